What follows belongs to an exercise in optimizing a design on an open flow for small area, a short achievable clock period and few clock cycles per item; a production flow would make more cautious choices.
Function was checked by simulation only, so behaviour that the tests miss may differ from the original.
Runs are listed by start time; runs that overlapped did not see each other's results, and the first one shown may already differ from the original design.
The series may have gaps, and a smaller design here may also do less where the tests do not look.

$ cat flow/run.sh
#!/bin/bash
# synth_recipe.tcl (not shown) runs the flow's synth.tcl, then flattens the netlist and writes it again
# the make line also repeats each setting of config.mk as NAME=value (left out here)
make -C /OpenROAD-flow-scripts/flow DESIGN_CONFIG=/design/flow/config.mk WORK_HOME=/design/flow/orfs CLKGATE_MAP_FILE= SYNTH_SCRIPT=/design/flow/synth_recipe.tcl finish
$ cat flow/config.mk
export PLATFORM = sky130hd
export DESIGN_NAME = gaussian_rbf_kernel_core
export DESIGN_NICKNAME = gaussian_rbf_kernel_core
export VERILOG_FILES = /design/flow/design.v
export SDC_FILE = /design/flow/constraint.sdc
export NUM_CORES = 4
export LEC_CHECK = 0
export CAP_MARGIN = 20
export CORE_MARGIN = 2
export CORE_UTILIZATION = 40
export SLEW_MARGIN = 20
$ cat flow/constraint.sdc
create_clock -name core_clock -period 11.0 [get_ports {clk}]
set_input_delay 2.2000 -clock core_clock [delete_from_list [all_inputs] [get_ports {clk}]]
set_output_delay 2.2000 -clock core_clock [all_outputs]
set_load 0.01 [all_outputs]
$ cat flow/design.v
`default_nettype none
package gbk_pkg;
    localparam int COORD_W  = 16;
    localparam int INV_W    = 24;
    localparam int KERNEL_W = 17;
    localparam int DIST_W   = 42;
    localparam int MUL_W = 32;
    localparam int EXP_TABLE_BITS = 8;
    localparam int EXP_TABLE_SIZE = 1 << EXP_TABLE_BITS;
    localparam int EXP_ADDR_W     = EXP_TABLE_BITS + 1;
    localparam int EXP_VAL_W      = 33;
    localparam int TAYLOR_TERMS   = 24;
    localparam logic [31:0] LN2_Q32   = 32'd2977044472;
    localparam logic [31:0] LOG2E_Q30 = 32'd1549082005;
    localparam int X_W = 66;
    localparam logic [X_W-1:0] X_CAP_Q32 = 66'd1 << 37;
    localparam logic [5:0] N_LIMIT = 6'd17;
    localparam logic [KERNEL_W-1:0] KERNEL_ONE = 17'd65536;
    localparam logic [DIST_W-1:0]   ACC_MAX    = {DIST_W{1'b1}};
    typedef enum logic [3:0] {
        S_IDLE,
        S_SQ,
        S_ACC,
        S_XLO,
        S_XHI,
        S_XSUM,
        S_LOG,
        S_SPLIT,
        S_TAB0,
        S_TAB1,
        S_DIFF,
        S_IMUL,
        S_INTERP,
        S_ROUND,
        S_PUSH
    } state_t;
    typedef enum logic [2:0] {
        MUL_NONE,
        MUL_SQ,
        MUL_XLO,
        MUL_XHI,
        MUL_LOG,
        MUL_INTERP
    } mul_op_t;
    typedef struct packed {
        logic    in_ready;
        mul_op_t mul_op;
        logic    acc_step;
        logic    x_lo_load;
        logic    x_sum_load;
        logic    split_load;
        logic    rom_next;
        logic    t0_load;
        logic    diff_load;
        logic    v_load;
        logic    round_load;
        logic    kern_one;
        logic    kern_zero;
        logic    push;
    } ctrl_t;
    typedef struct packed {
        logic pair_valid;
        logic last;
        logic trivial;
        logic x_over;
        logic n_over;
        logic out_free;
    } stat_t;
    function automatic logic [63:0] div_by_step(input logic [63:0] t, input int unsigned i);
        logic [63:0] q;
        case (i)
            1:  q = t / 1;
            2:  q = t / 2;
            3:  q = t / 3;
            4:  q = t / 4;
            5:  q = t / 5;
            6:  q = t / 6;
            7:  q = t / 7;
            8:  q = t / 8;
            9:  q = t / 9;
            10: q = t / 10;
            11: q = t / 11;
            12: q = t / 12;
            13: q = t / 13;
            14: q = t / 14;
            15: q = t / 15;
            16: q = t / 16;
            17: q = t / 17;
            18: q = t / 18;
            19: q = t / 19;
            20: q = t / 20;
            21: q = t / 21;
            22: q = t / 22;
            23: q = t / 23;
            24: q = t / 24;
            default: q = t;
        endcase
        div_by_step = q;
    endfunction
    function automatic logic [EXP_VAL_W-1:0] exp_entry(input int unsigned k);
        logic [63:0] z;
        logic [63:0] term;
        logic [63:0] sum;
        int unsigned i;
        z    = (64'(k) * 64'(LN2_Q32)) >> EXP_TABLE_BITS;
        term = 64'd1 << 32;
        sum  = term;
        for (i = 1; i <= TAYLOR_TERMS; i++)
        begin
            term = div_by_step((term * z) >> 32, i);
            if (i[0])
                sum = sum - term;
            else
                sum = sum + term;
        end
        exp_entry = sum[EXP_VAL_W-1:0];
    endfunction
endpackage
`default_nettype wire
`default_nettype none
module gbk_seq (
    input  wire logic             clk,
    input  wire logic             rst_n,
    input  wire gbk_pkg::stat_t   stat,
    output gbk_pkg::ctrl_t        ctrl
);
    gbk_pkg::state_t state_reg;
    gbk_pkg::state_t state_next;
    always_ff @(posedge clk or negedge rst_n)
    begin
        if (!rst_n)
            state_reg <= gbk_pkg::S_IDLE;
        else
            state_reg <= state_next;
    end
    always_comb
    begin
        state_next = state_reg;
        unique case (state_reg)
            gbk_pkg::S_IDLE:
            begin
                if (stat.pair_valid)
                    state_next = gbk_pkg::S_SQ;
            end
            gbk_pkg::S_SQ:     state_next = gbk_pkg::S_ACC;
            gbk_pkg::S_ACC:
            begin
                if (stat.last)
                    state_next = gbk_pkg::S_XLO;
                else
                    state_next = gbk_pkg::S_IDLE;
            end
            gbk_pkg::S_XLO:
            begin
                if (stat.trivial)
                    state_next = gbk_pkg::S_PUSH;
                else
                    state_next = gbk_pkg::S_XHI;
            end
            gbk_pkg::S_XHI:    state_next = gbk_pkg::S_XSUM;
            gbk_pkg::S_XSUM:
            begin
                if (stat.x_over)
                    state_next = gbk_pkg::S_PUSH;
                else
                    state_next = gbk_pkg::S_LOG;
            end
            gbk_pkg::S_LOG:    state_next = gbk_pkg::S_SPLIT;
            gbk_pkg::S_SPLIT:
            begin
                if (stat.n_over)
                    state_next = gbk_pkg::S_PUSH;
                else
                    state_next = gbk_pkg::S_TAB0;
            end
            gbk_pkg::S_TAB0:   state_next = gbk_pkg::S_TAB1;
            gbk_pkg::S_TAB1:   state_next = gbk_pkg::S_DIFF;
            gbk_pkg::S_DIFF:   state_next = gbk_pkg::S_IMUL;
            gbk_pkg::S_IMUL:   state_next = gbk_pkg::S_INTERP;
            gbk_pkg::S_INTERP: state_next = gbk_pkg::S_ROUND;
            gbk_pkg::S_ROUND:  state_next = gbk_pkg::S_PUSH;
            gbk_pkg::S_PUSH:
            begin
                if (stat.out_free)
                    state_next = gbk_pkg::S_IDLE;
            end
            default:           state_next = gbk_pkg::S_IDLE;
        endcase
    end
    always_comb
    begin
        ctrl        = '0;
        ctrl.mul_op = gbk_pkg::MUL_NONE;
        unique case (state_reg)
            gbk_pkg::S_IDLE:   ctrl.in_ready = 1'b1;
            gbk_pkg::S_SQ:     ctrl.mul_op = gbk_pkg::MUL_SQ;
            gbk_pkg::S_ACC:    ctrl.acc_step = 1'b1;
            gbk_pkg::S_XLO:
            begin
                ctrl.mul_op   = gbk_pkg::MUL_XLO;
                ctrl.kern_one = stat.trivial;
            end
            gbk_pkg::S_XHI:
            begin
                ctrl.mul_op    = gbk_pkg::MUL_XHI;
                ctrl.x_lo_load = 1'b1;
            end
            gbk_pkg::S_XSUM:
            begin
                ctrl.x_sum_load = 1'b1;
                ctrl.kern_zero  = stat.x_over;
            end
            gbk_pkg::S_LOG:    ctrl.mul_op = gbk_pkg::MUL_LOG;
            gbk_pkg::S_SPLIT:
            begin
                ctrl.split_load = 1'b1;
                ctrl.kern_zero  = stat.n_over;
            end
            gbk_pkg::S_TAB0:   ctrl.rom_next = 1'b0;
            gbk_pkg::S_TAB1:
            begin
                ctrl.rom_next = 1'b1;
                ctrl.t0_load  = 1'b1;
            end
            gbk_pkg::S_DIFF:   ctrl.diff_load = 1'b1;
            gbk_pkg::S_IMUL:   ctrl.mul_op = gbk_pkg::MUL_INTERP;
            gbk_pkg::S_INTERP: ctrl.v_load = 1'b1;
            gbk_pkg::S_ROUND:  ctrl.round_load = 1'b1;
            gbk_pkg::S_PUSH:   ctrl.push = stat.out_free;
            default:           ctrl.in_ready = 1'b0;
        endcase
    end
endmodule
`default_nettype wire
`default_nettype none
module gbk_mul (
    input  wire logic                          clk,
    input  wire logic [gbk_pkg::MUL_W-1:0]     a,
    input  wire logic [gbk_pkg::MUL_W-1:0]     b,
    output logic      [2*gbk_pkg::MUL_W-1:0]   p
);
    logic [2*gbk_pkg::MUL_W-1:0] p_reg;
    always_ff @(posedge clk)
    begin
        p_reg <= a * b;
    end
    assign p = p_reg;
endmodule
`default_nettype wire
`default_nettype none
module gbk_exp_rom (
    input  wire logic                              clk,
    input  wire logic [gbk_pkg::EXP_ADDR_W-1:0]    addr,
    output logic      [gbk_pkg::EXP_VAL_W-1:0]     q
);
    logic [gbk_pkg::EXP_VAL_W-1:0] exp_tab [0:gbk_pkg::EXP_TABLE_SIZE];
    logic [gbk_pkg::EXP_VAL_W-1:0] q_reg;
    for (genvar k = 0; k <= gbk_pkg::EXP_TABLE_SIZE; k++)
    begin : g_entry
        assign exp_tab[k] = gbk_pkg::exp_entry(k);
    end
    always_ff @(posedge clk)
    begin
        q_reg <= exp_tab[addr];
    end
    assign q = q_reg;
endmodule
`default_nettype wire
`default_nettype none
module gaussian_rbf_kernel_core (
    input  wire logic                          clk,
    input  wire logic                          rst_n,
    input  wire logic                          pair_valid,
    output logic                               pair_ready,
    input  wire logic [gbk_pkg::COORD_W-1:0]   pair_coord_a,
    input  wire logic [gbk_pkg::COORD_W-1:0]   pair_coord_b,
    input  wire logic                          pair_last,
    output logic                               result_valid,
    input  wire logic                          result_ready,
    output logic      [gbk_pkg::KERNEL_W-1:0]  result_kernel_value,
    output logic      [gbk_pkg::DIST_W-1:0]    result_sq_distance,
    input  wire logic                          cfg_valid,
    output logic                               cfg_ready,
    input  wire logic [gbk_pkg::INV_W-1:0]     cfg_inv_bandwidth
);
    localparam int TB = gbk_pkg::EXP_TABLE_BITS;
    localparam int MW = gbk_pkg::MUL_W;
    gbk_pkg::ctrl_t ctrl;
    gbk_pkg::stat_t stat;
    logic [gbk_pkg::DIST_W-1:0]   acc_reg;
    logic [gbk_pkg::INV_W-1:0]    inv_reg;
    logic                         res_valid_reg;
    logic [15:0]                      ud_reg;
    logic                             last_reg;
    logic [gbk_pkg::DIST_W-1:0]       d2_reg;
    logic [44:0]                      x_reg;
    logic [4:0]                       n_reg;
    logic [TB-1:0]                    idx_reg;
    logic [23:0]                      r_reg;
    logic [gbk_pkg::EXP_VAL_W-1:0]    t0_reg;
    logic [31:0]                      diff_reg;
    logic [gbk_pkg::EXP_VAL_W-1:0]    v_reg;
    logic [gbk_pkg::KERNEL_W-1:0]     kern_reg;
    logic [gbk_pkg::KERNEL_W-1:0]     res_kernel_reg;
    logic [gbk_pkg::DIST_W-1:0]       res_dist_reg;
    logic                             accept;
    logic signed [16:0]               diff17;
    logic [16:0]                      abs17;
    logic [MW-1:0]                    mul_a;
    logic [MW-1:0]                    mul_b;
    logic [2*MW-1:0]                  prod;
    logic [gbk_pkg::DIST_W:0]         sum43;
    logic [gbk_pkg::DIST_W-1:0]       acc_sat;
    logic [gbk_pkg::X_W-1:0]          x_sum;
    logic [5:0]                       n_raw;
    logic [23:0]                      frac;
    logic [gbk_pkg::EXP_ADDR_W-1:0]   rom_addr;
    logic [gbk_pkg::EXP_VAL_W-1:0]    rom_q;
    logic [gbk_pkg::EXP_VAL_W:0]      rnd_sum;
    logic [gbk_pkg::EXP_VAL_W:0]      rnd_shift;
    gbk_seq u_seq (
        .clk   (clk),
        .rst_n (rst_n),
        .stat  (stat),
        .ctrl  (ctrl)
    );
    gbk_mul u_mul (
        .clk (clk),
        .a   (mul_a),
        .b   (mul_b),
        .p   (prod)
    );
    gbk_exp_rom u_rom (
        .clk  (clk),
        .addr (rom_addr),
        .q    (rom_q)
    );
    assign accept     = pair_valid && ctrl.in_ready;
    assign pair_ready = ctrl.in_ready;
    assign cfg_ready  = 1'b1;
    assign diff17 = {pair_coord_a[15], pair_coord_a} - {pair_coord_b[15], pair_coord_b};
    assign abs17  = diff17[16] ? 17'(-diff17) : 17'(diff17);
    always_comb
    begin
        mul_a = '0;
        mul_b = '0;
        case (ctrl.mul_op)
            gbk_pkg::MUL_SQ:
            begin
                mul_a = {16'b0, ud_reg};
                mul_b = {16'b0, ud_reg};
            end
            gbk_pkg::MUL_XLO:
            begin
                mul_a = {11'b0, d2_reg[20:0]};
                mul_b = {8'b0, inv_reg};
            end
            gbk_pkg::MUL_XHI:
            begin
                mul_a = {11'b0, d2_reg[41:21]};
                mul_b = {8'b0, inv_reg};
            end
            gbk_pkg::MUL_LOG:
            begin
                mul_a = {2'b0, x_reg[37:8]};
                mul_b = gbk_pkg::LOG2E_Q30;
            end
            gbk_pkg::MUL_INTERP:
            begin
                mul_a = diff_reg;
                mul_b = {8'b0, r_reg};
            end
            default:
            begin
                mul_a = '0;
                mul_b = '0;
            end
        endcase
    end
    assign sum43   = {1'b0, acc_reg} + {11'b0, prod[31:0]};
    assign acc_sat = sum43[gbk_pkg::DIST_W] ? gbk_pkg::ACC_MAX : sum43[gbk_pkg::DIST_W-1:0];
    assign x_sum = {21'b0, x_reg} + {prod[44:0], 21'b0};
    assign n_raw = prod[59:54];
    assign frac  = prod[53:30];
    assign rom_addr = ctrl.rom_next ? ({1'b0, idx_reg} + {{TB{1'b0}}, 1'b1})
                                    : {1'b0, idx_reg};
    assign rnd_sum   = {1'b0, v_reg} + (34'd1 << (6'd15 + {1'b0, n_reg}));
    assign rnd_shift = rnd_sum >> (6'd16 + {1'b0, n_reg});
    always_comb
    begin
        stat.pair_valid = pair_valid;
        stat.last       = last_reg;
        stat.trivial    = (d2_reg == '0) || (inv_reg == '0);
        stat.x_over     = x_sum > gbk_pkg::X_CAP_Q32;
        stat.n_over     = n_raw >= gbk_pkg::N_LIMIT;
        stat.out_free   = !res_valid_reg || result_ready;
    end
    always_ff @(posedge clk or negedge rst_n)
    begin
        if (!rst_n)
        begin
            acc_reg       <= '0;
            inv_reg       <= 24'd32768;
            res_valid_reg <= 1'b0;
        end
        else
        begin
            if (ctrl.acc_step)
                acc_reg <= last_reg ? '0 : acc_sat;
            if (cfg_valid)
                inv_reg <= cfg_inv_bandwidth;
            if (ctrl.push)
                res_valid_reg <= 1'b1;
            else if (result_ready)
                res_valid_reg <= 1'b0;
        end
    end
    always_ff @(posedge clk)
    begin
        if (accept)
        begin
            ud_reg   <= abs17[15:0];
            last_reg <= pair_last;
        end
        if (ctrl.acc_step)
            d2_reg <= acc_sat;
        if (ctrl.x_lo_load)
            x_reg <= prod[44:0];
        else if (ctrl.x_sum_load)
            x_reg <= {7'b0, x_sum[37:0]};
        if (ctrl.split_load)
        begin
            n_reg   <= n_raw[4:0];
            idx_reg <= frac[23 -: TB];
            r_reg   <= {frac[23-TB:0], {TB{1'b0}}};
        end
        if (ctrl.t0_load)
            t0_reg <= rom_q;
        if (ctrl.diff_load)
            diff_reg <= 32'(t0_reg - rom_q);
        if (ctrl.v_load)
            v_reg <= t0_reg - {1'b0, prod[55:24]};
        if (ctrl.kern_one)
            kern_reg <= gbk_pkg::KERNEL_ONE;
        else if (ctrl.kern_zero)
            kern_reg <= '0;
        else if (ctrl.round_load)
            kern_reg <= rnd_shift[gbk_pkg::KERNEL_W-1:0];
        if (ctrl.push)
        begin
            res_kernel_reg <= kern_reg;
            res_dist_reg   <= d2_reg;
        end
    end
    assign result_valid        = res_valid_reg;
    assign result_kernel_value = res_kernel_reg;
    assign result_sq_distance  = res_dist_reg;
endmodule
`default_nettype wire
==> results.py, run 1 <==
metrics = {
    "outcome": {
        "status": "timing/DRC/antenna clean",
    },
    "detailed_routing": {
        "vias": 58600,
        "wl_per_cell_um": 33.1,
        "drtIter0Drc": 7372,
        "firstDrtPassIters": 7,
        "wl_mm": 311,
        "final_antenna_net_count": 0,
        "drt-vias-per-instance": 6.24,
        "drc": 0,
    },
    "floorplanning": {
        "io_pins": 124,
        "die_x_um": 397,
        "floorplan.initialDensity": 0.402,
        "die_area_um2": 158000,
        "core_area_um2": 154000,
        "dieHeight_um": 397,
        "rows": 144,
    },
    "synth": {
        "synth_comb_area_leader": "adder cells",
        "synth_top_area_share": 0.251,
        "synth_mux_area_frac": 0.00896,
        "synthesis.area_um2": 61900,
        "synthFlopType": "edfxtp_1",
        "syn_avg_cell_area_um2": 8.68,
        "synthArstFlopShare": 0.151,
        "synth_area_leaders": "fa_1 (25%), edfxtp_1 (14%), ha_1 (9.9%), inv_1 (6.2%), nor2_1 (4.8%)",
        "synth-compound-area-share": 0.152,
        "ys_seq_area_frac": 0.205,
        "yosysWarnings": 5,
        "synth_top_area_cell": "fa_1",
        "ys_types": 94,
        "ys_seq_elements": 470,
        "netlist_instances": 7129,
        "synthXorXnorAreaFrac": 0.0306,
        "synth-adder-area-share": 0.350,
        "synth_edf_count": 289,
        "yosys.area_share.simple": 0.170,
    },
    "placement": {
        "gp_congestion": 1.09,
        "dp_hpwl_mm": 243,
        "port_buffers": 122,
    },
    "setup_path": {
        "r2r_setup_slack_ns": 0.34,
        "max_stage_delay_ns": 0.68,
        "worst_ep_arrival_time_ns": 11.22,
        "r2r_cells": 30,
        "worst-path-max-fanout": 37,
        "start_kind": "register",
        "path_class": "reg -> reg",
        "rr_startpoint": "u_seq.state_reg[1]$_DFFE_PN0P_",
        "crit_slowest_cell": "nand3_1",
        "reg2reg_to": "u_mul.p_reg[57]$_DFF_P_",
        "endpoint_kind": "register",
        "critPathRequiredTime_ns": 11.56,
        "endpoint": "u_mul.p_reg[57]$_DFF_P_",
        "critPathLaunch": "u_seq.state_reg[1]$_DFFE_PN0P_",
        "crit_top_cell": "fa_1",
    },
    "clock_tree": {
        "clk-insertion-delay-late_ns": 0.72,
        "cts_num_sinks": 470,
        "numCtsBuffers": 55,
        "htreeDepth": 2,
        "post_cts_buffers": 0,
        "cts_tree": "built",
        "cts_hold_buf": 0,
        "cts_max_path_buffers": 3,
        "clkTransAtPathRegs_ns": 0.07,
        "cts_root_buf": "clkbuf_16",
    },
    "global_routing": {
        "antenna_found_initial": 24,
        "grtUsageTotal": 0.390,
        "grt_pass1_vias": 57800,
        "overflow": 0,
        "grt_pass1_wl_mm": 436,
        "grt_start_max_net_pins": 60,
    },
    "finish": {
        "area_delta_synth_final_pct": 11.3,
        "drive_above_1_share": 0.0725,
        "largest_reg_flops": 60,
        "nNetsFinal": 8621,
    },
    "sta": {
        "finalClockSkew_ns": 0.100,
        "fmax_mhz": 93.8,
        "fin_crit_sh": 0.969,
        "setup-tns-final_ns": 0,
        "fin_crit_ns": 10.66,
        "setup_viol_count_final": 0,
        "maxSlewHeadroom": 0.101,
        "slew_violations": 0,
        "tightest_slew_ns": 1.34,
        "rsz0062_at_grt": "false",
        "final-hold-violation-count": 0,
    },
    "hold_path": {
        "hold_class": "reg -> reg",
    },
    "run": {
        "drv_cap": 0,
    },
}
==> layout by cell type (no fill, tap or decap), drive strengths merged, types with 99 or more instances in the layout <==
cell,netlist,final
nand4,99,99
ha,491,491
xnor2,156,156
clkdlybuf4s50,0,121
dfxtp,110,110
edfxtp,289,289
nor2,790,792
nor3,125,125
o21ai,304,304
buf,54,268
nand2,731,731
fa,775,775
inv,1026,1031
a21oi,399,399
nand3,132,132
a21o,120,120
==> kinds of logic after synthesis <==
| group | count (synthesis) |
|---|---|
| xor gates and xnor gates | 215 |
| adders and majority gates | 1266 |
| other | 2 |
| and+or+nand+nor | 2305 |
| AOI/OAI and AO/OA | 1441 |
| buffers and inverters | 1380 |
| muxes | 50 |
| DFF | 470 |
==> worst max-delay path, delay by kind of cell, from the launching register on <==
family,cells,cell delay (ns)
adder cells (fa/ha/maj),9,4.18
AO/OA/AOI/OAI,9,2.74
AND/OR/NAND/NOR,7,2.21
buffers and inverters,4,0.63
flip-flops,1,0.55
XOR/XNOR,1,0.15
==> stage by stage <==
step / setup slack, ns / area (um^2) / hold WS [ns] / instances / util
2_1_floorplan: 1.46 / 62100 / 0.386 / 7199 / -
3_3_place_gp: 0.693 / 66800 / 0.398 / 9276 / 0.434
3_5_place_dp: 0.525 / 66800 / 0.398 / 9276 / 0.434
4_1_cts: 0.398 / 68700 / 0.412 / 9380 / 0.447
5_1_grt: 0.0390 / 68800 / 0.415 / 9386 / 0.447
6_report: 0.344 / 68900 / 0.409 / 9395 / 0.448
==> how the worst min path moves through the flow <==
stage                                 start                   end  slack [ns]  cells past startpoint
finish              u_rom.q_reg[32]$_DFF_P_  t0_reg[32]$_DFFE_PP_        0.41                      0
global route        u_rom.q_reg[32]$_DFF_P_  t0_reg[32]$_DFFE_PP_        0.42                      0
CTS                 u_rom.q_reg[32]$_DFF_P_  t0_reg[32]$_DFFE_PP_        0.41                      0
detailed placement  u_rom.q_reg[32]$_DFF_P_  t0_reg[32]$_DFFE_PP_        0.40                      0
global placement    u_rom.q_reg[32]$_DFF_P_  t0_reg[32]$_DFFE_PP_        0.40                      0
floorplan           u_rom.q_reg[32]$_DFF_P_  t0_reg[32]$_DFFE_PP_        0.39                      0
==> area by class of cell <==
cell class / count / area [um^2]
antenna: 11 / 27.5
clock buffer: 75 / 1540
clock inverter: 29 / 344
fill: 15300 / 85000
inverter: 1026 / 3850
multi-input combinational: 5351 / 44700
sequential: 470 / 12700
tap: 2044 / 2560
timing repair buffer: 389 / 3230
==> metal layers <==
layer / up-vias / share of wire / GRT usage
li1: 24400 / - / -
met1: 29300 / 0.38 / 0.480
met2: 3718 / 0.43 / 0.586
met3: 1194 / 0.11 / 0.118
met4: 18 / 0.087 / 0.264
met5: - / 0.00089 / 0
==> repair_timing <==
action                                  CTS  global route
endpoints found under the hold margin     0             0
resized for setup                         0             8
endpoints found under the setup margin    0             4
==> cell usage after synthesis (53+ instances only) <==
cell type	number
nand3_1	132
nand4_1	99
nor2_1	786
nand2_1	730
a211oi_1	53
fa_1	775
dfrtp_1	70
nand2b_1	59
xor2_1	59
edfxtp_1	289
nor3_1	124
dfxtp_1	110
a21o_1	120
clkbuf_1	299
nor4_1	86
o22ai_1	67
ha_1	491
a21oi_1	399
xnor2_1	155
o21ai_0	286
inv_1	1025
and2_1	63
Testbench counts, summed over its fixed seeds: cycles 26,670, items 512.
Power of run 1 is not shown: the default activity estimate is doubtful for this run.
==> run 2, diff against run 1 <==
==> flow/design.v (replaced) <==
`default_nettype none
package gbk_pkg;
    localparam int COORD_W  = 16;
    localparam int INV_W    = 24;
    localparam int KERNEL_W = 17;
    localparam int DIST_W   = 42;
    localparam logic [30:0] LOG2E_Q30 = 31'd1549082005;
    localparam logic [KERNEL_W-1:0] KERNEL_ONE  = 17'd65536;
    localparam logic [INV_W-1:0]    INV_DEFAULT = 24'd32768;
endpackage
`default_nettype wire
`default_nettype none
module gbk_seq (
    input  wire logic          clk,
    input  wire logic          rst_n,
    input  wire logic          d_valid,
    input  wire logic [41:0]   d_in,
    output logic               d_take,
    input  wire logic [23:0]   inv,
    output logic               res_valid,
    input  wire logic          res_ready,
    output logic [16:0]        res_kernel,
    output logic [41:0]        res_dist,
    output logic               idle_free
);
    localparam logic [3:0] ST_IDLE = 4'd0;
    localparam logic [3:0] ST_S1_0 = 4'd1;
    localparam logic [3:0] ST_S1_1 = 4'd2;
    localparam logic [3:0] ST_S1_2 = 4'd3;
    localparam logic [3:0] ST_S1_3 = 4'd4;
    localparam logic [3:0] ST_S2_0 = 4'd5;
    localparam logic [3:0] ST_S2_1 = 4'd6;
    localparam logic [3:0] ST_S2_2 = 4'd7;
    localparam logic [3:0] ST_S2_3 = 4'd8;
    localparam logic [3:0] ST_R0   = 4'd9;
    localparam logic [3:0] ST_R1   = 4'd10;
    localparam logic [3:0] ST_S3_0 = 4'd11;
    localparam logic [3:0] ST_S3_1 = 4'd12;
    localparam logic [3:0] ST_FIN  = 4'd13;
    localparam logic [30:0] C = gbk_pkg::LOG2E_Q30;
    logic [3:0]  st;
    logic        rv;
    logic [41:0] rd;
    logic [16:0] rk;
    logic [27:0] a_reg;
    logic [8:0]  b_reg;
    logic [37:0] p_reg;
    logic [29:0] y_reg;       
    logic [31:0] t_reg;
    logic        triv;
    logic        zero;
    logic        start;
    logic [28:0] mac_acc;
    logic [37:0] mac_p;
    logic [8:0]  rom_addr;
    logic [31:0] rom_q;
    logic [4:0]  y_n;
    logic [7:0]  y_idx;
    logic [16:0] y_g;
    logic        n_over;
    logic        x_over;
    logic [32:0] v;
    logic [33:0] rnd;
    logic [16:0] res;
    assign start     = (st == ST_IDLE) && d_valid && (!rv || res_ready);
    assign d_take    = start;
    assign idle_free = (st == ST_IDLE);
    always_comb
    begin
        if (st == ST_S1_0 || st == ST_S2_0)
            mac_acc = '0;
        else if (st == ST_S3_0)
            mac_acc = 29'd65535;
        else
            mac_acc = p_reg[37:9];
    end
    gbk_mac u_mac (
        .a   (a_reg),
        .b   (b_reg),
        .acc (mac_acc),
        .p   (mac_p)
    );
    assign y_n    = p_reg[31:27];
    assign y_idx  = p_reg[26:19];
    assign y_g    = 17'h10000 - {1'b0, p_reg[18:3]};
    assign n_over = (p_reg[37:32] != '0) || (y_n >= 5'd17);
    assign x_over = mac_p[37:9] != '0;
    assign rom_addr = (st == ST_R1) ? ({1'b0, y_reg[24:17]} + 9'd1) : {1'b0, y_idx};
    gbk_exp_rom u_rom (
        .addr (rom_addr),
        .q    (rom_q)
    );
    assign v   = {1'b0, t_reg} + {9'b0, p_reg[30:7]};
    assign rnd = {1'b0, v} + (34'd1 << (6'd15 + {1'b0, y_reg[29:25]}));
    assign res = 17'(rnd >> (6'd16 + {1'b0, y_reg[29:25]}));
    always_ff @(posedge clk or negedge rst_n)
    begin
        if (!rst_n)
        begin
            st <= ST_IDLE;
            rv <= 1'b0;
        end
        else
        begin
            if (rv && res_ready)
                rv <= 1'b0;
            unique case (st)
                ST_IDLE:
                begin
                    if (start)
                    begin
                        if (d_in == '0 || inv == '0)
                            st <= ST_FIN;
                        else
                            st <= ST_S1_0;
                    end
                end
                ST_S1_3:
                begin
                    if (zero || x_over)
                        st <= ST_FIN;
                    else
                        st <= ST_S2_0;
                end
                ST_R0:
                begin
                    if (n_over)
                        st <= ST_FIN;
                    else
                        st <= ST_R1;
                end
                ST_FIN:
                begin
                    st <= ST_IDLE;
                    rv <= 1'b1;
                end
                default: st <= st + 4'd1;
            endcase
        end
    end
    always_ff @(posedge clk)
    begin
        p_reg <= mac_p;
        unique case (st)
            ST_IDLE: b_reg <= d_in[8:0];
            ST_S1_0: b_reg <= rd[17:9];
            ST_S1_1: b_reg <= rd[26:18];
            ST_S1_2: b_reg <= rd[35:27];
            ST_S1_3: b_reg <= C[8:0];
            ST_S2_0: b_reg <= C[17:9];
            ST_S2_1: b_reg <= C[26:18];
            ST_S2_2: b_reg <= {5'b0, C[30:27]};
            ST_R1:   b_reg <= y_reg[8:0];
            ST_S3_0: b_reg <= {1'b0, y_reg[16:9]};
            default: b_reg <= b_reg;
        endcase
        if (start)
        begin
            rd    <= d_in;
            a_reg <= {4'b0, inv};
            triv  <= (d_in == '0) || (inv == '0);
            zero  <= d_in[41:36] != '0;
        end
        if (st == ST_S1_0 || st == ST_S1_1 || st == ST_S1_2)
            y_reg[26:0] <= {mac_p[8:0], y_reg[26:9]};
        if (st == ST_S1_3)
        begin
            a_reg <= {mac_p[8:0], y_reg[26:8]};
            zero  <= zero || x_over;
        end
        if (st == ST_R0)
        begin
            y_reg <= {y_n, y_idx, y_g};
            a_reg <= {4'b0, rom_q[23:0]};
            zero  <= n_over;
        end
        if (st == ST_R1)
        begin
            t_reg <= rom_q;
            a_reg <= {4'b0, 24'(a_reg[23:0] - rom_q[23:0])};
        end
        if (st == ST_FIN)
        begin
            if (triv)
                rk <= gbk_pkg::KERNEL_ONE;
            else if (zero)
                rk <= '0;
            else
                rk <= res;
        end
    end
    assign res_valid  = rv;
    assign res_kernel = rk;
    assign res_dist   = rd;
endmodule
`default_nettype wire
`default_nettype none
module gbk_sq (
    input  wire logic [16:0] d,
    output logic      [31:0] p
);
    logic        s;
    logic [15:0] u;
    logic [15:0] su;
    logic [15:0] pp [0:15];
    assign s  = d[16];
    assign u  = d[15:0] ^ {16{s}};
    assign su = u & {16{s}};
    for (genvar i = 0; i < 16; i++)
    begin : g_pp
        assign pp[i] = u & {16{u[i]}};
    end
    logic sq_1;
    logic sq_2;
    logic sq_3;
    logic sq_4;
    logic sq_5;
    logic sq_6;
    logic sq_7;
    logic sq_8;
    logic sq_9;
    logic sq_10;
    logic sq_11;
    logic sq_12;
    logic sq_13;
    logic sq_14;
    logic sq_15;
    logic sq_16;
    logic sq_17;
    logic sq_18;
    logic sq_19;
    logic sq_20;
    logic sq_21;
    logic sq_22;
    logic sq_23;
    logic sq_24;
    logic sq_25;
    logic sq_26;
    logic sq_27;
    logic sq_28;
    logic sq_29;
    logic sq_30;
    logic sq_31;
    logic sq_32;
    logic sq_33;
    logic sq_34;
    logic sq_35;
    logic sq_36;
    logic sq_37;
    logic sq_38;
    logic sq_39;
    logic sq_40;
    logic sq_41;
    logic sq_42;
    logic sq_43;
    logic sq_44;
    logic sq_45;
    logic sq_46;
    logic sq_47;
    logic sq_48;
    logic sq_49;
    logic sq_50;
    logic sq_51;
    logic sq_52;
    logic sq_53;
    logic sq_54;
    logic sq_55;
    logic sq_56;
    logic sq_57;
    logic sq_58;
    logic sq_59;
    logic sq_60;
    logic sq_61;
    logic sq_62;
    logic sq_63;
    logic sq_64;
    logic sq_65;
    logic sq_66;
    logic sq_67;
    logic sq_68;
    logic sq_69;
    logic sq_70;
    logic sq_71;
    logic sq_72;
    logic sq_73;
    logic sq_74;
    logic sq_75;
    logic sq_76;
    logic sq_77;
    logic sq_78;
    logic sq_79;
    logic sq_80;
    logic sq_81;
    logic sq_82;
    logic sq_83;
    logic sq_84;
    logic sq_85;
    logic sq_86;
    logic sq_87;
    logic sq_88;
    logic sq_89;
    logic sq_90;
    logic sq_91;
    logic sq_92;
    logic sq_93;
    logic sq_94;
    logic sq_95;
    logic sq_96;
    logic sq_97;
    logic sq_98;
    logic sq_99;
    logic sq_100;
    logic sq_101;
    logic sq_102;
    logic sq_103;
    logic sq_104;
    logic sq_105;
    logic sq_106;
    logic sq_107;
    logic sq_108;
    logic sq_109;
    logic sq_110;
    logic sq_111;
    logic sq_112;
    logic sq_113;
    logic sq_114;
    logic sq_115;
    logic sq_116;
    logic sq_117;
    logic sq_118;
    logic sq_119;
    logic sq_120;
    logic sq_121;
    logic sq_122;
    logic sq_123;
    logic sq_124;
    logic sq_125;
    logic sq_126;
    logic sq_127;
    logic sq_128;
    logic sq_129;
    logic sq_130;
    logic sq_131;
    logic sq_132;
    logic sq_133;
    logic sq_134;
    logic sq_135;
    logic sq_136;
    logic sq_137;
    logic sq_138;
    logic sq_139;
    logic sq_140;
    logic sq_141;
    logic sq_142;
    logic sq_143;
    logic sq_144;
    logic sq_145;
    logic sq_146;
    logic sq_147;
    logic sq_148;
    logic sq_149;
    logic sq_150;
    logic sq_151;
    logic sq_152;
    logic sq_153;
    logic sq_154;
    logic sq_155;
    logic sq_156;
    logic sq_157;
    logic sq_158;
    logic sq_159;
    logic sq_160;
    logic sq_161;
    logic sq_162;
    logic sq_163;
    logic sq_164;
    logic sq_165;
    logic sq_166;
    logic sq_167;
    logic sq_168;
    logic sq_169;
    logic sq_170;
    logic sq_171;
    logic sq_172;
    logic sq_173;
    logic sq_174;
    logic sq_175;
    logic sq_176;
    logic sq_177;
    logic sq_178;
    logic sq_179;
    logic sq_180;
    logic sq_181;
    logic sq_182;
    logic sq_183;
    logic sq_184;
    logic sq_185;
    logic sq_186;
    logic sq_187;
    logic sq_188;
    logic sq_189;
    logic sq_190;
    logic sq_191;
    logic sq_192;
    logic sq_193;
    logic sq_194;
    logic sq_195;
    logic sq_196;
    logic sq_197;
    logic sq_198;
    logic sq_199;
    logic sq_200;
    logic sq_201;
    logic sq_202;
    logic sq_203;
    logic sq_204;
    logic sq_205;
    logic sq_206;
    logic sq_207;
    logic sq_208;
    logic sq_209;
    logic sq_210;
    logic sq_211;
    logic sq_212;
    logic sq_213;
    logic sq_214;
    logic sq_215;
    logic sq_216;
    logic sq_217;
    logic sq_218;
    logic sq_219;
    logic sq_220;
    logic sq_221;
    logic sq_222;
    logic sq_223;
    logic sq_224;
    logic sq_225;
    logic sq_226;
    logic sq_227;
    logic sq_228;
    logic sq_229;
    logic sq_230;
    logic sq_231;
    logic sq_232;
    logic sq_233;
    logic sq_234;
    logic sq_235;
    logic sq_236;
    logic sq_237;
    logic sq_238;
    logic sq_239;
    logic sq_240;
    assign sq_1 = pp[0][15] ^ pp[1][14];
    assign sq_2 = pp[0][15] & pp[1][14];
    assign sq_3 = pp[0][9] ^ pp[1][8];
    assign sq_4 = pp[0][9] & pp[1][8];
    assign sq_5 = pp[0][10] ^ pp[1][9];
    assign sq_6 = pp[0][10] & pp[1][9];
    assign sq_7 = pp[0][11] ^ pp[1][10] ^ pp[2][9];
    assign sq_8 = (pp[0][11] & pp[1][10]) | (pp[0][11] & pp[2][9]) | (pp[1][10] & pp[2][9]);
    assign sq_9 = pp[3][8] ^ pp[4][7];
    assign sq_10 = pp[3][8] & pp[4][7];
    assign sq_11 = pp[0][12] ^ pp[1][11] ^ pp[2][10];
    assign sq_12 = (pp[0][12] & pp[1][11]) | (pp[0][12] & pp[2][10]) | (pp[1][11] & pp[2][10]);
    assign sq_13 = pp[3][9] ^ pp[4][8];
    assign sq_14 = pp[3][9] & pp[4][8];
    assign sq_15 = pp[0][13] ^ pp[1][12] ^ pp[2][11];
    assign sq_16 = (pp[0][13] & pp[1][12]) | (pp[0][13] & pp[2][11]) | (pp[1][12] & pp[2][11]);
    assign sq_17 = pp[3][10] ^ pp[4][9] ^ pp[5][8];
    assign sq_18 = (pp[3][10] & pp[4][9]) | (pp[3][10] & pp[5][8]) | (pp[4][9] & pp[5][8]);
    assign sq_19 = pp[6][7] ^ u[7];
    assign sq_20 = pp[6][7] & u[7];
    assign sq_21 = pp[0][14] ^ pp[1][13] ^ pp[2][12];
    assign sq_22 = (pp[0][14] & pp[1][13]) | (pp[0][14] & pp[2][12]) | (pp[1][13] & pp[2][12]);
    assign sq_23 = pp[3][11] ^ pp[4][10] ^ pp[5][9];
    assign sq_24 = (pp[3][11] & pp[4][10]) | (pp[3][11] & pp[5][9]) | (pp[4][10] & pp[5][9]);
    assign sq_25 = pp[6][8] ^ su[14];
    assign sq_26 = pp[6][8] & su[14];
    assign sq_27 = sq_1 ^ pp[2][13] ^ pp[3][12];
    assign sq_28 = (sq_1 & pp[2][13]) | (sq_1 & pp[3][12]) | (pp[2][13] & pp[3][12]);
    assign sq_29 = pp[4][11] ^ pp[5][10] ^ pp[6][9];
    assign sq_30 = (pp[4][11] & pp[5][10]) | (pp[4][11] & pp[6][9]) | (pp[5][10] & pp[6][9]);
    assign sq_31 = pp[7][8] ^ u[8] ^ su[15];
    assign sq_32 = (pp[7][8] & u[8]) | (pp[7][8] & su[15]) | (u[8] & su[15]);
    assign sq_33 = pp[1][15] ^ pp[2][14] ^ pp[3][13];
    assign sq_34 = (pp[1][15] & pp[2][14]) | (pp[1][15] & pp[3][13]) | (pp[2][14] & pp[3][13]);
    assign sq_35 = pp[4][12] ^ pp[5][11] ^ pp[6][10];
    assign sq_36 = (pp[4][12] & pp[5][11]) | (pp[4][12] & pp[6][10]) | (pp[5][11] & pp[6][10]);
    assign sq_37 = pp[7][9] ^ sq_2;
    assign sq_38 = pp[7][9] & sq_2;
    assign sq_39 = pp[2][15] ^ pp[3][14] ^ pp[4][13];
    assign sq_40 = (pp[2][15] & pp[3][14]) | (pp[2][15] & pp[4][13]) | (pp[3][14] & pp[4][13]);
    assign sq_41 = pp[5][12] ^ pp[6][11] ^ pp[7][10];
    assign sq_42 = (pp[5][12] & pp[6][11]) | (pp[5][12] & pp[7][10]) | (pp[6][11] & pp[7][10]);
    assign sq_43 = pp[8][9] ^ u[9];
    assign sq_44 = pp[8][9] & u[9];
    assign sq_45 = pp[3][15] ^ pp[4][14] ^ pp[5][13];
    assign sq_46 = (pp[3][15] & pp[4][14]) | (pp[3][15] & pp[5][13]) | (pp[4][14] & pp[5][13]);
    assign sq_47 = pp[6][12] ^ pp[7][11];
    assign sq_48 = pp[6][12] & pp[7][11];
    assign sq_49 = pp[4][15] ^ pp[5][14] ^ pp[6][13];
    assign sq_50 = (pp[4][15] & pp[5][14]) | (pp[4][15] & pp[6][13]) | (pp[5][14] & pp[6][13]);
    assign sq_51 = pp[7][12] ^ pp[8][11];
    assign sq_52 = pp[7][12] & pp[8][11];
    assign sq_53 = pp[5][15] ^ pp[6][14];
    assign sq_54 = pp[5][15] & pp[6][14];
    assign sq_55 = pp[6][15] ^ pp[7][14];
    assign sq_56 = pp[6][15] & pp[7][14];
    assign sq_57 = pp[0][5] ^ pp[1][4];
    assign sq_58 = pp[0][5] & pp[1][4];
    assign sq_59 = pp[0][6] ^ pp[1][5];
    assign sq_60 = pp[0][6] & pp[1][5];
    assign sq_61 = pp[0][7] ^ pp[1][6] ^ pp[2][5];
    assign sq_62 = (pp[0][7] & pp[1][6]) | (pp[0][7] & pp[2][5]) | (pp[1][6] & pp[2][5]);
    assign sq_63 = pp[3][4] ^ u[4];
    assign sq_64 = pp[3][4] & u[4];
    assign sq_65 = pp[0][8] ^ pp[1][7] ^ pp[2][6];
    assign sq_66 = (pp[0][8] & pp[1][7]) | (pp[0][8] & pp[2][6]) | (pp[1][7] & pp[2][6]);
    assign sq_67 = pp[3][5] ^ su[8];
    assign sq_68 = pp[3][5] & su[8];
    assign sq_69 = sq_3 ^ pp[2][7] ^ pp[3][6];
    assign sq_70 = (sq_3 & pp[2][7]) | (sq_3 & pp[3][6]) | (pp[2][7] & pp[3][6]);
    assign sq_71 = pp[4][5] ^ u[5] ^ su[9];
    assign sq_72 = (pp[4][5] & u[5]) | (pp[4][5] & su[9]) | (u[5] & su[9]);
    assign sq_73 = sq_5 ^ pp[2][8] ^ pp[3][7];
    assign sq_74 = (sq_5 & pp[2][8]) | (sq_5 & pp[3][7]) | (pp[2][8] & pp[3][7]);
    assign sq_75 = pp[4][6] ^ su[10] ^ sq_4;
    assign sq_76 = (pp[4][6] & su[10]) | (pp[4][6] & sq_4) | (su[10] & sq_4);
    assign sq_77 = sq_7 ^ sq_9 ^ pp[5][6];
    assign sq_78 = (sq_7 & sq_9) | (sq_7 & pp[5][6]) | (sq_9 & pp[5][6]);
    assign sq_79 = u[6] ^ su[11] ^ sq_6;
    assign sq_80 = (u[6] & su[11]) | (u[6] & sq_6) | (su[11] & sq_6);
    assign sq_81 = sq_11 ^ sq_13 ^ pp[5][7];
    assign sq_82 = (sq_11 & sq_13) | (sq_11 & pp[5][7]) | (sq_13 & pp[5][7]);
    assign sq_83 = su[12] ^ sq_8 ^ sq_10;
    assign sq_84 = (su[12] & sq_8) | (su[12] & sq_10) | (sq_8 & sq_10);
    assign sq_85 = sq_15 ^ sq_17 ^ sq_19;
    assign sq_86 = (sq_15 & sq_17) | (sq_15 & sq_19) | (sq_17 & sq_19);
    assign sq_87 = su[13] ^ sq_12 ^ sq_14;
    assign sq_88 = (su[13] & sq_12) | (su[13] & sq_14) | (sq_12 & sq_14);
    assign sq_89 = sq_21 ^ sq_23 ^ sq_25;
    assign sq_90 = (sq_21 & sq_23) | (sq_21 & sq_25) | (sq_23 & sq_25);
    assign sq_91 = sq_16 ^ sq_18 ^ sq_20;
    assign sq_92 = (sq_16 & sq_18) | (sq_16 & sq_20) | (sq_18 & sq_20);
    assign sq_93 = sq_27 ^ sq_29 ^ sq_31;
    assign sq_94 = (sq_27 & sq_29) | (sq_27 & sq_31) | (sq_29 & sq_31);
    assign sq_95 = sq_22 ^ sq_24 ^ sq_26;
    assign sq_96 = (sq_22 & sq_24) | (sq_22 & sq_26) | (sq_24 & sq_26);
    assign sq_97 = sq_33 ^ sq_35 ^ sq_37;
    assign sq_98 = (sq_33 & sq_35) | (sq_33 & sq_37) | (sq_35 & sq_37);
    assign sq_99 = sq_28 ^ sq_30 ^ sq_32;
    assign sq_100 = (sq_28 & sq_30) | (sq_28 & sq_32) | (sq_30 & sq_32);
    assign sq_101 = sq_39 ^ sq_41 ^ sq_43;
    assign sq_102 = (sq_39 & sq_41) | (sq_39 & sq_43) | (sq_41 & sq_43);
    assign sq_103 = sq_34 ^ sq_36 ^ sq_38;
    assign sq_104 = (sq_34 & sq_36) | (sq_34 & sq_38) | (sq_36 & sq_38);
    assign sq_105 = sq_45 ^ sq_47 ^ pp[8][10];
    assign sq_106 = (sq_45 & sq_47) | (sq_45 & pp[8][10]) | (sq_47 & pp[8][10]);
    assign sq_107 = sq_40 ^ sq_42 ^ sq_44;
    assign sq_108 = (sq_40 & sq_42) | (sq_40 & sq_44) | (sq_42 & sq_44);
    assign sq_109 = sq_49 ^ sq_51 ^ pp[9][10];
    assign sq_110 = (sq_49 & sq_51) | (sq_49 & pp[9][10]) | (sq_51 & pp[9][10]);
    assign sq_111 = u[10] ^ sq_46 ^ sq_48;
    assign sq_112 = (u[10] & sq_46) | (u[10] & sq_48) | (sq_46 & sq_48);
    assign sq_113 = sq_53 ^ pp[7][13] ^ pp[8][12];
    assign sq_114 = (sq_53 & pp[7][13]) | (sq_53 & pp[8][12]) | (pp[7][13] & pp[8][12]);
    assign sq_115 = pp[9][11] ^ sq_50 ^ sq_52;
    assign sq_116 = (pp[9][11] & sq_50) | (pp[9][11] & sq_52) | (sq_50 & sq_52);
    assign sq_117 = sq_55 ^ pp[8][13] ^ pp[9][12];
    assign sq_118 = (sq_55 & pp[8][13]) | (sq_55 & pp[9][12]) | (pp[8][13] & pp[9][12]);
    assign sq_119 = pp[10][11] ^ u[11] ^ sq_54;
    assign sq_120 = (pp[10][11] & u[11]) | (pp[10][11] & sq_54) | (u[11] & sq_54);
    assign sq_121 = pp[7][15] ^ pp[8][14] ^ pp[9][13];
    assign sq_122 = (pp[7][15] & pp[8][14]) | (pp[7][15] & pp[9][13]) | (pp[8][14] & pp[9][13]);
    assign sq_123 = pp[10][12] ^ sq_56;
    assign sq_124 = pp[10][12] & sq_56;
    assign sq_125 = pp[8][15] ^ pp[9][14] ^ pp[10][13];
    assign sq_126 = (pp[8][15] & pp[9][14]) | (pp[8][15] & pp[10][13]) | (pp[9][14] & pp[10][13]);
    assign sq_127 = pp[11][12] ^ u[12];
    assign sq_128 = pp[11][12] & u[12];
    assign sq_129 = pp[9][15] ^ pp[10][14];
    assign sq_130 = pp[9][15] & pp[10][14];
    assign sq_131 = pp[10][15] ^ pp[11][14];
    assign sq_132 = pp[10][15] & pp[11][14];
    assign sq_133 = pp[0][3] ^ pp[1][2];
    assign sq_134 = pp[0][3] & pp[1][2];
    assign sq_135 = pp[0][4] ^ pp[1][3];
    assign sq_136 = pp[0][4] & pp[1][3];
    assign sq_137 = sq_57 ^ pp[2][3] ^ u[3];
    assign sq_138 = (sq_57 & pp[2][3]) | (sq_57 & u[3]) | (pp[2][3] & u[3]);
    assign sq_139 = sq_59 ^ pp[2][4] ^ su[6];
    assign sq_140 = (sq_59 & pp[2][4]) | (sq_59 & su[6]) | (pp[2][4] & su[6]);
    assign sq_141 = sq_61 ^ sq_63 ^ su[7];
    assign sq_142 = (sq_61 & sq_63) | (sq_61 & su[7]) | (sq_63 & su[7]);
    assign sq_143 = sq_65 ^ sq_67 ^ sq_62;
    assign sq_144 = (sq_65 & sq_67) | (sq_65 & sq_62) | (sq_67 & sq_62);
    assign sq_145 = sq_69 ^ sq_71 ^ sq_66;
    assign sq_146 = (sq_69 & sq_71) | (sq_69 & sq_66) | (sq_71 & sq_66);
    assign sq_147 = sq_73 ^ sq_75 ^ sq_70;
    assign sq_148 = (sq_73 & sq_75) | (sq_73 & sq_70) | (sq_75 & sq_70);
    assign sq_149 = sq_77 ^ sq_79 ^ sq_74;
    assign sq_150 = (sq_77 & sq_79) | (sq_77 & sq_74) | (sq_79 & sq_74);
    assign sq_151 = sq_81 ^ sq_83 ^ sq_78;
    assign sq_152 = (sq_81 & sq_83) | (sq_81 & sq_78) | (sq_83 & sq_78);
    assign sq_153 = sq_85 ^ sq_87 ^ sq_82;
    assign sq_154 = (sq_85 & sq_87) | (sq_85 & sq_82) | (sq_87 & sq_82);
    assign sq_155 = sq_89 ^ sq_91 ^ sq_86;
    assign sq_156 = (sq_89 & sq_91) | (sq_89 & sq_86) | (sq_91 & sq_86);
    assign sq_157 = sq_93 ^ sq_95 ^ sq_90;
    assign sq_158 = (sq_93 & sq_95) | (sq_93 & sq_90) | (sq_95 & sq_90);
    assign sq_159 = sq_97 ^ sq_99 ^ sq_94;
    assign sq_160 = (sq_97 & sq_99) | (sq_97 & sq_94) | (sq_99 & sq_94);
    assign sq_161 = sq_101 ^ sq_103 ^ sq_98;
    assign sq_162 = (sq_101 & sq_103) | (sq_101 & sq_98) | (sq_103 & sq_98);
    assign sq_163 = sq_105 ^ sq_107 ^ sq_102;
    assign sq_164 = (sq_105 & sq_107) | (sq_105 & sq_102) | (sq_107 & sq_102);
    assign sq_165 = sq_109 ^ sq_111 ^ sq_106;
    assign sq_166 = (sq_109 & sq_111) | (sq_109 & sq_106) | (sq_111 & sq_106);
    assign sq_167 = sq_113 ^ sq_115 ^ sq_110;
    assign sq_168 = (sq_113 & sq_115) | (sq_113 & sq_110) | (sq_115 & sq_110);
    assign sq_169 = sq_117 ^ sq_119 ^ sq_114;
    assign sq_170 = (sq_117 & sq_119) | (sq_117 & sq_114) | (sq_119 & sq_114);
    assign sq_171 = sq_121 ^ sq_123 ^ sq_118;
    assign sq_172 = (sq_121 & sq_123) | (sq_121 & sq_118) | (sq_123 & sq_118);
    assign sq_173 = sq_125 ^ sq_127 ^ sq_122;
    assign sq_174 = (sq_125 & sq_127) | (sq_125 & sq_122) | (sq_127 & sq_122);
    assign sq_175 = sq_129 ^ pp[11][13] ^ sq_126;
    assign sq_176 = (sq_129 & pp[11][13]) | (sq_129 & sq_126) | (pp[11][13] & sq_126);
    assign sq_177 = sq_131 ^ pp[12][13] ^ u[13];
    assign sq_178 = (sq_131 & pp[12][13]) | (sq_131 & u[13]) | (pp[12][13] & u[13]);
    assign sq_179 = pp[11][15] ^ pp[12][14];
    assign sq_180 = pp[11][15] & pp[12][14];
    assign sq_181 = pp[12][15] ^ pp[13][14];
    assign sq_182 = pp[12][15] & pp[13][14];
    assign sq_183 = pp[0][1] ^ u[1];
    assign sq_184 = pp[0][1] & u[1];
    assign sq_185 = pp[0][2] ^ su[2];
    assign sq_186 = pp[0][2] & su[2];
    assign sq_187 = sq_133 ^ u[2] ^ su[3];
    assign sq_188 = (sq_133 & u[2]) | (sq_133 & su[3]) | (u[2] & su[3]);
    assign sq_189 = sq_135 ^ su[4] ^ sq_134;
    assign sq_190 = (sq_135 & su[4]) | (sq_135 & sq_134) | (su[4] & sq_134);
    assign sq_191 = sq_137 ^ su[5] ^ sq_136;
    assign sq_192 = (sq_137 & su[5]) | (sq_137 & sq_136) | (su[5] & sq_136);
    assign sq_193 = sq_139 ^ sq_58 ^ sq_138;
    assign sq_194 = (sq_139 & sq_58) | (sq_139 & sq_138) | (sq_58 & sq_138);
    assign sq_195 = sq_141 ^ sq_60 ^ sq_140;
    assign sq_196 = (sq_141 & sq_60) | (sq_141 & sq_140) | (sq_60 & sq_140);
    assign sq_197 = sq_143 ^ sq_64 ^ sq_142;
    assign sq_198 = (sq_143 & sq_64) | (sq_143 & sq_142) | (sq_64 & sq_142);
    assign sq_199 = sq_145 ^ sq_68 ^ sq_144;
    assign sq_200 = (sq_145 & sq_68) | (sq_145 & sq_144) | (sq_68 & sq_144);
    assign sq_201 = sq_147 ^ sq_72 ^ sq_146;
    assign sq_202 = (sq_147 & sq_72) | (sq_147 & sq_146) | (sq_72 & sq_146);
    assign sq_203 = sq_149 ^ sq_76 ^ sq_148;
    assign sq_204 = (sq_149 & sq_76) | (sq_149 & sq_148) | (sq_76 & sq_148);
    assign sq_205 = sq_151 ^ sq_80 ^ sq_150;
    assign sq_206 = (sq_151 & sq_80) | (sq_151 & sq_150) | (sq_80 & sq_150);
    assign sq_207 = sq_153 ^ sq_84 ^ sq_152;
    assign sq_208 = (sq_153 & sq_84) | (sq_153 & sq_152) | (sq_84 & sq_152);
    assign sq_209 = sq_155 ^ sq_88 ^ sq_154;
    assign sq_210 = (sq_155 & sq_88) | (sq_155 & sq_154) | (sq_88 & sq_154);
    assign sq_211 = sq_157 ^ sq_92 ^ sq_156;
    assign sq_212 = (sq_157 & sq_92) | (sq_157 & sq_156) | (sq_92 & sq_156);
    assign sq_213 = sq_159 ^ sq_96 ^ sq_158;
    assign sq_214 = (sq_159 & sq_96) | (sq_159 & sq_158) | (sq_96 & sq_158);
    assign sq_215 = sq_161 ^ sq_100 ^ sq_160;
    assign sq_216 = (sq_161 & sq_100) | (sq_161 & sq_160) | (sq_100 & sq_160);
    assign sq_217 = sq_163 ^ sq_104 ^ sq_162;
    assign sq_218 = (sq_163 & sq_104) | (sq_163 & sq_162) | (sq_104 & sq_162);
    assign sq_219 = sq_165 ^ sq_108 ^ sq_164;
    assign sq_220 = (sq_165 & sq_108) | (sq_165 & sq_164) | (sq_108 & sq_164);
    assign sq_221 = sq_167 ^ sq_112 ^ sq_166;
    assign sq_222 = (sq_167 & sq_112) | (sq_167 & sq_166) | (sq_112 & sq_166);
    assign sq_223 = sq_169 ^ sq_116 ^ sq_168;
    assign sq_224 = (sq_169 & sq_116) | (sq_169 & sq_168) | (sq_116 & sq_168);
    assign sq_225 = sq_171 ^ sq_120 ^ sq_170;
    assign sq_226 = (sq_171 & sq_120) | (sq_171 & sq_170) | (sq_120 & sq_170);
    assign sq_227 = sq_173 ^ sq_124 ^ sq_172;
    assign sq_228 = (sq_173 & sq_124) | (sq_173 & sq_172) | (sq_124 & sq_172);
    assign sq_229 = sq_175 ^ sq_128 ^ sq_174;
    assign sq_230 = (sq_175 & sq_128) | (sq_175 & sq_174) | (sq_128 & sq_174);
    assign sq_231 = sq_177 ^ sq_130 ^ sq_176;
    assign sq_232 = (sq_177 & sq_130) | (sq_177 & sq_176) | (sq_130 & sq_176);
    assign sq_233 = sq_179 ^ sq_132 ^ sq_178;
    assign sq_234 = (sq_179 & sq_132) | (sq_179 & sq_178) | (sq_132 & sq_178);
    assign sq_235 = sq_181 ^ u[14] ^ sq_180;
    assign sq_236 = (sq_181 & u[14]) | (sq_181 & sq_180) | (u[14] & sq_180);
    assign sq_237 = pp[13][15] ^ sq_182;
    assign sq_238 = pp[13][15] & sq_182;
    assign sq_239 = pp[14][15] ^ u[15];
    assign sq_240 = pp[14][15] & u[15];
    assign p = {sq_240, sq_239, sq_237, sq_235, sq_233, sq_231, sq_229, sq_227, sq_225, sq_223, sq_221, sq_219, sq_217, sq_215, sq_213, sq_211, sq_209, sq_207, sq_205, sq_203, sq_201, sq_199, sq_197, sq_195, sq_193, sq_191, sq_189, sq_187, sq_185, sq_183, su[0], u[0]} + {1'b0, sq_238, sq_236, sq_234, sq_232, sq_230, sq_228, sq_226, sq_224, sq_222, sq_220, sq_218, sq_216, sq_214, sq_212, sq_210, sq_208, sq_206, sq_204, sq_202, sq_200, sq_198, sq_196, sq_194, sq_192, sq_190, sq_188, sq_186, sq_184, su[1], 1'b0, s};
endmodule
module gbk_mac (
    input  wire logic [27:0] a,
    input  wire logic [8:0]  b,
    input  wire logic [28:0] acc,
    output logic      [37:0] p
);
    logic [27:0] pp [0:8];
    for (genvar j = 0; j < 9; j++)
    begin : g_pp
        assign pp[j] = a & {28{b[j]}};
    end
    logic mc_1;
    logic mc_2;
    logic mc_3;
    logic mc_4;
    logic mc_5;
    logic mc_6;
    logic mc_7;
    logic mc_8;
    logic mc_9;
    logic mc_10;
    logic mc_11;
    logic mc_12;
    logic mc_13;
    logic mc_14;
    logic mc_15;
    logic mc_16;
    logic mc_17;
    logic mc_18;
    logic mc_19;
    logic mc_20;
    logic mc_21;
    logic mc_22;
    logic mc_23;
    logic mc_24;
    logic mc_25;
    logic mc_26;
    logic mc_27;
    logic mc_28;
    logic mc_29;
    logic mc_30;
    logic mc_31;
    logic mc_32;
    logic mc_33;
    logic mc_34;
    logic mc_35;
    logic mc_36;
    logic mc_37;
    logic mc_38;
    logic mc_39;
    logic mc_40;
    logic mc_41;
    logic mc_42;
    logic mc_43;
    logic mc_44;
    logic mc_45;
    logic mc_46;
    logic mc_47;
    logic mc_48;
    logic mc_49;
    logic mc_50;
    logic mc_51;
    logic mc_52;
    logic mc_53;
    logic mc_54;
    logic mc_55;
    logic mc_56;
    logic mc_57;
    logic mc_58;
    logic mc_59;
    logic mc_60;
    logic mc_61;
    logic mc_62;
    logic mc_63;
    logic mc_64;
    logic mc_65;
    logic mc_66;
    logic mc_67;
    logic mc_68;
    logic mc_69;
    logic mc_70;
    logic mc_71;
    logic mc_72;
    logic mc_73;
    logic mc_74;
    logic mc_75;
    logic mc_76;
    logic mc_77;
    logic mc_78;
    logic mc_79;
    logic mc_80;
    logic mc_81;
    logic mc_82;
    logic mc_83;
    logic mc_84;
    logic mc_85;
    logic mc_86;
    logic mc_87;
    logic mc_88;
    logic mc_89;
    logic mc_90;
    logic mc_91;
    logic mc_92;
    logic mc_93;
    logic mc_94;
    logic mc_95;
    logic mc_96;
    logic mc_97;
    logic mc_98;
    logic mc_99;
    logic mc_100;
    logic mc_101;
    logic mc_102;
    logic mc_103;
    logic mc_104;
    logic mc_105;
    logic mc_106;
    logic mc_107;
    logic mc_108;
    logic mc_109;
    logic mc_110;
    logic mc_111;
    logic mc_112;
    logic mc_113;
    logic mc_114;
    logic mc_115;
    logic mc_116;
    logic mc_117;
    logic mc_118;
    logic mc_119;
    logic mc_120;
    logic mc_121;
    logic mc_122;
    logic mc_123;
    logic mc_124;
    logic mc_125;
    logic mc_126;
    logic mc_127;
    logic mc_128;
    logic mc_129;
    logic mc_130;
    logic mc_131;
    logic mc_132;
    logic mc_133;
    logic mc_134;
    logic mc_135;
    logic mc_136;
    logic mc_137;
    logic mc_138;
    logic mc_139;
    logic mc_140;
    logic mc_141;
    logic mc_142;
    logic mc_143;
    logic mc_144;
    logic mc_145;
    logic mc_146;
    logic mc_147;
    logic mc_148;
    logic mc_149;
    logic mc_150;
    logic mc_151;
    logic mc_152;
    logic mc_153;
    logic mc_154;
    logic mc_155;
    logic mc_156;
    logic mc_157;
    logic mc_158;
    logic mc_159;
    logic mc_160;
    logic mc_161;
    logic mc_162;
    logic mc_163;
    logic mc_164;
    logic mc_165;
    logic mc_166;
    logic mc_167;
    logic mc_168;
    logic mc_169;
    logic mc_170;
    logic mc_171;
    logic mc_172;
    logic mc_173;
    logic mc_174;
    logic mc_175;
    logic mc_176;
    logic mc_177;
    logic mc_178;
    logic mc_179;
    logic mc_180;
    logic mc_181;
    logic mc_182;
    logic mc_183;
    logic mc_184;
    logic mc_185;
    logic mc_186;
    logic mc_187;
    logic mc_188;
    logic mc_189;
    logic mc_190;
    logic mc_191;
    logic mc_192;
    logic mc_193;
    logic mc_194;
    logic mc_195;
    logic mc_196;
    logic mc_197;
    logic mc_198;
    logic mc_199;
    logic mc_200;
    logic mc_201;
    logic mc_202;
    logic mc_203;
    logic mc_204;
    logic mc_205;
    logic mc_206;
    logic mc_207;
    logic mc_208;
    logic mc_209;
    logic mc_210;
    logic mc_211;
    logic mc_212;
    logic mc_213;
    logic mc_214;
    logic mc_215;
    logic mc_216;
    logic mc_217;
    logic mc_218;
    logic mc_219;
    logic mc_220;
    logic mc_221;
    logic mc_222;
    logic mc_223;
    logic mc_224;
    logic mc_225;
    logic mc_226;
    logic mc_227;
    logic mc_228;
    logic mc_229;
    logic mc_230;
    logic mc_231;
    logic mc_232;
    logic mc_233;
    logic mc_234;
    logic mc_235;
    logic mc_236;
    logic mc_237;
    logic mc_238;
    logic mc_239;
    logic mc_240;
    logic mc_241;
    logic mc_242;
    logic mc_243;
    logic mc_244;
    logic mc_245;
    logic mc_246;
    logic mc_247;
    logic mc_248;
    logic mc_249;
    logic mc_250;
    logic mc_251;
    logic mc_252;
    logic mc_253;
    logic mc_254;
    logic mc_255;
    logic mc_256;
    logic mc_257;
    logic mc_258;
    logic mc_259;
    logic mc_260;
    logic mc_261;
    logic mc_262;
    logic mc_263;
    logic mc_264;
    logic mc_265;
    logic mc_266;
    logic mc_267;
    logic mc_268;
    logic mc_269;
    logic mc_270;
    logic mc_271;
    logic mc_272;
    logic mc_273;
    logic mc_274;
    logic mc_275;
    logic mc_276;
    logic mc_277;
    logic mc_278;
    logic mc_279;
    logic mc_280;
    logic mc_281;
    logic mc_282;
    logic mc_283;
    logic mc_284;
    logic mc_285;
    logic mc_286;
    logic mc_287;
    logic mc_288;
    logic mc_289;
    logic mc_290;
    logic mc_291;
    logic mc_292;
    logic mc_293;
    logic mc_294;
    logic mc_295;
    logic mc_296;
    logic mc_297;
    logic mc_298;
    logic mc_299;
    logic mc_300;
    logic mc_301;
    logic mc_302;
    logic mc_303;
    logic mc_304;
    logic mc_305;
    logic mc_306;
    logic mc_307;
    logic mc_308;
    logic mc_309;
    logic mc_310;
    logic mc_311;
    logic mc_312;
    logic mc_313;
    logic mc_314;
    logic mc_315;
    logic mc_316;
    logic mc_317;
    logic mc_318;
    logic mc_319;
    logic mc_320;
    logic mc_321;
    logic mc_322;
    logic mc_323;
    logic mc_324;
    logic mc_325;
    logic mc_326;
    logic mc_327;
    logic mc_328;
    logic mc_329;
    logic mc_330;
    logic mc_331;
    logic mc_332;
    logic mc_333;
    logic mc_334;
    logic mc_335;
    logic mc_336;
    logic mc_337;
    logic mc_338;
    logic mc_339;
    logic mc_340;
    logic mc_341;
    logic mc_342;
    logic mc_343;
    logic mc_344;
    logic mc_345;
    logic mc_346;
    logic mc_347;
    logic mc_348;
    logic mc_349;
    logic mc_350;
    logic mc_351;
    logic mc_352;
    logic mc_353;
    logic mc_354;
    logic mc_355;
    logic mc_356;
    logic mc_357;
    logic mc_358;
    logic mc_359;
    logic mc_360;
    logic mc_361;
    logic mc_362;
    logic mc_363;
    logic mc_364;
    logic mc_365;
    logic mc_366;
    logic mc_367;
    logic mc_368;
    logic mc_369;
    logic mc_370;
    logic mc_371;
    logic mc_372;
    logic mc_373;
    logic mc_374;
    logic mc_375;
    logic mc_376;
    logic mc_377;
    logic mc_378;
    logic mc_379;
    logic mc_380;
    logic mc_381;
    logic mc_382;
    logic mc_383;
    logic mc_384;
    logic mc_385;
    logic mc_386;
    logic mc_387;
    logic mc_388;
    logic mc_389;
    logic mc_390;
    logic mc_391;
    logic mc_392;
    logic mc_393;
    logic mc_394;
    logic mc_395;
    logic mc_396;
    logic mc_397;
    logic mc_398;
    logic mc_399;
    logic mc_400;
    logic mc_401;
    logic mc_402;
    logic mc_403;
    logic mc_404;
    logic mc_405;
    logic mc_406;
    logic mc_407;
    logic mc_408;
    logic mc_409;
    logic mc_410;
    logic mc_411;
    logic mc_412;
    logic mc_413;
    logic mc_414;
    logic mc_415;
    logic mc_416;
    logic mc_417;
    logic mc_418;
    logic mc_419;
    logic mc_420;
    logic mc_421;
    logic mc_422;
    logic mc_423;
    logic mc_424;
    logic mc_425;
    logic mc_426;
    logic mc_427;
    logic mc_428;
    logic mc_429;
    logic mc_430;
    logic mc_431;
    logic mc_432;
    logic mc_433;
    logic mc_434;
    logic mc_435;
    logic mc_436;
    logic mc_437;
    logic mc_438;
    logic mc_439;
    logic mc_440;
    logic mc_441;
    logic mc_442;
    logic mc_443;
    logic mc_444;
    logic mc_445;
    logic mc_446;
    logic mc_447;
    logic mc_448;
    assign mc_1 = pp[8][0] ^ pp[7][1];
    assign mc_2 = pp[8][0] & pp[7][1];
    assign mc_3 = pp[8][1] ^ pp[7][2] ^ pp[6][3];
    assign mc_4 = (pp[8][1] & pp[7][2]) | (pp[8][1] & pp[6][3]) | (pp[7][2] & pp[6][3]);
    assign mc_5 = pp[8][2] ^ pp[7][3] ^ pp[6][4];
    assign mc_6 = (pp[8][2] & pp[7][3]) | (pp[8][2] & pp[6][4]) | (pp[7][3] & pp[6][4]);
    assign mc_7 = pp[8][3] ^ pp[7][4] ^ pp[6][5];
    assign mc_8 = (pp[8][3] & pp[7][4]) | (pp[8][3] & pp[6][5]) | (pp[7][4] & pp[6][5]);
    assign mc_9 = pp[8][4] ^ pp[7][5] ^ pp[6][6];
    assign mc_10 = (pp[8][4] & pp[7][5]) | (pp[8][4] & pp[6][6]) | (pp[7][5] & pp[6][6]);
    assign mc_11 = pp[8][5] ^ pp[7][6] ^ pp[6][7];
    assign mc_12 = (pp[8][5] & pp[7][6]) | (pp[8][5] & pp[6][7]) | (pp[7][6] & pp[6][7]);
    assign mc_13 = pp[8][6] ^ pp[7][7] ^ pp[6][8];
    assign mc_14 = (pp[8][6] & pp[7][7]) | (pp[8][6] & pp[6][8]) | (pp[7][7] & pp[6][8]);
    assign mc_15 = pp[8][7] ^ pp[7][8] ^ pp[6][9];
    assign mc_16 = (pp[8][7] & pp[7][8]) | (pp[8][7] & pp[6][9]) | (pp[7][8] & pp[6][9]);
    assign mc_17 = pp[8][8] ^ pp[7][9] ^ pp[6][10];
    assign mc_18 = (pp[8][8] & pp[7][9]) | (pp[8][8] & pp[6][10]) | (pp[7][9] & pp[6][10]);
    assign mc_19 = pp[8][9] ^ pp[7][10] ^ pp[6][11];
    assign mc_20 = (pp[8][9] & pp[7][10]) | (pp[8][9] & pp[6][11]) | (pp[7][10] & pp[6][11]);
    assign mc_21 = pp[8][10] ^ pp[7][11] ^ pp[6][12];
    assign mc_22 = (pp[8][10] & pp[7][11]) | (pp[8][10] & pp[6][12]) | (pp[7][11] & pp[6][12]);
    assign mc_23 = pp[8][11] ^ pp[7][12] ^ pp[6][13];
    assign mc_24 = (pp[8][11] & pp[7][12]) | (pp[8][11] & pp[6][13]) | (pp[7][12] & pp[6][13]);
    assign mc_25 = pp[8][12] ^ pp[7][13] ^ pp[6][14];
    assign mc_26 = (pp[8][12] & pp[7][13]) | (pp[8][12] & pp[6][14]) | (pp[7][13] & pp[6][14]);
    assign mc_27 = pp[8][13] ^ pp[7][14] ^ pp[6][15];
    assign mc_28 = (pp[8][13] & pp[7][14]) | (pp[8][13] & pp[6][15]) | (pp[7][14] & pp[6][15]);
    assign mc_29 = pp[8][14] ^ pp[7][15] ^ pp[6][16];
    assign mc_30 = (pp[8][14] & pp[7][15]) | (pp[8][14] & pp[6][16]) | (pp[7][15] & pp[6][16]);
    assign mc_31 = pp[8][15] ^ pp[7][16] ^ pp[6][17];
    assign mc_32 = (pp[8][15] & pp[7][16]) | (pp[8][15] & pp[6][17]) | (pp[7][16] & pp[6][17]);
    assign mc_33 = pp[8][16] ^ pp[7][17] ^ pp[6][18];
    assign mc_34 = (pp[8][16] & pp[7][17]) | (pp[8][16] & pp[6][18]) | (pp[7][17] & pp[6][18]);
    assign mc_35 = pp[8][17] ^ pp[7][18] ^ pp[6][19];
    assign mc_36 = (pp[8][17] & pp[7][18]) | (pp[8][17] & pp[6][19]) | (pp[7][18] & pp[6][19]);
    assign mc_37 = pp[8][18] ^ pp[7][19] ^ pp[6][20];
    assign mc_38 = (pp[8][18] & pp[7][19]) | (pp[8][18] & pp[6][20]) | (pp[7][19] & pp[6][20]);
    assign mc_39 = pp[8][19] ^ pp[7][20] ^ pp[6][21];
    assign mc_40 = (pp[8][19] & pp[7][20]) | (pp[8][19] & pp[6][21]) | (pp[7][20] & pp[6][21]);
    assign mc_41 = pp[8][20] ^ pp[7][21];
    assign mc_42 = pp[8][20] & pp[7][21];
    assign mc_43 = pp[5][0] ^ pp[4][1];
    assign mc_44 = pp[5][0] & pp[4][1];
    assign mc_45 = pp[6][0] ^ pp[5][1] ^ pp[4][2];
    assign mc_46 = (pp[6][0] & pp[5][1]) | (pp[6][0] & pp[4][2]) | (pp[5][1] & pp[4][2]);
    assign mc_47 = pp[3][3] ^ pp[2][4];
    assign mc_48 = pp[3][3] & pp[2][4];
    assign mc_49 = pp[7][0] ^ pp[6][1] ^ pp[5][2];
    assign mc_50 = (pp[7][0] & pp[6][1]) | (pp[7][0] & pp[5][2]) | (pp[6][1] & pp[5][2]);
    assign mc_51 = pp[4][3] ^ pp[3][4] ^ pp[2][5];
    assign mc_52 = (pp[4][3] & pp[3][4]) | (pp[4][3] & pp[2][5]) | (pp[3][4] & pp[2][5]);
    assign mc_53 = pp[1][6] ^ pp[0][7];
    assign mc_54 = pp[1][6] & pp[0][7];
    assign mc_55 = mc_1 ^ pp[6][2] ^ pp[5][3];
    assign mc_56 = (mc_1 & pp[6][2]) | (mc_1 & pp[5][3]) | (pp[6][2] & pp[5][3]);
    assign mc_57 = pp[4][4] ^ pp[3][5] ^ pp[2][6];
    assign mc_58 = (pp[4][4] & pp[3][5]) | (pp[4][4] & pp[2][6]) | (pp[3][5] & pp[2][6]);
    assign mc_59 = pp[1][7] ^ pp[0][8] ^ acc[8];
    assign mc_60 = (pp[1][7] & pp[0][8]) | (pp[1][7] & acc[8]) | (pp[0][8] & acc[8]);
    assign mc_61 = mc_3 ^ pp[5][4] ^ pp[4][5];
    assign mc_62 = (mc_3 & pp[5][4]) | (mc_3 & pp[4][5]) | (pp[5][4] & pp[4][5]);
    assign mc_63 = pp[3][6] ^ pp[2][7] ^ pp[1][8];
    assign mc_64 = (pp[3][6] & pp[2][7]) | (pp[3][6] & pp[1][8]) | (pp[2][7] & pp[1][8]);
    assign mc_65 = pp[0][9] ^ acc[9] ^ mc_2;
    assign mc_66 = (pp[0][9] & acc[9]) | (pp[0][9] & mc_2) | (acc[9] & mc_2);
    assign mc_67 = mc_5 ^ pp[5][5] ^ pp[4][6];
    assign mc_68 = (mc_5 & pp[5][5]) | (mc_5 & pp[4][6]) | (pp[5][5] & pp[4][6]);
    assign mc_69 = pp[3][7] ^ pp[2][8] ^ pp[1][9];
    assign mc_70 = (pp[3][7] & pp[2][8]) | (pp[3][7] & pp[1][9]) | (pp[2][8] & pp[1][9]);
    assign mc_71 = pp[0][10] ^ acc[10] ^ mc_4;
    assign mc_72 = (pp[0][10] & acc[10]) | (pp[0][10] & mc_4) | (acc[10] & mc_4);
    assign mc_73 = mc_7 ^ pp[5][6] ^ pp[4][7];
    assign mc_74 = (mc_7 & pp[5][6]) | (mc_7 & pp[4][7]) | (pp[5][6] & pp[4][7]);
    assign mc_75 = pp[3][8] ^ pp[2][9] ^ pp[1][10];
    assign mc_76 = (pp[3][8] & pp[2][9]) | (pp[3][8] & pp[1][10]) | (pp[2][9] & pp[1][10]);
    assign mc_77 = pp[0][11] ^ acc[11] ^ mc_6;
    assign mc_78 = (pp[0][11] & acc[11]) | (pp[0][11] & mc_6) | (acc[11] & mc_6);
    assign mc_79 = mc_9 ^ pp[5][7] ^ pp[4][8];
    assign mc_80 = (mc_9 & pp[5][7]) | (mc_9 & pp[4][8]) | (pp[5][7] & pp[4][8]);
    assign mc_81 = pp[3][9] ^ pp[2][10] ^ pp[1][11];
    assign mc_82 = (pp[3][9] & pp[2][10]) | (pp[3][9] & pp[1][11]) | (pp[2][10] & pp[1][11]);
    assign mc_83 = pp[0][12] ^ acc[12] ^ mc_8;
    assign mc_84 = (pp[0][12] & acc[12]) | (pp[0][12] & mc_8) | (acc[12] & mc_8);
    assign mc_85 = mc_11 ^ pp[5][8] ^ pp[4][9];
    assign mc_86 = (mc_11 & pp[5][8]) | (mc_11 & pp[4][9]) | (pp[5][8] & pp[4][9]);
    assign mc_87 = pp[3][10] ^ pp[2][11] ^ pp[1][12];
    assign mc_88 = (pp[3][10] & pp[2][11]) | (pp[3][10] & pp[1][12]) | (pp[2][11] & pp[1][12]);
    assign mc_89 = pp[0][13] ^ acc[13] ^ mc_10;
    assign mc_90 = (pp[0][13] & acc[13]) | (pp[0][13] & mc_10) | (acc[13] & mc_10);
    assign mc_91 = mc_13 ^ pp[5][9] ^ pp[4][10];
    assign mc_92 = (mc_13 & pp[5][9]) | (mc_13 & pp[4][10]) | (pp[5][9] & pp[4][10]);
    assign mc_93 = pp[3][11] ^ pp[2][12] ^ pp[1][13];
    assign mc_94 = (pp[3][11] & pp[2][12]) | (pp[3][11] & pp[1][13]) | (pp[2][12] & pp[1][13]);
    assign mc_95 = pp[0][14] ^ acc[14] ^ mc_12;
    assign mc_96 = (pp[0][14] & acc[14]) | (pp[0][14] & mc_12) | (acc[14] & mc_12);
    assign mc_97 = mc_15 ^ pp[5][10] ^ pp[4][11];
    assign mc_98 = (mc_15 & pp[5][10]) | (mc_15 & pp[4][11]) | (pp[5][10] & pp[4][11]);
    assign mc_99 = pp[3][12] ^ pp[2][13] ^ pp[1][14];
    assign mc_100 = (pp[3][12] & pp[2][13]) | (pp[3][12] & pp[1][14]) | (pp[2][13] & pp[1][14]);
    assign mc_101 = pp[0][15] ^ acc[15] ^ mc_14;
    assign mc_102 = (pp[0][15] & acc[15]) | (pp[0][15] & mc_14) | (acc[15] & mc_14);
    assign mc_103 = mc_17 ^ pp[5][11] ^ pp[4][12];
    assign mc_104 = (mc_17 & pp[5][11]) | (mc_17 & pp[4][12]) | (pp[5][11] & pp[4][12]);
    assign mc_105 = pp[3][13] ^ pp[2][14] ^ pp[1][15];
    assign mc_106 = (pp[3][13] & pp[2][14]) | (pp[3][13] & pp[1][15]) | (pp[2][14] & pp[1][15]);
    assign mc_107 = pp[0][16] ^ acc[16] ^ mc_16;
    assign mc_108 = (pp[0][16] & acc[16]) | (pp[0][16] & mc_16) | (acc[16] & mc_16);
    assign mc_109 = mc_19 ^ pp[5][12] ^ pp[4][13];
    assign mc_110 = (mc_19 & pp[5][12]) | (mc_19 & pp[4][13]) | (pp[5][12] & pp[4][13]);
    assign mc_111 = pp[3][14] ^ pp[2][15] ^ pp[1][16];
    assign mc_112 = (pp[3][14] & pp[2][15]) | (pp[3][14] & pp[1][16]) | (pp[2][15] & pp[1][16]);
    assign mc_113 = pp[0][17] ^ acc[17] ^ mc_18;
    assign mc_114 = (pp[0][17] & acc[17]) | (pp[0][17] & mc_18) | (acc[17] & mc_18);
    assign mc_115 = mc_21 ^ pp[5][13] ^ pp[4][14];
    assign mc_116 = (mc_21 & pp[5][13]) | (mc_21 & pp[4][14]) | (pp[5][13] & pp[4][14]);
    assign mc_117 = pp[3][15] ^ pp[2][16] ^ pp[1][17];
    assign mc_118 = (pp[3][15] & pp[2][16]) | (pp[3][15] & pp[1][17]) | (pp[2][16] & pp[1][17]);
    assign mc_119 = pp[0][18] ^ acc[18] ^ mc_20;
    assign mc_120 = (pp[0][18] & acc[18]) | (pp[0][18] & mc_20) | (acc[18] & mc_20);
    assign mc_121 = mc_23 ^ pp[5][14] ^ pp[4][15];
    assign mc_122 = (mc_23 & pp[5][14]) | (mc_23 & pp[4][15]) | (pp[5][14] & pp[4][15]);
    assign mc_123 = pp[3][16] ^ pp[2][17] ^ pp[1][18];
    assign mc_124 = (pp[3][16] & pp[2][17]) | (pp[3][16] & pp[1][18]) | (pp[2][17] & pp[1][18]);
    assign mc_125 = pp[0][19] ^ acc[19] ^ mc_22;
    assign mc_126 = (pp[0][19] & acc[19]) | (pp[0][19] & mc_22) | (acc[19] & mc_22);
    assign mc_127 = mc_25 ^ pp[5][15] ^ pp[4][16];
    assign mc_128 = (mc_25 & pp[5][15]) | (mc_25 & pp[4][16]) | (pp[5][15] & pp[4][16]);
    assign mc_129 = pp[3][17] ^ pp[2][18] ^ pp[1][19];
    assign mc_130 = (pp[3][17] & pp[2][18]) | (pp[3][17] & pp[1][19]) | (pp[2][18] & pp[1][19]);
    assign mc_131 = pp[0][20] ^ acc[20] ^ mc_24;
    assign mc_132 = (pp[0][20] & acc[20]) | (pp[0][20] & mc_24) | (acc[20] & mc_24);
    assign mc_133 = mc_27 ^ pp[5][16] ^ pp[4][17];
    assign mc_134 = (mc_27 & pp[5][16]) | (mc_27 & pp[4][17]) | (pp[5][16] & pp[4][17]);
    assign mc_135 = pp[3][18] ^ pp[2][19] ^ pp[1][20];
    assign mc_136 = (pp[3][18] & pp[2][19]) | (pp[3][18] & pp[1][20]) | (pp[2][19] & pp[1][20]);
    assign mc_137 = pp[0][21] ^ acc[21] ^ mc_26;
    assign mc_138 = (pp[0][21] & acc[21]) | (pp[0][21] & mc_26) | (acc[21] & mc_26);
    assign mc_139 = mc_29 ^ pp[5][17] ^ pp[4][18];
    assign mc_140 = (mc_29 & pp[5][17]) | (mc_29 & pp[4][18]) | (pp[5][17] & pp[4][18]);
    assign mc_141 = pp[3][19] ^ pp[2][20] ^ pp[1][21];
    assign mc_142 = (pp[3][19] & pp[2][20]) | (pp[3][19] & pp[1][21]) | (pp[2][20] & pp[1][21]);
    assign mc_143 = pp[0][22] ^ acc[22] ^ mc_28;
    assign mc_144 = (pp[0][22] & acc[22]) | (pp[0][22] & mc_28) | (acc[22] & mc_28);
    assign mc_145 = mc_31 ^ pp[5][18] ^ pp[4][19];
    assign mc_146 = (mc_31 & pp[5][18]) | (mc_31 & pp[4][19]) | (pp[5][18] & pp[4][19]);
    assign mc_147 = pp[3][20] ^ pp[2][21] ^ pp[1][22];
    assign mc_148 = (pp[3][20] & pp[2][21]) | (pp[3][20] & pp[1][22]) | (pp[2][21] & pp[1][22]);
    assign mc_149 = pp[0][23] ^ acc[23] ^ mc_30;
    assign mc_150 = (pp[0][23] & acc[23]) | (pp[0][23] & mc_30) | (acc[23] & mc_30);
    assign mc_151 = mc_33 ^ pp[5][19] ^ pp[4][20];
    assign mc_152 = (mc_33 & pp[5][19]) | (mc_33 & pp[4][20]) | (pp[5][19] & pp[4][20]);
    assign mc_153 = pp[3][21] ^ pp[2][22] ^ pp[1][23];
    assign mc_154 = (pp[3][21] & pp[2][22]) | (pp[3][21] & pp[1][23]) | (pp[2][22] & pp[1][23]);
    assign mc_155 = pp[0][24] ^ acc[24] ^ mc_32;
    assign mc_156 = (pp[0][24] & acc[24]) | (pp[0][24] & mc_32) | (acc[24] & mc_32);
    assign mc_157 = mc_35 ^ pp[5][20] ^ pp[4][21];
    assign mc_158 = (mc_35 & pp[5][20]) | (mc_35 & pp[4][21]) | (pp[5][20] & pp[4][21]);
    assign mc_159 = pp[3][22] ^ pp[2][23] ^ pp[1][24];
    assign mc_160 = (pp[3][22] & pp[2][23]) | (pp[3][22] & pp[1][24]) | (pp[2][23] & pp[1][24]);
    assign mc_161 = pp[0][25] ^ acc[25] ^ mc_34;
    assign mc_162 = (pp[0][25] & acc[25]) | (pp[0][25] & mc_34) | (acc[25] & mc_34);
    assign mc_163 = mc_37 ^ pp[5][21] ^ pp[4][22];
    assign mc_164 = (mc_37 & pp[5][21]) | (mc_37 & pp[4][22]) | (pp[5][21] & pp[4][22]);
    assign mc_165 = pp[3][23] ^ pp[2][24] ^ pp[1][25];
    assign mc_166 = (pp[3][23] & pp[2][24]) | (pp[3][23] & pp[1][25]) | (pp[2][24] & pp[1][25]);
    assign mc_167 = pp[0][26] ^ acc[26] ^ mc_36;
    assign mc_168 = (pp[0][26] & acc[26]) | (pp[0][26] & mc_36) | (acc[26] & mc_36);
    assign mc_169 = mc_39 ^ pp[5][22] ^ pp[4][23];
    assign mc_170 = (mc_39 & pp[5][22]) | (mc_39 & pp[4][23]) | (pp[5][22] & pp[4][23]);
    assign mc_171 = pp[3][24] ^ pp[2][25] ^ pp[1][26];
    assign mc_172 = (pp[3][24] & pp[2][25]) | (pp[3][24] & pp[1][26]) | (pp[2][25] & pp[1][26]);
    assign mc_173 = pp[0][27] ^ acc[27] ^ mc_38;
    assign mc_174 = (pp[0][27] & acc[27]) | (pp[0][27] & mc_38) | (acc[27] & mc_38);
    assign mc_175 = mc_41 ^ pp[6][22] ^ pp[5][23];
    assign mc_176 = (mc_41 & pp[6][22]) | (mc_41 & pp[5][23]) | (pp[6][22] & pp[5][23]);
    assign mc_177 = pp[4][24] ^ pp[3][25] ^ pp[2][26];
    assign mc_178 = (pp[4][24] & pp[3][25]) | (pp[4][24] & pp[2][26]) | (pp[3][25] & pp[2][26]);
    assign mc_179 = pp[1][27] ^ acc[28] ^ mc_40;
    assign mc_180 = (pp[1][27] & acc[28]) | (pp[1][27] & mc_40) | (acc[28] & mc_40);
    assign mc_181 = pp[8][21] ^ pp[7][22] ^ pp[6][23];
    assign mc_182 = (pp[8][21] & pp[7][22]) | (pp[8][21] & pp[6][23]) | (pp[7][22] & pp[6][23]);
    assign mc_183 = pp[5][24] ^ pp[4][25] ^ pp[3][26];
    assign mc_184 = (pp[5][24] & pp[4][25]) | (pp[5][24] & pp[3][26]) | (pp[4][25] & pp[3][26]);
    assign mc_185 = pp[2][27] ^ mc_42;
    assign mc_186 = pp[2][27] & mc_42;
    assign mc_187 = pp[8][22] ^ pp[7][23] ^ pp[6][24];
    assign mc_188 = (pp[8][22] & pp[7][23]) | (pp[8][22] & pp[6][24]) | (pp[7][23] & pp[6][24]);
    assign mc_189 = pp[5][25] ^ pp[4][26];
    assign mc_190 = pp[5][25] & pp[4][26];
    assign mc_191 = pp[8][23] ^ pp[7][24];
    assign mc_192 = pp[8][23] & pp[7][24];
    assign mc_193 = pp[3][0] ^ pp[2][1];
    assign mc_194 = pp[3][0] & pp[2][1];
    assign mc_195 = pp[4][0] ^ pp[3][1] ^ pp[2][2];
    assign mc_196 = (pp[4][0] & pp[3][1]) | (pp[4][0] & pp[2][2]) | (pp[3][1] & pp[2][2]);
    assign mc_197 = pp[1][3] ^ pp[0][4];
    assign mc_198 = pp[1][3] & pp[0][4];
    assign mc_199 = mc_43 ^ pp[3][2] ^ pp[2][3];
    assign mc_200 = (mc_43 & pp[3][2]) | (mc_43 & pp[2][3]) | (pp[3][2] & pp[2][3]);
    assign mc_201 = pp[1][4] ^ pp[0][5] ^ acc[5];
    assign mc_202 = (pp[1][4] & pp[0][5]) | (pp[1][4] & acc[5]) | (pp[0][5] & acc[5]);
    assign mc_203 = mc_45 ^ mc_47 ^ pp[1][5];
    assign mc_204 = (mc_45 & mc_47) | (mc_45 & pp[1][5]) | (mc_47 & pp[1][5]);
    assign mc_205 = pp[0][6] ^ acc[6] ^ mc_44;
    assign mc_206 = (pp[0][6] & acc[6]) | (pp[0][6] & mc_44) | (acc[6] & mc_44);
    assign mc_207 = mc_49 ^ mc_51 ^ mc_53;
    assign mc_208 = (mc_49 & mc_51) | (mc_49 & mc_53) | (mc_51 & mc_53);
    assign mc_209 = acc[7] ^ mc_46 ^ mc_48;
    assign mc_210 = (acc[7] & mc_46) | (acc[7] & mc_48) | (mc_46 & mc_48);
    assign mc_211 = mc_55 ^ mc_57 ^ mc_59;
    assign mc_212 = (mc_55 & mc_57) | (mc_55 & mc_59) | (mc_57 & mc_59);
    assign mc_213 = mc_50 ^ mc_52 ^ mc_54;
    assign mc_214 = (mc_50 & mc_52) | (mc_50 & mc_54) | (mc_52 & mc_54);
    assign mc_215 = mc_61 ^ mc_63 ^ mc_65;
    assign mc_216 = (mc_61 & mc_63) | (mc_61 & mc_65) | (mc_63 & mc_65);
    assign mc_217 = mc_56 ^ mc_58 ^ mc_60;
    assign mc_218 = (mc_56 & mc_58) | (mc_56 & mc_60) | (mc_58 & mc_60);
    assign mc_219 = mc_67 ^ mc_69 ^ mc_71;
    assign mc_220 = (mc_67 & mc_69) | (mc_67 & mc_71) | (mc_69 & mc_71);
    assign mc_221 = mc_62 ^ mc_64 ^ mc_66;
    assign mc_222 = (mc_62 & mc_64) | (mc_62 & mc_66) | (mc_64 & mc_66);
    assign mc_223 = mc_73 ^ mc_75 ^ mc_77;
    assign mc_224 = (mc_73 & mc_75) | (mc_73 & mc_77) | (mc_75 & mc_77);
    assign mc_225 = mc_68 ^ mc_70 ^ mc_72;
    assign mc_226 = (mc_68 & mc_70) | (mc_68 & mc_72) | (mc_70 & mc_72);
    assign mc_227 = mc_79 ^ mc_81 ^ mc_83;
    assign mc_228 = (mc_79 & mc_81) | (mc_79 & mc_83) | (mc_81 & mc_83);
    assign mc_229 = mc_74 ^ mc_76 ^ mc_78;
    assign mc_230 = (mc_74 & mc_76) | (mc_74 & mc_78) | (mc_76 & mc_78);
    assign mc_231 = mc_85 ^ mc_87 ^ mc_89;
    assign mc_232 = (mc_85 & mc_87) | (mc_85 & mc_89) | (mc_87 & mc_89);
    assign mc_233 = mc_80 ^ mc_82 ^ mc_84;
    assign mc_234 = (mc_80 & mc_82) | (mc_80 & mc_84) | (mc_82 & mc_84);
    assign mc_235 = mc_91 ^ mc_93 ^ mc_95;
    assign mc_236 = (mc_91 & mc_93) | (mc_91 & mc_95) | (mc_93 & mc_95);
    assign mc_237 = mc_86 ^ mc_88 ^ mc_90;
    assign mc_238 = (mc_86 & mc_88) | (mc_86 & mc_90) | (mc_88 & mc_90);
    assign mc_239 = mc_97 ^ mc_99 ^ mc_101;
    assign mc_240 = (mc_97 & mc_99) | (mc_97 & mc_101) | (mc_99 & mc_101);
    assign mc_241 = mc_92 ^ mc_94 ^ mc_96;
    assign mc_242 = (mc_92 & mc_94) | (mc_92 & mc_96) | (mc_94 & mc_96);
    assign mc_243 = mc_103 ^ mc_105 ^ mc_107;
    assign mc_244 = (mc_103 & mc_105) | (mc_103 & mc_107) | (mc_105 & mc_107);
    assign mc_245 = mc_98 ^ mc_100 ^ mc_102;
    assign mc_246 = (mc_98 & mc_100) | (mc_98 & mc_102) | (mc_100 & mc_102);
    assign mc_247 = mc_109 ^ mc_111 ^ mc_113;
    assign mc_248 = (mc_109 & mc_111) | (mc_109 & mc_113) | (mc_111 & mc_113);
    assign mc_249 = mc_104 ^ mc_106 ^ mc_108;
    assign mc_250 = (mc_104 & mc_106) | (mc_104 & mc_108) | (mc_106 & mc_108);
    assign mc_251 = mc_115 ^ mc_117 ^ mc_119;
    assign mc_252 = (mc_115 & mc_117) | (mc_115 & mc_119) | (mc_117 & mc_119);
    assign mc_253 = mc_110 ^ mc_112 ^ mc_114;
    assign mc_254 = (mc_110 & mc_112) | (mc_110 & mc_114) | (mc_112 & mc_114);
    assign mc_255 = mc_121 ^ mc_123 ^ mc_125;
    assign mc_256 = (mc_121 & mc_123) | (mc_121 & mc_125) | (mc_123 & mc_125);
    assign mc_257 = mc_116 ^ mc_118 ^ mc_120;
    assign mc_258 = (mc_116 & mc_118) | (mc_116 & mc_120) | (mc_118 & mc_120);
    assign mc_259 = mc_127 ^ mc_129 ^ mc_131;
    assign mc_260 = (mc_127 & mc_129) | (mc_127 & mc_131) | (mc_129 & mc_131);
    assign mc_261 = mc_122 ^ mc_124 ^ mc_126;
    assign mc_262 = (mc_122 & mc_124) | (mc_122 & mc_126) | (mc_124 & mc_126);
    assign mc_263 = mc_133 ^ mc_135 ^ mc_137;
    assign mc_264 = (mc_133 & mc_135) | (mc_133 & mc_137) | (mc_135 & mc_137);
    assign mc_265 = mc_128 ^ mc_130 ^ mc_132;
    assign mc_266 = (mc_128 & mc_130) | (mc_128 & mc_132) | (mc_130 & mc_132);
    assign mc_267 = mc_139 ^ mc_141 ^ mc_143;
    assign mc_268 = (mc_139 & mc_141) | (mc_139 & mc_143) | (mc_141 & mc_143);
    assign mc_269 = mc_134 ^ mc_136 ^ mc_138;
    assign mc_270 = (mc_134 & mc_136) | (mc_134 & mc_138) | (mc_136 & mc_138);
    assign mc_271 = mc_145 ^ mc_147 ^ mc_149;
    assign mc_272 = (mc_145 & mc_147) | (mc_145 & mc_149) | (mc_147 & mc_149);
    assign mc_273 = mc_140 ^ mc_142 ^ mc_144;
    assign mc_274 = (mc_140 & mc_142) | (mc_140 & mc_144) | (mc_142 & mc_144);
    assign mc_275 = mc_151 ^ mc_153 ^ mc_155;
    assign mc_276 = (mc_151 & mc_153) | (mc_151 & mc_155) | (mc_153 & mc_155);
    assign mc_277 = mc_146 ^ mc_148 ^ mc_150;
    assign mc_278 = (mc_146 & mc_148) | (mc_146 & mc_150) | (mc_148 & mc_150);
    assign mc_279 = mc_157 ^ mc_159 ^ mc_161;
    assign mc_280 = (mc_157 & mc_159) | (mc_157 & mc_161) | (mc_159 & mc_161);
    assign mc_281 = mc_152 ^ mc_154 ^ mc_156;
    assign mc_282 = (mc_152 & mc_154) | (mc_152 & mc_156) | (mc_154 & mc_156);
    assign mc_283 = mc_163 ^ mc_165 ^ mc_167;
    assign mc_284 = (mc_163 & mc_165) | (mc_163 & mc_167) | (mc_165 & mc_167);
    assign mc_285 = mc_158 ^ mc_160 ^ mc_162;
    assign mc_286 = (mc_158 & mc_160) | (mc_158 & mc_162) | (mc_160 & mc_162);
    assign mc_287 = mc_169 ^ mc_171 ^ mc_173;
    assign mc_288 = (mc_169 & mc_171) | (mc_169 & mc_173) | (mc_171 & mc_173);
    assign mc_289 = mc_164 ^ mc_166 ^ mc_168;
    assign mc_290 = (mc_164 & mc_166) | (mc_164 & mc_168) | (mc_166 & mc_168);
    assign mc_291 = mc_175 ^ mc_177 ^ mc_179;
    assign mc_292 = (mc_175 & mc_177) | (mc_175 & mc_179) | (mc_177 & mc_179);
    assign mc_293 = mc_170 ^ mc_172 ^ mc_174;
    assign mc_294 = (mc_170 & mc_172) | (mc_170 & mc_174) | (mc_172 & mc_174);
    assign mc_295 = mc_181 ^ mc_183 ^ mc_185;
    assign mc_296 = (mc_181 & mc_183) | (mc_181 & mc_185) | (mc_183 & mc_185);
    assign mc_297 = mc_176 ^ mc_178 ^ mc_180;
    assign mc_298 = (mc_176 & mc_178) | (mc_176 & mc_180) | (mc_178 & mc_180);
    assign mc_299 = mc_187 ^ mc_189 ^ pp[3][27];
    assign mc_300 = (mc_187 & mc_189) | (mc_187 & pp[3][27]) | (mc_189 & pp[3][27]);
    assign mc_301 = mc_182 ^ mc_184 ^ mc_186;
    assign mc_302 = (mc_182 & mc_184) | (mc_182 & mc_186) | (mc_184 & mc_186);
    assign mc_303 = mc_191 ^ pp[6][25] ^ pp[5][26];
    assign mc_304 = (mc_191 & pp[6][25]) | (mc_191 & pp[5][26]) | (pp[6][25] & pp[5][26]);
    assign mc_305 = pp[4][27] ^ mc_188 ^ mc_190;
    assign mc_306 = (pp[4][27] & mc_188) | (pp[4][27] & mc_190) | (mc_188 & mc_190);
    assign mc_307 = pp[8][24] ^ pp[7][25] ^ pp[6][26];
    assign mc_308 = (pp[8][24] & pp[7][25]) | (pp[8][24] & pp[6][26]) | (pp[7][25] & pp[6][26]);
    assign mc_309 = pp[5][27] ^ mc_192;
    assign mc_310 = pp[5][27] & mc_192;
    assign mc_311 = pp[8][25] ^ pp[7][26];
    assign mc_312 = pp[8][25] & pp[7][26];
    assign mc_313 = pp[2][0] ^ pp[1][1];
    assign mc_314 = pp[2][0] & pp[1][1];
    assign mc_315 = mc_193 ^ pp[1][2] ^ pp[0][3];
    assign mc_316 = (mc_193 & pp[1][2]) | (mc_193 & pp[0][3]) | (pp[1][2] & pp[0][3]);
    assign mc_317 = mc_195 ^ mc_197 ^ acc[4];
    assign mc_318 = (mc_195 & mc_197) | (mc_195 & acc[4]) | (mc_197 & acc[4]);
    assign mc_319 = mc_199 ^ mc_201 ^ mc_196;
    assign mc_320 = (mc_199 & mc_201) | (mc_199 & mc_196) | (mc_201 & mc_196);
    assign mc_321 = mc_203 ^ mc_205 ^ mc_200;
    assign mc_322 = (mc_203 & mc_205) | (mc_203 & mc_200) | (mc_205 & mc_200);
    assign mc_323 = mc_207 ^ mc_209 ^ mc_204;
    assign mc_324 = (mc_207 & mc_209) | (mc_207 & mc_204) | (mc_209 & mc_204);
    assign mc_325 = mc_211 ^ mc_213 ^ mc_208;
    assign mc_326 = (mc_211 & mc_213) | (mc_211 & mc_208) | (mc_213 & mc_208);
    assign mc_327 = mc_215 ^ mc_217 ^ mc_212;
    assign mc_328 = (mc_215 & mc_217) | (mc_215 & mc_212) | (mc_217 & mc_212);
    assign mc_329 = mc_219 ^ mc_221 ^ mc_216;
    assign mc_330 = (mc_219 & mc_221) | (mc_219 & mc_216) | (mc_221 & mc_216);
    assign mc_331 = mc_223 ^ mc_225 ^ mc_220;
    assign mc_332 = (mc_223 & mc_225) | (mc_223 & mc_220) | (mc_225 & mc_220);
    assign mc_333 = mc_227 ^ mc_229 ^ mc_224;
    assign mc_334 = (mc_227 & mc_229) | (mc_227 & mc_224) | (mc_229 & mc_224);
    assign mc_335 = mc_231 ^ mc_233 ^ mc_228;
    assign mc_336 = (mc_231 & mc_233) | (mc_231 & mc_228) | (mc_233 & mc_228);
    assign mc_337 = mc_235 ^ mc_237 ^ mc_232;
    assign mc_338 = (mc_235 & mc_237) | (mc_235 & mc_232) | (mc_237 & mc_232);
    assign mc_339 = mc_239 ^ mc_241 ^ mc_236;
    assign mc_340 = (mc_239 & mc_241) | (mc_239 & mc_236) | (mc_241 & mc_236);
    assign mc_341 = mc_243 ^ mc_245 ^ mc_240;
    assign mc_342 = (mc_243 & mc_245) | (mc_243 & mc_240) | (mc_245 & mc_240);
    assign mc_343 = mc_247 ^ mc_249 ^ mc_244;
    assign mc_344 = (mc_247 & mc_249) | (mc_247 & mc_244) | (mc_249 & mc_244);
    assign mc_345 = mc_251 ^ mc_253 ^ mc_248;
    assign mc_346 = (mc_251 & mc_253) | (mc_251 & mc_248) | (mc_253 & mc_248);
    assign mc_347 = mc_255 ^ mc_257 ^ mc_252;
    assign mc_348 = (mc_255 & mc_257) | (mc_255 & mc_252) | (mc_257 & mc_252);
    assign mc_349 = mc_259 ^ mc_261 ^ mc_256;
    assign mc_350 = (mc_259 & mc_261) | (mc_259 & mc_256) | (mc_261 & mc_256);
    assign mc_351 = mc_263 ^ mc_265 ^ mc_260;
    assign mc_352 = (mc_263 & mc_265) | (mc_263 & mc_260) | (mc_265 & mc_260);
    assign mc_353 = mc_267 ^ mc_269 ^ mc_264;
    assign mc_354 = (mc_267 & mc_269) | (mc_267 & mc_264) | (mc_269 & mc_264);
    assign mc_355 = mc_271 ^ mc_273 ^ mc_268;
    assign mc_356 = (mc_271 & mc_273) | (mc_271 & mc_268) | (mc_273 & mc_268);
    assign mc_357 = mc_275 ^ mc_277 ^ mc_272;
    assign mc_358 = (mc_275 & mc_277) | (mc_275 & mc_272) | (mc_277 & mc_272);
    assign mc_359 = mc_279 ^ mc_281 ^ mc_276;
    assign mc_360 = (mc_279 & mc_281) | (mc_279 & mc_276) | (mc_281 & mc_276);
    assign mc_361 = mc_283 ^ mc_285 ^ mc_280;
    assign mc_362 = (mc_283 & mc_285) | (mc_283 & mc_280) | (mc_285 & mc_280);
    assign mc_363 = mc_287 ^ mc_289 ^ mc_284;
    assign mc_364 = (mc_287 & mc_289) | (mc_287 & mc_284) | (mc_289 & mc_284);
    assign mc_365 = mc_291 ^ mc_293 ^ mc_288;
    assign mc_366 = (mc_291 & mc_293) | (mc_291 & mc_288) | (mc_293 & mc_288);
    assign mc_367 = mc_295 ^ mc_297 ^ mc_292;
    assign mc_368 = (mc_295 & mc_297) | (mc_295 & mc_292) | (mc_297 & mc_292);
    assign mc_369 = mc_299 ^ mc_301 ^ mc_296;
    assign mc_370 = (mc_299 & mc_301) | (mc_299 & mc_296) | (mc_301 & mc_296);
    assign mc_371 = mc_303 ^ mc_305 ^ mc_300;
    assign mc_372 = (mc_303 & mc_305) | (mc_303 & mc_300) | (mc_305 & mc_300);
    assign mc_373 = mc_307 ^ mc_309 ^ mc_304;
    assign mc_374 = (mc_307 & mc_309) | (mc_307 & mc_304) | (mc_309 & mc_304);
    assign mc_375 = mc_311 ^ pp[6][27] ^ mc_308;
    assign mc_376 = (mc_311 & pp[6][27]) | (mc_311 & mc_308) | (pp[6][27] & mc_308);
    assign mc_377 = pp[8][26] ^ pp[7][27];
    assign mc_378 = pp[8][26] & pp[7][27];
    assign mc_379 = pp[1][0] ^ pp[0][1];
    assign mc_380 = pp[1][0] & pp[0][1];
    assign mc_381 = mc_313 ^ pp[0][2] ^ acc[2];
    assign mc_382 = (mc_313 & pp[0][2]) | (mc_313 & acc[2]) | (pp[0][2] & acc[2]);
    assign mc_383 = mc_315 ^ acc[3] ^ mc_314;
    assign mc_384 = (mc_315 & acc[3]) | (mc_315 & mc_314) | (acc[3] & mc_314);
    assign mc_385 = mc_317 ^ mc_194 ^ mc_316;
    assign mc_386 = (mc_317 & mc_194) | (mc_317 & mc_316) | (mc_194 & mc_316);
    assign mc_387 = mc_319 ^ mc_198 ^ mc_318;
    assign mc_388 = (mc_319 & mc_198) | (mc_319 & mc_318) | (mc_198 & mc_318);
    assign mc_389 = mc_321 ^ mc_202 ^ mc_320;
    assign mc_390 = (mc_321 & mc_202) | (mc_321 & mc_320) | (mc_202 & mc_320);
    assign mc_391 = mc_323 ^ mc_206 ^ mc_322;
    assign mc_392 = (mc_323 & mc_206) | (mc_323 & mc_322) | (mc_206 & mc_322);
    assign mc_393 = mc_325 ^ mc_210 ^ mc_324;
    assign mc_394 = (mc_325 & mc_210) | (mc_325 & mc_324) | (mc_210 & mc_324);
    assign mc_395 = mc_327 ^ mc_214 ^ mc_326;
    assign mc_396 = (mc_327 & mc_214) | (mc_327 & mc_326) | (mc_214 & mc_326);
    assign mc_397 = mc_329 ^ mc_218 ^ mc_328;
    assign mc_398 = (mc_329 & mc_218) | (mc_329 & mc_328) | (mc_218 & mc_328);
    assign mc_399 = mc_331 ^ mc_222 ^ mc_330;
    assign mc_400 = (mc_331 & mc_222) | (mc_331 & mc_330) | (mc_222 & mc_330);
    assign mc_401 = mc_333 ^ mc_226 ^ mc_332;
    assign mc_402 = (mc_333 & mc_226) | (mc_333 & mc_332) | (mc_226 & mc_332);
    assign mc_403 = mc_335 ^ mc_230 ^ mc_334;
    assign mc_404 = (mc_335 & mc_230) | (mc_335 & mc_334) | (mc_230 & mc_334);
    assign mc_405 = mc_337 ^ mc_234 ^ mc_336;
    assign mc_406 = (mc_337 & mc_234) | (mc_337 & mc_336) | (mc_234 & mc_336);
    assign mc_407 = mc_339 ^ mc_238 ^ mc_338;
    assign mc_408 = (mc_339 & mc_238) | (mc_339 & mc_338) | (mc_238 & mc_338);
    assign mc_409 = mc_341 ^ mc_242 ^ mc_340;
    assign mc_410 = (mc_341 & mc_242) | (mc_341 & mc_340) | (mc_242 & mc_340);
    assign mc_411 = mc_343 ^ mc_246 ^ mc_342;
    assign mc_412 = (mc_343 & mc_246) | (mc_343 & mc_342) | (mc_246 & mc_342);
    assign mc_413 = mc_345 ^ mc_250 ^ mc_344;
    assign mc_414 = (mc_345 & mc_250) | (mc_345 & mc_344) | (mc_250 & mc_344);
    assign mc_415 = mc_347 ^ mc_254 ^ mc_346;
    assign mc_416 = (mc_347 & mc_254) | (mc_347 & mc_346) | (mc_254 & mc_346);
    assign mc_417 = mc_349 ^ mc_258 ^ mc_348;
    assign mc_418 = (mc_349 & mc_258) | (mc_349 & mc_348) | (mc_258 & mc_348);
    assign mc_419 = mc_351 ^ mc_262 ^ mc_350;
    assign mc_420 = (mc_351 & mc_262) | (mc_351 & mc_350) | (mc_262 & mc_350);
    assign mc_421 = mc_353 ^ mc_266 ^ mc_352;
    assign mc_422 = (mc_353 & mc_266) | (mc_353 & mc_352) | (mc_266 & mc_352);
    assign mc_423 = mc_355 ^ mc_270 ^ mc_354;
    assign mc_424 = (mc_355 & mc_270) | (mc_355 & mc_354) | (mc_270 & mc_354);
    assign mc_425 = mc_357 ^ mc_274 ^ mc_356;
    assign mc_426 = (mc_357 & mc_274) | (mc_357 & mc_356) | (mc_274 & mc_356);
    assign mc_427 = mc_359 ^ mc_278 ^ mc_358;
    assign mc_428 = (mc_359 & mc_278) | (mc_359 & mc_358) | (mc_278 & mc_358);
    assign mc_429 = mc_361 ^ mc_282 ^ mc_360;
    assign mc_430 = (mc_361 & mc_282) | (mc_361 & mc_360) | (mc_282 & mc_360);
    assign mc_431 = mc_363 ^ mc_286 ^ mc_362;
    assign mc_432 = (mc_363 & mc_286) | (mc_363 & mc_362) | (mc_286 & mc_362);
    assign mc_433 = mc_365 ^ mc_290 ^ mc_364;
    assign mc_434 = (mc_365 & mc_290) | (mc_365 & mc_364) | (mc_290 & mc_364);
    assign mc_435 = mc_367 ^ mc_294 ^ mc_366;
    assign mc_436 = (mc_367 & mc_294) | (mc_367 & mc_366) | (mc_294 & mc_366);
    assign mc_437 = mc_369 ^ mc_298 ^ mc_368;
    assign mc_438 = (mc_369 & mc_298) | (mc_369 & mc_368) | (mc_298 & mc_368);
    assign mc_439 = mc_371 ^ mc_302 ^ mc_370;
    assign mc_440 = (mc_371 & mc_302) | (mc_371 & mc_370) | (mc_302 & mc_370);
    assign mc_441 = mc_373 ^ mc_306 ^ mc_372;
    assign mc_442 = (mc_373 & mc_306) | (mc_373 & mc_372) | (mc_306 & mc_372);
    assign mc_443 = mc_375 ^ mc_310 ^ mc_374;
    assign mc_444 = (mc_375 & mc_310) | (mc_375 & mc_374) | (mc_310 & mc_374);
    assign mc_445 = mc_377 ^ mc_312 ^ mc_376;
    assign mc_446 = (mc_377 & mc_312) | (mc_377 & mc_376) | (mc_312 & mc_376);
    assign mc_447 = pp[8][27] ^ mc_378;
    assign mc_448 = pp[8][27] & mc_378;
    assign p = {1'b0, mc_448, mc_447, mc_445, mc_443, mc_441, mc_439, mc_437, mc_435, mc_433, mc_431, mc_429, mc_427, mc_425, mc_423, mc_421, mc_419, mc_417, mc_415, mc_413, mc_411, mc_409, mc_407, mc_405, mc_403, mc_401, mc_399, mc_397, mc_395, mc_393, mc_391, mc_389, mc_387, mc_385, mc_383, mc_381, mc_379, pp[0][0]} + {1'b0, 1'b0, mc_446, mc_444, mc_442, mc_440, mc_438, mc_436, mc_434, mc_432, mc_430, mc_428, mc_426, mc_424, mc_422, mc_420, mc_418, mc_416, mc_414, mc_412, mc_410, mc_408, mc_406, mc_404, mc_402, mc_400, mc_398, mc_396, mc_394, mc_392, mc_390, mc_388, mc_386, mc_384, mc_382, mc_380, acc[1], acc[0]};
endmodule
`default_nettype wire
`default_nettype none
module gbk_exp_rom (
    input  wire logic [8:0]  addr,
    output logic      [31:0] q
);
    always_comb
    begin
        case (addr)
            9'd1: q = 32'hff4ecb5a;
            9'd2: q = 32'hfe9e115d;
            9'd3: q = 32'hfdedd1b5;
            9'd4: q = 32'hfd3e0c0d;
            9'd5: q = 32'hfc8ec012;
            9'd6: q = 32'hfbdfed6d;
            9'd7: q = 32'hfb3193cd;
            9'd8: q = 32'hfa83b2db;
            9'd9: q = 32'hf9d64a48;
            9'd10: q = 32'hf92959bc;
            9'd11: q = 32'hf87ce0e6;
            9'd12: q = 32'hf7d0df73;
            9'd13: q = 32'hf7255511;
            9'd14: q = 32'hf67a416d;
            9'd15: q = 32'hf5cfa434;
            9'd16: q = 32'hf5257d15;
            9'd17: q = 32'hf47bcbbe;
            9'd18: q = 32'hf3d28fde;
            9'd19: q = 32'hf329c924;
            9'd20: q = 32'hf281773c;
            9'd21: q = 32'hf1d999d8;
            9'd22: q = 32'hf13230a9;
            9'd23: q = 32'hf08b3b59;
            9'd24: q = 32'hefe4b99c;
            9'd25: q = 32'hef3eab21;
            9'd26: q = 32'hee990f98;
            9'd27: q = 32'hedf3e6b2;
            9'd28: q = 32'hed4f301e;
            9'd29: q = 32'hecaaeb90;
            9'd30: q = 32'hec0718b5;
            9'd31: q = 32'heb63b743;
            9'd32: q = 32'heac0c6e7;
            9'd33: q = 32'hea1e4758;
            9'd34: q = 32'he97c3841;
            9'd35: q = 32'he8da9959;
            9'd36: q = 32'he8396a51;
            9'd37: q = 32'he798aadb;
            9'd38: q = 32'he6f85aac;
            9'd39: q = 32'he6587974;
            9'd40: q = 32'he5b906e7;
            9'd41: q = 32'he51a02bb;
            9'd42: q = 32'he47b6ca0;
            9'd43: q = 32'he3dd444c;
            9'd44: q = 32'he33f8974;
            9'd45: q = 32'he2a23bc8;
            9'd46: q = 32'he2055b00;
            9'd47: q = 32'he168e6d0;
            9'd48: q = 32'he0ccdeec;
            9'd49: q = 32'he031430a;
            9'd50: q = 32'hdf9612df;
            9'd51: q = 32'hdefb4e20;
            9'd52: q = 32'hde60f483;
            9'd53: q = 32'hddc705bd;
            9'd54: q = 32'hdd2d8185;
            9'd55: q = 32'hdc946792;
            9'd56: q = 32'hdbfbb798;
            9'd57: q = 32'hdb637150;
            9'd58: q = 32'hdacb9470;
            9'd59: q = 32'hda3420af;
            9'd60: q = 32'hd99d15c1;
            9'd61: q = 32'hd9067366;
            9'd62: q = 32'hd870394c;
            9'd63: q = 32'hd7da6731;
            9'd64: q = 32'hd744fccb;
            9'd65: q = 32'hd6aff9d3;
            9'd66: q = 32'hd61b5e00;
            9'd67: q = 32'hd587290a;
            9'd68: q = 32'hd4f35aac;
            9'd69: q = 32'hd45ff29e;
            9'd70: q = 32'hd3ccf09b;
            9'd71: q = 32'hd33a5458;
            9'd72: q = 32'hd2a81d92;
            9'd73: q = 32'hd2164c02;
            9'd74: q = 32'hd184df62;
            9'd75: q = 32'hd0f3d76d;
            9'd76: q = 32'hd06333da;
            9'd77: q = 32'hcfd2f468;
            9'd78: q = 32'hcf4318d0;
            9'd79: q = 32'hceb3a0ca;
            9'd80: q = 32'hce248c15;
            9'd81: q = 32'hcd95da6a;
            9'd82: q = 32'hcd078b86;
            9'd83: q = 32'hcc799f23;
            9'd84: q = 32'hcbec14ff;
            9'd85: q = 32'hcb5eecd3;
            9'd86: q = 32'hcad2265e;
            9'd87: q = 32'hca45c15c;
            9'd88: q = 32'hc9b9bd86;
            9'd89: q = 32'hc92e1a9c;
            9'd90: q = 32'hc8a2d85d;
            9'd91: q = 32'hc817f680;
            9'd92: q = 32'hc78d74c8;
            9'd93: q = 32'hc70352f0;
            9'd94: q = 32'hc67990b5;
            9'd95: q = 32'hc5f02dd7;
            9'd96: q = 32'hc5672a10;
            9'd97: q = 32'hc4de8524;
            9'd98: q = 32'hc4563ece;
            9'd99: q = 32'hc3ce56c9;
            9'd100: q = 32'hc346ccdb;
            9'd101: q = 32'hc2bfa0bc;
            9'd102: q = 32'hc238d231;
            9'd103: q = 32'hc1b260f6;
            9'd104: q = 32'hc12c4ccb;
            9'd105: q = 32'hc0a6956e;
            9'd106: q = 32'hc0213aa2;
            9'd107: q = 32'hbf9c3c26;
            9'd108: q = 32'hbf1799b6;
            9'd109: q = 32'hbe935318;
            9'd110: q = 32'hbe0f6809;
            9'd111: q = 32'hbd8bd84d;
            9'd112: q = 32'hbd08a3a0;
            9'd113: q = 32'hbc85c9c6;
            9'd114: q = 32'hbc034a7f;
            9'd115: q = 32'hbb81258e;
            9'd116: q = 32'hbaff5ab3;
            9'd117: q = 32'hba7de9af;
            9'd118: q = 32'hb9fcd246;
            9'd119: q = 32'hb97c1437;
            9'd120: q = 32'hb8fbaf48;
            9'd121: q = 32'hb87ba338;
            9'd122: q = 32'hb7fbefcb;
            9'd123: q = 32'hb77c94c3;
            9'd124: q = 32'hb6fd91e4;
            9'd125: q = 32'hb67ee6f0;
            9'd126: q = 32'hb60093a9;
            9'd127: q = 32'hb58297d3;
            9'd128: q = 32'hb504f335;
            9'd129: q = 32'hb487a58d;
            9'd130: q = 32'hb40aaea4;
            9'd131: q = 32'hb38e0e38;
            9'd132: q = 32'hb311c414;
            9'd133: q = 32'hb295cff7;
            9'd134: q = 32'hb21a31a6;
            9'd135: q = 32'hb19ee8e9;
            9'd136: q = 32'hb123f582;
            9'd137: q = 32'hb0a95737;
            9'd138: q = 32'hb02f0dcb;
            9'd139: q = 32'hafb51908;
            9'd140: q = 32'haf3b78ae;
            9'd141: q = 32'haec22c85;
            9'd142: q = 32'hae493453;
            9'd143: q = 32'hadd08fde;
            9'd144: q = 32'had583eea;
            9'd145: q = 32'hace04140;
            9'd146: q = 32'hac6896a6;
            9'd147: q = 32'habf13ee1;
            9'd148: q = 32'hab7a39b6;
            9'd149: q = 32'hab0386ef;
            9'd150: q = 32'haa8d2653;
            9'd151: q = 32'haa1717a7;
            9'd152: q = 32'ha9a15ab5;
            9'd153: q = 32'ha92bef42;
            9'd154: q = 32'ha8b6d516;
            9'd155: q = 32'ha8420bfa;
            9'd156: q = 32'ha7cd93b4;
            9'd157: q = 32'ha7596c0d;
            9'd158: q = 32'ha6e594d0;
            9'd159: q = 32'ha6720dc1;
            9'd160: q = 32'ha5fed6a9;
            9'd161: q = 32'ha58bef53;
            9'd162: q = 32'ha5195786;
            9'd163: q = 32'ha4a70f0d;
            9'd164: q = 32'ha43515af;
            9'd165: q = 32'ha3c36b35;
            9'd166: q = 32'ha3520f6a;
            9'd167: q = 32'ha2e10215;
            9'd168: q = 32'ha2704304;
            9'd169: q = 32'ha1ffd1fb;
            9'd170: q = 32'ha18faeca;
            9'd171: q = 32'ha11fd937;
            9'd172: q = 32'ha0b05110;
            9'd173: q = 32'ha041161b;
            9'd174: q = 32'h9fd22825;
            9'd175: q = 32'h9f6386f9;
            9'd176: q = 32'h9ef53261;
            9'd177: q = 32'h9e872a27;
            9'd178: q = 32'h9e196e18;
            9'd179: q = 32'h9dabfe00;
            9'd180: q = 32'h9d3ed9a8;
            9'd181: q = 32'h9cd200dc;
            9'd182: q = 32'h9c657367;
            9'd183: q = 32'h9bf93117;
            9'd184: q = 32'h9b8d39b9;
            9'd185: q = 32'h9b218d17;
            9'd186: q = 32'h9ab62afc;
            9'd187: q = 32'h9a4b1338;
            9'd188: q = 32'h99e04593;
            9'd189: q = 32'h9975c1dc;
            9'd190: q = 32'h990b87e2;
            9'd191: q = 32'h98a1976e;
            9'd192: q = 32'h9837f051;
            9'd193: q = 32'h97ce9256;
            9'd194: q = 32'h97657d48;
            9'd195: q = 32'h96fcb0fc;
            9'd196: q = 32'h96942d38;
            9'd197: q = 32'h962bf1cd;
            9'd198: q = 32'h95c3fe87;
            9'd199: q = 32'h955c5337;
            9'd200: q = 32'h94f4efaa;
            9'd201: q = 32'h948dd3ac;
            9'd202: q = 32'h9426ff0f;
            9'd203: q = 32'h93c071a0;
            9'd204: q = 32'h935a2b2f;
            9'd205: q = 32'h92f42b87;
            9'd206: q = 32'h928e727f;
            9'd207: q = 32'h9228ffdc;
            9'd208: q = 32'h91c3d374;
            9'd209: q = 32'h915eed14;
            9'd210: q = 32'h90fa4c8c;
            9'd211: q = 32'h9095f1ac;
            9'd212: q = 32'h9031dc42;
            9'd213: q = 32'h8fce0c21;
            9'd214: q = 32'h8f6a8118;
            9'd215: q = 32'h8f073af6;
            9'd216: q = 32'h8ea4398b;
            9'd217: q = 32'h8e417ca9;
            9'd218: q = 32'h8ddf0420;
            9'd219: q = 32'h8d7ccfc0;
            9'd220: q = 32'h8d1adf5c;
            9'd221: q = 32'h8cb932c1;
            9'd222: q = 32'h8c57c9c5;
            9'd223: q = 32'h8bf6a433;
            9'd224: q = 32'h8b95c1e4;
            9'd225: q = 32'h8b3522a5;
            9'd226: q = 32'h8ad4c645;
            9'd227: q = 32'h8a74ac9b;
            9'd228: q = 32'h8a14d574;
            9'd229: q = 32'h89b540a8;
            9'd230: q = 32'h8955ee04;
            9'd231: q = 32'h88f6dd5b;
            9'd232: q = 32'h88980e81;
            9'd233: q = 32'h88398147;
            9'd234: q = 32'h87db3581;
            9'd235: q = 32'h877d2aff;
            9'd236: q = 32'h871f6196;
            9'd237: q = 32'h86c1d919;
            9'd238: q = 32'h8664915c;
            9'd239: q = 32'h86078a2f;
            9'd240: q = 32'h85aac366;
            9'd241: q = 32'h854e3cda;
            9'd242: q = 32'h84f1f656;
            9'd243: q = 32'h8495efb2;
            9'd244: q = 32'h843a28c4;
            9'd245: q = 32'h83dea15b;
            9'd246: q = 32'h8383594f;
            9'd247: q = 32'h83285072;
            9'd248: q = 32'h82cd8698;
            9'd249: q = 32'h8272fb97;
            9'd250: q = 32'h8218af43;
            9'd251: q = 32'h81bea171;
            9'd252: q = 32'h8164d1f3;
            9'd253: q = 32'h810b40a2;
            9'd254: q = 32'h80b1ed4f;
            9'd255: q = 32'h8058d7d4;
            9'd256: q = 32'h80000000;
            default: q = 32'h00000000;
        endcase
    end
endmodule
`default_nettype wire
`default_nettype none
module gaussian_rbf_kernel_core (
    input  wire logic                          clk,
    input  wire logic                          rst_n,
    input  wire logic                          pair_valid,
    output logic                               pair_ready,
    input  wire logic [gbk_pkg::COORD_W-1:0]   pair_coord_a,
    input  wire logic [gbk_pkg::COORD_W-1:0]   pair_coord_b,
    input  wire logic                          pair_last,
    output logic                               result_valid,
    input  wire logic                          result_ready,
    output logic      [gbk_pkg::KERNEL_W-1:0]  result_kernel_value,
    output logic      [gbk_pkg::DIST_W-1:0]    result_sq_distance,
    input  wire logic                          cfg_valid,
    output logic                               cfg_ready,
    input  wire logic [gbk_pkg::INV_W-1:0]     cfg_inv_bandwidth
);
    logic        pr;
    logic        s1_v;
    logic        s1_last;
    logic [16:0] s1_d;
    logic        s2_v;
    logic        s2_last;
    logic [31:0] s2_sq;
    logic [41:0] acc;
    logic        af;
    logic        az;
    logic [41:0] buf_d;
    logic        bv;
    logic [23:0] inv_reg;
    logic        accept;
    logic [16:0] diff;
    logic [31:0] sq;
    logic [42:0] sum;
    logic        stall;
    logic        acc_do;
    logic        bf;
    logic        take;
    logic        idle_free;
    logic        rv;
    logic        s1_v_n;
    logic        s2_v_n;
    logic        af_n;
    logic        bv_n;
    logic        rv_n;
    logic        idle_n;
    assign accept     = pair_valid && pr;
    assign pair_ready = pr;
    assign cfg_ready  = 1'b1;
    assign diff = {pair_coord_a[15], pair_coord_a} - {pair_coord_b[15], pair_coord_b};
    gbk_sq u_sq (
        .d (s1_d),
        .p (sq)
    );
    assign sum = {1'b0, az ? 42'd0 : acc} + {11'b0, s2_sq};
    assign bf     = af && (!bv || take);
    assign acc_do = s2_v && (!af || bf);
    assign stall  = s2_v && !acc_do;
    gbk_seq u_seq (
        .clk        (clk),
        .rst_n      (rst_n),
        .d_valid    (bv),
        .d_in       (buf_d),
        .d_take     (take),
        .inv        (inv_reg),
        .res_valid  (rv),
        .res_ready  (result_ready),
        .res_kernel (result_kernel_value),
        .res_dist   (result_sq_distance),
        .idle_free  (idle_free)
    );
    assign result_valid = rv;
    assign s1_v_n = stall ? s1_v : accept;
    assign s2_v_n = stall ? s2_v : s1_v;
    assign af_n   = acc_do ? s2_last : (af && !bf);
    assign bv_n   = bf || (bv && !take);
    always_ff @(posedge clk or negedge rst_n)
    begin
        if (!rst_n)
        begin
            pr      <= 1'b0;
            s1_v    <= 1'b0;
            s2_v    <= 1'b0;
            af      <= 1'b0;
            az      <= 1'b1;
            bv      <= 1'b0;
            inv_reg <= gbk_pkg::INV_DEFAULT;
        end
        else
        begin
            pr   <= !(s2_v_n && af_n && bv_n && !(idle_free && !take && !(rv && !result_ready)));
            s1_v <= s1_v_n;
            s2_v <= s2_v_n;
            af   <= af_n;
            bv   <= bv_n;
            if (acc_do)
                az <= s2_last;
            if (cfg_valid)
                inv_reg <= cfg_inv_bandwidth;
        end
    end
    always_ff @(posedge clk)
    begin
        if (!stall)
        begin
            s1_last <= pair_last;
            s1_d    <= diff;
            s2_last <= s1_last;
            s2_sq   <= sq;
        end
        if (acc_do)
            acc <= sum[42] ? {42{1'b1}} : sum[41:0];
        if (bf)
            buf_d <= acc;
    end
endmodule
`default_nettype wire
==> run 2 against run 1 <==
  * The flow now stops in 1_2_yosys
==> results.py, run 2 <==
metrics = {
    "outcome": {
        "status": "did not finish",
        "lastStage": "1_2_yosys",
        "error": "ERROR: TCL interpreter returned an error: Source files actually used in the design:",
    },
    "synth": {
        "yosysWarnings": 7,
    },
}
Testbench counts for the RTL of run 2, summed over its fixed seeds: cycles 8,135, items 512.
==> run 3, diff against run 2 <==
--- a/flow/config.mk
+++ b/flow/config.mk
@@ -9,3 +9,4 @@
 export CORE_MARGIN = 2
 export CORE_UTILIZATION = 40
 export SLEW_MARGIN = 20
+export SYNTH_MEMORY_MAX_BITS = 16384
==> run 3 against run 2 <==
  * The run now finishes clean
==> results.py, run 3 <==
metrics = {
    "detailed_routing": {
        "drtIter0Drc": 5851,
        "vias": 40800,
        "wl_per_cell_um": 31.7,
        "final_antenna_net_count": 0,
        "firstDrtPassIters": 6,
        "drc": 0,
        "drt-vias-per-instance": 6.40,
        "wl_mm": 202,
    },
    "global_routing": {
        "use_met3": 0.118,
        "antenna_found_initial": 35,
        "grt_pass1_wl_mm": 287,
        "grt_pass1_vias": 39000,
        "use_met1": 0.495,
        "overflow": 0,
        "grt_start_max_net_pins": 133,
        "grtUsageTotal": 0.369,
        "gr-max-usage-layer": "met2",
        "use_met2": 0.536,
    },
    "sta": {
        "tightest_slew_ns": 1.26,
        "maxSlewHeadroom": 0.159,
        "rsz0062_at_grt": "false",
        "fin_crit_sh": 0.844,
        "final-hold-violation-count": 0,
        "fin_crit_ns": 9.29,
        "setup-tns-final_ns": 0,
        "slew_violations": 0,
        "finalClockSkew_ns": 0.0324,
        "setup_viol_count_final": 0,
        "fmax_mhz": 108,
    },
    "finish": {
        "area_delta_synth_final_pct": 10.6,
        "drive_above_1_share": 0.0749,
        "mostFrequentLayoutCells": "nand2_1 (473), nor2_1 (430), inv_1 (414), fa_1 (320), a21oi_1 (308)",
        "nNetsFinal": 5587,
        "regArea_um2": 10400,
        "final_common_cell": "nand2_1",
        "fillers": 10300,
        "multi_input_area_um2": 28900,
    },
    "clock_tree": {
        "post_cts_buffers": 0,
        "cts_num_sinks": 364,
        "clkTransAtPathRegs_ns": 0.06,
        "cts_root_buf": "clkbuf_16",
        "clk-insertion-delay-late_ns": 0.62,
        "htreeDepth": 2,
        "cts_hold_buf": 0,
        "numCtsBuffers": 43,
        "cts_tree": "built",
        "cts_max_path_buffers": 3,
        "post_cts_resized": 0,
    },
    "floorplanning": {
        "die_area_um2": 108000,
        "die_x_um": 328,
        "rows": 118,
        "floorplan.initialDensity": 0.405,
        "dieHeight_um": 328,
        "core_area_um2": 104000,
        "io_pins": 124,
    },
    "synth": {
        "synthesis.area_um2": 42000,
        "ys_types": 110,
        "ys_seq_elements": 364,
        "synth_commonest_cells": "nand2_1 (475), nor2_1 (435), inv_1 (415)",
        "synth_area_leaders": "edfxtp_1 (21%), fa_1 (15%), ha_1 (7.7%), nand2_1 (4.2%), nor2_1 (3.9%)",
        "syn_avg_cell_area_um2": 8.53,
        "synthArstFlopShare": 0.0962,
        "synth_top_area_share": 0.207,
        "synth.most_common_cell": "nand2_1",
        "yosysWarnings": 7,
        "synthFlopType": "edfxtp_1",
        "synth_edf_count": 290,
        "synth_top_area_cell": "edfxtp_1",
        "ys_seq_area_frac": 0.247,
        "netlist_instances": 4921,
    },
    "hold_path": {
        "hold_class": "reg -> reg",
    },
    "setup_path": {
        "start_kind": "register",
        "path_class": "reg -> reg",
        "critPathRequiredTime_ns": 11.34,
        "endpoint_kind": "register",
        "worst-path-max-fanout": 67,
        "worst_ep_arrival_time_ns": 9.63,
    },
    "placement": {
        "port_buffers": 122,
        "dp_hpwl_mm": 151,
        "gp_congestion": 1.12,
    },
    "run": {
        "drv_cap": 0,
    },
    "outcome": {
        "status": "timing/DRC/antenna clean",
    },
}
run 3: cell families (layout without fill, tap and decap cells):
family                     after synthesis  in the layout  synth area share
xor gates and xnor gates               156            156            0.0327
other                                    2             24          0.000179
and+or+nand+nor                       1689           1689             0.193
adders and majority gates              579            579             0.230
DFF                                    364            364             0.247
muxes                                   64             64            0.0164
AOI/OAI and AO/OA                     1332           1332             0.211
buffers and inverters                  735            781            0.0705
run 3: path summary, 6_finish.rpt:
kind	start	to	slack, ns	cells after the start
min in group asynchronous	rst_n	u_seq.rv$_DFFE_PN0P_	1.71	1
hold / removal	s1_last$_DFFE_PN_	s2_last$_DFFE_PN_	0.42	0
setup reg to reg	u_seq.st[0]$_DFFE_PN0P_	u_seq.a_reg[22]$_DFFE_PP_	1.71	27
max in group asynchronous	rst_n	inv_reg[11]$_DFFE_PN0P_	8.72	1
hold reg to reg	s1_last$_DFFE_PN_	s2_last$_DFFE_PN_	0.42	0
setup / recovery	u_seq.st[0]$_DFFE_PN0P_	u_seq.a_reg[22]$_DFFE_PP_	1.71	27
run 3: cell type report:
cell class,count,area share
well taps,1380,0.0372
diodes,8,0.000431
clock buffers,54,0.0243
inverters,421,0.0342
repair buffers,280,0.0523
clock inverters,26,0.00692
multi-input cells,3836,0.621
flip-flops and latches,364,0.223
run 3: through the flow:
stage	area [um^2]	std cells	hold WS [ns]	util	setup slack (ns)
finish	46400	6369	0.421	0.447	1.71
global route	46400	6362	0.442	0.447	1.45
CTS	46400	6361	0.422	0.447	2.20
detailed placement	45000	6281	0.408	0.433	2.24
global placement	44900	6281	0.405	0.433	2.24
floorplan	42000	4935	0.400	-	4.26
run 3: critical path, cell delays in order, from the launching register on:
cell and delay [ns]:
dfrtp_1 0.44, inv_1 0.14, ha_1 0.45, nand3b_4 0.14
inv_4 0.65, mux2_2 0.66, inv_1 0.63, ha_1 0.30
buf_4 0.27, inv_1 0.15, nor2_2 0.91, a311oi_1 0.08
o21ai_0 0.64, nand3_1 0.22, o22ai_1 0.22, inv_1 0.12
fa_1 0.47, a21o_1 0.20, a21oi_1 0.27, o21ai_0 0.18
a31o_2 0.29, a22o_1 0.23, o41ai_1 0.41, nor2_1 0.10
a211oi_1 0.30, o21ai_0 0.19, xnor2_1 0.18, o21ai_1 0.08
run 3: metal layers:
metal / wire length [um] / share of wire
met1: 82900 / 0.41
met2: 83700 / 0.41
met3: 23500 / 0.12
met4: 11500 / 0.057
met5: 222 / 0.0011
Power of run 3 is not shown: default switching activity piles up to over one toggle a cycle in this logic, so the estimate is an artifact.
## Run 4: large edit since run 3, in outline
flow/design.v: 1990 -> 1801 lines; modules unchanged: 0
  gbk_seq: edited, 183 -> 191 lines
  gbk_sq: edited, 497 -> 376 lines, not shown
  gbk_acc: new, 104 lines
  gbk_mac: edited, 909 -> 685 lines, shown in part
  gbk_fa: new, 10 lines
  gbk_ha: new, 9 lines
  gbk_exp_rom: edited, 267 -> 269 lines
  gaussian_rbf_kernel_core: edited, 115 -> 138 lines
==> module gbk_seq as of run 4 <==
module gbk_seq (
    input  wire logic          clk,
    input  wire logic          rst_n,
    input  wire logic          d_valid,
    input  wire logic [41:0]   d_in,
    output logic               d_take,
    input  wire logic [23:0]   inv,
    output logic               res_valid,
    input  wire logic          res_ready,
    output logic [16:0]        res_kernel,
    output logic [41:0]        res_dist,
    output logic               idle_free
);
    localparam logic [3:0] ST_IDLE = 4'd0;
    localparam logic [3:0] ST_S1_0 = 4'd1;
    localparam logic [3:0] ST_S1_1 = 4'd2;
    localparam logic [3:0] ST_S1_2 = 4'd3;
    localparam logic [3:0] ST_S1_3 = 4'd4;
    localparam logic [3:0] ST_S2_0 = 4'd5;
    localparam logic [3:0] ST_S2_1 = 4'd6;
    localparam logic [3:0] ST_S2_2 = 4'd7;
    localparam logic [3:0] ST_S2_3 = 4'd8;
    localparam logic [3:0] ST_R0   = 4'd9;
    localparam logic [3:0] ST_R1   = 4'd10;
    localparam logic [3:0] ST_R2   = 4'd11;
    localparam logic [3:0] ST_S3_0 = 4'd12;
    localparam logic [3:0] ST_S3_1 = 4'd13;
    localparam logic [3:0] ST_FIN  = 4'd14;
    localparam logic [30:0] C = gbk_pkg::LOG2E_Q30;
    logic [3:0]  st;
    logic        rv;
    logic [41:0] rd;
    logic [16:0] rk;
    logic [27:0] a_reg;
    logic [8:0]  b_reg;
    logic [37:0] p_reg;
    logic [29:0] y_reg;       
    logic [31:0] t_reg;
    logic [8:0]  ra;
    logic        triv;
    logic        zero;
    logic        mz;          
    logic        mk;          
    logic        start;
    logic [28:0] mac_acc;
    logic [37:0] mac_p;
    logic [8:0]  rom_addr;
    logic [31:0] rom_q;
    logic [4:0]  y_n;
    logic [7:0]  y_idx;
    logic [16:0] y_g;
    logic        n_over;
    logic        x_over;
    logic [32:0] v;
    logic [17:0] rnd;
    logic [16:0] res;
    assign start     = (st == ST_IDLE) && d_valid && (!rv || res_ready);
    assign d_take    = start;
    assign idle_free = (st == ST_IDLE);
    always_comb
    begin
        if (mz)
            mac_acc = '0;
        else if (mk)
            mac_acc = 29'd65535;
        else
            mac_acc = p_reg[37:9];
    end
    gbk_mac u_mac (
        .a   (a_reg),
        .b   (b_reg),
        .acc (mac_acc),
        .p   (mac_p)
    );
    assign y_n    = p_reg[31:27];
    assign y_idx  = p_reg[26:19];
    assign y_g    = 17'h10000 - {1'b0, p_reg[18:3]};
    assign n_over = (p_reg[37:32] != '0) || (y_n >= 5'd17);
    assign x_over = p_reg[37:9] != '0;
    assign rom_addr = ra;
    gbk_exp_rom u_rom (
        .addr (rom_addr),
        .q    (rom_q)
    );
    assign v   = {1'b0, t_reg} + {9'b0, p_reg[30:7]};
    assign rnd = 18'(v >> (6'd15 + {1'b0, y_reg[29:25]})) + 18'd1;
    assign res = rnd[17:1];
    always_ff @(posedge clk or negedge rst_n)
    begin
        if (!rst_n)
        begin
            st <= ST_IDLE;
            rv <= 1'b0;
        end
        else
        begin
            if (rv && res_ready)
                rv <= 1'b0;
            unique case (st)
                ST_IDLE:
                begin
                    if (start)
                    begin
                        if (d_in == '0 || inv == '0)
                            st <= ST_FIN;
                        else
                            st <= ST_S1_0;
                    end
                end
                ST_S2_0:
                begin
                    if (zero || x_over)
                        st <= ST_FIN;
                    else
                        st <= ST_S2_1;
                end
                ST_R0:
                begin
                    if (n_over)
                        st <= ST_FIN;
                    else
                        st <= ST_R1;
                end
                ST_FIN:
                begin
                    st <= ST_IDLE;
                    rv <= 1'b1;
                end
                default: st <= st + 4'd1;
            endcase
        end
    end
    always_ff @(posedge clk)
    begin
        p_reg <= mac_p;
        mz    <= start || (st == ST_S1_3);
        mk    <= (st == ST_R2);
        unique case (st)
            ST_IDLE: b_reg <= d_in[8:0];
            ST_S1_0: b_reg <= rd[17:9];
            ST_S1_1: b_reg <= rd[26:18];
            ST_S1_2: b_reg <= rd[35:27];
            ST_S1_3: b_reg <= C[8:0];
            ST_S2_0: b_reg <= C[17:9];
            ST_S2_1: b_reg <= C[26:18];
            ST_S2_2: b_reg <= {5'b0, C[30:27]};
            ST_R2:   b_reg <= y_reg[8:0];
            ST_S3_0: b_reg <= {1'b0, y_reg[16:9]};
            default: b_reg <= b_reg;
        endcase
        if (start)
        begin
            rd    <= d_in;
            a_reg <= {4'b0, inv};
            triv  <= (d_in == '0) || (inv == '0);
            zero  <= d_in[41:36] != '0;
        end
        if (st == ST_S1_0 || st == ST_S1_1 || st == ST_S1_2)
            y_reg[26:0] <= {mac_p[8:0], y_reg[26:9]};
        if (st == ST_S1_3)
            a_reg <= {mac_p[8:0], y_reg[26:8]};
        if (st == ST_S2_0)
            zero  <= zero || x_over;
        if (st == ST_S2_3)
            ra <= {1'b0, mac_p[26:19]};
        else
            ra <= ra + 9'd1;
        if (st == ST_R0)
        begin
            y_reg <= {y_n, y_idx, y_g};
            a_reg <= {4'b0, rom_q[23:0]};
            zero  <= n_over;
        end
        if (st == ST_R1)
            t_reg <= rom_q;
        if (st == ST_R2)
            a_reg <= {4'b0, 24'(a_reg[23:0] - t_reg[23:0])};
        if (st == ST_FIN)
        begin
            if (triv)
                rk <= gbk_pkg::KERNEL_ONE;
            else if (zero)
                rk <= '0;
            else
                rk <= res;
        end
    end
    assign res_valid  = rv;
    assign res_kernel = rk;
    assign res_dist   = rd;
endmodule
==> module gbk_acc as of run 4 <==
module gbk_acc (
    input  wire logic [41:0] a,
    input  wire logic [31:0] ps,
    input  wire logic [31:0] pc,
    output logic      [42:0] s
);
    logic ac_1;
    logic ac_2;
    logic ac_3;
    logic ac_4;
    logic ac_5;
    logic ac_6;
    logic ac_7;
    logic ac_8;
    logic ac_9;
    logic ac_10;
    logic ac_11;
    logic ac_12;
    logic ac_13;
    logic ac_14;
    logic ac_15;
    logic ac_16;
    logic ac_17;
    logic ac_18;
    logic ac_19;
    logic ac_20;
    logic ac_21;
    logic ac_22;
    logic ac_23;
    logic ac_24;
    logic ac_25;
    logic ac_26;
    logic ac_27;
    logic ac_28;
    logic ac_29;
    logic ac_30;
    logic ac_31;
    logic ac_32;
    logic ac_33;
    logic ac_34;
    logic ac_35;
    logic ac_36;
    logic ac_37;
    logic ac_38;
    logic ac_39;
    logic ac_40;
    logic ac_41;
    logic ac_42;
    logic ac_43;
    logic ac_44;
    logic ac_45;
    logic ac_46;
    logic ac_47;
    logic ac_48;
    logic ac_49;
    logic ac_50;
    logic ac_51;
    logic ac_52;
    logic ac_53;
    logic ac_54;
    logic ac_55;
    logic ac_56;
    logic ac_57;
    logic ac_58;
    logic ac_59;
    logic ac_60;
    logic ac_61;
    logic ac_62;
    logic ac_63;
    logic ac_64;
    gbk_ha u_ac_1 (.a(a[0]), .b(ps[0]), .s(ac_1), .co(ac_2));
    gbk_fa u_ac_3 (.a(a[1]), .b(ps[1]), .c(pc[1]), .s(ac_3), .co(ac_4));
    gbk_fa u_ac_5 (.a(a[2]), .b(ps[2]), .c(pc[2]), .s(ac_5), .co(ac_6));
    gbk_fa u_ac_7 (.a(a[3]), .b(ps[3]), .c(pc[3]), .s(ac_7), .co(ac_8));
    gbk_fa u_ac_9 (.a(a[4]), .b(ps[4]), .c(pc[4]), .s(ac_9), .co(ac_10));
    gbk_fa u_ac_11 (.a(a[5]), .b(ps[5]), .c(pc[5]), .s(ac_11), .co(ac_12));
    gbk_fa u_ac_13 (.a(a[6]), .b(ps[6]), .c(pc[6]), .s(ac_13), .co(ac_14));
    gbk_fa u_ac_15 (.a(a[7]), .b(ps[7]), .c(pc[7]), .s(ac_15), .co(ac_16));
    gbk_fa u_ac_17 (.a(a[8]), .b(ps[8]), .c(pc[8]), .s(ac_17), .co(ac_18));
    gbk_fa u_ac_19 (.a(a[9]), .b(ps[9]), .c(pc[9]), .s(ac_19), .co(ac_20));
    gbk_fa u_ac_21 (.a(a[10]), .b(ps[10]), .c(pc[10]), .s(ac_21), .co(ac_22));
    gbk_fa u_ac_23 (.a(a[11]), .b(ps[11]), .c(pc[11]), .s(ac_23), .co(ac_24));
    gbk_fa u_ac_25 (.a(a[12]), .b(ps[12]), .c(pc[12]), .s(ac_25), .co(ac_26));
    gbk_fa u_ac_27 (.a(a[13]), .b(ps[13]), .c(pc[13]), .s(ac_27), .co(ac_28));
    gbk_fa u_ac_29 (.a(a[14]), .b(ps[14]), .c(pc[14]), .s(ac_29), .co(ac_30));
    gbk_fa u_ac_31 (.a(a[15]), .b(ps[15]), .c(pc[15]), .s(ac_31), .co(ac_32));
    gbk_fa u_ac_33 (.a(a[16]), .b(ps[16]), .c(pc[16]), .s(ac_33), .co(ac_34));
    gbk_fa u_ac_35 (.a(a[17]), .b(ps[17]), .c(pc[17]), .s(ac_35), .co(ac_36));
    gbk_fa u_ac_37 (.a(a[18]), .b(ps[18]), .c(pc[18]), .s(ac_37), .co(ac_38));
    gbk_fa u_ac_39 (.a(a[19]), .b(ps[19]), .c(pc[19]), .s(ac_39), .co(ac_40));
    gbk_fa u_ac_41 (.a(a[20]), .b(ps[20]), .c(pc[20]), .s(ac_41), .co(ac_42));
    gbk_fa u_ac_43 (.a(a[21]), .b(ps[21]), .c(pc[21]), .s(ac_43), .co(ac_44));
    gbk_fa u_ac_45 (.a(a[22]), .b(ps[22]), .c(pc[22]), .s(ac_45), .co(ac_46));
    gbk_fa u_ac_47 (.a(a[23]), .b(ps[23]), .c(pc[23]), .s(ac_47), .co(ac_48));
    gbk_fa u_ac_49 (.a(a[24]), .b(ps[24]), .c(pc[24]), .s(ac_49), .co(ac_50));
    gbk_fa u_ac_51 (.a(a[25]), .b(ps[25]), .c(pc[25]), .s(ac_51), .co(ac_52));
    gbk_fa u_ac_53 (.a(a[26]), .b(ps[26]), .c(pc[26]), .s(ac_53), .co(ac_54));
    gbk_fa u_ac_55 (.a(a[27]), .b(ps[27]), .c(pc[27]), .s(ac_55), .co(ac_56));
    gbk_fa u_ac_57 (.a(a[28]), .b(ps[28]), .c(pc[28]), .s(ac_57), .co(ac_58));
    gbk_fa u_ac_59 (.a(a[29]), .b(ps[29]), .c(pc[29]), .s(ac_59), .co(ac_60));
    gbk_fa u_ac_61 (.a(a[30]), .b(ps[30]), .c(pc[30]), .s(ac_61), .co(ac_62));
    gbk_fa u_ac_63 (.a(a[31]), .b(ps[31]), .c(pc[31]), .s(ac_63), .co(ac_64));
    assign s = {1'b0, a[41], a[40], a[39], a[38], a[37], a[36], a[35], a[34], a[33], a[32], ac_63, ac_61, ac_59, ac_57, ac_55, ac_53, ac_51, ac_49, ac_47, ac_45, ac_43, ac_41, ac_39, ac_37, ac_35, ac_33, ac_31, ac_29, ac_27, ac_25, ac_23, ac_21, ac_19, ac_17, ac_15, ac_13, ac_11, ac_9, ac_7, ac_5, ac_3, ac_1} + {1'b0, 1'b0, 1'b0, 1'b0, 1'b0, 1'b0, 1'b0, 1'b0, 1'b0, 1'b0, ac_64, ac_62, ac_60, ac_58, ac_56, ac_54, ac_52, ac_50, ac_48, ac_46, ac_44, ac_42, ac_40, ac_38, ac_36, ac_34, ac_32, ac_30, ac_28, ac_26, ac_24, ac_22, ac_20, ac_18, ac_16, ac_14, ac_12, ac_10, ac_8, ac_6, ac_4, ac_2, pc[0]};
endmodule
==> module gbk_mac as of run 4, first 101 of 685 lines <==
module gbk_mac (
    input  wire logic [27:0] a,
    input  wire logic [8:0]  b,
    input  wire logic [28:0] acc,
    output logic      [37:0] p
);
    logic [27:0] pp [0:8];
    for (genvar j = 0; j < 9; j++)
    begin : g_pp
        assign pp[j] = a & {28{b[j]}};
    end
    logic mc_1;
    logic mc_2;
    logic mc_3;
    logic mc_4;
    logic mc_5;
    logic mc_6;
    logic mc_7;
    logic mc_8;
    logic mc_9;
    logic mc_10;
    logic mc_11;
    logic mc_12;
    logic mc_13;
    logic mc_14;
    logic mc_15;
    logic mc_16;
    logic mc_17;
    logic mc_18;
    logic mc_19;
    logic mc_20;
    logic mc_21;
    logic mc_22;
    logic mc_23;
    logic mc_24;
    logic mc_25;
    logic mc_26;
    logic mc_27;
    logic mc_28;
    logic mc_29;
    logic mc_30;
    logic mc_31;
    logic mc_32;
    logic mc_33;
    logic mc_34;
    logic mc_35;
    logic mc_36;
    logic mc_37;
    logic mc_38;
    logic mc_39;
    logic mc_40;
    logic mc_41;
    logic mc_42;
    logic mc_43;
    logic mc_44;
    logic mc_45;
    logic mc_46;
    logic mc_47;
    logic mc_48;
    logic mc_49;
    logic mc_50;
    logic mc_51;
    logic mc_52;
    logic mc_53;
    logic mc_54;
    logic mc_55;
    logic mc_56;
    logic mc_57;
    logic mc_58;
    logic mc_59;
    logic mc_60;
    logic mc_61;
    logic mc_62;
    logic mc_63;
    logic mc_64;
    logic mc_65;
    logic mc_66;
    logic mc_67;
    logic mc_68;
    logic mc_69;
    logic mc_70;
    logic mc_71;
    logic mc_72;
    logic mc_73;
    logic mc_74;
    logic mc_75;
    logic mc_76;
    logic mc_77;
    logic mc_78;
    logic mc_79;
    logic mc_80;
    logic mc_81;
    logic mc_82;
    logic mc_83;
    logic mc_84;
    logic mc_85;
    logic mc_86;
    logic mc_87;
    logic mc_88;
    logic mc_89;
    logic mc_90;
==> module gbk_fa as of run 4 <==
module gbk_fa (
    input  wire logic a,
    input  wire logic b,
    input  wire logic c,
    output logic      s,
    output logic      co
);
    assign s  = a ^ b ^ c;
    assign co = (a & b) | (a & c) | (b & c);
endmodule
==> module gbk_ha as of run 4 <==
module gbk_ha (
    input  wire logic a,
    input  wire logic b,
    output logic      s,
    output logic      co
);
    assign s  = a ^ b;
    assign co = a & b;
endmodule
==> module gbk_exp_rom as of run 4 <==
module gbk_exp_rom (
    input  wire logic [8:0]  addr,
    output logic      [31:0] q
);
    logic [31:0] q8;
    always_comb
    begin
        case (addr[7:0])
            8'd0: q8 = 32'h00000000;
            8'd1: q8 = 32'hff4ecb5a;
            8'd2: q8 = 32'hfe9e115d;
            8'd3: q8 = 32'hfdedd1b5;
            8'd4: q8 = 32'hfd3e0c0d;
            8'd5: q8 = 32'hfc8ec012;
            8'd6: q8 = 32'hfbdfed6d;
            8'd7: q8 = 32'hfb3193cd;
            8'd8: q8 = 32'hfa83b2db;
            8'd9: q8 = 32'hf9d64a48;
            8'd10: q8 = 32'hf92959bc;
            8'd11: q8 = 32'hf87ce0e6;
            8'd12: q8 = 32'hf7d0df73;
            8'd13: q8 = 32'hf7255511;
            8'd14: q8 = 32'hf67a416d;
            8'd15: q8 = 32'hf5cfa434;
            8'd16: q8 = 32'hf5257d15;
            8'd17: q8 = 32'hf47bcbbe;
            8'd18: q8 = 32'hf3d28fde;
            8'd19: q8 = 32'hf329c924;
            8'd20: q8 = 32'hf281773c;
            8'd21: q8 = 32'hf1d999d8;
            8'd22: q8 = 32'hf13230a9;
            8'd23: q8 = 32'hf08b3b59;
            8'd24: q8 = 32'hefe4b99c;
            8'd25: q8 = 32'hef3eab21;
            8'd26: q8 = 32'hee990f98;
            8'd27: q8 = 32'hedf3e6b2;
            8'd28: q8 = 32'hed4f301e;
            8'd29: q8 = 32'hecaaeb90;
            8'd30: q8 = 32'hec0718b5;
            8'd31: q8 = 32'heb63b743;
            8'd32: q8 = 32'heac0c6e7;
            8'd33: q8 = 32'hea1e4758;
            8'd34: q8 = 32'he97c3841;
            8'd35: q8 = 32'he8da9959;
            8'd36: q8 = 32'he8396a51;
            8'd37: q8 = 32'he798aadb;
            8'd38: q8 = 32'he6f85aac;
            8'd39: q8 = 32'he6587974;
            8'd40: q8 = 32'he5b906e7;
            8'd41: q8 = 32'he51a02bb;
            8'd42: q8 = 32'he47b6ca0;
            8'd43: q8 = 32'he3dd444c;
            8'd44: q8 = 32'he33f8974;
            8'd45: q8 = 32'he2a23bc8;
            8'd46: q8 = 32'he2055b00;
            8'd47: q8 = 32'he168e6d0;
            8'd48: q8 = 32'he0ccdeec;
            8'd49: q8 = 32'he031430a;
            8'd50: q8 = 32'hdf9612df;
            8'd51: q8 = 32'hdefb4e20;
            8'd52: q8 = 32'hde60f483;
            8'd53: q8 = 32'hddc705bd;
            8'd54: q8 = 32'hdd2d8185;
            8'd55: q8 = 32'hdc946792;
            8'd56: q8 = 32'hdbfbb798;
            8'd57: q8 = 32'hdb637150;
            8'd58: q8 = 32'hdacb9470;
            8'd59: q8 = 32'hda3420af;
            8'd60: q8 = 32'hd99d15c1;
            8'd61: q8 = 32'hd9067366;
            8'd62: q8 = 32'hd870394c;
            8'd63: q8 = 32'hd7da6731;
            8'd64: q8 = 32'hd744fccb;
            8'd65: q8 = 32'hd6aff9d3;
            8'd66: q8 = 32'hd61b5e00;
            8'd67: q8 = 32'hd587290a;
            8'd68: q8 = 32'hd4f35aac;
            8'd69: q8 = 32'hd45ff29e;
            8'd70: q8 = 32'hd3ccf09b;
            8'd71: q8 = 32'hd33a5458;
            8'd72: q8 = 32'hd2a81d92;
            8'd73: q8 = 32'hd2164c02;
            8'd74: q8 = 32'hd184df62;
            8'd75: q8 = 32'hd0f3d76d;
            8'd76: q8 = 32'hd06333da;
            8'd77: q8 = 32'hcfd2f468;
            8'd78: q8 = 32'hcf4318d0;
            8'd79: q8 = 32'hceb3a0ca;
            8'd80: q8 = 32'hce248c15;
            8'd81: q8 = 32'hcd95da6a;
            8'd82: q8 = 32'hcd078b86;
            8'd83: q8 = 32'hcc799f23;
            8'd84: q8 = 32'hcbec14ff;
            8'd85: q8 = 32'hcb5eecd3;
            8'd86: q8 = 32'hcad2265e;
            8'd87: q8 = 32'hca45c15c;
            8'd88: q8 = 32'hc9b9bd86;
            8'd89: q8 = 32'hc92e1a9c;
            8'd90: q8 = 32'hc8a2d85d;
            8'd91: q8 = 32'hc817f680;
            8'd92: q8 = 32'hc78d74c8;
            8'd93: q8 = 32'hc70352f0;
            8'd94: q8 = 32'hc67990b5;
            8'd95: q8 = 32'hc5f02dd7;
            8'd96: q8 = 32'hc5672a10;
            8'd97: q8 = 32'hc4de8524;
            8'd98: q8 = 32'hc4563ece;
            8'd99: q8 = 32'hc3ce56c9;
            8'd100: q8 = 32'hc346ccdb;
            8'd101: q8 = 32'hc2bfa0bc;
            8'd102: q8 = 32'hc238d231;
            8'd103: q8 = 32'hc1b260f6;
            8'd104: q8 = 32'hc12c4ccb;
            8'd105: q8 = 32'hc0a6956e;
            8'd106: q8 = 32'hc0213aa2;
            8'd107: q8 = 32'hbf9c3c26;
            8'd108: q8 = 32'hbf1799b6;
            8'd109: q8 = 32'hbe935318;
            8'd110: q8 = 32'hbe0f6809;
            8'd111: q8 = 32'hbd8bd84d;
            8'd112: q8 = 32'hbd08a3a0;
            8'd113: q8 = 32'hbc85c9c6;
            8'd114: q8 = 32'hbc034a7f;
            8'd115: q8 = 32'hbb81258e;
            8'd116: q8 = 32'hbaff5ab3;
            8'd117: q8 = 32'hba7de9af;
            8'd118: q8 = 32'hb9fcd246;
            8'd119: q8 = 32'hb97c1437;
            8'd120: q8 = 32'hb8fbaf48;
            8'd121: q8 = 32'hb87ba338;
            8'd122: q8 = 32'hb7fbefcb;
            8'd123: q8 = 32'hb77c94c3;
            8'd124: q8 = 32'hb6fd91e4;
            8'd125: q8 = 32'hb67ee6f0;
            8'd126: q8 = 32'hb60093a9;
            8'd127: q8 = 32'hb58297d3;
            8'd128: q8 = 32'hb504f335;
            8'd129: q8 = 32'hb487a58d;
            8'd130: q8 = 32'hb40aaea4;
            8'd131: q8 = 32'hb38e0e38;
            8'd132: q8 = 32'hb311c414;
            8'd133: q8 = 32'hb295cff7;
            8'd134: q8 = 32'hb21a31a6;
            8'd135: q8 = 32'hb19ee8e9;
            8'd136: q8 = 32'hb123f582;
            8'd137: q8 = 32'hb0a95737;
            8'd138: q8 = 32'hb02f0dcb;
            8'd139: q8 = 32'hafb51908;
            8'd140: q8 = 32'haf3b78ae;
            8'd141: q8 = 32'haec22c85;
            8'd142: q8 = 32'hae493453;
            8'd143: q8 = 32'hadd08fde;
            8'd144: q8 = 32'had583eea;
            8'd145: q8 = 32'hace04140;
            8'd146: q8 = 32'hac6896a6;
            8'd147: q8 = 32'habf13ee1;
            8'd148: q8 = 32'hab7a39b6;
            8'd149: q8 = 32'hab0386ef;
            8'd150: q8 = 32'haa8d2653;
            8'd151: q8 = 32'haa1717a7;
            8'd152: q8 = 32'ha9a15ab5;
            8'd153: q8 = 32'ha92bef42;
            8'd154: q8 = 32'ha8b6d516;
            8'd155: q8 = 32'ha8420bfa;
            8'd156: q8 = 32'ha7cd93b4;
            8'd157: q8 = 32'ha7596c0d;
            8'd158: q8 = 32'ha6e594d0;
            8'd159: q8 = 32'ha6720dc1;
            8'd160: q8 = 32'ha5fed6a9;
            8'd161: q8 = 32'ha58bef53;
            8'd162: q8 = 32'ha5195786;
            8'd163: q8 = 32'ha4a70f0d;
            8'd164: q8 = 32'ha43515af;
            8'd165: q8 = 32'ha3c36b35;
            8'd166: q8 = 32'ha3520f6a;
            8'd167: q8 = 32'ha2e10215;
            8'd168: q8 = 32'ha2704304;
            8'd169: q8 = 32'ha1ffd1fb;
            8'd170: q8 = 32'ha18faeca;
            8'd171: q8 = 32'ha11fd937;
            8'd172: q8 = 32'ha0b05110;
            8'd173: q8 = 32'ha041161b;
            8'd174: q8 = 32'h9fd22825;
            8'd175: q8 = 32'h9f6386f9;
            8'd176: q8 = 32'h9ef53261;
            8'd177: q8 = 32'h9e872a27;
            8'd178: q8 = 32'h9e196e18;
            8'd179: q8 = 32'h9dabfe00;
            8'd180: q8 = 32'h9d3ed9a8;
            8'd181: q8 = 32'h9cd200dc;
            8'd182: q8 = 32'h9c657367;
            8'd183: q8 = 32'h9bf93117;
            8'd184: q8 = 32'h9b8d39b9;
            8'd185: q8 = 32'h9b218d17;
            8'd186: q8 = 32'h9ab62afc;
            8'd187: q8 = 32'h9a4b1338;
            8'd188: q8 = 32'h99e04593;
            8'd189: q8 = 32'h9975c1dc;
            8'd190: q8 = 32'h990b87e2;
            8'd191: q8 = 32'h98a1976e;
            8'd192: q8 = 32'h9837f051;
            8'd193: q8 = 32'h97ce9256;
            8'd194: q8 = 32'h97657d48;
            8'd195: q8 = 32'h96fcb0fc;
            8'd196: q8 = 32'h96942d38;
            8'd197: q8 = 32'h962bf1cd;
            8'd198: q8 = 32'h95c3fe87;
            8'd199: q8 = 32'h955c5337;
            8'd200: q8 = 32'h94f4efaa;
            8'd201: q8 = 32'h948dd3ac;
            8'd202: q8 = 32'h9426ff0f;
            8'd203: q8 = 32'h93c071a0;
            8'd204: q8 = 32'h935a2b2f;
            8'd205: q8 = 32'h92f42b87;
            8'd206: q8 = 32'h928e727f;
            8'd207: q8 = 32'h9228ffdc;
            8'd208: q8 = 32'h91c3d374;
            8'd209: q8 = 32'h915eed14;
            8'd210: q8 = 32'h90fa4c8c;
            8'd211: q8 = 32'h9095f1ac;
            8'd212: q8 = 32'h9031dc42;
            8'd213: q8 = 32'h8fce0c21;
            8'd214: q8 = 32'h8f6a8118;
            8'd215: q8 = 32'h8f073af6;
            8'd216: q8 = 32'h8ea4398b;
            8'd217: q8 = 32'h8e417ca9;
            8'd218: q8 = 32'h8ddf0420;
            8'd219: q8 = 32'h8d7ccfc0;
            8'd220: q8 = 32'h8d1adf5c;
            8'd221: q8 = 32'h8cb932c1;
            8'd222: q8 = 32'h8c57c9c5;
            8'd223: q8 = 32'h8bf6a433;
            8'd224: q8 = 32'h8b95c1e4;
            8'd225: q8 = 32'h8b3522a5;
            8'd226: q8 = 32'h8ad4c645;
            8'd227: q8 = 32'h8a74ac9b;
            8'd228: q8 = 32'h8a14d574;
            8'd229: q8 = 32'h89b540a8;
            8'd230: q8 = 32'h8955ee04;
            8'd231: q8 = 32'h88f6dd5b;
            8'd232: q8 = 32'h88980e81;
            8'd233: q8 = 32'h88398147;
            8'd234: q8 = 32'h87db3581;
            8'd235: q8 = 32'h877d2aff;
            8'd236: q8 = 32'h871f6196;
            8'd237: q8 = 32'h86c1d919;
            8'd238: q8 = 32'h8664915c;
            8'd239: q8 = 32'h86078a2f;
            8'd240: q8 = 32'h85aac366;
            8'd241: q8 = 32'h854e3cda;
            8'd242: q8 = 32'h84f1f656;
            8'd243: q8 = 32'h8495efb2;
            8'd244: q8 = 32'h843a28c4;
            8'd245: q8 = 32'h83dea15b;
            8'd246: q8 = 32'h8383594f;
            8'd247: q8 = 32'h83285072;
            8'd248: q8 = 32'h82cd8698;
            8'd249: q8 = 32'h8272fb97;
            8'd250: q8 = 32'h8218af43;
            8'd251: q8 = 32'h81bea171;
            8'd252: q8 = 32'h8164d1f3;
            8'd253: q8 = 32'h810b40a2;
            8'd254: q8 = 32'h80b1ed4f;
            8'd255: q8 = 32'h8058d7d4;
            default: q8 = 32'h00000000;
        endcase
    end
    assign q = addr[8] ? 32'h80000000 : q8;
endmodule
==> module gaussian_rbf_kernel_core as of run 4 <==
module gaussian_rbf_kernel_core (
    input  wire logic                          clk,
    input  wire logic                          rst_n,
    input  wire logic                          pair_valid,
    output logic                               pair_ready,
    input  wire logic [gbk_pkg::COORD_W-1:0]   pair_coord_a,
    input  wire logic [gbk_pkg::COORD_W-1:0]   pair_coord_b,
    input  wire logic                          pair_last,
    output logic                               result_valid,
    input  wire logic                          result_ready,
    output logic      [gbk_pkg::KERNEL_W-1:0]  result_kernel_value,
    output logic      [gbk_pkg::DIST_W-1:0]    result_sq_distance,
    input  wire logic                          cfg_valid,
    output logic                               cfg_ready,
    input  wire logic [gbk_pkg::INV_W-1:0]     cfg_inv_bandwidth
);
    logic        pr;
    logic        s0_v;
    logic        s0_last;
    logic [15:0] s0_a;
    logic [15:0] s0_b;
    logic        s1_v;
    logic        s1_last;
    logic [15:0] s1_u;
    logic        s1_s;
    logic        s2_v;
    logic        s2_last;
    logic [31:0] s2_ps;
    logic [31:0] s2_pc;
    logic [41:0] acc;
    logic        af;
    logic        az;
    logic [41:0] buf_d;
    logic        bv;
    logic [23:0] inv_reg;
    logic        accept;
    logic [16:0] diff;
    logic [31:0] sq_s;
    logic [31:0] sq_c;
    logic [42:0] sum;
    logic        stall;
    logic        acc_do;
    logic        bf;
    logic        take;
    logic        idle_free;
    logic        rv;
    logic        s0_v_n;
    logic        s1_v_n;
    logic        s2_v_n;
    logic        af_n;
    logic        bv_n;
    logic        rv_n;
    logic        idle_n;
    assign accept     = pair_valid && pr;
    assign pair_ready = pr;
    assign cfg_ready  = 1'b1;
    assign diff = {s0_a[15], s0_a} - {s0_b[15], s0_b};
    gbk_sq u_sq (
        .u (s1_u),
        .s (s1_s),
        .ps (sq_s),
        .pc (sq_c)
    );
    gbk_acc u_acc (
        .a  (az ? 42'd0 : acc),
        .ps (s2_ps),
        .pc (s2_pc),
        .s  (sum)
    );
    assign bf     = af && (!bv || take);
    assign stall  = !pr;
    assign acc_do = s2_v && pr;
    gbk_seq u_seq (
        .clk        (clk),
        .rst_n      (rst_n),
        .d_valid    (bv),
        .d_in       (buf_d),
        .d_take     (take),
        .inv        (inv_reg),
        .res_valid  (rv),
        .res_ready  (result_ready),
        .res_kernel (result_kernel_value),
        .res_dist   (result_sq_distance),
        .idle_free  (idle_free)
    );
    assign result_valid = rv;
    assign s0_v_n = stall ? s0_v : accept;
    assign s1_v_n = stall ? s1_v : s0_v;
    assign s2_v_n = stall ? s2_v : s1_v;
    assign af_n   = acc_do ? s2_last : (af && !bf);
    assign bv_n   = bf || (bv && !take);
    always_ff @(posedge clk or negedge rst_n)
    begin
        if (!rst_n)
        begin
            pr      <= 1'b0;
            s0_v    <= 1'b0;
            s1_v    <= 1'b0;
            s2_v    <= 1'b0;
            af      <= 1'b0;
            az      <= 1'b1;
            bv      <= 1'b0;
            inv_reg <= gbk_pkg::INV_DEFAULT;
        end
        else
        begin
            pr   <= !(s2_v_n && af_n && bv_n && !(idle_free && !take && !(rv && !result_ready)));
            s0_v <= s0_v_n;
            s1_v <= s1_v_n;
            s2_v <= s2_v_n;
            af   <= af_n;
            bv   <= bv_n;
            if (acc_do)
                az <= s2_last;
            if (cfg_valid)
                inv_reg <= cfg_inv_bandwidth;
        end
    end
    always_ff @(posedge clk)
    begin
        if (!stall)
        begin
            s0_last <= pair_last;
            s0_a    <= pair_coord_a;
            s0_b    <= pair_coord_b;
            s1_last <= s0_last;
            s1_s    <= diff[16];
            s1_u    <= diff[15:0] ^ {16{diff[16]}};
            s2_last <= s1_last;
            s2_ps   <= sq_s;
            s2_pc   <= sq_c;
        end
        if (acc_do)
            acc <= sum[42] ? {42{1'b1}} : sum[41:0];
        if (bf)
            buf_d <= acc;
    end
endmodule
--- a/flow/config.mk
+++ b/flow/config.mk
@@ -9,4 +9,5 @@
 export CORE_MARGIN = 2
 export CORE_UTILIZATION = 40
 export SLEW_MARGIN = 20
+export SYNTH_HIERARCHICAL = 1
 export SYNTH_MEMORY_MAX_BITS = 16384
==> run 4 against run 3 <==
  * Clock skew is 0.035 ns higher
  * Flip-flop and latch count grew 78
  * Critical endpoint is now u_seq.ra[5]$_DFF_P_
  * Die area up 8.5%
  * Utilization fell by 0.96 points
  * Critical path type unchanged
  * Cell area grew 6.4%
  * Routed wire length increased by 3.8%
  * Worst hold slack gained 0.0020 ns
  * Sequential share of layout area up 3.2 points
==> results.py, run 4 <==
metrics = {
    "detailed_routing": {
        "final_antenna_net_count": 0,
        "firstDrtPassIters": 7,
        "drt-vias-per-instance": 6.61,
        "wl_per_cell_um": 33.2,
        "wl_mm": 209,
        "drtIter0Drc": 5510,
        "vias": 41700,
        "drc": 0,
    },
    "synth": {
        "ys_seq_area_frac": 0.276,
        "synth_top_area_share": 0.234,
        "yosysWarnings": 14,
        "ys_seq_elements": 442,
        "synthArstFlopShare": 0.0814,
        "ys_types": 126,
        "synth_edf_count": 356,
        "synth_top_area_cell": "edfxtp_1",
        "synthFlopType": "edfxtp_1",
        "synth_commonest_cells": "and2_1 (372), edfxtp_1 (356), a21oi_1 (353)",
        "synth_area_leaders": "edfxtp_1 (23%), fa_1 (15%), ha_1 (5.7%), and2_1 (5.1%), a21oi_1 (3.9%)",
        "synthesis.area_um2": 45600,
        "synth.most_common_cell": "and2_1",
        "netlist_instances": 4881,
        "syn_avg_cell_area_um2": 9.34,
    },
    "floorplanning": {
        "die_x_um": 342,
        "floorplan.initialDensity": 0.404,
        "dieHeight_um": 342,
        "rows": 123,
        "io_pins": 124,
        "die_area_um2": 117000,
        "core_area_um2": 113000,
    },
    "placement": {
        "place_ws_ns": 5.00,
        "place_inst": 6206,
        "dp_hpwl_mm": 154,
        "port_buffers": 122,
        "gp_congestion": 1.07,
    },
    "sta": {
        "tightest_slew_ns": 1.37,
        "finalClockSkew_ns": 0.0670,
        "timing.final.ws_setup_ns": 5.00,
        "slew_violations": 0,
        "setup_viol_count_final": 0,
        "fin_crit_sh": 0.545,
        "fmax_mhz": 167,
        "rsz0062_at_grt": "false",
        "final-hold-violation-count": 0,
        "maxSlewHeadroom": 0.0777,
        "setup-tns-final_ns": 0,
        "fin_crit_ns": 6.00,
    },
    "global_routing": {
        "grt_pass1_wl_mm": 299,
        "overflow": 0,
        "grt_pass1_vias": 41000,
        "grtUsageTotal": 0.352,
        "antenna_found_initial": 12,
        "grt_start_max_net_pins": 124,
    },
    "hold_path": {
        "hold_class": "reg -> reg",
        "hold_path_end": "s1_last$_DFFE_PP_",
        "holdCritStartpoint": "s0_last$_DFFE_PP_",
        "hold_depth": 0,
    },
    "finish": {
        "final_common_cell": "and2_1",
        "area_delta_synth_final_pct": 8.33,
        "drive_above_1_share": 0.0970,
        "fillers": 10900,
        "mostFrequentLayoutCells": "and2_1 (371), edfxtp_1 (356), a21oi_1 (353), nand2_1 (341), fa_1 (334)",
        "nNetsFinal": 5366,
        "final_cells": 6315,
    },
    "setup_path": {
        "r2r_cells": 15,
        "r2r_setup_slack_ns": 5.00,
        "rr_startpoint": "u_seq.b_reg[7]$_DFFE_PP_",
        "reg2reg_to": "u_seq.ra[5]$_DFF_P_",
        "endpoint_kind": "register",
        "critPathRequiredTime_ns": 11.51,
        "worst-path-max-fanout": 28,
        "path_class": "reg -> reg",
        "worst_ep_arrival_time_ns": 6.52,
        "start_kind": "register",
    },
    "clock_tree": {
        "cts_tree": "built",
        "cts_num_sinks": 442,
        "numCtsBuffers": 52,
        "post_cts_resized": 0,
        "cts_hold_buf": 0,
        "clkTransAtPathRegs_ns": 0.06,
        "post_cts_buffers": 0,
        "clk-insertion-delay-late_ns": 0.66,
        "cts_max_path_buffers": 3,
        "htreeDepth": 2,
        "cts_root_buf": "clkbuf_16",
    },
    "run": {
        "drv_cap": 0,
    },
    "outcome": {
        "status": "timing/DRC/antenna clean",
    },
}
-- run 4: worst max-delay path by stage --
stage	slack [ns]	startpoint	to	cells after the start
4_1_cts	5.00	u_seq.b_reg[7]$_DFFE_PP_	u_seq.p_reg[35]$_DFF_P_	14
2_1_floorplan	4.99	result_ready	buf_d[0]$_DFFE_PP_	5
3_5_place_dp	5.00	u_seq.b_reg[7]$_DFFE_PP_	u_seq.ra[3]$_DFF_P_	16
6_report	5.00	u_seq.b_reg[7]$_DFFE_PP_	u_seq.ra[5]$_DFF_P_	15
5_1_grt	4.62	u_seq.b_reg[7]$_DFFE_PP_	u_seq.ra[5]$_DFF_P_	15
3_3_place_gp	5.02	u_seq.b_reg[6]$_DFFE_PP_	u_seq.p_reg[35]$_DFF_P_	14
-- run 4: per-layer routing --
| layer | global-route usage | share of wire |
|---|---|---|
| met1 | 0.468 | 0.41 |
| met2 | 0.497 | 0.41 |
| met3 | 0.152 | 0.13 |
| met4 | 0.146 | 0.048 |
| met5 | 0.00776 | 0.0015 |
-- run 4: Yosys stat by module, one instance, submodules excluded --
module                    area [um^2]  cells inside  copies in the design  flops+latches
gaussian_rbf_kernel_core         8790           512                     1            231
gbk_exp_rom                      9030          1501                     1              0
gbk_mac                          3730           562                     1              0
gbk_ha                           12.5             1                    46              0
gbk_seq                         13100          1399                     1            211
gbk_fa                           20.0             1                   330              0
gbk_acc                          2160           313                     1              0
gbk_sq                           1590           218                     1              0
-- run 4: cell families (layout without fill, tap and decap cells) --
kind of cell / Yosys count / after routing / synth area share
xor gates and xnor gates: 144 / 144 / 0.0277
and+or+nand+nor: 1714 / 1714 / 0.201
DFF: 442 / 442 / 0.276
buffers and inverters: 543 / 465 / 0.0590
AOI/OAI and AO/OA: 1432 / 1432 / 0.216
other: 2 / 14 / 0.000165
adders and majority gates: 541 / 541 / 0.203
muxes: 63 / 63 / 0.0169
-- run 4: critical path, cell delays in order, from the launching register on --
cell      delay, ns
edfxtp_1       1.09
and2_1         0.27
fa_1           0.47
fa_1           0.54
fa_1           0.52
fa_1           0.54
fa_1           0.53
ha_1           0.38
a21oi_1        0.22
o211ai_1       0.11
a41oi_1        0.30
a21boi_0       0.36
o21ai_0        0.17
xor2_1         0.18
nor2_1         0.11
a21oi_1        0.05
-- run 4: through the flow --
| step | area, um^2 | hold slack (ns) | util |
|---|---|---|---|
| after floorplan | 45600 | 0.400 | - |
| after global routing | 49400 | 0.426 | 0.438 |
| after detailed placement | 47500 | 0.405 | 0.421 |
| final | 49400 | 0.423 | 0.438 |
| after global placement | 47500 | 0.406 | 0.421 |
| after CTS | 49300 | 0.424 | 0.437 |
-- run 4: area by class of cell --
cell class,count,area [um^2],area share
antenna,11,27.5,0.000557
clock buffer,69,1440,0.0291
clock inverter,26,358,0.00725
inverter,127,477,0.00965
multi-input combinational,3897,30400,0.615
sequential,442,12600,0.255
tap,1500,1880,0.0380
timing repair buffer,243,2210,0.0448
Testbench counts for the RTL of run 4, summed over its fixed seeds: cycles 8,462, items 512.
Power of run 4 is left out for the same reason.
## Run 5: large edit since run 4, in outline
flow/design.v: 1801 -> 1734 lines; modules unchanged: 6
  gbk_seq: edited, 191 -> 210 lines
  gbk_mac: edited, 685 -> 582 lines
  gbk_benc: new, 17 lines
==> module gbk_seq as of run 5 <==
module gbk_seq (
    input  wire logic          clk,
    input  wire logic          rst_n,
    input  wire logic          d_valid,
    input  wire logic [41:0]   d_in,
    output logic               d_take,
    input  wire logic [23:0]   inv,
    output logic               res_valid,
    input  wire logic          res_ready,
    output logic [16:0]        res_kernel,
    output logic [41:0]        res_dist,
    output logic               idle_free
);
    localparam logic [3:0] ST_IDLE = 4'd0;
    localparam logic [3:0] ST_S1_0 = 4'd1;
    localparam logic [3:0] ST_S1_1 = 4'd2;
    localparam logic [3:0] ST_S1_2 = 4'd3;
    localparam logic [3:0] ST_S2_0 = 4'd4;
    localparam logic [3:0] ST_S2_1 = 4'd5;
    localparam logic [3:0] ST_S2_2 = 4'd6;
    localparam logic [3:0] ST_R0   = 4'd7;
    localparam logic [3:0] ST_R1   = 4'd8;
    localparam logic [3:0] ST_R2   = 4'd9;
    localparam logic [3:0] ST_S3_0 = 4'd10;
    localparam logic [3:0] ST_S3_1 = 4'd11;
    localparam logic [3:0] ST_FIN  = 4'd12;
    localparam logic [30:0] C = gbk_pkg::LOG2E_Q30;
    logic [3:0]  st;
    logic        rv;
    logic [41:0] rd;
    logic [16:0] rk;
    logic [27:0] a_reg;
    logic [11:0] b_next;      
    logic [5:0]  b_one;       
    logic [5:0]  b_two;
    logic [5:0]  b_neg;
    logic        b_top;
    logic [5:0]  e_one;
    logic [5:0]  e_two;
    logic [5:0]  e_neg;
    logic        e_top;
    logic [40:0] p_reg;
    logic [29:0] y_reg;       
    logic [31:0] t_reg;
    logic [8:0]  ra;
    logic        triv;
    logic        zero;
    logic        mz;          
    logic        mk;          
    logic        start;
    logic [28:0] mac_acc;
    logic [40:0] mac_p;
    logic [31:0] rom_q;
    logic [4:0]  y_n;
    logic [7:0]  y_idx;
    logic [16:0] y_g;
    logic        n_over;
    logic        x_over;
    logic [32:0] v;
    logic [17:0] rnd;
    logic [16:0] res;
    assign start     = (st == ST_IDLE) && d_valid && (!rv || res_ready);
    assign d_take    = start;
    assign idle_free = (st == ST_IDLE);
    always_comb
    begin
        unique case (st)
            ST_IDLE: b_next = d_in[11:0];
            ST_S1_0: b_next = rd[23:12];
            ST_S1_1: b_next = rd[35:24];
            ST_S1_2: b_next = C[11:0];
            ST_S2_0: b_next = C[23:12];
            ST_S2_1: b_next = {5'b0, C[30:24]};
            ST_R2:   b_next = y_reg[11:0];
            ST_S3_0: b_next = {7'b0, y_reg[16:12]};
            default: b_next = '0;
        endcase
    end
    always_comb
    begin
        if (mz)
            mac_acc = '0;
        else if (mk)
            mac_acc = 29'd65535;
        else
            mac_acc = p_reg[40:12];
    end
    gbk_benc u_benc (
        .b     (b_next),
        .b_one (e_one),
        .b_two (e_two),
        .b_neg (e_neg),
        .b_top (e_top)
    );
    gbk_mac u_mac (
        .a     (a_reg),
        .b_one (b_one),
        .b_two (b_two),
        .b_neg (b_neg),
        .b_top (b_top),
        .acc (mac_acc),
        .p   (mac_p)
    );
    assign y_n    = p_reg[34:30];
    assign y_idx  = p_reg[29:22];
    assign y_g    = 17'h10000 - {1'b0, p_reg[21:6]};
    assign n_over = (p_reg[40:35] != '0) || (y_n >= 5'd17);
    assign x_over = p_reg[40:12] != '0;
    gbk_exp_rom u_rom (
        .addr (ra),
        .q    (rom_q)
    );
    assign v   = {1'b0, t_reg} + {9'b0, p_reg[27:4]};
    assign rnd = 18'(v >> (6'd15 + {1'b0, y_reg[29:25]})) + 18'd1;
    assign res = rnd[17:1];
    always_ff @(posedge clk or negedge rst_n)
    begin
        if (!rst_n)
        begin
            st <= ST_IDLE;
            rv <= 1'b0;
        end
        else
        begin
            if (rv && res_ready)
                rv <= 1'b0;
            unique case (st)
                ST_IDLE:
                begin
                    if (start)
                    begin
                        if (d_in == '0 || inv == '0)
                            st <= ST_FIN;
                        else
                            st <= ST_S1_0;
                    end
                end
                ST_S2_0:
                begin
                    if (zero || x_over)
                        st <= ST_FIN;
                    else
                        st <= ST_S2_1;
                end
                ST_R0:
                begin
                    if (n_over)
                        st <= ST_FIN;
                    else
                        st <= ST_R1;
                end
                ST_FIN:
                begin
                    st <= ST_IDLE;
                    rv <= 1'b1;
                end
                default: st <= st + 4'd1;
            endcase
        end
    end
    always_ff @(posedge clk)
    begin
        p_reg <= mac_p;
        mz    <= start || (st == ST_S1_2);
        mk    <= (st == ST_R2);
        b_one <= e_one;
        b_two <= e_two;
        b_neg <= e_neg;
        b_top <= e_top;
        if (start)
        begin
            rd    <= d_in;
            a_reg <= {4'b0, inv};
            triv  <= (d_in == '0) || (inv == '0);
            zero  <= d_in[41:36] != '0;
        end
        if (st == ST_S1_0 || st == ST_S1_1)
            y_reg[23:0] <= {mac_p[11:0], y_reg[23:12]};
        if (st == ST_S1_2)
            a_reg <= {mac_p[11:0], y_reg[23:8]};
        if (st == ST_S2_0)
            zero  <= zero || x_over;
        if (st == ST_S2_2)
            ra <= {1'b0, mac_p[29:22]};
        else
            ra <= ra + 9'd1;
        if (st == ST_R0)
        begin
            y_reg <= {y_n, y_idx, y_g};
            a_reg <= {4'b0, rom_q[23:0]};
            zero  <= n_over;
        end
        if (st == ST_R1)
            t_reg <= rom_q;
        if (st == ST_R2)
            a_reg <= {4'b0, 24'(a_reg[23:0] - t_reg[23:0])};
        if (st == ST_FIN)
        begin
            if (triv)
                rk <= gbk_pkg::KERNEL_ONE;
            else if (zero)
                rk <= '0;
            else
                rk <= res;
        end
    end
    assign res_valid  = rv;
    assign res_kernel = rk;
    assign res_dist   = rd;
endmodule
==> module gbk_mac as of run 5 <==
module gbk_mac (
    input  wire logic [27:0] a,
    input  wire logic [5:0] b_one,
    input  wire logic [5:0] b_two,
    input  wire logic [5:0] b_neg,
    input  wire logic        b_top,
    input  wire logic [28:0] acc,
    output logic      [40:0] p
);
    logic [29:0] ax;
    logic [28:0] x [0:5];
    logic [5:0] neg;
    logic [5:0] nneg;
    logic [27:0] top;
    assign ax = {1'b0, a, 1'b0};
    assign top = a & {28{b_top}};
    assign neg  = b_neg;
    assign nneg = ~b_neg;
    for (genvar i = 0; i < 6; i++)
    begin : g_booth
        for (genvar j = 0; j <= 28; j++)
        begin : g_bit
            assign x[i][j] = ((b_one[i] & ax[j+1]) | (b_two[i] & ax[j])) ^ b_neg[i];
        end
    end
    logic mc_1;
    logic mc_2;
    logic mc_3;
    logic mc_4;
    logic mc_5;
    logic mc_6;
    logic mc_7;
    logic mc_8;
    logic mc_9;
    logic mc_10;
    logic mc_11;
    logic mc_12;
    logic mc_13;
    logic mc_14;
    logic mc_15;
    logic mc_16;
    logic mc_17;
    logic mc_18;
    logic mc_19;
    logic mc_20;
    logic mc_21;
    logic mc_22;
    logic mc_23;
    logic mc_24;
    logic mc_25;
    logic mc_26;
    logic mc_27;
    logic mc_28;
    logic mc_29;
    logic mc_30;
    logic mc_31;
    logic mc_32;
    logic mc_33;
    logic mc_34;
    logic mc_35;
    logic mc_36;
    logic mc_37;
    logic mc_38;
    logic mc_39;
    logic mc_40;
    logic mc_41;
    logic mc_42;
    logic mc_43;
    logic mc_44;
    logic mc_45;
    logic mc_46;
    logic mc_47;
    logic mc_48;
    logic mc_49;
    logic mc_50;
    logic mc_51;
    logic mc_52;
    logic mc_53;
    logic mc_54;
    logic mc_55;
    logic mc_56;
    logic mc_57;
    logic mc_58;
    logic mc_59;
    logic mc_60;
    logic mc_61;
    logic mc_62;
    logic mc_63;
    logic mc_64;
    logic mc_65;
    logic mc_66;
    logic mc_67;
    logic mc_68;
    logic mc_69;
    logic mc_70;
    logic mc_71;
    logic mc_72;
    logic mc_73;
    logic mc_74;
    logic mc_75;
    logic mc_76;
    logic mc_77;
    logic mc_78;
    logic mc_79;
    logic mc_80;
    logic mc_81;
    logic mc_82;
    logic mc_83;
    logic mc_84;
    logic mc_85;
    logic mc_86;
    logic mc_87;
    logic mc_88;
    logic mc_89;
    logic mc_90;
    logic mc_91;
    logic mc_92;
    logic mc_93;
    logic mc_94;
    logic mc_95;
    logic mc_96;
    logic mc_97;
    logic mc_98;
    logic mc_99;
    logic mc_100;
    logic mc_101;
    logic mc_102;
    logic mc_103;
    logic mc_104;
    logic mc_105;
    logic mc_106;
    logic mc_107;
    logic mc_108;
    logic mc_109;
    logic mc_110;
    logic mc_111;
    logic mc_112;
    logic mc_113;
    logic mc_114;
    logic mc_115;
    logic mc_116;
    logic mc_117;
    logic mc_118;
    logic mc_119;
    logic mc_120;
    logic mc_121;
    logic mc_122;
    logic mc_123;
    logic mc_124;
    logic mc_125;
    logic mc_126;
    logic mc_127;
    logic mc_128;
    logic mc_129;
    logic mc_130;
    logic mc_131;
    logic mc_132;
    logic mc_133;
    logic mc_134;
    logic mc_135;
    logic mc_136;
    logic mc_137;
    logic mc_138;
    logic mc_139;
    logic mc_140;
    logic mc_141;
    logic mc_142;
    logic mc_143;
    logic mc_144;
    logic mc_145;
    logic mc_146;
    logic mc_147;
    logic mc_148;
    logic mc_149;
    logic mc_150;
    logic mc_151;
    logic mc_152;
    logic mc_153;
    logic mc_154;
    logic mc_155;
    logic mc_156;
    logic mc_157;
    logic mc_158;
    logic mc_159;
    logic mc_160;
    logic mc_161;
    logic mc_162;
    logic mc_163;
    logic mc_164;
    logic mc_165;
    logic mc_166;
    logic mc_167;
    logic mc_168;
    logic mc_169;
    logic mc_170;
    logic mc_171;
    logic mc_172;
    logic mc_173;
    logic mc_174;
    logic mc_175;
    logic mc_176;
    logic mc_177;
    logic mc_178;
    logic mc_179;
    logic mc_180;
    logic mc_181;
    logic mc_182;
    logic mc_183;
    logic mc_184;
    logic mc_185;
    logic mc_186;
    logic mc_187;
    logic mc_188;
    logic mc_189;
    logic mc_190;
    logic mc_191;
    logic mc_192;
    logic mc_193;
    logic mc_194;
    logic mc_195;
    logic mc_196;
    logic mc_197;
    logic mc_198;
    logic mc_199;
    logic mc_200;
    logic mc_201;
    logic mc_202;
    logic mc_203;
    logic mc_204;
    logic mc_205;
    logic mc_206;
    logic mc_207;
    logic mc_208;
    logic mc_209;
    logic mc_210;
    logic mc_211;
    logic mc_212;
    logic mc_213;
    logic mc_214;
    logic mc_215;
    logic mc_216;
    logic mc_217;
    logic mc_218;
    logic mc_219;
    logic mc_220;
    logic mc_221;
    logic mc_222;
    logic mc_223;
    logic mc_224;
    logic mc_225;
    logic mc_226;
    logic mc_227;
    logic mc_228;
    logic mc_229;
    logic mc_230;
    logic mc_231;
    logic mc_232;
    logic mc_233;
    logic mc_234;
    logic mc_235;
    logic mc_236;
    logic mc_237;
    logic mc_238;
    logic mc_239;
    logic mc_240;
    logic mc_241;
    logic mc_242;
    logic mc_243;
    logic mc_244;
    logic mc_245;
    logic mc_246;
    logic mc_247;
    logic mc_248;
    logic mc_249;
    logic mc_250;
    logic mc_251;
    logic mc_252;
    logic mc_253;
    logic mc_254;
    logic mc_255;
    logic mc_256;
    logic mc_257;
    logic mc_258;
    logic mc_259;
    logic mc_260;
    logic mc_261;
    logic mc_262;
    logic mc_263;
    logic mc_264;
    logic mc_265;
    logic mc_266;
    logic mc_267;
    logic mc_268;
    logic mc_269;
    logic mc_270;
    logic mc_271;
    logic mc_272;
    logic mc_273;
    logic mc_274;
    logic mc_275;
    logic mc_276;
    logic mc_277;
    logic mc_278;
    logic mc_279;
    logic mc_280;
    logic mc_281;
    logic mc_282;
    logic mc_283;
    logic mc_284;
    logic mc_285;
    logic mc_286;
    logic mc_287;
    logic mc_288;
    logic mc_289;
    logic mc_290;
    logic mc_291;
    logic mc_292;
    logic mc_293;
    logic mc_294;
    logic mc_295;
    logic mc_296;
    logic mc_297;
    logic mc_298;
    logic mc_299;
    logic mc_300;
    logic mc_301;
    logic mc_302;
    logic mc_303;
    logic mc_304;
    logic mc_305;
    logic mc_306;
    logic mc_307;
    logic mc_308;
    logic mc_309;
    logic mc_310;
    logic mc_311;
    logic mc_312;
    logic mc_313;
    logic mc_314;
    logic mc_315;
    logic mc_316;
    logic mc_317;
    logic mc_318;
    logic mc_319;
    logic mc_320;
    logic mc_321;
    logic mc_322;
    logic mc_323;
    logic mc_324;
    logic mc_325;
    logic mc_326;
    logic mc_327;
    logic mc_328;
    logic mc_329;
    logic mc_330;
    logic mc_331;
    logic mc_332;
    logic mc_333;
    logic mc_334;
    logic mc_335;
    logic mc_336;
    logic mc_337;
    logic mc_338;
    logic mc_339;
    logic mc_340;
    logic mc_341;
    logic mc_342;
    logic mc_343;
    logic mc_344;
    logic mc_345;
    logic mc_346;
    logic mc_347;
    logic mc_348;
    logic mc_349;
    logic mc_350;
    logic mc_351;
    logic mc_352;
    logic mc_353;
    logic mc_354;
    logic mc_355;
    logic mc_356;
    logic mc_357;
    logic mc_358;
    logic mc_359;
    logic mc_360;
    logic mc_361;
    logic mc_362;
    logic mc_363;
    logic mc_364;
    logic mc_365;
    logic mc_366;
    logic mc_367;
    logic mc_368;
    logic mc_369;
    logic mc_370;
    gbk_ha u_mc_1 (.a(x[0][8]), .b(x[1][6]), .s(mc_1), .co(mc_2));
    gbk_ha u_mc_3 (.a(x[0][9]), .b(x[1][7]), .s(mc_3), .co(mc_4));
    gbk_fa u_mc_5 (.a(x[0][10]), .b(x[1][8]), .c(x[2][6]), .s(mc_5), .co(mc_6));
    gbk_ha u_mc_7 (.a(x[3][4]), .b(x[4][2]), .s(mc_7), .co(mc_8));
    gbk_fa u_mc_9 (.a(x[0][11]), .b(x[1][9]), .c(x[2][7]), .s(mc_9), .co(mc_10));
    gbk_ha u_mc_11 (.a(x[3][5]), .b(x[4][3]), .s(mc_11), .co(mc_12));
    gbk_fa u_mc_13 (.a(x[0][12]), .b(x[1][10]), .c(x[2][8]), .s(mc_13), .co(mc_14));
    gbk_fa u_mc_15 (.a(x[3][6]), .b(x[4][4]), .c(x[5][2]), .s(mc_15), .co(mc_16));
    gbk_fa u_mc_17 (.a(x[0][13]), .b(x[1][11]), .c(x[2][9]), .s(mc_17), .co(mc_18));
    gbk_fa u_mc_19 (.a(x[3][7]), .b(x[4][5]), .c(x[5][3]), .s(mc_19), .co(mc_20));
    gbk_fa u_mc_21 (.a(x[0][14]), .b(x[1][12]), .c(x[2][10]), .s(mc_21), .co(mc_22));
    gbk_fa u_mc_23 (.a(x[3][8]), .b(x[4][6]), .c(x[5][4]), .s(mc_23), .co(mc_24));
    gbk_fa u_mc_25 (.a(x[0][15]), .b(x[1][13]), .c(x[2][11]), .s(mc_25), .co(mc_26));
    gbk_fa u_mc_27 (.a(x[3][9]), .b(x[4][7]), .c(x[5][5]), .s(mc_27), .co(mc_28));
    gbk_fa u_mc_29 (.a(x[0][16]), .b(x[1][14]), .c(x[2][12]), .s(mc_29), .co(mc_30));
    gbk_fa u_mc_31 (.a(x[3][10]), .b(x[4][8]), .c(x[5][6]), .s(mc_31), .co(mc_32));
    gbk_fa u_mc_33 (.a(x[0][17]), .b(x[1][15]), .c(x[2][13]), .s(mc_33), .co(mc_34));
    gbk_fa u_mc_35 (.a(x[3][11]), .b(x[4][9]), .c(x[5][7]), .s(mc_35), .co(mc_36));
    gbk_fa u_mc_37 (.a(x[0][18]), .b(x[1][16]), .c(x[2][14]), .s(mc_37), .co(mc_38));
    gbk_fa u_mc_39 (.a(x[3][12]), .b(x[4][10]), .c(x[5][8]), .s(mc_39), .co(mc_40));
    gbk_fa u_mc_41 (.a(x[0][19]), .b(x[1][17]), .c(x[2][15]), .s(mc_41), .co(mc_42));
    gbk_fa u_mc_43 (.a(x[3][13]), .b(x[4][11]), .c(x[5][9]), .s(mc_43), .co(mc_44));
    gbk_fa u_mc_45 (.a(x[0][20]), .b(x[1][18]), .c(x[2][16]), .s(mc_45), .co(mc_46));
    gbk_fa u_mc_47 (.a(x[3][14]), .b(x[4][12]), .c(x[5][10]), .s(mc_47), .co(mc_48));
    gbk_fa u_mc_49 (.a(x[0][21]), .b(x[1][19]), .c(x[2][17]), .s(mc_49), .co(mc_50));
    gbk_fa u_mc_51 (.a(x[3][15]), .b(x[4][13]), .c(x[5][11]), .s(mc_51), .co(mc_52));
    gbk_fa u_mc_53 (.a(x[0][22]), .b(x[1][20]), .c(x[2][18]), .s(mc_53), .co(mc_54));
    gbk_fa u_mc_55 (.a(x[3][16]), .b(x[4][14]), .c(x[5][12]), .s(mc_55), .co(mc_56));
    gbk_fa u_mc_57 (.a(x[0][23]), .b(x[1][21]), .c(x[2][19]), .s(mc_57), .co(mc_58));
    gbk_fa u_mc_59 (.a(x[3][17]), .b(x[4][15]), .c(x[5][13]), .s(mc_59), .co(mc_60));
    gbk_fa u_mc_61 (.a(x[0][24]), .b(x[1][22]), .c(x[2][20]), .s(mc_61), .co(mc_62));
    gbk_fa u_mc_63 (.a(x[3][18]), .b(x[4][16]), .c(x[5][14]), .s(mc_63), .co(mc_64));
    gbk_fa u_mc_65 (.a(x[0][25]), .b(x[1][23]), .c(x[2][21]), .s(mc_65), .co(mc_66));
    gbk_fa u_mc_67 (.a(x[3][19]), .b(x[4][17]), .c(x[5][15]), .s(mc_67), .co(mc_68));
    gbk_fa u_mc_69 (.a(x[0][26]), .b(x[1][24]), .c(x[2][22]), .s(mc_69), .co(mc_70));
    gbk_fa u_mc_71 (.a(x[3][20]), .b(x[4][18]), .c(x[5][16]), .s(mc_71), .co(mc_72));
    gbk_fa u_mc_73 (.a(x[0][27]), .b(x[1][25]), .c(x[2][23]), .s(mc_73), .co(mc_74));
    gbk_fa u_mc_75 (.a(x[3][21]), .b(x[4][19]), .c(x[5][17]), .s(mc_75), .co(mc_76));
    gbk_fa u_mc_77 (.a(x[0][28]), .b(x[1][26]), .c(x[2][24]), .s(mc_77), .co(mc_78));
    gbk_fa u_mc_79 (.a(x[3][22]), .b(x[4][20]), .c(x[5][18]), .s(mc_79), .co(mc_80));
    gbk_fa u_mc_81 (.a(nneg[0]), .b(x[1][27]), .c(x[2][25]), .s(mc_81), .co(mc_82));
    gbk_fa u_mc_83 (.a(x[3][23]), .b(x[4][21]), .c(x[5][19]), .s(mc_83), .co(mc_84));
    gbk_fa u_mc_85 (.a(x[1][28]), .b(x[2][26]), .c(x[3][24]), .s(mc_85), .co(mc_86));
    gbk_ha u_mc_87 (.a(x[4][22]), .b(x[5][20]), .s(mc_87), .co(mc_88));
    gbk_fa u_mc_89 (.a(nneg[1]), .b(x[2][27]), .c(x[3][25]), .s(mc_89), .co(mc_90));
    gbk_ha u_mc_91 (.a(x[2][28]), .b(x[3][26]), .s(mc_91), .co(mc_92));
    gbk_ha u_mc_93 (.a(x[0][4]), .b(x[1][2]), .s(mc_93), .co(mc_94));
    gbk_ha u_mc_95 (.a(x[0][5]), .b(x[1][3]), .s(mc_95), .co(mc_96));
    gbk_fa u_mc_97 (.a(x[0][6]), .b(x[1][4]), .c(x[2][2]), .s(mc_97), .co(mc_98));
    gbk_ha u_mc_99 (.a(x[3][0]), .b(neg[3]), .s(mc_99), .co(mc_100));
    gbk_fa u_mc_101 (.a(x[0][7]), .b(x[1][5]), .c(x[2][3]), .s(mc_101), .co(mc_102));
    gbk_ha u_mc_103 (.a(x[3][1]), .b(acc[7]), .s(mc_103), .co(mc_104));
    gbk_fa u_mc_105 (.a(mc_1), .b(x[2][4]), .c(x[3][2]), .s(mc_105), .co(mc_106));
    gbk_fa u_mc_107 (.a(x[4][0]), .b(neg[4]), .c(acc[8]), .s(mc_107), .co(mc_108));
    gbk_fa u_mc_109 (.a(mc_3), .b(x[2][5]), .c(x[3][3]), .s(mc_109), .co(mc_110));
    gbk_fa u_mc_111 (.a(x[4][1]), .b(acc[9]), .c(mc_2), .s(mc_111), .co(mc_112));
    gbk_fa u_mc_113 (.a(mc_5), .b(mc_7), .c(x[5][0]), .s(mc_113), .co(mc_114));
    gbk_fa u_mc_115 (.a(neg[5]), .b(acc[10]), .c(mc_4), .s(mc_115), .co(mc_116));
    gbk_fa u_mc_117 (.a(mc_9), .b(mc_11), .c(x[5][1]), .s(mc_117), .co(mc_118));
    gbk_fa u_mc_119 (.a(acc[11]), .b(mc_6), .c(mc_8), .s(mc_119), .co(mc_120));
    gbk_fa u_mc_121 (.a(mc_13), .b(mc_15), .c(top[0]), .s(mc_121), .co(mc_122));
    gbk_fa u_mc_123 (.a(acc[12]), .b(mc_10), .c(mc_12), .s(mc_123), .co(mc_124));
    gbk_fa u_mc_125 (.a(mc_17), .b(mc_19), .c(top[1]), .s(mc_125), .co(mc_126));
    gbk_fa u_mc_127 (.a(acc[13]), .b(mc_14), .c(mc_16), .s(mc_127), .co(mc_128));
    gbk_fa u_mc_129 (.a(mc_21), .b(mc_23), .c(top[2]), .s(mc_129), .co(mc_130));
    gbk_fa u_mc_131 (.a(acc[14]), .b(mc_18), .c(mc_20), .s(mc_131), .co(mc_132));
    gbk_fa u_mc_133 (.a(mc_25), .b(mc_27), .c(top[3]), .s(mc_133), .co(mc_134));
    gbk_fa u_mc_135 (.a(acc[15]), .b(mc_22), .c(mc_24), .s(mc_135), .co(mc_136));
    gbk_fa u_mc_137 (.a(mc_29), .b(mc_31), .c(top[4]), .s(mc_137), .co(mc_138));
    gbk_fa u_mc_139 (.a(acc[16]), .b(mc_26), .c(mc_28), .s(mc_139), .co(mc_140));
    gbk_fa u_mc_141 (.a(mc_33), .b(mc_35), .c(top[5]), .s(mc_141), .co(mc_142));
    gbk_fa u_mc_143 (.a(acc[17]), .b(mc_30), .c(mc_32), .s(mc_143), .co(mc_144));
    gbk_fa u_mc_145 (.a(mc_37), .b(mc_39), .c(top[6]), .s(mc_145), .co(mc_146));
    gbk_fa u_mc_147 (.a(acc[18]), .b(mc_34), .c(mc_36), .s(mc_147), .co(mc_148));
    gbk_fa u_mc_149 (.a(mc_41), .b(mc_43), .c(top[7]), .s(mc_149), .co(mc_150));
    gbk_fa u_mc_151 (.a(acc[19]), .b(mc_38), .c(mc_40), .s(mc_151), .co(mc_152));
    gbk_fa u_mc_153 (.a(mc_45), .b(mc_47), .c(top[8]), .s(mc_153), .co(mc_154));
    gbk_fa u_mc_155 (.a(acc[20]), .b(mc_42), .c(mc_44), .s(mc_155), .co(mc_156));
    gbk_fa u_mc_157 (.a(mc_49), .b(mc_51), .c(top[9]), .s(mc_157), .co(mc_158));
    gbk_fa u_mc_159 (.a(acc[21]), .b(mc_46), .c(mc_48), .s(mc_159), .co(mc_160));
    gbk_fa u_mc_161 (.a(mc_53), .b(mc_55), .c(top[10]), .s(mc_161), .co(mc_162));
    gbk_fa u_mc_163 (.a(acc[22]), .b(mc_50), .c(mc_52), .s(mc_163), .co(mc_164));
    gbk_fa u_mc_165 (.a(mc_57), .b(mc_59), .c(top[11]), .s(mc_165), .co(mc_166));
    gbk_fa u_mc_167 (.a(acc[23]), .b(mc_54), .c(mc_56), .s(mc_167), .co(mc_168));
    gbk_fa u_mc_169 (.a(mc_61), .b(mc_63), .c(top[12]), .s(mc_169), .co(mc_170));
    gbk_fa u_mc_171 (.a(acc[24]), .b(mc_58), .c(mc_60), .s(mc_171), .co(mc_172));
    gbk_fa u_mc_173 (.a(mc_65), .b(mc_67), .c(top[13]), .s(mc_173), .co(mc_174));
    gbk_fa u_mc_175 (.a(acc[25]), .b(mc_62), .c(mc_64), .s(mc_175), .co(mc_176));
    gbk_fa u_mc_177 (.a(mc_69), .b(mc_71), .c(top[14]), .s(mc_177), .co(mc_178));
    gbk_fa u_mc_179 (.a(acc[26]), .b(mc_66), .c(mc_68), .s(mc_179), .co(mc_180));
    gbk_fa u_mc_181 (.a(mc_73), .b(mc_75), .c(top[15]), .s(mc_181), .co(mc_182));
    gbk_fa u_mc_183 (.a(acc[27]), .b(mc_70), .c(mc_72), .s(mc_183), .co(mc_184));
    gbk_fa u_mc_185 (.a(mc_77), .b(mc_79), .c(top[16]), .s(mc_185), .co(mc_186));
    gbk_fa u_mc_187 (.a(acc[28]), .b(mc_74), .c(mc_76), .s(mc_187), .co(mc_188));
    gbk_fa u_mc_189 (.a(mc_81), .b(mc_83), .c(top[17]), .s(mc_189), .co(mc_190));
    gbk_fa u_mc_191 (.a(1'b1), .b(mc_78), .c(mc_80), .s(mc_191), .co(mc_192));
    gbk_fa u_mc_193 (.a(mc_85), .b(mc_87), .c(top[18]), .s(mc_193), .co(mc_194));
    gbk_fa u_mc_195 (.a(1'b1), .b(mc_82), .c(mc_84), .s(mc_195), .co(mc_196));
    gbk_fa u_mc_197 (.a(mc_89), .b(x[4][23]), .c(x[5][21]), .s(mc_197), .co(mc_198));
    gbk_fa u_mc_199 (.a(top[19]), .b(mc_86), .c(mc_88), .s(mc_199), .co(mc_200));
    gbk_fa u_mc_201 (.a(mc_91), .b(x[4][24]), .c(x[5][22]), .s(mc_201), .co(mc_202));
    gbk_fa u_mc_203 (.a(top[20]), .b(1'b1), .c(mc_90), .s(mc_203), .co(mc_204));
    gbk_fa u_mc_205 (.a(nneg[2]), .b(x[3][27]), .c(x[4][25]), .s(mc_205), .co(mc_206));
    gbk_fa u_mc_207 (.a(x[5][23]), .b(top[21]), .c(mc_92), .s(mc_207), .co(mc_208));
    gbk_fa u_mc_209 (.a(x[3][28]), .b(x[4][26]), .c(x[5][24]), .s(mc_209), .co(mc_210));
    gbk_ha u_mc_211 (.a(top[22]), .b(1'b1), .s(mc_211), .co(mc_212));
    gbk_fa u_mc_213 (.a(nneg[3]), .b(x[4][27]), .c(x[5][25]), .s(mc_213), .co(mc_214));
    gbk_ha u_mc_215 (.a(x[4][28]), .b(x[5][26]), .s(mc_215), .co(mc_216));
    gbk_ha u_mc_217 (.a(x[0][2]), .b(x[1][0]), .s(mc_217), .co(mc_218));
    gbk_ha u_mc_219 (.a(x[0][3]), .b(x[1][1]), .s(mc_219), .co(mc_220));
    gbk_fa u_mc_221 (.a(mc_93), .b(x[2][0]), .c(neg[2]), .s(mc_221), .co(mc_222));
    gbk_fa u_mc_223 (.a(mc_95), .b(x[2][1]), .c(acc[5]), .s(mc_223), .co(mc_224));
    gbk_fa u_mc_225 (.a(mc_97), .b(mc_99), .c(acc[6]), .s(mc_225), .co(mc_226));
    gbk_fa u_mc_227 (.a(mc_101), .b(mc_103), .c(mc_98), .s(mc_227), .co(mc_228));
    gbk_fa u_mc_229 (.a(mc_105), .b(mc_107), .c(mc_102), .s(mc_229), .co(mc_230));
    gbk_fa u_mc_231 (.a(mc_109), .b(mc_111), .c(mc_106), .s(mc_231), .co(mc_232));
    gbk_fa u_mc_233 (.a(mc_113), .b(mc_115), .c(mc_110), .s(mc_233), .co(mc_234));
    gbk_fa u_mc_235 (.a(mc_117), .b(mc_119), .c(mc_114), .s(mc_235), .co(mc_236));
    gbk_fa u_mc_237 (.a(mc_121), .b(mc_123), .c(mc_118), .s(mc_237), .co(mc_238));
    gbk_fa u_mc_239 (.a(mc_125), .b(mc_127), .c(mc_122), .s(mc_239), .co(mc_240));
    gbk_fa u_mc_241 (.a(mc_129), .b(mc_131), .c(mc_126), .s(mc_241), .co(mc_242));
    gbk_fa u_mc_243 (.a(mc_133), .b(mc_135), .c(mc_130), .s(mc_243), .co(mc_244));
    gbk_fa u_mc_245 (.a(mc_137), .b(mc_139), .c(mc_134), .s(mc_245), .co(mc_246));
    gbk_fa u_mc_247 (.a(mc_141), .b(mc_143), .c(mc_138), .s(mc_247), .co(mc_248));
    gbk_fa u_mc_249 (.a(mc_145), .b(mc_147), .c(mc_142), .s(mc_249), .co(mc_250));
    gbk_fa u_mc_251 (.a(mc_149), .b(mc_151), .c(mc_146), .s(mc_251), .co(mc_252));
    gbk_fa u_mc_253 (.a(mc_153), .b(mc_155), .c(mc_150), .s(mc_253), .co(mc_254));
    gbk_fa u_mc_255 (.a(mc_157), .b(mc_159), .c(mc_154), .s(mc_255), .co(mc_256));
    gbk_fa u_mc_257 (.a(mc_161), .b(mc_163), .c(mc_158), .s(mc_257), .co(mc_258));
    gbk_fa u_mc_259 (.a(mc_165), .b(mc_167), .c(mc_162), .s(mc_259), .co(mc_260));
    gbk_fa u_mc_261 (.a(mc_169), .b(mc_171), .c(mc_166), .s(mc_261), .co(mc_262));
    gbk_fa u_mc_263 (.a(mc_173), .b(mc_175), .c(mc_170), .s(mc_263), .co(mc_264));
    gbk_fa u_mc_265 (.a(mc_177), .b(mc_179), .c(mc_174), .s(mc_265), .co(mc_266));
    gbk_fa u_mc_267 (.a(mc_181), .b(mc_183), .c(mc_178), .s(mc_267), .co(mc_268));
    gbk_fa u_mc_269 (.a(mc_185), .b(mc_187), .c(mc_182), .s(mc_269), .co(mc_270));
    gbk_fa u_mc_271 (.a(mc_189), .b(mc_191), .c(mc_186), .s(mc_271), .co(mc_272));
    gbk_fa u_mc_273 (.a(mc_193), .b(mc_195), .c(mc_190), .s(mc_273), .co(mc_274));
    gbk_fa u_mc_275 (.a(mc_197), .b(mc_199), .c(mc_194), .s(mc_275), .co(mc_276));
    gbk_fa u_mc_277 (.a(mc_201), .b(mc_203), .c(mc_198), .s(mc_277), .co(mc_278));
    gbk_fa u_mc_279 (.a(mc_205), .b(mc_207), .c(mc_202), .s(mc_279), .co(mc_280));
    gbk_fa u_mc_281 (.a(mc_209), .b(mc_211), .c(mc_206), .s(mc_281), .co(mc_282));
    gbk_fa u_mc_283 (.a(mc_213), .b(top[23]), .c(mc_210), .s(mc_283), .co(mc_284));
    gbk_fa u_mc_285 (.a(mc_215), .b(top[24]), .c(1'b1), .s(mc_285), .co(mc_286));
    gbk_fa u_mc_287 (.a(nneg[4]), .b(x[5][27]), .c(top[25]), .s(mc_287), .co(mc_288));
    gbk_ha u_mc_289 (.a(x[5][28]), .b(top[26]), .s(mc_289), .co(mc_290));
    gbk_ha u_mc_291 (.a(x[0][0]), .b(neg[0]), .s(mc_291), .co(mc_292));
    gbk_ha u_mc_293 (.a(x[0][1]), .b(acc[1]), .s(mc_293), .co(mc_294));
    gbk_fa u_mc_295 (.a(mc_217), .b(neg[1]), .c(acc[2]), .s(mc_295), .co(mc_296));
    gbk_fa u_mc_297 (.a(mc_219), .b(acc[3]), .c(mc_218), .s(mc_297), .co(mc_298));
    gbk_fa u_mc_299 (.a(mc_221), .b(acc[4]), .c(mc_220), .s(mc_299), .co(mc_300));
    gbk_fa u_mc_301 (.a(mc_223), .b(mc_94), .c(mc_222), .s(mc_301), .co(mc_302));
    gbk_fa u_mc_303 (.a(mc_225), .b(mc_96), .c(mc_224), .s(mc_303), .co(mc_304));
    gbk_fa u_mc_305 (.a(mc_227), .b(mc_100), .c(mc_226), .s(mc_305), .co(mc_306));
    gbk_fa u_mc_307 (.a(mc_229), .b(mc_104), .c(mc_228), .s(mc_307), .co(mc_308));
    gbk_fa u_mc_309 (.a(mc_231), .b(mc_108), .c(mc_230), .s(mc_309), .co(mc_310));
    gbk_fa u_mc_311 (.a(mc_233), .b(mc_112), .c(mc_232), .s(mc_311), .co(mc_312));
    gbk_fa u_mc_313 (.a(mc_235), .b(mc_116), .c(mc_234), .s(mc_313), .co(mc_314));
    gbk_fa u_mc_315 (.a(mc_237), .b(mc_120), .c(mc_236), .s(mc_315), .co(mc_316));
    gbk_fa u_mc_317 (.a(mc_239), .b(mc_124), .c(mc_238), .s(mc_317), .co(mc_318));
    gbk_fa u_mc_319 (.a(mc_241), .b(mc_128), .c(mc_240), .s(mc_319), .co(mc_320));
    gbk_fa u_mc_321 (.a(mc_243), .b(mc_132), .c(mc_242), .s(mc_321), .co(mc_322));
    gbk_fa u_mc_323 (.a(mc_245), .b(mc_136), .c(mc_244), .s(mc_323), .co(mc_324));
    gbk_fa u_mc_325 (.a(mc_247), .b(mc_140), .c(mc_246), .s(mc_325), .co(mc_326));
    gbk_fa u_mc_327 (.a(mc_249), .b(mc_144), .c(mc_248), .s(mc_327), .co(mc_328));
    gbk_fa u_mc_329 (.a(mc_251), .b(mc_148), .c(mc_250), .s(mc_329), .co(mc_330));
    gbk_fa u_mc_331 (.a(mc_253), .b(mc_152), .c(mc_252), .s(mc_331), .co(mc_332));
    gbk_fa u_mc_333 (.a(mc_255), .b(mc_156), .c(mc_254), .s(mc_333), .co(mc_334));
    gbk_fa u_mc_335 (.a(mc_257), .b(mc_160), .c(mc_256), .s(mc_335), .co(mc_336));
    gbk_fa u_mc_337 (.a(mc_259), .b(mc_164), .c(mc_258), .s(mc_337), .co(mc_338));
    gbk_fa u_mc_339 (.a(mc_261), .b(mc_168), .c(mc_260), .s(mc_339), .co(mc_340));
    gbk_fa u_mc_341 (.a(mc_263), .b(mc_172), .c(mc_262), .s(mc_341), .co(mc_342));
    gbk_fa u_mc_343 (.a(mc_265), .b(mc_176), .c(mc_264), .s(mc_343), .co(mc_344));
    gbk_fa u_mc_345 (.a(mc_267), .b(mc_180), .c(mc_266), .s(mc_345), .co(mc_346));
    gbk_fa u_mc_347 (.a(mc_269), .b(mc_184), .c(mc_268), .s(mc_347), .co(mc_348));
    gbk_fa u_mc_349 (.a(mc_271), .b(mc_188), .c(mc_270), .s(mc_349), .co(mc_350));
    gbk_fa u_mc_351 (.a(mc_273), .b(mc_192), .c(mc_272), .s(mc_351), .co(mc_352));
    gbk_fa u_mc_353 (.a(mc_275), .b(mc_196), .c(mc_274), .s(mc_353), .co(mc_354));
    gbk_fa u_mc_355 (.a(mc_277), .b(mc_200), .c(mc_276), .s(mc_355), .co(mc_356));
    gbk_fa u_mc_357 (.a(mc_279), .b(mc_204), .c(mc_278), .s(mc_357), .co(mc_358));
    gbk_fa u_mc_359 (.a(mc_281), .b(mc_208), .c(mc_280), .s(mc_359), .co(mc_360));
    gbk_fa u_mc_361 (.a(mc_283), .b(mc_212), .c(mc_282), .s(mc_361), .co(mc_362));
    gbk_fa u_mc_363 (.a(mc_285), .b(mc_214), .c(mc_284), .s(mc_363), .co(mc_364));
    gbk_fa u_mc_365 (.a(mc_287), .b(mc_216), .c(mc_286), .s(mc_365), .co(mc_366));
    gbk_fa u_mc_367 (.a(mc_289), .b(1'b1), .c(mc_288), .s(mc_367), .co(mc_368));
    gbk_fa u_mc_369 (.a(nneg[5]), .b(top[27]), .c(mc_290), .s(mc_369), .co(mc_370));
    assign p = {1'b1, mc_369, mc_367, mc_365, mc_363, mc_361, mc_359, mc_357, mc_355, mc_353, mc_351, mc_349, mc_347, mc_345, mc_343, mc_341, mc_339, mc_337, mc_335, mc_333, mc_331, mc_329, mc_327, mc_325, mc_323, mc_321, mc_319, mc_317, mc_315, mc_313, mc_311, mc_309, mc_307, mc_305, mc_303, mc_301, mc_299, mc_297, mc_295, mc_293, mc_291} + {mc_370, mc_368, mc_366, mc_364, mc_362, mc_360, mc_358, mc_356, mc_354, mc_352, mc_350, mc_348, mc_346, mc_344, mc_342, mc_340, mc_338, mc_336, mc_334, mc_332, mc_330, mc_328, mc_326, mc_324, mc_322, mc_320, mc_318, mc_316, mc_314, mc_312, mc_310, mc_308, mc_306, mc_304, mc_302, mc_300, mc_298, mc_296, mc_294, mc_292, acc[0]};
endmodule
==> module gbk_benc as of run 5 <==
module gbk_benc (
    input  wire logic [11:0] b,
    output logic      [5:0]  b_one,
    output logic      [5:0]  b_two,
    output logic      [5:0]  b_neg,
    output logic             b_top
);
    logic [12:0] bx;
    assign bx    = {b, 1'b0};
    assign b_top = b[11];
    for (genvar i = 0; i < 6; i++)
    begin : g_dig
        assign b_one[i] = bx[2*i+1] ^ bx[2*i];
        assign b_two[i] = (bx[2*i+2] & ~bx[2*i+1] & ~bx[2*i]) | (~bx[2*i+2] & bx[2*i+1] & bx[2*i]);
        assign b_neg[i] = bx[2*i+2] & ~(bx[2*i+1] & bx[2*i]);
    end
endmodule
==> run 5 against run 4 <==
  * Critical endpoint is now u_seq.p_reg[40]$_DFF_P_
  * Register-to-register slack worse by 0.17 ns
  * Synthesized area up 2.8%
  * Flip-flop and latch count is 11 higher
  * Final cell count up 2.5%
==> results.py, run 5 <==
metrics = {
    "setup_path": {
        "start_kind": "register",
        "cp.depth": 16,
        "path_delay_family": "adder cells",
        "reg2reg_to": "u_seq.p_reg[40]$_DFF_P_",
        "r2r_cells": 16,
        "cp_cell_sequence": "buf_4, a22oi_1, xnor2_1, fa_1, fa_1, fa_1, fa_1, ha_1, nand4_1, nor2_1, nand2_1, o41ai_1, o211ai_1, nand3_1, a221oi_2, xor2_1",
        "rr_startpoint": "u_seq.b_one[3]$_DFF_P_",
        "r2r_setup_slack_ns": 4.83,
        "worst_ep_arrival_time_ns": 6.67,
        "worst-path-max-fanout": 18,
        "crit_top_cell": "fa_1",
        "path_class": "reg -> reg",
        "critPathRequiredTime_ns": 11.50,
        "path_buf_inv": 1,
        "crit_slowest_cell": "o41ai_1",
        "max_stage_delay_ns": 0.90,
        "endpoint_kind": "register",
    },
    "hold_path": {
        "hold_path_end": "s1_last$_DFFE_PP_",
        "hold_class": "reg -> reg",
        "holdCritStartpoint": "s0_last$_DFFE_PP_",
        "hold_depth": 0,
    },
    "clock_tree": {
        "htreeDepth": 2,
        "cts_max_path_buffers": 3,
        "clkTransAtPathRegs_ns": 0.07,
        "cts_hold_buf": 0,
        "cts_tree": "built",
        "post_cts_buffers": 0,
        "cts_root_buf": "clkbuf_16",
        "numCtsBuffers": 52,
        "cts_num_sinks": 453,
        "clk-insertion-delay-late_ns": 0.63,
        "post_cts_resized": 0,
    },
    "synth": {
        "synth_edf_count": 346,
        "ys_types": 141,
        "synthesis.area_um2": 46900,
        "synth_top_area_cell": "edfxtp_1",
        "ys_seq_elements": 453,
        "yosysWarnings": 14,
        "synth_area_leaders": "edfxtp_1 (22%), fa_1 (13%), ha_1 (5.8%), xnor2_1 (4.9%), a21oi_1 (3.5%)",
        "synthFlopType": "edfxtp_1",
        "ys_seq_area_frac": 0.271,
        "synth_top_area_share": 0.222,
        "syn_avg_cell_area_um2": 9.22,
        "netlist_instances": 5083,
        "synth.most_common_cell": "nand2_1",
        "synthArstFlopShare": 0.0795,
        "synth_commonest_cells": "nand2_1 (377), edfxtp_1 (346), a21oi_1 (325)",
    },
    "detailed_routing": {
        "final_antenna_net_count": 0,
        "wl_per_cell_um": 32.8,
        "drt-vias-per-instance": 6.69,
        "wl_mm": 212,
        "drc": 0,
        "firstDrtPassIters": 8,
        "vias": 43300,
        "drtIter0Drc": 6676,
    },
    "floorplanning": {
        "core_area_um2": 116000,
        "floorplan.initialDensity": 0.403,
        "die_area_um2": 120000,
        "rows": 125,
        "io_pins": 124,
        "dieHeight_um": 346,
        "die_x_um": 346,
    },
    "global_routing": {
        "antenna_found_initial": 23,
        "grt_start_max_net_pins": 155,
        "grtUsageTotal": 0.346,
        "grt_pass1_vias": 41800,
        "grt_pass1_wl_mm": 304,
        "overflow": 0,
    },
    "sta": {
        "final-hold-violation-count": 0,
        "fin_crit_ns": 6.17,
        "fmax_mhz": 162,
        "rsz0062_at_grt": "false",
        "whs_ns": 0.425,
        "fin_crit_sh": 0.561,
        "maxSlewHeadroom": 0.0945,
        "timing.final.ws_setup_ns": 4.83,
        "setup_viol_count_final": 0,
        "tightest_slew_ns": 1.35,
        "finalClockSkew_ns": 0.0316,
        "setup-tns-final_ns": 0,
        "slew_violations": 0,
    },
    "finish": {
        "area_delta_synth_final_pct": 7.56,
        "multi_input_area_um2": 31200,
        "drive_above_1_share": 0.106,
        "regArea_um2": 12700,
        "final_common_cell": "nand2_1",
        "nNetsFinal": 5472,
        "mostFrequentLayoutCells": "nand2_1 (376), edfxtp_1 (346), a21oi_1 (325), fa_1 (294), nor2_1 (285)",
        "fillers": 11400,
    },
    "placement": {
        "port_buffers": 122,
        "gp_congestion": 1.10,
        "dp_hpwl_mm": 154,
        "place_ws_ns": 4.97,
    },
    "outcome": {
        "status": "timing/DRC/antenna clean",
    },
    "run": {
        "drv_cap": 0,
    },
}
## run 5: cell count changes after synthesis, moves of 15 or more
cell,previous run,this run
clkbuf_1,180,224
and2_1,372,151
nor2b_1,97,116
o22ai_1,36,20
xnor2_1,81,260
a211oi_1,62,43
a22oi_1,17,189
nand2_1,342,377
o221ai_1,40,24
fa_1,334,294
nand2b_1,56,71
nor2_1,273,289
dfxtp_1,50,71
a21oi_1,353,325
## run 5: worst max-delay path by stage
stage	startpoint	end
CTS	u_seq.b_one[3]$_DFF_P_	u_seq.p_reg[40]$_DFF_P_
detailed placement	u_seq.b_one[3]$_DFF_P_	u_seq.p_reg[40]$_DFF_P_
global route	u_seq.b_one[3]$_DFF_P_	u_seq.ra[6]$_DFF_P_
floorplan	result_ready	buf_d[0]$_DFFE_PP_
finish	u_seq.b_one[3]$_DFF_P_	u_seq.p_reg[40]$_DFF_P_
global placement	u_seq.b_neg[3]$_DFF_P_	u_seq.p_reg[40]$_DFF_P_
## run 5: stage by stage
step                      utilization  cells  cell area [um^2]
after floorplan                     -   5089             46900
after global placement          0.417   6366             48500
after detailed placement        0.417   6366             48500
after CTS                       0.433   6464             50300
after global routing            0.434   6466             50400
final                           0.434   6471             50400
## run 5: cell type report
class                           instances  area share
Clock inverter                         35     0.00752
Antenna cell                            5    0.000248
Timing Repair Buffer                  245      0.0437
Tap cell                             1524      0.0378
Sequential cell                       453       0.253
Multi-Input combinational cell       4027       0.620
Clock buffer                           63      0.0293
Inverter                              119     0.00886
## run 5: cell families after synthesis
kind of cell	Yosys count	synth area share
AO/OA/AOI/OAI	1518	0.226
XOR/XNOR	332	0.0629
adder cells (fa/ha/maj)	512	0.184
buffers and inverters	609	0.0643
flip-flops	453	0.271
multiplexers	53	0.0135
other	3	0.000240
AND/OR/NAND/NOR	1603	0.178
## run 5: modules after synthesis, one instance, submodules excluded
module	flip-flops and latches	copies in the design
gbk_exp_rom	0	1
gbk_acc	0	1
gbk_mac	0	1
gbk_fa	0	290
gaussian_rbf_kernel_core	231	1
gbk_sq	0	1
gbk_benc	0	1
gbk_ha	0	47
gbk_seq	222	1
## run 5: worst reg2reg max path, stage by stage, from the launching register on
cell,delay [ns]
dfxtp_1,0.62
buf_4,0.36
a22oi_1,0.14
xnor2_1,0.19
fa_1,0.61
fa_1,0.45
fa_1,0.53
fa_1,0.56
ha_1,0.45
nand4_1,0.24
nor2_1,0.23
nand2_1,0.08
o41ai_1,0.90
o211ai_1,0.25
nand3_1,0.21
a221oi_2,0.08
xor2_1,0.15
## run 5: metal layers
layer	wire [um]	track usage	vias up
met4	11500	0.152	18
met2	86400	0.490	2948
met3	27400	0.128	656
li1	-	-	18200
met5	118	0	-
met1	87100	0.469	21500
Testbench counts for the RTL of run 5, summed over its fixed seeds: cycles 7,937, items 512.
Power of run 5 is left out for the same reason.
==> run 6, diff against run 5 <==
--- a/flow/config.mk
+++ b/flow/config.mk
@@ -8,6 +8,7 @@
 export CAP_MARGIN = 20
 export CORE_MARGIN = 2
 export CORE_UTILIZATION = 40
+export SETUP_SLACK_MARGIN = 5
 export SLEW_MARGIN = 20
 export SYNTH_HIERARCHICAL = 1
 export SYNTH_MEMORY_MAX_BITS = 16384
==> run 6 against run 5 <==
  * Worst setup slack improved by 0.38 ns
  * Via count up 0.18%
  * Synthesized area unchanged
  * Utilization up 0.14 points
  * Flip-flop and latch count unchanged
  * Cell area is 0.33% higher
  * Critical path type unchanged
==> results.py, run 6 <==
metrics = {
    "synth": {
        "ys_types": 141,
        "synth_edf_count": 346,
        "synth_comb_area_leader": "compound AO/OA/AOI/OAI gates",
        "yosysWarnings": 14,
        "synth_top_area_cell": "edfxtp_1",
        "synthesis.area_um2": 46900,
        "synth-compound-area-share": 0.226,
        "synth_mux_area_frac": 0.0135,
        "synth-adder-area-share": 0.184,
        "synth.most_common_cell": "nand2_1",
        "synthXorXnorAreaFrac": 0.0629,
        "synthArstFlopShare": 0.0795,
        "netlist_instances": 5083,
        "synthFlopType": "edfxtp_1",
        "ys_seq_area_frac": 0.271,
        "synth_top_area_share": 0.222,
        "ys_seq_elements": 453,
        "syn_avg_cell_area_um2": 9.22,
        "synth_area_leaders": "edfxtp_1 (22%), fa_1 (13%), ha_1 (5.8%), xnor2_1 (4.9%), a21oi_1 (3.5%)",
        "yosys.area_share.simple": 0.178,
        "synth_commonest_cells": "nand2_1 (377), edfxtp_1 (346), a21oi_1 (325)",
    },
    "setup_path": {
        "path_delay_family": "adder cells",
        "crit_top_cell": "fa_1",
        "crit_slowest_cell": "edfxtp_1",
        "cp_cell_sequence": "a22oi_1, xnor2_1, fa_1, fa_1, fa_1, fa_1, ha_1, a21oi_1, o21bai_1, a21o_1, a311oi_2, o21ai_1, a21oi_1, xnor2_1, nor2_1, a21oi_1",
        "worst-path-max-fanout": 14,
        "worst_ep_arrival_time_ns": 6.34,
        "path_buf_inv": 0,
        "path_class": "reg -> reg",
        "r2r_cells": 16,
        "cp.depth": 16,
        "max_stage_delay_ns": 0.82,
        "start_kind": "register",
        "critPathRequiredTime_ns": 11.55,
        "endpoint_kind": "register",
    },
    "outcome": {
        "status": "timing/DRC/antenna clean",
    },
    "floorplanning": {
        "core_area_um2": 116000,
        "die_x_um": 346,
        "rows": 125,
        "dieHeight_um": 346,
        "io_pins": 124,
        "floorplan.initialDensity": 0.403,
        "die_area_um2": 120000,
    },
    "sta": {
        "slew_violations": 0,
        "final-hold-violation-count": 0,
        "tightest_slew_ns": 1.33,
        "rsz0062_at_grt": "true",
        "setup-tns-final_ns": 0,
        "fmax_mhz": 173,
        "finalClockSkew_ns": 0.0357,
        "fin_crit_sh": 0.526,
        "timing.final.ws_setup_ns": 5.21,
        "setup_viol_count_final": 0,
        "maxSlewHeadroom": 0.111,
        "fin_crit_ns": 5.79,
    },
    "clock_tree": {
        "cts_tree": "built",
        "cts_root_buf": "clkbuf_16",
        "clk-insertion-delay-late_ns": 0.63,
        "cts_max_path_buffers": 3,
        "cts_num_sinks": 453,
        "clkTransAtPathRegs_ns": 0.06,
        "htreeDepth": 2,
        "numCtsBuffers": 52,
        "cts_hold_buf": 0,
    },
    "finish": {
        "drive_above_1_share": 0.109,
        "mostFrequentLayoutCells": "nand2_1 (376), edfxtp_1 (346), a21oi_1 (325), fa_1 (294), nor2_1 (285)",
        "final_cells": 6487,
        "area_delta_synth_final_pct": 7.91,
        "fillers": 11400,
        "nNetsFinal": 5486,
        "final_common_cell": "nand2_1",
    },
    "placement": {
        "port_buffers": 122,
        "place_ws_ns": 4.97,
        "dp_hpwl_mm": 154,
        "gp_congestion": 1.10,
        "place_inst": 6366,
    },
    "detailed_routing": {
        "drtIter0Drc": 6474,
        "wl_per_cell_um": 32.8,
        "vias": 43400,
        "drc": 0,
        "firstDrtPassIters": 6,
        "drt-vias-per-instance": 6.69,
        "wl_mm": 213,
        "final_antenna_net_count": 0,
    },
    "global_routing": {
        "overflow": 0,
        "use_met1": 0.469,
        "grt_pass1_wl_mm": 305,
        "grt_start_max_net_pins": 155,
        "use_met3": 0.127,
        "grt_pass1_vias": 41700,
        "grtUsageTotal": 0.346,
        "use_met2": 0.492,
        "antenna_found_initial": 23,
        "gr-max-usage-layer": "met2",
    },
    "hold_path": {
        "hold_depth": 0,
        "hold_class": "reg -> reg",
    },
    "run": {
        "drv_cap": 0,
    },
}
==> run 6: path summary, 6_finish.rpt <==
check	from	endpoint	slack [ns]
max	u_seq.a_reg[12]$_DFFE_PP_	u_seq.ra[5]$_DFF_P_	5.21
min	s0_last$_DFFE_PP_	s1_last$_DFFE_PP_	0.43
max reg2reg	u_seq.a_reg[12]$_DFFE_PP_	u_seq.ra[5]$_DFF_P_	5.21
min reg2reg	s0_last$_DFFE_PP_	s1_last$_DFFE_PP_	0.43
max in group asynchronous	rst_n	pr$_DFF_PN0_	8.57
min in group asynchronous	rst_n	s0_v$_DFFE_PN0P_	1.72
==> run 6: logic make-up (layout without fill, tap and decap cells) <==
family | Yosys count | in the layout
adders and majority gates | 512 | 512
DFF | 453 | 453
muxes | 53 | 53
buffers and inverters | 609 | 476
and+or+nand+nor | 1603 | 1603
xor gates and xnor gates | 332 | 332
AOI/OAI and AO/OA | 1518 | 1518
other | 3 | 16
==> run 6: routing by layer <==
metal	wire length, um	vias up
li1	-	18300
met1	86900	21500
met2	86500	2927
met3	27600	686
met4	11400	20
met5	135	-
==> run 6: layout make-up <==
type | count | area [um^2] | share of cell area
Multi-Input combinational cell | 4027 | 31200 | 0.618
Sequential cell | 453 | 12700 | 0.252
Timing Repair Buffer | 259 | 2340 | 0.0464
Tap cell | 1524 | 1910 | 0.0377
Clock buffer | 63 | 1480 | 0.0292
Inverter | 119 | 447 | 0.00883
Clock inverter | 35 | 379 | 0.00750
Antenna cell | 7 | 17.5 | 0.000346
==> run 6: what timing repair did <==
item                                   in CTS  in global routing
setup endpoints to repair                   3                 12
resized for setup                           1                  4
endpoints found under the hold margin       0                  0
cloned                                      0                  0
setup buffers                               0                 14
==> run 6: Yosys stat by module, one instance, submodules excluded <==
module                    flops+latches  cells inside  cell area [um^2]  copies in the design
gaussian_rbf_kernel_core            231           499              8750                     1
gbk_fa                                0             1              20.0                   290
gbk_ha                                0             1              12.5                    47
gbk_mac                               0           818              5750                     1
gbk_acc                               0           313              2160                     1
gbk_seq                             222          1343             12800                     1
gbk_benc                              0            29               218                     1
gbk_sq                                0           218              1590                     1
gbk_exp_rom                           0          1526              9170                     1
==> run 6: through the flow <==
step / utilization / instance area, um^2 / hold slack [ns]
2_1_floorplan: - / 46900 / 0.400
3_3_place_gp: 0.417 / 48500 / 0.406
3_5_place_dp: 0.417 / 48500 / 0.415
4_1_cts: 0.433 / 50300 / 0.430
5_1_grt: 0.435 / 50500 / 0.434
6_report: 0.435 / 50600 / 0.428
Power of run 6 is left out for the same reason.
==> run 7, diff against run 6 <==
--- a/flow/design.v
+++ b/flow/design.v
@@ -51,7 +51,7 @@
     logic [5:0]  e_two;
     logic [5:0]  e_neg;
     logic        e_top;
-    logic [40:0] p_reg;
+    logic [48:0] p_reg;
     logic [29:0] y_reg;       
     logic [31:0] t_reg;
     logic [8:0]  ra;
@@ -60,8 +60,8 @@
     logic        mz;          
     logic        mk;          
     logic        start;
-    logic [28:0] mac_acc;
-    logic [40:0] mac_p;
+    logic [47:0] mac_acc;
+    logic [48:0] mac_p;
     logic [31:0] rom_q;
     logic [4:0]  y_n;
     logic [7:0]  y_idx;
@@ -93,9 +93,9 @@
         if (mz)
             mac_acc = '0;
         else if (mk)
-            mac_acc = 29'd65535;
+            mac_acc = {t_reg, 16'hffff};
         else
-            mac_acc = p_reg[40:12];
+            mac_acc = {11'b0, p_reg[48:12]};
     end
     gbk_benc u_benc (
         .b     (b_next),
@@ -116,13 +116,13 @@
     assign y_n    = p_reg[34:30];
     assign y_idx  = p_reg[29:22];
     assign y_g    = 17'h10000 - {1'b0, p_reg[21:6]};
-    assign n_over = (p_reg[40:35] != '0) || (y_n >= 5'd17);
-    assign x_over = p_reg[40:12] != '0;
+    assign n_over = (p_reg[48:35] != '0) || (y_n >= 5'd17);
+    assign x_over = p_reg[48:12] != '0;
     gbk_exp_rom u_rom (
         .addr (ra),
         .q    (rom_q)
     );
-    assign v   = {1'b0, t_reg} + {9'b0, p_reg[27:4]};
+    assign v   = p_reg[36:4];
     assign rnd = 18'(v >> (6'd15 + {1'b0, y_reg[29:25]})) + 18'd1;
     assign res = rnd[17:1];
     always_ff @(posedge clk or negedge rst_n)
@@ -708,8 +708,8 @@
     input  wire logic [5:0] b_two,
     input  wire logic [5:0] b_neg,
     input  wire logic        b_top,
-    input  wire logic [28:0] acc,
-    output logic      [40:0] p
+    input  wire logic [47:0] acc,
+    output logic      [48:0] p
 );
     logic [29:0] ax;
     logic [28:0] x [0:5];
@@ -1097,6 +1097,44 @@
     logic mc_368;
     logic mc_369;
     logic mc_370;
+    logic mc_371;
+    logic mc_372;
+    logic mc_373;
+    logic mc_374;
+    logic mc_375;
+    logic mc_376;
+    logic mc_377;
+    logic mc_378;
+    logic mc_379;
+    logic mc_380;
+    logic mc_381;
+    logic mc_382;
+    logic mc_383;
+    logic mc_384;
+    logic mc_385;
+    logic mc_386;
+    logic mc_387;
+    logic mc_388;
+    logic mc_389;
+    logic mc_390;
+    logic mc_391;
+    logic mc_392;
+    logic mc_393;
+    logic mc_394;
+    logic mc_395;
+    logic mc_396;
+    logic mc_397;
+    logic mc_398;
+    logic mc_399;
+    logic mc_400;
+    logic mc_401;
+    logic mc_402;
+    logic mc_403;
+    logic mc_404;
+    logic mc_405;
+    logic mc_406;
+    logic mc_407;
+    logic mc_408;
     gbk_ha u_mc_1 (.a(x[0][8]), .b(x[1][6]), .s(mc_1), .co(mc_2));
     gbk_ha u_mc_3 (.a(x[0][9]), .b(x[1][7]), .s(mc_3), .co(mc_4));
     gbk_fa u_mc_5 (.a(x[0][10]), .b(x[1][8]), .c(x[2][6]), .s(mc_5), .co(mc_6));
@@ -1139,150 +1177,169 @@
     gbk_fa u_mc_79 (.a(x[3][22]), .b(x[4][20]), .c(x[5][18]), .s(mc_79), .co(mc_80));
     gbk_fa u_mc_81 (.a(nneg[0]), .b(x[1][27]), .c(x[2][25]), .s(mc_81), .co(mc_82));
     gbk_fa u_mc_83 (.a(x[3][23]), .b(x[4][21]), .c(x[5][19]), .s(mc_83), .co(mc_84));
-    gbk_fa u_mc_85 (.a(x[1][28]), .b(x[2][26]), .c(x[3][24]), .s(mc_85), .co(mc_86));
-    gbk_ha u_mc_87 (.a(x[4][22]), .b(x[5][20]), .s(mc_87), .co(mc_88));
-    gbk_fa u_mc_89 (.a(nneg[1]), .b(x[2][27]), .c(x[3][25]), .s(mc_89), .co(mc_90));
-    gbk_ha u_mc_91 (.a(x[2][28]), .b(x[3][26]), .s(mc_91), .co(mc_92));
-    gbk_ha u_mc_93 (.a(x[0][4]), .b(x[1][2]), .s(mc_93), .co(mc_94));
-    gbk_ha u_mc_95 (.a(x[0][5]), .b(x[1][3]), .s(mc_95), .co(mc_96));
-    gbk_fa u_mc_97 (.a(x[0][6]), .b(x[1][4]), .c(x[2][2]), .s(mc_97), .co(mc_98));
-    gbk_ha u_mc_99 (.a(x[3][0]), .b(neg[3]), .s(mc_99), .co(mc_100));
-    gbk_fa u_mc_101 (.a(x[0][7]), .b(x[1][5]), .c(x[2][3]), .s(mc_101), .co(mc_102));
-    gbk_ha u_mc_103 (.a(x[3][1]), .b(acc[7]), .s(mc_103), .co(mc_104));
-    gbk_fa u_mc_105 (.a(mc_1), .b(x[2][4]), .c(x[3][2]), .s(mc_105), .co(mc_106));
-    gbk_fa u_mc_107 (.a(x[4][0]), .b(neg[4]), .c(acc[8]), .s(mc_107), .co(mc_108));
-    gbk_fa u_mc_109 (.a(mc_3), .b(x[2][5]), .c(x[3][3]), .s(mc_109), .co(mc_110));
-    gbk_fa u_mc_111 (.a(x[4][1]), .b(acc[9]), .c(mc_2), .s(mc_111), .co(mc_112));
-    gbk_fa u_mc_113 (.a(mc_5), .b(mc_7), .c(x[5][0]), .s(mc_113), .co(mc_114));
-    gbk_fa u_mc_115 (.a(neg[5]), .b(acc[10]), .c(mc_4), .s(mc_115), .co(mc_116));
-    gbk_fa u_mc_117 (.a(mc_9), .b(mc_11), .c(x[5][1]), .s(mc_117), .co(mc_118));
-    gbk_fa u_mc_119 (.a(acc[11]), .b(mc_6), .c(mc_8), .s(mc_119), .co(mc_120));
-    gbk_fa u_mc_121 (.a(mc_13), .b(mc_15), .c(top[0]), .s(mc_121), .co(mc_122));
-    gbk_fa u_mc_123 (.a(acc[12]), .b(mc_10), .c(mc_12), .s(mc_123), .co(mc_124));
-    gbk_fa u_mc_125 (.a(mc_17), .b(mc_19), .c(top[1]), .s(mc_125), .co(mc_126));
-    gbk_fa u_mc_127 (.a(acc[13]), .b(mc_14), .c(mc_16), .s(mc_127), .co(mc_128));
-    gbk_fa u_mc_129 (.a(mc_21), .b(mc_23), .c(top[2]), .s(mc_129), .co(mc_130));
-    gbk_fa u_mc_131 (.a(acc[14]), .b(mc_18), .c(mc_20), .s(mc_131), .co(mc_132));
-    gbk_fa u_mc_133 (.a(mc_25), .b(mc_27), .c(top[3]), .s(mc_133), .co(mc_134));
-    gbk_fa u_mc_135 (.a(acc[15]), .b(mc_22), .c(mc_24), .s(mc_135), .co(mc_136));
-    gbk_fa u_mc_137 (.a(mc_29), .b(mc_31), .c(top[4]), .s(mc_137), .co(mc_138));
-    gbk_fa u_mc_139 (.a(acc[16]), .b(mc_26), .c(mc_28), .s(mc_139), .co(mc_140));
-    gbk_fa u_mc_141 (.a(mc_33), .b(mc_35), .c(top[5]), .s(mc_141), .co(mc_142));
-    gbk_fa u_mc_143 (.a(acc[17]), .b(mc_30), .c(mc_32), .s(mc_143), .co(mc_144));
-    gbk_fa u_mc_145 (.a(mc_37), .b(mc_39), .c(top[6]), .s(mc_145), .co(mc_146));
-    gbk_fa u_mc_147 (.a(acc[18]), .b(mc_34), .c(mc_36), .s(mc_147), .co(mc_148));
-    gbk_fa u_mc_149 (.a(mc_41), .b(mc_43), .c(top[7]), .s(mc_149), .co(mc_150));
-    gbk_fa u_mc_151 (.a(acc[19]), .b(mc_38), .c(mc_40), .s(mc_151), .co(mc_152));
-    gbk_fa u_mc_153 (.a(mc_45), .b(mc_47), .c(top[8]), .s(mc_153), .co(mc_154));
-    gbk_fa u_mc_155 (.a(acc[20]), .b(mc_42), .c(mc_44), .s(mc_155), .co(mc_156));
-    gbk_fa u_mc_157 (.a(mc_49), .b(mc_51), .c(top[9]), .s(mc_157), .co(mc_158));
-    gbk_fa u_mc_159 (.a(acc[21]), .b(mc_46), .c(mc_48), .s(mc_159), .co(mc_160));
-    gbk_fa u_mc_161 (.a(mc_53), .b(mc_55), .c(top[10]), .s(mc_161), .co(mc_162));
-    gbk_fa u_mc_163 (.a(acc[22]), .b(mc_50), .c(mc_52), .s(mc_163), .co(mc_164));
-    gbk_fa u_mc_165 (.a(mc_57), .b(mc_59), .c(top[11]), .s(mc_165), .co(mc_166));
-    gbk_fa u_mc_167 (.a(acc[23]), .b(mc_54), .c(mc_56), .s(mc_167), .co(mc_168));
-    gbk_fa u_mc_169 (.a(mc_61), .b(mc_63), .c(top[12]), .s(mc_169), .co(mc_170));
-    gbk_fa u_mc_171 (.a(acc[24]), .b(mc_58), .c(mc_60), .s(mc_171), .co(mc_172));
-    gbk_fa u_mc_173 (.a(mc_65), .b(mc_67), .c(top[13]), .s(mc_173), .co(mc_174));
-    gbk_fa u_mc_175 (.a(acc[25]), .b(mc_62), .c(mc_64), .s(mc_175), .co(mc_176));
-    gbk_fa u_mc_177 (.a(mc_69), .b(mc_71), .c(top[14]), .s(mc_177), .co(mc_178));
-    gbk_fa u_mc_179 (.a(acc[26]), .b(mc_66), .c(mc_68), .s(mc_179), .co(mc_180));
-    gbk_fa u_mc_181 (.a(mc_73), .b(mc_75), .c(top[15]), .s(mc_181), .co(mc_182));
-    gbk_fa u_mc_183 (.a(acc[27]), .b(mc_70), .c(mc_72), .s(mc_183), .co(mc_184));
-    gbk_fa u_mc_185 (.a(mc_77), .b(mc_79), .c(top[16]), .s(mc_185), .co(mc_186));
-    gbk_fa u_mc_187 (.a(acc[28]), .b(mc_74), .c(mc_76), .s(mc_187), .co(mc_188));
-    gbk_fa u_mc_189 (.a(mc_81), .b(mc_83), .c(top[17]), .s(mc_189), .co(mc_190));
-    gbk_fa u_mc_191 (.a(1'b1), .b(mc_78), .c(mc_80), .s(mc_191), .co(mc_192));
-    gbk_fa u_mc_193 (.a(mc_85), .b(mc_87), .c(top[18]), .s(mc_193), .co(mc_194));
-    gbk_fa u_mc_195 (.a(1'b1), .b(mc_82), .c(mc_84), .s(mc_195), .co(mc_196));
-    gbk_fa u_mc_197 (.a(mc_89), .b(x[4][23]), .c(x[5][21]), .s(mc_197), .co(mc_198));
-    gbk_fa u_mc_199 (.a(top[19]), .b(mc_86), .c(mc_88), .s(mc_199), .co(mc_200));
-    gbk_fa u_mc_201 (.a(mc_91), .b(x[4][24]), .c(x[5][22]), .s(mc_201), .co(mc_202));
-    gbk_fa u_mc_203 (.a(top[20]), .b(1'b1), .c(mc_90), .s(mc_203), .co(mc_204));
-    gbk_fa u_mc_205 (.a(nneg[2]), .b(x[3][27]), .c(x[4][25]), .s(mc_205), .co(mc_206));
-    gbk_fa u_mc_207 (.a(x[5][23]), .b(top[21]), .c(mc_92), .s(mc_207), .co(mc_208));
-    gbk_fa u_mc_209 (.a(x[3][28]), .b(x[4][26]), .c(x[5][24]), .s(mc_209), .co(mc_210));
-    gbk_ha u_mc_211 (.a(top[22]), .b(1'b1), .s(mc_211), .co(mc_212));
-    gbk_fa u_mc_213 (.a(nneg[3]), .b(x[4][27]), .c(x[5][25]), .s(mc_213), .co(mc_214));
-    gbk_ha u_mc_215 (.a(x[4][28]), .b(x[5][26]), .s(mc_215), .co(mc_216));
-    gbk_ha u_mc_217 (.a(x[0][2]), .b(x[1][0]), .s(mc_217), .co(mc_218));
-    gbk_ha u_mc_219 (.a(x[0][3]), .b(x[1][1]), .s(mc_219), .co(mc_220));
-    gbk_fa u_mc_221 (.a(mc_93), .b(x[2][0]), .c(neg[2]), .s(mc_221), .co(mc_222));
-    gbk_fa u_mc_223 (.a(mc_95), .b(x[2][1]), .c(acc[5]), .s(mc_223), .co(mc_224));
-    gbk_fa u_mc_225 (.a(mc_97), .b(mc_99), .c(acc[6]), .s(mc_225), .co(mc_226));
-    gbk_fa u_mc_227 (.a(mc_101), .b(mc_103), .c(mc_98), .s(mc_227), .co(mc_228));
-    gbk_fa u_mc_229 (.a(mc_105), .b(mc_107), .c(mc_102), .s(mc_229), .co(mc_230));
-    gbk_fa u_mc_231 (.a(mc_109), .b(mc_111), .c(mc_106), .s(mc_231), .co(mc_232));
-    gbk_fa u_mc_233 (.a(mc_113), .b(mc_115), .c(mc_110), .s(mc_233), .co(mc_234));
-    gbk_fa u_mc_235 (.a(mc_117), .b(mc_119), .c(mc_114), .s(mc_235), .co(mc_236));
-    gbk_fa u_mc_237 (.a(mc_121), .b(mc_123), .c(mc_118), .s(mc_237), .co(mc_238));
-    gbk_fa u_mc_239 (.a(mc_125), .b(mc_127), .c(mc_122), .s(mc_239), .co(mc_240));
-    gbk_fa u_mc_241 (.a(mc_129), .b(mc_131), .c(mc_126), .s(mc_241), .co(mc_242));
-    gbk_fa u_mc_243 (.a(mc_133), .b(mc_135), .c(mc_130), .s(mc_243), .co(mc_244));
-    gbk_fa u_mc_245 (.a(mc_137), .b(mc_139), .c(mc_134), .s(mc_245), .co(mc_246));
-    gbk_fa u_mc_247 (.a(mc_141), .b(mc_143), .c(mc_138), .s(mc_247), .co(mc_248));
-    gbk_fa u_mc_249 (.a(mc_145), .b(mc_147), .c(mc_142), .s(mc_249), .co(mc_250));
-    gbk_fa u_mc_251 (.a(mc_149), .b(mc_151), .c(mc_146), .s(mc_251), .co(mc_252));
-    gbk_fa u_mc_253 (.a(mc_153), .b(mc_155), .c(mc_150), .s(mc_253), .co(mc_254));
-    gbk_fa u_mc_255 (.a(mc_157), .b(mc_159), .c(mc_154), .s(mc_255), .co(mc_256));
-    gbk_fa u_mc_257 (.a(mc_161), .b(mc_163), .c(mc_158), .s(mc_257), .co(mc_258));
-    gbk_fa u_mc_259 (.a(mc_165), .b(mc_167), .c(mc_162), .s(mc_259), .co(mc_260));
-    gbk_fa u_mc_261 (.a(mc_169), .b(mc_171), .c(mc_166), .s(mc_261), .co(mc_262));
-    gbk_fa u_mc_263 (.a(mc_173), .b(mc_175), .c(mc_170), .s(mc_263), .co(mc_264));
-    gbk_fa u_mc_265 (.a(mc_177), .b(mc_179), .c(mc_174), .s(mc_265), .co(mc_266));
-    gbk_fa u_mc_267 (.a(mc_181), .b(mc_183), .c(mc_178), .s(mc_267), .co(mc_268));
-    gbk_fa u_mc_269 (.a(mc_185), .b(mc_187), .c(mc_182), .s(mc_269), .co(mc_270));
-    gbk_fa u_mc_271 (.a(mc_189), .b(mc_191), .c(mc_186), .s(mc_271), .co(mc_272));
-    gbk_fa u_mc_273 (.a(mc_193), .b(mc_195), .c(mc_190), .s(mc_273), .co(mc_274));
-    gbk_fa u_mc_275 (.a(mc_197), .b(mc_199), .c(mc_194), .s(mc_275), .co(mc_276));
-    gbk_fa u_mc_277 (.a(mc_201), .b(mc_203), .c(mc_198), .s(mc_277), .co(mc_278));
-    gbk_fa u_mc_279 (.a(mc_205), .b(mc_207), .c(mc_202), .s(mc_279), .co(mc_280));
-    gbk_fa u_mc_281 (.a(mc_209), .b(mc_211), .c(mc_206), .s(mc_281), .co(mc_282));
-    gbk_fa u_mc_283 (.a(mc_213), .b(top[23]), .c(mc_210), .s(mc_283), .co(mc_284));
-    gbk_fa u_mc_285 (.a(mc_215), .b(top[24]), .c(1'b1), .s(mc_285), .co(mc_286));
-    gbk_fa u_mc_287 (.a(nneg[4]), .b(x[5][27]), .c(top[25]), .s(mc_287), .co(mc_288));
-    gbk_ha u_mc_289 (.a(x[5][28]), .b(top[26]), .s(mc_289), .co(mc_290));
-    gbk_ha u_mc_291 (.a(x[0][0]), .b(neg[0]), .s(mc_291), .co(mc_292));
-    gbk_ha u_mc_293 (.a(x[0][1]), .b(acc[1]), .s(mc_293), .co(mc_294));
-    gbk_fa u_mc_295 (.a(mc_217), .b(neg[1]), .c(acc[2]), .s(mc_295), .co(mc_296));
-    gbk_fa u_mc_297 (.a(mc_219), .b(acc[3]), .c(mc_218), .s(mc_297), .co(mc_298));
-    gbk_fa u_mc_299 (.a(mc_221), .b(acc[4]), .c(mc_220), .s(mc_299), .co(mc_300));
-    gbk_fa u_mc_301 (.a(mc_223), .b(mc_94), .c(mc_222), .s(mc_301), .co(mc_302));
-    gbk_fa u_mc_303 (.a(mc_225), .b(mc_96), .c(mc_224), .s(mc_303), .co(mc_304));
-    gbk_fa u_mc_305 (.a(mc_227), .b(mc_100), .c(mc_226), .s(mc_305), .co(mc_306));
-    gbk_fa u_mc_307 (.a(mc_229), .b(mc_104), .c(mc_228), .s(mc_307), .co(mc_308));
-    gbk_fa u_mc_309 (.a(mc_231), .b(mc_108), .c(mc_230), .s(mc_309), .co(mc_310));
-    gbk_fa u_mc_311 (.a(mc_233), .b(mc_112), .c(mc_232), .s(mc_311), .co(mc_312));
-    gbk_fa u_mc_313 (.a(mc_235), .b(mc_116), .c(mc_234), .s(mc_313), .co(mc_314));
-    gbk_fa u_mc_315 (.a(mc_237), .b(mc_120), .c(mc_236), .s(mc_315), .co(mc_316));
-    gbk_fa u_mc_317 (.a(mc_239), .b(mc_124), .c(mc_238), .s(mc_317), .co(mc_318));
-    gbk_fa u_mc_319 (.a(mc_241), .b(mc_128), .c(mc_240), .s(mc_319), .co(mc_320));
-    gbk_fa u_mc_321 (.a(mc_243), .b(mc_132), .c(mc_242), .s(mc_321), .co(mc_322));
-    gbk_fa u_mc_323 (.a(mc_245), .b(mc_136), .c(mc_244), .s(mc_323), .co(mc_324));
-    gbk_fa u_mc_325 (.a(mc_247), .b(mc_140), .c(mc_246), .s(mc_325), .co(mc_326));
-    gbk_fa u_mc_327 (.a(mc_249), .b(mc_144), .c(mc_248), .s(mc_327), .co(mc_328));
-    gbk_fa u_mc_329 (.a(mc_251), .b(mc_148), .c(mc_250), .s(mc_329), .co(mc_330));
-    gbk_fa u_mc_331 (.a(mc_253), .b(mc_152), .c(mc_252), .s(mc_331), .co(mc_332));
-    gbk_fa u_mc_333 (.a(mc_255), .b(mc_156), .c(mc_254), .s(mc_333), .co(mc_334));
-    gbk_fa u_mc_335 (.a(mc_257), .b(mc_160), .c(mc_256), .s(mc_335), .co(mc_336));
-    gbk_fa u_mc_337 (.a(mc_259), .b(mc_164), .c(mc_258), .s(mc_337), .co(mc_338));
-    gbk_fa u_mc_339 (.a(mc_261), .b(mc_168), .c(mc_260), .s(mc_339), .co(mc_340));
-    gbk_fa u_mc_341 (.a(mc_263), .b(mc_172), .c(mc_262), .s(mc_341), .co(mc_342));
-    gbk_fa u_mc_343 (.a(mc_265), .b(mc_176), .c(mc_264), .s(mc_343), .co(mc_344));
-    gbk_fa u_mc_345 (.a(mc_267), .b(mc_180), .c(mc_266), .s(mc_345), .co(mc_346));
-    gbk_fa u_mc_347 (.a(mc_269), .b(mc_184), .c(mc_268), .s(mc_347), .co(mc_348));
-    gbk_fa u_mc_349 (.a(mc_271), .b(mc_188), .c(mc_270), .s(mc_349), .co(mc_350));
-    gbk_fa u_mc_351 (.a(mc_273), .b(mc_192), .c(mc_272), .s(mc_351), .co(mc_352));
-    gbk_fa u_mc_353 (.a(mc_275), .b(mc_196), .c(mc_274), .s(mc_353), .co(mc_354));
-    gbk_fa u_mc_355 (.a(mc_277), .b(mc_200), .c(mc_276), .s(mc_355), .co(mc_356));
-    gbk_fa u_mc_357 (.a(mc_279), .b(mc_204), .c(mc_278), .s(mc_357), .co(mc_358));
-    gbk_fa u_mc_359 (.a(mc_281), .b(mc_208), .c(mc_280), .s(mc_359), .co(mc_360));
-    gbk_fa u_mc_361 (.a(mc_283), .b(mc_212), .c(mc_282), .s(mc_361), .co(mc_362));
-    gbk_fa u_mc_363 (.a(mc_285), .b(mc_214), .c(mc_284), .s(mc_363), .co(mc_364));
-    gbk_fa u_mc_365 (.a(mc_287), .b(mc_216), .c(mc_286), .s(mc_365), .co(mc_366));
-    gbk_fa u_mc_367 (.a(mc_289), .b(1'b1), .c(mc_288), .s(mc_367), .co(mc_368));
-    gbk_fa u_mc_369 (.a(nneg[5]), .b(top[27]), .c(mc_290), .s(mc_369), .co(mc_370));
-    assign p = {1'b1, mc_369, mc_367, mc_365, mc_363, mc_361, mc_359, mc_357, mc_355, mc_353, mc_351, mc_349, mc_347, mc_345, mc_343, mc_341, mc_339, mc_337, mc_335, mc_333, mc_331, mc_329, mc_327, mc_325, mc_323, mc_321, mc_319, mc_317, mc_315, mc_313, mc_311, mc_309, mc_307, mc_305, mc_303, mc_301, mc_299, mc_297, mc_295, mc_293, mc_291} + {mc_370, mc_368, mc_366, mc_364, mc_362, mc_360, mc_358, mc_356, mc_354, mc_352, mc_350, mc_348, mc_346, mc_344, mc_342, mc_340, mc_338, mc_336, mc_334, mc_332, mc_330, mc_328, mc_326, mc_324, mc_322, mc_320, mc_318, mc_316, mc_314, mc_312, mc_310, mc_308, mc_306, mc_304, mc_302, mc_300, mc_298, mc_296, mc_294, mc_292, acc[0]};
+    gbk_ha u_mc_85 (.a(top[17]), .b(acc[29]), .s(mc_85), .co(mc_86));
+    gbk_fa u_mc_87 (.a(x[1][28]), .b(x[2][26]), .c(x[3][24]), .s(mc_87), .co(mc_88));
+    gbk_fa u_mc_89 (.a(x[4][22]), .b(x[5][20]), .c(top[18]), .s(mc_89), .co(mc_90));
+    gbk_ha u_mc_91 (.a(acc[30]), .b(1'b1), .s(mc_91), .co(mc_92));
+    gbk_fa u_mc_93 (.a(nneg[1]), .b(x[2][27]), .c(x[3][25]), .s(mc_93), .co(mc_94));
+    gbk_fa u_mc_95 (.a(x[4][23]), .b(x[5][21]), .c(top[19]), .s(mc_95), .co(mc_96));
+    gbk_fa u_mc_97 (.a(x[2][28]), .b(x[3][26]), .c(x[4][24]), .s(mc_97), .co(mc_98));
+    gbk_ha u_mc_99 (.a(x[5][22]), .b(top[20]), .s(mc_99), .co(mc_100));
+    gbk_fa u_mc_101 (.a(nneg[2]), .b(x[3][27]), .c(x[4][25]), .s(mc_101), .co(mc_102));
+    gbk_ha u_mc_103 (.a(x[3][28]), .b(x[4][26]), .s(mc_103), .co(mc_104));
+    gbk_ha u_mc_105 (.a(x[0][4]), .b(x[1][2]), .s(mc_105), .co(mc_106));
+    gbk_ha u_mc_107 (.a(x[0][5]), .b(x[1][3]), .s(mc_107), .co(mc_108));
+    gbk_fa u_mc_109 (.a(x[0][6]), .b(x[1][4]), .c(x[2][2]), .s(mc_109), .co(mc_110));
+    gbk_ha u_mc_111 (.a(x[3][0]), .b(neg[3]), .s(mc_111), .co(mc_112));
+    gbk_fa u_mc_113 (.a(x[0][7]), .b(x[1][5]), .c(x[2][3]), .s(mc_113), .co(mc_114));
+    gbk_ha u_mc_115 (.a(x[3][1]), .b(acc[7]), .s(mc_115), .co(mc_116));
+    gbk_fa u_mc_117 (.a(mc_1), .b(x[2][4]), .c(x[3][2]), .s(mc_117), .co(mc_118));
+    gbk_fa u_mc_119 (.a(x[4][0]), .b(neg[4]), .c(acc[8]), .s(mc_119), .co(mc_120));
+    gbk_fa u_mc_121 (.a(mc_3), .b(x[2][5]), .c(x[3][3]), .s(mc_121), .co(mc_122));
+    gbk_fa u_mc_123 (.a(x[4][1]), .b(acc[9]), .c(mc_2), .s(mc_123), .co(mc_124));
+    gbk_fa u_mc_125 (.a(mc_5), .b(mc_7), .c(x[5][0]), .s(mc_125), .co(mc_126));
+    gbk_fa u_mc_127 (.a(neg[5]), .b(acc[10]), .c(mc_4), .s(mc_127), .co(mc_128));
+    gbk_fa u_mc_129 (.a(mc_9), .b(mc_11), .c(x[5][1]), .s(mc_129), .co(mc_130));
+    gbk_fa u_mc_131 (.a(acc[11]), .b(mc_6), .c(mc_8), .s(mc_131), .co(mc_132));
+    gbk_fa u_mc_133 (.a(mc_13), .b(mc_15), .c(top[0]), .s(mc_133), .co(mc_134));
+    gbk_fa u_mc_135 (.a(acc[12]), .b(mc_10), .c(mc_12), .s(mc_135), .co(mc_136));
+    gbk_fa u_mc_137 (.a(mc_17), .b(mc_19), .c(top[1]), .s(mc_137), .co(mc_138));
+    gbk_fa u_mc_139 (.a(acc[13]), .b(mc_14), .c(mc_16), .s(mc_139), .co(mc_140));
+    gbk_fa u_mc_141 (.a(mc_21), .b(mc_23), .c(top[2]), .s(mc_141), .co(mc_142));
+    gbk_fa u_mc_143 (.a(acc[14]), .b(mc_18), .c(mc_20), .s(mc_143), .co(mc_144));
+    gbk_fa u_mc_145 (.a(mc_25), .b(mc_27), .c(top[3]), .s(mc_145), .co(mc_146));
+    gbk_fa u_mc_147 (.a(acc[15]), .b(mc_22), .c(mc_24), .s(mc_147), .co(mc_148));
+    gbk_fa u_mc_149 (.a(mc_29), .b(mc_31), .c(top[4]), .s(mc_149), .co(mc_150));
+    gbk_fa u_mc_151 (.a(acc[16]), .b(mc_26), .c(mc_28), .s(mc_151), .co(mc_152));
+    gbk_fa u_mc_153 (.a(mc_33), .b(mc_35), .c(top[5]), .s(mc_153), .co(mc_154));
+    gbk_fa u_mc_155 (.a(acc[17]), .b(mc_30), .c(mc_32), .s(mc_155), .co(mc_156));
+    gbk_fa u_mc_157 (.a(mc_37), .b(mc_39), .c(top[6]), .s(mc_157), .co(mc_158));
+    gbk_fa u_mc_159 (.a(acc[18]), .b(mc_34), .c(mc_36), .s(mc_159), .co(mc_160));
+    gbk_fa u_mc_161 (.a(mc_41), .b(mc_43), .c(top[7]), .s(mc_161), .co(mc_162));
+    gbk_fa u_mc_163 (.a(acc[19]), .b(mc_38), .c(mc_40), .s(mc_163), .co(mc_164));
+    gbk_fa u_mc_165 (.a(mc_45), .b(mc_47), .c(top[8]), .s(mc_165), .co(mc_166));
+    gbk_fa u_mc_167 (.a(acc[20]), .b(mc_42), .c(mc_44), .s(mc_167), .co(mc_168));
+    gbk_fa u_mc_169 (.a(mc_49), .b(mc_51), .c(top[9]), .s(mc_169), .co(mc_170));
+    gbk_fa u_mc_171 (.a(acc[21]), .b(mc_46), .c(mc_48), .s(mc_171), .co(mc_172));
+    gbk_fa u_mc_173 (.a(mc_53), .b(mc_55), .c(top[10]), .s(mc_173), .co(mc_174));
+    gbk_fa u_mc_175 (.a(acc[22]), .b(mc_50), .c(mc_52), .s(mc_175), .co(mc_176));
+    gbk_fa u_mc_177 (.a(mc_57), .b(mc_59), .c(top[11]), .s(mc_177), .co(mc_178));
+    gbk_fa u_mc_179 (.a(acc[23]), .b(mc_54), .c(mc_56), .s(mc_179), .co(mc_180));
+    gbk_fa u_mc_181 (.a(mc_61), .b(mc_63), .c(top[12]), .s(mc_181), .co(mc_182));
+    gbk_fa u_mc_183 (.a(acc[24]), .b(mc_58), .c(mc_60), .s(mc_183), .co(mc_184));
+    gbk_fa u_mc_185 (.a(mc_65), .b(mc_67), .c(top[13]), .s(mc_185), .co(mc_186));
+    gbk_fa u_mc_187 (.a(acc[25]), .b(mc_62), .c(mc_64), .s(mc_187), .co(mc_188));
+    gbk_fa u_mc_189 (.a(mc_69), .b(mc_71), .c(top[14]), .s(mc_189), .co(mc_190));
+    gbk_fa u_mc_191 (.a(acc[26]), .b(mc_66), .c(mc_68), .s(mc_191), .co(mc_192));
+    gbk_fa u_mc_193 (.a(mc_73), .b(mc_75), .c(top[15]), .s(mc_193), .co(mc_194));
+    gbk_fa u_mc_195 (.a(acc[27]), .b(mc_70), .c(mc_72), .s(mc_195), .co(mc_196));
+    gbk_fa u_mc_197 (.a(mc_77), .b(mc_79), .c(top[16]), .s(mc_197), .co(mc_198));
+    gbk_fa u_mc_199 (.a(acc[28]), .b(mc_74), .c(mc_76), .s(mc_199), .co(mc_200));
+    gbk_fa u_mc_201 (.a(mc_81), .b(mc_83), .c(mc_85), .s(mc_201), .co(mc_202));
+    gbk_fa u_mc_203 (.a(1'b1), .b(mc_78), .c(mc_80), .s(mc_203), .co(mc_204));
+    gbk_fa u_mc_205 (.a(mc_87), .b(mc_89), .c(mc_91), .s(mc_205), .co(mc_206));
+    gbk_fa u_mc_207 (.a(mc_82), .b(mc_84), .c(mc_86), .s(mc_207), .co(mc_208));
+    gbk_fa u_mc_209 (.a(mc_93), .b(mc_95), .c(acc[31]), .s(mc_209), .co(mc_210));
+    gbk_fa u_mc_211 (.a(mc_88), .b(mc_90), .c(mc_92), .s(mc_211), .co(mc_212));
+    gbk_fa u_mc_213 (.a(mc_97), .b(mc_99), .c(acc[32]), .s(mc_213), .co(mc_214));
+    gbk_fa u_mc_215 (.a(1'b1), .b(mc_94), .c(mc_96), .s(mc_215), .co(mc_216));
+    gbk_fa u_mc_217 (.a(mc_101), .b(x[5][23]), .c(top[21]), .s(mc_217), .co(mc_218));
+    gbk_fa u_mc_219 (.a(acc[33]), .b(mc_98), .c(mc_100), .s(mc_219), .co(mc_220));
+    gbk_fa u_mc_221 (.a(mc_103), .b(x[5][24]), .c(top[22]), .s(mc_221), .co(mc_222));
+    gbk_fa u_mc_223 (.a(acc[34]), .b(1'b1), .c(mc_102), .s(mc_223), .co(mc_224));
+    gbk_fa u_mc_225 (.a(nneg[3]), .b(x[4][27]), .c(x[5][25]), .s(mc_225), .co(mc_226));
+    gbk_fa u_mc_227 (.a(top[23]), .b(acc[35]), .c(mc_104), .s(mc_227), .co(mc_228));
+    gbk_fa u_mc_229 (.a(x[4][28]), .b(x[5][26]), .c(top[24]), .s(mc_229), .co(mc_230));
+    gbk_ha u_mc_231 (.a(acc[36]), .b(1'b1), .s(mc_231), .co(mc_232));
+    gbk_fa u_mc_233 (.a(nneg[4]), .b(x[5][27]), .c(top[25]), .s(mc_233), .co(mc_234));
+    gbk_ha u_mc_235 (.a(x[5][28]), .b(top[26]), .s(mc_235), .co(mc_236));
+    gbk_ha u_mc_237 (.a(x[0][2]), .b(x[1][0]), .s(mc_237), .co(mc_238));
+    gbk_ha u_mc_239 (.a(x[0][3]), .b(x[1][1]), .s(mc_239), .co(mc_240));
+    gbk_fa u_mc_241 (.a(mc_105), .b(x[2][0]), .c(neg[2]), .s(mc_241), .co(mc_242));
+    gbk_fa u_mc_243 (.a(mc_107), .b(x[2][1]), .c(acc[5]), .s(mc_243), .co(mc_244));
+    gbk_fa u_mc_245 (.a(mc_109), .b(mc_111), .c(acc[6]), .s(mc_245), .co(mc_246));
+    gbk_fa u_mc_247 (.a(mc_113), .b(mc_115), .c(mc_110), .s(mc_247), .co(mc_248));
+    gbk_fa u_mc_249 (.a(mc_117), .b(mc_119), .c(mc_114), .s(mc_249), .co(mc_250));
+    gbk_fa u_mc_251 (.a(mc_121), .b(mc_123), .c(mc_118), .s(mc_251), .co(mc_252));
+    gbk_fa u_mc_253 (.a(mc_125), .b(mc_127), .c(mc_122), .s(mc_253), .co(mc_254));
+    gbk_fa u_mc_255 (.a(mc_129), .b(mc_131), .c(mc_126), .s(mc_255), .co(mc_256));
+    gbk_fa u_mc_257 (.a(mc_133), .b(mc_135), .c(mc_130), .s(mc_257), .co(mc_258));
+    gbk_fa u_mc_259 (.a(mc_137), .b(mc_139), .c(mc_134), .s(mc_259), .co(mc_260));
+    gbk_fa u_mc_261 (.a(mc_141), .b(mc_143), .c(mc_138), .s(mc_261), .co(mc_262));
+    gbk_fa u_mc_263 (.a(mc_145), .b(mc_147), .c(mc_142), .s(mc_263), .co(mc_264));
+    gbk_fa u_mc_265 (.a(mc_149), .b(mc_151), .c(mc_146), .s(mc_265), .co(mc_266));
+    gbk_fa u_mc_267 (.a(mc_153), .b(mc_155), .c(mc_150), .s(mc_267), .co(mc_268));
+    gbk_fa u_mc_269 (.a(mc_157), .b(mc_159), .c(mc_154), .s(mc_269), .co(mc_270));
+    gbk_fa u_mc_271 (.a(mc_161), .b(mc_163), .c(mc_158), .s(mc_271), .co(mc_272));
+    gbk_fa u_mc_273 (.a(mc_165), .b(mc_167), .c(mc_162), .s(mc_273), .co(mc_274));
+    gbk_fa u_mc_275 (.a(mc_169), .b(mc_171), .c(mc_166), .s(mc_275), .co(mc_276));
+    gbk_fa u_mc_277 (.a(mc_173), .b(mc_175), .c(mc_170), .s(mc_277), .co(mc_278));
+    gbk_fa u_mc_279 (.a(mc_177), .b(mc_179), .c(mc_174), .s(mc_279), .co(mc_280));
+    gbk_fa u_mc_281 (.a(mc_181), .b(mc_183), .c(mc_178), .s(mc_281), .co(mc_282));
+    gbk_fa u_mc_283 (.a(mc_185), .b(mc_187), .c(mc_182), .s(mc_283), .co(mc_284));
+    gbk_fa u_mc_285 (.a(mc_189), .b(mc_191), .c(mc_186), .s(mc_285), .co(mc_286));
+    gbk_fa u_mc_287 (.a(mc_193), .b(mc_195), .c(mc_190), .s(mc_287), .co(mc_288));
+    gbk_fa u_mc_289 (.a(mc_197), .b(mc_199), .c(mc_194), .s(mc_289), .co(mc_290));
+    gbk_fa u_mc_291 (.a(mc_201), .b(mc_203), .c(mc_198), .s(mc_291), .co(mc_292));
+    gbk_fa u_mc_293 (.a(mc_205), .b(mc_207), .c(mc_202), .s(mc_293), .co(mc_294));
+    gbk_fa u_mc_295 (.a(mc_209), .b(mc_211), .c(mc_206), .s(mc_295), .co(mc_296));
+    gbk_fa u_mc_297 (.a(mc_213), .b(mc_215), .c(mc_210), .s(mc_297), .co(mc_298));
+    gbk_fa u_mc_299 (.a(mc_217), .b(mc_219), .c(mc_214), .s(mc_299), .co(mc_300));
+    gbk_fa u_mc_301 (.a(mc_221), .b(mc_223), .c(mc_218), .s(mc_301), .co(mc_302));
+    gbk_fa u_mc_303 (.a(mc_225), .b(mc_227), .c(mc_222), .s(mc_303), .co(mc_304));
+    gbk_fa u_mc_305 (.a(mc_229), .b(mc_231), .c(mc_226), .s(mc_305), .co(mc_306));
+    gbk_fa u_mc_307 (.a(mc_233), .b(acc[37]), .c(mc_230), .s(mc_307), .co(mc_308));
+    gbk_fa u_mc_309 (.a(mc_235), .b(acc[38]), .c(1'b1), .s(mc_309), .co(mc_310));
+    gbk_fa u_mc_311 (.a(nneg[5]), .b(top[27]), .c(acc[39]), .s(mc_311), .co(mc_312));
+    gbk_ha u_mc_313 (.a(x[0][0]), .b(neg[0]), .s(mc_313), .co(mc_314));
+    gbk_ha u_mc_315 (.a(x[0][1]), .b(acc[1]), .s(mc_315), .co(mc_316));
+    gbk_fa u_mc_317 (.a(mc_237), .b(neg[1]), .c(acc[2]), .s(mc_317), .co(mc_318));
+    gbk_fa u_mc_319 (.a(mc_239), .b(acc[3]), .c(mc_238), .s(mc_319), .co(mc_320));
+    gbk_fa u_mc_321 (.a(mc_241), .b(acc[4]), .c(mc_240), .s(mc_321), .co(mc_322));
+    gbk_fa u_mc_323 (.a(mc_243), .b(mc_106), .c(mc_242), .s(mc_323), .co(mc_324));
+    gbk_fa u_mc_325 (.a(mc_245), .b(mc_108), .c(mc_244), .s(mc_325), .co(mc_326));
+    gbk_fa u_mc_327 (.a(mc_247), .b(mc_112), .c(mc_246), .s(mc_327), .co(mc_328));
+    gbk_fa u_mc_329 (.a(mc_249), .b(mc_116), .c(mc_248), .s(mc_329), .co(mc_330));
+    gbk_fa u_mc_331 (.a(mc_251), .b(mc_120), .c(mc_250), .s(mc_331), .co(mc_332));
+    gbk_fa u_mc_333 (.a(mc_253), .b(mc_124), .c(mc_252), .s(mc_333), .co(mc_334));
+    gbk_fa u_mc_335 (.a(mc_255), .b(mc_128), .c(mc_254), .s(mc_335), .co(mc_336));
+    gbk_fa u_mc_337 (.a(mc_257), .b(mc_132), .c(mc_256), .s(mc_337), .co(mc_338));
+    gbk_fa u_mc_339 (.a(mc_259), .b(mc_136), .c(mc_258), .s(mc_339), .co(mc_340));
+    gbk_fa u_mc_341 (.a(mc_261), .b(mc_140), .c(mc_260), .s(mc_341), .co(mc_342));
+    gbk_fa u_mc_343 (.a(mc_263), .b(mc_144), .c(mc_262), .s(mc_343), .co(mc_344));
+    gbk_fa u_mc_345 (.a(mc_265), .b(mc_148), .c(mc_264), .s(mc_345), .co(mc_346));
+    gbk_fa u_mc_347 (.a(mc_267), .b(mc_152), .c(mc_266), .s(mc_347), .co(mc_348));
+    gbk_fa u_mc_349 (.a(mc_269), .b(mc_156), .c(mc_268), .s(mc_349), .co(mc_350));
+    gbk_fa u_mc_351 (.a(mc_271), .b(mc_160), .c(mc_270), .s(mc_351), .co(mc_352));
+    gbk_fa u_mc_353 (.a(mc_273), .b(mc_164), .c(mc_272), .s(mc_353), .co(mc_354));
+    gbk_fa u_mc_355 (.a(mc_275), .b(mc_168), .c(mc_274), .s(mc_355), .co(mc_356));
+    gbk_fa u_mc_357 (.a(mc_277), .b(mc_172), .c(mc_276), .s(mc_357), .co(mc_358));
+    gbk_fa u_mc_359 (.a(mc_279), .b(mc_176), .c(mc_278), .s(mc_359), .co(mc_360));
+    gbk_fa u_mc_361 (.a(mc_281), .b(mc_180), .c(mc_280), .s(mc_361), .co(mc_362));
+    gbk_fa u_mc_363 (.a(mc_283), .b(mc_184), .c(mc_282), .s(mc_363), .co(mc_364));
+    gbk_fa u_mc_365 (.a(mc_285), .b(mc_188), .c(mc_284), .s(mc_365), .co(mc_366));
+    gbk_fa u_mc_367 (.a(mc_287), .b(mc_192), .c(mc_286), .s(mc_367), .co(mc_368));
+    gbk_fa u_mc_369 (.a(mc_289), .b(mc_196), .c(mc_288), .s(mc_369), .co(mc_370));
+    gbk_fa u_mc_371 (.a(mc_291), .b(mc_200), .c(mc_290), .s(mc_371), .co(mc_372));
+    gbk_fa u_mc_373 (.a(mc_293), .b(mc_204), .c(mc_292), .s(mc_373), .co(mc_374));
+    gbk_fa u_mc_375 (.a(mc_295), .b(mc_208), .c(mc_294), .s(mc_375), .co(mc_376));
+    gbk_fa u_mc_377 (.a(mc_297), .b(mc_212), .c(mc_296), .s(mc_377), .co(mc_378));
+    gbk_fa u_mc_379 (.a(mc_299), .b(mc_216), .c(mc_298), .s(mc_379), .co(mc_380));
+    gbk_fa u_mc_381 (.a(mc_301), .b(mc_220), .c(mc_300), .s(mc_381), .co(mc_382));
+    gbk_fa u_mc_383 (.a(mc_303), .b(mc_224), .c(mc_302), .s(mc_383), .co(mc_384));
+    gbk_fa u_mc_385 (.a(mc_305), .b(mc_228), .c(mc_304), .s(mc_385), .co(mc_386));
+    gbk_fa u_mc_387 (.a(mc_307), .b(mc_232), .c(mc_306), .s(mc_387), .co(mc_388));
+    gbk_fa u_mc_389 (.a(mc_309), .b(mc_234), .c(mc_308), .s(mc_389), .co(mc_390));
+    gbk_fa u_mc_391 (.a(mc_311), .b(mc_236), .c(mc_310), .s(mc_391), .co(mc_392));
+    gbk_fa u_mc_393 (.a(acc[40]), .b(1'b1), .c(mc_312), .s(mc_393), .co(mc_394));
+    gbk_ha u_mc_395 (.a(acc[41]), .b(1'b1), .s(mc_395), .co(mc_396));
+    gbk_ha u_mc_397 (.a(acc[42]), .b(1'b1), .s(mc_397), .co(mc_398));
+    gbk_ha u_mc_399 (.a(acc[43]), .b(1'b1), .s(mc_399), .co(mc_400));
+    gbk_ha u_mc_401 (.a(acc[44]), .b(1'b1), .s(mc_401), .co(mc_402));
+    gbk_ha u_mc_403 (.a(acc[45]), .b(1'b1), .s(mc_403), .co(mc_404));
+    gbk_ha u_mc_405 (.a(acc[46]), .b(1'b1), .s(mc_405), .co(mc_406));
+    gbk_ha u_mc_407 (.a(acc[47]), .b(1'b1), .s(mc_407), .co(mc_408));
+    assign p = {1'b1, mc_407, mc_405, mc_403, mc_401, mc_399, mc_397, mc_395, mc_393, mc_391, mc_389, mc_387, mc_385, mc_383, mc_381, mc_379, mc_377, mc_375, mc_373, mc_371, mc_369, mc_367, mc_365, mc_363, mc_361, mc_359, mc_357, mc_355, mc_353, mc_351, mc_349, mc_347, mc_345, mc_343, mc_341, mc_339, mc_337, mc_335, mc_333, mc_331, mc_329, mc_327, mc_325, mc_323, mc_321, mc_319, mc_317, mc_315, mc_313} + {mc_408, mc_406, mc_404, mc_402, mc_400, mc_398, mc_396, mc_394, mc_392, mc_390, mc_388, mc_386, mc_384, mc_382, mc_380, mc_378, mc_376, mc_374, mc_372, mc_370, mc_368, mc_366, mc_364, mc_362, mc_360, mc_358, mc_356, mc_354, mc_352, mc_350, mc_348, mc_346, mc_344, mc_342, mc_340, mc_338, mc_336, mc_334, mc_332, mc_330, mc_328, mc_326, mc_324, mc_322, mc_320, mc_318, mc_316, mc_314, acc[0]};
 endmodule
 module gbk_benc (
     input  wire logic [11:0] b,
--- a/flow/config.mk
+++ b/flow/config.mk
@@ -8,7 +8,6 @@
 export CAP_MARGIN = 20
 export CORE_MARGIN = 2
 export CORE_UTILIZATION = 40
-export SETUP_SLACK_MARGIN = 5
 export SLEW_MARGIN = 20
 export SYNTH_HIERARCHICAL = 1
 export SYNTH_MEMORY_MAX_BITS = 16384
==> run 7 against run 6 <==
  * First-iteration DRC count is 11% lower
  * Utilization is 0.23 points lower
  * Via count is 4.6% lower
  * Register-to-register slack worse by 0.35 ns
  * Synthesized cell count is 3.8% lower
  * Worst hold slack worse by 0.011 ns
==> results.py, run 7 <==
metrics = {
    "synth": {
        "synth.most_common_cell": "nand2_1",
        "ys_seq_area_frac": 0.277,
        "synth_top_area_cell": "edfxtp_1",
        "synth_area_leaders": "edfxtp_1 (22%), fa_1 (13%), ha_1 (5.7%), xnor2_1 (5.0%), a21oi_1 (3.5%)",
        "synthArstFlopShare": 0.0784,
        "synthesis.area_um2": 46300,
        "synth_edf_count": 346,
        "ys_types": 135,
        "synthFlopType": "edfxtp_1",
        "ys_seq_elements": 459,
        "netlist_instances": 4892,
        "syn_avg_cell_area_um2": 9.46,
        "synth_top_area_share": 0.225,
        "synth_commonest_cells": "nand2_1 (355), edfxtp_1 (346), a21oi_1 (320)",
        "yosysWarnings": 14,
    },
    "sta": {
        "finalClockSkew_ns": 0.0274,
        "slew_violations": 0,
        "setup-tns-final_ns": 0,
        "final-hold-violation-count": 0,
        "fmax_mhz": 163,
        "setup_viol_count_final": 0,
        "tightest_slew_ns": 1.28,
        "fin_crit_ns": 6.14,
        "fin_crit_sh": 0.558,
        "maxSlewHeadroom": 0.140,
        "rsz0062_at_grt": "false",
    },
    "placement": {
        "place_inst": 6161,
        "dp_hpwl_mm": 148,
        "port_buffers": 122,
        "gp_congestion": 1.08,
        "placed_cell_area_um2": 47800,
    },
    "clock_tree": {
        "cts_hold_buf": 0,
        "cts_num_sinks": 459,
        "clk-insertion-delay-late_ns": 0.66,
        "numCtsBuffers": 53,
        "cts_root_buf": "clkbuf_16",
        "cts_max_path_buffers": 3,
        "clkTransAtPathRegs_ns": 0.06,
        "post_cts_resized": 0,
        "post_cts_buffers": 0,
        "htreeDepth": 2,
        "cts_tree": "built",
    },
    "floorplanning": {
        "rows": 124,
        "floorplan.initialDensity": 0.404,
        "dieHeight_um": 344,
        "core_area_um2": 115000,
        "io_pins": 124,
        "die_x_um": 344,
        "die_area_um2": 118000,
    },
    "outcome": {
        "status": "timing/DRC/antenna clean",
    },
    "finish": {
        "nNetsFinal": 5284,
        "largest_reg_flops": 43,
        "fillers": 11100,
        "mostFrequentLayoutCells": "nand2_1 (353), edfxtp_1 (346), a21oi_1 (320), fa_1 (305), nor2_1 (280)",
        "final_cells": 6273,
        "area_delta_synth_final_pct": 7.12,
        "design_area_um2": 49600,
        "final_common_cell": "nand2_1",
        "drive_above_1_share": 0.106,
    },
    "setup_path": {
        "cp_cell_sequence": "buf_4, inv_1, ha_1, buf_4, nand2b_1, a32oi_1, nor2_1, a311oi_1, a221oi_1, a311oi_1, a21oi_1, o21ai_0",
        "endpoint_kind": "register",
        "worst_ep_arrival_time_ns": 6.64,
        "critPathRequiredTime_ns": 11.50,
        "max_stage_delay_ns": 0.95,
        "path_buf_inv": 3,
        "path_class": "reg -> reg",
        "crit_slowest_cell": "a311oi_1",
        "worst-path-max-fanout": 24,
        "start_kind": "register",
        "path_delay_family": "compound AO/OA/AOI/OAI gates",
        "r2r_setup_slack_ns": 4.86,
    },
    "detailed_routing": {
        "wl_mm": 207,
        "vias": 41400,
        "drt-vias-per-instance": 6.59,
        "firstDrtPassIters": 9,
        "drtIter0Drc": 5736,
        "wl_per_cell_um": 33.0,
        "drc": 0,
        "final_antenna_net_count": 0,
    },
    "hold_path": {
        "hold_class": "reg -> reg",
    },
    "global_routing": {
        "antenna_found_initial": 20,
        "overflow": 0,
        "grt_start_max_net_pins": 172,
        "grt_pass1_wl_mm": 293,
        "grtUsageTotal": 0.343,
        "grt_pass1_vias": 39500,
    },
    "run": {
        "drv_cap": 0,
    },
}
-- run 7: changes by cell type after synthesis, moves of 13 or more --
cell and change:
a21o_1 -17, a32oi_1 +13, and3_1 -14, mux2_2 +14, mux2i_1 +25, mux4_2 +17
nand2_1 -22, nand3_1 -18, nor2b_1 -16, nor3_1 -25, o31ai_1 -13
-- run 7: cell type report --
type                       instances  area (um^2)  share of cell area
multi-input combinational       3850        30600               0.617
sequential                       459        12900               0.260
timing repair buffer             235         2110              0.0425
tap                             1512         1890              0.0382
clock inverter                    29          258             0.00520
antenna                           10         25.0            0.000505
inverter                         108          405             0.00818
clock buffer                      70         1420              0.0287
-- run 7: through the flow --
stage | worst slack [ns] | utilization | hold WS, ns
2_1_floorplan | 5.03 | - | 0.400
3_3_place_gp | 5.06 | 0.417 | 0.407
3_5_place_dp | 5.04 | 0.417 | 0.405
4_1_cts | 5.03 | 0.432 | 0.419
5_1_grt | 4.85 | 0.433 | 0.427
6_report | 4.86 | 0.433 | 0.417
-- run 7: modules after synthesis (local to each module, per instance) --
module / flops+latches / cells / times used / area (um^2)
gbk_ha: 0 / 1 / 55 / 12.5
gbk_sq: 0 / 218 / 1 / 1590
gbk_seq: 228 / 1084 / 1 / 11500
gbk_fa: 0 / 1 / 301 / 20.0
gbk_benc: 0 / 29 / 1 / 218
gbk_mac: 0 / 881 / 1 / 6190
gbk_acc: 0 / 313 / 1 / 2160
gaussian_rbf_kernel_core: 231 / 510 / 1 / 8900
gbk_exp_rom: 0 / 1501 / 1 / 9030
-- run 7: cell families (layout without fill, tap and decap cells) --
kind of cell,count (synthesis),in the layout,share of synthesized area
compound gates,1425,1425,0.212
flops,459,459,0.277
simple gates,1447,1447,0.161
buf+inv,597,442,0.0641
mux,109,109,0.0310
xor+xnor,337,337,0.0651
other cells,3,27,0.000243
fa+ha+maj,515,515,0.189
-- run 7: final timing paths --
check | cells after the start | endpoint | from
setup / recovery | 12 | u_seq.a_reg[7]$_DFFE_PP_ | u_seq.ra[0]$_DFF_P_
hold / removal | 0 | s2_last$_DFFE_PP_ | s1_last$_DFFE_PP_
setup reg to reg | 12 | u_seq.a_reg[7]$_DFFE_PP_ | u_seq.ra[0]$_DFF_P_
hold reg to reg | 0 | s2_last$_DFFE_PP_ | s1_last$_DFFE_PP_
max in group asynchronous | 2 | pr$_DFF_PN0_ | rst_n
min in group asynchronous | 2 | u_seq.rv$_DFFE_PN0P_ | rst_n
-- run 7: metal layers --
| layer | global-route usage | share of wire | vias to the layer above |
|---|---|---|---|
| met2 | 0.472 | 0.40 | 2829 |
| met4 | 0.185 | 0.066 | 24 |
| met5 | 0.00601 | 0.0011 | - |
| li1 | - | - | 17500 |
| met1 | 0.458 | 0.41 | 20400 |
| met3 | 0.134 | 0.13 | 676 |
Testbench counts for the RTL of run 7, summed over its fixed seeds: cycles 7,937, items 512.
Power of run 7 is left out for the same reason.
==> run 8, diff against run 7 <==
==> flow/flow/run.sh (new file) <==
#!/bin/bash
set -euo pipefail
bash standard.sh SETUP_SLACK_MARGIN=6 finish > standard_flow.log 2>&1
==> flow/standard.sh (new file) <==
#!/bin/bash
# synth_recipe.tcl (not shown) runs the flow's synth.tcl, then flattens the netlist and writes it again
# the make line also repeats each setting of config.mk as NAME=value (left out here)
make -C /OpenROAD-flow-scripts/flow DESIGN_CONFIG=/design/flow/config.mk WORK_HOME=/design/flow/orfs CLKGATE_MAP_FILE= SYNTH_SCRIPT=/design/flow/synth_recipe.tcl "${@:-finish}"
removed: flow/run.sh
==> run 8 against run 7 <==
  * Worst setup slack better by 1.1 ns
  * Worst hold slack better by 0.0083 ns
  * Synthesized area unchanged
  * Cell area up 5.3%
  * Maximum frequency up 21%
  * Flip-flop and latch count unchanged
  * Synthesized cell count unchanged
  * Final cell count up 1.9%
  * Still clean on timing, DRC and antenna
  * First-iteration DRC count up 3.0%
==> results.py, run 8 <==
metrics = {
    "finish": {
        "largest_reg_flops": 43,
        "area_delta_synth_final_pct": 12.7,
        "nNetsFinal": 5406,
        "fillers": 10900,
        "final_common_cell": "nand2_1",
        "mostFrequentLayoutCells": "nand2_1 (349), edfxtp_1 (346), a21oi_1 (299), fa_1 (292), nor2_1 (274)",
        "drive_above_1_share": 0.160,
    },
    "clock_tree": {
        "cts_num_sinks": 459,
        "cts_max_path_buffers": 3,
        "cts_tree": "built",
        "cts_root_buf": "clkbuf_16",
        "numCtsBuffers": 53,
        "htreeDepth": 2,
        "clk-insertion-delay-late_ns": 0.67,
        "clkTransAtPathRegs_ns": 0.08,
    },
    "setup_path": {
        "worst-path-max-fanout": 14,
        "r2r_setup_slack_ns": 5.92,
        "worst_ep_arrival_time_ns": 5.63,
        "endpoint_kind": "register",
        "critPathRequiredTime_ns": 11.55,
        "path_class": "reg -> reg",
        "start_kind": "register",
    },
    "placement": {
        "dp_hpwl_mm": 151,
        "gp_congestion": 1.08,
        "port_buffers": 122,
    },
    "detailed_routing": {
        "drtIter0Drc": 5909,
        "drt-vias-per-instance": 6.61,
        "vias": 42300,
        "wl_mm": 215,
        "final_antenna_net_count": 0,
        "firstDrtPassIters": 6,
        "drc": 0,
        "wl_per_cell_um": 33.7,
    },
    "sta": {
        "setup-tns-final_ns": 0,
        "fin_crit_sh": 0.462,
        "maxSlewHeadroom": 0.122,
        "final-hold-violation-count": 0,
        "fmax_mhz": 197,
        "fin_crit_ns": 5.08,
        "tightest_slew_ns": 1.31,
        "finalClockSkew_ns": 0.0237,
        "setup_viol_count_final": 0,
        "rsz0062_at_grt": "true",
        "slew_violations": 0,
    },
    "floorplanning": {
        "rows": 124,
        "die_area_um2": 118000,
        "floorplan.initialDensity": 0.404,
        "dieHeight_um": 344,
        "die_x_um": 344,
        "core_area_um2": 115000,
        "io_pins": 124,
    },
    "global_routing": {
        "grtUsageTotal": 0.352,
        "grt_pass1_wl_mm": 301,
        "grt_start_max_net_pins": 126,
        "grt_pass1_vias": 40700,
        "antenna_found_initial": 14,
        "overflow": 0,
    },
    "synth": {
        "synthesis.area_um2": 46300,
        "synth_top_area_cell": "edfxtp_1",
        "synthArstFlopShare": 0.0784,
        "synth_area_leaders": "edfxtp_1 (22%), fa_1 (13%), ha_1 (5.7%), xnor2_1 (5.0%), a21oi_1 (3.5%)",
        "synth_top_area_share": 0.225,
        "synthFlopType": "edfxtp_1",
        "yosysWarnings": 14,
        "synth_commonest_cells": "nand2_1 (355), edfxtp_1 (346), a21oi_1 (320)",
        "syn_avg_cell_area_um2": 9.46,
        "ys_seq_area_frac": 0.277,
        "synth.most_common_cell": "nand2_1",
        "ys_seq_elements": 459,
        "netlist_instances": 4892,
        "ys_types": 135,
        "synth_edf_count": 346,
    },
    "run": {
        "drv_cap": 0,
    },
    "hold_path": {
        "hold_class": "reg -> reg",
    },
    "outcome": {
        "status": "timing/DRC/antenna clean",
    },
}
==> run 8: cell counts after synthesis <==
No cell type changed its count.
==> run 8: critical path, cell delays in order (launching register included) <==
cell and delay [ns]:
edfxtp_1 0.41, buf_12 0.18, a22oi_2 0.24, xnor2_2 0.10, fa_1 0.52, fa_1 0.55, fa_2 0.60, fa_1 0.47
ha_4 0.27, buf_4 0.14, nand2_1 0.15, a2111oi_4 0.07, o31ai_4 0.38, nand3_4 0.16, a31oi_4 0.35, buf_4 0.18
o21ai_2 0.05, xor2_1 0.14
==> run 8: worst paths after layout <==
check / from / to / cells past startpoint
setup / recovery: u_seq.a_reg[10]$_DFFE_PP_ / u_seq.p_reg[41]$_DFF_P_ / 17
hold / removal: s0_last$_DFFE_PP_ / s1_last$_DFFE_PP_ / 0
setup reg to reg: u_seq.a_reg[10]$_DFFE_PP_ / u_seq.p_reg[41]$_DFF_P_ / 17
hold reg to reg: s0_last$_DFFE_PP_ / s1_last$_DFFE_PP_ / 0
max in group asynchronous: rst_n / inv_reg[16]$_DFFE_PN0P_ / 2
min in group asynchronous: rst_n / s0_v$_DFFE_PN0P_ / 2
==> run 8: cells by family after synthesis <==
kind of cell,share of synthesized area
simple gates,0.161
mux,0.0310
other cells,0.000243
flops,0.277
compound gates,0.212
fa+ha+maj,0.189
xor+xnor,0.0651
buf+inv,0.0641
==> run 8: Yosys stat by module (local to each module, per instance), a selection <==
module	times used	cells inside
gbk_mac	1	881
gbk_acc	1	313
gbk_seq	1	1084
gbk_sq	1	218
gbk_ha	55	1
gbk_exp_rom	1	1501
gbk_fa	301	1
gaussian_rbf_kernel_core	1	510
==> run 8: through the flow <==
step	area (um^2)	hold slack, ns	util	setup WS, ns	instances
2_1_floorplan	46400	0.400	-	6.00	4906
3_3_place_gp	47900	0.405	0.418	4.98	6169
3_5_place_dp	47900	0.408	0.418	4.99	6171
4_1_cts	51000	0.427	0.445	5.90	6343
5_1_grt	52100	0.441	0.455	5.79	6384
6_report	52200	0.426	0.456	5.92	6394
==> run 8: cell type report <==
type                            count  area (um^2)  area share
Timing Repair Buffer              357         3610      0.0693
Tap cell                         1512         1890      0.0363
Inverter                          108          409     0.00784
Multi-Input combinational cell   3850        31600       0.605
Antenna cell                       10         25.0    0.000480
Clock inverter                     28          269     0.00516
Sequential cell                   459        12900       0.248
Clock buffer                       70         1470      0.0282
==> run 8: routing by layer <==
metal / vias up / track usage / wire (um)
li1: 17700 / - / -
met1: 20900 / 0.474 / 86800
met3: 723 / 0.124 / 27700
met5: - / 0 / 187
met4: 10 / 0.203 / 15200
met2: 2894 / 0.486 / 85500
==> run 8: timing repair <==
item	4_1_cts	5_1_grt
endpoints found under the hold margin	0	0
pin swaps	51	90
endpoints found under the setup margin	58	88
gates cloned	1	2
hold buffers	0	0
setup buffers	73	38
resized for setup	112	145
Power of run 8 is left out for the same reason.
==> run 9, diff against run 8 <==
==> flow/flow/run.sh (replaced) <==
#!/bin/bash
set -euo pipefail
bash standard.sh SETUP_SLACK_MARGIN=7 finish > standard_flow.log 2>&1
==> run 9 against run 8 <==
  * Still clean
  * Sequential share of layout area down 1.5 points
  * Global-route usage up 0.95 points
  * Utilization up 3.0 points
  * Routed wire length up 2.5%
  * Register-to-register slack about the same
  * Die area unchanged
  * Maximum frequency up 0.30%
  * Clock skew up 0.012 ns
==> results.py, run 9 <==
metrics = {
    "setup_path": {
        "r2r_cells": 18,
        "rr_startpoint": "u_seq.a_reg[10]$_DFFE_PP_",
        "start_kind": "register",
        "critPathLaunch": "u_seq.a_reg[10]$_DFFE_PP_",
        "endpoint_kind": "register",
        "reg2reg_to": "u_seq.p_reg[48]$_DFF_P_",
        "worst_ep_arrival_time_ns": 5.63,
        "worst-path-max-fanout": 6,
        "path_class": "reg -> reg",
        "r2r_setup_slack_ns": 5.94,
        "critPathRequiredTime_ns": 11.57,
    },
    "finish": {
        "fin_util": 0.486,
        "regArea_um2": 12900,
        "multi_input_area_um2": 33500,
        "nNetsFinal": 5537,
        "drive_above_1_share": 0.235,
        "fillers": 10600,
        "largest_reg_flops": 43,
        "final_common_cell": "edfxtp_1",
        "area_delta_synth_final_pct": 20.3,
        "mostFrequentLayoutCells": "edfxtp_1 (346), nand2_1 (324), fa_1 (279), a21oi_1 (278), nor2_1 (258)",
        "design_area_um2": 55600,
    },
    "global_routing": {
        "grt_start_max_net_pins": 131,
        "grt_pass1_wl_mm": 309,
        "antenna_found_initial": 16,
        "overflow": 0,
        "grt_pass1_vias": 41900,
        "grtUsageTotal": 0.362,
    },
    "clock_tree": {
        "cts_num_sinks": 459,
        "cts_root_buf": "clkbuf_16",
        "cts_max_path_buffers": 3,
        "cts_tree": "built",
        "clk-insertion-delay-late_ns": 0.66,
        "clkTransAtPathRegs_ns": 0.06,
        "numCtsBuffers": 53,
        "htreeDepth": 2,
    },
    "detailed_routing": {
        "wl_per_cell_um": 33.8,
        "drc": 0,
        "firstDrtPassIters": 7,
        "drt-vias-per-instance": 6.63,
        "final_antenna_net_count": 0,
        "wl_mm": 221,
        "drtIter0Drc": 5835,
        "vias": 43300,
    },
    "synth": {
        "synthArstFlopShare": 0.0784,
        "syn_avg_cell_area_um2": 9.46,
        "synth_top_area_share": 0.225,
        "synthesis.area_um2": 46300,
        "synthFlopType": "edfxtp_1",
        "ys_types": 135,
        "ys_seq_elements": 459,
        "synth_edf_count": 346,
        "ys_seq_area_frac": 0.277,
        "netlist_instances": 4892,
        "synth.most_common_cell": "nand2_1",
        "yosysWarnings": 14,
        "synth_top_area_cell": "edfxtp_1",
        "synth_area_leaders": "edfxtp_1 (22%), fa_1 (13%), ha_1 (5.7%), xnor2_1 (5.0%), a21oi_1 (3.5%)",
        "synth_commonest_cells": "nand2_1 (355), edfxtp_1 (346), a21oi_1 (320)",
    },
    "sta": {
        "slew_violations": 0,
        "final-hold-violation-count": 0,
        "finalClockSkew_ns": 0.0356,
        "setup-tns-final_ns": 0,
        "maxSlewHeadroom": 0.170,
        "fin_crit_sh": 0.460,
        "tightest_slew_ns": 1.24,
        "fin_crit_ns": 5.06,
        "setup_viol_count_final": 0,
        "rsz0062_at_grt": "true",
        "timing.final.ws_setup_ns": 5.94,
        "fmax_mhz": 197,
    },
    "hold_path": {
        "hold_path_end": "s2_last$_DFFE_PP_",
        "hold_depth": 0,
        "hold_class": "reg -> reg",
        "holdCritStartpoint": "s1_last$_DFFE_PP_",
    },
    "floorplanning": {
        "io_pins": 124,
        "floorplan.initialDensity": 0.404,
        "dieHeight_um": 344,
        "core_area_um2": 115000,
        "die_area_um2": 118000,
        "die_x_um": 344,
        "rows": 124,
    },
    "outcome": {
        "status": "timing/DRC/antenna clean",
    },
    "run": {
        "drv_cap": 0,
    },
    "placement": {
        "gp_congestion": 1.08,
        "dp_hpwl_mm": 150,
        "port_buffers": 122,
        "place_ws_ns": 5.36,
        "placed_cell_area_um2": 48400,
    },
}
[run 9: layer usage]
metal | part of all wire | GRT usage | wire length, um
met1 | 0.39 | 0.480 | 86900
met2 | 0.40 | 0.502 | 88500
met3 | 0.13 | 0.136 | 29300
met4 | 0.071 | 0.206 | 15700
met5 | 0.0012 | 0.00681 | 270
[run 9: layout make-up]
cell class / count / share of cell area
Multi-Input combinational cell: 3857 / 0.601
Timing Repair Buffer: 480 / 0.0906
Clock inverter: 24 / 0.00596
Timing Repair inverter: 1 / 0.000135
Antenna cell: 8 / 0.000360
Tap cell: 1512 / 0.0340
Clock buffer: 76 / 0.0276
Inverter: 108 / 0.00762
Sequential cell: 459 / 0.232
[run 9: critical path: stages, from the launching register on]
cell and delay [ns]:
edfxtp_1 0.46, buf_12 0.18, buf_4 0.13, a22oi_2 0.17
xnor2_1 0.16, fa_1 0.47, fa_1 0.59, fa_1 0.45
fa_1 0.54, ha_4 0.24, buf_6 0.12, nand4_1 0.14
o211ai_1 0.17, a211o_1 0.35, nand2_2 0.09, a21oi_4 0.05
a211o_1 0.32, a41oi_2 0.16, xor2_1 0.16
[run 9: cells by family (layout without fill, tap and decap cells)]
kind of cell	after synthesis	in the layout	share of synthesized area
adders and majority gates	515	515	0.189
buffers and inverters	597	689	0.0641
other	3	25	0.000243
AOI/OAI and AO/OA	1425	1425	0.212
DFF	459	459	0.277
and+or+nand+nor	1447	1454	0.161
xor gates and xnor gates	337	337	0.0651
muxes	109	109	0.0310
[run 9: modules after synthesis, one instance, submodules excluded]
module                    cell area [um^2]  cells  flip-flops and latches
gaussian_rbf_kernel_core              8900    510                     231
gbk_acc                               2160    313                       0
gbk_benc                               218     29                       0
gbk_exp_rom                           9030   1501                       0
gbk_fa                                20.0      1                       0
gbk_ha                                12.5      1                       0
gbk_mac                               6190    881                       0
gbk_seq                              11500   1084                     228
gbk_sq                                1590    218                       0
[run 9: what timing repair did]
| item | CTS | global route |
|---|---|---|
| resized for setup | 352 | 251 |
| gates cloned | 8 | 8 |
| endpoints found under the setup margin | 222 | 204 |
| pin swaps | 137 | 130 |
| setup buffers | 173 | 55 |
| hold buffers | 0 | 0 |
[run 9: worst max-delay path by stage]
stage,end
3_3_place_gp,u_seq.p_reg[46]$_DFF_P_
3_5_place_dp,u_seq.p_reg[46]$_DFF_P_
5_1_grt,u_seq.p_reg[46]$_DFF_P_
2_1_floorplan,u_seq.p_reg[48]$_DFF_P_
6_report,u_seq.p_reg[48]$_DFF_P_
4_1_cts,u_seq.p_reg[46]$_DFF_P_
[run 9: per-stage QoR]
stage	hold slack (ns)	instances
2_1_floorplan	0.400	4906
3_3_place_gp	0.404	6172
3_5_place_dp	0.406	6172
4_1_cts	0.420	6453
5_1_grt	0.434	6518
6_report	0.419	6525
Power of run 9 is left out for the same reason.
==> run 10, diff against run 9 <==
--- a/flow/design.v
+++ b/flow/design.v
@@ -21,7 +21,7 @@
     input  wire logic          res_ready,
     output logic [16:0]        res_kernel,
     output logic [41:0]        res_dist,
-    output logic               idle_free
+    output logic               take_sure
 );
     localparam logic [3:0] ST_IDLE = 4'd0;
     localparam logic [3:0] ST_S1_0 = 4'd1;
@@ -60,6 +60,7 @@
     logic        mz;          
     logic        mk;          
     logic        start;
+    logic        hold;
     logic [47:0] mac_acc;
     logic [48:0] mac_p;
     logic [31:0] rom_q;
@@ -71,14 +72,17 @@
     logic [32:0] v;
     logic [17:0] rnd;
     logic [16:0] res;
-    assign start     = (st == ST_IDLE) && d_valid && (!rv || res_ready);
-    assign d_take    = start;
-    assign idle_free = (st == ST_IDLE);
+    assign start     = (st == ST_IDLE || st == ST_FIN) && d_valid;
+    assign hold      = rv && !res_ready;
+    assign d_take    = (st == ST_S1_0) && !hold;
+    assign take_sure = (((st == ST_IDLE || st == ST_FIN) && start) || (st == ST_S1_0 && hold))
+                       && !(st == ST_FIN) && !(rv && !res_ready);
     always_comb
     begin
         unique case (st)
             ST_IDLE: b_next = d_in[11:0];
-            ST_S1_0: b_next = rd[23:12];
+            ST_FIN:  b_next = d_in[11:0];
+            ST_S1_0: b_next = hold ? d_in[11:0] : d_in[23:12];
             ST_S1_1: b_next = rd[35:24];
             ST_S1_2: b_next = C[11:0];
             ST_S2_0: b_next = C[23:12];
@@ -140,11 +144,16 @@
                 ST_IDLE:
                 begin
                     if (start)
+                        st <= ST_S1_0;
+                end
+                ST_S1_0:
+                begin
+                    if (!hold)
                     begin
-                        if (d_in == '0 || inv == '0)
+                        if (triv)
                             st <= ST_FIN;
                         else
-                            st <= ST_S1_0;
+                            st <= ST_S1_1;
                     end
                 end
                 ST_S2_0:
@@ -163,7 +172,7 @@
                 end
                 ST_FIN:
                 begin
-                    st <= ST_IDLE;
+                    st <= start ? ST_S1_0 : ST_IDLE;
                     rv <= 1'b1;
                 end
                 default: st <= st + 4'd1;
@@ -173,15 +182,16 @@
     always_ff @(posedge clk)
     begin
         p_reg <= mac_p;
-        mz    <= start || (st == ST_S1_2);
+        mz    <= start || (st == ST_S1_0 && hold) || (st == ST_S1_2);
         mk    <= (st == ST_R2);
         b_one <= e_one;
         b_two <= e_two;
         b_neg <= e_neg;
         b_top <= e_top;
+        if (d_take)
+            rd    <= d_in;
         if (start)
         begin
-            rd    <= d_in;
             a_reg <= {4'b0, inv};
             triv  <= (d_in == '0) || (inv == '0);
             zero  <= d_in[41:36] != '0;
@@ -225,8 +235,7 @@
 module gbk_sq (
     input  wire logic [15:0] u,
     input  wire logic        s,
-    output logic      [31:0] ps,
-    output logic      [31:0] pc
+    output logic      [31:0] p
 );
     logic [15:0] su;
     logic [15:0] pp [0:15];
@@ -595,112 +604,7 @@
     gbk_fa u_sq_235 (.a(sq_181), .b(u[14]), .c(sq_180), .s(sq_235), .co(sq_236));
     gbk_ha u_sq_237 (.a(pp[13][15]), .b(sq_182), .s(sq_237), .co(sq_238));
     gbk_ha u_sq_239 (.a(pp[14][15]), .b(u[15]), .s(sq_239), .co(sq_240));
-    assign ps = {sq_240, sq_239, sq_237, sq_235, sq_233, sq_231, sq_229, sq_227, sq_225, sq_223, sq_221, sq_219, sq_217, sq_215, sq_213, sq_211, sq_209, sq_207, sq_205, sq_203, sq_201, sq_199, sq_197, sq_195, sq_193, sq_191, sq_189, sq_187, sq_185, sq_183, su[0], u[0]};
-    assign pc = {1'b0, sq_238, sq_236, sq_234, sq_232, sq_230, sq_228, sq_226, sq_224, sq_222, sq_220, sq_218, sq_216, sq_214, sq_212, sq_210, sq_208, sq_206, sq_204, sq_202, sq_200, sq_198, sq_196, sq_194, sq_192, sq_190, sq_188, sq_186, sq_184, su[1], 1'b0, s};
-endmodule
-module gbk_acc (
-    input  wire logic [41:0] a,
-    input  wire logic [31:0] ps,
-    input  wire logic [31:0] pc,
-    output logic      [42:0] s
-);
-    logic ac_1;
-    logic ac_2;
-    logic ac_3;
-    logic ac_4;
-    logic ac_5;
-    logic ac_6;
-    logic ac_7;
-    logic ac_8;
-    logic ac_9;
-    logic ac_10;
-    logic ac_11;
-    logic ac_12;
-    logic ac_13;
-    logic ac_14;
-    logic ac_15;
-    logic ac_16;
-    logic ac_17;
-    logic ac_18;
-    logic ac_19;
-    logic ac_20;
-    logic ac_21;
-    logic ac_22;
-    logic ac_23;
-    logic ac_24;
-    logic ac_25;
-    logic ac_26;
-    logic ac_27;
-    logic ac_28;
-    logic ac_29;
-    logic ac_30;
-    logic ac_31;
-    logic ac_32;
-    logic ac_33;
-    logic ac_34;
-    logic ac_35;
-    logic ac_36;
-    logic ac_37;
-    logic ac_38;
-    logic ac_39;
-    logic ac_40;
-    logic ac_41;
-    logic ac_42;
-    logic ac_43;
-    logic ac_44;
-    logic ac_45;
-    logic ac_46;
-    logic ac_47;
-    logic ac_48;
-    logic ac_49;
-    logic ac_50;
-    logic ac_51;
-    logic ac_52;
-    logic ac_53;
-    logic ac_54;
-    logic ac_55;
-    logic ac_56;
-    logic ac_57;
-    logic ac_58;
-    logic ac_59;
-    logic ac_60;
-    logic ac_61;
-    logic ac_62;
-    logic ac_63;
-    logic ac_64;
-    gbk_ha u_ac_1 (.a(a[0]), .b(ps[0]), .s(ac_1), .co(ac_2));
-    gbk_fa u_ac_3 (.a(a[1]), .b(ps[1]), .c(pc[1]), .s(ac_3), .co(ac_4));
-    gbk_fa u_ac_5 (.a(a[2]), .b(ps[2]), .c(pc[2]), .s(ac_5), .co(ac_6));
-    gbk_fa u_ac_7 (.a(a[3]), .b(ps[3]), .c(pc[3]), .s(ac_7), .co(ac_8));
-    gbk_fa u_ac_9 (.a(a[4]), .b(ps[4]), .c(pc[4]), .s(ac_9), .co(ac_10));
-    gbk_fa u_ac_11 (.a(a[5]), .b(ps[5]), .c(pc[5]), .s(ac_11), .co(ac_12));
-    gbk_fa u_ac_13 (.a(a[6]), .b(ps[6]), .c(pc[6]), .s(ac_13), .co(ac_14));
-    gbk_fa u_ac_15 (.a(a[7]), .b(ps[7]), .c(pc[7]), .s(ac_15), .co(ac_16));
-    gbk_fa u_ac_17 (.a(a[8]), .b(ps[8]), .c(pc[8]), .s(ac_17), .co(ac_18));
-    gbk_fa u_ac_19 (.a(a[9]), .b(ps[9]), .c(pc[9]), .s(ac_19), .co(ac_20));
-    gbk_fa u_ac_21 (.a(a[10]), .b(ps[10]), .c(pc[10]), .s(ac_21), .co(ac_22));
-    gbk_fa u_ac_23 (.a(a[11]), .b(ps[11]), .c(pc[11]), .s(ac_23), .co(ac_24));
-    gbk_fa u_ac_25 (.a(a[12]), .b(ps[12]), .c(pc[12]), .s(ac_25), .co(ac_26));
-    gbk_fa u_ac_27 (.a(a[13]), .b(ps[13]), .c(pc[13]), .s(ac_27), .co(ac_28));
-    gbk_fa u_ac_29 (.a(a[14]), .b(ps[14]), .c(pc[14]), .s(ac_29), .co(ac_30));
-    gbk_fa u_ac_31 (.a(a[15]), .b(ps[15]), .c(pc[15]), .s(ac_31), .co(ac_32));
-    gbk_fa u_ac_33 (.a(a[16]), .b(ps[16]), .c(pc[16]), .s(ac_33), .co(ac_34));
-    gbk_fa u_ac_35 (.a(a[17]), .b(ps[17]), .c(pc[17]), .s(ac_35), .co(ac_36));
-    gbk_fa u_ac_37 (.a(a[18]), .b(ps[18]), .c(pc[18]), .s(ac_37), .co(ac_38));
-    gbk_fa u_ac_39 (.a(a[19]), .b(ps[19]), .c(pc[19]), .s(ac_39), .co(ac_40));
-    gbk_fa u_ac_41 (.a(a[20]), .b(ps[20]), .c(pc[20]), .s(ac_41), .co(ac_42));
-    gbk_fa u_ac_43 (.a(a[21]), .b(ps[21]), .c(pc[21]), .s(ac_43), .co(ac_44));
-    gbk_fa u_ac_45 (.a(a[22]), .b(ps[22]), .c(pc[22]), .s(ac_45), .co(ac_46));
-    gbk_fa u_ac_47 (.a(a[23]), .b(ps[23]), .c(pc[23]), .s(ac_47), .co(ac_48));
-    gbk_fa u_ac_49 (.a(a[24]), .b(ps[24]), .c(pc[24]), .s(ac_49), .co(ac_50));
-    gbk_fa u_ac_51 (.a(a[25]), .b(ps[25]), .c(pc[25]), .s(ac_51), .co(ac_52));
-    gbk_fa u_ac_53 (.a(a[26]), .b(ps[26]), .c(pc[26]), .s(ac_53), .co(ac_54));
-    gbk_fa u_ac_55 (.a(a[27]), .b(ps[27]), .c(pc[27]), .s(ac_55), .co(ac_56));
-    gbk_fa u_ac_57 (.a(a[28]), .b(ps[28]), .c(pc[28]), .s(ac_57), .co(ac_58));
-    gbk_fa u_ac_59 (.a(a[29]), .b(ps[29]), .c(pc[29]), .s(ac_59), .co(ac_60));
-    gbk_fa u_ac_61 (.a(a[30]), .b(ps[30]), .c(pc[30]), .s(ac_61), .co(ac_62));
-    gbk_fa u_ac_63 (.a(a[31]), .b(ps[31]), .c(pc[31]), .s(ac_63), .co(ac_64));
-    assign s = {1'b0, a[41], a[40], a[39], a[38], a[37], a[36], a[35], a[34], a[33], a[32], ac_63, ac_61, ac_59, ac_57, ac_55, ac_53, ac_51, ac_49, ac_47, ac_45, ac_43, ac_41, ac_39, ac_37, ac_35, ac_33, ac_31, ac_29, ac_27, ac_25, ac_23, ac_21, ac_19, ac_17, ac_15, ac_13, ac_11, ac_9, ac_7, ac_5, ac_3, ac_1} + {1'b0, 1'b0, 1'b0, 1'b0, 1'b0, 1'b0, 1'b0, 1'b0, 1'b0, 1'b0, ac_64, ac_62, ac_60, ac_58, ac_56, ac_54, ac_52, ac_50, ac_48, ac_46, ac_44, ac_42, ac_40, ac_38, ac_36, ac_34, ac_32, ac_30, ac_28, ac_26, ac_24, ac_22, ac_20, ac_18, ac_16, ac_14, ac_12, ac_10, ac_8, ac_6, ac_4, ac_2, pc[0]};
+    assign p = {sq_240, sq_239, sq_237, sq_235, sq_233, sq_231, sq_229, sq_227, sq_225, sq_223, sq_221, sq_219, sq_217, sq_215, sq_213, sq_211, sq_209, sq_207, sq_205, sq_203, sq_201, sq_199, sq_197, sq_195, sq_193, sq_191, sq_189, sq_187, sq_185, sq_183, su[0], u[0]} + {1'b0, sq_238, sq_236, sq_234, sq_232, sq_230, sq_228, sq_226, sq_224, sq_222, sq_220, sq_218, sq_216, sq_214, sq_212, sq_210, sq_208, sq_206, sq_204, sq_202, sq_200, sq_198, sq_196, sq_194, sq_192, sq_190, sq_188, sq_186, sq_184, su[1], 1'b0, s};
 endmodule
 module gbk_mac (
     input  wire logic [27:0] a,
@@ -1667,18 +1571,13 @@
     input  wire logic [gbk_pkg::INV_W-1:0]     cfg_inv_bandwidth
 );
     logic        pr;
-    logic        s0_v;
-    logic        s0_last;
-    logic [15:0] s0_a;
-    logic [15:0] s0_b;
     logic        s1_v;
     logic        s1_last;
     logic [15:0] s1_u;
     logic        s1_s;
     logic        s2_v;
     logic        s2_last;
-    logic [31:0] s2_ps;
-    logic [31:0] s2_pc;
+    logic [31:0] s2_sq;
     logic [41:0] acc;
     logic        af;
     logic        az;
@@ -1687,16 +1586,14 @@
     logic [23:0] inv_reg;
     logic        accept;
     logic [16:0] diff;
-    logic [31:0] sq_s;
-    logic [31:0] sq_c;
+    logic [31:0] sq;
     logic [42:0] sum;
     logic        stall;
     logic        acc_do;
     logic        bf;
     logic        take;
-    logic        idle_free;
+    logic        take_sure;
     logic        rv;
-    logic        s0_v_n;
     logic        s1_v_n;
     logic        s2_v_n;
     logic        af_n;
@@ -1706,19 +1603,13 @@
     assign accept     = pair_valid && pr;
     assign pair_ready = pr;
     assign cfg_ready  = 1'b1;
-    assign diff = {s0_a[15], s0_a} - {s0_b[15], s0_b};
+    assign diff = {pair_coord_a[15], pair_coord_a} - {pair_coord_b[15], pair_coord_b};
     gbk_sq u_sq (
         .u (s1_u),
         .s (s1_s),
-        .ps (sq_s),
-        .pc (sq_c)
-    );
-    gbk_acc u_acc (
-        .a  (az ? 42'd0 : acc),
-        .ps (s2_ps),
-        .pc (s2_pc),
-        .s  (sum)
+        .p (sq)
     );
+    assign sum = {1'b0, az ? 42'd0 : acc} + {11'b0, s2_sq};
     assign bf     = af && (!bv || take);
     assign stall  = !pr;
     assign acc_do = s2_v && pr;
@@ -1733,11 +1624,10 @@
         .res_ready  (result_ready),
         .res_kernel (result_kernel_value),
         .res_dist   (result_sq_distance),
-        .idle_free  (idle_free)
+        .take_sure  (take_sure)
     );
     assign result_valid = rv;
-    assign s0_v_n = stall ? s0_v : accept;
-    assign s1_v_n = stall ? s1_v : s0_v;
+    assign s1_v_n = stall ? s1_v : accept;
     assign s2_v_n = stall ? s2_v : s1_v;
     assign af_n   = acc_do ? s2_last : (af && !bf);
     assign bv_n   = bf || (bv && !take);
@@ -1746,7 +1636,6 @@
         if (!rst_n)
         begin
             pr      <= 1'b0;
-            s0_v    <= 1'b0;
             s1_v    <= 1'b0;
             s2_v    <= 1'b0;
             af      <= 1'b0;
@@ -1756,8 +1645,7 @@
         end
         else
         begin
-            pr   <= !(s2_v_n && af_n && bv_n && !(idle_free && !take && !(rv && !result_ready)));
-            s0_v <= s0_v_n;
+            pr   <= !(s2_v_n && af_n && bv_n && !take_sure);
             s1_v <= s1_v_n;
             s2_v <= s2_v_n;
             af   <= af_n;
@@ -1772,15 +1660,11 @@
     begin
         if (!stall)
         begin
-            s0_last <= pair_last;
-            s0_a    <= pair_coord_a;
-            s0_b    <= pair_coord_b;
-            s1_last <= s0_last;
+            s1_last <= pair_last;
             s1_s    <= diff[16];
             s1_u    <= diff[15:0] ^ {16{diff[16]}};
             s2_last <= s1_last;
-            s2_ps   <= sq_s;
-            s2_pc   <= sq_c;
+            s2_sq   <= sq;
         end
         if (acc_do)
             acc <= sum[42] ? {42{1'b1}} : sum[41:0];
==> flow/flow/run.sh (replaced) <==
#!/bin/bash
set -euo pipefail
bash standard.sh SETUP_SLACK_MARGIN=6 finish > standard_flow.log 2>&1
==> run 10 against run 9 <==
  * Final cell count decreased by 0.21%
  * Register-to-register slack got worse by 0.20 ns
  * First-iteration DRC count decreased by 11%
  * Sequential share of layout area decreased by 1.9 points
  * Critical path type unchanged
  * Synthesized cell count up 0.49%
  * Utilization shrank 1.6 points
  * Worst hold slack improved by 0.021 ns
  * Global-route usage is 0.17 points higher
  * Die area fell by 4.4%
  * Count of clock-buffer cells in the layout decreased by 21
  * Non-clock buffer count decreased by 38
==> results.py, run 10 <==
metrics = {
    "synth": {
        "synth_top_area_cell": "edfxtp_1",
        "synth.most_common_cell": "nand2_1",
        "synth_edf_count": 281,
        "synthesis.area_um2": 44200,
        "synthFlopType": "edfxtp_1",
        "synth_area_leaders": "edfxtp_1 (19%), fa_1 (12%), ha_1 (6.8%), xnor2_1 (5.5%), a21oi_1 (4.0%)",
        "ys_seq_elements": 393,
        "synth_top_area_share": 0.191,
        "yosysWarnings": 14,
        "ys_types": 129,
        "synth_commonest_cells": "nand2_1 (391), a21oi_1 (351), nor2_1 (294)",
        "ys_seq_area_frac": 0.246,
        "syn_avg_cell_area_um2": 8.99,
        "synthArstFlopShare": 0.0891,
        "netlist_instances": 4916,
    },
    "detailed_routing": {
        "vias": 42800,
        "drt-vias-per-instance": 6.57,
        "wl_mm": 213,
        "wl_met3_mm": 25.8,
        "drtIter0Drc": 5202,
        "top_layer_used": "met5",
        "drc": 0,
        "final_antenna_net_count": 0,
        "wl_met2_mm": 87.8,
        "firstDrtPassIters": 8,
        "wl_met1_mm": 85.9,
        "wl_per_cell_um": 32.7,
    },
    "placement": {
        "place_ws_ns": 4.80,
        "port_buffers": 122,
        "dp_hpwl_mm": 150,
        "gp_congestion": 1.04,
        "place_inst": 6214,
    },
    "sta": {
        "final-hold-violation-count": 0,
        "fin_crit_sh": 0.478,
        "tightest_slew_ns": 1.28,
        "setup-tns-final_ns": 0,
        "timing.final.ws_setup_ns": 5.74,
        "slew_violations": 0,
        "rsz0062_at_grt": "true",
        "finalClockSkew_ns": 0.0338,
        "fmax_mhz": 190,
        "setup_viol_count_final": 0,
        "maxSlewHeadroom": 0.144,
        "fin_crit_ns": 5.26,
    },
    "setup_path": {
        "path_class": "reg -> reg",
        "endpoint_kind": "register",
        "worst_ep_arrival_time_ns": 5.79,
        "start_kind": "register",
        "critPathRequiredTime_ns": 11.53,
        "worst-path-max-fanout": 14,
    },
    "floorplanning": {
        "die_area_um2": 113000,
        "die_x_um": 336,
        "io_pins": 124,
        "core_area_um2": 109000,
        "rows": 121,
        "floorplan.initialDensity": 0.405,
        "dieHeight_um": 336,
    },
    "finish": {
        "area_delta_synth_final_pct": 16.2,
        "nNetsFinal": 5569,
        "final_common_cell": "nand2_1",
        "final_cells": 6511,
        "largest_reg_flops": 43,
        "fin_util": 0.470,
        "mostFrequentLayoutCells": "nand2_1 (387), a21oi_1 (332), edfxtp_1 (281), nor2_1 (276)",
        "drive_above_1_share": 0.161,
    },
    "run": {
        "drv_cap": 0,
    },
    "global_routing": {
        "antenna_found_initial": 16,
        "grt_pass1_wl_mm": 298,
        "grt_start_max_net_pins": 142,
        "overflow": 0,
        "grt_pass1_vias": 41000,
        "grtUsageTotal": 0.363,
    },
    "hold_path": {
        "hold_class": "reg -> reg",
    },
    "clock_tree": {
        "clk-insertion-delay-late_ns": 0.65,
        "cts_tree": "built",
        "clkTransAtPathRegs_ns": 0.06,
        "cts_num_sinks": 393,
        "cts_root_buf": "clkbuf_16",
        "htreeDepth": 2,
        "numCtsBuffers": 46,
        "cts_max_path_buffers": 3,
    },
    "outcome": {
        "status": "timing/DRC/antenna clean",
    },
}
run 10: cell count changes in the layout (fill, tap and decap cells not counted), moves of 35 or more:
cell      delta
or2_4       -42
and2_2      -57
and2_1      +56
edfxtp_1    -65
a21oi_1     +54
a22oi_2     -35
nand2_1     +63
ha_1        +38
run 10: cells by family after synthesis:
logic type,Yosys count,synth area share
other,3,0.000255
adders and majority gates,514,0.192
AOI/OAI and AO/OA,1522,0.235
muxes,99,0.0294
and+or+nand+nor,1489,0.171
DFF,393,0.246
xor gates and xnor gates,360,0.0714
buffers and inverters,536,0.0552
run 10: final cells by class:
type                            count  area (um^2)
Antenna cell                        5         12.5
Clock buffer                       55         1230
Clock inverter                     30          383
Fill cell                       10400        57800
Inverter                          110          413
Multi-Input combinational cell   4000        32300
Sequential cell                   393        10900
Tap cell                         1476         1850
Timing Repair Buffer              442         4180
run 10: repair_timing:
action                                  4_1_cts  5_1_grt
pin swaps                                    57      144
hold buffers                                  0        0
endpoints found under the setup margin       58       59
cloned                                        0        2
gates resized for setup                     185      134
setup buffers                               142       62
run 10: routing by layer:
layer / vias up / track usage
li1: 18200 / -
met1: 21100 / 0.481
met2: 2729 / 0.525
met3: 642 / 0.125
met4: 22 / 0.182
met5: - / 0
run 10: critical path, stage by stage, from the launching register on:
cell and delay, ns:
edfxtp_1 0.42, buf_12 0.18, a22oi_1 0.22, xnor2_1 0.16
fa_1 0.47, fa_1 0.59, fa_1 0.44, fa_1 0.51
ha_4 0.35, nand4_1 0.20, buf_4 0.21, nor3_4 0.26
nor3_4 0.07, buf_6 0.14, o311ai_4 0.31, a311oi_2 0.20
buf_4 0.18, buf_6 0.11, xnor2_2 0.11
run 10: final timing paths:
path,start,to,slack (ns),cells past startpoint
max in group asynchronous,rst_n,pr$_DFF_PN0_,8.76,1
min in group asynchronous,rst_n,inv_reg[14]$_DFFE_PN0P_,1.66,1
worst min register to register,acc[17]$_SDFFCE_PP1P_,buf_d[17]$_DFFE_PP_,0.44,0
worst max register to register,u_seq.a_reg[9]$_DFFE_PP_,u_seq.p_reg[37]$_DFF_P_,5.74,18
worst max-delay path,u_seq.a_reg[9]$_DFFE_PP_,u_seq.p_reg[37]$_DFF_P_,5.74,18
worst min-delay path,acc[17]$_SDFFCE_PP1P_,buf_d[17]$_DFFE_PP_,0.44,0
run 10: stage by stage:
stage               hold slack, ns  cell area [um^2]
global placement             0.422             46300
floorplan                    0.400             44400
CTS                          0.447             50100
global route                 0.458             51300
finish                       0.440             51300
detailed placement           0.432             46300
run 10: Yosys stat by module, one instance, submodules excluded:
module / area [um^2] / cells
gbk_fa: 20.0 / 1
gbk_sq: 2550 / 377
gbk_mac: 6160 / 877
gbk_seq: 11500 / 1104
gbk_ha: 12.5 / 1
gbk_benc: 218 / 29
gaussian_rbf_kernel_core: 8690 / 704
gbk_exp_rom: 9030 / 1501
Testbench counts for the RTL of run 10, summed over its fixed seeds: cycles 7,804, items 512.
Power of run 10 is left out for the same reason.
==> run 11, diff against run 10 <==
--- a/flow/design.v
+++ b/flow/design.v
@@ -235,7 +235,8 @@
 module gbk_sq (
     input  wire logic [15:0] u,
     input  wire logic        s,
-    output logic      [31:0] p
+    input  wire logic [41:0] acc,
+    output logic      [42:0] p
 );
     logic [15:0] su;
     logic [15:0] pp [0:15];
@@ -484,127 +485,223 @@
     logic sq_238;
     logic sq_239;
     logic sq_240;
-    gbk_ha u_sq_1 (.a(pp[0][15]), .b(pp[1][14]), .s(sq_1), .co(sq_2));
-    gbk_ha u_sq_3 (.a(pp[0][9]), .b(pp[1][8]), .s(sq_3), .co(sq_4));
-    gbk_ha u_sq_5 (.a(pp[0][10]), .b(pp[1][9]), .s(sq_5), .co(sq_6));
-    gbk_fa u_sq_7 (.a(pp[0][11]), .b(pp[1][10]), .c(pp[2][9]), .s(sq_7), .co(sq_8));
-    gbk_ha u_sq_9 (.a(pp[3][8]), .b(pp[4][7]), .s(sq_9), .co(sq_10));
-    gbk_fa u_sq_11 (.a(pp[0][12]), .b(pp[1][11]), .c(pp[2][10]), .s(sq_11), .co(sq_12));
-    gbk_ha u_sq_13 (.a(pp[3][9]), .b(pp[4][8]), .s(sq_13), .co(sq_14));
-    gbk_fa u_sq_15 (.a(pp[0][13]), .b(pp[1][12]), .c(pp[2][11]), .s(sq_15), .co(sq_16));
-    gbk_fa u_sq_17 (.a(pp[3][10]), .b(pp[4][9]), .c(pp[5][8]), .s(sq_17), .co(sq_18));
-    gbk_ha u_sq_19 (.a(pp[6][7]), .b(u[7]), .s(sq_19), .co(sq_20));
-    gbk_fa u_sq_21 (.a(pp[0][14]), .b(pp[1][13]), .c(pp[2][12]), .s(sq_21), .co(sq_22));
-    gbk_fa u_sq_23 (.a(pp[3][11]), .b(pp[4][10]), .c(pp[5][9]), .s(sq_23), .co(sq_24));
-    gbk_ha u_sq_25 (.a(pp[6][8]), .b(su[14]), .s(sq_25), .co(sq_26));
-    gbk_fa u_sq_27 (.a(sq_1), .b(pp[2][13]), .c(pp[3][12]), .s(sq_27), .co(sq_28));
-    gbk_fa u_sq_29 (.a(pp[4][11]), .b(pp[5][10]), .c(pp[6][9]), .s(sq_29), .co(sq_30));
-    gbk_fa u_sq_31 (.a(pp[7][8]), .b(u[8]), .c(su[15]), .s(sq_31), .co(sq_32));
-    gbk_fa u_sq_33 (.a(pp[1][15]), .b(pp[2][14]), .c(pp[3][13]), .s(sq_33), .co(sq_34));
-    gbk_fa u_sq_35 (.a(pp[4][12]), .b(pp[5][11]), .c(pp[6][10]), .s(sq_35), .co(sq_36));
-    gbk_ha u_sq_37 (.a(pp[7][9]), .b(sq_2), .s(sq_37), .co(sq_38));
-    gbk_fa u_sq_39 (.a(pp[2][15]), .b(pp[3][14]), .c(pp[4][13]), .s(sq_39), .co(sq_40));
-    gbk_fa u_sq_41 (.a(pp[5][12]), .b(pp[6][11]), .c(pp[7][10]), .s(sq_41), .co(sq_42));
-    gbk_ha u_sq_43 (.a(pp[8][9]), .b(u[9]), .s(sq_43), .co(sq_44));
-    gbk_fa u_sq_45 (.a(pp[3][15]), .b(pp[4][14]), .c(pp[5][13]), .s(sq_45), .co(sq_46));
-    gbk_ha u_sq_47 (.a(pp[6][12]), .b(pp[7][11]), .s(sq_47), .co(sq_48));
-    gbk_fa u_sq_49 (.a(pp[4][15]), .b(pp[5][14]), .c(pp[6][13]), .s(sq_49), .co(sq_50));
-    gbk_ha u_sq_51 (.a(pp[7][12]), .b(pp[8][11]), .s(sq_51), .co(sq_52));
-    gbk_ha u_sq_53 (.a(pp[5][15]), .b(pp[6][14]), .s(sq_53), .co(sq_54));
-    gbk_ha u_sq_55 (.a(pp[6][15]), .b(pp[7][14]), .s(sq_55), .co(sq_56));
-    gbk_ha u_sq_57 (.a(pp[0][5]), .b(pp[1][4]), .s(sq_57), .co(sq_58));
-    gbk_ha u_sq_59 (.a(pp[0][6]), .b(pp[1][5]), .s(sq_59), .co(sq_60));
-    gbk_fa u_sq_61 (.a(pp[0][7]), .b(pp[1][6]), .c(pp[2][5]), .s(sq_61), .co(sq_62));
-    gbk_ha u_sq_63 (.a(pp[3][4]), .b(u[4]), .s(sq_63), .co(sq_64));
-    gbk_fa u_sq_65 (.a(pp[0][8]), .b(pp[1][7]), .c(pp[2][6]), .s(sq_65), .co(sq_66));
-    gbk_ha u_sq_67 (.a(pp[3][5]), .b(su[8]), .s(sq_67), .co(sq_68));
-    gbk_fa u_sq_69 (.a(sq_3), .b(pp[2][7]), .c(pp[3][6]), .s(sq_69), .co(sq_70));
-    gbk_fa u_sq_71 (.a(pp[4][5]), .b(u[5]), .c(su[9]), .s(sq_71), .co(sq_72));
-    gbk_fa u_sq_73 (.a(sq_5), .b(pp[2][8]), .c(pp[3][7]), .s(sq_73), .co(sq_74));
-    gbk_fa u_sq_75 (.a(pp[4][6]), .b(su[10]), .c(sq_4), .s(sq_75), .co(sq_76));
-    gbk_fa u_sq_77 (.a(sq_7), .b(sq_9), .c(pp[5][6]), .s(sq_77), .co(sq_78));
-    gbk_fa u_sq_79 (.a(u[6]), .b(su[11]), .c(sq_6), .s(sq_79), .co(sq_80));
-    gbk_fa u_sq_81 (.a(sq_11), .b(sq_13), .c(pp[5][7]), .s(sq_81), .co(sq_82));
-    gbk_fa u_sq_83 (.a(su[12]), .b(sq_8), .c(sq_10), .s(sq_83), .co(sq_84));
-    gbk_fa u_sq_85 (.a(sq_15), .b(sq_17), .c(sq_19), .s(sq_85), .co(sq_86));
-    gbk_fa u_sq_87 (.a(su[13]), .b(sq_12), .c(sq_14), .s(sq_87), .co(sq_88));
-    gbk_fa u_sq_89 (.a(sq_21), .b(sq_23), .c(sq_25), .s(sq_89), .co(sq_90));
-    gbk_fa u_sq_91 (.a(sq_16), .b(sq_18), .c(sq_20), .s(sq_91), .co(sq_92));
-    gbk_fa u_sq_93 (.a(sq_27), .b(sq_29), .c(sq_31), .s(sq_93), .co(sq_94));
-    gbk_fa u_sq_95 (.a(sq_22), .b(sq_24), .c(sq_26), .s(sq_95), .co(sq_96));
-    gbk_fa u_sq_97 (.a(sq_33), .b(sq_35), .c(sq_37), .s(sq_97), .co(sq_98));
-    gbk_fa u_sq_99 (.a(sq_28), .b(sq_30), .c(sq_32), .s(sq_99), .co(sq_100));
-    gbk_fa u_sq_101 (.a(sq_39), .b(sq_41), .c(sq_43), .s(sq_101), .co(sq_102));
-    gbk_fa u_sq_103 (.a(sq_34), .b(sq_36), .c(sq_38), .s(sq_103), .co(sq_104));
-    gbk_fa u_sq_105 (.a(sq_45), .b(sq_47), .c(pp[8][10]), .s(sq_105), .co(sq_106));
-    gbk_fa u_sq_107 (.a(sq_40), .b(sq_42), .c(sq_44), .s(sq_107), .co(sq_108));
-    gbk_fa u_sq_109 (.a(sq_49), .b(sq_51), .c(pp[9][10]), .s(sq_109), .co(sq_110));
-    gbk_fa u_sq_111 (.a(u[10]), .b(sq_46), .c(sq_48), .s(sq_111), .co(sq_112));
-    gbk_fa u_sq_113 (.a(sq_53), .b(pp[7][13]), .c(pp[8][12]), .s(sq_113), .co(sq_114));
-    gbk_fa u_sq_115 (.a(pp[9][11]), .b(sq_50), .c(sq_52), .s(sq_115), .co(sq_116));
-    gbk_fa u_sq_117 (.a(sq_55), .b(pp[8][13]), .c(pp[9][12]), .s(sq_117), .co(sq_118));
-    gbk_fa u_sq_119 (.a(pp[10][11]), .b(u[11]), .c(sq_54), .s(sq_119), .co(sq_120));
-    gbk_fa u_sq_121 (.a(pp[7][15]), .b(pp[8][14]), .c(pp[9][13]), .s(sq_121), .co(sq_122));
-    gbk_ha u_sq_123 (.a(pp[10][12]), .b(sq_56), .s(sq_123), .co(sq_124));
-    gbk_fa u_sq_125 (.a(pp[8][15]), .b(pp[9][14]), .c(pp[10][13]), .s(sq_125), .co(sq_126));
-    gbk_ha u_sq_127 (.a(pp[11][12]), .b(u[12]), .s(sq_127), .co(sq_128));
-    gbk_ha u_sq_129 (.a(pp[9][15]), .b(pp[10][14]), .s(sq_129), .co(sq_130));
-    gbk_ha u_sq_131 (.a(pp[10][15]), .b(pp[11][14]), .s(sq_131), .co(sq_132));
-    gbk_ha u_sq_133 (.a(pp[0][3]), .b(pp[1][2]), .s(sq_133), .co(sq_134));
-    gbk_ha u_sq_135 (.a(pp[0][4]), .b(pp[1][3]), .s(sq_135), .co(sq_136));
-    gbk_fa u_sq_137 (.a(sq_57), .b(pp[2][3]), .c(u[3]), .s(sq_137), .co(sq_138));
-    gbk_fa u_sq_139 (.a(sq_59), .b(pp[2][4]), .c(su[6]), .s(sq_139), .co(sq_140));
-    gbk_fa u_sq_141 (.a(sq_61), .b(sq_63), .c(su[7]), .s(sq_141), .co(sq_142));
-    gbk_fa u_sq_143 (.a(sq_65), .b(sq_67), .c(sq_62), .s(sq_143), .co(sq_144));
-    gbk_fa u_sq_145 (.a(sq_69), .b(sq_71), .c(sq_66), .s(sq_145), .co(sq_146));
-    gbk_fa u_sq_147 (.a(sq_73), .b(sq_75), .c(sq_70), .s(sq_147), .co(sq_148));
-    gbk_fa u_sq_149 (.a(sq_77), .b(sq_79), .c(sq_74), .s(sq_149), .co(sq_150));
-    gbk_fa u_sq_151 (.a(sq_81), .b(sq_83), .c(sq_78), .s(sq_151), .co(sq_152));
-    gbk_fa u_sq_153 (.a(sq_85), .b(sq_87), .c(sq_82), .s(sq_153), .co(sq_154));
-    gbk_fa u_sq_155 (.a(sq_89), .b(sq_91), .c(sq_86), .s(sq_155), .co(sq_156));
-    gbk_fa u_sq_157 (.a(sq_93), .b(sq_95), .c(sq_90), .s(sq_157), .co(sq_158));
-    gbk_fa u_sq_159 (.a(sq_97), .b(sq_99), .c(sq_94), .s(sq_159), .co(sq_160));
-    gbk_fa u_sq_161 (.a(sq_101), .b(sq_103), .c(sq_98), .s(sq_161), .co(sq_162));
-    gbk_fa u_sq_163 (.a(sq_105), .b(sq_107), .c(sq_102), .s(sq_163), .co(sq_164));
-    gbk_fa u_sq_165 (.a(sq_109), .b(sq_111), .c(sq_106), .s(sq_165), .co(sq_166));
-    gbk_fa u_sq_167 (.a(sq_113), .b(sq_115), .c(sq_110), .s(sq_167), .co(sq_168));
-    gbk_fa u_sq_169 (.a(sq_117), .b(sq_119), .c(sq_114), .s(sq_169), .co(sq_170));
-    gbk_fa u_sq_171 (.a(sq_121), .b(sq_123), .c(sq_118), .s(sq_171), .co(sq_172));
-    gbk_fa u_sq_173 (.a(sq_125), .b(sq_127), .c(sq_122), .s(sq_173), .co(sq_174));
-    gbk_fa u_sq_175 (.a(sq_129), .b(pp[11][13]), .c(sq_126), .s(sq_175), .co(sq_176));
-    gbk_fa u_sq_177 (.a(sq_131), .b(pp[12][13]), .c(u[13]), .s(sq_177), .co(sq_178));
+    logic sq_241;
+    logic sq_242;
+    logic sq_243;
+    logic sq_244;
+    logic sq_245;
+    logic sq_246;
+    logic sq_247;
+    logic sq_248;
+    logic sq_249;
+    logic sq_250;
+    logic sq_251;
+    logic sq_252;
+    logic sq_253;
+    logic sq_254;
+    logic sq_255;
+    logic sq_256;
+    logic sq_257;
+    logic sq_258;
+    logic sq_259;
+    logic sq_260;
+    logic sq_261;
+    logic sq_262;
+    logic sq_263;
+    logic sq_264;
+    logic sq_265;
+    logic sq_266;
+    logic sq_267;
+    logic sq_268;
+    logic sq_269;
+    logic sq_270;
+    logic sq_271;
+    logic sq_272;
+    logic sq_273;
+    logic sq_274;
+    logic sq_275;
+    logic sq_276;
+    logic sq_277;
+    logic sq_278;
+    logic sq_279;
+    logic sq_280;
+    logic sq_281;
+    logic sq_282;
+    logic sq_283;
+    logic sq_284;
+    logic sq_285;
+    logic sq_286;
+    logic sq_287;
+    logic sq_288;
+    logic sq_289;
+    logic sq_290;
+    logic sq_291;
+    logic sq_292;
+    logic sq_293;
+    logic sq_294;
+    logic sq_295;
+    logic sq_296;
+    logic sq_297;
+    logic sq_298;
+    logic sq_299;
+    logic sq_300;
+    logic sq_301;
+    logic sq_302;
+    logic sq_303;
+    logic sq_304;
+    gbk_ha u_sq_1 (.a(pp[0][13]), .b(pp[1][12]), .s(sq_1), .co(sq_2));
+    gbk_ha u_sq_3 (.a(pp[0][14]), .b(pp[1][13]), .s(sq_3), .co(sq_4));
+    gbk_fa u_sq_5 (.a(pp[0][15]), .b(pp[1][14]), .c(pp[2][13]), .s(sq_5), .co(sq_6));
+    gbk_ha u_sq_7 (.a(pp[3][12]), .b(pp[4][11]), .s(sq_7), .co(sq_8));
+    gbk_ha u_sq_9 (.a(pp[1][15]), .b(pp[2][14]), .s(sq_9), .co(sq_10));
+    gbk_ha u_sq_11 (.a(pp[2][15]), .b(pp[3][14]), .s(sq_11), .co(sq_12));
+    gbk_ha u_sq_13 (.a(pp[0][7]), .b(pp[1][6]), .s(sq_13), .co(sq_14));
+    gbk_ha u_sq_15 (.a(pp[0][8]), .b(pp[1][7]), .s(sq_15), .co(sq_16));
+    gbk_fa u_sq_17 (.a(pp[0][9]), .b(pp[1][8]), .c(pp[2][7]), .s(sq_17), .co(sq_18));
+    gbk_ha u_sq_19 (.a(pp[3][6]), .b(pp[4][5]), .s(sq_19), .co(sq_20));
+    gbk_fa u_sq_21 (.a(pp[0][10]), .b(pp[1][9]), .c(pp[2][8]), .s(sq_21), .co(sq_22));
+    gbk_ha u_sq_23 (.a(pp[3][7]), .b(pp[4][6]), .s(sq_23), .co(sq_24));
+    gbk_fa u_sq_25 (.a(pp[0][11]), .b(pp[1][10]), .c(pp[2][9]), .s(sq_25), .co(sq_26));
+    gbk_fa u_sq_27 (.a(pp[3][8]), .b(pp[4][7]), .c(pp[5][6]), .s(sq_27), .co(sq_28));
+    gbk_ha u_sq_29 (.a(u[6]), .b(su[11]), .s(sq_29), .co(sq_30));
+    gbk_fa u_sq_31 (.a(pp[0][12]), .b(pp[1][11]), .c(pp[2][10]), .s(sq_31), .co(sq_32));
+    gbk_fa u_sq_33 (.a(pp[3][9]), .b(pp[4][8]), .c(pp[5][7]), .s(sq_33), .co(sq_34));
+    gbk_ha u_sq_35 (.a(su[12]), .b(acc[13]), .s(sq_35), .co(sq_36));
+    gbk_fa u_sq_37 (.a(sq_1), .b(pp[2][11]), .c(pp[3][10]), .s(sq_37), .co(sq_38));
+    gbk_fa u_sq_39 (.a(pp[4][9]), .b(pp[5][8]), .c(pp[6][7]), .s(sq_39), .co(sq_40));
+    gbk_fa u_sq_41 (.a(u[7]), .b(su[13]), .c(acc[14]), .s(sq_41), .co(sq_42));
+    gbk_fa u_sq_43 (.a(sq_3), .b(pp[2][12]), .c(pp[3][11]), .s(sq_43), .co(sq_44));
+    gbk_fa u_sq_45 (.a(pp[4][10]), .b(pp[5][9]), .c(pp[6][8]), .s(sq_45), .co(sq_46));
+    gbk_fa u_sq_47 (.a(su[14]), .b(acc[15]), .c(sq_2), .s(sq_47), .co(sq_48));
+    gbk_fa u_sq_49 (.a(sq_5), .b(sq_7), .c(pp[5][10]), .s(sq_49), .co(sq_50));
+    gbk_fa u_sq_51 (.a(pp[6][9]), .b(pp[7][8]), .c(u[8]), .s(sq_51), .co(sq_52));
+    gbk_fa u_sq_53 (.a(su[15]), .b(acc[16]), .c(sq_4), .s(sq_53), .co(sq_54));
+    gbk_fa u_sq_55 (.a(sq_9), .b(pp[3][13]), .c(pp[4][12]), .s(sq_55), .co(sq_56));
+    gbk_fa u_sq_57 (.a(pp[5][11]), .b(pp[6][10]), .c(pp[7][9]), .s(sq_57), .co(sq_58));
+    gbk_fa u_sq_59 (.a(acc[17]), .b(sq_6), .c(sq_8), .s(sq_59), .co(sq_60));
+    gbk_fa u_sq_61 (.a(sq_11), .b(pp[4][13]), .c(pp[5][12]), .s(sq_61), .co(sq_62));
+    gbk_fa u_sq_63 (.a(pp[6][11]), .b(pp[7][10]), .c(pp[8][9]), .s(sq_63), .co(sq_64));
+    gbk_fa u_sq_65 (.a(u[9]), .b(acc[18]), .c(sq_10), .s(sq_65), .co(sq_66));
+    gbk_fa u_sq_67 (.a(pp[3][15]), .b(pp[4][14]), .c(pp[5][13]), .s(sq_67), .co(sq_68));
+    gbk_fa u_sq_69 (.a(pp[6][12]), .b(pp[7][11]), .c(pp[8][10]), .s(sq_69), .co(sq_70));
+    gbk_ha u_sq_71 (.a(acc[19]), .b(sq_12), .s(sq_71), .co(sq_72));
+    gbk_fa u_sq_73 (.a(pp[4][15]), .b(pp[5][14]), .c(pp[6][13]), .s(sq_73), .co(sq_74));
+    gbk_fa u_sq_75 (.a(pp[7][12]), .b(pp[8][11]), .c(pp[9][10]), .s(sq_75), .co(sq_76));
+    gbk_ha u_sq_77 (.a(u[10]), .b(acc[20]), .s(sq_77), .co(sq_78));
+    gbk_fa u_sq_79 (.a(pp[5][15]), .b(pp[6][14]), .c(pp[7][13]), .s(sq_79), .co(sq_80));
+    gbk_ha u_sq_81 (.a(pp[8][12]), .b(pp[9][11]), .s(sq_81), .co(sq_82));
+    gbk_fa u_sq_83 (.a(pp[6][15]), .b(pp[7][14]), .c(pp[8][13]), .s(sq_83), .co(sq_84));
+    gbk_ha u_sq_85 (.a(pp[9][12]), .b(pp[10][11]), .s(sq_85), .co(sq_86));
+    gbk_ha u_sq_87 (.a(pp[7][15]), .b(pp[8][14]), .s(sq_87), .co(sq_88));
+    gbk_ha u_sq_89 (.a(pp[8][15]), .b(pp[9][14]), .s(sq_89), .co(sq_90));
+    gbk_ha u_sq_91 (.a(pp[0][3]), .b(pp[1][2]), .s(sq_91), .co(sq_92));
+    gbk_ha u_sq_93 (.a(pp[0][4]), .b(pp[1][3]), .s(sq_93), .co(sq_94));
+    gbk_fa u_sq_95 (.a(pp[0][5]), .b(pp[1][4]), .c(pp[2][3]), .s(sq_95), .co(sq_96));
+    gbk_ha u_sq_97 (.a(u[3]), .b(su[5]), .s(sq_97), .co(sq_98));
+    gbk_fa u_sq_99 (.a(pp[0][6]), .b(pp[1][5]), .c(pp[2][4]), .s(sq_99), .co(sq_100));
+    gbk_ha u_sq_101 (.a(su[6]), .b(acc[7]), .s(sq_101), .co(sq_102));
+    gbk_fa u_sq_103 (.a(sq_13), .b(pp[2][5]), .c(pp[3][4]), .s(sq_103), .co(sq_104));
+    gbk_fa u_sq_105 (.a(u[4]), .b(su[7]), .c(acc[8]), .s(sq_105), .co(sq_106));
+    gbk_fa u_sq_107 (.a(sq_15), .b(pp[2][6]), .c(pp[3][5]), .s(sq_107), .co(sq_108));
+    gbk_fa u_sq_109 (.a(su[8]), .b(acc[9]), .c(sq_14), .s(sq_109), .co(sq_110));
+    gbk_fa u_sq_111 (.a(sq_17), .b(sq_19), .c(u[5]), .s(sq_111), .co(sq_112));
+    gbk_fa u_sq_113 (.a(su[9]), .b(acc[10]), .c(sq_16), .s(sq_113), .co(sq_114));
+    gbk_fa u_sq_115 (.a(sq_21), .b(sq_23), .c(su[10]), .s(sq_115), .co(sq_116));
+    gbk_fa u_sq_117 (.a(acc[11]), .b(sq_18), .c(sq_20), .s(sq_117), .co(sq_118));
+    gbk_fa u_sq_119 (.a(sq_25), .b(sq_27), .c(sq_29), .s(sq_119), .co(sq_120));
+    gbk_fa u_sq_121 (.a(acc[12]), .b(sq_22), .c(sq_24), .s(sq_121), .co(sq_122));
+    gbk_fa u_sq_123 (.a(sq_31), .b(sq_33), .c(sq_35), .s(sq_123), .co(sq_124));
+    gbk_fa u_sq_125 (.a(sq_26), .b(sq_28), .c(sq_30), .s(sq_125), .co(sq_126));
+    gbk_fa u_sq_127 (.a(sq_37), .b(sq_39), .c(sq_41), .s(sq_127), .co(sq_128));
+    gbk_fa u_sq_129 (.a(sq_32), .b(sq_34), .c(sq_36), .s(sq_129), .co(sq_130));
+    gbk_fa u_sq_131 (.a(sq_43), .b(sq_45), .c(sq_47), .s(sq_131), .co(sq_132));
+    gbk_fa u_sq_133 (.a(sq_38), .b(sq_40), .c(sq_42), .s(sq_133), .co(sq_134));
+    gbk_fa u_sq_135 (.a(sq_49), .b(sq_51), .c(sq_53), .s(sq_135), .co(sq_136));
+    gbk_fa u_sq_137 (.a(sq_44), .b(sq_46), .c(sq_48), .s(sq_137), .co(sq_138));
+    gbk_fa u_sq_139 (.a(sq_55), .b(sq_57), .c(sq_59), .s(sq_139), .co(sq_140));
+    gbk_fa u_sq_141 (.a(sq_50), .b(sq_52), .c(sq_54), .s(sq_141), .co(sq_142));
+    gbk_fa u_sq_143 (.a(sq_61), .b(sq_63), .c(sq_65), .s(sq_143), .co(sq_144));
+    gbk_fa u_sq_145 (.a(sq_56), .b(sq_58), .c(sq_60), .s(sq_145), .co(sq_146));
+    gbk_fa u_sq_147 (.a(sq_67), .b(sq_69), .c(sq_71), .s(sq_147), .co(sq_148));
+    gbk_fa u_sq_149 (.a(sq_62), .b(sq_64), .c(sq_66), .s(sq_149), .co(sq_150));
+    gbk_fa u_sq_151 (.a(sq_73), .b(sq_75), .c(sq_77), .s(sq_151), .co(sq_152));
+    gbk_fa u_sq_153 (.a(sq_68), .b(sq_70), .c(sq_72), .s(sq_153), .co(sq_154));
+    gbk_fa u_sq_155 (.a(sq_79), .b(sq_81), .c(acc[21]), .s(sq_155), .co(sq_156));
+    gbk_fa u_sq_157 (.a(sq_74), .b(sq_76), .c(sq_78), .s(sq_157), .co(sq_158));
+    gbk_fa u_sq_159 (.a(sq_83), .b(sq_85), .c(u[11]), .s(sq_159), .co(sq_160));
+    gbk_fa u_sq_161 (.a(acc[22]), .b(sq_80), .c(sq_82), .s(sq_161), .co(sq_162));
+    gbk_fa u_sq_163 (.a(sq_87), .b(pp[9][13]), .c(pp[10][12]), .s(sq_163), .co(sq_164));
+    gbk_fa u_sq_165 (.a(acc[23]), .b(sq_84), .c(sq_86), .s(sq_165), .co(sq_166));
+    gbk_fa u_sq_167 (.a(sq_89), .b(pp[10][13]), .c(pp[11][12]), .s(sq_167), .co(sq_168));
+    gbk_fa u_sq_169 (.a(u[12]), .b(acc[24]), .c(sq_88), .s(sq_169), .co(sq_170));
+    gbk_fa u_sq_171 (.a(pp[9][15]), .b(pp[10][14]), .c(pp[11][13]), .s(sq_171), .co(sq_172));
+    gbk_ha u_sq_173 (.a(acc[25]), .b(sq_90), .s(sq_173), .co(sq_174));
+    gbk_fa u_sq_175 (.a(pp[10][15]), .b(pp[11][14]), .c(pp[12][13]), .s(sq_175), .co(sq_176));
+    gbk_ha u_sq_177 (.a(u[13]), .b(acc[26]), .s(sq_177), .co(sq_178));
     gbk_ha u_sq_179 (.a(pp[11][15]), .b(pp[12][14]), .s(sq_179), .co(sq_180));
     gbk_ha u_sq_181 (.a(pp[12][15]), .b(pp[13][14]), .s(sq_181), .co(sq_182));
     gbk_ha u_sq_183 (.a(pp[0][1]), .b(u[1]), .s(sq_183), .co(sq_184));
     gbk_ha u_sq_185 (.a(pp[0][2]), .b(su[2]), .s(sq_185), .co(sq_186));
-    gbk_fa u_sq_187 (.a(sq_133), .b(u[2]), .c(su[3]), .s(sq_187), .co(sq_188));
-    gbk_fa u_sq_189 (.a(sq_135), .b(su[4]), .c(sq_134), .s(sq_189), .co(sq_190));
-    gbk_fa u_sq_191 (.a(sq_137), .b(su[5]), .c(sq_136), .s(sq_191), .co(sq_192));
-    gbk_fa u_sq_193 (.a(sq_139), .b(sq_58), .c(sq_138), .s(sq_193), .co(sq_194));
-    gbk_fa u_sq_195 (.a(sq_141), .b(sq_60), .c(sq_140), .s(sq_195), .co(sq_196));
-    gbk_fa u_sq_197 (.a(sq_143), .b(sq_64), .c(sq_142), .s(sq_197), .co(sq_198));
-    gbk_fa u_sq_199 (.a(sq_145), .b(sq_68), .c(sq_144), .s(sq_199), .co(sq_200));
-    gbk_fa u_sq_201 (.a(sq_147), .b(sq_72), .c(sq_146), .s(sq_201), .co(sq_202));
-    gbk_fa u_sq_203 (.a(sq_149), .b(sq_76), .c(sq_148), .s(sq_203), .co(sq_204));
-    gbk_fa u_sq_205 (.a(sq_151), .b(sq_80), .c(sq_150), .s(sq_205), .co(sq_206));
-    gbk_fa u_sq_207 (.a(sq_153), .b(sq_84), .c(sq_152), .s(sq_207), .co(sq_208));
-    gbk_fa u_sq_209 (.a(sq_155), .b(sq_88), .c(sq_154), .s(sq_209), .co(sq_210));
-    gbk_fa u_sq_211 (.a(sq_157), .b(sq_92), .c(sq_156), .s(sq_211), .co(sq_212));
-    gbk_fa u_sq_213 (.a(sq_159), .b(sq_96), .c(sq_158), .s(sq_213), .co(sq_214));
-    gbk_fa u_sq_215 (.a(sq_161), .b(sq_100), .c(sq_160), .s(sq_215), .co(sq_216));
-    gbk_fa u_sq_217 (.a(sq_163), .b(sq_104), .c(sq_162), .s(sq_217), .co(sq_218));
-    gbk_fa u_sq_219 (.a(sq_165), .b(sq_108), .c(sq_164), .s(sq_219), .co(sq_220));
-    gbk_fa u_sq_221 (.a(sq_167), .b(sq_112), .c(sq_166), .s(sq_221), .co(sq_222));
-    gbk_fa u_sq_223 (.a(sq_169), .b(sq_116), .c(sq_168), .s(sq_223), .co(sq_224));
-    gbk_fa u_sq_225 (.a(sq_171), .b(sq_120), .c(sq_170), .s(sq_225), .co(sq_226));
-    gbk_fa u_sq_227 (.a(sq_173), .b(sq_124), .c(sq_172), .s(sq_227), .co(sq_228));
-    gbk_fa u_sq_229 (.a(sq_175), .b(sq_128), .c(sq_174), .s(sq_229), .co(sq_230));
-    gbk_fa u_sq_231 (.a(sq_177), .b(sq_130), .c(sq_176), .s(sq_231), .co(sq_232));
-    gbk_fa u_sq_233 (.a(sq_179), .b(sq_132), .c(sq_178), .s(sq_233), .co(sq_234));
-    gbk_fa u_sq_235 (.a(sq_181), .b(u[14]), .c(sq_180), .s(sq_235), .co(sq_236));
-    gbk_ha u_sq_237 (.a(pp[13][15]), .b(sq_182), .s(sq_237), .co(sq_238));
+    gbk_fa u_sq_187 (.a(sq_91), .b(u[2]), .c(su[3]), .s(sq_187), .co(sq_188));
+    gbk_fa u_sq_189 (.a(sq_93), .b(su[4]), .c(acc[5]), .s(sq_189), .co(sq_190));
+    gbk_fa u_sq_191 (.a(sq_95), .b(sq_97), .c(acc[6]), .s(sq_191), .co(sq_192));
+    gbk_fa u_sq_193 (.a(sq_99), .b(sq_101), .c(sq_96), .s(sq_193), .co(sq_194));
+    gbk_fa u_sq_195 (.a(sq_103), .b(sq_105), .c(sq_100), .s(sq_195), .co(sq_196));
+    gbk_fa u_sq_197 (.a(sq_107), .b(sq_109), .c(sq_104), .s(sq_197), .co(sq_198));
+    gbk_fa u_sq_199 (.a(sq_111), .b(sq_113), .c(sq_108), .s(sq_199), .co(sq_200));
+    gbk_fa u_sq_201 (.a(sq_115), .b(sq_117), .c(sq_112), .s(sq_201), .co(sq_202));
+    gbk_fa u_sq_203 (.a(sq_119), .b(sq_121), .c(sq_116), .s(sq_203), .co(sq_204));
+    gbk_fa u_sq_205 (.a(sq_123), .b(sq_125), .c(sq_120), .s(sq_205), .co(sq_206));
+    gbk_fa u_sq_207 (.a(sq_127), .b(sq_129), .c(sq_124), .s(sq_207), .co(sq_208));
+    gbk_fa u_sq_209 (.a(sq_131), .b(sq_133), .c(sq_128), .s(sq_209), .co(sq_210));
+    gbk_fa u_sq_211 (.a(sq_135), .b(sq_137), .c(sq_132), .s(sq_211), .co(sq_212));
+    gbk_fa u_sq_213 (.a(sq_139), .b(sq_141), .c(sq_136), .s(sq_213), .co(sq_214));
+    gbk_fa u_sq_215 (.a(sq_143), .b(sq_145), .c(sq_140), .s(sq_215), .co(sq_216));
+    gbk_fa u_sq_217 (.a(sq_147), .b(sq_149), .c(sq_144), .s(sq_217), .co(sq_218));
+    gbk_fa u_sq_219 (.a(sq_151), .b(sq_153), .c(sq_148), .s(sq_219), .co(sq_220));
+    gbk_fa u_sq_221 (.a(sq_155), .b(sq_157), .c(sq_152), .s(sq_221), .co(sq_222));
+    gbk_fa u_sq_223 (.a(sq_159), .b(sq_161), .c(sq_156), .s(sq_223), .co(sq_224));
+    gbk_fa u_sq_225 (.a(sq_163), .b(sq_165), .c(sq_160), .s(sq_225), .co(sq_226));
+    gbk_fa u_sq_227 (.a(sq_167), .b(sq_169), .c(sq_164), .s(sq_227), .co(sq_228));
+    gbk_fa u_sq_229 (.a(sq_171), .b(sq_173), .c(sq_168), .s(sq_229), .co(sq_230));
+    gbk_fa u_sq_231 (.a(sq_175), .b(sq_177), .c(sq_172), .s(sq_231), .co(sq_232));
+    gbk_fa u_sq_233 (.a(sq_179), .b(acc[27]), .c(sq_176), .s(sq_233), .co(sq_234));
+    gbk_fa u_sq_235 (.a(sq_181), .b(u[14]), .c(acc[28]), .s(sq_235), .co(sq_236));
+    gbk_ha u_sq_237 (.a(pp[13][15]), .b(acc[29]), .s(sq_237), .co(sq_238));
     gbk_ha u_sq_239 (.a(pp[14][15]), .b(u[15]), .s(sq_239), .co(sq_240));
-    assign p = {sq_240, sq_239, sq_237, sq_235, sq_233, sq_231, sq_229, sq_227, sq_225, sq_223, sq_221, sq_219, sq_217, sq_215, sq_213, sq_211, sq_209, sq_207, sq_205, sq_203, sq_201, sq_199, sq_197, sq_195, sq_193, sq_191, sq_189, sq_187, sq_185, sq_183, su[0], u[0]} + {1'b0, sq_238, sq_236, sq_234, sq_232, sq_230, sq_228, sq_226, sq_224, sq_222, sq_220, sq_218, sq_216, sq_214, sq_212, sq_210, sq_208, sq_206, sq_204, sq_202, sq_200, sq_198, sq_196, sq_194, sq_192, sq_190, sq_188, sq_186, sq_184, su[1], 1'b0, s};
+    gbk_ha u_sq_241 (.a(u[0]), .b(s), .s(sq_241), .co(sq_242));
+    gbk_ha u_sq_243 (.a(su[0]), .b(acc[1]), .s(sq_243), .co(sq_244));
+    gbk_fa u_sq_245 (.a(sq_183), .b(su[1]), .c(acc[2]), .s(sq_245), .co(sq_246));
+    gbk_fa u_sq_247 (.a(sq_185), .b(acc[3]), .c(sq_184), .s(sq_247), .co(sq_248));
+    gbk_fa u_sq_249 (.a(sq_187), .b(acc[4]), .c(sq_186), .s(sq_249), .co(sq_250));
+    gbk_fa u_sq_251 (.a(sq_189), .b(sq_92), .c(sq_188), .s(sq_251), .co(sq_252));
+    gbk_fa u_sq_253 (.a(sq_191), .b(sq_94), .c(sq_190), .s(sq_253), .co(sq_254));
+    gbk_fa u_sq_255 (.a(sq_193), .b(sq_98), .c(sq_192), .s(sq_255), .co(sq_256));
+    gbk_fa u_sq_257 (.a(sq_195), .b(sq_102), .c(sq_194), .s(sq_257), .co(sq_258));
+    gbk_fa u_sq_259 (.a(sq_197), .b(sq_106), .c(sq_196), .s(sq_259), .co(sq_260));
+    gbk_fa u_sq_261 (.a(sq_199), .b(sq_110), .c(sq_198), .s(sq_261), .co(sq_262));
+    gbk_fa u_sq_263 (.a(sq_201), .b(sq_114), .c(sq_200), .s(sq_263), .co(sq_264));
+    gbk_fa u_sq_265 (.a(sq_203), .b(sq_118), .c(sq_202), .s(sq_265), .co(sq_266));
+    gbk_fa u_sq_267 (.a(sq_205), .b(sq_122), .c(sq_204), .s(sq_267), .co(sq_268));
+    gbk_fa u_sq_269 (.a(sq_207), .b(sq_126), .c(sq_206), .s(sq_269), .co(sq_270));
+    gbk_fa u_sq_271 (.a(sq_209), .b(sq_130), .c(sq_208), .s(sq_271), .co(sq_272));
+    gbk_fa u_sq_273 (.a(sq_211), .b(sq_134), .c(sq_210), .s(sq_273), .co(sq_274));
+    gbk_fa u_sq_275 (.a(sq_213), .b(sq_138), .c(sq_212), .s(sq_275), .co(sq_276));
+    gbk_fa u_sq_277 (.a(sq_215), .b(sq_142), .c(sq_214), .s(sq_277), .co(sq_278));
+    gbk_fa u_sq_279 (.a(sq_217), .b(sq_146), .c(sq_216), .s(sq_279), .co(sq_280));
+    gbk_fa u_sq_281 (.a(sq_219), .b(sq_150), .c(sq_218), .s(sq_281), .co(sq_282));
+    gbk_fa u_sq_283 (.a(sq_221), .b(sq_154), .c(sq_220), .s(sq_283), .co(sq_284));
+    gbk_fa u_sq_285 (.a(sq_223), .b(sq_158), .c(sq_222), .s(sq_285), .co(sq_286));
+    gbk_fa u_sq_287 (.a(sq_225), .b(sq_162), .c(sq_224), .s(sq_287), .co(sq_288));
+    gbk_fa u_sq_289 (.a(sq_227), .b(sq_166), .c(sq_226), .s(sq_289), .co(sq_290));
+    gbk_fa u_sq_291 (.a(sq_229), .b(sq_170), .c(sq_228), .s(sq_291), .co(sq_292));
+    gbk_fa u_sq_293 (.a(sq_231), .b(sq_174), .c(sq_230), .s(sq_293), .co(sq_294));
+    gbk_fa u_sq_295 (.a(sq_233), .b(sq_178), .c(sq_232), .s(sq_295), .co(sq_296));
+    gbk_fa u_sq_297 (.a(sq_235), .b(sq_180), .c(sq_234), .s(sq_297), .co(sq_298));
+    gbk_fa u_sq_299 (.a(sq_237), .b(sq_182), .c(sq_236), .s(sq_299), .co(sq_300));
+    gbk_fa u_sq_301 (.a(sq_239), .b(acc[30]), .c(sq_238), .s(sq_301), .co(sq_302));
+    gbk_ha u_sq_303 (.a(acc[31]), .b(sq_240), .s(sq_303), .co(sq_304));
+    assign p = {1'b0, acc[41], acc[40], acc[39], acc[38], acc[37], acc[36], acc[35], acc[34], acc[33], acc[32], sq_303, sq_301, sq_299, sq_297, sq_295, sq_293, sq_291, sq_289, sq_287, sq_285, sq_283, sq_281, sq_279, sq_277, sq_275, sq_273, sq_271, sq_269, sq_267, sq_265, sq_263, sq_261, sq_259, sq_257, sq_255, sq_253, sq_251, sq_249, sq_247, sq_245, sq_243, sq_241} + {1'b0, 1'b0, 1'b0, 1'b0, 1'b0, 1'b0, 1'b0, 1'b0, 1'b0, 1'b0, sq_304, sq_302, sq_300, sq_298, sq_296, sq_294, sq_292, sq_290, sq_288, sq_286, sq_284, sq_282, sq_280, sq_278, sq_276, sq_274, sq_272, sq_270, sq_268, sq_266, sq_264, sq_262, sq_260, sq_258, sq_256, sq_254, sq_252, sq_250, sq_248, sq_246, sq_244, sq_242, acc[0]};
 endmodule
 module gbk_mac (
     input  wire logic [27:0] a,
@@ -1575,18 +1672,15 @@
     logic        s1_last;
     logic [15:0] s1_u;
     logic        s1_s;
-    logic        s2_v;
-    logic        s2_last;
-    logic [31:0] s2_sq;
     logic [41:0] acc;
     logic        af;
     logic        az;
+    logic        sat;        
     logic [41:0] buf_d;
     logic        bv;
     logic [23:0] inv_reg;
     logic        accept;
     logic [16:0] diff;
-    logic [31:0] sq;
     logic [42:0] sum;
     logic        stall;
     logic        acc_do;
@@ -1595,24 +1689,21 @@
     logic        take_sure;
     logic        rv;
     logic        s1_v_n;
-    logic        s2_v_n;
     logic        af_n;
     logic        bv_n;
-    logic        rv_n;
-    logic        idle_n;
     assign accept     = pair_valid && pr;
     assign pair_ready = pr;
     assign cfg_ready  = 1'b1;
     assign diff = {pair_coord_a[15], pair_coord_a} - {pair_coord_b[15], pair_coord_b};
     gbk_sq u_sq (
-        .u (s1_u),
-        .s (s1_s),
-        .p (sq)
+        .u   (s1_u),
+        .s   (s1_s),
+        .acc (az ? 42'd0 : acc),
+        .p   (sum)
     );
-    assign sum = {1'b0, az ? 42'd0 : acc} + {11'b0, s2_sq};
     assign bf     = af && (!bv || take);
     assign stall  = !pr;
-    assign acc_do = s2_v && pr;
+    assign acc_do = s1_v && pr;
     gbk_seq u_seq (
         .clk        (clk),
         .rst_n      (rst_n),
@@ -1628,8 +1719,7 @@
     );
     assign result_valid = rv;
     assign s1_v_n = stall ? s1_v : accept;
-    assign s2_v_n = stall ? s2_v : s1_v;
-    assign af_n   = acc_do ? s2_last : (af && !bf);
+    assign af_n   = acc_do ? s1_last : (af && !bf);
     assign bv_n   = bf || (bv && !take);
     always_ff @(posedge clk or negedge rst_n)
     begin
@@ -1637,21 +1727,23 @@
         begin
             pr      <= 1'b0;
             s1_v    <= 1'b0;
-            s2_v    <= 1'b0;
             af      <= 1'b0;
             az      <= 1'b1;
+            sat     <= 1'b0;
             bv      <= 1'b0;
             inv_reg <= gbk_pkg::INV_DEFAULT;
         end
         else
         begin
-            pr   <= !(s2_v_n && af_n && bv_n && !take_sure);
+            pr   <= !(s1_v_n && af_n && bv_n && !take_sure);
             s1_v <= s1_v_n;
-            s2_v <= s2_v_n;
             af   <= af_n;
             bv   <= bv_n;
             if (acc_do)
-                az <= s2_last;
+            begin
+                az  <= s1_last;
+                sat <= (sat && !az) || sum[42];
+            end
             if (cfg_valid)
                 inv_reg <= cfg_inv_bandwidth;
         end
@@ -1663,13 +1755,11 @@
             s1_last <= pair_last;
             s1_s    <= diff[16];
             s1_u    <= diff[15:0] ^ {16{diff[16]}};
-            s2_last <= s1_last;
-            s2_sq   <= sq;
         end
         if (acc_do)
-            acc <= sum[42] ? {42{1'b1}} : sum[41:0];
+            acc <= sum[41:0];
         if (bf)
-            buf_d <= acc;
+            buf_d <= sat ? {42{1'b1}} : acc;
     end
 endmodule
 `default_nettype wire
==> run 11 against run 10 <==
  * Cell area is 3.2% lower
  * Maximum frequency shrank 0.79%
  * Clock skew decreased by 0.0062 ns
  * Global-route usage grew 0.79 points
  * Worst hold slack gained 0.017 ns
  * Sequential share of layout area is 1.3 points lower
  * Routed wire length is 2.8% lower
  * Highest routed layer unchanged
==> results.py, run 11 <==
metrics = {
    "outcome": {
        "status": "timing/DRC/antenna clean",
    },
    "sta": {
        "rsz0062_at_grt": "true",
        "fin_crit_ns": 5.30,
        "maxSlewHeadroom": 0.0901,
        "fmax_mhz": 189,
        "finalClockSkew_ns": 0.0276,
        "slew_violations": 0,
        "setup-tns-final_ns": 0,
        "fin_crit_sh": 0.482,
        "setup_viol_count_final": 0,
        "final-hold-violation-count": 0,
        "tightest_slew_ns": 1.36,
    },
    "detailed_routing": {
        "vias": 42000,
        "wl_per_cell_um": 33.0,
        "wl_met1_mm": 82.9,
        "drtIter0Drc": 5953,
        "firstDrtPassIters": 10,
        "wl_met3_mm": 24.1,
        "wl_met2_mm": 85.2,
        "drc": 0,
        "final_antenna_net_count": 0,
        "drt-vias-per-instance": 6.71,
        "top_layer_used": "met5",
        "wl_mm": 207,
    },
    "clock_tree": {
        "cts_root_buf": "clkbuf_16",
        "numCtsBuffers": 45,
        "cts_max_path_buffers": 3,
        "cts_hold_buf": 0,
        "clk-insertion-delay-late_ns": 0.64,
        "clkTransAtPathRegs_ns": 0.06,
        "cts_tree": "built",
        "htreeDepth": 2,
        "cts_num_sinks": 360,
    },
    "floorplanning": {
        "core_area_um2": 105000,
        "die_x_um": 330,
        "die_area_um2": 109000,
        "rows": 119,
        "floorplan.initialDensity": 0.403,
        "dieHeight_um": 330,
        "io_pins": 124,
    },
    "synth": {
        "ys_seq_elements": 360,
        "synthesis.area_um2": 42500,
        "synthArstFlopShare": 0.0972,
        "synth_area_leaders": "edfxtp_1 (18%), fa_1 (14%), ha_1 (6.2%), xnor2_1 (5.5%), a21oi_1 (3.9%)",
        "netlist_instances": 4757,
        "yosysWarnings": 14,
        "synth_commonest_cells": "nand2_1 (384), a21oi_1 (331), fa_1 (303)",
        "synth_top_area_share": 0.175,
        "ys_seq_area_frac": 0.232,
        "synthFlopType": "edfxtp_1",
        "ys_types": 124,
        "synth_top_area_cell": "edfxtp_1",
        "synth.most_common_cell": "nand2_1",
        "synth_edf_count": 248,
        "syn_avg_cell_area_um2": 8.93,
    },
    "setup_path": {
        "endpoint_kind": "register",
        "worst-path-max-fanout": 5,
        "critPathRequiredTime_ns": 11.50,
        "path_class": "reg -> reg",
        "start_kind": "register",
        "worst_ep_arrival_time_ns": 5.81,
    },
    "finish": {
        "area_delta_synth_final_pct": 17.0,
        "drive_above_1_share": 0.169,
        "mostFrequentLayoutCells": "nand2_1 (380), a21oi_1 (298), fa_1 (281), nor2_1 (266), xnor2_1 (260)",
        "largest_reg_flops": 43,
        "nNetsFinal": 5401,
        "final_cells": 6262,
        "final_common_cell": "nand2_1",
    },
    "placement": {
        "gp_congestion": 1.04,
        "place_inst": 5969,
        "port_buffers": 122,
        "dp_hpwl_mm": 144,
    },
    "global_routing": {
        "grtUsageTotal": 0.371,
        "overflow": 0,
        "grt_start_max_net_pins": 153,
        "grt_pass1_wl_mm": 294,
        "grt_pass1_vias": 40600,
        "antenna_found_initial": 17,
    },
    "hold_path": {
        "hold_class": "reg -> reg",
    },
    "run": {
        "drv_cap": 0,
    },
}
run 11: cell types whose count changed in the layout (fill, tap and decap cells not counted), moves of 9 or more:
cell      change
a21o_1       -29
a21oi_1      -34
dfxtp_4      -10
edfxtp_1     -33
fa_1         +19
fa_2          +9
ha_1         -36
inv_1        -13
nand2_2      -29
nor2_1       -10
nor2b_1      +11
o21ai_0      -16
or2_2        +43
xor2_1       -18
run 11: final timing paths:
path                       slack [ns]                      start  cells after the start                 endpoint
setup reg to reg                 5.70  u_seq.a_reg[10]$_DFFE_PP_                     18  u_seq.p_reg[45]$_DFF_P_
setup / recovery                 5.70  u_seq.a_reg[10]$_DFFE_PP_                     18  u_seq.p_reg[45]$_DFF_P_
max in group asynchronous        8.60                      rst_n                      1          sat$_DFFE_PN0P_
hold reg to reg                  0.46    buf_d[30]$_SDFFCE_PP1P_                      0   u_seq.rd[30]$_DFFE_PP_
hold / removal                   0.46    buf_d[30]$_SDFFCE_PP1P_                      0   u_seq.rd[30]$_DFFE_PP_
min in group asynchronous        1.72                      rst_n                      1          sat$_DFFE_PN0P_
run 11: per-module statistics from Yosys, one instance, submodules excluded:
module	cells inside	times used
gbk_seq	1104	1
gbk_sq	481	1
gbk_fa	1	299
gbk_exp_rom	1501	1
gbk_ha	1	57
gbk_benc	29	1
gaussian_rbf_kernel_core	409	1
gbk_mac	877	1
run 11: layout make-up:
type	count	area (um^2)
fill	9982	55600
tap	1391	1740
sequential	360	9930
clock inverter	26	253
clock buffer	58	1220
timing repair buffer	436	4110
antenna	10	25.0
inverter	98	369
multi-input combinational	3883	32000
run 11: per-layer routing:
metal	track usage	vias up
met4	0.206	24
met5	0	-
met2	0.530	2865
li1	-	17600
met3	0.128	771
met1	0.489	20800
run 11: per-stage QoR:
| stage | setup slack, ns | utilization | cell area (um^2) | hold WS (ns) |
|---|---|---|---|---|
| 6_report | 5.70 | 0.472 | 49700 | 0.457 |
| 5_1_grt | 5.55 | 0.472 | 49700 | 0.477 |
| 4_1_cts | 5.78 | 0.459 | 48300 | 0.454 |
| 3_5_place_dp | 4.69 | 0.423 | 44600 | 0.439 |
| 3_3_place_gp | 4.76 | 0.423 | 44600 | 0.438 |
| 2_1_floorplan | 5.98 | - | 42700 | 0.427 |
run 11: critical path, cell delays in order (launching register included):
cell and delay [ns]:
edfxtp_1 0.44, buf_6 0.16, buf_16 0.13, a22oi_2 0.19, xnor2_2 0.09, fa_1 0.52
fa_1 0.55, fa_1 0.43, fa_1 0.58, ha_4 0.24, buf_4 0.14, nand2_1 0.13
o21a_1 0.24, a211oi_2 0.10, nor2_2 0.42, o311ai_4 0.16, a311oi_4 0.34, o221ai_2 0.15
xor2_1 0.16
run 11: kinds of logic (layout without fill, tap and decap cells):
family | after synthesis | count (layout) | share of synthesized area
compound gates | 1431 | 1431 | 0.230
xor+xnor | 334 | 334 | 0.0689
fa+ha+maj | 515 | 515 | 0.205
buf+inv | 527 | 618 | 0.0547
flops | 360 | 360 | 0.232
mux | 99 | 99 | 0.0306
other cells | 2 | 25 | 0.000177
simple gates | 1489 | 1489 | 0.179
run 11: timing repair:
| item | 4_1_cts | 5_1_grt |
|---|---|---|
| hold endpoints to repair | 0 | 0 |
| gates resized for setup | 214 | 169 |
| setup buffers | 136 | 59 |
| endpoints found under the setup margin | 69 | 62 |
| pin swaps | 114 | 108 |
| cloned | 2 | 1 |
Testbench counts for the RTL of run 11, summed over its fixed seeds: cycles 7,772, items 512.
Power of run 11 is left out for the same reason.
==> run 12, diff against run 11 <==
--- a/flow/config.mk
+++ b/flow/config.mk
@@ -8,6 +8,7 @@
 export CAP_MARGIN = 20
 export CORE_MARGIN = 2
 export CORE_UTILIZATION = 40
+export CTS_CLUSTER_SIZE = 30
 export SLEW_MARGIN = 20
 export SYNTH_HIERARCHICAL = 1
 export SYNTH_MEMORY_MAX_BITS = 16384
==> run 12 against run 11 <==
  * Final cell count unchanged
  * First-iteration DRC count unchanged
  * Largest cell class unchanged
  * Flip-flop and latch count did not move
  * Worst hold slack did not move
  * Clock skew did not move
  * Global-route usage stayed put
  * Still clean on timing, DRC and antenna
  * Utilization is the same
  * Register-to-register slack about the same
  * Cell area stayed put
==> results.py, run 12 <==
metrics = {
    "outcome": {
        "status": "timing/DRC/antenna clean",
    },
    "clock_tree": {
        "cts_tree": "built",
        "cts_max_path_buffers": 3,
        "numCtsBuffers": 45,
        "cts_hold_buf": 0,
        "htreeDepth": 2,
        "cts_num_sinks": 360,
        "clk-insertion-delay-late_ns": 0.64,
        "cts_root_buf": "clkbuf_16",
        "clkTransAtPathRegs_ns": 0.06,
    },
    "floorplanning": {
        "floorplan.initialDensity": 0.403,
        "rows": 119,
        "io_pins": 124,
        "die_area_um2": 109000,
        "die_x_um": 330,
        "core_area_um2": 105000,
        "dieHeight_um": 330,
    },
    "global_routing": {
        "grtUsageTotal": 0.371,
        "grt_pass1_wl_mm": 294,
        "grt_start_max_net_pins": 153,
        "antenna_found_initial": 17,
        "overflow": 0,
        "grt_pass1_vias": 40600,
    },
    "finish": {
        "final_common_cell": "nand2_1",
        "area_delta_synth_final_pct": 17.0,
        "largest_reg_flops": 43,
        "fillers": 9982,
        "mostFrequentLayoutCells": "nand2_1 (380), a21oi_1 (298), fa_1 (281), nor2_1 (266), xnor2_1 (260)",
        "nNetsFinal": 5401,
        "drive_above_1_share": 0.169,
    },
    "setup_path": {
        "path_buf_inv": 3,
        "critPathRequiredTime_ns": 11.50,
        "crit_top_cell": "fa_1",
        "path_class": "reg -> reg",
        "max_stage_delay_ns": 0.58,
        "worst_ep_arrival_time_ns": 5.81,
        "path_delay_family": "adder cells",
        "start_kind": "register",
        "endpoint_kind": "register",
        "worst-path-max-fanout": 5,
        "crit_slowest_cell": "fa_1",
        "cp_cell_sequence": "buf_6, buf_16, a22oi_2, xnor2_2, fa_1, fa_1, fa_1, fa_1, ha_4, buf_4, nand2_1, o21a_1, a211oi_2, nor2_2, o311ai_4, a311oi_4, o221ai_2, xor2_1",
    },
    "sta": {
        "slew_violations": 0,
        "setup-tns-final_ns": 0,
        "setup_viol_count_final": 0,
        "fin_crit_ns": 5.30,
        "maxSlewHeadroom": 0.0901,
        "fin_crit_sh": 0.482,
        "tightest_slew_ns": 1.36,
        "fmax_mhz": 189,
        "rsz0062_at_grt": "true",
        "finalClockSkew_ns": 0.0276,
        "final-hold-violation-count": 0,
    },
    "synth": {
        "synth_edf_count": 248,
        "yosysWarnings": 14,
        "synth.most_common_cell": "nand2_1",
        "synth_top_area_share": 0.175,
        "synthFlopType": "edfxtp_1",
        "ys_seq_area_frac": 0.232,
        "synth_top_area_cell": "edfxtp_1",
        "synth_commonest_cells": "nand2_1 (384), a21oi_1 (331), fa_1 (303)",
        "netlist_instances": 4757,
        "synth_area_leaders": "edfxtp_1 (18%), fa_1 (14%), ha_1 (6.2%), xnor2_1 (5.5%), a21oi_1 (3.9%)",
        "ys_seq_elements": 360,
        "ys_types": 124,
        "syn_avg_cell_area_um2": 8.93,
        "synthArstFlopShare": 0.0972,
        "synthesis.area_um2": 42500,
    },
    "detailed_routing": {
        "drc": 0,
        "drtIter0Drc": 5953,
        "vias": 42000,
        "wl_per_cell_um": 33.0,
        "firstDrtPassIters": 10,
        "drt-vias-per-instance": 6.71,
        "wl_mm": 207,
        "final_antenna_net_count": 0,
    },
    "run": {
        "drv_cap": 0,
    },
    "hold_path": {
        "hold_class": "reg -> reg",
    },
    "placement": {
        "gp_congestion": 1.04,
        "port_buffers": 122,
        "dp_hpwl_mm": 144,
    },
}
run 12: cell counts after synthesis:
No cell type changed its count.
run 12: worst paths after layout:
| path | start | endpoint | slack, ns | cells after the start |
|---|---|---|---|---|
| max | u_seq.a_reg[10]$_DFFE_PP_ | u_seq.p_reg[45]$_DFF_P_ | 5.70 | 18 |
| min reg2reg | buf_d[30]$_SDFFCE_PP1P_ | u_seq.rd[30]$_DFFE_PP_ | 0.46 | 0 |
| max reg2reg | u_seq.a_reg[10]$_DFFE_PP_ | u_seq.p_reg[45]$_DFF_P_ | 5.70 | 18 |
| max in group asynchronous | rst_n | sat$_DFFE_PN0P_ | 8.60 | 1 |
| min in group asynchronous | rst_n | sat$_DFFE_PN0P_ | 1.72 | 1 |
| min | buf_d[30]$_SDFFCE_PP1P_ | u_seq.rd[30]$_DFFE_PP_ | 0.46 | 0 |
run 12: cells by family (layout without fill, tap and decap cells):
logic type,after synthesis,after routing,synth area share
XOR/XNOR,334,334,0.0689
multiplexers,99,99,0.0306
flip-flops,360,360,0.232
adder cells (fa/ha/maj),515,515,0.205
other,2,25,0.000177
buffers and inverters,527,618,0.0547
AO/OA/AOI/OAI,1431,1431,0.230
AND/OR/NAND/NOR,1489,1489,0.179
run 12: metal layers:
metal / global-route usage / share of wire / vias to the layer above
li1: - / - / 17600
met4: 0.206 / 0.069 / 24
met3: 0.128 / 0.12 / 771
met2: 0.530 / 0.41 / 2865
met1: 0.489 / 0.40 / 20800
met5: 0 / 0.00079 / -
run 12: per-module statistics from Yosys, one instance, submodules excluded:
module	cells	flops+latches	times used
gbk_mac	877	0	1
gbk_sq	481	0	1
gbk_benc	29	0	1
gaussian_rbf_kernel_core	409	132	1
gbk_ha	1	0	57
gbk_exp_rom	1501	0	1
gbk_fa	1	0	299
gbk_seq	1104	228	1
run 12: cell type report:
cell class / instances / area [um^2] / area share
diodes: 10 / 25.0 / 0.000504
flip-flops and latches: 360 / 9930 / 0.200
inverters: 98 / 369 / 0.00743
multi-input cells: 3883 / 32000 / 0.645
repair buffers: 436 / 4110 / 0.0828
clock buffers: 58 / 1220 / 0.0245
clock inverters: 26 / 253 / 0.00509
well taps: 1391 / 1740 / 0.0350
run 12: repair_timing:
item | CTS | global route
pin swaps | 114 | 108
endpoints found under the hold margin | 0 | 0
cloned | 2 | 1
endpoints found under the setup margin | 69 | 62
resized for setup | 214 | 169
setup buffers | 136 | 59
run 12: through the flow:
step | instance area, um^2 | cells | util | setup WS, ns | hold slack (ns)
floorplan | 42700 | 4770 | - | 5.98 | 0.427
finish | 49700 | 6262 | 0.472 | 5.70 | 0.457
CTS | 48300 | 6191 | 0.459 | 5.78 | 0.454
global route | 49700 | 6252 | 0.472 | 5.55 | 0.477
global placement | 44600 | 5969 | 0.423 | 4.76 | 0.438
detailed placement | 44600 | 5969 | 0.423 | 4.69 | 0.439
Power of run 12 is left out for the same reason.
==> run 13, diff against run 12 <==
--- a/flow/design.v
+++ b/flow/design.v
@@ -51,7 +51,7 @@
     logic [5:0]  e_two;
     logic [5:0]  e_neg;
     logic        e_top;
-    logic [48:0] p_reg;
+    logic [40:0] p_reg;
     logic [29:0] y_reg;       
     logic [31:0] t_reg;
     logic [8:0]  ra;
@@ -61,8 +61,8 @@
     logic        mk;          
     logic        start;
     logic        hold;
-    logic [47:0] mac_acc;
-    logic [48:0] mac_p;
+    logic [28:0] mac_acc;
+    logic [40:0] mac_p;
     logic [31:0] rom_q;
     logic [4:0]  y_n;
     logic [7:0]  y_idx;
@@ -97,9 +97,9 @@
         if (mz)
             mac_acc = '0;
         else if (mk)
-            mac_acc = {t_reg, 16'hffff};
+            mac_acc = 29'd65535;
         else
-            mac_acc = {11'b0, p_reg[48:12]};
+            mac_acc = p_reg[40:12];
     end
     gbk_benc u_benc (
         .b     (b_next),
@@ -120,13 +120,13 @@
     assign y_n    = p_reg[34:30];
     assign y_idx  = p_reg[29:22];
     assign y_g    = 17'h10000 - {1'b0, p_reg[21:6]};
-    assign n_over = (p_reg[48:35] != '0) || (y_n >= 5'd17);
-    assign x_over = p_reg[48:12] != '0;
+    assign n_over = (p_reg[40:35] != '0) || (y_n >= 5'd17);
+    assign x_over = p_reg[40:12] != '0;
     gbk_exp_rom u_rom (
         .addr (ra),
         .q    (rom_q)
     );
-    assign v   = p_reg[36:4];
+    assign v   = {1'b0, t_reg} + {9'b0, p_reg[27:4]};
     assign rnd = 18'(v >> (6'd15 + {1'b0, y_reg[29:25]})) + 18'd1;
     assign res = rnd[17:1];
     always_ff @(posedge clk or negedge rst_n)
@@ -709,8 +709,8 @@
     input  wire logic [5:0] b_two,
     input  wire logic [5:0] b_neg,
     input  wire logic        b_top,
-    input  wire logic [47:0] acc,
-    output logic      [48:0] p
+    input  wire logic [28:0] acc,
+    output logic      [40:0] p
 );
     logic [29:0] ax;
     logic [28:0] x [0:5];
@@ -1098,44 +1098,6 @@
     logic mc_368;
     logic mc_369;
     logic mc_370;
-    logic mc_371;
-    logic mc_372;
-    logic mc_373;
-    logic mc_374;
-    logic mc_375;
-    logic mc_376;
-    logic mc_377;
-    logic mc_378;
-    logic mc_379;
-    logic mc_380;
-    logic mc_381;
-    logic mc_382;
-    logic mc_383;
-    logic mc_384;
-    logic mc_385;
-    logic mc_386;
-    logic mc_387;
-    logic mc_388;
-    logic mc_389;
-    logic mc_390;
-    logic mc_391;
-    logic mc_392;
-    logic mc_393;
-    logic mc_394;
-    logic mc_395;
-    logic mc_396;
-    logic mc_397;
-    logic mc_398;
-    logic mc_399;
-    logic mc_400;
-    logic mc_401;
-    logic mc_402;
-    logic mc_403;
-    logic mc_404;
-    logic mc_405;
-    logic mc_406;
-    logic mc_407;
-    logic mc_408;
     gbk_ha u_mc_1 (.a(x[0][8]), .b(x[1][6]), .s(mc_1), .co(mc_2));
     gbk_ha u_mc_3 (.a(x[0][9]), .b(x[1][7]), .s(mc_3), .co(mc_4));
     gbk_fa u_mc_5 (.a(x[0][10]), .b(x[1][8]), .c(x[2][6]), .s(mc_5), .co(mc_6));
@@ -1178,169 +1140,150 @@
     gbk_fa u_mc_79 (.a(x[3][22]), .b(x[4][20]), .c(x[5][18]), .s(mc_79), .co(mc_80));
     gbk_fa u_mc_81 (.a(nneg[0]), .b(x[1][27]), .c(x[2][25]), .s(mc_81), .co(mc_82));
     gbk_fa u_mc_83 (.a(x[3][23]), .b(x[4][21]), .c(x[5][19]), .s(mc_83), .co(mc_84));
-    gbk_ha u_mc_85 (.a(top[17]), .b(acc[29]), .s(mc_85), .co(mc_86));
-    gbk_fa u_mc_87 (.a(x[1][28]), .b(x[2][26]), .c(x[3][24]), .s(mc_87), .co(mc_88));
-    gbk_fa u_mc_89 (.a(x[4][22]), .b(x[5][20]), .c(top[18]), .s(mc_89), .co(mc_90));
-    gbk_ha u_mc_91 (.a(acc[30]), .b(1'b1), .s(mc_91), .co(mc_92));
-    gbk_fa u_mc_93 (.a(nneg[1]), .b(x[2][27]), .c(x[3][25]), .s(mc_93), .co(mc_94));
-    gbk_fa u_mc_95 (.a(x[4][23]), .b(x[5][21]), .c(top[19]), .s(mc_95), .co(mc_96));
-    gbk_fa u_mc_97 (.a(x[2][28]), .b(x[3][26]), .c(x[4][24]), .s(mc_97), .co(mc_98));
-    gbk_ha u_mc_99 (.a(x[5][22]), .b(top[20]), .s(mc_99), .co(mc_100));
-    gbk_fa u_mc_101 (.a(nneg[2]), .b(x[3][27]), .c(x[4][25]), .s(mc_101), .co(mc_102));
-    gbk_ha u_mc_103 (.a(x[3][28]), .b(x[4][26]), .s(mc_103), .co(mc_104));
-    gbk_ha u_mc_105 (.a(x[0][4]), .b(x[1][2]), .s(mc_105), .co(mc_106));
-    gbk_ha u_mc_107 (.a(x[0][5]), .b(x[1][3]), .s(mc_107), .co(mc_108));
-    gbk_fa u_mc_109 (.a(x[0][6]), .b(x[1][4]), .c(x[2][2]), .s(mc_109), .co(mc_110));
-    gbk_ha u_mc_111 (.a(x[3][0]), .b(neg[3]), .s(mc_111), .co(mc_112));
-    gbk_fa u_mc_113 (.a(x[0][7]), .b(x[1][5]), .c(x[2][3]), .s(mc_113), .co(mc_114));
-    gbk_ha u_mc_115 (.a(x[3][1]), .b(acc[7]), .s(mc_115), .co(mc_116));
-    gbk_fa u_mc_117 (.a(mc_1), .b(x[2][4]), .c(x[3][2]), .s(mc_117), .co(mc_118));
-    gbk_fa u_mc_119 (.a(x[4][0]), .b(neg[4]), .c(acc[8]), .s(mc_119), .co(mc_120));
-    gbk_fa u_mc_121 (.a(mc_3), .b(x[2][5]), .c(x[3][3]), .s(mc_121), .co(mc_122));
-    gbk_fa u_mc_123 (.a(x[4][1]), .b(acc[9]), .c(mc_2), .s(mc_123), .co(mc_124));
-    gbk_fa u_mc_125 (.a(mc_5), .b(mc_7), .c(x[5][0]), .s(mc_125), .co(mc_126));
-    gbk_fa u_mc_127 (.a(neg[5]), .b(acc[10]), .c(mc_4), .s(mc_127), .co(mc_128));
-    gbk_fa u_mc_129 (.a(mc_9), .b(mc_11), .c(x[5][1]), .s(mc_129), .co(mc_130));
-    gbk_fa u_mc_131 (.a(acc[11]), .b(mc_6), .c(mc_8), .s(mc_131), .co(mc_132));
-    gbk_fa u_mc_133 (.a(mc_13), .b(mc_15), .c(top[0]), .s(mc_133), .co(mc_134));
-    gbk_fa u_mc_135 (.a(acc[12]), .b(mc_10), .c(mc_12), .s(mc_135), .co(mc_136));
-    gbk_fa u_mc_137 (.a(mc_17), .b(mc_19), .c(top[1]), .s(mc_137), .co(mc_138));
-    gbk_fa u_mc_139 (.a(acc[13]), .b(mc_14), .c(mc_16), .s(mc_139), .co(mc_140));
-    gbk_fa u_mc_141 (.a(mc_21), .b(mc_23), .c(top[2]), .s(mc_141), .co(mc_142));
-    gbk_fa u_mc_143 (.a(acc[14]), .b(mc_18), .c(mc_20), .s(mc_143), .co(mc_144));
-    gbk_fa u_mc_145 (.a(mc_25), .b(mc_27), .c(top[3]), .s(mc_145), .co(mc_146));
-    gbk_fa u_mc_147 (.a(acc[15]), .b(mc_22), .c(mc_24), .s(mc_147), .co(mc_148));
-    gbk_fa u_mc_149 (.a(mc_29), .b(mc_31), .c(top[4]), .s(mc_149), .co(mc_150));
-    gbk_fa u_mc_151 (.a(acc[16]), .b(mc_26), .c(mc_28), .s(mc_151), .co(mc_152));
-    gbk_fa u_mc_153 (.a(mc_33), .b(mc_35), .c(top[5]), .s(mc_153), .co(mc_154));
-    gbk_fa u_mc_155 (.a(acc[17]), .b(mc_30), .c(mc_32), .s(mc_155), .co(mc_156));
-    gbk_fa u_mc_157 (.a(mc_37), .b(mc_39), .c(top[6]), .s(mc_157), .co(mc_158));
-    gbk_fa u_mc_159 (.a(acc[18]), .b(mc_34), .c(mc_36), .s(mc_159), .co(mc_160));
-    gbk_fa u_mc_161 (.a(mc_41), .b(mc_43), .c(top[7]), .s(mc_161), .co(mc_162));
-    gbk_fa u_mc_163 (.a(acc[19]), .b(mc_38), .c(mc_40), .s(mc_163), .co(mc_164));
-    gbk_fa u_mc_165 (.a(mc_45), .b(mc_47), .c(top[8]), .s(mc_165), .co(mc_166));
-    gbk_fa u_mc_167 (.a(acc[20]), .b(mc_42), .c(mc_44), .s(mc_167), .co(mc_168));
-    gbk_fa u_mc_169 (.a(mc_49), .b(mc_51), .c(top[9]), .s(mc_169), .co(mc_170));
-    gbk_fa u_mc_171 (.a(acc[21]), .b(mc_46), .c(mc_48), .s(mc_171), .co(mc_172));
-    gbk_fa u_mc_173 (.a(mc_53), .b(mc_55), .c(top[10]), .s(mc_173), .co(mc_174));
-    gbk_fa u_mc_175 (.a(acc[22]), .b(mc_50), .c(mc_52), .s(mc_175), .co(mc_176));
-    gbk_fa u_mc_177 (.a(mc_57), .b(mc_59), .c(top[11]), .s(mc_177), .co(mc_178));
-    gbk_fa u_mc_179 (.a(acc[23]), .b(mc_54), .c(mc_56), .s(mc_179), .co(mc_180));
-    gbk_fa u_mc_181 (.a(mc_61), .b(mc_63), .c(top[12]), .s(mc_181), .co(mc_182));
-    gbk_fa u_mc_183 (.a(acc[24]), .b(mc_58), .c(mc_60), .s(mc_183), .co(mc_184));
-    gbk_fa u_mc_185 (.a(mc_65), .b(mc_67), .c(top[13]), .s(mc_185), .co(mc_186));
-    gbk_fa u_mc_187 (.a(acc[25]), .b(mc_62), .c(mc_64), .s(mc_187), .co(mc_188));
-    gbk_fa u_mc_189 (.a(mc_69), .b(mc_71), .c(top[14]), .s(mc_189), .co(mc_190));
-    gbk_fa u_mc_191 (.a(acc[26]), .b(mc_66), .c(mc_68), .s(mc_191), .co(mc_192));
-    gbk_fa u_mc_193 (.a(mc_73), .b(mc_75), .c(top[15]), .s(mc_193), .co(mc_194));
-    gbk_fa u_mc_195 (.a(acc[27]), .b(mc_70), .c(mc_72), .s(mc_195), .co(mc_196));
-    gbk_fa u_mc_197 (.a(mc_77), .b(mc_79), .c(top[16]), .s(mc_197), .co(mc_198));
-    gbk_fa u_mc_199 (.a(acc[28]), .b(mc_74), .c(mc_76), .s(mc_199), .co(mc_200));
-    gbk_fa u_mc_201 (.a(mc_81), .b(mc_83), .c(mc_85), .s(mc_201), .co(mc_202));
-    gbk_fa u_mc_203 (.a(1'b1), .b(mc_78), .c(mc_80), .s(mc_203), .co(mc_204));
-    gbk_fa u_mc_205 (.a(mc_87), .b(mc_89), .c(mc_91), .s(mc_205), .co(mc_206));
-    gbk_fa u_mc_207 (.a(mc_82), .b(mc_84), .c(mc_86), .s(mc_207), .co(mc_208));
-    gbk_fa u_mc_209 (.a(mc_93), .b(mc_95), .c(acc[31]), .s(mc_209), .co(mc_210));
-    gbk_fa u_mc_211 (.a(mc_88), .b(mc_90), .c(mc_92), .s(mc_211), .co(mc_212));
-    gbk_fa u_mc_213 (.a(mc_97), .b(mc_99), .c(acc[32]), .s(mc_213), .co(mc_214));
-    gbk_fa u_mc_215 (.a(1'b1), .b(mc_94), .c(mc_96), .s(mc_215), .co(mc_216));
-    gbk_fa u_mc_217 (.a(mc_101), .b(x[5][23]), .c(top[21]), .s(mc_217), .co(mc_218));
-    gbk_fa u_mc_219 (.a(acc[33]), .b(mc_98), .c(mc_100), .s(mc_219), .co(mc_220));
-    gbk_fa u_mc_221 (.a(mc_103), .b(x[5][24]), .c(top[22]), .s(mc_221), .co(mc_222));
-    gbk_fa u_mc_223 (.a(acc[34]), .b(1'b1), .c(mc_102), .s(mc_223), .co(mc_224));
-    gbk_fa u_mc_225 (.a(nneg[3]), .b(x[4][27]), .c(x[5][25]), .s(mc_225), .co(mc_226));
-    gbk_fa u_mc_227 (.a(top[23]), .b(acc[35]), .c(mc_104), .s(mc_227), .co(mc_228));
-    gbk_fa u_mc_229 (.a(x[4][28]), .b(x[5][26]), .c(top[24]), .s(mc_229), .co(mc_230));
-    gbk_ha u_mc_231 (.a(acc[36]), .b(1'b1), .s(mc_231), .co(mc_232));
-    gbk_fa u_mc_233 (.a(nneg[4]), .b(x[5][27]), .c(top[25]), .s(mc_233), .co(mc_234));
-    gbk_ha u_mc_235 (.a(x[5][28]), .b(top[26]), .s(mc_235), .co(mc_236));
-    gbk_ha u_mc_237 (.a(x[0][2]), .b(x[1][0]), .s(mc_237), .co(mc_238));
-    gbk_ha u_mc_239 (.a(x[0][3]), .b(x[1][1]), .s(mc_239), .co(mc_240));
-    gbk_fa u_mc_241 (.a(mc_105), .b(x[2][0]), .c(neg[2]), .s(mc_241), .co(mc_242));
-    gbk_fa u_mc_243 (.a(mc_107), .b(x[2][1]), .c(acc[5]), .s(mc_243), .co(mc_244));
-    gbk_fa u_mc_245 (.a(mc_109), .b(mc_111), .c(acc[6]), .s(mc_245), .co(mc_246));
-    gbk_fa u_mc_247 (.a(mc_113), .b(mc_115), .c(mc_110), .s(mc_247), .co(mc_248));
-    gbk_fa u_mc_249 (.a(mc_117), .b(mc_119), .c(mc_114), .s(mc_249), .co(mc_250));
-    gbk_fa u_mc_251 (.a(mc_121), .b(mc_123), .c(mc_118), .s(mc_251), .co(mc_252));
-    gbk_fa u_mc_253 (.a(mc_125), .b(mc_127), .c(mc_122), .s(mc_253), .co(mc_254));
-    gbk_fa u_mc_255 (.a(mc_129), .b(mc_131), .c(mc_126), .s(mc_255), .co(mc_256));
-    gbk_fa u_mc_257 (.a(mc_133), .b(mc_135), .c(mc_130), .s(mc_257), .co(mc_258));
-    gbk_fa u_mc_259 (.a(mc_137), .b(mc_139), .c(mc_134), .s(mc_259), .co(mc_260));
-    gbk_fa u_mc_261 (.a(mc_141), .b(mc_143), .c(mc_138), .s(mc_261), .co(mc_262));
-    gbk_fa u_mc_263 (.a(mc_145), .b(mc_147), .c(mc_142), .s(mc_263), .co(mc_264));
-    gbk_fa u_mc_265 (.a(mc_149), .b(mc_151), .c(mc_146), .s(mc_265), .co(mc_266));
-    gbk_fa u_mc_267 (.a(mc_153), .b(mc_155), .c(mc_150), .s(mc_267), .co(mc_268));
-    gbk_fa u_mc_269 (.a(mc_157), .b(mc_159), .c(mc_154), .s(mc_269), .co(mc_270));
-    gbk_fa u_mc_271 (.a(mc_161), .b(mc_163), .c(mc_158), .s(mc_271), .co(mc_272));
-    gbk_fa u_mc_273 (.a(mc_165), .b(mc_167), .c(mc_162), .s(mc_273), .co(mc_274));
-    gbk_fa u_mc_275 (.a(mc_169), .b(mc_171), .c(mc_166), .s(mc_275), .co(mc_276));
-    gbk_fa u_mc_277 (.a(mc_173), .b(mc_175), .c(mc_170), .s(mc_277), .co(mc_278));
-    gbk_fa u_mc_279 (.a(mc_177), .b(mc_179), .c(mc_174), .s(mc_279), .co(mc_280));
-    gbk_fa u_mc_281 (.a(mc_181), .b(mc_183), .c(mc_178), .s(mc_281), .co(mc_282));
-    gbk_fa u_mc_283 (.a(mc_185), .b(mc_187), .c(mc_182), .s(mc_283), .co(mc_284));
-    gbk_fa u_mc_285 (.a(mc_189), .b(mc_191), .c(mc_186), .s(mc_285), .co(mc_286));
-    gbk_fa u_mc_287 (.a(mc_193), .b(mc_195), .c(mc_190), .s(mc_287), .co(mc_288));
-    gbk_fa u_mc_289 (.a(mc_197), .b(mc_199), .c(mc_194), .s(mc_289), .co(mc_290));
-    gbk_fa u_mc_291 (.a(mc_201), .b(mc_203), .c(mc_198), .s(mc_291), .co(mc_292));
-    gbk_fa u_mc_293 (.a(mc_205), .b(mc_207), .c(mc_202), .s(mc_293), .co(mc_294));
-    gbk_fa u_mc_295 (.a(mc_209), .b(mc_211), .c(mc_206), .s(mc_295), .co(mc_296));
-    gbk_fa u_mc_297 (.a(mc_213), .b(mc_215), .c(mc_210), .s(mc_297), .co(mc_298));
-    gbk_fa u_mc_299 (.a(mc_217), .b(mc_219), .c(mc_214), .s(mc_299), .co(mc_300));
-    gbk_fa u_mc_301 (.a(mc_221), .b(mc_223), .c(mc_218), .s(mc_301), .co(mc_302));
-    gbk_fa u_mc_303 (.a(mc_225), .b(mc_227), .c(mc_222), .s(mc_303), .co(mc_304));
-    gbk_fa u_mc_305 (.a(mc_229), .b(mc_231), .c(mc_226), .s(mc_305), .co(mc_306));
-    gbk_fa u_mc_307 (.a(mc_233), .b(acc[37]), .c(mc_230), .s(mc_307), .co(mc_308));
-    gbk_fa u_mc_309 (.a(mc_235), .b(acc[38]), .c(1'b1), .s(mc_309), .co(mc_310));
-    gbk_fa u_mc_311 (.a(nneg[5]), .b(top[27]), .c(acc[39]), .s(mc_311), .co(mc_312));
-    gbk_ha u_mc_313 (.a(x[0][0]), .b(neg[0]), .s(mc_313), .co(mc_314));
-    gbk_ha u_mc_315 (.a(x[0][1]), .b(acc[1]), .s(mc_315), .co(mc_316));
-    gbk_fa u_mc_317 (.a(mc_237), .b(neg[1]), .c(acc[2]), .s(mc_317), .co(mc_318));
-    gbk_fa u_mc_319 (.a(mc_239), .b(acc[3]), .c(mc_238), .s(mc_319), .co(mc_320));
-    gbk_fa u_mc_321 (.a(mc_241), .b(acc[4]), .c(mc_240), .s(mc_321), .co(mc_322));
-    gbk_fa u_mc_323 (.a(mc_243), .b(mc_106), .c(mc_242), .s(mc_323), .co(mc_324));
-    gbk_fa u_mc_325 (.a(mc_245), .b(mc_108), .c(mc_244), .s(mc_325), .co(mc_326));
-    gbk_fa u_mc_327 (.a(mc_247), .b(mc_112), .c(mc_246), .s(mc_327), .co(mc_328));
-    gbk_fa u_mc_329 (.a(mc_249), .b(mc_116), .c(mc_248), .s(mc_329), .co(mc_330));
-    gbk_fa u_mc_331 (.a(mc_251), .b(mc_120), .c(mc_250), .s(mc_331), .co(mc_332));
-    gbk_fa u_mc_333 (.a(mc_253), .b(mc_124), .c(mc_252), .s(mc_333), .co(mc_334));
-    gbk_fa u_mc_335 (.a(mc_255), .b(mc_128), .c(mc_254), .s(mc_335), .co(mc_336));
-    gbk_fa u_mc_337 (.a(mc_257), .b(mc_132), .c(mc_256), .s(mc_337), .co(mc_338));
-    gbk_fa u_mc_339 (.a(mc_259), .b(mc_136), .c(mc_258), .s(mc_339), .co(mc_340));
-    gbk_fa u_mc_341 (.a(mc_261), .b(mc_140), .c(mc_260), .s(mc_341), .co(mc_342));
-    gbk_fa u_mc_343 (.a(mc_263), .b(mc_144), .c(mc_262), .s(mc_343), .co(mc_344));
-    gbk_fa u_mc_345 (.a(mc_265), .b(mc_148), .c(mc_264), .s(mc_345), .co(mc_346));
-    gbk_fa u_mc_347 (.a(mc_267), .b(mc_152), .c(mc_266), .s(mc_347), .co(mc_348));
-    gbk_fa u_mc_349 (.a(mc_269), .b(mc_156), .c(mc_268), .s(mc_349), .co(mc_350));
-    gbk_fa u_mc_351 (.a(mc_271), .b(mc_160), .c(mc_270), .s(mc_351), .co(mc_352));
-    gbk_fa u_mc_353 (.a(mc_273), .b(mc_164), .c(mc_272), .s(mc_353), .co(mc_354));
-    gbk_fa u_mc_355 (.a(mc_275), .b(mc_168), .c(mc_274), .s(mc_355), .co(mc_356));
-    gbk_fa u_mc_357 (.a(mc_277), .b(mc_172), .c(mc_276), .s(mc_357), .co(mc_358));
-    gbk_fa u_mc_359 (.a(mc_279), .b(mc_176), .c(mc_278), .s(mc_359), .co(mc_360));
-    gbk_fa u_mc_361 (.a(mc_281), .b(mc_180), .c(mc_280), .s(mc_361), .co(mc_362));
-    gbk_fa u_mc_363 (.a(mc_283), .b(mc_184), .c(mc_282), .s(mc_363), .co(mc_364));
-    gbk_fa u_mc_365 (.a(mc_285), .b(mc_188), .c(mc_284), .s(mc_365), .co(mc_366));
-    gbk_fa u_mc_367 (.a(mc_287), .b(mc_192), .c(mc_286), .s(mc_367), .co(mc_368));
-    gbk_fa u_mc_369 (.a(mc_289), .b(mc_196), .c(mc_288), .s(mc_369), .co(mc_370));
-    gbk_fa u_mc_371 (.a(mc_291), .b(mc_200), .c(mc_290), .s(mc_371), .co(mc_372));
-    gbk_fa u_mc_373 (.a(mc_293), .b(mc_204), .c(mc_292), .s(mc_373), .co(mc_374));
-    gbk_fa u_mc_375 (.a(mc_295), .b(mc_208), .c(mc_294), .s(mc_375), .co(mc_376));
-    gbk_fa u_mc_377 (.a(mc_297), .b(mc_212), .c(mc_296), .s(mc_377), .co(mc_378));
-    gbk_fa u_mc_379 (.a(mc_299), .b(mc_216), .c(mc_298), .s(mc_379), .co(mc_380));
-    gbk_fa u_mc_381 (.a(mc_301), .b(mc_220), .c(mc_300), .s(mc_381), .co(mc_382));
-    gbk_fa u_mc_383 (.a(mc_303), .b(mc_224), .c(mc_302), .s(mc_383), .co(mc_384));
-    gbk_fa u_mc_385 (.a(mc_305), .b(mc_228), .c(mc_304), .s(mc_385), .co(mc_386));
-    gbk_fa u_mc_387 (.a(mc_307), .b(mc_232), .c(mc_306), .s(mc_387), .co(mc_388));
-    gbk_fa u_mc_389 (.a(mc_309), .b(mc_234), .c(mc_308), .s(mc_389), .co(mc_390));
-    gbk_fa u_mc_391 (.a(mc_311), .b(mc_236), .c(mc_310), .s(mc_391), .co(mc_392));
-    gbk_fa u_mc_393 (.a(acc[40]), .b(1'b1), .c(mc_312), .s(mc_393), .co(mc_394));
-    gbk_ha u_mc_395 (.a(acc[41]), .b(1'b1), .s(mc_395), .co(mc_396));
-    gbk_ha u_mc_397 (.a(acc[42]), .b(1'b1), .s(mc_397), .co(mc_398));
-    gbk_ha u_mc_399 (.a(acc[43]), .b(1'b1), .s(mc_399), .co(mc_400));
-    gbk_ha u_mc_401 (.a(acc[44]), .b(1'b1), .s(mc_401), .co(mc_402));
-    gbk_ha u_mc_403 (.a(acc[45]), .b(1'b1), .s(mc_403), .co(mc_404));
-    gbk_ha u_mc_405 (.a(acc[46]), .b(1'b1), .s(mc_405), .co(mc_406));
-    gbk_ha u_mc_407 (.a(acc[47]), .b(1'b1), .s(mc_407), .co(mc_408));
-    assign p = {1'b1, mc_407, mc_405, mc_403, mc_401, mc_399, mc_397, mc_395, mc_393, mc_391, mc_389, mc_387, mc_385, mc_383, mc_381, mc_379, mc_377, mc_375, mc_373, mc_371, mc_369, mc_367, mc_365, mc_363, mc_361, mc_359, mc_357, mc_355, mc_353, mc_351, mc_349, mc_347, mc_345, mc_343, mc_341, mc_339, mc_337, mc_335, mc_333, mc_331, mc_329, mc_327, mc_325, mc_323, mc_321, mc_319, mc_317, mc_315, mc_313} + {mc_408, mc_406, mc_404, mc_402, mc_400, mc_398, mc_396, mc_394, mc_392, mc_390, mc_388, mc_386, mc_384, mc_382, mc_380, mc_378, mc_376, mc_374, mc_372, mc_370, mc_368, mc_366, mc_364, mc_362, mc_360, mc_358, mc_356, mc_354, mc_352, mc_350, mc_348, mc_346, mc_344, mc_342, mc_340, mc_338, mc_336, mc_334, mc_332, mc_330, mc_328, mc_326, mc_324, mc_322, mc_320, mc_318, mc_316, mc_314, acc[0]};
+    gbk_fa u_mc_85 (.a(x[1][28]), .b(x[2][26]), .c(x[3][24]), .s(mc_85), .co(mc_86));
+    gbk_ha u_mc_87 (.a(x[4][22]), .b(x[5][20]), .s(mc_87), .co(mc_88));
+    gbk_fa u_mc_89 (.a(nneg[1]), .b(x[2][27]), .c(x[3][25]), .s(mc_89), .co(mc_90));
+    gbk_ha u_mc_91 (.a(x[2][28]), .b(x[3][26]), .s(mc_91), .co(mc_92));
+    gbk_ha u_mc_93 (.a(x[0][4]), .b(x[1][2]), .s(mc_93), .co(mc_94));
+    gbk_ha u_mc_95 (.a(x[0][5]), .b(x[1][3]), .s(mc_95), .co(mc_96));
+    gbk_fa u_mc_97 (.a(x[0][6]), .b(x[1][4]), .c(x[2][2]), .s(mc_97), .co(mc_98));
+    gbk_ha u_mc_99 (.a(x[3][0]), .b(neg[3]), .s(mc_99), .co(mc_100));
+    gbk_fa u_mc_101 (.a(x[0][7]), .b(x[1][5]), .c(x[2][3]), .s(mc_101), .co(mc_102));
+    gbk_ha u_mc_103 (.a(x[3][1]), .b(acc[7]), .s(mc_103), .co(mc_104));
+    gbk_fa u_mc_105 (.a(mc_1), .b(x[2][4]), .c(x[3][2]), .s(mc_105), .co(mc_106));
+    gbk_fa u_mc_107 (.a(x[4][0]), .b(neg[4]), .c(acc[8]), .s(mc_107), .co(mc_108));
+    gbk_fa u_mc_109 (.a(mc_3), .b(x[2][5]), .c(x[3][3]), .s(mc_109), .co(mc_110));
+    gbk_fa u_mc_111 (.a(x[4][1]), .b(acc[9]), .c(mc_2), .s(mc_111), .co(mc_112));
+    gbk_fa u_mc_113 (.a(mc_5), .b(mc_7), .c(x[5][0]), .s(mc_113), .co(mc_114));
+    gbk_fa u_mc_115 (.a(neg[5]), .b(acc[10]), .c(mc_4), .s(mc_115), .co(mc_116));
+    gbk_fa u_mc_117 (.a(mc_9), .b(mc_11), .c(x[5][1]), .s(mc_117), .co(mc_118));
+    gbk_fa u_mc_119 (.a(acc[11]), .b(mc_6), .c(mc_8), .s(mc_119), .co(mc_120));
+    gbk_fa u_mc_121 (.a(mc_13), .b(mc_15), .c(top[0]), .s(mc_121), .co(mc_122));
+    gbk_fa u_mc_123 (.a(acc[12]), .b(mc_10), .c(mc_12), .s(mc_123), .co(mc_124));
+    gbk_fa u_mc_125 (.a(mc_17), .b(mc_19), .c(top[1]), .s(mc_125), .co(mc_126));
+    gbk_fa u_mc_127 (.a(acc[13]), .b(mc_14), .c(mc_16), .s(mc_127), .co(mc_128));
+    gbk_fa u_mc_129 (.a(mc_21), .b(mc_23), .c(top[2]), .s(mc_129), .co(mc_130));
+    gbk_fa u_mc_131 (.a(acc[14]), .b(mc_18), .c(mc_20), .s(mc_131), .co(mc_132));
+    gbk_fa u_mc_133 (.a(mc_25), .b(mc_27), .c(top[3]), .s(mc_133), .co(mc_134));
+    gbk_fa u_mc_135 (.a(acc[15]), .b(mc_22), .c(mc_24), .s(mc_135), .co(mc_136));
+    gbk_fa u_mc_137 (.a(mc_29), .b(mc_31), .c(top[4]), .s(mc_137), .co(mc_138));
+    gbk_fa u_mc_139 (.a(acc[16]), .b(mc_26), .c(mc_28), .s(mc_139), .co(mc_140));
+    gbk_fa u_mc_141 (.a(mc_33), .b(mc_35), .c(top[5]), .s(mc_141), .co(mc_142));
+    gbk_fa u_mc_143 (.a(acc[17]), .b(mc_30), .c(mc_32), .s(mc_143), .co(mc_144));
+    gbk_fa u_mc_145 (.a(mc_37), .b(mc_39), .c(top[6]), .s(mc_145), .co(mc_146));
+    gbk_fa u_mc_147 (.a(acc[18]), .b(mc_34), .c(mc_36), .s(mc_147), .co(mc_148));
+    gbk_fa u_mc_149 (.a(mc_41), .b(mc_43), .c(top[7]), .s(mc_149), .co(mc_150));
+    gbk_fa u_mc_151 (.a(acc[19]), .b(mc_38), .c(mc_40), .s(mc_151), .co(mc_152));
+    gbk_fa u_mc_153 (.a(mc_45), .b(mc_47), .c(top[8]), .s(mc_153), .co(mc_154));
+    gbk_fa u_mc_155 (.a(acc[20]), .b(mc_42), .c(mc_44), .s(mc_155), .co(mc_156));
+    gbk_fa u_mc_157 (.a(mc_49), .b(mc_51), .c(top[9]), .s(mc_157), .co(mc_158));
+    gbk_fa u_mc_159 (.a(acc[21]), .b(mc_46), .c(mc_48), .s(mc_159), .co(mc_160));
+    gbk_fa u_mc_161 (.a(mc_53), .b(mc_55), .c(top[10]), .s(mc_161), .co(mc_162));
+    gbk_fa u_mc_163 (.a(acc[22]), .b(mc_50), .c(mc_52), .s(mc_163), .co(mc_164));
+    gbk_fa u_mc_165 (.a(mc_57), .b(mc_59), .c(top[11]), .s(mc_165), .co(mc_166));
+    gbk_fa u_mc_167 (.a(acc[23]), .b(mc_54), .c(mc_56), .s(mc_167), .co(mc_168));
+    gbk_fa u_mc_169 (.a(mc_61), .b(mc_63), .c(top[12]), .s(mc_169), .co(mc_170));
+    gbk_fa u_mc_171 (.a(acc[24]), .b(mc_58), .c(mc_60), .s(mc_171), .co(mc_172));
+    gbk_fa u_mc_173 (.a(mc_65), .b(mc_67), .c(top[13]), .s(mc_173), .co(mc_174));
+    gbk_fa u_mc_175 (.a(acc[25]), .b(mc_62), .c(mc_64), .s(mc_175), .co(mc_176));
+    gbk_fa u_mc_177 (.a(mc_69), .b(mc_71), .c(top[14]), .s(mc_177), .co(mc_178));
+    gbk_fa u_mc_179 (.a(acc[26]), .b(mc_66), .c(mc_68), .s(mc_179), .co(mc_180));
+    gbk_fa u_mc_181 (.a(mc_73), .b(mc_75), .c(top[15]), .s(mc_181), .co(mc_182));
+    gbk_fa u_mc_183 (.a(acc[27]), .b(mc_70), .c(mc_72), .s(mc_183), .co(mc_184));
+    gbk_fa u_mc_185 (.a(mc_77), .b(mc_79), .c(top[16]), .s(mc_185), .co(mc_186));
+    gbk_fa u_mc_187 (.a(acc[28]), .b(mc_74), .c(mc_76), .s(mc_187), .co(mc_188));
+    gbk_fa u_mc_189 (.a(mc_81), .b(mc_83), .c(top[17]), .s(mc_189), .co(mc_190));
+    gbk_fa u_mc_191 (.a(1'b1), .b(mc_78), .c(mc_80), .s(mc_191), .co(mc_192));
+    gbk_fa u_mc_193 (.a(mc_85), .b(mc_87), .c(top[18]), .s(mc_193), .co(mc_194));
+    gbk_fa u_mc_195 (.a(1'b1), .b(mc_82), .c(mc_84), .s(mc_195), .co(mc_196));
+    gbk_fa u_mc_197 (.a(mc_89), .b(x[4][23]), .c(x[5][21]), .s(mc_197), .co(mc_198));
+    gbk_fa u_mc_199 (.a(top[19]), .b(mc_86), .c(mc_88), .s(mc_199), .co(mc_200));
+    gbk_fa u_mc_201 (.a(mc_91), .b(x[4][24]), .c(x[5][22]), .s(mc_201), .co(mc_202));
+    gbk_fa u_mc_203 (.a(top[20]), .b(1'b1), .c(mc_90), .s(mc_203), .co(mc_204));
+    gbk_fa u_mc_205 (.a(nneg[2]), .b(x[3][27]), .c(x[4][25]), .s(mc_205), .co(mc_206));
+    gbk_fa u_mc_207 (.a(x[5][23]), .b(top[21]), .c(mc_92), .s(mc_207), .co(mc_208));
+    gbk_fa u_mc_209 (.a(x[3][28]), .b(x[4][26]), .c(x[5][24]), .s(mc_209), .co(mc_210));
+    gbk_ha u_mc_211 (.a(top[22]), .b(1'b1), .s(mc_211), .co(mc_212));
+    gbk_fa u_mc_213 (.a(nneg[3]), .b(x[4][27]), .c(x[5][25]), .s(mc_213), .co(mc_214));
+    gbk_ha u_mc_215 (.a(x[4][28]), .b(x[5][26]), .s(mc_215), .co(mc_216));
+    gbk_ha u_mc_217 (.a(x[0][2]), .b(x[1][0]), .s(mc_217), .co(mc_218));
+    gbk_ha u_mc_219 (.a(x[0][3]), .b(x[1][1]), .s(mc_219), .co(mc_220));
+    gbk_fa u_mc_221 (.a(mc_93), .b(x[2][0]), .c(neg[2]), .s(mc_221), .co(mc_222));
+    gbk_fa u_mc_223 (.a(mc_95), .b(x[2][1]), .c(acc[5]), .s(mc_223), .co(mc_224));
+    gbk_fa u_mc_225 (.a(mc_97), .b(mc_99), .c(acc[6]), .s(mc_225), .co(mc_226));
+    gbk_fa u_mc_227 (.a(mc_101), .b(mc_103), .c(mc_98), .s(mc_227), .co(mc_228));
+    gbk_fa u_mc_229 (.a(mc_105), .b(mc_107), .c(mc_102), .s(mc_229), .co(mc_230));
+    gbk_fa u_mc_231 (.a(mc_109), .b(mc_111), .c(mc_106), .s(mc_231), .co(mc_232));
+    gbk_fa u_mc_233 (.a(mc_113), .b(mc_115), .c(mc_110), .s(mc_233), .co(mc_234));
+    gbk_fa u_mc_235 (.a(mc_117), .b(mc_119), .c(mc_114), .s(mc_235), .co(mc_236));
+    gbk_fa u_mc_237 (.a(mc_121), .b(mc_123), .c(mc_118), .s(mc_237), .co(mc_238));
+    gbk_fa u_mc_239 (.a(mc_125), .b(mc_127), .c(mc_122), .s(mc_239), .co(mc_240));
+    gbk_fa u_mc_241 (.a(mc_129), .b(mc_131), .c(mc_126), .s(mc_241), .co(mc_242));
+    gbk_fa u_mc_243 (.a(mc_133), .b(mc_135), .c(mc_130), .s(mc_243), .co(mc_244));
+    gbk_fa u_mc_245 (.a(mc_137), .b(mc_139), .c(mc_134), .s(mc_245), .co(mc_246));
+    gbk_fa u_mc_247 (.a(mc_141), .b(mc_143), .c(mc_138), .s(mc_247), .co(mc_248));
+    gbk_fa u_mc_249 (.a(mc_145), .b(mc_147), .c(mc_142), .s(mc_249), .co(mc_250));
+    gbk_fa u_mc_251 (.a(mc_149), .b(mc_151), .c(mc_146), .s(mc_251), .co(mc_252));
+    gbk_fa u_mc_253 (.a(mc_153), .b(mc_155), .c(mc_150), .s(mc_253), .co(mc_254));
+    gbk_fa u_mc_255 (.a(mc_157), .b(mc_159), .c(mc_154), .s(mc_255), .co(mc_256));
+    gbk_fa u_mc_257 (.a(mc_161), .b(mc_163), .c(mc_158), .s(mc_257), .co(mc_258));
+    gbk_fa u_mc_259 (.a(mc_165), .b(mc_167), .c(mc_162), .s(mc_259), .co(mc_260));
+    gbk_fa u_mc_261 (.a(mc_169), .b(mc_171), .c(mc_166), .s(mc_261), .co(mc_262));
+    gbk_fa u_mc_263 (.a(mc_173), .b(mc_175), .c(mc_170), .s(mc_263), .co(mc_264));
+    gbk_fa u_mc_265 (.a(mc_177), .b(mc_179), .c(mc_174), .s(mc_265), .co(mc_266));
+    gbk_fa u_mc_267 (.a(mc_181), .b(mc_183), .c(mc_178), .s(mc_267), .co(mc_268));
+    gbk_fa u_mc_269 (.a(mc_185), .b(mc_187), .c(mc_182), .s(mc_269), .co(mc_270));
+    gbk_fa u_mc_271 (.a(mc_189), .b(mc_191), .c(mc_186), .s(mc_271), .co(mc_272));
+    gbk_fa u_mc_273 (.a(mc_193), .b(mc_195), .c(mc_190), .s(mc_273), .co(mc_274));
+    gbk_fa u_mc_275 (.a(mc_197), .b(mc_199), .c(mc_194), .s(mc_275), .co(mc_276));
+    gbk_fa u_mc_277 (.a(mc_201), .b(mc_203), .c(mc_198), .s(mc_277), .co(mc_278));
+    gbk_fa u_mc_279 (.a(mc_205), .b(mc_207), .c(mc_202), .s(mc_279), .co(mc_280));
+    gbk_fa u_mc_281 (.a(mc_209), .b(mc_211), .c(mc_206), .s(mc_281), .co(mc_282));
+    gbk_fa u_mc_283 (.a(mc_213), .b(top[23]), .c(mc_210), .s(mc_283), .co(mc_284));
+    gbk_fa u_mc_285 (.a(mc_215), .b(top[24]), .c(1'b1), .s(mc_285), .co(mc_286));
+    gbk_fa u_mc_287 (.a(nneg[4]), .b(x[5][27]), .c(top[25]), .s(mc_287), .co(mc_288));
+    gbk_ha u_mc_289 (.a(x[5][28]), .b(top[26]), .s(mc_289), .co(mc_290));
+    gbk_ha u_mc_291 (.a(x[0][0]), .b(neg[0]), .s(mc_291), .co(mc_292));
+    gbk_ha u_mc_293 (.a(x[0][1]), .b(acc[1]), .s(mc_293), .co(mc_294));
+    gbk_fa u_mc_295 (.a(mc_217), .b(neg[1]), .c(acc[2]), .s(mc_295), .co(mc_296));
+    gbk_fa u_mc_297 (.a(mc_219), .b(acc[3]), .c(mc_218), .s(mc_297), .co(mc_298));
+    gbk_fa u_mc_299 (.a(mc_221), .b(acc[4]), .c(mc_220), .s(mc_299), .co(mc_300));
+    gbk_fa u_mc_301 (.a(mc_223), .b(mc_94), .c(mc_222), .s(mc_301), .co(mc_302));
+    gbk_fa u_mc_303 (.a(mc_225), .b(mc_96), .c(mc_224), .s(mc_303), .co(mc_304));
+    gbk_fa u_mc_305 (.a(mc_227), .b(mc_100), .c(mc_226), .s(mc_305), .co(mc_306));
+    gbk_fa u_mc_307 (.a(mc_229), .b(mc_104), .c(mc_228), .s(mc_307), .co(mc_308));
+    gbk_fa u_mc_309 (.a(mc_231), .b(mc_108), .c(mc_230), .s(mc_309), .co(mc_310));
+    gbk_fa u_mc_311 (.a(mc_233), .b(mc_112), .c(mc_232), .s(mc_311), .co(mc_312));
+    gbk_fa u_mc_313 (.a(mc_235), .b(mc_116), .c(mc_234), .s(mc_313), .co(mc_314));
+    gbk_fa u_mc_315 (.a(mc_237), .b(mc_120), .c(mc_236), .s(mc_315), .co(mc_316));
+    gbk_fa u_mc_317 (.a(mc_239), .b(mc_124), .c(mc_238), .s(mc_317), .co(mc_318));
+    gbk_fa u_mc_319 (.a(mc_241), .b(mc_128), .c(mc_240), .s(mc_319), .co(mc_320));
+    gbk_fa u_mc_321 (.a(mc_243), .b(mc_132), .c(mc_242), .s(mc_321), .co(mc_322));
+    gbk_fa u_mc_323 (.a(mc_245), .b(mc_136), .c(mc_244), .s(mc_323), .co(mc_324));
+    gbk_fa u_mc_325 (.a(mc_247), .b(mc_140), .c(mc_246), .s(mc_325), .co(mc_326));
+    gbk_fa u_mc_327 (.a(mc_249), .b(mc_144), .c(mc_248), .s(mc_327), .co(mc_328));
+    gbk_fa u_mc_329 (.a(mc_251), .b(mc_148), .c(mc_250), .s(mc_329), .co(mc_330));
+    gbk_fa u_mc_331 (.a(mc_253), .b(mc_152), .c(mc_252), .s(mc_331), .co(mc_332));
+    gbk_fa u_mc_333 (.a(mc_255), .b(mc_156), .c(mc_254), .s(mc_333), .co(mc_334));
+    gbk_fa u_mc_335 (.a(mc_257), .b(mc_160), .c(mc_256), .s(mc_335), .co(mc_336));
+    gbk_fa u_mc_337 (.a(mc_259), .b(mc_164), .c(mc_258), .s(mc_337), .co(mc_338));
+    gbk_fa u_mc_339 (.a(mc_261), .b(mc_168), .c(mc_260), .s(mc_339), .co(mc_340));
+    gbk_fa u_mc_341 (.a(mc_263), .b(mc_172), .c(mc_262), .s(mc_341), .co(mc_342));
+    gbk_fa u_mc_343 (.a(mc_265), .b(mc_176), .c(mc_264), .s(mc_343), .co(mc_344));
+    gbk_fa u_mc_345 (.a(mc_267), .b(mc_180), .c(mc_266), .s(mc_345), .co(mc_346));
+    gbk_fa u_mc_347 (.a(mc_269), .b(mc_184), .c(mc_268), .s(mc_347), .co(mc_348));
+    gbk_fa u_mc_349 (.a(mc_271), .b(mc_188), .c(mc_270), .s(mc_349), .co(mc_350));
+    gbk_fa u_mc_351 (.a(mc_273), .b(mc_192), .c(mc_272), .s(mc_351), .co(mc_352));
+    gbk_fa u_mc_353 (.a(mc_275), .b(mc_196), .c(mc_274), .s(mc_353), .co(mc_354));
+    gbk_fa u_mc_355 (.a(mc_277), .b(mc_200), .c(mc_276), .s(mc_355), .co(mc_356));
+    gbk_fa u_mc_357 (.a(mc_279), .b(mc_204), .c(mc_278), .s(mc_357), .co(mc_358));
+    gbk_fa u_mc_359 (.a(mc_281), .b(mc_208), .c(mc_280), .s(mc_359), .co(mc_360));
+    gbk_fa u_mc_361 (.a(mc_283), .b(mc_212), .c(mc_282), .s(mc_361), .co(mc_362));
+    gbk_fa u_mc_363 (.a(mc_285), .b(mc_214), .c(mc_284), .s(mc_363), .co(mc_364));
+    gbk_fa u_mc_365 (.a(mc_287), .b(mc_216), .c(mc_286), .s(mc_365), .co(mc_366));
+    gbk_fa u_mc_367 (.a(mc_289), .b(1'b1), .c(mc_288), .s(mc_367), .co(mc_368));
+    gbk_fa u_mc_369 (.a(nneg[5]), .b(top[27]), .c(mc_290), .s(mc_369), .co(mc_370));
+    assign p = {1'b1, mc_369, mc_367, mc_365, mc_363, mc_361, mc_359, mc_357, mc_355, mc_353, mc_351, mc_349, mc_347, mc_345, mc_343, mc_341, mc_339, mc_337, mc_335, mc_333, mc_331, mc_329, mc_327, mc_325, mc_323, mc_321, mc_319, mc_317, mc_315, mc_313, mc_311, mc_309, mc_307, mc_305, mc_303, mc_301, mc_299, mc_297, mc_295, mc_293, mc_291} + {mc_370, mc_368, mc_366, mc_364, mc_362, mc_360, mc_358, mc_356, mc_354, mc_352, mc_350, mc_348, mc_346, mc_344, mc_342, mc_340, mc_338, mc_336, mc_334, mc_332, mc_330, mc_328, mc_326, mc_324, mc_322, mc_320, mc_318, mc_316, mc_314, mc_312, mc_310, mc_308, mc_306, mc_304, mc_302, mc_300, mc_298, mc_296, mc_294, mc_292, acc[0]};
 endmodule
 module gbk_benc (
     input  wire logic [11:0] b,
--- a/flow/config.mk
+++ b/flow/config.mk
@@ -8,7 +8,6 @@
 export CAP_MARGIN = 20
 export CORE_MARGIN = 2
 export CORE_UTILIZATION = 40
-export CTS_CLUSTER_SIZE = 30
 export SLEW_MARGIN = 20
 export SYNTH_HIERARCHICAL = 1
 export SYNTH_MEMORY_MAX_BITS = 16384
==> run 13 against run 12 <==
  * Still clean
  * Cell area up 0.96%
  * Utilization down 0.28 points
  * Synthesized area is 1.5% higher
  * Synthesized cell count grew 4.2%
==> results.py, run 13 <==
metrics = {
    "finish": {
        "final_common_cell": "nand2_1",
        "drive_above_1_share": 0.164,
        "nNetsFinal": 5596,
        "mostFrequentLayoutCells": "nand2_1 (410), a21oi_1 (306), nor2_1 (304), fa_1 (270), buf_4 (266)",
        "area_delta_synth_final_pct": 16.4,
        "fillers": 10300,
        "final_cells": 6470,
    },
    "global_routing": {
        "grtUsageTotal": 0.380,
        "antenna_found_initial": 21,
        "grt_pass1_wl_mm": 308,
        "grt_pass1_vias": 41900,
        "overflow": 0,
        "grt_start_max_net_pins": 110,
    },
    "clock_tree": {
        "htreeDepth": 2,
        "numCtsBuffers": 45,
        "cts_root_buf": "clkbuf_16",
        "clk-insertion-delay-late_ns": 0.63,
        "cts_tree": "built",
        "cts_hold_buf": 0,
        "cts_max_path_buffers": 3,
        "cts_num_sinks": 354,
        "clkTransAtPathRegs_ns": 0.06,
    },
    "detailed_routing": {
        "final_antenna_net_count": 0,
        "drt-vias-per-instance": 6.72,
        "drc": 0,
        "wl_mm": 218,
        "drtIter0Drc": 6246,
        "vias": 43500,
        "wl_per_cell_um": 33.7,
        "firstDrtPassIters": 8,
    },
    "setup_path": {
        "path_class": "reg -> reg",
        "critPathRequiredTime_ns": 11.55,
        "endpoint_kind": "register",
        "start_kind": "register",
        "worst-path-max-fanout": 12,
        "worst_ep_arrival_time_ns": 5.73,
    },
    "sta": {
        "setup_viol_count_final": 0,
        "finalClockSkew_ns": 0.0284,
        "whs_ns": 0.448,
        "fmax_mhz": 193,
        "fin_crit_ns": 5.19,
        "final-hold-violation-count": 0,
        "slew_violations": 0,
        "tightest_slew_ns": 1.35,
        "maxSlewHeadroom": 0.0893,
        "rsz0062_at_grt": "true",
        "timing.final.ws_setup_ns": 5.81,
        "fin_crit_sh": 0.472,
        "setup-tns-final_ns": 0,
    },
    "placement": {
        "gp_congestion": 1.08,
        "dp_hpwl_mm": 158,
        "place_ws_ns": 5.15,
        "place_inst": 6172,
        "port_buffers": 122,
    },
    "synth": {
        "syn_avg_cell_area_um2": 8.70,
        "yosysWarnings": 14,
        "synth.most_common_cell": "nand2_1",
        "ys_seq_elements": 354,
        "synth_area_leaders": "edfxtp_1 (17%), fa_1 (14%), ha_1 (6.4%), xnor2_1 (5.2%), a21oi_1 (3.9%)",
        "synthFlopType": "edfxtp_1",
        "synth_commonest_cells": "nand2_1 (416), a21oi_1 (335), nor2_1 (317)",
        "synth_top_area_share": 0.173,
        "synthesis.area_um2": 43100,
        "ys_seq_area_frac": 0.226,
        "netlist_instances": 4955,
        "synth_top_area_cell": "edfxtp_1",
        "synthArstFlopShare": 0.0989,
        "ys_types": 136,
        "synth_edf_count": 248,
    },
    "floorplanning": {
        "core_area_um2": 107000,
        "die_x_um": 332,
        "rows": 120,
        "die_area_um2": 110000,
        "io_pins": 124,
        "dieHeight_um": 332,
        "floorplan.initialDensity": 0.403,
    },
    "outcome": {
        "status": "timing/DRC/antenna clean",
    },
    "run": {
        "drv_cap": 0,
    },
    "hold_path": {
        "hold_class": "reg -> reg",
    },
}
-- run 13: cell count changes in the layout (fill, tap and decap cells not counted), sizes merged, moves of 18 or more --
| cell | delta |
|---|---|
| nor3 | +22 |
| and3 | +18 |
| mux2i | -25 |
| nor2 | +38 |
| nand2 | +32 |
| o21ai | +31 |
-- run 13: layout make-up --
class	instances	area [um^2]	area share
timing repair buffer	444	4150	0.0827
multi-input combinational	4065	32500	0.648
clock buffer	57	1190	0.0237
inverter	112	420	0.00838
sequential	354	9790	0.195
tap	1403	1760	0.0350
antenna	8	20.0	0.000399
clock inverter	27	314	0.00626
-- run 13: metal layers --
metal,up-vias,wire [um],global-route usage
met2,2861,90000,0.547
met1,21700,90500,0.520
met5,-,193,0
met3,562,26400,0.121
li1,18400,-,-
met4,28,11300,0.167
-- run 13: worst paths after layout --
| check | from | endpoint | slack [ns] | cells after the start |
|---|---|---|---|---|
| max | u_seq.a_reg[9]$_DFFE_PP_ | u_seq.p_reg[38]$_DFF_P_ | 5.81 | 18 |
| max in group asynchronous | rst_n | inv_reg[16]$_DFFE_PN0P_ | 8.96 | 1 |
| min in group asynchronous | rst_n | sat$_DFFE_PN0P_ | 1.58 | 1 |
| min reg2reg | buf_d[40]$_SDFFCE_PP1P_ | u_seq.rd[40]$_DFFE_PP_ | 0.45 | 0 |
| min | buf_d[40]$_SDFFCE_PP1P_ | u_seq.rd[40]$_DFFE_PP_ | 0.45 | 0 |
| max reg2reg | u_seq.a_reg[9]$_DFFE_PP_ | u_seq.p_reg[38]$_DFF_P_ | 5.81 | 18 |
-- run 13: stage by stage --
stage | utilization | cell area (um^2)
after CTS | 0.460 | 49100
after detailed placement | 0.423 | 45200
after global placement | 0.423 | 45200
final | 0.469 | 50200
after global routing | 0.469 | 50100
after floorplan | - | 43200
-- run 13: logic make-up (layout without fill, tap and decap cells) --
group | Yosys count | count (layout) | synth area share
simple gates | 1636 | 1636 | 0.192
compound gates | 1542 | 1542 | 0.248
buf+inv | 541 | 640 | 0.0554
fa+ha+maj | 512 | 512 | 0.200
flops | 354 | 354 | 0.226
xor+xnor | 320 | 320 | 0.0650
mux | 48 | 48 | 0.0133
other cells | 2 | 15 | 0.000174
-- run 13: per-module statistics from Yosys (local to each module, per instance) --
module	cells	cell area (um^2)	times used	flip-flops and latches
gbk_seq	1352	12800	1	222
gbk_benc	29	218	1	0
gbk_sq	481	3060	1	0
gbk_mac	818	5750	1	0
gaussian_rbf_kernel_core	412	5770	1	132
gbk_ha	1	12.5	49	0
gbk_exp_rom	1526	9170	1	0
gbk_fa	1	20.0	288	0
-- run 13: what timing repair did --
action                     CTS  global route
setup endpoints to repair   69            61
resized for setup          211           122
pin swaps                  130           124
setup buffers              159            44
cloned                       0             1
-- run 13: critical path, cell delays in order, from the launching register on --
cell and delay [ns]:
edfxtp_1 0.43, buf_12 0.18, buf_4 0.14, a22oi_1 0.19, xnor2_1 0.09, ha_1 0.33
fa_1 0.56, fa_1 0.45, fa_1 0.53, ha_4 0.35, nand3_4 0.10, o211ai_1 0.44
buf_4 0.21, a21oi_4 0.05, o31ai_4 0.09, a31oi_4 0.18, nor3_1 0.47, a31oi_1 0.16
o22ai_1 0.14
Testbench counts for the RTL of run 13, summed over its fixed seeds: cycles 7,772, items 512.
Power of run 13 is left out for the same reason.
==> run 14, diff against run 13 <==
==> flow/design.v: back to that of run 11 <==
==> flow/flow/run.sh (replaced) <==
#!/bin/bash
set -euo pipefail
bash standard.sh SETUP_SLACK_MARGIN=5.65 finish > standard_flow.log 2>&1
==> run 14 against run 13 <==
  * Still clean
  * Count of clock-buffer cells in the layout grew 4
  * Sequential share of layout area up 1.0 points
  * Utilization down 1.0 points
  * Largest cell class unchanged
==> results.py, run 14 <==
metrics = {
    "finish": {
        "area_delta_synth_final_pct": 13.8,
        "drive_above_1_share": 0.134,
        "mostFrequentLayoutCells": "nand2_1 (381), a21oi_1 (308), fa_1 (300), nor2_1 (275), xnor2_1 (267)",
        "design_area_um2": 48300,
        "fillers": 10200,
        "nNetsFinal": 5340,
        "fin_util": 0.459,
        "largest_reg_flops": 43,
        "final_common_cell": "nand2_1",
    },
    "synth": {
        "yosysWarnings": 14,
        "ys_types": 124,
        "synth_commonest_cells": "nand2_1 (384), a21oi_1 (331), fa_1 (303)",
        "ys_seq_elements": 360,
        "synth_area_leaders": "edfxtp_1 (18%), fa_1 (14%), ha_1 (6.2%), xnor2_1 (5.5%), a21oi_1 (3.9%)",
        "synth_top_area_cell": "edfxtp_1",
        "synth.most_common_cell": "nand2_1",
        "synthArstFlopShare": 0.0972,
        "ys_seq_area_frac": 0.232,
        "synth_top_area_share": 0.175,
        "netlist_instances": 4757,
        "syn_avg_cell_area_um2": 8.93,
        "synthesis.area_um2": 42500,
        "synthFlopType": "edfxtp_1",
        "synth_edf_count": 248,
    },
    "floorplanning": {
        "die_area_um2": 109000,
        "rows": 119,
        "core_area_um2": 105000,
        "die_x_um": 330,
        "io_pins": 124,
        "floorplan.initialDensity": 0.403,
        "dieHeight_um": 330,
    },
    "placement": {
        "dp_hpwl_mm": 143,
        "port_buffers": 122,
        "placed_cell_area_um2": 44500,
        "gp_congestion": 1.07,
        "place_ws_ns": 4.62,
    },
    "detailed_routing": {
        "wl_per_cell_um": 33.0,
        "drt-vias-per-instance": 6.66,
        "drtIter0Drc": 5466,
        "drc": 0,
        "final_antenna_net_count": 0,
        "wl_mm": 204,
        "firstDrtPassIters": 7,
        "vias": 41300,
    },
    "clock_tree": {
        "cts_max_path_buffers": 3,
        "cts_tree": "built",
        "clkTransAtPathRegs_ns": 0.06,
        "cts_num_sinks": 360,
        "cts_hold_buf": 0,
        "clk-insertion-delay-late_ns": 0.64,
        "cts_root_buf": "clkbuf_16",
        "htreeDepth": 2,
        "numCtsBuffers": 43,
    },
    "sta": {
        "maxSlewHeadroom": 0.138,
        "tightest_slew_ns": 1.29,
        "rsz0062_at_grt": "true",
        "final-hold-violation-count": 0,
        "setup-tns-final_ns": 0,
        "fin_crit_ns": 5.35,
        "fin_crit_sh": 0.487,
        "slew_violations": 0,
        "timing.final.ws_setup_ns": 5.65,
        "finalClockSkew_ns": 0.0438,
        "setup_viol_count_final": 0,
        "fmax_mhz": 187,
    },
    "setup_path": {
        "worst_ep_arrival_time_ns": 5.80,
        "critPathLaunch": "u_seq.ra[2]$_DFF_P_",
        "critPathRequiredTime_ns": 11.45,
        "endpoint_kind": "register",
        "rr_startpoint": "u_seq.ra[2]$_DFF_P_",
        "r2r_setup_slack_ns": 5.65,
        "worst-path-max-fanout": 45,
        "path_class": "reg -> reg",
        "start_kind": "register",
    },
    "outcome": {
        "status": "timing/DRC/antenna clean",
    },
    "hold_path": {
        "holdCritStartpoint": "buf_d[28]$_SDFFCE_PP1P_",
        "hold_class": "reg -> reg",
    },
    "global_routing": {
        "overflow": 0,
        "grt_start_max_net_pins": 155,
        "grt_pass1_wl_mm": 291,
        "antenna_found_initial": 10,
        "grt_pass1_vias": 39900,
        "grtUsageTotal": 0.367,
    },
    "run": {
        "drv_cap": 0,
    },
}
## run 14: changes by cell type in the layout (fill, tap and decap cells not counted), moves of 21 or more
cell     change
buf_4       -56
fa_1        +30
nand2_1     -29
nor2_1      -29
mux2i_1     +26
o21ai_1     -21
## run 14: metal layers
| layer | track usage | vias to the layer above | routed length (um) |
|---|---|---|---|
| met5 | 0.00435 | - | 101 |
| met4 | 0.203 | 6 | 13400 |
| met3 | 0.112 | 683 | 24500 |
| met2 | 0.526 | 2737 | 84200 |
| met1 | 0.490 | 20400 | 82200 |
| li1 | - | 17400 | - |
## run 14: worst max-delay path: stages, from the launching register on
cell       delay [ns]
dfxtp_4          0.51
buf_4            0.54
buf_4            0.57
nand2b_1         0.17
buf_4            0.34
nand3_1          0.15
nor3b_1          0.19
a2111oi_1        1.09
a22oi_1          0.39
o22ai_1          0.86
a21oi_1          0.15
o21ai_0          0.12
## run 14: per-module statistics from Yosys, one instance, submodules excluded
module | area, um^2 | flip-flops and latches | copies in the design
gbk_seq | 11500 | 228 | 1
gbk_exp_rom | 9030 | 0 | 1
gbk_mac | 6160 | 0 | 1
gaussian_rbf_kernel_core | 5840 | 132 | 1
gbk_sq | 3060 | 0 | 1
gbk_benc | 218 | 0 | 1
gbk_fa | 20.0 | 0 | 299
gbk_ha | 12.5 | 0 | 57
## run 14: area by class of cell
type / count / area [um^2] / share of cell area
diodes: 9 / 22.5 / 0.000466
clock buffers: 61 / 1260 / 0.0260
clock inverters: 19 / 292 / 0.00603
inverters: 98 / 368 / 0.00761
multi-input cells: 3883 / 31200 / 0.645
flip-flops and latches: 360 / 9930 / 0.206
well taps: 1391 / 1740 / 0.0360
repair buffers: 377 / 3550 / 0.0735
## run 14: per-stage QoR
stage / hold WS, ns / instances
2_1_floorplan: 0.427 / 4770
3_3_place_gp: 0.438 / 5961
3_5_place_dp: 0.440 / 5962
4_1_cts: 0.455 / 6164
5_1_grt: 0.462 / 6190
6_report: 0.452 / 6198
## run 14: worst paths after layout
| check | to | cells after the start |
|---|---|---|
| max | u_seq.a_reg[13]$_DFFE_PP_ | 11 |
| min | u_seq.rd[28]$_DFFE_PP_ | 0 |
| max reg2reg | u_seq.a_reg[13]$_DFFE_PP_ | 11 |
| min reg2reg | u_seq.rd[28]$_DFFE_PP_ | 0 |
| max in group asynchronous | inv_reg[5]$_DFFE_PN0P_ | 1 |
| min in group asynchronous | sat$_DFFE_PN0P_ | 1 |
## run 14: logic make-up after synthesis
group | Yosys count | share of synthesized area
adders and majority gates | 515 | 0.205
and+or+nand+nor | 1489 | 0.179
xor gates and xnor gates | 334 | 0.0689
AOI/OAI and AO/OA | 1431 | 0.230
buffers and inverters | 527 | 0.0547
DFF | 360 | 0.232
other | 2 | 0.000177
muxes | 99 | 0.0306
## run 14: repair_timing
item                                    4_1_cts  5_1_grt
gates cloned                                  0        0
pin swaps                                    21       63
gates resized for setup                      83      102
setup buffers                               122       24
endpoints found under the setup margin       59       41
Testbench counts for the RTL of run 14, summed over its fixed seeds: cycles 7,772, items 512.
Power of run 14 is left out for the same reason.
==> run 15, diff against run 14 <==
==> flow/design.v: back to that of run 13 <==
==> flow/flow/run.sh (replaced) <==
#!/bin/bash
set -euo pipefail
bash standard.sh SETUP_SLACK_MARGIN=5.7 finish > standard_flow.log 2>&1
==> run 15 against run 14 <==
  * Flip-flop and latch count down 6
  * Worst hold slack worse by 0.0018 ns
  * Critical path depth unchanged
  * Sequential share of layout area down 0.27 points
  * Maximum frequency down 5.7%
  * Critical path type unchanged
==> results.py, run 15 <==
metrics = {
    "detailed_routing": {
        "drtIter0Drc": 5941,
        "final_antenna_net_count": 0,
        "drt-vias-per-instance": 6.74,
        "wl_per_cell_um": 32.7,
        "vias": 43000,
        "wl_mm": 209,
        "drc": 0,
        "firstDrtPassIters": 9,
    },
    "synth": {
        "synth_area_leaders": "edfxtp_1 (17%), fa_1 (14%), ha_1 (6.4%), xnor2_1 (5.2%), a21oi_1 (3.9%)",
        "syn_avg_cell_area_um2": 8.70,
        "synthArstFlopShare": 0.0989,
        "synth.most_common_cell": "nand2_1",
        "synthesis.area_um2": 43100,
        "synth_edf_count": 248,
        "ys_seq_elements": 354,
        "synth_commonest_cells": "nand2_1 (416), a21oi_1 (335), nor2_1 (317)",
        "synth_top_area_share": 0.173,
        "synthFlopType": "edfxtp_1",
        "yosysWarnings": 14,
        "ys_seq_area_frac": 0.226,
        "netlist_instances": 4955,
        "ys_types": 136,
        "synth_top_area_cell": "edfxtp_1",
    },
    "sta": {
        "fmax_mhz": 176,
        "setup-tns-final_ns": 0,
        "rsz0062_at_grt": "true",
        "whs_ns": 0.450,
        "final-hold-violation-count": 0,
        "finalClockSkew_ns": 0.0391,
        "fin_crit_ns": 5.68,
        "tightest_slew_ns": 1.31,
        "fin_crit_sh": 0.516,
        "maxSlewHeadroom": 0.127,
        "setup_viol_count_final": 0,
        "slew_violations": 0,
    },
    "finish": {
        "multi_input_area_um2": 31500,
        "drive_above_1_share": 0.122,
        "mostFrequentLayoutCells": "nand2_1 (412), a21oi_1 (325), nor2_1 (309), fa_1 (292), xnor2_1 (257)",
        "fillers": 10500,
        "nNetsFinal": 5504,
        "regArea_um2": 9810,
        "final_common_cell": "nand2_1",
        "area_delta_synth_final_pct": 12.2,
    },
    "global_routing": {
        "grt_pass1_wl_mm": 296,
        "antenna_found_initial": 16,
        "grt_pass1_vias": 41200,
        "grt_start_max_net_pins": 120,
        "overflow": 0,
        "grtUsageTotal": 0.363,
    },
    "floorplanning": {
        "rows": 120,
        "die_x_um": 332,
        "core_area_um2": 107000,
        "io_pins": 124,
        "die_area_um2": 110000,
        "floorplan.initialDensity": 0.403,
        "dieHeight_um": 332,
    },
    "clock_tree": {
        "cts_max_path_buffers": 3,
        "clkTransAtPathRegs_ns": 0.06,
        "cts_tree": "built",
        "cts_root_buf": "clkbuf_16",
        "clk-insertion-delay-late_ns": 0.62,
        "cts_num_sinks": 354,
        "numCtsBuffers": 43,
        "cts_hold_buf": 0,
        "htreeDepth": 2,
    },
    "setup_path": {
        "start_kind": "register",
        "worst_ep_arrival_time_ns": 6.15,
        "r2r_setup_slack_ns": 5.32,
        "worst-path-max-fanout": 22,
        "reg2reg_to": "u_seq.a_reg[20]$_DFFE_PP_",
        "rr_startpoint": "u_seq.ra[1]$_DFF_P_",
        "critPathRequiredTime_ns": 11.47,
        "path_class": "reg -> reg",
        "endpoint_kind": "register",
        "critPathLaunch": "u_seq.ra[1]$_DFF_P_",
        "r2r_cells": 11,
    },
    "run": {
        "drv_cap": 0,
    },
    "hold_path": {
        "holdCritStartpoint": "buf_d[37]$_SDFFCE_PP1P_",
        "hold_depth": 0,
        "hold_class": "reg -> reg",
        "hold_path_end": "u_seq.rd[37]$_DFFE_PP_",
    },
    "placement": {
        "port_buffers": 122,
        "gp_congestion": 1.11,
        "dp_hpwl_mm": 150,
    },
    "outcome": {
        "status": "timing/DRC/antenna clean",
    },
}
run 15: changes by cell type in the layout (fill, tap and decap cells not counted), moves of 18 or more:
cell / delta
buf_4: -18
mux2i_1: -26
nand2_1: +31
nor2_1: +34
nor3_1: +21
run 15: Yosys stat by module, one instance, submodules excluded:
| module | copies in the design | flops+latches |
|---|---|---|
| gbk_seq | 1 | 222 |
| gbk_fa | 288 | 0 |
| gbk_ha | 49 | 0 |
| gbk_benc | 1 | 0 |
| gbk_sq | 1 | 0 |
| gbk_mac | 1 | 0 |
| gaussian_rbf_kernel_core | 1 | 132 |
| gbk_exp_rom | 1 | 0 |
run 15: per-stage QoR:
stage	utilization	worst slack (ns)	cells	instance area (um^2)
2_1_floorplan	-	5.83	4960	43100
3_3_place_gp	0.421	5.20	6161	45000
3_5_place_dp	0.421	5.10	6161	45000
4_1_cts	0.445	5.65	6335	47600
5_1_grt	0.452	5.47	6368	48300
6_report	0.452	5.32	6378	48400
run 15: kinds of logic (layout without fill, tap and decap cells):
group | after synthesis | count (layout) | synth area share
muxes | 48 | 48 | 0.0133
DFF | 354 | 354 | 0.226
adders and majority gates | 512 | 512 | 0.200
and+or+nand+nor | 1636 | 1636 | 0.192
buffers and inverters | 541 | 546 | 0.0554
xor gates and xnor gates | 320 | 320 | 0.0650
AOI/OAI and AO/OA | 1542 | 1542 | 0.248
other | 2 | 17 | 0.000174
run 15: worst max path at each step:
| stage | depth (start not counted) | end | slack (ns) |
|---|---|---|---|
| global placement | 16 | u_seq.ra[5]$_DFF_P_ | 5.20 |
| global route | 14 | acc[38]$_DFFE_PP_ | 5.47 |
| floorplan | 15 | acc[38]$_DFFE_PP_ | 5.83 |
| finish | 11 | u_seq.a_reg[20]$_DFFE_PP_ | 5.32 |
| detailed placement | 15 | u_seq.p_reg[40]$_DFF_P_ | 5.10 |
| CTS | 14 | acc[40]$_DFFE_PP_ | 5.65 |
run 15: per-layer routing:
layer  global-route usage  vias to the layer above  share of wire  wire [um]
li1                     -                    18200              -          -
met1                0.483                    21300           0.41      84700
met2                0.524                     2821           0.41      86200
met3                0.131                      672           0.12      26000
met4                0.166                       20          0.056      11800
met5                    0                        -        0.00062        130
run 15: worst max-delay path, stage by stage, from the launching register on:
cell and delay (ns):
dfxtp_1 0.30, buf_4 0.26, inv_1 0.67, ha_1 0.97, and2_1 0.24, buf_4 0.35, o21ai_0 0.39, o2111ai_1 0.28
a41oi_1 0.33, a221oi_1 1.16, a21oi_1 0.35, o21ai_0 0.16
run 15: area by class of cell:
cell class	count	area share
clock buffers	54	0.0240
multi-input cells	4065	0.651
repair buffers	354	0.0703
diodes	10	0.000518
well taps	1403	0.0363
clock inverters	26	0.00605
inverters	112	0.00869
flip-flops and latches	354	0.203
run 15: what timing repair did:
action | 4_1_cts | 5_1_grt
pin swaps | 1 | 53
gates resized for setup | 32 | 98
setup buffers | 94 | 33
endpoints found under the setup margin | 50 | 46
hold endpoints to repair | 0 | 0
Testbench counts for the RTL of run 15, summed over its fixed seeds: cycles 7,772, items 512.
Power of run 15 is left out for the same reason.

-- afterwards: timing with drivers on the ports --
In the flow no input, the clock included, has a driving cell. The finished layouts below were timed again as built, in two steps.
Step 1 (the two cells are an assumption about what drives the block):
set clk [get_ports {clk}]
set_driving_cell -lib_cell sky130_fd_sc_hd__clkbuf_16 $clk
set_driving_cell -lib_cell sky130_fd_sc_hd__buf_2 [delete_from_list [all_inputs] $clk]
Step 2, shift: input delay + t, output delay - t, t = (earliest + latest rising clock arrival at the registers) / 2. This alone moves slack from input paths to output paths.
Three values: ideal ports, drivers, drivers and shift; two values: the first two.
run	t, ns	slack for setup (ns)	hold slack, ns	worst setup path after step 2	cell pins on the clock port's net
run 1	0.756	0.344 / 0.344 / 0.344	0.409 / 0.409 / 0.409	register to register	1
run 3	0.673	1.714 / 1.714 / 1.714	0.421 / 0.421 / 0.421	register to register	1
run 4	0.698	5.000 / 5.000 / 5.000	0.423 / 0.423 / 0.423	register to register	1
run 5	0.692	4.834 / 4.834 / 4.834	0.425 / 0.425 / 0.425	register to register	1
run 6	0.690	5.213 / 5.213 / 5.213	0.428 / 0.428 / 0.428	register to register	1
run 7	0.709	4.858 / 4.858 / 4.858	0.417 / 0.417 / 0.417	register to register	1
run 8	0.725	5.921 / 5.921 / 5.921	0.426 / 0.426 / 0.426	register to register	1
run 9	0.712	5.936 / 5.936 / 5.936	0.419 / 0.419 / 0.419	register to register	1
run 10	0.711	5.738 / 5.738 / 5.738	0.440 / 0.440 / 0.440	register to register	1
run 11	0.700	5.696 / 5.696 / 5.696	0.457 / 0.457 / 0.457	register to register	1
run 12	0.700	5.696 / 5.696 / 5.696	0.457 / 0.457 / 0.457	register to register	1
run 13	0.690	5.813 / 5.813 / 5.813	0.448 / 0.448 / 0.448	register to register	1
run 14	0.686	5.648 / 5.648 / 5.648	0.452 / 0.452 / 0.452	register to register	1
run 15	0.674	5.322 / 5.322 / 5.322	0.450 / 0.450 / 0.450	register to register	1
After both steps every run listed still meets setup and hold.
